This is an optimization exercise on Yosys and OpenROAD, whose aim is small area and a short achievable clock period, not a production implementation.
RTL that was checked went through simulation tests only; none was proved equivalent to the original.
Order is by start time. A run may have started before the one above it ended, and the first run may already hold edits.
Not every run is shown, and edits may drop behaviour that the tests do not exercise.
The RTL of runs 4 and 5 was laid out without a check of its function.
The clock port is modelled as an ideal driver; clocking choices that lean on that would not hold on a real chip.

==> flow/design.v <==
`timescale 1ns/1ps
module bus_decoder (
    input  logic        BUS_CLK,
    input  logic        BUS_RST,
    input  logic [15:0] bus_add,
    input  logic [7:0]  bus_wr_data,
    input  logic        bus_rd,
    input  logic        bus_wr,
    output logic [7:0]  bus_rd_data,
    output logic        sys_rd,
    output logic        sys_wr,
    input  logic [7:0]  sys_rdata,
    output logic        pulse_rd,
    output logic        pulse_wr,
    input  logic [7:0]  pulse_rdata,
    output logic        ts_inj_rd,
    output logic        ts_inj_wr,
    input  logic [7:0]  ts_inj_rdata,
    output logic        ts_hor_rd,
    output logic        ts_hor_wr,
    input  logic [7:0]  ts_hor_rdata,
    output logic [8-1:0] offset,
    output logic [7:0]  wdata
);
    logic sel_sys;
    logic sel_pulse;
    logic sel_ts_inj;
    logic sel_ts_hor;
    assign sel_sys    = (bus_add >= 16'h0300) && (bus_add <= 16'h03FF);
    assign sel_pulse  = (bus_add >= 16'h0100) && (bus_add <= 16'h01FF);
    assign sel_ts_inj = (bus_add >= 16'h0700) && (bus_add <= 16'h07FF);
    assign sel_ts_hor = (bus_add >= 16'h0900) && (bus_add <= 16'h09FF);
    assign sys_rd    = bus_rd & sel_sys;
    assign sys_wr    = bus_wr & sel_sys;
    assign pulse_rd  = bus_rd & sel_pulse;
    assign pulse_wr  = bus_wr & sel_pulse;
    assign ts_inj_rd = bus_rd & sel_ts_inj;
    assign ts_inj_wr = bus_wr & sel_ts_inj;
    assign ts_hor_rd = bus_rd & sel_ts_hor;
    assign ts_hor_wr = bus_wr & sel_ts_hor;
    assign offset = bus_add[8-1:0];
    assign wdata  = bus_wr_data;
    always_ff @(posedge BUS_CLK) begin
        if (BUS_RST) begin
            bus_rd_data <= 8'h00;
        end else if (bus_rd) begin
            if (sel_sys)
                bus_rd_data <= sys_rdata;
            else if (sel_pulse)
                bus_rd_data <= pulse_rdata;
            else if (sel_ts_inj)
                bus_rd_data <= ts_inj_rdata;
            else if (sel_ts_hor)
                bus_rd_data <= ts_hor_rdata;
            else
                bus_rd_data <= 8'h00;
        end
    end
endmodule
`timescale 1ns/1ps
module system_regs (
    input  logic                 BUS_CLK,
    input  logic                 BUS_RST,
    input  logic                 regs_rd,
    input  logic                 regs_wr,
    input  logic [8-1:0] regs_offset,
    input  logic [7:0]           regs_wdata,
    output logic [7:0]           regs_rdata,
    output logic [28-1:0] ts_now,
    output logic                 resetb_ext,
    output logic [4:0]           led
);
    logic                 configured;
    logic [7:0]           gpio;
    logic [28-1:0] ts_snap;
    always_ff @(posedge BUS_CLK) begin
        if (BUS_RST)
            ts_now <= '0;
        else
            ts_now <= ts_now + 1'b1;
    end
    always_ff @(posedge BUS_CLK) begin
        if (BUS_RST) begin
            configured <= 1'b0;
            gpio       <= 8'h00;
        end else if (regs_wr) begin
            if (regs_offset == 8'd5)
                configured <= regs_wdata[0];
            if (regs_offset == 8'd8)
                gpio <= regs_wdata;
        end
    end
    always_ff @(posedge BUS_CLK) begin
        if (regs_rd && regs_offset == 8'd12)
            ts_snap <= ts_now;
    end
    assign resetb_ext = ~gpio[0];
    assign led        = gpio[5:1];
    always_comb begin
        case (regs_offset)
            8'd0:            regs_rdata = 8'd1;
            8'd1:              regs_rdata = 8'd0;
            8'd2:              regs_rdata = 8'd1;
            8'd3:              regs_rdata = 8'd0;
            8'd4:         regs_rdata = {7'b0, configured};
            8'd8:               regs_rdata = gpio;
            8'd12:          regs_rdata = ts_now[7:0];
            8'd12 + 8'd1:   regs_rdata = ts_snap[15:8];
            8'd12 + 8'd2:   regs_rdata = ts_snap[23:16];
            8'd12 + 8'd3:   regs_rdata = {4'b0, ts_snap[27:24]};
            default:                     regs_rdata = 8'h00;
        endcase
    end
endmodule
`timescale 1ns/1ps
module pulse_gen (
    input  logic     BUS_CLK,
    input  logic     BUS_RST,
    input  logic     regs_wr,
    input  logic [8-1:0] regs_offset,
    input  logic [7:0] regs_wdata,
    output logic [7:0] regs_rdata,
    input  logic     trig_in,
    output logic     pulse
);
    localparam logic [1:0] ST_IDLE  = 2'd0;
    localparam logic [1:0] ST_DELAY = 2'd1;
    localparam logic [1:0] ST_HIGH  = 2'd2;
    logic [7:0] delay;
    logic [7:0] width;
    logic       ext_en;
    logic [1:0] state;
    logic [7:0] cnt;
    logic       start;
    assign start = (regs_wr && regs_offset == 8'd0) || (trig_in && ext_en);
    always_ff @(posedge BUS_CLK) begin
        if (BUS_RST) begin
            delay  <= 8'h00;
            width  <= 8'h00;
            ext_en <= 1'b0;
        end else if (regs_wr) begin
            if (regs_offset == 8'd1)
                delay <= regs_wdata;
            if (regs_offset == 8'd2)
                width <= regs_wdata;
            if (regs_offset == 8'd3)
                ext_en <= regs_wdata[0];
        end
    end
    always_ff @(posedge BUS_CLK) begin
        if (BUS_RST) begin
            state <= ST_IDLE;
            cnt   <= 8'h00;
            pulse <= 1'b0;
        end else begin
            case (state)
                ST_IDLE: begin
                    if (start && width != 8'h00) begin
                        state <= ST_DELAY;
                        cnt   <= delay;
                    end
                end
                ST_DELAY: begin
                    if (cnt == 8'h00) begin
                        state <= ST_HIGH;
                        pulse <= 1'b1;
                        cnt   <= width - 8'd1;
                    end else begin
                        cnt <= cnt - 8'd1;
                    end
                end
                ST_HIGH: begin
                    if (cnt == 8'h00) begin
                        state <= ST_IDLE;
                        pulse <= 1'b0;
                    end else begin
                        cnt <= cnt - 8'd1;
                    end
                end
                default: begin
                    state <= ST_IDLE;
                    pulse <= 1'b0;
                end
            endcase
        end
    end
    always_comb begin
        case (regs_offset)
            8'd0: regs_rdata = {7'b0, state == ST_IDLE};
            8'd1: regs_rdata = delay;
            8'd2: regs_rdata = width;
            8'd3:  regs_rdata = {7'b0, ext_en};
            default:          regs_rdata = 8'h00;
        endcase
    end
endmodule
`timescale 1ns/1ps
module edge_timestamper #(
    parameter logic [3:0] IDENTIFIER = 4'b0000
) (
    input  logic                 BUS_CLK,
    input  logic                 BUS_RST,
    input  logic                 regs_wr,
    input  logic [8-1:0] regs_offset,
    input  logic [7:0]           regs_wdata,
    output logic [7:0]           regs_rdata,
    input  logic                 di,
    input  logic [28-1:0] ts_now,
    input  logic                 fifo_read,
    output logic                 fifo_empty,
    output logic [31:0]          fifo_data
);
    localparam int AW = $clog2(8);
    logic [1:0]    di_sync;
    logic          di_prev;
    logic          rise;
    logic          enable;
    logic [7:0]    lost;
    logic [31:0]   push_word;
    logic [31:0]   mem [8];
    logic [AW-1:0] wr_ptr;
    logic [AW-1:0] rd_ptr;
    logic [AW:0]   count;
    logic          full;
    logic          push;
    logic          pop;
    always_ff @(posedge BUS_CLK) begin
        if (BUS_RST) begin
            di_sync <= 2'b00;
            di_prev <= 1'b0;
        end else begin
            di_sync <= {di_sync[0], di};
            di_prev <= di_sync[1];
        end
    end
    assign rise = di_sync[1] & ~di_prev;
    assign push_word = {IDENTIFIER, ts_now};
    assign full       = (count == (AW + 1)'(8));
    assign fifo_empty = (count == '0);
    assign push       = rise & enable & ~full;
    assign pop        = fifo_read & ~fifo_empty;
    assign fifo_data  = mem[rd_ptr];
    always_ff @(posedge BUS_CLK) begin
        if (push)
            mem[wr_ptr] <= push_word;
    end
    always_ff @(posedge BUS_CLK) begin
        if (BUS_RST) begin
            wr_ptr <= '0;
            rd_ptr <= '0;
            count  <= '0;
        end else begin
            if (push)
                wr_ptr <= wr_ptr + 1'b1;
            if (pop)
                rd_ptr <= rd_ptr + 1'b1;
            if (push && !pop)
                count <= count + 1'b1;
            else if (pop && !push)
                count <= count - 1'b1;
        end
    end
    always_ff @(posedge BUS_CLK) begin
        if (BUS_RST) begin
            enable <= 1'b0;
            lost   <= 8'h00;
        end else begin
            if (regs_wr && regs_offset == 8'd0)
                enable <= regs_wdata[0];
            if (regs_wr && regs_offset == 8'd1)
                lost <= 8'h00;
            else if (rise && enable && full && lost != 8'hFF)
                lost <= lost + 8'd1;
        end
    end
    always_comb begin
        case (regs_offset)
            8'd0: regs_rdata = {7'b0, enable};
            8'd1:   regs_rdata = lost;
            default:        regs_rdata = 8'h00;
        endcase
    end
endmodule
`timescale 1ns/1ps
module rr_arbiter #(
    parameter int NUM_SOURCES = 2
) (
    input  logic                      BUS_CLK,
    input  logic                      BUS_RST,
    input  logic [NUM_SOURCES-1:0]    src_empty,
    input  logic [32*NUM_SOURCES-1:0] src_data,
    output logic [NUM_SOURCES-1:0]    src_read,
    input  logic                      arb_ready,
    output logic                      arb_write,
    output logic [31:0]               arb_data
);
    localparam int IW = (NUM_SOURCES > 1) ? $clog2(NUM_SOURCES) : 1;
    logic [IW-1:0] last;
    logic [IW-1:0] pick;
    logic          found;
    logic          pop;
    always_comb begin
        int cand;
        found = 1'b0;
        pick  = '0;
        for (int i = 1; i <= NUM_SOURCES; i++) begin
            cand = int'(last) + i;
            if (cand >= NUM_SOURCES)
                cand = cand - NUM_SOURCES;
            if (!found && !src_empty[cand]) begin
                found = 1'b1;
                pick  = IW'(cand);
            end
        end
    end
    assign pop      = found & arb_ready;
    assign src_read = pop ? (NUM_SOURCES'(1) << pick) : '0;
    always_ff @(posedge BUS_CLK) begin
        if (BUS_RST) begin
            last      <= IW'(NUM_SOURCES - 1);
            arb_write <= 1'b0;
        end else begin
            arb_write <= pop;
            if (pop)
                last <= pick;
        end
    end
    always_ff @(posedge BUS_CLK) begin
        if (pop)
            arb_data <= src_data[32*pick +: 32];
    end
endmodule
`timescale 1ns/1ps
module daq_core (
    input  logic        BUS_CLK,
    input  logic        BUS_RST,
    input  logic [15:0] bus_add,
    input  logic [7:0]  bus_wr_data,
    output logic [7:0]  bus_rd_data,
    input  logic        bus_rd,
    input  logic        bus_wr,
    input  logic        trig_in,
    input  logic        inj_loop_in,
    input  logic        hitor_in,
    output logic        inj_pulse,
    output logic        resetb_ext,
    output logic [4:0]  led,
    input  logic        arb_ready,
    output logic        arb_write,
    output logic [31:0] arb_data
);
    logic [28-1:0] ts_now;
    logic [1:0]           src_empty;
    logic [1:0]           src_read;
    logic [63:0]          src_data;
    logic [8-1:0] offset;
    logic [7:0] wdata;
    logic       sys_rd, sys_wr, pulse_rd, pulse_wr;
    logic       ts_inj_rd, ts_inj_wr, ts_hor_rd, ts_hor_wr;
    logic [7:0] sys_rdata, pulse_rdata, ts_inj_rdata, ts_hor_rdata;
    bus_decoder bus_decoder0 (
        .BUS_CLK      (BUS_CLK),
        .BUS_RST      (BUS_RST),
        .bus_add      (bus_add),
        .bus_wr_data  (bus_wr_data),
        .bus_rd       (bus_rd),
        .bus_wr       (bus_wr),
        .bus_rd_data  (bus_rd_data),
        .sys_rd       (sys_rd),
        .sys_wr       (sys_wr),
        .sys_rdata    (sys_rdata),
        .pulse_rd     (pulse_rd),
        .pulse_wr     (pulse_wr),
        .pulse_rdata  (pulse_rdata),
        .ts_inj_rd    (ts_inj_rd),
        .ts_inj_wr    (ts_inj_wr),
        .ts_inj_rdata (ts_inj_rdata),
        .ts_hor_rd    (ts_hor_rd),
        .ts_hor_wr    (ts_hor_wr),
        .ts_hor_rdata (ts_hor_rdata),
        .offset       (offset),
        .wdata        (wdata)
    );
    system_regs system_regs0 (
        .BUS_CLK     (BUS_CLK),
        .BUS_RST     (BUS_RST),
        .regs_rd     (sys_rd),
        .regs_wr     (sys_wr),
        .regs_offset (offset),
        .regs_wdata  (wdata),
        .regs_rdata  (sys_rdata),
        .ts_now      (ts_now),
        .resetb_ext  (resetb_ext),
        .led         (led)
    );
    pulse_gen pulse_inj (
        .BUS_CLK     (BUS_CLK),
        .BUS_RST     (BUS_RST),
        .regs_wr     (pulse_wr),
        .regs_offset (offset),
        .regs_wdata  (wdata),
        .regs_rdata  (pulse_rdata),
        .trig_in     (trig_in),
        .pulse       (inj_pulse)
    );
    edge_timestamper #(.IDENTIFIER(4'b0110)) ts_inj (
        .BUS_CLK     (BUS_CLK),
        .BUS_RST     (BUS_RST),
        .regs_wr     (ts_inj_wr),
        .regs_offset (offset),
        .regs_wdata  (wdata),
        .regs_rdata  (ts_inj_rdata),
        .di          (inj_loop_in),
        .ts_now      (ts_now),
        .fifo_read   (src_read[0]),
        .fifo_empty  (src_empty[0]),
        .fifo_data   (src_data[31:0])
    );
    edge_timestamper #(.IDENTIFIER(4'b0010)) ts_hor (
        .BUS_CLK     (BUS_CLK),
        .BUS_RST     (BUS_RST),
        .regs_wr     (ts_hor_wr),
        .regs_offset (offset),
        .regs_wdata  (wdata),
        .regs_rdata  (ts_hor_rdata),
        .di          (hitor_in),
        .ts_now      (ts_now),
        .fifo_read   (src_read[1]),
        .fifo_empty  (src_empty[1]),
        .fifo_data   (src_data[63:32])
    );
    rr_arbiter #(.NUM_SOURCES(2)) rr_arbiter0 (
        .BUS_CLK   (BUS_CLK),
        .BUS_RST   (BUS_RST),
        .src_empty (src_empty),
        .src_data  (src_data),
        .src_read  (src_read),
        .arb_ready (arb_ready),
        .arb_write (arb_write),
        .arb_data  (arb_data)
    );
endmodule
==> flow/run.sh <==
#!/bin/bash
# synth_recipe.tcl (not shown) runs the flow's synth.tcl, then flattens the netlist and writes it again
# the make line also repeats each setting of config.mk as NAME=value (left out here)
make -C /OpenROAD-flow-scripts/flow DESIGN_CONFIG=/design/flow/config.mk WORK_HOME=/design/flow/orfs CLKGATE_MAP_FILE= SYNTH_SCRIPT=/design/flow/synth_recipe.tcl finish
==> flow/config.mk <==
export PLATFORM = sky130hd
export DESIGN_NAME = daq_core
export DESIGN_NICKNAME = daq_core
export VERILOG_FILES = /design/flow/design.v
export SDC_FILE = /design/flow/constraint.sdc
export NUM_CORES = 4
export LEC_CHECK = 0
export CAP_MARGIN = 20
export CORE_MARGIN = 2
export CORE_UTILIZATION = 40
export SLEW_MARGIN = 20
==> flow/constraint.sdc <==
create_clock -name core_clock -period 3.0 [get_ports {BUS_CLK}]
set_input_delay 0.6000 -clock core_clock [delete_from_list [all_inputs] [get_ports {BUS_CLK}]]
set_output_delay 0.6000 -clock core_clock [all_outputs]
set_load 0.01 [all_outputs]
==> impl_table.tex, run 1 <==
\begin{tabular}{lr}
\hline
Metric & Value \\
\hline
\multicolumn{2}{l}{\textbf{Worst setup path}} \\
\quad Critical path endpoint category & flip-flop \\
\quad Critical path peak fanout & 5 \\
\quad Worst reg2reg setup slack & 170 ps \\
\quad Critical path's slowest cell & sky130\_fd\_sc\_hd\_\_or4\_4 \\
\quad Worst setup path category & flip-flop to flip-flop \\
\quad Critical Path, Cell by Cell & or4\_4, a21oi\_2, inv\_2, nand3\_2, ha\_2, inv\_2, ha\_1, a21o\_1, a21oi\_2, xnor2\_1, or3\_1, a21oi\_1 \\
\quad Critical path destination & ts\_inj.count[3]\$\_SDFFE\_PP0P\_ \\
\quad Worst reg2reg path startpoint & ts\_inj.count[1]\$\_SDFFE\_PP0P\_ \\
\quad Crit start category & flip-flop \\
\quad Number of cell instances on the worst register-to-register path & 12 \\
\quad Crit path largest cell delay & 540 ps \\
\quad Worst reg2reg path endpoint & ts\_inj.count[3]\$\_SDFFE\_PP0P\_ \\
\quad Launching element of the worst setup path & ts\_inj.count[1]\$\_SDFFE\_PP0P\_ \\
\quad Worst endpoint required time & 3520 ps \\
\quad Data arrival time at the worst-slack endpoint & 3340 ps \\
\multicolumn{2}{l}{\textbf{Synth}} \\
\quad Netlist cell types & 70 \\
\quad Largest area contributor in the netlist & sky130\_fd\_sc\_hd\_\_edfxtp\_1 \\
\quad Main flop type after synthesis & sky130\_fd\_sc\_hd\_\_edfxtp\_1 \\
\quad FFs w/ async S/R, synth & 0\% \\
\quad Number of synthesized flops with an enable pin & 497 \\
\quad Ranking of synthesized cells by instance count & sky130\_fd\_sc\_hd\_\_edfxtp\_1, sky130\_fd\_sc\_hd\_\_dfxtp\_1, sky130\_fd\_sc\_hd\_\_nor2\_1, sky130\_fd\_sc\_hd\_\_mux4\_2, sky130\_fd\_sc\_hd\_\_a21oi\_1 \\
\quad Number of warnings reported in the yosys synthesis log & 6 \\
\quad Synthesized area divided by synthesized cell count & between 15 and 20 µm² \\
\quad Cell types occupying the most area after synthesis & sky130\_fd\_sc\_hd\_\_edfxtp\_1, sky130\_fd\_sc\_hd\_\_mux4\_2, sky130\_fd\_sc\_hd\_\_dfxtp\_1 \\
\quad Leading cell type by number of instances after synthesis & sky130\_fd\_sc\_hd\_\_edfxtp\_1 \\
\quad Number of standard cells after synthesis & 1559 \\
\quad Cell area after technology mapping & 25200 µm² \\
\quad Number of synthesized register bits & just over 600 \\
\quad Seq/Total Area, Yosys & around 69\% \\
\quad Post-synth top area share & 59.2\% \\
\multicolumn{2}{l}{\textbf{Clock tree}} \\
\quad TritonCTS clock tree & done \\
\quad TritonCTS sink count & 622 \\
\quad Clock tree buffer depth & 3 \\
\quad Clock transition time at the flip-flop clock pins of the worst setup and hold paths & 60 ps \\
\quad Total CTS buffers & 67 \\
\quad Buffers inserted during post-CTS setup optimization & 0 \\
\quad Clock Latency Late Sink & 590 ps \\
\quad Cell at the root of the clock tree & sky130\_fd\_sc\_hd\_\_clkbuf\_16 \\
\quad CTS H-tree lvls & 3 \\
\quad \# hold bufs at CTS & 0 \\
\multicolumn{2}{l}{\textbf{Global route}} \\
\quad All-layer global routing usage & 17.7\% \\
\quad Global Route met3 Usage & 2.96\% \\
\quad Met1 usage in global routing & a little under a quarter \\
\quad Sum of overflow across all layers after global routing & 0 \\
\quad Via count of the first global-routing pass & between 10k and 15k \\
\quad Global-route met2 utilization & 30.2\% \\
\quad Pin count of the biggest net entering global routing & 59 \\
\quad First-pass GRT wire length & 86500 µm \\
\quad Number of antenna violations at the first check in global routing & 1 \\
\quad Most used routing layer & met2 \\
\multicolumn{2}{l}{\textbf{Floorplan}} \\
\quad Top Ports & 80 \\
\quad Height of the die & 255 µm \\
\quad Area of the core & 62600 µm² \\
\quad Number of placement rows & 92 \\
\quad Area of the die & 65000 µm² \\
\quad Effective utilization at floorplan & 40.2\% \\
\quad Die extent in x & 255 µm \\
\multicolumn{2}{l}{\textbf{Placement}} \\
\quad IO Port Bufs & 76 \\
\quad Last weighted congestion value of the routability-driven placer & 0.879 \\
\quad Placement-stage worst setup slack & -71.9 ps \\
\quad Final HPWL from detailed placement & roughly 34000 µm \\
\multicolumn{2}{l}{\textbf{STA}} \\
\quad Max transition margin & 45.1\% \\
\quad Total count of max-transition violations in the final report & 0 \\
\quad Unrepaired setup endpoints after global routing & false \\
\quad Total negative slack for setup checks & 0 ps \\
\quad Setup clock skew after layout & 14.2 ps \\
\quad \# setup viols final & 0 \\
\quad Slew at the pin closest to its max-slew limit & $\sim$800 ps \\
\quad Upper clock frequency limit & 354 MHz \\
\quad Final setup margin & 174 ps \\
\quad Fin. Hold Viols & 0 \\
\quad Tcrit/Tclk final & 94.2\% \\
\quad Final critical-path required period & 2830 ps \\
\multicolumn{2}{l}{\textbf{Final layout}} \\
\quad Layout cell share with drive strength beyond 1 & 19.0\% \\
\quad ANT cells & 0 \\
\quad Number of filler cells placed in the layout & around 5.4k \\
\quad Nets@finish & 1760 \\
\quad Synthesis-to-layout area growth & 17.9\% \\
\quad Core occupancy in the finished layout & 47.5\% \\
\multicolumn{2}{l}{\textbf{Detailed routing}} \\
\quad Pre-antenna DRT Iters & 7 \\
\quad Final WL & 56300 µm \\
\quad Via density per instance & 5.43 \\
\quad Detailed router's first-iteration violation count & roughly 1.1k \\
\quad Detail-routed net length per standard cell & 21.6 µm \\
\quad DRC violation count after routing & 0 \\
\quad Post-DRT Antenna Nets & 0 \\
\quad Vias & 14.1k \\
\multicolumn{2}{l}{\textbf{Hold path}} \\
\quad HP Start & ts\_hor.di\_sync[0]\$\_SDFF\_PP0\_ \\
\quad Worst hold-check path type & flip-flop to flip-flop \\
\multicolumn{2}{l}{\textbf{Run status}} \\
\quad Status & no timing/DRC/antenna violations \\
\multicolumn{2}{l}{\textbf{Flow run}} \\
\quad Max cap viols & 0 \\
\hline
\end{tabular}
-- placed cells by master, fill, tap and decap left out, types with 16 or more instances in the layout --
master / count
sky130_fd_sc_hd__a211oi_1: 33
sky130_fd_sc_hd__a21oi_1: 61
sky130_fd_sc_hd__buf_12: 16
sky130_fd_sc_hd__buf_4: 65
sky130_fd_sc_hd__clkbuf_1: 17
sky130_fd_sc_hd__clkbuf_16: 69
sky130_fd_sc_hd__clkdlybuf4s50_1: 75
sky130_fd_sc_hd__dfxtp_1: 119
sky130_fd_sc_hd__edfxtp_1: 497
sky130_fd_sc_hd__ha_1: 20
sky130_fd_sc_hd__inv_1: 21
sky130_fd_sc_hd__mux2i_1: 59
sky130_fd_sc_hd__mux4_2: 112
sky130_fd_sc_hd__nand2_1: 50
sky130_fd_sc_hd__nand3_1: 31
sky130_fd_sc_hd__nor2_1: 112
sky130_fd_sc_hd__nor2b_1: 44
sky130_fd_sc_hd__nor4_1: 17
sky130_fd_sc_hd__o21ai_0: 37
sky130_fd_sc_hd__xnor2_1: 31
sky130_fd_sc_hd__xor2_1: 29
-- critical path: cells and delay by family (launching register included) --
kind | cells | cell delay [ps]
compound gates | 4 | 710
simple gates | 3 | 980
fa+ha+maj | 2 | 480
buf+inv | 2 | 140
flops | 1 | 360
xor+xnor | 1 | 90
-- timing repair --
item,in CTS,in global routing
pin swaps,0,0
setup endpoints to repair,1,1
resized for setup,2,6
-- sequential cells by signal (all words and copies together), names as in the netlist, 8 cells and up, named ones only --
register	count
ts_inj.lost	8
rr_arbiter0.arb_data	29
pulse_inj.width	8
pulse_inj.delay	8
ts_hor.mem	224
bus_decoder0.bus_rd_data	8
system_regs0.ts_now	28
ts_inj.mem	224
ts_hor.lost	8
system_regs0.ts_snap	20
pulse_inj.cnt	8
system_regs0.gpio	8
-- worst min-delay path by stage --
stage	cells past startpoint	end	slack [ps]
floorplan	1	ts_hor.di_sync[1]$_SDFF_PP0_	410
global placement	1	ts_hor.di_sync[1]$_SDFF_PP0_	420
detailed placement	1	ts_hor.di_sync[1]$_SDFF_PP0_	430
CTS	1	ts_hor.di_sync[1]$_SDFF_PP0_	440
global route	1	ts_hor.di_sync[1]$_SDFF_PP0_	470
finish	1	ts_hor.di_sync[1]$_SDFF_PP0_	440
-- metal layers --
layer  vias to the layer above  wire length, µm
li1                       6442                -
met1                      7146            24100
met2                       448            28200
met3                        84             2880
met4                         0             1130
met5                         -                0
-- logic make-up after synthesis --
family                     count (synthesis)  synth area share, %
other                                      2               0.0298
adders and majority gates                 23                 1.20
AOI/OAI and AO/OA                        212                 5.69
DFF                                      622                 69.2
buffers and inverters                    104                 1.79
and+or+nand+nor                          358                 7.37
xor gates and xnor gates                  60                 2.09
muxes                                    178                 12.7
-- metrics by stage --
| step | hold slack, ps | cells | area [µm²] |
|---|---|---|---|
| after floorplan | 414 | 1560 | 25200 |
| after global placement | 419 | 2482 | 27600 |
| after detailed placement | 429 | 2482 | 27600 |
| after CTS | 443 | 2602 | 29700 |
| after global routing | 471 | 2602 | 29700 |
| final | 439 | 2602 | 29700 |
-- layout make-up --
type | count | area [µm²] | share of cell area [%]
Timing Repair Buffer | 156 | 1560 | 5.25
Inverter | 24 | 90.1 | 0.303
Tap cell | 846 | 1060 | 3.56
Clock buffer | 87 | 1800 | 6.07
Sequential cell | 622 | 17400 | 58.7
Clock inverter | 33 | 292 | 0.981
Multi-Input combinational cell | 834 | 7470 | 25.1
Power of run 1 is not shown: the default activity estimate is doubtful for this run.
==> inputs of run 2 (changes only) <==
==> flow/design.v (replaced) <==
`timescale 1ns/1ps
module bus_decoder (
    input  logic        BUS_CLK,
    input  logic        BUS_RST,
    input  logic [15:0] bus_add,
    input  logic        bus_rd,
    input  logic        bus_wr,
    output logic [7:0]  bus_rd_data,
    output logic        sys_rd,
    output logic        sys_wr,
    input  logic [7:0]  sys_rdata,
    output logic        pulse_wr,
    input  logic [7:0]  pulse_rdata,
    output logic        ts_inj_wr,
    input  logic [7:0]  ts_inj_rdata,
    output logic        ts_hor_wr,
    input  logic [7:0]  ts_hor_rdata
);
    localparam logic [15:0] SYS_BASE   = 16'h0300;
    localparam logic [15:0] PULSE_BASE = 16'h0100;
    localparam logic [15:0] TSI_BASE   = 16'h0700;
    localparam logic [15:0] TSH_BASE   = 16'h0900;
    logic sel_sys, sel_pulse, sel_ts_inj, sel_ts_hor;
    assign sel_sys    = bus_add[15:8] == SYS_BASE[15:8];
    assign sel_pulse  = bus_add[15:8] == PULSE_BASE[15:8];
    assign sel_ts_inj = bus_add[15:8] == TSI_BASE[15:8];
    assign sel_ts_hor = bus_add[15:8] == TSH_BASE[15:8];
    assign sys_rd    = bus_rd & sel_sys;
    assign sys_wr    = bus_wr & sel_sys;
    assign pulse_wr  = bus_wr & sel_pulse;
    assign ts_inj_wr = bus_wr & sel_ts_inj;
    assign ts_hor_wr = bus_wr & sel_ts_hor;
    always_ff @(posedge BUS_CLK) begin
        if (BUS_RST)
            bus_rd_data <= 8'h00;
        else if (bus_rd)
            bus_rd_data <= ({8{sel_sys}}    & sys_rdata)
                         | ({8{sel_pulse}}  & pulse_rdata)
                         | ({8{sel_ts_inj}} & ts_inj_rdata)
                         | ({8{sel_ts_hor}} & ts_hor_rdata);
    end
endmodule
`timescale 1ns/1ps
module system_regs (
    input  logic                 BUS_CLK,
    input  logic                 BUS_RST,
    input  logic                 regs_rd,
    input  logic                 regs_wr,
    input  logic [8-1:0] regs_offset,
    input  logic [7:0]           regs_wdata,
    output logic [7:0]           regs_rdata,
    output logic [28-1:0] ts_now,
    output logic                 resetb_ext,
    output logic [4:0]           led
);
    logic                 configured;
    logic [7:1]           gpio;
    logic [28-1:8] ts_snap;
    always_ff @(posedge BUS_CLK) begin
        if (BUS_RST)
            ts_now <= '0;
        else
            ts_now <= ts_now + 1'b1;
    end
    always_ff @(posedge BUS_CLK) begin
        if (BUS_RST) begin
            configured <= 1'b0;
            gpio       <= '0;
            resetb_ext <= 1'b1;
        end else if (regs_wr) begin
            if (regs_offset == 8'd5)
                configured <= regs_wdata[0];
            if (regs_offset == 8'd8) begin
                gpio       <= regs_wdata[7:1];
                resetb_ext <= ~regs_wdata[0];
            end
        end
    end
    always_ff @(posedge BUS_CLK) begin
        if (regs_rd && regs_offset == 8'd12)
            ts_snap <= ts_now[28-1:8];
    end
    assign led = gpio[5:1];
    always_comb begin
        case (regs_offset)
            8'd0:            regs_rdata = 8'd1;
            8'd1:              regs_rdata = 8'd0;
            8'd2:              regs_rdata = 8'd1;
            8'd3:              regs_rdata = 8'd0;
            8'd4:         regs_rdata = {7'b0, configured};
            8'd8:               regs_rdata = {gpio, ~resetb_ext};
            8'd12:          regs_rdata = ts_now[7:0];
            8'd12 + 8'd1:   regs_rdata = ts_snap[15:8];
            8'd12 + 8'd2:   regs_rdata = ts_snap[23:16];
            8'd12 + 8'd3:   regs_rdata = {4'b0, ts_snap[27:24]};
            default:                     regs_rdata = 8'h00;
        endcase
    end
endmodule
`timescale 1ns/1ps
module pulse_gen (
    input  logic     BUS_CLK,
    input  logic     BUS_RST,
    input  logic     regs_wr,
    input  logic [8-1:0] regs_offset,
    input  logic [7:0] regs_wdata,
    output logic [7:0] regs_rdata,
    input  logic     trig_in,
    output logic     pulse
);
    logic [7:0] delay;
    logic [7:0] width;
    logic       ext_en;
    logic       busy;
    logic [7:0] cnt;
    logic       start;
    logic       cnt_zero;
    assign start    = (regs_wr && regs_offset == 8'd0) || (trig_in && ext_en);
    assign cnt_zero = (cnt == 8'h00);
    always_ff @(posedge BUS_CLK) begin
        if (BUS_RST) begin
            delay  <= 8'h00;
            width  <= 8'h00;
            ext_en <= 1'b0;
        end else if (regs_wr) begin
            if (regs_offset == 8'd1)
                delay <= regs_wdata;
            if (regs_offset == 8'd2)
                width <= regs_wdata;
            if (regs_offset == 8'd3)
                ext_en <= regs_wdata[0];
        end
    end
    always_ff @(posedge BUS_CLK) begin
        if (BUS_RST) begin
            busy  <= 1'b0;
            pulse <= 1'b0;
        end else if (!busy) begin
            if (start && width != 8'h00)
                busy <= 1'b1;
        end else if (cnt_zero) begin
            busy  <= ~pulse;
            pulse <= ~pulse;
        end
    end
    always_ff @(posedge BUS_CLK) begin
        if (!busy)
            cnt <= delay;
        else if (cnt_zero)
            cnt <= width - 8'd1;
        else
            cnt <= cnt - 8'd1;
    end
    always_comb begin
        case (regs_offset)
            8'd0: regs_rdata = {7'b0, ~busy};
            8'd1: regs_rdata = delay;
            8'd2: regs_rdata = width;
            8'd3:  regs_rdata = {7'b0, ext_en};
            default:          regs_rdata = 8'h00;
        endcase
    end
endmodule
`timescale 1ns/1ps
module edge_timestamper (
    input  logic                 BUS_CLK,
    input  logic                 BUS_RST,
    input  logic                 regs_wr,
    input  logic [8-1:0] regs_offset,
    input  logic [7:0]           regs_wdata,
    output logic [7:0]           regs_rdata,
    input  logic                 di,
    input  logic [28-1:0] ts_now,
    input  logic                 fifo_read,
    output logic                 fifo_empty,
    output logic [8-1:0] fifo_head,
    output logic [8*28-1:0] fifo_mem
);
    localparam int D = 8;
    localparam int W = 28;
    logic [1:0]    di_sync;
    logic          di_prev;
    logic          rise;
    logic          enable;
    logic [7:0]    lost;
    logic [D-1:0]  fill;
    logic          full;
    logic          push;
    logic          pop;
    always_ff @(posedge BUS_CLK) begin
        if (BUS_RST) begin
            di_sync <= 2'b00;
            di_prev <= 1'b0;
        end else begin
            di_sync <= {di_sync[0], di};
            di_prev <= di_sync[1];
        end
    end
    assign rise       = di_sync[1] & ~di_prev;
    assign full       = fill[D-1];
    assign fifo_empty = ~fill[0];
    assign push       = rise & enable & ~full;
    assign pop        = fifo_read;
    assign fifo_head  = fill & ~{1'b0, fill[D-1:1]};
    always_ff @(posedge BUS_CLK) begin
        if (push)
            fifo_mem <= {fifo_mem[(D-1)*W-1:0], ts_now};
    end
    always_ff @(posedge BUS_CLK) begin
        if (BUS_RST)
            fill <= '0;
        else if (push && !pop)
            fill <= {fill[D-2:0], 1'b1};
        else if (pop && !push)
            fill <= {1'b0, fill[D-1:1]};
    end
    always_ff @(posedge BUS_CLK) begin
        if (BUS_RST) begin
            enable <= 1'b0;
            lost   <= 8'h00;
        end else begin
            if (regs_wr && regs_offset == 8'd0)
                enable <= regs_wdata[0];
            if (regs_wr && regs_offset == 8'd1)
                lost <= 8'h00;
            else if (rise && enable && full && lost != 8'hFF)
                lost <= lost + 8'd1;
        end
    end
    always_comb begin
        case (regs_offset)
            8'd0: regs_rdata = {7'b0, enable};
            8'd1:   regs_rdata = lost;
            default:        regs_rdata = 8'h00;
        endcase
    end
endmodule
`timescale 1ns/1ps
module rr_arbiter (
    input  logic                      BUS_CLK,
    input  logic                      BUS_RST,
    input  logic [1:0]                src_empty,
    input  logic [8-1:0] src0_head,
    input  logic [8*28-1:0] src0_mem,
    input  logic [8-1:0] src1_head,
    input  logic [8*28-1:0] src1_mem,
    output logic [1:0]                src_read,
    input  logic                      arb_ready,
    output logic                      arb_write,
    output logic [31:0]               arb_data
);
    localparam int D = 8;
    localparam int W = 28;
    localparam logic [3:0] ID0 = 4'b0110;
    localparam logic [3:0] ID1 = 4'b0010;
    logic          last0;
    logic          pick1;
    logic          found;
    logic          pop;
    logic [D-1:0]  sel0, sel1;
    logic [W-1:0]  word;
    logic [W-1:0]  ts_q;
    assign pick1 = last0 ? ~src_empty[1] : src_empty[0];
    assign found = ~(src_empty[0] & src_empty[1]);
    assign pop   = found & arb_ready;
    assign src_read = {pop & pick1, pop & ~pick1};
    assign sel0 = src0_head & {D{~pick1}};
    assign sel1 = src1_head & {D{pick1}};
    always_comb begin
        word = '0;
        for (int i = 0; i < D; i++)
            word = word | ({W{sel0[i]}} & src0_mem[i*W +: W])
                        | ({W{sel1[i]}} & src1_mem[i*W +: W]);
    end
    always_ff @(posedge BUS_CLK) begin
        if (BUS_RST) begin
            last0     <= 1'b0;
            arb_write <= 1'b0;
        end else begin
            arb_write <= pop;
            if (pop)
                last0 <= ~pick1;
        end
    end
    always_ff @(posedge BUS_CLK)
        ts_q <= word;
    assign arb_data = {last0 ? ID0 : ID1, ts_q};
endmodule
`timescale 1ns/1ps
module daq_core (
    input  logic        BUS_CLK,
    input  logic        BUS_RST,
    input  logic [15:0] bus_add,
    input  logic [7:0]  bus_wr_data,
    output logic [7:0]  bus_rd_data,
    input  logic        bus_rd,
    input  logic        bus_wr,
    input  logic        trig_in,
    input  logic        inj_loop_in,
    input  logic        hitor_in,
    output logic        inj_pulse,
    output logic        resetb_ext,
    output logic [4:0]  led,
    input  logic        arb_ready,
    output logic        arb_write,
    output logic [31:0] arb_data
);
    localparam int D = 8;
    localparam int W = 28;
    logic [W-1:0]   ts_now;
    logic [1:0]     src_empty;
    logic [1:0]     src_read;
    logic [D-1:0]   head0, head1;
    logic [D*W-1:0] mem0, mem1;
    logic [8-1:0] offset;
    logic       sys_rd, sys_wr, pulse_wr, ts_inj_wr, ts_hor_wr;
    logic [7:0] sys_rdata, pulse_rdata, ts_inj_rdata, ts_hor_rdata;
    assign offset = bus_add[8-1:0];
    bus_decoder bus_decoder0 (
        .BUS_CLK      (BUS_CLK),
        .BUS_RST      (BUS_RST),
        .bus_add      (bus_add),
        .bus_rd       (bus_rd),
        .bus_wr       (bus_wr),
        .bus_rd_data  (bus_rd_data),
        .sys_rd       (sys_rd),
        .sys_wr       (sys_wr),
        .sys_rdata    (sys_rdata),
        .pulse_wr     (pulse_wr),
        .pulse_rdata  (pulse_rdata),
        .ts_inj_wr    (ts_inj_wr),
        .ts_inj_rdata (ts_inj_rdata),
        .ts_hor_wr    (ts_hor_wr),
        .ts_hor_rdata (ts_hor_rdata)
    );
    system_regs system_regs0 (
        .BUS_CLK     (BUS_CLK),
        .BUS_RST     (BUS_RST),
        .regs_rd     (sys_rd),
        .regs_wr     (sys_wr),
        .regs_offset (offset),
        .regs_wdata  (bus_wr_data),
        .regs_rdata  (sys_rdata),
        .ts_now      (ts_now),
        .resetb_ext  (resetb_ext),
        .led         (led)
    );
    pulse_gen pulse_inj (
        .BUS_CLK     (BUS_CLK),
        .BUS_RST     (BUS_RST),
        .regs_wr     (pulse_wr),
        .regs_offset (offset),
        .regs_wdata  (bus_wr_data),
        .regs_rdata  (pulse_rdata),
        .trig_in     (trig_in),
        .pulse       (inj_pulse)
    );
    edge_timestamper ts_inj (
        .BUS_CLK     (BUS_CLK),
        .BUS_RST     (BUS_RST),
        .regs_wr     (ts_inj_wr),
        .regs_offset (offset),
        .regs_wdata  (bus_wr_data),
        .regs_rdata  (ts_inj_rdata),
        .di          (inj_loop_in),
        .ts_now      (ts_now),
        .fifo_read   (src_read[0]),
        .fifo_empty  (src_empty[0]),
        .fifo_head   (head0),
        .fifo_mem    (mem0)
    );
    edge_timestamper ts_hor (
        .BUS_CLK     (BUS_CLK),
        .BUS_RST     (BUS_RST),
        .regs_wr     (ts_hor_wr),
        .regs_offset (offset),
        .regs_wdata  (bus_wr_data),
        .regs_rdata  (ts_hor_rdata),
        .di          (hitor_in),
        .ts_now      (ts_now),
        .fifo_read   (src_read[1]),
        .fifo_empty  (src_empty[1]),
        .fifo_head   (head1),
        .fifo_mem    (mem1)
    );
    rr_arbiter rr_arbiter0 (
        .BUS_CLK   (BUS_CLK),
        .BUS_RST   (BUS_RST),
        .src_empty (src_empty),
        .src0_head (head0),
        .src0_mem  (mem0),
        .src1_head (head1),
        .src1_mem  (mem1),
        .src_read  (src_read),
        .arb_ready (arb_ready),
        .arb_write (arb_write),
        .arb_data  (arb_data)
    );
endmodule
==> impl_table.tex, run 2 <==
\begin{tabular}{lr}
\hline
Metric & Value \\
\hline
\multicolumn{2}{l}{\textbf{Run status}} \\
\quad Status & no timing/DRC/antenna violations \\
\multicolumn{2}{l}{\textbf{STA}} \\
\quad Slew at the pin closest to its max-slew limit & 936 ps \\
\quad Total count of max-transition violations in the final report & 0 \\
\quad Final setup margin & roughly 430 ps \\
\quad Setup clock skew after layout & 27.7 ps \\
\quad Max transition margin & 37.4\% \\
\quad Final critical-path required period & about 2600 ps \\
\quad \# setup viols final & 0 \\
\quad Tcrit/Tclk final & between 80\% and 90\% \\
\quad Minimum hold slack & approximately 440 ps \\
\quad Fin. Hold Viols & 0 \\
\quad Unrepaired setup endpoints after global routing & false \\
\quad Upper clock frequency limit & 389 MHz \\
\multicolumn{2}{l}{\textbf{Worst setup path}} \\
\quad Crit start category & flip-flop \\
\quad Crit path largest cell delay & 460 ps \\
\quad Critical path endpoint category & flip-flop \\
\quad CP dominant cell by count & sky130\_fd\_sc\_hd\_\_a21oi\_1 \\
\quad Worst endpoint required time & between 3000 and 4000 ps \\
\quad Data arrival time at the worst-slack endpoint & between 3000 and 4000 ps \\
\quad Worst setup path category & flip-flop to flip-flop \\
\quad Critical path's slowest cell & sky130\_fd\_sc\_hd\_\_or4b\_1 \\
\quad Critical path peak fanout & 10 \\
\quad Critical Path, Cell by Cell & nor3\_1, and3\_1, a21oi\_1, ha\_1, or4b\_1, a31oi\_1, inv\_1, o41a\_1, a21oi\_1 \\
\multicolumn{2}{l}{\textbf{Detailed routing}} \\
\quad Via density per instance & roughly 5.7 \\
\quad Post-DRT Antenna Nets & 0 \\
\quad Final WL & approximately 57000 µm \\
\quad Detail-routed net length per standard cell & $\sim$22 µm \\
\quad Pre-antenna DRT Iters & 6 \\
\quad Detailed router's first-iteration violation count & 1449 \\
\quad Vias & 14.3k \\
\quad DRC violation count after routing & 0 \\
\multicolumn{2}{l}{\textbf{Clock tree}} \\
\quad Clock Latency Late Sink & 630 ps \\
\quad \# hold bufs at CTS & 0 \\
\quad Buffers inserted during post-CTS setup optimization & 0 \\
\quad Total CTS buffers & 60 \\
\quad TritonCTS clock tree & done \\
\quad CTS H-tree lvls & 2 \\
\quad Resize count post-CTS & 0 \\
\quad TritonCTS sink count & 610 \\
\quad Cell at the root of the clock tree & sky130\_fd\_sc\_hd\_\_clkbuf\_16 \\
\quad Clock transition time at the flip-flop clock pins of the worst setup and hold paths & $\sim$60 ps \\
\quad Clock tree buffer depth & 3 \\
\multicolumn{2}{l}{\textbf{Final layout}} \\
\quad Nets@finish & 1735 \\
\quad Layout cell share with drive strength beyond 1 & 11.5\% \\
\quad Non-Filler Instances & $\sim$2.5k \\
\quad Most frequent cells in the layout & sky130\_fd\_sc\_hd\_\_edfxtp\_1, sky130\_fd\_sc\_hd\_\_dfxtp\_1, sky130\_fd\_sc\_hd\_\_nor2\_1 \\
\quad Core occupancy in the finished layout & 47.1\% \\
\quad Largest registers & ts\_hor.fifo\_mem (224), ts\_inj.fifo\_mem (224) \\
\quad ANT cells & 0 \\
\quad Synthesis-to-layout area growth & 17.0\% \\
\quad Most common cell after layout, fill and taps aside & sky130\_fd\_sc\_hd\_\_edfxtp\_1 \\
\multicolumn{2}{l}{\textbf{Synth}} \\
\quad Seq/Total Area, Yosys & 73.1\% \\
\quad Main flop type after synthesis & sky130\_fd\_sc\_hd\_\_edfxtp\_1 \\
\quad Leading cell type by number of instances after synthesis & sky130\_fd\_sc\_hd\_\_edfxtp\_1 \\
\quad Cell area after technology mapping & 23100 µm² \\
\quad Post-synth top area share & 60.8\% \\
\quad FFs w/ async S/R, synth & 0\% \\
\quad Synthesized area divided by synthesized cell count & around 14 µm² \\
\quad Number of warnings reported in the yosys synthesis log & 5 \\
\quad Netlist cell types & between 60 and 70 \\
\quad Largest area contributor in the netlist & sky130\_fd\_sc\_hd\_\_edfxtp\_1 \\
\quad Number of synthesized register bits & 610 \\
\quad Cell types occupying the most area after synthesis & sky130\_fd\_sc\_hd\_\_edfxtp\_1, sky130\_fd\_sc\_hd\_\_dfxtp\_1, sky130\_fd\_sc\_hd\_\_a22oi\_1 \\
\quad Number of synthesized flops with an enable pin & 468 \\
\quad Number of standard cells after synthesis & about 1.6k \\
\quad Ranking of synthesized cells by instance count & sky130\_fd\_sc\_hd\_\_edfxtp\_1, sky130\_fd\_sc\_hd\_\_dfxtp\_1, sky130\_fd\_sc\_hd\_\_nor2\_1, sky130\_fd\_sc\_hd\_\_a22oi\_1, sky130\_fd\_sc\_hd\_\_nand2\_1 \\
\multicolumn{2}{l}{\textbf{Floorplan}} \\
\quad Area of the die & 59700 µm² \\
\quad Effective utilization at floorplan & 40.2\% \\
\quad Die extent in x & $\sim$240 µm \\
\quad Top Ports & 80 \\
\quad Area of the core & 57500 µm² \\
\quad Height of the die & 244 µm \\
\quad Number of placement rows & 88 \\
\multicolumn{2}{l}{\textbf{Global route}} \\
\quad Sum of overflow across all layers after global routing & 0 \\
\quad First-pass GRT wire length & roughly 86000 µm \\
\quad Via count of the first global-routing pass & 14.3k \\
\quad Number of antenna violations at the first check in global routing & 0 \\
\quad All-layer global routing usage & 18.7\% \\
\quad Pin count of the biggest net entering global routing & between 100 and 150 \\
\multicolumn{2}{l}{\textbf{Flow run}} \\
\quad Max cap viols & 0 \\
\multicolumn{2}{l}{\textbf{Placement}} \\
\quad Dpl cells & 2400 \\
\quad Last weighted congestion value of the routability-driven placer & approximately 0.86 \\
\quad Placement-stage worst setup slack & about 220 ps \\
\quad IO Port Bufs & 76 \\
\quad Final HPWL from detailed placement & 34900 µm \\
\multicolumn{2}{l}{\textbf{Hold path}} \\
\quad Worst hold-check path type & flip-flop to flip-flop \\
\hline
\end{tabular}
run 2: kinds of logic (layout without fill, tap and decap cells):
group | count (synthesis) | count (layout) | synth area share [%]
flip-flops | 610 | 610 | 73.1
AND/OR/NAND/NOR | 436 | 436 | 9.48
AO/OA/AOI/OAI | 348 | 348 | 11.2
buffers and inverters | 109 | 259 | 2.07
multiplexers | 48 | 48 | 2.35
XOR/XNOR | 39 | 39 | 1.48
adder cells (fa/ha/maj) | 6 | 6 | 0.325
other | 2 | 3 | 0.0325
run 2: layer usage:
| layer | vias up | GRT usage, % | routed length, µm | part of all wire [%] |
|---|---|---|---|---|
| li1 | 6489 | - | - | - |
| met1 | 7191 | 25.0 | 23900 | 42 |
| met2 | 530 | 30.8 | 27000 | 48 |
| met3 | 108 | 3.97 | 4090 | 7.2 |
| met4 | 0 | 5.69 | 1530 | 2.7 |
| met5 | - | 0 | 0 | 0 |
run 2: cell type report:
class / instances / area, µm²
clock buffers: 76 / 1660
clock inverters: 38 / 362
fillers: 5010 / 30400
inverters: 8 / 30.0
multi-input cells: 880 / 5850
flip-flops and latches: 610 / 16900
well taps: 765 / 957
repair buffers: 137 / 1290
run 2: per-stage QoR:
step                      TNS (ps)  area, µm²
after floorplan           -2494920      23200
after global placement           0      25000
after detailed placement         0      25000
after CTS                        0      27000
after global routing             0      27000
final                            0      27000
run 2: worst paths after layout:
path	depth (start not counted)	slack (ps)	to	from
worst max register to register	9	430	pulse_inj.cnt[6]$_DFF_P_	pulse_inj.cnt[5]$_DFF_P_
worst min register to register	0	440	ts_inj.fifo_mem[84]$_DFFE_PP_	ts_inj.fifo_mem[56]$_DFFE_PP_
worst max-delay path	9	430	pulse_inj.cnt[6]$_DFF_P_	pulse_inj.cnt[5]$_DFF_P_
worst min-delay path	0	440	ts_inj.fifo_mem[84]$_DFFE_PP_	ts_inj.fifo_mem[56]$_DFFE_PP_
run 2: critical path: cells and delay by family, from the launching register on:
family | cells | cell delay, ps
AO/OA/AOI/OAI | 4 | 880
adder cells (fa/ha/maj) | 1 | 230
buffers and inverters | 1 | 90
flip-flops | 1 | 410
AND/OR/NAND/NOR | 3 | 900
Power of run 2 is not shown: the default activity estimate is doubtful for this run.
==> inputs of run 3 (changes only) <==
--- a/flow/config.mk
+++ b/flow/config.mk
@@ -5,7 +5,9 @@
 export SDC_FILE = /design/flow/constraint.sdc
 export NUM_CORES = 4
 export LEC_CHECK = 0
+export ABC_CLOCK_PERIOD_IN_PS = 1500
 export CAP_MARGIN = 20
 export CORE_MARGIN = 2
 export CORE_UTILIZATION = 40
+export SETUP_SLACK_MARGIN = 1.2
 export SLEW_MARGIN = 20
==> impl_table.tex, run 3 <==
\begin{tabular}{lr}
\hline
Metric & Value \\
\hline
\multicolumn{2}{l}{\textbf{Floorplan}} \\
\quad Height of the die & 244 µm \\
\quad Number of placement rows & 88 \\
\quad Die extent in x & 244 µm \\
\quad Area of the core & between 50000 and 60000 µm² \\
\quad Top Ports & 80 \\
\quad Area of the die & 59700 µm² \\
\quad Effective utilization at floorplan & roughly two fifths \\
\multicolumn{2}{l}{\textbf{STA}} \\
\quad Tcrit/Tclk final & a little under three quarters \\
\quad Slew at the pin closest to its max-slew limit & 607 ps \\
\quad Upper clock frequency limit & 470 MHz \\
\quad Total count of max-transition violations in the final report & 0 \\
\quad \# setup viols final & 0 \\
\quad Setup clock skew after layout & about 24 ps \\
\quad Minimum hold slack & $\sim$440 ps \\
\quad Fin. Hold Viols & 0 \\
\quad Unrepaired setup endpoints after global routing & true \\
\quad Final critical-path required period & 2130 ps \\
\quad Max transition margin & 59.5\% \\
\multicolumn{2}{l}{\textbf{Final layout}} \\
\quad Layout cell share with drive strength beyond 1 & 22.6\% \\
\quad Nets@finish & around 1.8k \\
\quad ANT cells & 0 \\
\quad Largest registers & ts\_hor.fifo\_mem (224), ts\_inj.fifo\_mem (224) \\
\quad Area taken by flip-flops and latches & around 17000 µm² \\
\quad Most frequent cells in the layout & sky130\_fd\_sc\_hd\_\_edfxtp\_1, sky130\_fd\_sc\_hd\_\_nor2\_1, sky130\_fd\_sc\_hd\_\_a22oi\_1 \\
\quad Area of combinational cells with multiple inputs & 6200 µm² \\
\quad Most common cell after layout, fill and taps aside & sky130\_fd\_sc\_hd\_\_edfxtp\_1 \\
\quad Number of filler cells placed in the layout & 4996 \\
\quad Synthesis-to-layout area growth & 22.3\% \\
\multicolumn{2}{l}{\textbf{Worst setup path}} \\
\quad Critical path peak fanout & 4 \\
\quad Critical path endpoint category & flip-flop \\
\quad Crit path largest cell delay & 430 ps \\
\quad Worst setup path category & flip-flop to flip-flop \\
\quad Data arrival time at the worst-slack endpoint & 2680 ps \\
\quad Critical path's slowest cell & sky130\_fd\_sc\_hd\_\_or4b\_1 \\
\quad Worst path bufs/invs & 1 \\
\quad Gate family responsible for the most delay along the worst path & compound AO/OA/AOI/OAI gates \\
\quad Worst endpoint required time & 3550 ps \\
\quad Critical Path, Cell by Cell & nor3\_4, and3\_4, a21oi\_4, ha\_4, or4b\_1, a31oi\_1, inv\_1, o41a\_1, a21oi\_1 \\
\quad Crit start category & flip-flop \\
\multicolumn{2}{l}{\textbf{Clock tree}} \\
\quad Total CTS buffers & 60 \\
\quad CTS H-tree lvls & 2 \\
\quad \# hold bufs at CTS & 0 \\
\quad Clock Latency Late Sink & approximately 640 ps \\
\quad Clock transition time at the flip-flop clock pins of the worst setup and hold paths & 60 ps \\
\quad TritonCTS clock tree & done \\
\quad Clock tree buffer depth & 3 \\
\quad Cell at the root of the clock tree & sky130\_fd\_sc\_hd\_\_clkbuf\_16 \\
\quad TritonCTS sink count & 610 \\
\multicolumn{2}{l}{\textbf{Detailed routing}} \\
\quad Detailed router's first-iteration violation count & approximately 1.5k \\
\quad Pre-antenna DRT Iters & 8 \\
\quad Post-DRT Antenna Nets & 0 \\
\quad Via density per instance & $\sim$5.8 \\
\quad DRC violation count after routing & 0 \\
\quad Final WL & 60300 µm \\
\quad Vias & $\sim$15k \\
\quad Detail-routed net length per standard cell & 23.2 µm \\
\multicolumn{2}{l}{\textbf{Global route}} \\
\quad First-pass GRT wire length & 89700 µm \\
\quad Sum of overflow across all layers after global routing & 0 \\
\quad Via count of the first global-routing pass & 14.5k \\
\quad Pin count of the biggest net entering global routing & 74 \\
\quad Number of antenna violations at the first check in global routing & 0 \\
\quad All-layer global routing usage & 19.6\% \\
\multicolumn{2}{l}{\textbf{Synth}} \\
\quad Seq/Total Area, Yosys & 73.1\% \\
\quad Number of standard cells after synthesis & about 1.6k \\
\quad Cell types occupying the most area after synthesis & sky130\_fd\_sc\_hd\_\_edfxtp\_1, sky130\_fd\_sc\_hd\_\_dfxtp\_1, sky130\_fd\_sc\_hd\_\_a22oi\_1 \\
\quad Leading cell type by number of instances after synthesis & sky130\_fd\_sc\_hd\_\_edfxtp\_1 \\
\quad Ranking of synthesized cells by instance count & sky130\_fd\_sc\_hd\_\_edfxtp\_1, sky130\_fd\_sc\_hd\_\_dfxtp\_1, sky130\_fd\_sc\_hd\_\_nor2\_1, sky130\_fd\_sc\_hd\_\_a22oi\_1, sky130\_fd\_sc\_hd\_\_nand2\_1 \\
\quad Largest area contributor in the netlist & sky130\_fd\_sc\_hd\_\_edfxtp\_1 \\
\quad Number of warnings reported in the yosys synthesis log & 5 \\
\quad Post-synth top area share & 60.8\% \\
\quad Cell area after technology mapping & 23100 µm² \\
\quad Synthesized area divided by synthesized cell count & roughly 14 µm² \\
\quad Number of synthesized flops with an enable pin & 468 \\
\quad Number of synthesized register bits & 610 \\
\quad Netlist cell types & 66 \\
\quad FFs w/ async S/R, synth & 0\% \\
\quad Main flop type after synthesis & sky130\_fd\_sc\_hd\_\_edfxtp\_1 \\
\multicolumn{2}{l}{\textbf{Placement}} \\
\quad Final HPWL from detailed placement & between 30000 and 40000 µm \\
\quad IO Port Bufs & 76 \\
\quad Last weighted congestion value of the routability-driven placer & a little over 0.8 \\
\multicolumn{2}{l}{\textbf{Run status}} \\
\quad Status & no timing/DRC/antenna violations \\
\multicolumn{2}{l}{\textbf{Flow run}} \\
\quad Max cap viols & 0 \\
\multicolumn{2}{l}{\textbf{Hold path}} \\
\quad Worst hold-check path type & flip-flop to flip-flop \\
\hline
\end{tabular}
## run 3: cell counts after synthesis
Identical to the previous run, type by type.
## run 3: worst paths after layout
check / end / start / cells after the start / slack, ps
worst max register to register: pulse_inj.cnt[6]$_DFF_P_ / pulse_inj.cnt[0]$_DFF_P_ / 9 / 870
worst max-delay path: pulse_inj.cnt[6]$_DFF_P_ / pulse_inj.cnt[0]$_DFF_P_ / 9 / 870
worst min-delay path: ts_hor.fifo_mem[96]$_DFFE_PP_ / ts_hor.fifo_mem[68]$_DFFE_PP_ / 0 / 440
worst min register to register: ts_hor.fifo_mem[96]$_DFFE_PP_ / ts_hor.fifo_mem[68]$_DFFE_PP_ / 0 / 440
## run 3: cell families (layout without fill, tap and decap cells)
logic type               count (synthesis)  after routing  share of synthesized area [%]
buffers and inverters                  109            337                           2.07
AO/OA/AOI/OAI                          348            348                           11.2
XOR/XNOR                                39             39                           1.48
other                                    2              3                         0.0325
adder cells (fa/ha/maj)                  6              6                          0.325
AND/OR/NAND/NOR                        436            438                           9.48
flip-flops                             610            610                           73.1
multiplexers                            48             48                           2.35
## run 3: layout make-up
class / instances / area share [%]
clock inverter: 34 / 1.25
tap: 765 / 3.38
inverter: 8 / 0.106
timing repair buffer: 215 / 7.53
clock buffer: 80 / 5.79
sequential: 610 / 60.0
multi-input combinational: 882 / 21.9
## run 3: timing repair
item / 4_1_cts / 5_1_grt
pin swaps: 42 / 34
gates cloned: 6 / 4
resized for setup: 260 / 71
setup endpoints to repair: 497 / 487
setup buffers: 52 / 23
## run 3: routing by layer
metal	GRT usage, %	vias to the layer above	routed length (µm)
li1	-	6659	-
met1	27.0	7609	25000
met2	32.0	630	28900
met3	3.33	110	4740
met4	6.08	0	1600
met5	0	-	0
## run 3: stage by stage
stage / setup slack, ps / instance area [µm²] / util, % / instances / TNS, ps
global route: 738 / 28300 / 49.2 / 2594 / 0
detailed placement: 258 / 25100 / 43.7 / 2395 / 0
global placement: 320 / 25100 / 43.7 / 2395 / 0
finish: 872 / 28300 / 49.2 / 2594 / 0
floorplan: -6330 / 23400 / - / 1599 / -2494920
CTS: 817 / 27900 / 48.5 / 2567 / 0
Power of run 3 is not shown: the default activity estimate is doubtful for this run.
==> inputs of run 4 (changes only) <==
--- a/flow/design.v
+++ b/flow/design.v
@@ -56,11 +56,17 @@
     logic                 configured;
     logic [7:1]           gpio;
     logic [28-1:8] ts_snap;
+    logic [28-1:0] ts_carry;
+    always_comb begin
+        ts_carry[0] = 1'b1;
+        for (int i = 1; i < 28; i++)
+            ts_carry[i] = ts_carry[i-1] & ts_now[i-1];
+    end
     always_ff @(posedge BUS_CLK) begin
         if (BUS_RST)
             ts_now <= '0;
         else
-            ts_now <= ts_now + 1'b1;
+            ts_now <= ts_now ^ ts_carry;
     end
     always_ff @(posedge BUS_CLK) begin
         if (BUS_RST) begin
@@ -113,10 +119,18 @@
     logic       ext_en;
     logic       busy;
     logic [7:0] cnt;
+    logic [7:0] cnt_dec;
+    logic [7:0] borrow;
     logic       start;
-    logic       cnt_zero;
-    assign start    = (regs_wr && regs_offset == 8'd0) || (trig_in && ext_en);
-    assign cnt_zero = (cnt == 8'h00);
+    logic       last;
+    assign start = (regs_wr && regs_offset == 8'd0) || (trig_in && ext_en);
+    assign last  = (cnt[7:1] == 7'd0) && (cnt[0] == pulse);
+    always_comb begin
+        borrow[0] = 1'b1;
+        for (int i = 1; i < 8; i++)
+            borrow[i] = borrow[i-1] & ~cnt[i-1];
+    end
+    assign cnt_dec = cnt ^ borrow;
     always_ff @(posedge BUS_CLK) begin
         if (BUS_RST) begin
             delay  <= 8'h00;
@@ -138,7 +152,7 @@
         end else if (!busy) begin
             if (start && width != 8'h00)
                 busy <= 1'b1;
-        end else if (cnt_zero) begin
+        end else if (last) begin
             busy  <= ~pulse;
             pulse <= ~pulse;
         end
@@ -146,10 +160,10 @@
     always_ff @(posedge BUS_CLK) begin
         if (!busy)
             cnt <= delay;
-        else if (cnt_zero)
-            cnt <= width - 8'd1;
+        else if (last)
+            cnt <= width;
         else
-            cnt <= cnt - 8'd1;
+            cnt <= cnt_dec;
     end
     always_comb begin
         case (regs_offset)
@@ -183,7 +197,9 @@
     logic          rise;
     logic          enable;
     logic [7:0]    lost;
-    logic [D-1:0]  fill;
+    logic [D:0]    occ;
+    logic [7:0]    lost_inc;
+    logic [7:0]    lost_carry;
     logic          full;
     logic          push;
     logic          pop;
@@ -197,23 +213,29 @@
         end
     end
     assign rise       = di_sync[1] & ~di_prev;
-    assign full       = fill[D-1];
-    assign fifo_empty = ~fill[0];
+    assign full       = occ[D];
+    assign fifo_empty = occ[0];
     assign push       = rise & enable & ~full;
     assign pop        = fifo_read;
-    assign fifo_head  = fill & ~{1'b0, fill[D-1:1]};
+    assign fifo_head  = occ[D:1];
     always_ff @(posedge BUS_CLK) begin
         if (push)
             fifo_mem <= {fifo_mem[(D-1)*W-1:0], ts_now};
     end
     always_ff @(posedge BUS_CLK) begin
         if (BUS_RST)
-            fill <= '0;
+            occ <= (D+1)'(1);
         else if (push && !pop)
-            fill <= {fill[D-2:0], 1'b1};
+            occ <= {occ[D-1:0], 1'b0};
         else if (pop && !push)
-            fill <= {1'b0, fill[D-1:1]};
+            occ <= {1'b0, occ[D:1]};
     end
+    always_comb begin
+        lost_carry[0] = 1'b1;
+        for (int i = 1; i < 8; i++)
+            lost_carry[i] = lost_carry[i-1] & lost[i-1];
+    end
+    assign lost_inc = lost ^ lost_carry;
     always_ff @(posedge BUS_CLK) begin
         if (BUS_RST) begin
             enable <= 1'b0;
@@ -224,7 +246,7 @@
             if (regs_wr && regs_offset == 8'd1)
                 lost <= 8'h00;
             else if (rise && enable && full && lost != 8'hFF)
-                lost <= lost + 8'd1;
+                lost <= lost_inc;
         end
     end
     always_comb begin
@@ -257,20 +279,19 @@
     logic          pick1;
     logic          found;
     logic          pop;
-    logic [D-1:0]  sel0, sel1;
-    logic [W-1:0]  word;
+    logic [W-1:0]  word0, word1;
     logic [W-1:0]  ts_q;
     assign pick1 = last0 ? ~src_empty[1] : src_empty[0];
     assign found = ~(src_empty[0] & src_empty[1]);
     assign pop   = found & arb_ready;
     assign src_read = {pop & pick1, pop & ~pick1};
-    assign sel0 = src0_head & {D{~pick1}};
-    assign sel1 = src1_head & {D{pick1}};
     always_comb begin
-        word = '0;
-        for (int i = 0; i < D; i++)
-            word = word | ({W{sel0[i]}} & src0_mem[i*W +: W])
-                        | ({W{sel1[i]}} & src1_mem[i*W +: W]);
+        word0 = '0;
+        word1 = '0;
+        for (int i = 0; i < D; i++) begin
+            word0 = word0 | ({W{src0_head[i]}} & src0_mem[i*W +: W]);
+            word1 = word1 | ({W{src1_head[i]}} & src1_mem[i*W +: W]);
+        end
     end
     always_ff @(posedge BUS_CLK) begin
         if (BUS_RST) begin
@@ -283,7 +304,7 @@
         end
     end
     always_ff @(posedge BUS_CLK)
-        ts_q <= word;
+        ts_q <= pick1 ? word1 : word0;
     assign arb_data = {last0 ? ID0 : ID1, ts_q};
 endmodule
 `timescale 1ns/1ps
--- a/flow/config.mk
+++ b/flow/config.mk
@@ -9,5 +9,5 @@
 export CAP_MARGIN = 20
 export CORE_MARGIN = 2
 export CORE_UTILIZATION = 40
-export SETUP_SLACK_MARGIN = 1.2
+export SETUP_SLACK_MARGIN = 1.3
 export SLEW_MARGIN = 20
==> impl_table.tex, run 4 <==
\begin{tabular}{lr}
\hline
Metric & Value \\
\hline
\multicolumn{2}{l}{\textbf{Worst setup path}} \\
\quad Critical path peak fanout & 2 \\
\quad Data arrival time at the worst-slack endpoint & 5150 ps \\
\quad Gate family responsible for the most delay along the worst path & adder cells \\
\quad Worst path bufs/invs & 0 \\
\quad Worst endpoint required time & around 3500 ps \\
\quad Crit path largest cell delay & 330 ps \\
\quad Critical path endpoint category & flip-flop \\
\quad Worst reg2reg setup slack & -1680 ps \\
\quad Worst setup path category & flip-flop to flip-flop \\
\quad Crit start category & flip-flop \\
\quad Critical path's slowest cell & sky130\_fd\_sc\_hd\_\_dfxtp\_2 \\
\quad CP dominant cell by count & sky130\_fd\_sc\_hd\_\_ha\_4 \\
\multicolumn{2}{l}{\textbf{Detailed routing}} \\
\quad Vias & 13.8k \\
\quad Detailed router's first-iteration violation count & 1151 \\
\quad Final WL & between 50000 and 60000 µm \\
\quad Via density per instance & around 5.6 \\
\quad DRC violation count after routing & 0 \\
\quad Pre-antenna DRT Iters & 5 \\
\quad Detail-routed net length per standard cell & around 23 µm \\
\quad Post-DRT Antenna Nets & 0 \\
\multicolumn{2}{l}{\textbf{Global route}} \\
\quad Number of antenna violations at the first check in global routing & 1 \\
\quad Pin count of the biggest net entering global routing & 95 \\
\quad Sum of overflow across all layers after global routing & 0 \\
\quad Via count of the first global-routing pass & about 14k \\
\quad All-layer global routing usage & 18.4\% \\
\quad First-pass GRT wire length & between 80000 and 90000 µm \\
\multicolumn{2}{l}{\textbf{Clock tree}} \\
\quad TritonCTS sink count & 612 \\
\quad Clock Latency Late Sink & 630 ps \\
\quad Clock tree buffer depth & 3 \\
\quad Clock transition time at the flip-flop clock pins of the worst setup and hold paths & approximately 60 ps \\
\quad Total CTS buffers & 60 \\
\quad CTS H-tree lvls & 2 \\
\quad \# hold bufs at CTS & 0 \\
\quad Cell at the root of the clock tree & sky130\_fd\_sc\_hd\_\_clkbuf\_16 \\
\quad TritonCTS clock tree & done \\
\multicolumn{2}{l}{\textbf{Synth}} \\
\quad Post-synth top area share & 61.6\% \\
\quad Cell area after technology mapping & 22800 µm² \\
\quad Number of synthesized register bits & approximately 610 \\
\quad Number of standard cells after synthesis & between 1k and 1.5k \\
\quad Number of synthesized flops with an enable pin & 468 \\
\quad Ranking of synthesized cells by instance count & sky130\_fd\_sc\_hd\_\_edfxtp\_1, sky130\_fd\_sc\_hd\_\_dfxtp\_1, sky130\_fd\_sc\_hd\_\_nor2\_1, sky130\_fd\_sc\_hd\_\_a22oi\_1, sky130\_fd\_sc\_hd\_\_clkbuf\_1 \\
\quad Seq/Total Area, Yosys & between 70\% and 80\% \\
\quad Number of warnings reported in the yosys synthesis log & 5 \\
\quad Largest area contributor in the netlist & sky130\_fd\_sc\_hd\_\_edfxtp\_1 \\
\quad Main flop type after synthesis & sky130\_fd\_sc\_hd\_\_edfxtp\_1 \\
\quad Synthesized area divided by synthesized cell count & $\sim$15 µm² \\
\quad Netlist cell types & 53 \\
\quad FFs w/ async S/R, synth & 0\% \\
\quad Cell types occupying the most area after synthesis & sky130\_fd\_sc\_hd\_\_edfxtp\_1, sky130\_fd\_sc\_hd\_\_dfxtp\_1, sky130\_fd\_sc\_hd\_\_a22oi\_1 \\
\quad Leading cell type by number of instances after synthesis & sky130\_fd\_sc\_hd\_\_edfxtp\_1 \\
\multicolumn{2}{l}{\textbf{Final layout}} \\
\quad Most frequent cells in the layout & sky130\_fd\_sc\_hd\_\_edfxtp\_1, sky130\_fd\_sc\_hd\_\_a22oi\_1, sky130\_fd\_sc\_hd\_\_nor2\_1 \\
\quad Non-Filler Instances & 2469 \\
\quad Layout cell share with drive strength beyond 1 & 26.0\% \\
\quad Nets@finish & approximately 1.7k \\
\quad Number of filler cells placed in the layout & $\sim$4.7k \\
\quad Most common cell after layout, fill and taps aside & sky130\_fd\_sc\_hd\_\_edfxtp\_1 \\
\quad Synthesis-to-layout area growth & 25.4\% \\
\quad Largest registers & ts\_hor.fifo\_mem (224), ts\_inj.fifo\_mem (224) \\
\multicolumn{2}{l}{\textbf{STA}} \\
\quad Tcrit/Tclk final & 156\% \\
\quad Unrepaired setup endpoints after global routing & true \\
\quad \# setup viols final & 12 \\
\quad Final setup margin & -1680 ps \\
\quad Upper clock frequency limit & 214 MHz \\
\quad Final critical-path required period & 4680 ps \\
\quad Total count of max-transition violations in the final report & 0 \\
\quad Fin. Hold Viols & 0 \\
\quad Setup clock skew after layout & 21.8 ps \\
\quad Max transition margin & 28.2\% \\
\quad Slew at the pin closest to its max-slew limit & roughly 1100 ps \\
\multicolumn{2}{l}{\textbf{Placement}} \\
\quad Dpl cells & between 2k and 2.5k \\
\quad Final HPWL from detailed placement & 32900 µm \\
\quad IO Port Bufs & 76 \\
\quad Last weighted congestion value of the routability-driven placer & 0.784 \\
\multicolumn{2}{l}{\textbf{Floorplan}} \\
\quad Height of the die & 243 µm \\
\quad Effective utilization at floorplan & between 40\% and 50\% \\
\quad Die extent in x & 243 µm \\
\quad Area of the die & 58900 µm² \\
\quad Area of the core & $\sim$56000 µm² \\
\quad Number of placement rows & 87 \\
\quad Top Ports & 80 \\
\multicolumn{2}{l}{\textbf{Run status}} \\
\quad Layout check faults & negative setup slack \\
\quad Status & failed layout checks \\
\multicolumn{2}{l}{\textbf{Hold path}} \\
\quad Worst hold-check path type & flip-flop to flip-flop \\
\multicolumn{2}{l}{\textbf{Flow run}} \\
\quad Max cap viols & 0 \\
\hline
\end{tabular}
[run 4: worst paths after layout]
path / end / cells past startpoint / from
setup / recovery: system_regs0.ts_now[26]$_SDFF_PP0_ / 27 / system_regs0.ts_now[0]$_SDFF_PP0_
hold / removal: ts_hor.fifo_mem[193]$_DFFE_PP_ / 0 / ts_hor.fifo_mem[165]$_DFFE_PP_
setup reg to reg: system_regs0.ts_now[26]$_SDFF_PP0_ / 27 / system_regs0.ts_now[0]$_SDFF_PP0_
hold reg to reg: ts_hor.fifo_mem[193]$_DFFE_PP_ / 0 / ts_hor.fifo_mem[165]$_DFFE_PP_
[run 4: layer usage]
layer,GRT usage (%),vias up,routed length (µm)
li1,-,6231,-
met1,25.2,7044,24700
met2,29.9,488,27000
met3,4.10,78,3580
met4,4.85,0,1190
met5,0,-,0
[run 4: what timing repair did]
action | CTS | global route
setup buffers | 33 | 23
pin swaps | 25 | 27
resized for setup | 332 | 90
setup endpoints to repair | 631 | 431
cloned | 8 | 13
[run 4: per-stage QoR]
stage               setup TNS (ps)  area (µm²)  worst slack [ps]  hold slack, ps  utilization [%]
CTS                         -11820       27900             -1700             430             49.5
floorplan                 -2443030       23500             -6180             414                -
global placement            -11000       25200             -1680             428             44.7
global route                -12650       28600             -1790             432             50.7
detailed placement          -11680       25200             -1690             434             44.7
finish                      -11560       28600             -1680             436             50.7
[run 4: kinds of logic after synthesis]
kind of cell / after synthesis / share of synthesized area (%)
xor+xnor: 8 / 0.307
mux: 65 / 3.02
simple gates: 264 / 5.84
other cells: 2 / 0.0329
fa+ha+maj: 46 / 2.52
buf+inv: 114 / 2.07
flops: 612 / 74.3
compound gates: 370 / 11.9
[run 4: area by class of cell]
cell class              instances  area, µm²  share of cell area [%]
diodes                          1       2.50                 0.00875
clock buffers                  88       1700                    5.94
clock inverters                24        258                   0.901
inverters                      18       67.6                   0.236
multi-input cells             756       6300                    22.0
flip-flops and latches        612      17000                    59.5
well taps                     756        946                    3.31
repair buffers                214       2310                    8.09
Power of run 4 is not shown: the default activity estimate is doubtful for this run.
==> inputs of run 5 (changes only) <==
--- a/flow/config.mk
+++ b/flow/config.mk
@@ -8,6 +8,7 @@
 export ABC_CLOCK_PERIOD_IN_PS = 1500
 export CAP_MARGIN = 20
 export CORE_MARGIN = 2
-export CORE_UTILIZATION = 40
+export CORE_UTILIZATION = 60
+export CTS_CLUSTER_SIZE = 25
 export SETUP_SLACK_MARGIN = 1.3
 export SLEW_MARGIN = 20
==> impl_table.tex, run 5 <==
\begin{tabular}{lr}
\hline
Metric & Value \\
\hline
\multicolumn{2}{l}{\textbf{Placement}} \\
\quad Total cell area at the placement stage & between 20000 and 25000 µm² \\
\quad Last weighted congestion value of the routability-driven placer & 0.847 \\
\quad IO Port Bufs & 76 \\
\quad Final HPWL from detailed placement & 32300 µm \\
\quad Dpl cells & 2039 \\
\multicolumn{2}{l}{\textbf{STA}} \\
\quad Upper clock frequency limit & 215 MHz \\
\quad Max transition margin & 44.5\% \\
\quad Unrepaired setup endpoints after global routing & true \\
\quad Tcrit/Tclk final & 155\% \\
\quad Final setup margin & -1660 ps \\
\quad \# setup viols final & 12 \\
\quad Final critical-path required period & 4660 ps \\
\quad Minimum hold slack & 440 ps \\
\quad Total negative slack for setup checks & -11490 ps \\
\quad Slew at the pin closest to its max-slew limit & 833 ps \\
\quad Fin. Hold Viols & 0 \\
\quad Total count of max-transition violations in the final report & 0 \\
\quad Setup clock skew after layout & 14.9 ps \\
\multicolumn{2}{l}{\textbf{Global route}} \\
\quad Sum of overflow across all layers after global routing & 0 \\
\quad Via count of the first global-routing pass & 13.6k \\
\quad First-pass GRT wire length & 81500 µm \\
\quad Pin count of the biggest net entering global routing & 89 \\
\quad All-layer global routing usage & $\sim$28\% \\
\quad Number of antenna violations at the first check in global routing & 2 \\
\multicolumn{2}{l}{\textbf{Clock tree}} \\
\quad Total CTS buffers & 58 \\
\quad TritonCTS sink count & 612 \\
\quad TritonCTS clock tree & done \\
\quad Cell at the root of the clock tree & sky130\_fd\_sc\_hd\_\_clkbuf\_16 \\
\quad Clock transition time at the flip-flop clock pins of the worst setup and hold paths & 60 ps \\
\quad Clock tree buffer depth & 3 \\
\quad Clock Latency Late Sink & 610 ps \\
\quad \# hold bufs at CTS & 0 \\
\quad CTS H-tree lvls & 2 \\
\multicolumn{2}{l}{\textbf{Detailed routing}} \\
\quad Post-DRT Antenna Nets & 0 \\
\quad Pre-antenna DRT Iters & 5 \\
\quad Vias & 13.9k \\
\quad Via density per instance & about 6.3 \\
\quad Final WL & 54900 µm \\
\quad Detail-routed net length per standard cell & roughly 25 µm \\
\quad Detailed router's first-iteration violation count & 1185 \\
\quad DRC violation count after routing & 0 \\
\multicolumn{2}{l}{\textbf{Synth}} \\
\quad Cell area after technology mapping & 22800 µm² \\
\quad Main flop type after synthesis & sky130\_fd\_sc\_hd\_\_edfxtp\_1 \\
\quad Number of synthesized register bits & 612 \\
\quad Number of synthesized flops with an enable pin & 468 \\
\quad Post-synth top area share & 61.6\% \\
\quad Cell types occupying the most area after synthesis & sky130\_fd\_sc\_hd\_\_edfxtp\_1, sky130\_fd\_sc\_hd\_\_dfxtp\_1, sky130\_fd\_sc\_hd\_\_a22oi\_1 \\
\quad Number of warnings reported in the yosys synthesis log & 5 \\
\quad Number of standard cells after synthesis & 1481 \\
\quad Netlist cell types & 53 \\
\quad Seq/Total Area, Yosys & 74.3\% \\
\quad Largest area contributor in the netlist & sky130\_fd\_sc\_hd\_\_edfxtp\_1 \\
\quad Leading cell type by number of instances after synthesis & sky130\_fd\_sc\_hd\_\_edfxtp\_1 \\
\quad FFs w/ async S/R, synth & 0\% \\
\quad Synthesized area divided by synthesized cell count & 15.4 µm² \\
\quad Ranking of synthesized cells by instance count & sky130\_fd\_sc\_hd\_\_edfxtp\_1, sky130\_fd\_sc\_hd\_\_dfxtp\_1, sky130\_fd\_sc\_hd\_\_nor2\_1, sky130\_fd\_sc\_hd\_\_a22oi\_1, sky130\_fd\_sc\_hd\_\_clkbuf\_1 \\
\multicolumn{2}{l}{\textbf{Worst setup path}} \\
\quad Critical path peak fanout & 2 \\
\quad Data arrival time at the worst-slack endpoint & 5120 ps \\
\quad Worst endpoint required time & 3460 ps \\
\quad Critical path endpoint category & flip-flop \\
\quad Crit start category & flip-flop \\
\quad Worst setup path category & flip-flop to flip-flop \\
\multicolumn{2}{l}{\textbf{Final layout}} \\
\quad Nets@finish & 1731 \\
\quad Most common cell after layout, fill and taps aside & sky130\_fd\_sc\_hd\_\_edfxtp\_1 \\
\quad Largest registers & ts\_hor.fifo\_mem (224), ts\_inj.fifo\_mem (224) \\
\quad Synthesis-to-layout area growth & 22.1\% \\
\quad Non-Filler Instances & 2213 \\
\quad ANT cells & 0 \\
\quad Final instance area & 27800 µm² \\
\quad Layout cell share with drive strength beyond 1 & about a quarter \\
\quad Most frequent cells in the layout & sky130\_fd\_sc\_hd\_\_edfxtp\_1, sky130\_fd\_sc\_hd\_\_a22oi\_1, sky130\_fd\_sc\_hd\_\_nor2\_1 \\
\multicolumn{2}{l}{\textbf{Run status}} \\
\quad Status & failed layout checks \\
\quad Layout check faults & negative setup slack \\
\multicolumn{2}{l}{\textbf{Floorplan}} \\
\quad Height of the die & 199 µm \\
\quad Area of the die & 39600 µm² \\
\quad Number of placement rows & 71 \\
\quad Effective utilization at floorplan & 60.7\% \\
\quad Area of the core & roughly 38000 µm² \\
\quad Die extent in x & 199 µm \\
\quad Top Ports & 80 \\
\multicolumn{2}{l}{\textbf{Hold path}} \\
\quad Worst hold-check path type & flip-flop to flip-flop \\
\multicolumn{2}{l}{\textbf{Flow run}} \\
\quad Max cap viols & 0 \\
\hline
\end{tabular}
## run 5: cell types whose count changed in the layout (fill, tap and decap cells not counted), sizes merged, moves of 2 or more
| cell | change |
|---|---|
| bufinv | +3 |
| buf | -6 |
| clkbuf | -12 |
| clkinv | +5 |
| inv | -3 |
| dlygate4sd2 | -2 |
## run 5: final timing paths
path                                           from                            endpoint  slack (ps)  cells after the start
setup / recovery  system_regs0.ts_now[0]$_SDFF_PP0_  system_regs0.ts_now[26]$_SDFF_PP0_       -1660                     27
hold / removal       ts_inj.fifo_mem[129]$_DFFE_PP_      ts_inj.fifo_mem[157]$_DFFE_PP_         440                      0
setup reg to reg  system_regs0.ts_now[0]$_SDFF_PP0_  system_regs0.ts_now[26]$_SDFF_PP0_       -1660                     27
hold reg to reg      ts_inj.fifo_mem[129]$_DFFE_PP_      ts_inj.fifo_mem[157]$_DFFE_PP_         440                      0
## run 5: kinds of logic after synthesis
logic type / Yosys count / share of synthesized area [%]
DFF: 612 / 74.3
adders and majority gates: 46 / 2.52
other: 2 / 0.0329
AOI/OAI and AO/OA: 370 / 11.9
xor gates and xnor gates: 8 / 0.307
muxes: 65 / 3.02
buffers and inverters: 114 / 2.07
and+or+nand+nor: 264 / 5.84
## run 5: per-stage QoR
stage	utilization (%)	setup WS, ps
finish	74.1	-1660
detailed placement	66.3	-1680
global route	74.1	-1790
global placement	66.3	-1630
CTS	73.1	-1670
floorplan	-	-6180
## run 5: layer usage
metal	global-route usage, %	vias up	part of all wire (%)	wire length (µm)
li1	-	6209	-	-
met1	37.0	6902	39	21500
met2	47.3	634	50	27400
met3	3.41	109	7.3	4000
met4	11.5	0	3.7	2010
met5	0	-	0	0
## run 5: repair_timing
action,CTS,global route
pin swaps,25,21
endpoints found under the setup margin,573,486
gates resized for setup,313,89
gates cloned,6,4
setup buffers,44,11
## run 5: final cells by class
| type | instances | area (µm²) |
|---|---|---|
| clock buffers | 79 | 1610 |
| clock inverters | 30 | 342 |
| fillers | 2376 | 9740 |
| inverters | 18 | 67.6 |
| multi-input cells | 758 | 6310 |
| flip-flops and latches | 612 | 17000 |
| well taps | 511 | 639 |
| repair buffers | 205 | 1870 |
## run 5: critical path: stages, from the launching register on
cell and delay, ps:
sky130_fd_sc_hd__dfxtp_2 340, sky130_fd_sc_hd__ha_4 160, sky130_fd_sc_hd__ha_4 150, sky130_fd_sc_hd__ha_4 150, sky130_fd_sc_hd__ha_4 160, sky130_fd_sc_hd__ha_4 160
sky130_fd_sc_hd__ha_4 150, sky130_fd_sc_hd__ha_4 160, sky130_fd_sc_hd__ha_4 150, sky130_fd_sc_hd__ha_4 160, sky130_fd_sc_hd__ha_4 160, sky130_fd_sc_hd__ha_4 150
sky130_fd_sc_hd__ha_4 150, sky130_fd_sc_hd__ha_4 150, sky130_fd_sc_hd__ha_4 150, sky130_fd_sc_hd__ha_4 150, sky130_fd_sc_hd__ha_4 150, sky130_fd_sc_hd__ha_4 150
sky130_fd_sc_hd__ha_4 150, sky130_fd_sc_hd__ha_4 150, sky130_fd_sc_hd__ha_4 160, sky130_fd_sc_hd__ha_4 150, sky130_fd_sc_hd__ha_4 150, sky130_fd_sc_hd__ha_4 150
sky130_fd_sc_hd__ha_4 150, sky130_fd_sc_hd__ha_4 150, sky130_fd_sc_hd__ha_4 200, sky130_fd_sc_hd__nor2b_1 120
Power of run 5 is not shown: the default activity estimate is doubtful for this run.
==> inputs of run 6 (changes only) <==
--- a/flow/design.v
+++ b/flow/design.v
@@ -57,10 +57,9 @@
     logic [7:1]           gpio;
     logic [28-1:8] ts_snap;
     logic [28-1:0] ts_carry;
-    always_comb begin
-        ts_carry[0] = 1'b1;
-        for (int i = 1; i < 28; i++)
-            ts_carry[i] = ts_carry[i-1] & ts_now[i-1];
+    assign ts_carry[0] = 1'b1;
+    for (genvar i = 1; i < 28; i++) begin : g_carry
+        assign ts_carry[i] = &ts_now[i-1:0];
     end
     always_ff @(posedge BUS_CLK) begin
         if (BUS_RST)
@@ -125,10 +124,9 @@
     logic       last;
     assign start = (regs_wr && regs_offset == 8'd0) || (trig_in && ext_en);
     assign last  = (cnt[7:1] == 7'd0) && (cnt[0] == pulse);
-    always_comb begin
-        borrow[0] = 1'b1;
-        for (int i = 1; i < 8; i++)
-            borrow[i] = borrow[i-1] & ~cnt[i-1];
+    assign borrow[0] = 1'b1;
+    for (genvar i = 1; i < 8; i++) begin : g_borrow
+        assign borrow[i] = ~|cnt[i-1:0];
     end
     assign cnt_dec = cnt ^ borrow;
     always_ff @(posedge BUS_CLK) begin
@@ -230,10 +228,9 @@
         else if (pop && !push)
             occ <= {1'b0, occ[D:1]};
     end
-    always_comb begin
-        lost_carry[0] = 1'b1;
-        for (int i = 1; i < 8; i++)
-            lost_carry[i] = lost_carry[i-1] & lost[i-1];
+    assign lost_carry[0] = 1'b1;
+    for (genvar i = 1; i < 8; i++) begin : g_carry
+        assign lost_carry[i] = &lost[i-1:0];
     end
     assign lost_inc = lost ^ lost_carry;
     always_ff @(posedge BUS_CLK) begin
--- a/flow/config.mk
+++ b/flow/config.mk
@@ -8,7 +8,6 @@
 export ABC_CLOCK_PERIOD_IN_PS = 1500
 export CAP_MARGIN = 20
 export CORE_MARGIN = 2
-export CORE_UTILIZATION = 60
-export CTS_CLUSTER_SIZE = 25
+export CORE_UTILIZATION = 65
 export SETUP_SLACK_MARGIN = 1.3
 export SLEW_MARGIN = 20
==> impl_table.tex, run 6 <==
\begin{tabular}{lr}
\hline
Metric & Value \\
\hline
\multicolumn{2}{l}{\textbf{Final layout}} \\
\quad Most common cell after layout, fill and taps aside & sky130\_fd\_sc\_hd\_\_edfxtp\_1 \\
\quad Non-Filler Instances & 2182 \\
\quad ANT cells & 0 \\
\quad Synthesis-to-layout area growth & 19.4\% \\
\quad Layout cell share with drive strength beyond 1 & 21.4\% \\
\quad Largest registers & ts\_hor.fifo\_mem (224), ts\_inj.fifo\_mem (224) \\
\quad Nets@finish & 1725 \\
\quad Most frequent cells in the layout & sky130\_fd\_sc\_hd\_\_edfxtp\_1, sky130\_fd\_sc\_hd\_\_nor2\_1, sky130\_fd\_sc\_hd\_\_a22oi\_1 \\
\multicolumn{2}{l}{\textbf{Worst setup path}} \\
\quad Number of cell instances on the worst register-to-register path & 4 \\
\quad Critical path endpoint category & flip-flop \\
\quad Launching element of the worst setup path & ts\_hor.enable\$\_SDFFE\_PP0P\_ \\
\quad Worst setup path category & flip-flop to flip-flop \\
\quad Critical path peak fanout & 86 \\
\quad Worst endpoint required time & 3260 ps \\
\quad Worst reg2reg path startpoint & ts\_hor.enable\$\_SDFFE\_PP0P\_ \\
\quad Crit start category & flip-flop \\
\quad Data arrival time at the worst-slack endpoint & approximately 2000 ps \\
\multicolumn{2}{l}{\textbf{Synth}} \\
\quad Cell types occupying the most area after synthesis & sky130\_fd\_sc\_hd\_\_edfxtp\_1, sky130\_fd\_sc\_hd\_\_dfxtp\_1, sky130\_fd\_sc\_hd\_\_a22oi\_1 \\
\quad Multiplexer area fraction after synthesis & 2.76\% \\
\quad Netlist cell types & 60 \\
\quad Adder and majority cell fraction of the synthesized area & less than 1\% \\
\quad Leading cell type by number of instances after synthesis & sky130\_fd\_sc\_hd\_\_edfxtp\_1 \\
\quad Number of warnings reported in the yosys synthesis log & 5 \\
\quad Post-synth top area share & 61.5\% \\
\quad FFs w/ async S/R, synth & 0\% \\
\quad Synthesized area divided by synthesized cell count & 14.9 µm² \\
\quad Synthesized-area fraction occupied by ao, oa, aoi and oai cells & 11.9\% \\
\quad Main combinational cell family by area after synthesis & compound AO/OA/AOI/OAI gates \\
\quad Post-synthesis share of cell area spent on and, or, nand and nor gates & 7.05\% \\
\quad Number of synthesized flops with an enable pin & 468 \\
\quad Seq/Total Area, Yosys & 74.2\% \\
\quad Post-synthesis xor/xnor area fraction & roughly 1.2\% \\
\quad Main flop type after synthesis & sky130\_fd\_sc\_hd\_\_edfxtp\_1 \\
\quad Cell area after technology mapping & 22800 µm² \\
\quad Number of standard cells after synthesis & 1531 \\
\quad Ranking of synthesized cells by instance count & sky130\_fd\_sc\_hd\_\_edfxtp\_1, sky130\_fd\_sc\_hd\_\_nor2\_1, sky130\_fd\_sc\_hd\_\_dfxtp\_1, sky130\_fd\_sc\_hd\_\_a22oi\_1, sky130\_fd\_sc\_hd\_\_clkbuf\_1 \\
\quad Number of synthesized register bits & 612 \\
\quad Largest area contributor in the netlist & sky130\_fd\_sc\_hd\_\_edfxtp\_1 \\
\multicolumn{2}{l}{\textbf{Flow run}} \\
\quad Max cap viols & 0 \\
\multicolumn{2}{l}{\textbf{Global route}} \\
\quad Global Route met3 Usage & between 6 and 7\% \\
\quad Pin count of the biggest net entering global routing & 90 \\
\quad First-pass GRT wire length & just over 80000 µm \\
\quad Global-route met2 utilization & 47.5\% \\
\quad All-layer global routing usage & 30.4\% \\
\quad Met1 usage in global routing & 41.7\% \\
\quad Via count of the first global-routing pass & 13.9k \\
\quad Number of antenna violations at the first check in global routing & 2 \\
\quad Sum of overflow across all layers after global routing & 0 \\
\quad Most used routing layer & met2 \\
\multicolumn{2}{l}{\textbf{Hold path}} \\
\quad Worst hold-check path type & input pin to flip-flop \\
\quad HP Start & bus\_add[3] \\
\quad Worst hold stages & 4 \\
\multicolumn{2}{l}{\textbf{Clock tree}} \\
\quad CTS H-tree lvls & 2 \\
\quad Clock Latency Late Sink & 620 ps \\
\quad \# hold bufs at CTS & 0 \\
\quad TritonCTS clock tree & done \\
\quad Total CTS buffers & a little under 60 \\
\quad Cell at the root of the clock tree & sky130\_fd\_sc\_hd\_\_clkbuf\_16 \\
\quad Clock tree buffer depth & 3 \\
\quad TritonCTS sink count & 612 \\
\quad Clock transition time at the flip-flop clock pins of the worst setup and hold paths & 60 ps \\
\multicolumn{2}{l}{\textbf{Detailed routing}} \\
\quad Pre-antenna DRT Iters & 5 \\
\quad Post-DRT Antenna Nets & 0 \\
\quad Final WL & about 56000 µm \\
\quad Via density per instance & 6.55 \\
\quad Detail-routed net length per standard cell & 25.6 µm \\
\quad DRC violation count after routing & 0 \\
\quad Vias & between 10k and 15k \\
\quad Detailed router's first-iteration violation count & 1421 \\
\multicolumn{2}{l}{\textbf{STA}} \\
\quad Max transition margin & 51.7\% \\
\quad \# setup viols final & 0 \\
\quad Slew at the pin closest to its max-slew limit & 724 ps \\
\quad Unrepaired setup endpoints after global routing & true \\
\quad Fin. Hold Viols & 0 \\
\quad Setup clock skew after layout & 16.0 ps \\
\quad Tcrit/Tclk final & 57.8\% \\
\quad Upper clock frequency limit & 577 MHz \\
\quad Total count of max-transition violations in the final report & 0 \\
\quad Final critical-path required period & $\sim$1700 ps \\
\multicolumn{2}{l}{\textbf{Floorplan}} \\
\quad Height of the die & 191 µm \\
\quad Area of the core & 34500 µm² \\
\quad Area of the die & between 30000 and 40000 µm² \\
\quad Number of placement rows & roughly 70 \\
\quad Top Ports & 80 \\
\quad Effective utilization at floorplan & 66.1\% \\
\quad Die extent in x & $\sim$190 µm \\
\multicolumn{2}{l}{\textbf{Placement}} \\
\quad Last weighted congestion value of the routability-driven placer & 0.839 \\
\quad Final HPWL from detailed placement & 32700 µm \\
\quad IO Port Bufs & 76 \\
\quad Dpl cells & a little over 2k \\
\multicolumn{2}{l}{\textbf{Run status}} \\
\quad Status & no timing/DRC/antenna violations \\
\hline
\end{tabular}
-- run 6: cell count changes after synthesis, sizes merged, moves of 7 or more --
cell | previous run | this run
xor2 | 3 | 16
mux2i | 52 | 45
nand3 | 11 | 19
a21oi | 44 | 52
ha | 46 | 16
xnor2 | 5 | 14
nor2b | 34 | 16
nand4 | 33 | 44
nand2 | 28 | 40
nor2 | 126 | 153
-- run 6: layout make-up --
class	count	area (µm²)
sequential	612	17000
fill	1976	7280
multi-input combinational	806	5850
timing repair buffer	182	1710
clock buffer	78	1650
tap	455	569
clock inverter	33	392
inverter	16	60.1
-- run 6: worst paths after layout --
| check | to | slack [ps] |
|---|---|---|
| worst max register to register | ts_hor.fifo_mem[180]$_DFFE_PP_ | 1270 |
| worst max-delay path | ts_hor.fifo_mem[180]$_DFFE_PP_ | 1270 |
| worst min-delay path | system_regs0.configured$_SDFFE_PP0P_ | 430 |
| worst min register to register | ts_inj.di_sync[1]$_SDFF_PP0_ | 430 |
-- run 6: critical path, cell delays in order, from the launching register on --
cell                       delay, ps
sky130_fd_sc_hd__dfxtp_4         380
sky130_fd_sc_hd__nor4bb_4        300
sky130_fd_sc_hd__buf_6           150
sky130_fd_sc_hd__buf_4           140
sky130_fd_sc_hd__buf_12          370
-- run 6: per-layer routing --
layer	routed length [µm]	part of all wire, %	vias up
li1	-	-	6306
met1	22000	39	7114
met2	26700	48	748
met3	4750	8.5	127
met4	2410	4.3	0
met5	0	0	-
-- run 6: logic make-up after synthesis --
group,after synthesis
fa+ha+maj,16
flops,612
buf+inv,116
xor+xnor,30
mux,60
other cells,2
compound gates,368
simple gates,327
-- run 6: repair_timing --
item | 4_1_cts | 5_1_grt
gates cloned | 5 | 2
resized for setup | 305 | 69
setup buffers | 22 | 26
setup endpoints to repair | 643 | 259
pin swaps | 15 | 28
-- run 6: stage by stage --
| stage | hold WS, ps | utilization [%] | TNS (ps) | cell area (µm²) | setup WS (ps) |
|---|---|---|---|---|---|
| final | 427 | 78.9 | 0 | 27300 | 1270 |
| after global routing | 412 | 78.9 | 0 | 27300 | 1180 |
| after CTS | 439 | 77.6 | 0 | 26800 | 1280 |
| after detailed placement | 426 | 70.6 | 0 | 24400 | 241 |
| after global placement | 428 | 70.6 | 0 | 24400 | 285 |
| after floorplan | 414 | - | -2434050 | 23100 | -6180 |
Power of run 6 is not shown: the default activity estimate is doubtful for this run.
==> inputs of run 7 (changes only) <==
--- a/flow/config.mk
+++ b/flow/config.mk
@@ -9,5 +9,7 @@
 export CAP_MARGIN = 20
 export CORE_MARGIN = 2
 export CORE_UTILIZATION = 65
+export CTS_CLUSTER_DIAMETER = 80
+export CTS_CLUSTER_SIZE = 30
 export SETUP_SLACK_MARGIN = 1.3
 export SLEW_MARGIN = 20
==> impl_table.tex, run 7 <==
\begin{tabular}{lr}
\hline
Metric & Value \\
\hline
\multicolumn{2}{l}{\textbf{Worst setup path}} \\
\quad Worst endpoint required time & 2400 ps \\
\quad Worst reg2reg path endpoint & ts\_inj.occ[3]\$\_SDFFE\_PP0P\_ \\
\quad Worst reg2reg path startpoint & ts\_inj.di\_sync[1]\$\_SDFF\_PP0\_ \\
\quad Data arrival time at the worst-slack endpoint & 1100 ps \\
\quad Critical path peak fanout & 2 \\
\quad Number of cell instances on the worst register-to-register path & 8 \\
\quad Worst reg2reg setup slack & 1310 ps \\
\quad Worst path bufs/invs & 1 \\
\quad Critical Path Stages & 1 \\
\quad Worst setup path category & flip-flop to output port \\
\quad Gate family responsible for the most delay along the worst path & flip-flops \\
\quad Critical Path, Cell by Cell & buf\_6 \\
\quad Critical path endpoint category & output port \\
\quad Crit start category & flip-flop \\
\quad Crit path largest cell delay & 380 ps \\
\quad Critical path's slowest cell & sky130\_fd\_sc\_hd\_\_dfxtp\_2 \\
\multicolumn{2}{l}{\textbf{Floorplan}} \\
\quad Area of the core & 34500 µm² \\
\quad Top Ports & 80 \\
\quad Effective utilization at floorplan & 66.1\% \\
\quad Number of placement rows & 68 \\
\quad Area of the die & $\sim$37000 µm² \\
\quad Die extent in x & 191 µm \\
\quad Height of the die & 191 µm \\
\multicolumn{2}{l}{\textbf{Detailed routing}} \\
\quad Final WL & 54200 µm \\
\quad Vias & around 14k \\
\quad Detailed router's first-iteration violation count & 1303 \\
\quad Post-DRT Antenna Nets & 0 \\
\quad Via density per instance & roughly 6.6 \\
\quad Detail-routed net length per standard cell & 25.5 µm \\
\quad Pre-antenna DRT Iters & 5 \\
\quad DRC violation count after routing & 0 \\
\multicolumn{2}{l}{\textbf{Synth}} \\
\quad Largest area contributor in the netlist & sky130\_fd\_sc\_hd\_\_edfxtp\_1 \\
\quad Ranking of synthesized cells by instance count & sky130\_fd\_sc\_hd\_\_edfxtp\_1, sky130\_fd\_sc\_hd\_\_nor2\_1, sky130\_fd\_sc\_hd\_\_dfxtp\_1, sky130\_fd\_sc\_hd\_\_a22oi\_1, sky130\_fd\_sc\_hd\_\_clkbuf\_1 \\
\quad Seq/Total Area, Yosys & 74.2\% \\
\quad Synthesized area divided by synthesized cell count & 14.9 µm² \\
\quad Leading cell type by number of instances after synthesis & sky130\_fd\_sc\_hd\_\_edfxtp\_1 \\
\quad FFs w/ async S/R, synth & 0\% \\
\quad Cell types occupying the most area after synthesis & sky130\_fd\_sc\_hd\_\_edfxtp\_1, sky130\_fd\_sc\_hd\_\_dfxtp\_1, sky130\_fd\_sc\_hd\_\_a22oi\_1 \\
\quad Number of standard cells after synthesis & 1531 \\
\quad Number of synthesized register bits & slightly above 600 \\
\quad Netlist cell types & 60 \\
\quad Cell area after technology mapping & between 20000 and 25000 µm² \\
\quad Post-synth top area share & 61.5\% \\
\quad Main flop type after synthesis & sky130\_fd\_sc\_hd\_\_edfxtp\_1 \\
\quad Number of synthesized flops with an enable pin & about 470 \\
\quad Number of warnings reported in the yosys synthesis log & 5 \\
\multicolumn{2}{l}{\textbf{Global route}} \\
\quad Global Route met3 Usage & 4.52\% \\
\quad Number of antenna violations at the first check in global routing & 1 \\
\quad Met1 usage in global routing & between 40\% and 50\% \\
\quad First-pass GRT wire length & 79700 µm \\
\quad Sum of overflow across all layers after global routing & 0 \\
\quad All-layer global routing usage & 29.1\% \\
\quad Most used routing layer & met2 \\
\quad Global-route met2 utilization & 47.1\% \\
\quad Via count of the first global-routing pass & 13.4k \\
\quad Pin count of the biggest net entering global routing & 90 \\
\multicolumn{2}{l}{\textbf{STA}} \\
\quad Fin. Hold Viols & 0 \\
\quad Upper clock frequency limit & about 590 MHz \\
\quad Setup clock skew after layout & 21.2 ps \\
\quad Max transition margin & 51.7\% \\
\quad Tcrit/Tclk final & 56.5\% \\
\quad \# setup viols final & 0 \\
\quad Final critical-path required period & 1700 ps \\
\quad Unrepaired setup endpoints after global routing & true \\
\quad Slew at the pin closest to its max-slew limit & 724 ps \\
\quad Total count of max-transition violations in the final report & 0 \\
\multicolumn{2}{l}{\textbf{Placement}} \\
\quad Dpl cells & 2016 \\
\quad Last weighted congestion value of the routability-driven placer & 0.839 \\
\quad IO Port Bufs & 76 \\
\quad Final HPWL from detailed placement & approximately 33000 µm \\
\multicolumn{2}{l}{\textbf{Final layout}} \\
\quad Number of filler cells placed in the layout & $\sim$2.1k \\
\quad Largest registers & ts\_hor.fifo\_mem (224), ts\_inj.fifo\_mem (224) \\
\quad Most common cell after layout, fill and taps aside & sky130\_fd\_sc\_hd\_\_edfxtp\_1 \\
\quad Non-Filler Instances & roughly 2.1k \\
\quad Layout cell share with drive strength beyond 1 & 20.4\% \\
\quad Most frequent cells in the layout & sky130\_fd\_sc\_hd\_\_edfxtp\_1, sky130\_fd\_sc\_hd\_\_nor2\_1, sky130\_fd\_sc\_hd\_\_a22oi\_1 \\
\quad Synthesis-to-layout area growth & 14.6\% \\
\quad Nets@finish & 1695 \\
\multicolumn{2}{l}{\textbf{Clock tree}} \\
\quad \# hold bufs at CTS & 0 \\
\quad TritonCTS clock tree & done \\
\quad Total CTS buffers & 27 \\
\quad Clock Latency Late Sink & roughly 600 ps \\
\quad Clock transition time at the flip-flop clock pins of the worst setup and hold paths & 120 ps \\
\quad Cell at the root of the clock tree & sky130\_fd\_sc\_hd\_\_clkbuf\_16 \\
\quad Clock tree buffer depth & 3 \\
\quad TritonCTS sink count & 612 \\
\quad CTS H-tree lvls & 1 \\
\multicolumn{2}{l}{\textbf{Hold path}} \\
\quad Worst hold-check path type & input pin to flip-flop \\
\quad Worst hold stages & 3 \\
\quad HP Start & arb\_ready \\
\quad Endpoint with the worst hold slack & rr\_arbiter0.arb\_write\$\_SDFF\_PP0\_ \\
\multicolumn{2}{l}{\textbf{Run status}} \\
\quad Status & no timing/DRC/antenna violations \\
\multicolumn{2}{l}{\textbf{Flow run}} \\
\quad Max cap viols & 0 \\
\hline
\end{tabular}
run 7: changes by cell type in the layout (fill, tap and decap cells not counted), moves of 7 or more:
cell / delta
sky130_fd_sc_hd__dfxtp_2: +8
sky130_fd_sc_hd__clkinv_2: -7
sky130_fd_sc_hd__bufinv_16: -9
sky130_fd_sc_hd__buf_2: +8
sky130_fd_sc_hd__clkinv_1: -13
sky130_fd_sc_hd__clkbuf_16: -30
sky130_fd_sc_hd__buf_6: -8
run 7: kinds of logic (layout without fill, tap and decap cells):
group                      after synthesis  after routing  synth area share, %
DFF                                    612            612                 74.2
buffers and inverters                  116            250                 2.11
and+or+nand+nor                        327            328                 7.05
adders and majority gates               16             16                0.877
xor gates and xnor gates                30             30                 1.15
other                                    2              5               0.0329
muxes                                   60             60                 2.76
AOI/OAI and AO/OA                      368            369                 11.9
run 7: worst max-delay path by stage:
stage                                           endpoint                                startpoint  slack [ps]
finish                                    bus_rd_data[0]  bus_decoder0.bus_rd_data[0]$_SDFFE_PP0P_        1300
global route                  ts_inj.occ[3]$_SDFFE_PP0P_              ts_inj.di_sync[1]$_SDFF_PP0_        1220
CTS                           ts_inj.occ[1]$_SDFFE_PP0P_                ts_inj.enable$_SDFFE_PP0P_        1280
detailed placement  system_regs0.resetb_ext$_SDFFE_PP1P_                                bus_add[5]         240
global placement    system_regs0.resetb_ext$_SDFFE_PP1P_                                bus_add[5]         280
floorplan                     ts_inj.occ[1]$_SDFFE_PP0P_                ts_inj.occ[8]$_SDFFE_PP0P_       -6180
run 7: per-stage QoR:
step,setup TNS [ps],area [µm²],hold slack (ps),setup slack (ps),util [%]
after floorplan,-2434050,23100,414,-6180,-
after global placement,0,24400,428,285,70.6
after detailed placement,0,24400,426,241,70.6
after CTS,0,25600,442,1280,74.2
after global routing,0,26200,420,1220,75.7
final,0,26200,425,1300,75.7
run 7: routing by layer:
layer | wire length [µm] | up-vias
met1 | 21600 | 7016
met4 | 1860 | 0
met2 | 26200 | 662
met5 | 0 | -
li1 | - | 6220
met3 | 4470 | 105
run 7: area by class of cell:
cell class | count | area [µm²] | share of cell area (%)
Clock buffer | 36 | 752 | 2.87
Antenna cell | 2 | 5.00 | 0.0191
Multi-Input combinational cell | 806 | 5860 | 22.4
Sequential cell | 612 | 17000 | 65.1
Inverter | 16 | 60.1 | 0.230
Tap cell | 455 | 569 | 2.18
Clock inverter | 14 | 140 | 0.536
Timing Repair Buffer | 184 | 1740 | 6.64
run 7: timing repair:
action	in CTS	in global routing
endpoints found under the hold margin	0	0
cloned	5	4
setup buffers	22	26
pin swaps	16	25
setup endpoints to repair	644	500
resized for setup	302	80
run 7: worst min-delay path, stage by stage:
cell and delay (ps):
sky130_fd_sc_hd__dlymetal6s2s_1 160, sky130_fd_sc_hd__inv_1 130, sky130_fd_sc_hd__a211oi_1 80
Power of run 7 is not shown: the default activity estimate is doubtful for this run.
==> inputs of run 8 (changes only) <==
--- a/flow/config.mk
+++ b/flow/config.mk
@@ -8,8 +8,8 @@
 export ABC_CLOCK_PERIOD_IN_PS = 1500
 export CAP_MARGIN = 20
 export CORE_MARGIN = 2
-export CORE_UTILIZATION = 65
+export CORE_UTILIZATION = 75
 export CTS_CLUSTER_DIAMETER = 80
 export CTS_CLUSTER_SIZE = 30
-export SETUP_SLACK_MARGIN = 1.3
+export SETUP_SLACK_MARGIN = 1.35
 export SLEW_MARGIN = 20
==> impl_table.tex, run 8 <==
\begin{tabular}{lr}
\hline
Metric & Value \\
\hline
\multicolumn{2}{l}{\textbf{Run status}} \\
\quad Status & aborted with a tool error \\
\quad Stage where the run ended & clock tree synthesis (4\_1\_cts) \\
\quad Tool error & [ERROR DPL-0033] detailed placement checks failed during check placement. \\
\multicolumn{2}{l}{\textbf{Placement}} \\
\quad Last weighted congestion value of the routability-driven placer & slightly above 0.9 \\
\quad Dpl cells & slightly below 2k \\
\quad IO Port Bufs & 76 \\
\quad Final HPWL from detailed placement & 34800 µm \\
\multicolumn{2}{l}{\textbf{Synth}} \\
\quad Number of warnings reported in the yosys synthesis log & 5 \\
\quad Number of standard cells after synthesis & around 1.5k \\
\quad Cell area after technology mapping & 22800 µm² \\
\quad FFs w/ async S/R, synth & 0\% \\
\quad Netlist cell types & 60 \\
\quad Largest area contributor in the netlist & sky130\_fd\_sc\_hd\_\_edfxtp\_1 \\
\quad Multiplexer area fraction after synthesis & around 2.8\% \\
\quad Synthesized-area fraction occupied by ao, oa, aoi and oai cells & 11.9\% \\
\quad Cell types occupying the most area after synthesis & sky130\_fd\_sc\_hd\_\_edfxtp\_1, sky130\_fd\_sc\_hd\_\_dfxtp\_1, sky130\_fd\_sc\_hd\_\_a22oi\_1 \\
\quad Seq/Total Area, Yosys & 74.2\% \\
\quad Adder and majority cell fraction of the synthesized area & 0.877\% \\
\quad Number of synthesized register bits & 612 \\
\quad Post-synthesis xor/xnor area fraction & 1.15\% \\
\quad Main combinational cell family by area after synthesis & compound AO/OA/AOI/OAI gates \\
\quad Leading cell type by number of instances after synthesis & sky130\_fd\_sc\_hd\_\_edfxtp\_1 \\
\quad Post-synth top area share & approximately three fifths \\
\quad Main flop type after synthesis & sky130\_fd\_sc\_hd\_\_edfxtp\_1 \\
\quad Post-synthesis share of cell area spent on and, or, nand and nor gates & 7.05\% \\
\quad Number of synthesized flops with an enable pin & 468 \\
\quad Ranking of synthesized cells by instance count & sky130\_fd\_sc\_hd\_\_edfxtp\_1, sky130\_fd\_sc\_hd\_\_nor2\_1, sky130\_fd\_sc\_hd\_\_dfxtp\_1, sky130\_fd\_sc\_hd\_\_a22oi\_1, sky130\_fd\_sc\_hd\_\_clkbuf\_1 \\
\quad Synthesized area divided by synthesized cell count & 14.9 µm² \\
\multicolumn{2}{l}{\textbf{Floorplan}} \\
\quad Top Ports & 80 \\
\quad Effective utilization at floorplan & 76.7\% \\
\quad Height of the die & 179 µm \\
\quad Die extent in x & between 150 and 200 µm \\
\quad Number of placement rows & 63 \\
\multicolumn{2}{l}{\textbf{Clock tree}} \\
\quad \# hold bufs at CTS & 0 \\
\quad Total CTS buffers & 25 \\
\quad Cell at the root of the clock tree & sky130\_fd\_sc\_hd\_\_clkbuf\_16 \\
\quad TritonCTS sink count & 612 \\
\quad CTS H-tree lvls & 1 \\
\quad Clock tree buffer depth & 3 \\
\quad Resize count post-CTS & 372 \\
\quad Buffers inserted during post-CTS setup optimization & 41 \\
\hline
\end{tabular}
-- run 8: cell counts after synthesis --
Identical to the previous run, type by type.
-- run 8: how the worst min path moves through the flow --
stage | from | endpoint | slack (ps) | cells past startpoint
after floorplan | ts_hor.di_sync[0]$_SDFF_PP0_ | ts_hor.di_sync[1]$_SDFF_PP0_ | 410 | 1
after global placement | ts_inj.di_sync[0]$_SDFF_PP0_ | ts_inj.di_sync[1]$_SDFF_PP0_ | 420 | 1
after detailed placement | ts_hor.di_sync[0]$_SDFF_PP0_ | ts_hor.di_sync[1]$_SDFF_PP0_ | 440 | 1
-- run 8: cell families after synthesis --
kind of cell               Yosys count
muxes                               60
AOI/OAI and AO/OA                  368
buffers and inverters              116
other                                2
DFF                                612
and+or+nand+nor                    327
xor gates and xnor gates            30
adders and majority gates           16
-- run 8: metrics by stage --
stage	setup slack (ps)	utilization (%)	area [µm²]	TNS, ps	hold slack [ps]
detailed placement	218	81.4	24300	0	436
floorplan	-6180	-	23100	-2434050	414
global placement	258	81.4	24300	0	422
==> inputs of run 9 (changes only) <==
==> flow/config.mk (replaced) <==
export PLATFORM = sky130hd
export DESIGN_NAME = daq_core
export DESIGN_NICKNAME = daq_core
export VERILOG_FILES = /design/flow/design.v
export SDC_FILE = /design/flow/constraint.sdc
export NUM_CORES = 4
export LEC_CHECK = 0
export ABC_CLOCK_PERIOD_IN_PS = 1400
export CAP_MARGIN = 20
export CORE_MARGIN = 2
export CORE_UTILIZATION = 70
export CTS_CLUSTER_DIAMETER = 80
export CTS_CLUSTER_SIZE = 30
export SETUP_SLACK_MARGIN = 1.45
export SLEW_MARGIN = 20
==> impl_table.tex, run 9 <==
\begin{tabular}{lr}
\hline
Metric & Value \\
\hline
\multicolumn{2}{l}{\textbf{STA}} \\
\quad Setup clock skew after layout & 19.4 ps \\
\quad Unrepaired setup endpoints after global routing & true \\
\quad Max transition margin & 60.5\% \\
\quad \# setup viols final & 0 \\
\quad Fin. Hold Viols & 0 \\
\quad Tcrit/Tclk final & 59.4\% \\
\quad Total negative slack for setup checks & 0 ps \\
\quad Upper clock frequency limit & about 560 MHz \\
\quad Total count of max-transition violations in the final report & 0 \\
\quad Slew at the pin closest to its max-slew limit & 593 ps \\
\quad Final critical-path required period & 1780 ps \\
\multicolumn{2}{l}{\textbf{Final layout}} \\
\quad Most common cell after layout, fill and taps aside & sky130\_fd\_sc\_hd\_\_edfxtp\_1 \\
\quad Most frequent cells in the layout & sky130\_fd\_sc\_hd\_\_edfxtp\_1, sky130\_fd\_sc\_hd\_\_nor2\_1, sky130\_fd\_sc\_hd\_\_a22oi\_1 \\
\quad Layout cell share with drive strength beyond 1 & $\sim$26\% \\
\quad Nets@finish & 1725 \\
\quad Largest registers & ts\_hor.fifo\_mem (224), ts\_inj.fifo\_mem (224) \\
\quad Area taken by flip-flops and latches & 17100 µm² \\
\quad Number of filler cells placed in the layout & 1576 \\
\quad Synthesis-to-layout area growth & 18.1\% \\
\quad Area of combinational cells with multiple inputs & a little over 6000 µm² \\
\multicolumn{2}{l}{\textbf{Clock tree}} \\
\quad CTS H-tree lvls & 1 \\
\quad TritonCTS sink count & 612 \\
\quad Clock Latency Late Sink & approximately 570 ps \\
\quad TritonCTS clock tree & done \\
\quad Total CTS buffers & 25 \\
\quad \# hold bufs at CTS & 0 \\
\quad Clock tree buffer depth & 3 \\
\quad Cell at the root of the clock tree & sky130\_fd\_sc\_hd\_\_clkbuf\_16 \\
\quad Clock transition time at the flip-flop clock pins of the worst setup and hold paths & 100 ps \\
\multicolumn{2}{l}{\textbf{Worst setup path}} \\
\quad Worst setup path category & flip-flop to flip-flop \\
\quad Worst endpoint required time & approximately 3400 ps \\
\quad Worst reg2reg path endpoint & ts\_hor.occ[3]\$\_SDFFE\_PP0P\_ \\
\quad Data arrival time at the worst-slack endpoint & 2220 ps \\
\quad Crit path largest cell delay & 370 ps \\
\quad Critical Path, Cell by Cell & nor4bb\_4, buf\_6, ha\_4, buf\_6, mux2i\_2, nor2\_1, a21oi\_1, nor2\_1 \\
\quad Critical path endpoint category & flip-flop \\
\quad Critical path's slowest cell & sky130\_fd\_sc\_hd\_\_dfxtp\_2 \\
\quad Worst reg2reg path startpoint & ts\_hor.di\_sync[1]\$\_SDFF\_PP0\_ \\
\quad Worst reg2reg setup slack & between 1000 and 1500 ps \\
\quad Number of cell instances on the worst register-to-register path & 8 \\
\quad Critical path destination & ts\_hor.occ[3]\$\_SDFFE\_PP0P\_ \\
\quad Worst path bufs/invs & 2 \\
\quad Launching element of the worst setup path & ts\_hor.di\_sync[1]\$\_SDFF\_PP0\_ \\
\quad Crit start category & flip-flop \\
\quad Critical Path Stages & 8 \\
\quad Critical path peak fanout & 4 \\
\quad Gate family responsible for the most delay along the worst path & simple AND/OR/NAND/NOR gates \\
\multicolumn{2}{l}{\textbf{Synth}} \\
\quad FFs w/ async S/R, synth & 0\% \\
\quad Seq/Total Area, Yosys & about three quarters \\
\quad Largest area contributor in the netlist & sky130\_fd\_sc\_hd\_\_edfxtp\_1 \\
\quad Main flop type after synthesis & sky130\_fd\_sc\_hd\_\_edfxtp\_1 \\
\quad Number of synthesized flops with an enable pin & about 470 \\
\quad Number of warnings reported in the yosys synthesis log & 5 \\
\quad Synthesized area divided by synthesized cell count & around 15 µm² \\
\quad Cell types occupying the most area after synthesis & sky130\_fd\_sc\_hd\_\_edfxtp\_1, sky130\_fd\_sc\_hd\_\_dfxtp\_1, sky130\_fd\_sc\_hd\_\_a22oi\_1 \\
\quad Post-synth top area share & around three fifths \\
\quad Number of synthesized register bits & 612 \\
\quad Cell area after technology mapping & 22800 µm² \\
\quad Netlist cell types & 60 \\
\quad Number of standard cells after synthesis & 1531 \\
\quad Leading cell type by number of instances after synthesis & sky130\_fd\_sc\_hd\_\_edfxtp\_1 \\
\quad Ranking of synthesized cells by instance count & sky130\_fd\_sc\_hd\_\_edfxtp\_1, sky130\_fd\_sc\_hd\_\_nor2\_1, sky130\_fd\_sc\_hd\_\_dfxtp\_1, sky130\_fd\_sc\_hd\_\_a22oi\_1, sky130\_fd\_sc\_hd\_\_clkbuf\_1 \\
\multicolumn{2}{l}{\textbf{Detailed routing}} \\
\quad Via density per instance & 6.75 \\
\quad Detailed router's first-iteration violation count & 1857 \\
\quad Post-DRT Antenna Nets & 0 \\
\quad Detail-routed net length per standard cell & 26.1 µm \\
\quad DRC violation count after routing & 0 \\
\quad Vias & 14.4k \\
\quad Pre-antenna DRT Iters & 6 \\
\quad Final WL & around 56000 µm \\
\multicolumn{2}{l}{\textbf{Placement}} \\
\quad IO Port Bufs & 76 \\
\quad Final HPWL from detailed placement & 32200 µm \\
\quad Last weighted congestion value of the routability-driven placer & 0.864 \\
\multicolumn{2}{l}{\textbf{Floorplan}} \\
\quad Die extent in x & 185 µm \\
\quad Number of placement rows & 66 \\
\quad Top Ports & 80 \\
\quad Area of the die & 34100 µm² \\
\quad Height of the die & 185 µm \\
\quad Area of the core & approximately 32000 µm² \\
\quad Effective utilization at floorplan & 70.6\% \\
\multicolumn{2}{l}{\textbf{Global route}} \\
\quad Pin count of the biggest net entering global routing & 97 \\
\quad Number of antenna violations at the first check in global routing & 0 \\
\quad First-pass GRT wire length & 79400 µm \\
\quad All-layer global routing usage & between 30\% and 40\% \\
\quad Sum of overflow across all layers after global routing & 0 \\
\quad Via count of the first global-routing pass & 13.4k \\
\multicolumn{2}{l}{\textbf{Hold path}} \\
\quad Worst hold-check path type & flip-flop to flip-flop \\
\multicolumn{2}{l}{\textbf{Flow run}} \\
\quad Max cap viols & 0 \\
\multicolumn{2}{l}{\textbf{Run status}} \\
\quad Status & no timing/DRC/antenna violations \\
\hline
\end{tabular}
==> run 9: cell counts after synthesis <==
Identical to the previous run, type by type.
==> run 9: how the worst min path moves through the flow <==
stage,from,endpoint,slack [ps],cells past startpoint
2_1_floorplan,ts_hor.di_sync[0]$_SDFF_PP0_,ts_hor.di_sync[1]$_SDFF_PP0_,410,1
3_3_place_gp,ts_hor.di_sync[0]$_SDFF_PP0_,ts_hor.di_sync[1]$_SDFF_PP0_,420,1
3_5_place_dp,ts_inj.di_sync[0]$_SDFF_PP0_,ts_inj.di_sync[1]$_SDFF_PP0_,420,1
4_1_cts,ts_hor.di_sync[0]$_SDFF_PP0_,ts_hor.di_sync[1]$_SDFF_PP0_,450,1
5_1_grt,ts_hor.fifo_mem[172]$_DFFE_PP_,ts_hor.fifo_mem[200]$_DFFE_PP_,460,0
6_report,ts_hor.di_sync[0]$_SDFF_PP0_,ts_hor.di_sync[1]$_SDFF_PP0_,440,1
==> run 9: cell type report <==
type	instances	share of cell area (%)
antenna	2	0.0186
clock buffer	39	2.52
clock inverter	5	0.237
inverter	16	0.223
multi-input combinational	806	22.9
sequential	612	63.3
tap	442	2.05
timing repair buffer	216	8.72
==> run 9: what timing repair did <==
| action | CTS | global route |
|---|---|---|
| setup buffers | 44 | 33 |
| pin swaps | 39 | 61 |
| resized for setup | 416 | 137 |
| endpoints found under the setup margin | 642 | 546 |
| gates cloned | 9 | 11 |
==> run 9: layer usage <==
layer	share of wire (%)	global-route usage, %	vias to the layer above	routed length, µm
met2	48	51.1	829	27000
li1	-	-	6281	-
met4	4.5	12.0	0	2530
met5	0	0	-	0
met3	8.7	3.75	135	4880
met1	38	44.0	7197	21400
==> run 9: cells by family (layout without fill, tap and decap cells) <==
family / after synthesis / after routing / synth area share, %
DFF: 612 / 612 / 74.2
muxes: 60 / 60 / 2.76
adders and majority gates: 16 / 16 / 0.877
AOI/OAI and AO/OA: 368 / 368 / 11.9
xor gates and xnor gates: 30 / 30 / 1.15
other: 2 / 5 / 0.0329
and+or+nand+nor: 327 / 329 / 7.05
buffers and inverters: 116 / 276 / 2.11
==> run 9: through the flow <==
stage	utilization [%]	cell area [µm²]	hold WS, ps	std cells	worst slack (ps)
final	83.3	27000	444	2138	1220
after global routing	83.3	27000	464	2136	1150
after CTS	80.3	26000	446	2092	1310
after detailed placement	75.1	24300	424	1995	172
after global placement	75.1	24300	425	1995	184
after floorplan	-	23100	414	1532	-6180
Power of run 9 is not shown: the default activity estimate is doubtful for this run.
==> inputs of run 10 (changes only) <==
==> flow/flow/run.sh (new file) <==
#!/bin/bash
set -euo pipefail
export CTS_ARGS="-sink_clustering_enable -repair_clock_nets -sink_clustering_size 30 -sink_clustering_max_diameter 80 -dont_use_dummy_load"
export BUFFER_PORTS_ARGS="-buffer_cell sky130_fd_sc_hd__buf_2"
bash standard.sh > standard_flow.log 2>&1
==> flow/standard.sh (new file) <==
#!/bin/bash
# synth_recipe.tcl (not shown) runs the flow's synth.tcl, then flattens the netlist and writes it again
# the make line also repeats each setting of config.mk as NAME=value (left out here)
make -C /OpenROAD-flow-scripts/flow DESIGN_CONFIG=/design/flow/config.mk WORK_HOME=/design/flow/orfs CLKGATE_MAP_FILE= SYNTH_SCRIPT=/design/flow/synth_recipe.tcl "${@:-finish}"
==> flow/config.mk (replaced) <==
export PLATFORM = sky130hd
export DESIGN_NAME = daq_core
export DESIGN_NICKNAME = daq_core
export VERILOG_FILES = /design/flow/design.v
export SDC_FILE = /design/flow/constraint.sdc
export NUM_CORES = 4
export LEC_CHECK = 0
export ABC_CLOCK_PERIOD_IN_PS = 1500
export CAP_MARGIN = 20
export CORE_MARGIN = 2
export CORE_UTILIZATION = 65
export CTS_CLUSTER_DIAMETER = 80
export CTS_CLUSTER_SIZE = 30
export SETUP_SLACK_MARGIN = 1.35
export SLEW_MARGIN = 20
removed: flow/run.sh
==> impl_table.tex, run 10 <==
\begin{tabular}{lr}
\hline
Metric & Value \\
\hline
\multicolumn{2}{l}{\textbf{Worst setup path}} \\
\quad Worst setup path category & flip-flop to flip-flop \\
\quad Number of cell instances on the worst register-to-register path & 6 \\
\quad Worst reg2reg path startpoint & ts\_hor.occ[8]\$\_SDFFE\_PP0P\_ \\
\quad Data arrival time at the worst-slack endpoint & 2060 ps \\
\quad Crit start category & flip-flop \\
\quad Critical path destination & ts\_hor.fifo\_mem[100]\$\_DFFE\_PP\_ \\
\quad Launching element of the worst setup path & ts\_hor.occ[8]\$\_SDFFE\_PP0P\_ \\
\quad Worst reg2reg path endpoint & ts\_hor.fifo\_mem[100]\$\_DFFE\_PP\_ \\
\quad Critical path peak fanout & 9 \\
\quad Critical path endpoint category & flip-flop \\
\quad Worst endpoint required time & 3290 ps \\
\quad Worst reg2reg setup slack & 1240 ps \\
\multicolumn{2}{l}{\textbf{Clock tree}} \\
\quad Clock transition time at the flip-flop clock pins of the worst setup and hold paths & about 110 ps \\
\quad Clock tree buffer depth & 3 \\
\quad Total CTS buffers & 26 \\
\quad Clock Latency Late Sink & 590 ps \\
\quad Cell at the root of the clock tree & sky130\_fd\_sc\_hd\_\_clkbuf\_16 \\
\quad TritonCTS sink count & 612 \\
\quad TritonCTS clock tree & done \\
\quad CTS H-tree lvls & 1 \\
\quad \# hold bufs at CTS & 0 \\
\multicolumn{2}{l}{\textbf{Final layout}} \\
\quad Most frequent cells in the layout & sky130\_fd\_sc\_hd\_\_edfxtp\_1, sky130\_fd\_sc\_hd\_\_nor2\_1, sky130\_fd\_sc\_hd\_\_a22oi\_1 \\
\quad Most common cell after layout, fill and taps aside & sky130\_fd\_sc\_hd\_\_edfxtp\_1 \\
\quad Area of combinational cells with multiple inputs & between 5000 and 6000 µm² \\
\quad Layout cell share with drive strength beyond 1 & 21.8\% \\
\quad Area taken by flip-flops and latches & 17100 µm² \\
\quad Nets@finish & around 1.7k \\
\quad Non-Filler Instances & between 2k and 2.5k \\
\quad Synthesis-to-layout area growth & 14.3\% \\
\quad Largest registers & ts\_hor.fifo\_mem (224), ts\_inj.fifo\_mem (224) \\
\quad Number of filler cells placed in the layout & 2174 \\
\multicolumn{2}{l}{\textbf{Synth}} \\
\quad FFs w/ async S/R, synth & 0\% \\
\quad Leading cell type by number of instances after synthesis & sky130\_fd\_sc\_hd\_\_edfxtp\_1 \\
\quad Ranking of synthesized cells by instance count & sky130\_fd\_sc\_hd\_\_edfxtp\_1, sky130\_fd\_sc\_hd\_\_nor2\_1, sky130\_fd\_sc\_hd\_\_dfxtp\_1, sky130\_fd\_sc\_hd\_\_a22oi\_1, sky130\_fd\_sc\_hd\_\_clkbuf\_1 \\
\quad Seq/Total Area, Yosys & 74.2\% \\
\quad Number of standard cells after synthesis & 1531 \\
\quad Cell area after technology mapping & $\sim$23000 µm² \\
\quad Synthesized area divided by synthesized cell count & 14.9 µm² \\
\quad Largest area contributor in the netlist & sky130\_fd\_sc\_hd\_\_edfxtp\_1 \\
\quad Number of synthesized flops with an enable pin & 468 \\
\quad Number of warnings reported in the yosys synthesis log & 5 \\
\quad Main flop type after synthesis & sky130\_fd\_sc\_hd\_\_edfxtp\_1 \\
\quad Netlist cell types & 60 \\
\quad Cell types occupying the most area after synthesis & sky130\_fd\_sc\_hd\_\_edfxtp\_1, sky130\_fd\_sc\_hd\_\_dfxtp\_1, sky130\_fd\_sc\_hd\_\_a22oi\_1 \\
\quad Post-synth top area share & 61.5\% \\
\quad Number of synthesized register bits & 612 \\
\multicolumn{2}{l}{\textbf{Floorplan}} \\
\quad Number of placement rows & 68 \\
\quad Die extent in x & 191 µm \\
\quad Height of the die & 191 µm \\
\quad Effective utilization at floorplan & 66.1\% \\
\quad Area of the core & between 30000 and 40000 µm² \\
\quad Area of the die & 36700 µm² \\
\quad Top Ports & 80 \\
\multicolumn{2}{l}{\textbf{Detailed routing}} \\
\quad Final WL & between 50000 and 60000 µm \\
\quad Vias & 14.1k \\
\quad DRC violation count after routing & 0 \\
\quad Post-DRT Antenna Nets & 0 \\
\quad Pre-antenna DRT Iters & 6 \\
\quad Detail-routed net length per standard cell & around 26 µm \\
\quad Via density per instance & 6.65 \\
\quad Detailed router's first-iteration violation count & $\sim$1.6k \\
\multicolumn{2}{l}{\textbf{STA}} \\
\quad \# setup viols final & 0 \\
\quad Upper clock frequency limit & roughly 570 MHz \\
\quad Total count of max-transition violations in the final report & 0 \\
\quad Fin. Hold Viols & 0 \\
\quad Unrepaired setup endpoints after global routing & true \\
\quad Tcrit/Tclk final & around three fifths \\
\quad Max transition margin & between 40\% and 50\% \\
\quad Setup clock skew after layout & 42.0 ps \\
\quad Slew at the pin closest to its max-slew limit & 783 ps \\
\quad Final critical-path required period & 1760 ps \\
\multicolumn{2}{l}{\textbf{Global route}} \\
\quad Number of antenna violations at the first check in global routing & 1 \\
\quad Via count of the first global-routing pass & 13.3k \\
\quad Pin count of the biggest net entering global routing & 65 \\
\quad First-pass GRT wire length & 80200 µm \\
\quad Sum of overflow across all layers after global routing & 0 \\
\quad All-layer global routing usage & $\sim$30\% \\
\multicolumn{2}{l}{\textbf{Placement}} \\
\quad Dpl cells & 2008 \\
\quad Final HPWL from detailed placement & 32800 µm \\
\quad Last weighted congestion value of the routability-driven placer & 0.846 \\
\quad IO Port Bufs & 76 \\
\multicolumn{2}{l}{\textbf{Flow run}} \\
\quad Max cap viols & 0 \\
\multicolumn{2}{l}{\textbf{Run status}} \\
\quad Status & no timing/DRC/antenna violations \\
\multicolumn{2}{l}{\textbf{Hold path}} \\
\quad Worst hold-check path type & input pin to flip-flop \\
\hline
\end{tabular}
## run 10: cell counts after synthesis
No cell type changed its count.
## run 10: cell families after synthesis
kind of cell,Yosys count,synth area share [%]
other,2,0.0329
buffers and inverters,116,2.11
XOR/XNOR,30,1.15
multiplexers,60,2.76
flip-flops,612,74.2
adder cells (fa/ha/maj),16,0.877
AO/OA/AOI/OAI,368,11.9
AND/OR/NAND/NOR,327,7.05
## run 10: what timing repair did
item / CTS / global route
cloned: 10 / 4
setup buffers: 31 / 39
resized for setup: 121 / 67
setup endpoints to repair: 605 / 271
pin swaps: 13 / 24
## run 10: cell type report
cell class,instances,share of cell area (%)
Clock buffer,26,2.49
Tap cell,455,2.18
Sequential cell,612,65.3
Timing Repair Buffer,202,7.45
Inverter,16,0.230
Antenna cell,1,0.00958
Multi-Input combinational cell,807,22.3
## run 10: metrics by stage
stage	utilization, %	hold slack, ps	cell area [µm²]	setup slack (ps)	TNS, ps
floorplan	-	414	23100	-6180	-2434050
global placement	69.2	427	23900	537	0
detailed placement	69.2	423	23900	488	0
CTS	73.8	211	25500	1250	0
global route	75.6	235	26100	1190	0
finish	75.6	225	26100	1240	0
## run 10: worst min-delay path by stage
stage,startpoint,to,slack (ps),cells after the start
floorplan,ts_hor.di_sync[0]$_SDFF_PP0_,ts_hor.di_sync[1]$_SDFF_PP0_,410,1
CTS,hitor_in,ts_hor.di_sync[0]$_SDFF_PP0_,210,2
finish,hitor_in,ts_hor.di_sync[0]$_SDFF_PP0_,230,2
global placement,ts_inj.di_sync[0]$_SDFF_PP0_,ts_inj.di_sync[1]$_SDFF_PP0_,430,1
detailed placement,ts_hor.di_sync[0]$_SDFF_PP0_,ts_hor.di_sync[1]$_SDFF_PP0_,420,1
global route,hitor_in,ts_hor.di_sync[0]$_SDFF_PP0_,240,2
## run 10: worst max-delay path, cell delays in order (launching register included)
cell                        delay (ps)
sky130_fd_sc_hd__dfxtp_4           380
sky130_fd_sc_hd__nor4bb_4          360
sky130_fd_sc_hd__buf_4             180
sky130_fd_sc_hd__buf_6              90
sky130_fd_sc_hd__buf_12            170
sky130_fd_sc_hd__buf_12            130
sky130_fd_sc_hd__clkbuf_16         140
## run 10: routing by layer
metal | routed length (µm) | part of all wire (%) | GRT usage (%)
met5 | 0 | 0 | 0
met1 | 22100 | 41 | 42.4
met4 | 1940 | 3.6 | 9.64
met3 | 4350 | 8.0 | 3.91
met2 | 26200 | 48 | 46.9
Power of run 10 is not shown: the default activity estimate is doubtful for this run.
==> inputs of run 11 (changes only) <==
==> flow/run.sh (new file) <==
#!/bin/bash
# synth_recipe.tcl (not shown) runs the flow's synth.tcl, then flattens the netlist and writes it again
# the make line also repeats each setting of config.mk as NAME=value (left out here)
make -C /OpenROAD-flow-scripts/flow DESIGN_CONFIG=/design/flow/config.mk WORK_HOME=/design/flow/orfs CLKGATE_MAP_FILE= SYNTH_SCRIPT=/design/flow/synth_recipe.tcl finish
--- a/flow/config.mk
+++ b/flow/config.mk
@@ -11,5 +11,5 @@
 export CORE_UTILIZATION = 65
 export CTS_CLUSTER_DIAMETER = 80
 export CTS_CLUSTER_SIZE = 30
-export SETUP_SLACK_MARGIN = 1.35
+export SETUP_SLACK_MARGIN = 1.2
 export SLEW_MARGIN = 20
removed: flow/flow/run.sh
removed: flow/standard.sh
==> impl_table.tex, run 11 <==
\begin{tabular}{lr}
\hline
Metric & Value \\
\hline
\multicolumn{2}{l}{\textbf{Run status}} \\
\quad Status & no timing/DRC/antenna violations \\
\multicolumn{2}{l}{\textbf{Clock tree}} \\
\quad TritonCTS sink count & 612 \\
\quad Clock transition time at the flip-flop clock pins of the worst setup and hold paths & roughly 110 ps \\
\quad Total CTS buffers & 27 \\
\quad \# hold bufs at CTS & 0 \\
\quad Clock tree buffer depth & 3 \\
\quad TritonCTS clock tree & done \\
\quad Cell at the root of the clock tree & sky130\_fd\_sc\_hd\_\_clkbuf\_16 \\
\quad CTS H-tree lvls & 1 \\
\quad Clock Latency Late Sink & 590 ps \\
\multicolumn{2}{l}{\textbf{Global route}} \\
\quad Number of antenna violations at the first check in global routing & 2 \\
\quad All-layer global routing usage & 29.1\% \\
\quad Sum of overflow across all layers after global routing & 0 \\
\quad Pin count of the biggest net entering global routing & 113 \\
\quad Via count of the first global-routing pass & 13.3k \\
\quad First-pass GRT wire length & 79500 µm \\
\multicolumn{2}{l}{\textbf{Synth}} \\
\quad Seq/Total Area, Yosys & 74.2\% \\
\quad Number of synthesized register bits & 612 \\
\quad Synthesized area divided by synthesized cell count & 14.9 µm² \\
\quad Cell area after technology mapping & 22800 µm² \\
\quad Number of synthesized flops with an enable pin & approximately 470 \\
\quad Leading cell type by number of instances after synthesis & sky130\_fd\_sc\_hd\_\_edfxtp\_1 \\
\quad Number of warnings reported in the yosys synthesis log & 5 \\
\quad Number of standard cells after synthesis & 1531 \\
\quad Netlist cell types & 60 \\
\quad FFs w/ async S/R, synth & 0\% \\
\quad Cell types occupying the most area after synthesis & sky130\_fd\_sc\_hd\_\_edfxtp\_1, sky130\_fd\_sc\_hd\_\_dfxtp\_1, sky130\_fd\_sc\_hd\_\_a22oi\_1 \\
\quad Largest area contributor in the netlist & sky130\_fd\_sc\_hd\_\_edfxtp\_1 \\
\quad Post-synth top area share & 61.5\% \\
\quad Ranking of synthesized cells by instance count & sky130\_fd\_sc\_hd\_\_edfxtp\_1, sky130\_fd\_sc\_hd\_\_nor2\_1, sky130\_fd\_sc\_hd\_\_dfxtp\_1, sky130\_fd\_sc\_hd\_\_a22oi\_1, sky130\_fd\_sc\_hd\_\_clkbuf\_1 \\
\quad Main flop type after synthesis & sky130\_fd\_sc\_hd\_\_edfxtp\_1 \\
\multicolumn{2}{l}{\textbf{STA}} \\
\quad Fin. Hold Viols & 0 \\
\quad Tcrit/Tclk final & 59.9\% \\
\quad Setup clock skew after layout & $\sim$21 ps \\
\quad Total count of max-transition violations in the final report & 0 \\
\quad Upper clock frequency limit & 556 MHz \\
\quad Final critical-path required period & roughly 1800 ps \\
\quad Final setup margin & around 1200 ps \\
\quad Max transition margin & 49.3\% \\
\quad Slew at the pin closest to its max-slew limit & approximately 760 ps \\
\quad Unrepaired setup endpoints after global routing & true \\
\quad \# setup viols final & 0 \\
\multicolumn{2}{l}{\textbf{Worst setup path}} \\
\quad Critical Path, Cell by Cell & nand4\_1, nor3\_4, buf\_4, nand3\_2, or3\_1, a21oi\_1 \\
\quad Crit start category & flip-flop \\
\quad Crit path largest cell delay & 500 ps \\
\quad Gate family responsible for the most delay along the worst path & simple AND/OR/NAND/NOR gates \\
\quad Worst path bufs/invs & 1 \\
\quad Critical path's slowest cell & sky130\_fd\_sc\_hd\_\_dfxtp\_2 \\
\quad Worst setup path category & flip-flop to flip-flop \\
\quad Critical path endpoint category & flip-flop \\
\quad Data arrival time at the worst-slack endpoint & about 2300 ps \\
\quad Worst endpoint required time & about 3500 ps \\
\quad Critical path peak fanout & 6 \\
\multicolumn{2}{l}{\textbf{Detailed routing}} \\
\quad Detailed router's first-iteration violation count & 1539 \\
\quad DRC violation count after routing & 0 \\
\quad Final WL & 53700 µm \\
\quad Post-DRT Antenna Nets & 0 \\
\quad Vias & 13.9k \\
\quad Pre-antenna DRT Iters & 7 \\
\quad Via density per instance & 6.61 \\
\quad Detail-routed net length per standard cell & 25.6 µm \\
\multicolumn{2}{l}{\textbf{Final layout}} \\
\quad ANT cells & 0 \\
\quad Layout cell share with drive strength beyond 1 & between 10\% and 20\% \\
\quad Final instance area & 25900 µm² \\
\quad Nets@finish & around 1.7k \\
\quad Synthesis-to-layout area growth & 13.4\% \\
\quad Largest registers & ts\_hor.fifo\_mem (224), ts\_inj.fifo\_mem (224) \\
\quad Non-Filler Instances & 2101 \\
\quad Core occupancy in the finished layout & 74.9\% \\
\quad Most frequent cells in the layout & sky130\_fd\_sc\_hd\_\_edfxtp\_1, sky130\_fd\_sc\_hd\_\_nor2\_1, sky130\_fd\_sc\_hd\_\_a22oi\_1 \\
\quad Most common cell after layout, fill and taps aside & sky130\_fd\_sc\_hd\_\_edfxtp\_1 \\
\multicolumn{2}{l}{\textbf{Floorplan}} \\
\quad Number of placement rows & just under 70 \\
\quad Top Ports & 80 \\
\quad Area of the die & 36700 µm² \\
\quad Die extent in x & 191 µm \\
\quad Area of the core & around 35000 µm² \\
\quad Height of the die & between 150 and 200 µm \\
\quad Effective utilization at floorplan & 66.1\% \\
\multicolumn{2}{l}{\textbf{Placement}} \\
\quad IO Port Bufs & between 70 and 80 \\
\quad Placement-stage worst setup slack & 221 ps \\
\quad Last weighted congestion value of the routability-driven placer & 0.913 \\
\quad Dpl cells & between 2k and 2.5k \\
\quad Final HPWL from detailed placement & 33000 µm \\
\quad Total cell area at the placement stage & 24300 µm² \\
\multicolumn{2}{l}{\textbf{Hold path}} \\
\quad Worst hold-check path type & flip-flop to flip-flop \\
\multicolumn{2}{l}{\textbf{Flow run}} \\
\quad Max cap viols & 0 \\
\hline
\end{tabular}
-- run 11: per-layer routing --
metal,vias to the layer above,global-route usage (%),part of all wire [%]
met1,6978,40.1,40
met3,106,4.46,7.8
li1,6172,-,-
met5,-,0,0.022
met2,620,47.1,48
met4,2,11.3,4.3
-- run 11: metrics by stage --
step                hold slack, ps  TNS [ps]
detailed placement             430         0
global route                   457         0
CTS                            451         0
finish                         448         0
global placement               417         0
floorplan                      414  -2434050
-- run 11: worst register-to-register path, cell delays in order (launching register included) --
cell	delay, ps
sky130_fd_sc_hd__dfxtp_2	500
sky130_fd_sc_hd__nand4_1	250
sky130_fd_sc_hd__nor3_4	180
sky130_fd_sc_hd__buf_4	150
sky130_fd_sc_hd__nand3_2	110
sky130_fd_sc_hd__or3_1	390
sky130_fd_sc_hd__a21oi_1	150
-- run 11: worst paths after layout --
path                                     start                            endpoint  slack [ps]  cells past startpoint
max          system_regs0.ts_now[9]$_SDFF_PP0_  system_regs0.ts_now[23]$_SDFF_PP0_        1200                      6
max reg2reg  system_regs0.ts_now[9]$_SDFF_PP0_  system_regs0.ts_now[23]$_SDFF_PP0_        1200                      6
min               ts_inj.di_sync[0]$_SDFF_PP0_        ts_inj.di_sync[1]$_SDFF_PP0_         450                      1
min reg2reg       ts_inj.di_sync[0]$_SDFF_PP0_        ts_inj.di_sync[1]$_SDFF_PP0_         450                      1
-- run 11: area by class of cell --
cell class	instances	area, µm²
sequential	612	17000
fill	2191	8650
multi-input combinational	806	5800
timing repair buffer	162	1580
clock buffer	35	706
tap	455	569
clock inverter	15	163
inverter	16	60.1
-- run 11: logic make-up (layout without fill, tap and decap cells) --
| group | count (synthesis) | in the layout | share of synthesized area (%) |
|---|---|---|---|
| multiplexers | 60 | 60 | 2.76 |
| other | 2 | 3 | 0.0329 |
| AO/OA/AOI/OAI | 368 | 369 | 11.9 |
| adder cells (fa/ha/maj) | 16 | 16 | 0.877 |
| flip-flops | 612 | 612 | 74.2 |
| buffers and inverters | 116 | 228 | 2.11 |
| AND/OR/NAND/NOR | 327 | 328 | 7.05 |
| XOR/XNOR | 30 | 30 | 1.15 |
-- run 11: what timing repair did --
action / CTS / global route
endpoints found under the setup margin: 632 / 541
gates resized for setup: 174 / 92
pin swaps: 9 / 13
setup buffers: 15 / 17
cloned: 5 / 3
Power of run 11 is not shown: the default activity estimate is doubtful for this run.
==> inputs of run 12 (changes only) <==
==> flow/config.mk (replaced) <==
export PLATFORM = sky130hd
export DESIGN_NAME = daq_core
export DESIGN_NICKNAME = daq_core
export VERILOG_FILES = /design/flow/design.v
export SDC_FILE = /design/flow/constraint.sdc
export NUM_CORES = 4
export LEC_CHECK = 0
export CAP_MARGIN = 10
export CORE_MARGIN = 2
export CORE_UTILIZATION = 70
export CTS_CLUSTER_DIAMETER = 80
export CTS_CLUSTER_SIZE = 30
export SETUP_SLACK_MARGIN = 1.3
export SLEW_MARGIN = 10
==> impl_table.tex, run 12 <==
\begin{tabular}{lr}
\hline
Metric & Value \\
\hline
\multicolumn{2}{l}{\textbf{Detailed routing}} \\
\quad Detail-routed net length per standard cell & roughly 26 µm \\
\quad Detailed router's first-iteration violation count & 1644 \\
\quad Final WL & $\sim$54000 µm \\
\quad Via density per instance & 6.66 \\
\quad Pre-antenna DRT Iters & 5 \\
\quad Post-DRT Antenna Nets & 0 \\
\quad Vias & 14.1k \\
\quad DRC violation count after routing & 0 \\
\multicolumn{2}{l}{\textbf{STA}} \\
\quad \# setup viols final & 0 \\
\quad Unrepaired setup endpoints after global routing & true \\
\quad Slew at the pin closest to its max-slew limit & 774 ps \\
\quad Final setup margin & about 1300 ps \\
\quad Total count of max-transition violations in the final report & 0 \\
\quad Tcrit/Tclk final & 57.5\% \\
\quad Fin. Hold Viols & 0 \\
\quad Setup clock skew after layout & 24.7 ps \\
\quad Minimum hold slack & 448 ps \\
\quad Upper clock frequency limit & 579 MHz \\
\quad Max transition margin & 48.4\% \\
\quad Final critical-path required period & 1730 ps \\
\multicolumn{2}{l}{\textbf{Final layout}} \\
\quad Most frequent cells in the layout & sky130\_fd\_sc\_hd\_\_edfxtp\_1, sky130\_fd\_sc\_hd\_\_nor2\_1, sky130\_fd\_sc\_hd\_\_a22oi\_1 \\
\quad Number of filler cells placed in the layout & 1785 \\
\quad Most common cell after layout, fill and taps aside & sky130\_fd\_sc\_hd\_\_edfxtp\_1 \\
\quad Layout cell share with drive strength beyond 1 & 20.4\% \\
\quad Nets@finish & 1698 \\
\quad Core occupancy in the finished layout & approximately four fifths \\
\quad Largest registers & ts\_hor.fifo\_mem (224), ts\_inj.fifo\_mem (224) \\
\quad Synthesis-to-layout area growth & 14.3\% \\
\multicolumn{2}{l}{\textbf{Floorplan}} \\
\quad Die extent in x & 185 µm \\
\quad Number of placement rows & 66 \\
\quad Height of the die & 185 µm \\
\quad Area of the core & 32400 µm² \\
\quad Top Ports & 80 \\
\quad Effective utilization at floorplan & between 70\% and 80\% \\
\quad Area of the die & 34100 µm² \\
\multicolumn{2}{l}{\textbf{Global route}} \\
\quad Number of antenna violations at the first check in global routing & 1 \\
\quad Pin count of the biggest net entering global routing & 78 \\
\quad Sum of overflow across all layers after global routing & 0 \\
\quad Via count of the first global-routing pass & around 13k \\
\quad First-pass GRT wire length & 78800 µm \\
\quad All-layer global routing usage & 31.1\% \\
\multicolumn{2}{l}{\textbf{Synth}} \\
\quad Seq/Total Area, Yosys & 74.2\% \\
\quad Main flop type after synthesis & sky130\_fd\_sc\_hd\_\_edfxtp\_1 \\
\quad Leading cell type by number of instances after synthesis & sky130\_fd\_sc\_hd\_\_edfxtp\_1 \\
\quad Ranking of synthesized cells by instance count & sky130\_fd\_sc\_hd\_\_edfxtp\_1, sky130\_fd\_sc\_hd\_\_nor2\_1, sky130\_fd\_sc\_hd\_\_dfxtp\_1, sky130\_fd\_sc\_hd\_\_a22oi\_1, sky130\_fd\_sc\_hd\_\_clkbuf\_1 \\
\quad FFs w/ async S/R, synth & 0\% \\
\quad Synthesized area divided by synthesized cell count & 14.9 µm² \\
\quad Cell area after technology mapping & 22800 µm² \\
\quad Number of standard cells after synthesis & 1531 \\
\quad Post-synth top area share & 61.5\% \\
\quad Number of synthesized flops with an enable pin & 468 \\
\quad Largest area contributor in the netlist & sky130\_fd\_sc\_hd\_\_edfxtp\_1 \\
\quad Netlist cell types & 60 \\
\quad Cell types occupying the most area after synthesis & sky130\_fd\_sc\_hd\_\_edfxtp\_1, sky130\_fd\_sc\_hd\_\_dfxtp\_1, sky130\_fd\_sc\_hd\_\_a22oi\_1 \\
\quad Number of warnings reported in the yosys synthesis log & 5 \\
\quad Number of synthesized register bits & roughly 600 \\
\multicolumn{2}{l}{\textbf{Run status}} \\
\quad Status & no timing/DRC/antenna violations \\
\multicolumn{2}{l}{\textbf{Worst setup path}} \\
\quad Crit path largest cell delay & 410 ps \\
\quad Worst reg2reg path endpoint & ts\_hor.occ[1]\$\_SDFFE\_PP0P\_ \\
\quad Worst reg2reg path startpoint & ts\_hor.enable\$\_SDFFE\_PP0P\_ \\
\quad Worst path bufs/invs & 1 \\
\quad Data arrival time at the worst-slack endpoint & 1130 ps \\
\quad Critical Path, Cell by Cell & buf\_6 \\
\quad Critical path endpoint category & output port \\
\quad Number of cell instances on the worst register-to-register path & 8 \\
\quad Critical path peak fanout & 6 \\
\quad Worst reg2reg setup slack & 1290 ps \\
\quad Critical path destination & arb\_data[30] \\
\quad Launching element of the worst setup path & rr\_arbiter0.last0\$\_SDFFE\_PP0P\_ \\
\quad Critical Path Stages & 1 \\
\quad Crit start category & flip-flop \\
\quad Gate family responsible for the most delay along the worst path & flip-flops \\
\quad Worst endpoint required time & 2400 ps \\
\quad Critical path's slowest cell & sky130\_fd\_sc\_hd\_\_dfxtp\_4 \\
\quad Worst setup path category & flip-flop to output port \\
\multicolumn{2}{l}{\textbf{Clock tree}} \\
\quad TritonCTS sink count & 612 \\
\quad TritonCTS clock tree & done \\
\quad Clock transition time at the flip-flop clock pins of the worst setup and hold paths & 110 ps \\
\quad Total CTS buffers & 26 \\
\quad Cell at the root of the clock tree & sky130\_fd\_sc\_hd\_\_clkbuf\_16 \\
\quad Clock Latency Late Sink & between 500 and 600 ps \\
\quad Clock tree buffer depth & 3 \\
\quad CTS H-tree lvls & 1 \\
\multicolumn{2}{l}{\textbf{Placement}} \\
\quad Final HPWL from detailed placement & 32300 µm \\
\quad Placement-stage worst setup slack & 234 ps \\
\quad IO Port Bufs & 76 \\
\quad Last weighted congestion value of the routability-driven placer & 0.864 \\
\multicolumn{2}{l}{\textbf{Hold path}} \\
\quad Worst hold-check path type & flip-flop to flip-flop \\
\multicolumn{2}{l}{\textbf{Flow run}} \\
\quad Max cap viols & 0 \\
\hline
\end{tabular}
## run 12: how the worst min path moves through the flow
stage / startpoint / end / cells past startpoint
after floorplan: ts_hor.di_sync[0]$_SDFF_PP0_ / ts_hor.di_sync[1]$_SDFF_PP0_ / 1
after global placement: ts_hor.di_sync[0]$_SDFF_PP0_ / ts_hor.di_sync[1]$_SDFF_PP0_ / 1
after detailed placement: ts_hor.di_sync[0]$_SDFF_PP0_ / ts_hor.di_sync[1]$_SDFF_PP0_ / 1
after CTS: ts_hor.di_sync[0]$_SDFF_PP0_ / ts_hor.di_sync[1]$_SDFF_PP0_ / 1
after global routing: ts_hor.fifo_mem[40]$_DFFE_PP_ / ts_hor.fifo_mem[68]$_DFFE_PP_ / 0
final: ts_inj.di_sync[0]$_SDFF_PP0_ / ts_inj.di_sync[1]$_SDFF_PP0_ / 1
## run 12: what timing repair did
item / CTS / global route
hold buffers: 0 / 0
setup buffers: 27 / 31
setup endpoints to repair: 639 / 494
gates resized for setup: 308 / 73
gates cloned: 7 / 3
pin swaps: 17 / 24
## run 12: per-layer routing
metal | GRT usage, % | vias up | routed length (µm)
met5 | 0 | - | 0
met4 | 10.7 | 0 | 1970
met3 | 5.59 | 110 | 4730
met2 | 50.8 | 710 | 26500
met1 | 42.7 | 7027 | 21000
li1 | - | 6235 | -
## run 12: cell type report
type,count,area [µm²],area share (%)
Multi-Input combinational cell,805,5840,22.4
Tap cell,442,553,2.12
Inverter,16,60.1,0.230
Antenna cell,1,2.50,0.00958
Timing Repair Buffer,189,1750,6.70
Clock buffer,41,748,2.87
Sequential cell,612,17000,65.3
Clock inverter,7,106,0.407
## run 12: logic make-up (layout without fill, tap and decap cells)
family | Yosys count | after routing | share of synthesized area, %
DFF | 612 | 612 | 74.2
AOI/OAI and AO/OA | 368 | 368 | 11.9
and+or+nand+nor | 327 | 328 | 7.05
buffers and inverters | 116 | 253 | 2.11
muxes | 60 | 60 | 2.76
xor gates and xnor gates | 30 | 30 | 1.15
adders and majority gates | 16 | 16 | 0.877
other | 2 | 4 | 0.0329
## run 12: stage by stage
stage | instance area [µm²] | setup TNS (ps) | cells
CTS | 25600 | 0 | 2078
global placement | 24300 | 0 | 1996
finish | 26100 | 0 | 2113
floorplan | 23100 | -2434050 | 1532
detailed placement | 24300 | 0 | 1996
global route | 26100 | 0 | 2112
Power of run 12 is not shown: the default activity estimate is doubtful for this run.
==> inputs of run 13 (changes only) <==
--- a/flow/config.mk
+++ b/flow/config.mk
@@ -5,10 +5,10 @@
 export SDC_FILE = /design/flow/constraint.sdc
 export NUM_CORES = 4
 export LEC_CHECK = 0
-export CAP_MARGIN = 10
+export CAP_MARGIN = 20
 export CORE_MARGIN = 2
 export CORE_UTILIZATION = 70
 export CTS_CLUSTER_DIAMETER = 80
 export CTS_CLUSTER_SIZE = 30
 export SETUP_SLACK_MARGIN = 1.3
-export SLEW_MARGIN = 10
+export SLEW_MARGIN = 20
==> impl_table.tex, run 13 <==
\begin{tabular}{lr}
\hline
Metric & Value \\
\hline
\multicolumn{2}{l}{\textbf{Global route}} \\
\quad Pin count of the biggest net entering global routing & 78 \\
\quad Sum of overflow across all layers after global routing & 0 \\
\quad All-layer global routing usage & a little over 30\% \\
\quad Via count of the first global-routing pass & roughly 13k \\
\quad Number of antenna violations at the first check in global routing & 1 \\
\quad First-pass GRT wire length & approximately 80000 µm \\
\multicolumn{2}{l}{\textbf{Clock tree}} \\
\quad Clock tree buffer depth & 3 \\
\quad TritonCTS clock tree & done \\
\quad \# hold bufs at CTS & 0 \\
\quad Total CTS buffers & 26 \\
\quad Clock Latency Late Sink & a little under 600 ps \\
\quad Clock transition time at the flip-flop clock pins of the worst setup and hold paths & between 100 and 150 ps \\
\quad Cell at the root of the clock tree & sky130\_fd\_sc\_hd\_\_clkbuf\_16 \\
\quad CTS H-tree lvls & 1 \\
\quad TritonCTS sink count & 612 \\
\multicolumn{2}{l}{\textbf{Detailed routing}} \\
\quad Detailed router's first-iteration violation count & 1644 \\
\quad Vias & 14.1k \\
\quad Final WL & 54200 µm \\
\quad Detail-routed net length per standard cell & between 20 and 30 µm \\
\quad Via density per instance & 6.66 \\
\quad DRC violation count after routing & 0 \\
\quad Post-DRT Antenna Nets & 0 \\
\quad Pre-antenna DRT Iters & 5 \\
\multicolumn{2}{l}{\textbf{Synth}} \\
\quad Number of synthesized flops with an enable pin & about 470 \\
\quad Cell area after technology mapping & $\sim$23000 µm² \\
\quad Seq/Total Area, Yosys & 74.2\% \\
\quad Number of warnings reported in the yosys synthesis log & 5 \\
\quad Post-synth top area share & 61.5\% \\
\quad FFs w/ async S/R, synth & 0\% \\
\quad Main flop type after synthesis & sky130\_fd\_sc\_hd\_\_edfxtp\_1 \\
\quad Ranking of synthesized cells by instance count & sky130\_fd\_sc\_hd\_\_edfxtp\_1, sky130\_fd\_sc\_hd\_\_nor2\_1, sky130\_fd\_sc\_hd\_\_dfxtp\_1, sky130\_fd\_sc\_hd\_\_a22oi\_1, sky130\_fd\_sc\_hd\_\_clkbuf\_1 \\
\quad Cell types occupying the most area after synthesis & sky130\_fd\_sc\_hd\_\_edfxtp\_1, sky130\_fd\_sc\_hd\_\_dfxtp\_1, sky130\_fd\_sc\_hd\_\_a22oi\_1 \\
\quad Netlist cell types & 60 \\
\quad Largest area contributor in the netlist & sky130\_fd\_sc\_hd\_\_edfxtp\_1 \\
\quad Number of synthesized register bits & approximately 600 \\
\quad Number of standard cells after synthesis & 1531 \\
\quad Synthesized area divided by synthesized cell count & 14.9 µm² \\
\quad Leading cell type by number of instances after synthesis & sky130\_fd\_sc\_hd\_\_edfxtp\_1 \\
\multicolumn{2}{l}{\textbf{Final layout}} \\
\quad Most common cell after layout, fill and taps aside & sky130\_fd\_sc\_hd\_\_edfxtp\_1 \\
\quad Nets@finish & roughly 1.7k \\
\quad Most frequent cells in the layout & sky130\_fd\_sc\_hd\_\_edfxtp\_1, sky130\_fd\_sc\_hd\_\_nor2\_1, sky130\_fd\_sc\_hd\_\_a22oi\_1 \\
\quad Non-Filler Instances & 2113 \\
\quad Largest registers & ts\_hor.fifo\_mem (224), ts\_inj.fifo\_mem (224) \\
\quad Core occupancy in the finished layout & between 80\% and 90\% \\
\quad Synthesis-to-layout area growth & 14.3\% \\
\quad Layout cell share with drive strength beyond 1 & 20.4\% \\
\multicolumn{2}{l}{\textbf{Floorplan}} \\
\quad Die extent in x & 185 µm \\
\quad Area of the core & roughly 32000 µm² \\
\quad Height of the die & roughly 180 µm \\
\quad Effective utilization at floorplan & approximately 71\% \\
\quad Number of placement rows & 66 \\
\quad Area of the die & $\sim$34000 µm² \\
\quad Top Ports & 80 \\
\multicolumn{2}{l}{\textbf{Worst setup path}} \\
\quad Worst endpoint required time & roughly 2400 ps \\
\quad Data arrival time at the worst-slack endpoint & 1130 ps \\
\quad Critical path endpoint category & output port \\
\quad Crit path largest cell delay & 410 ps \\
\quad Worst reg2reg setup slack & 1290 ps \\
\quad Gate family responsible for the most delay along the worst path & flip-flops \\
\quad Crit start category & flip-flop \\
\quad Critical Path, Cell by Cell & buf\_6 \\
\quad Worst setup path category & flip-flop to output port \\
\quad Worst path bufs/invs & 1 \\
\quad Worst reg2reg path startpoint & ts\_hor.enable\$\_SDFFE\_PP0P\_ \\
\quad Critical path's slowest cell & sky130\_fd\_sc\_hd\_\_dfxtp\_4 \\
\quad Number of cell instances on the worst register-to-register path & 8 \\
\quad Critical path peak fanout & 6 \\
\quad Worst reg2reg path endpoint & ts\_hor.occ[1]\$\_SDFFE\_PP0P\_ \\
\multicolumn{2}{l}{\textbf{STA}} \\
\quad Upper clock frequency limit & between 500 and 600 MHz \\
\quad \# setup viols final & 0 \\
\quad Fin. Hold Viols & 0 \\
\quad Final setup margin & 1270 ps \\
\quad Slew at the pin closest to its max-slew limit & 774 ps \\
\quad Setup clock skew after layout & 24.7 ps \\
\quad Unrepaired setup endpoints after global routing & true \\
\quad Final critical-path required period & 1730 ps \\
\quad Max transition margin & 48.4\% \\
\quad Tcrit/Tclk final & 57.5\% \\
\quad Total count of max-transition violations in the final report & 0 \\
\quad Minimum hold slack & roughly 450 ps \\
\multicolumn{2}{l}{\textbf{Hold path}} \\
\quad HP Start & ts\_inj.di\_sync[0]\$\_SDFF\_PP0\_ \\
\quad Worst hold-check path type & flip-flop to flip-flop \\
\quad Worst hold stages & 1 \\
\quad Endpoint with the worst hold slack & ts\_inj.di\_sync[1]\$\_SDFF\_PP0\_ \\
\multicolumn{2}{l}{\textbf{Placement}} \\
\quad Last weighted congestion value of the routability-driven placer & 0.864 \\
\quad Placement-stage worst setup slack & $\sim$230 ps \\
\quad IO Port Bufs & 76 \\
\quad Dpl cells & around 2.0k \\
\quad Final HPWL from detailed placement & $\sim$32000 µm \\
\multicolumn{2}{l}{\textbf{Flow run}} \\
\quad Max cap viols & 0 \\
\multicolumn{2}{l}{\textbf{Run status}} \\
\quad Status & no timing/DRC/antenna violations \\
\hline
\end{tabular}
run 13: cell counts after synthesis:
Identical to the previous run, type by type.
run 13: kinds of logic after synthesis:
kind of cell,Yosys count,share of synthesized area [%]
compound gates,368,11.9
flops,612,74.2
buf+inv,116,2.11
simple gates,327,7.05
other cells,2,0.0329
fa+ha+maj,16,0.877
xor+xnor,30,1.15
mux,60,2.76
run 13: how the worst max path moves through the flow:
stage | from | to | slack [ps] | depth (start not counted)
after floorplan | ts_inj.occ[8]$_SDFFE_PP0P_ | ts_inj.occ[1]$_SDFFE_PP0P_ | -6180 | 7
after global placement | bus_add[11] | system_regs0.resetb_ext$_SDFFE_PP1P_ | 250 | 5
after detailed placement | bus_add[11] | system_regs0.resetb_ext$_SDFFE_PP1P_ | 230 | 5
after CTS | rr_arbiter0.last0$_SDFFE_PP0P_ | arb_data[30] | 1230 | 1
after global routing | arb_ready | ts_hor.occ[6]$_SDFFE_PP0P_ | 1180 | 10
final | rr_arbiter0.last0$_SDFFE_PP0P_ | arb_data[30] | 1270 | 1
run 13: routing by layer:
metal	share of wire, %	global-route usage (%)	vias to the layer above	routed length (µm)
met5	0	0	-	0
met1	39	42.7	7027	21000
li1	-	-	6235	-
met3	8.7	5.59	110	4730
met4	3.6	10.7	0	1970
met2	49	50.8	710	26500
run 13: final cells by class:
cell class	instances	area (µm²)
sequential	612	17000
fill	1785	6260
multi-input combinational	805	5840
timing repair buffer	189	1750
clock buffer	41	748
tap	442	553
clock inverter	7	106
inverter	16	60.1
antenna	1	2.50
run 13: metrics by stage:
stage          setup TNS, ps  instance area, µm²
6_report                   0               26100
5_1_grt                    0               26100
4_1_cts                    0               25600
3_5_place_dp               0               24300
3_3_place_gp               0               24300
2_1_floorplan       -2434050               23100
run 13: what timing repair did:
action                     in CTS  in global routing
pin swaps                      17                 24
cloned                          7                  3
setup endpoints to repair     639                494
setup buffers                  27                 31
resized for setup             308                 73
Power of run 13 is not shown: the default activity estimate is doubtful for this run.
==> inputs of run 14 (changes only) <==
--- a/flow/config.mk
+++ b/flow/config.mk
@@ -7,8 +7,9 @@
 export LEC_CHECK = 0
 export CAP_MARGIN = 20
 export CORE_MARGIN = 2
-export CORE_UTILIZATION = 70
+export CORE_UTILIZATION = 65
 export CTS_CLUSTER_DIAMETER = 80
 export CTS_CLUSTER_SIZE = 30
 export SETUP_SLACK_MARGIN = 1.3
 export SLEW_MARGIN = 20
+export TNS_END_PERCENT = 50
==> impl_table.tex, run 14 <==
\begin{tabular}{lr}
\hline
Metric & Value \\
\hline
\multicolumn{2}{l}{\textbf{STA}} \\
\quad Slew at the pin closest to its max-slew limit & 632 ps \\
\quad Total negative slack for setup checks & 0 ps \\
\quad Tcrit/Tclk final & 58.3\% \\
\quad Fin. Hold Viols & 0 \\
\quad Final critical-path required period & 1750 ps \\
\quad Final setup margin & 1250 ps \\
\quad Setup clock skew after layout & 23.8 ps \\
\quad Total count of max-transition violations in the final report & 0 \\
\quad Unrepaired setup endpoints after global routing & true \\
\quad Max transition margin & 57.8\% \\
\quad \# setup viols final & 0 \\
\quad Upper clock frequency limit & 572 MHz \\
\multicolumn{2}{l}{\textbf{Synth}} \\
\quad Cell area after technology mapping & 22800 µm² \\
\quad Post-synth top area share & 61.5\% \\
\quad Number of synthesized register bits & just over 600 \\
\quad Seq/Total Area, Yosys & between 70 and 80\% \\
\quad Netlist cell types & 60 \\
\quad Main flop type after synthesis & sky130\_fd\_sc\_hd\_\_edfxtp\_1 \\
\quad Number of standard cells after synthesis & 1531 \\
\quad Number of warnings reported in the yosys synthesis log & 5 \\
\quad Largest area contributor in the netlist & sky130\_fd\_sc\_hd\_\_edfxtp\_1 \\
\quad Number of synthesized flops with an enable pin & approximately 470 \\
\quad Leading cell type by number of instances after synthesis & sky130\_fd\_sc\_hd\_\_edfxtp\_1 \\
\quad Cell types occupying the most area after synthesis & sky130\_fd\_sc\_hd\_\_edfxtp\_1, sky130\_fd\_sc\_hd\_\_dfxtp\_1, sky130\_fd\_sc\_hd\_\_a22oi\_1 \\
\quad FFs w/ async S/R, synth & 0\% \\
\quad Synthesized area divided by synthesized cell count & 14.9 µm² \\
\quad Ranking of synthesized cells by instance count & sky130\_fd\_sc\_hd\_\_edfxtp\_1, sky130\_fd\_sc\_hd\_\_nor2\_1, sky130\_fd\_sc\_hd\_\_dfxtp\_1, sky130\_fd\_sc\_hd\_\_a22oi\_1, sky130\_fd\_sc\_hd\_\_clkbuf\_1 \\
\multicolumn{2}{l}{\textbf{Detailed routing}} \\
\quad Final WL & between 50000 and 60000 µm \\
\quad Post-DRT Antenna Nets & 0 \\
\quad Detail-routed net length per standard cell & roughly 25 µm \\
\quad DRC violation count after routing & 0 \\
\quad Detailed router's first-iteration violation count & 1361 \\
\quad Via density per instance & 6.54 \\
\quad Vias & about 14k \\
\quad Pre-antenna DRT Iters & 6 \\
\multicolumn{2}{l}{\textbf{Clock tree}} \\
\quad Clock Latency Late Sink & between 500 and 600 ps \\
\quad TritonCTS sink count & a little over 600 \\
\quad Clock tree buffer depth & 3 \\
\quad TritonCTS clock tree & done \\
\quad Total CTS buffers & 25 \\
\quad Cell at the root of the clock tree & sky130\_fd\_sc\_hd\_\_clkbuf\_16 \\
\quad CTS H-tree lvls & 1 \\
\quad Clock transition time at the flip-flop clock pins of the worst setup and hold paths & $\sim$110 ps \\
\multicolumn{2}{l}{\textbf{Final layout}} \\
\quad Nets@finish & about 1.7k \\
\quad Layout cell share with drive strength beyond 1 & 20.0\% \\
\quad Non-Filler Instances & about 2.1k \\
\quad Most common cell after layout, fill and taps aside & sky130\_fd\_sc\_hd\_\_edfxtp\_1 \\
\quad Area taken by flip-flops and latches & 17000 µm² \\
\quad Most frequent cells in the layout & sky130\_fd\_sc\_hd\_\_edfxtp\_1, sky130\_fd\_sc\_hd\_\_nor2\_1, sky130\_fd\_sc\_hd\_\_a22oi\_1 \\
\quad Number of filler cells placed in the layout & 2159 \\
\quad Synthesis-to-layout area growth & 14.1\% \\
\quad Largest registers & ts\_hor.fifo\_mem (224), ts\_inj.fifo\_mem (224) \\
\quad Area of combinational cells with multiple inputs & 5850 µm² \\
\multicolumn{2}{l}{\textbf{Worst setup path}} \\
\quad Critical path's slowest cell & sky130\_fd\_sc\_hd\_\_dfxtp\_4 \\
\quad Data arrival time at the worst-slack endpoint & 2210 ps \\
\quad Worst endpoint required time & 3460 ps \\
\quad Worst reg2reg setup slack & 1250 ps \\
\quad Worst path bufs/invs & 3 \\
\quad Critical path endpoint category & flip-flop \\
\quad Critical Path, Cell by Cell & nor4bb\_4, buf\_4, buf\_6, ha\_4, buf\_6, mux2i\_1, nor2\_1, a21oi\_1, nor2\_1 \\
\quad Critical path peak fanout & 4 \\
\quad Number of cell instances on the worst register-to-register path & 9 \\
\quad Gate family responsible for the most delay along the worst path & buffers and inverters \\
\quad Crit path largest cell delay & 380 ps \\
\quad Critical Path Stages & 9 \\
\quad Worst reg2reg path endpoint & ts\_hor.occ[7]\$\_SDFFE\_PP0P\_ \\
\quad Worst setup path category & flip-flop to flip-flop \\
\quad Worst reg2reg path startpoint & ts\_hor.occ[8]\$\_SDFFE\_PP0P\_ \\
\quad Crit start category & flip-flop \\
\multicolumn{2}{l}{\textbf{Hold path}} \\
\quad HP Start & ts\_inj.di\_sync[0]\$\_SDFF\_PP0\_ \\
\quad Endpoint with the worst hold slack & ts\_inj.di\_sync[1]\$\_SDFF\_PP0\_ \\
\quad Worst hold-check path type & flip-flop to flip-flop \\
\quad Worst hold stages & 1 \\
\multicolumn{2}{l}{\textbf{Global route}} \\
\quad Via count of the first global-routing pass & 13.3k \\
\quad First-pass GRT wire length & 79400 µm \\
\quad Pin count of the biggest net entering global routing & 77 \\
\quad Number of antenna violations at the first check in global routing & 2 \\
\quad All-layer global routing usage & 29.0\% \\
\quad Sum of overflow across all layers after global routing & 0 \\
\multicolumn{2}{l}{\textbf{Placement}} \\
\quad IO Port Bufs & 76 \\
\quad Last weighted congestion value of the routability-driven placer & 0.857 \\
\quad Dpl cells & 2021 \\
\quad Final HPWL from detailed placement & 32700 µm \\
\quad Placement-stage worst setup slack & $\sim$260 ps \\
\multicolumn{2}{l}{\textbf{Run status}} \\
\quad Status & no timing/DRC/antenna violations \\
\multicolumn{2}{l}{\textbf{Floorplan}} \\
\quad Top Ports & 80 \\
\quad Area of the die & 36700 µm² \\
\quad Effective utilization at floorplan & 66.1\% \\
\quad Die extent in x & 191 µm \\
\quad Number of placement rows & 68 \\
\quad Area of the core & 34500 µm² \\
\quad Height of the die & 191 µm \\
\multicolumn{2}{l}{\textbf{Flow run}} \\
\quad Max cap viols & 0 \\
\hline
\end{tabular}
-- run 14: logic make-up (layout without fill, tap and decap cells) --
| kind of cell | after synthesis | count (layout) | synth area share, % |
|---|---|---|---|
| flip-flops | 612 | 612 | 74.2 |
| AO/OA/AOI/OAI | 368 | 368 | 11.9 |
| AND/OR/NAND/NOR | 327 | 329 | 7.05 |
| buffers and inverters | 116 | 253 | 2.11 |
| multiplexers | 60 | 60 | 2.76 |
| XOR/XNOR | 30 | 30 | 1.15 |
| adder cells (fa/ha/maj) | 16 | 16 | 0.877 |
| other | 2 | 4 | 0.0329 |
-- run 14: repair_timing --
item	4_1_cts	5_1_grt
endpoints found under the setup margin	631	310
setup buffers	26	27
hold buffers	0	0
cloned	6	1
pin swaps	16	32
gates resized for setup	302	89
-- run 14: layer usage --
| metal | routed length (µm) | share of wire (%) | track usage [%] |
|---|---|---|---|
| met5 | 0 | 0 | 0 |
| met4 | 2250 | 4.2 | 10.4 |
| met3 | 3930 | 7.3 | 3.73 |
| met2 | 25500 | 48 | 47.0 |
| met1 | 21800 | 41 | 41.0 |
-- run 14: worst max-delay path by stage --
stage                                           from                                    to  slack, ps
final                     ts_hor.occ[8]$_SDFFE_PP0P_            ts_hor.occ[7]$_SDFFE_PP0P_       1250
after detailed placement                  bus_add[9]  system_regs0.resetb_ext$_SDFFE_PP1P_        260
after global routing      ts_hor.occ[8]$_SDFFE_PP0P_            ts_hor.occ[5]$_SDFFE_PP0P_       1190
after CTS                                bus_add[10]  system_regs0.resetb_ext$_SDFFE_PP1P_       1150
after floorplan           ts_inj.occ[8]$_SDFFE_PP0P_            ts_inj.occ[1]$_SDFFE_PP0P_      -6180
after global placement                    bus_add[9]  system_regs0.resetb_ext$_SDFFE_PP1P_        240
-- run 14: final cells by class --
type / count / share of cell area [%]
Antenna cell: 1 / 0.00960
Clock buffer: 37 / 2.61
Clock inverter: 8 / 0.451
Inverter: 16 / 0.230
Multi-Input combinational cell: 806 / 22.4
Sequential cell: 612 / 65.4
Tap cell: 455 / 2.18
Timing Repair Buffer: 192 / 6.70
-- run 14: metrics by stage --
step	hold WS [ps]	area (µm²)	util, %
floorplan	414	23000	-
global route	464	26100	75.5
detailed placement	426	24300	70.4
CTS	452	25600	74.0
global placement	424	24300	70.4
finish	448	26100	75.5
Power of run 14 is not shown: the default activity estimate is doubtful for this run.
==> inputs of run 15 (changes only) <==
--- a/flow/config.mk
+++ b/flow/config.mk
@@ -7,9 +7,8 @@
 export LEC_CHECK = 0
 export CAP_MARGIN = 20
 export CORE_MARGIN = 2
-export CORE_UTILIZATION = 65
+export CORE_UTILIZATION = 60
 export CTS_CLUSTER_DIAMETER = 80
 export CTS_CLUSTER_SIZE = 30
 export SETUP_SLACK_MARGIN = 1.3
 export SLEW_MARGIN = 20
-export TNS_END_PERCENT = 50
==> impl_table.tex, run 15 <==
\begin{tabular}{lr}
\hline
Metric & Value \\
\hline
\multicolumn{2}{l}{\textbf{Worst setup path}} \\
\quad Critical Path, Cell by Cell & clkbuf\_2 \\
\quad Worst setup path category & flip-flop to output port \\
\quad Worst reg2reg path endpoint & rr\_arbiter0.ts\_q[12]\$\_DFF\_P\_ \\
\quad Worst endpoint required time & approximately 2400 ps \\
\quad Crit start category & flip-flop \\
\quad Crit path largest cell delay & 410 ps \\
\quad Critical path's slowest cell & sky130\_fd\_sc\_hd\_\_dfxtp\_4 \\
\quad Data arrival time at the worst-slack endpoint & 1140 ps \\
\quad Gate family responsible for the most delay along the worst path & flip-flops \\
\quad Critical path peak fanout & 6 \\
\quad Worst path bufs/invs & 1 \\
\quad Critical path endpoint category & output port \\
\quad Worst reg2reg path startpoint & ts\_inj.occ[6]\$\_SDFFE\_PP0P\_ \\
\quad Worst reg2reg setup slack & 1310 ps \\
\quad Number of cell instances on the worst register-to-register path & 5 \\
\quad Launching element of the worst setup path & rr\_arbiter0.last0\$\_SDFFE\_PP0P\_ \\
\multicolumn{2}{l}{\textbf{Hold path}} \\
\quad Endpoint with the worst hold slack & ts\_inj.fifo\_mem[174]\$\_DFFE\_PP\_ \\
\quad Worst hold stages & 0 \\
\quad HP Start & ts\_inj.fifo\_mem[146]\$\_DFFE\_PP\_ \\
\quad Worst hold-check path type & flip-flop to flip-flop \\
\multicolumn{2}{l}{\textbf{Synth}} \\
\quad FFs w/ async S/R, synth & 0\% \\
\quad Post-synth top area share & 61.5\% \\
\quad Number of synthesized flops with an enable pin & 468 \\
\quad Number of standard cells after synthesis & approximately 1.5k \\
\quad Number of warnings reported in the yosys synthesis log & 5 \\
\quad Cell types occupying the most area after synthesis & sky130\_fd\_sc\_hd\_\_edfxtp\_1, sky130\_fd\_sc\_hd\_\_dfxtp\_1, sky130\_fd\_sc\_hd\_\_a22oi\_1 \\
\quad Largest area contributor in the netlist & sky130\_fd\_sc\_hd\_\_edfxtp\_1 \\
\quad Leading cell type by number of instances after synthesis & sky130\_fd\_sc\_hd\_\_edfxtp\_1 \\
\quad Ranking of synthesized cells by instance count & sky130\_fd\_sc\_hd\_\_edfxtp\_1, sky130\_fd\_sc\_hd\_\_nor2\_1, sky130\_fd\_sc\_hd\_\_dfxtp\_1, sky130\_fd\_sc\_hd\_\_a22oi\_1, sky130\_fd\_sc\_hd\_\_clkbuf\_1 \\
\quad Seq/Total Area, Yosys & 74.2\% \\
\quad Netlist cell types & 60 \\
\quad Number of synthesized register bits & approximately 610 \\
\quad Cell area after technology mapping & approximately 23000 µm² \\
\quad Synthesized area divided by synthesized cell count & 14.9 µm² \\
\quad Main flop type after synthesis & sky130\_fd\_sc\_hd\_\_edfxtp\_1 \\
\multicolumn{2}{l}{\textbf{Detailed routing}} \\
\quad Vias & 13.9k \\
\quad DRC violation count after routing & 0 \\
\quad Detail-routed net length per standard cell & 24.7 µm \\
\quad Via density per instance & 6.30 \\
\quad Pre-antenna DRT Iters & 5 \\
\quad Final WL & 54400 µm \\
\quad Post-DRT Antenna Nets & 0 \\
\quad Detailed router's first-iteration violation count & 1405 \\
\multicolumn{2}{l}{\textbf{STA}} \\
\quad Slew at the pin closest to its max-slew limit & 730 ps \\
\quad Upper clock frequency limit & 573 MHz \\
\quad Final critical-path required period & between 1500 and 2000 ps \\
\quad Setup clock skew after layout & 18.9 ps \\
\quad Tcrit/Tclk final & about three fifths \\
\quad Unrepaired setup endpoints after global routing & true \\
\quad Total count of max-transition violations in the final report & 0 \\
\quad Max transition margin & 51.3\% \\
\quad Total negative slack for setup checks & 0 ps \\
\quad \# setup viols final & 0 \\
\quad Fin. Hold Viols & 0 \\
\multicolumn{2}{l}{\textbf{Floorplan}} \\
\quad Top Ports & 80 \\
\quad Number of placement rows & 71 \\
\quad Effective utilization at floorplan & 60.8\% \\
\quad Die extent in x & 199 µm \\
\quad Height of the die & between 150 and 200 µm \\
\quad Area of the core & 37600 µm² \\
\quad Area of the die & 39600 µm² \\
\multicolumn{2}{l}{\textbf{Placement}} \\
\quad Final HPWL from detailed placement & about 34000 µm \\
\quad IO Port Bufs & 76 \\
\quad Last weighted congestion value of the routability-driven placer & 0.885 \\
\multicolumn{2}{l}{\textbf{Clock tree}} \\
\quad TritonCTS sink count & 612 \\
\quad Clock transition time at the flip-flop clock pins of the worst setup and hold paths & 110 ps \\
\quad Total CTS buffers & 27 \\
\quad Clock tree buffer depth & 3 \\
\quad Cell at the root of the clock tree & sky130\_fd\_sc\_hd\_\_clkbuf\_16 \\
\quad TritonCTS clock tree & done \\
\quad CTS H-tree lvls & 1 \\
\quad Clock Latency Late Sink & 590 ps \\
\multicolumn{2}{l}{\textbf{Global route}} \\
\quad Pin count of the biggest net entering global routing & 94 \\
\quad First-pass GRT wire length & 79500 µm \\
\quad All-layer global routing usage & 26.9\% \\
\quad Sum of overflow across all layers after global routing & 0 \\
\quad Number of antenna violations at the first check in global routing & 2 \\
\quad Via count of the first global-routing pass & approximately 13k \\
\multicolumn{2}{l}{\textbf{Final layout}} \\
\quad Most frequent cells in the layout & sky130\_fd\_sc\_hd\_\_edfxtp\_1, sky130\_fd\_sc\_hd\_\_nor2\_1, sky130\_fd\_sc\_hd\_\_a22oi\_1 \\
\quad Layout cell share with drive strength beyond 1 & 21.0\% \\
\quad Synthesis-to-layout area growth & 15.8\% \\
\quad Nets@finish & 1715 \\
\quad Largest registers & ts\_hor.fifo\_mem (224), ts\_inj.fifo\_mem (224) \\
\quad Most common cell after layout, fill and taps aside & sky130\_fd\_sc\_hd\_\_edfxtp\_1 \\
\multicolumn{2}{l}{\textbf{Run status}} \\
\quad Status & no timing/DRC/antenna violations \\
\multicolumn{2}{l}{\textbf{Flow run}} \\
\quad Max cap viols & 0 \\
\hline
\end{tabular}
## run 15: cell counts after synthesis
Identical to the previous run, type by type.
## run 15: kinds of logic after synthesis
family                     synth area share (%)
other                                    0.0329
xor gates and xnor gates                   1.15
buffers and inverters                      2.11
DFF                                        74.2
adders and majority gates                 0.877
and+or+nand+nor                            7.05
muxes                                      2.76
AOI/OAI and AO/OA                          11.9
## run 15: worst max path at each step
stage          slack [ps]                              endpoint  depth (start not counted)
5_1_grt              1210                          arb_data[30]                          1
3_5_place_dp          210  system_regs0.resetb_ext$_SDFFE_PP1P_                          5
2_1_floorplan       -6180            ts_inj.occ[1]$_SDFFE_PP0P_                          7
4_1_cts              1100                          arb_data[30]                          1
3_3_place_gp          230  system_regs0.resetb_ext$_SDFFE_PP1P_                          5
6_report             1260                          arb_data[30]                          1
## run 15: metal layers
| metal | track usage, % | share of wire, % | wire [µm] | vias up |
|---|---|---|---|---|
| li1 | - | - | - | 6264 |
| met1 | 39.0 | 43 | 23200 | 7024 |
| met2 | 43.6 | 48 | 26300 | 501 |
| met3 | 3.11 | 5.9 | 3220 | 71 |
| met4 | 7.49 | 3.0 | 1650 | 0 |
| met5 | 0 | 0 | 0 | - |
## run 15: per-stage QoR
| stage | instance area (µm²) | std cells | utilization (%) | setup WS (ps) | hold WS (ps) |
|---|---|---|---|---|---|
| after floorplan | 23100 | 1532 | - | -6180 | 414 |
| after global placement | 24500 | 2076 | 65.2 | 228 | 428 |
| after detailed placement | 24500 | 2076 | 65.2 | 205 | 434 |
| after CTS | 25800 | 2150 | 68.6 | 1100 | 456 |
| after global routing | 26500 | 2199 | 70.4 | 1210 | 466 |
| final | 26500 | 2200 | 70.4 | 1260 | 449 |
## run 15: layout make-up
class	instances	area, µm²
Timing Repair Buffer	205	1980
Sequential cell	612	17100
Multi-Input combinational cell	805	5850
Clock inverter	10	125
Inverter	16	60.1
Antenna cell	2	5.00
Clock buffer	39	741
Fill cell	2554	11100
Tap cell	511	639
## run 15: repair_timing
item	4_1_cts	5_1_grt
gates cloned	5	6
setup buffers	20	42
gates resized for setup	297	83
endpoints found under the setup margin	627	551
pin swaps	18	20
hold buffers	0	0
Power of run 15 is not shown: the default activity estimate is doubtful for this run.
==> inputs of run 16 (changes only) <==
--- a/flow/config.mk
+++ b/flow/config.mk
@@ -7,8 +7,9 @@
 export LEC_CHECK = 0
 export CAP_MARGIN = 20
 export CORE_MARGIN = 2
-export CORE_UTILIZATION = 60
+export CORE_UTILIZATION = 65
 export CTS_CLUSTER_DIAMETER = 80
 export CTS_CLUSTER_SIZE = 30
+export PLACE_DENSITY = 0.75
 export SETUP_SLACK_MARGIN = 1.3
 export SLEW_MARGIN = 20
==> impl_table.tex, run 16 <==
\begin{tabular}{lr}
\hline
Metric & Value \\
\hline
\multicolumn{2}{l}{\textbf{Run status}} \\
\quad Status & no timing/DRC/antenna violations \\
\multicolumn{2}{l}{\textbf{Clock tree}} \\
\quad Cell at the root of the clock tree & sky130\_fd\_sc\_hd\_\_clkbuf\_16 \\
\quad Clock Latency Late Sink & around 580 ps \\
\quad Clock tree buffer depth & 3 \\
\quad TritonCTS clock tree & done \\
\quad TritonCTS sink count & between 600 and 700 \\
\quad CTS H-tree lvls & 1 \\
\quad Clock transition time at the flip-flop clock pins of the worst setup and hold paths & 110 ps \\
\quad Total CTS buffers & 25 \\
\multicolumn{2}{l}{\textbf{Floorplan}} \\
\quad Effective utilization at floorplan & 66.1\% \\
\quad Area of the die & 36700 µm² \\
\quad Area of the core & 34500 µm² \\
\quad Top Ports & 80 \\
\quad Number of placement rows & 68 \\
\quad Die extent in x & $\sim$190 µm \\
\quad Height of the die & approximately 190 µm \\
\multicolumn{2}{l}{\textbf{Hold path}} \\
\quad HP Start & arb\_ready \\
\quad Endpoint with the worst hold slack & rr\_arbiter0.arb\_write\$\_SDFF\_PP0\_ \\
\quad Worst hold-check path type & input pin to flip-flop \\
\quad Worst hold stages & 3 \\
\multicolumn{2}{l}{\textbf{STA}} \\
\quad Slew at the pin closest to its max-slew limit & 681 ps \\
\quad Tcrit/Tclk final & 60.1\% \\
\quad Fin. Hold Viols & 0 \\
\quad Max transition margin & 54.5\% \\
\quad Total count of max-transition violations in the final report & 0 \\
\quad Unrepaired setup endpoints after global routing & true \\
\quad \# setup viols final & 0 \\
\quad Final critical-path required period & 1800 ps \\
\quad Upper clock frequency limit & 554 MHz \\
\quad Total negative slack for setup checks & 0 ps \\
\quad Setup clock skew after layout & 26.3 ps \\
\multicolumn{2}{l}{\textbf{Worst setup path}} \\
\quad Worst reg2reg path endpoint & ts\_hor.occ[5]\$\_SDFFE\_PP0P\_ \\
\quad Worst endpoint required time & 3460 ps \\
\quad Critical path peak fanout & 4 \\
\quad Worst setup path category & flip-flop to flip-flop \\
\quad Data arrival time at the worst-slack endpoint & 2270 ps \\
\quad Critical path endpoint category & flip-flop \\
\quad Worst reg2reg path startpoint & rr\_arbiter0.last0\$\_SDFFE\_PP0P\_ \\
\quad Worst reg2reg setup slack & 1200 ps \\
\quad Critical path's slowest cell & sky130\_fd\_sc\_hd\_\_dfxtp\_4 \\
\quad Critical Path, Cell by Cell & buf\_4, o21ai\_0, ha\_4, buf\_12, mux2i\_1, nor2\_1, a21oi\_1, nor2\_1 \\
\quad Crit path largest cell delay & 360 ps \\
\quad Number of cell instances on the worst register-to-register path & 8 \\
\quad CP dominant cell by count & sky130\_fd\_sc\_hd\_\_nor2\_1 \\
\quad Crit start category & flip-flop \\
\multicolumn{2}{l}{\textbf{Global route}} \\
\quad All-layer global routing usage & 28.8\% \\
\quad Most used routing layer & met2 \\
\quad Via count of the first global-routing pass & 13.4k \\
\quad Met1 usage in global routing & approximately 41\% \\
\quad Pin count of the biggest net entering global routing & 101 \\
\quad Number of antenna violations at the first check in global routing & 0 \\
\quad Global Route met3 Usage & 2.42\% \\
\quad Sum of overflow across all layers after global routing & 0 \\
\quad Global-route met2 utilization & 47.7\% \\
\quad First-pass GRT wire length & 79300 µm \\
\multicolumn{2}{l}{\textbf{Final layout}} \\
\quad Most frequent cells in the layout & sky130\_fd\_sc\_hd\_\_edfxtp\_1, sky130\_fd\_sc\_hd\_\_nor2\_1, sky130\_fd\_sc\_hd\_\_a22oi\_1 \\
\quad Largest registers & ts\_hor.fifo\_mem (224), ts\_inj.fifo\_mem (224) \\
\quad ANT cells & 0 \\
\quad Final instance area & roughly 26000 µm² \\
\quad Number of filler cells placed in the layout & 2129 \\
\quad Most common cell after layout, fill and taps aside & sky130\_fd\_sc\_hd\_\_edfxtp\_1 \\
\quad Nets@finish & 1693 \\
\quad Core occupancy in the finished layout & 75.2\% \\
\quad Layout cell share with drive strength beyond 1 & 19.5\% \\
\quad Synthesis-to-layout area growth & 13.7\% \\
\multicolumn{2}{l}{\textbf{Synth}} \\
\quad Number of standard cells after synthesis & 1531 \\
\quad Number of warnings reported in the yosys synthesis log & 5 \\
\quad Largest area contributor in the netlist & sky130\_fd\_sc\_hd\_\_edfxtp\_1 \\
\quad FFs w/ async S/R, synth & 0\% \\
\quad Cell area after technology mapping & 22800 µm² \\
\quad Synthesized area divided by synthesized cell count & around 15 µm² \\
\quad Number of synthesized register bits & 612 \\
\quad Main flop type after synthesis & sky130\_fd\_sc\_hd\_\_edfxtp\_1 \\
\quad Ranking of synthesized cells by instance count & sky130\_fd\_sc\_hd\_\_edfxtp\_1, sky130\_fd\_sc\_hd\_\_nor2\_1, sky130\_fd\_sc\_hd\_\_dfxtp\_1, sky130\_fd\_sc\_hd\_\_a22oi\_1, sky130\_fd\_sc\_hd\_\_clkbuf\_1 \\
\quad Leading cell type by number of instances after synthesis & sky130\_fd\_sc\_hd\_\_edfxtp\_1 \\
\quad Netlist cell types & 60 \\
\quad Seq/Total Area, Yosys & 74.2\% \\
\quad Post-synth top area share & 61.5\% \\
\quad Cell types occupying the most area after synthesis & sky130\_fd\_sc\_hd\_\_edfxtp\_1, sky130\_fd\_sc\_hd\_\_dfxtp\_1, sky130\_fd\_sc\_hd\_\_a22oi\_1 \\
\quad Number of synthesized flops with an enable pin & around 470 \\
\multicolumn{2}{l}{\textbf{Flow run}} \\
\quad Max cap viols & 0 \\
\multicolumn{2}{l}{\textbf{Placement}} \\
\quad IO Port Bufs & 76 \\
\quad Total cell area at the placement stage & 24300 µm² \\
\quad Final HPWL from detailed placement & 32000 µm \\
\quad Last weighted congestion value of the routability-driven placer & 0.871 \\
\multicolumn{2}{l}{\textbf{Detailed routing}} \\
\quad Pre-antenna DRT Iters & 6 \\
\quad Vias & 14.1k \\
\quad Via density per instance & 6.64 \\
\quad Detailed router's first-iteration violation count & $\sim$1.6k \\
\quad Detail-routed net length per standard cell & 25.3 µm \\
\quad Post-DRT Antenna Nets & 0 \\
\quad Final WL & 53600 µm \\
\quad DRC violation count after routing & 0 \\
\hline
\end{tabular}
## run 16: cell type report
cell class | count | area [µm²] | share of cell area (%)
inverter | 16 | 60.1 | 0.231
timing repair buffer | 185 | 1720 | 6.60
clock inverter | 6 | 65.1 | 0.250
tap | 455 | 569 | 2.19
multi-input combinational | 805 | 5840 | 22.5
clock buffer | 40 | 692 | 2.66
sequential | 612 | 17000 | 65.6
## run 16: how the worst max path moves through the flow
stage	startpoint	to	slack, ps	depth (start not counted)
2_1_floorplan	ts_inj.occ[8]$_SDFFE_PP0P_	ts_inj.occ[1]$_SDFFE_PP0P_	-6180	7
3_3_place_gp	bus_add[3]	pulse_inj.delay[2]$_SDFFE_PP0P_	160	6
3_5_place_dp	bus_add[3]	pulse_inj.delay[3]$_SDFFE_PP0P_	130	6
4_1_cts	system_regs0.ts_now[11]$_SDFF_PP0_	system_regs0.ts_now[16]$_SDFF_PP0_	1210	6
5_1_grt	rr_arbiter0.last0$_SDFFE_PP0P_	ts_hor.occ[5]$_SDFFE_PP0P_	1060	8
6_report	rr_arbiter0.last0$_SDFFE_PP0P_	ts_hor.occ[5]$_SDFFE_PP0P_	1200	8
## run 16: worst max-delay path, delay by kind of cell (launching register included)
family | cells | cell delay (ps)
mux | 1 | 190
fa+ha+maj | 1 | 240
buf+inv | 2 | 270
flops | 1 | 360
simple gates | 2 | 140
compound gates | 2 | 490
## run 16: what timing repair did
item,in CTS,in global routing
gates cloned,6,3
pin swaps,18,24
setup endpoints to repair,629,227
resized for setup,315,70
hold buffers,0,0
setup buffers,24,31
## run 16: cells by family after synthesis
group | synth area share (%)
DFF | 74.2
AOI/OAI and AO/OA | 11.9
and+or+nand+nor | 7.05
buffers and inverters | 2.11
muxes | 2.76
xor gates and xnor gates | 1.15
adders and majority gates | 0.877
other | 0.0329
## run 16: metal layers
metal | part of all wire (%) | wire (µm)
met1 | 40 | 21400
met2 | 50 | 26600
met3 | 7.5 | 4000
met4 | 3.0 | 1590
met5 | 0 | 0
## run 16: per-stage QoR
step | instances | setup slack [ps] | hold WS [ps]
4_1_cts | 2085 | 1210 | 422
5_1_grt | 2119 | 1060 | 426
3_3_place_gp | 2009 | 156 | 421
2_1_floorplan | 1532 | -6180 | 414
6_report | 2119 | 1200 | 421
3_5_place_dp | 2009 | 127 | 432
Power of run 16 is not shown: the default activity estimate is doubtful for this run.
==> inputs of run 17 (changes only) <==
--- a/flow/config.mk
+++ b/flow/config.mk
@@ -10,6 +10,6 @@
 export CORE_UTILIZATION = 65
 export CTS_CLUSTER_DIAMETER = 80
 export CTS_CLUSTER_SIZE = 30
-export PLACE_DENSITY = 0.75
+export PLACE_DENSITY = 0.88
 export SETUP_SLACK_MARGIN = 1.3
 export SLEW_MARGIN = 20
==> impl_table.tex, run 17 <==
\begin{tabular}{lr}
\hline
Metric & Value \\
\hline
\multicolumn{2}{l}{\textbf{Clock tree}} \\
\quad Cell at the root of the clock tree & sky130\_fd\_sc\_hd\_\_clkbuf\_16 \\
\quad Clock tree buffer depth & 3 \\
\quad TritonCTS clock tree & done \\
\quad TritonCTS sink count & 612 \\
\quad Clock transition time at the flip-flop clock pins of the worst setup and hold paths & 120 ps \\
\quad CTS H-tree lvls & 1 \\
\quad Total CTS buffers & 25 \\
\quad Clock Latency Late Sink & about 610 ps \\
\multicolumn{2}{l}{\textbf{Worst setup path}} \\
\quad Worst reg2reg path endpoint & ts\_hor.occ[2]\$\_SDFFE\_PP0P\_ \\
\quad Critical path endpoint category & flip-flop \\
\quad Launching element of the worst setup path & ts\_hor.occ[8]\$\_SDFFE\_PP0P\_ \\
\quad Critical path peak fanout & 8 \\
\quad Data arrival time at the worst-slack endpoint & 2330 ps \\
\quad Worst reg2reg setup slack & 1150 ps \\
\quad Number of cell instances on the worst register-to-register path & 8 \\
\quad Crit start category & flip-flop \\
\quad Critical path destination & ts\_hor.occ[2]\$\_SDFFE\_PP0P\_ \\
\quad Worst setup path category & flip-flop to flip-flop \\
\quad Worst endpoint required time & 3470 ps \\
\quad Worst reg2reg path startpoint & ts\_hor.occ[8]\$\_SDFFE\_PP0P\_ \\
\multicolumn{2}{l}{\textbf{Detailed routing}} \\
\quad Pre-antenna DRT Iters & 6 \\
\quad Vias & roughly 15k \\
\quad Post-DRT Antenna Nets & 0 \\
\quad Detailed router's first-iteration violation count & about 2.3k \\
\quad DRC violation count after routing & 0 \\
\quad Via density per instance & between 7 and 8 \\
\quad Final WL & 64300 µm \\
\quad Detail-routed net length per standard cell & 29.7 µm \\
\multicolumn{2}{l}{\textbf{Global route}} \\
\quad Global-route met2 utilization & 55.1\% \\
\quad Sum of overflow across all layers after global routing & 0 \\
\quad Pin count of the biggest net entering global routing & 68 \\
\quad Met1 usage in global routing & 40.1\% \\
\quad Via count of the first global-routing pass & 14.6k \\
\quad Most used routing layer & met2 \\
\quad All-layer global routing usage & 32.3\% \\
\quad First-pass GRT wire length & 87800 µm \\
\quad Global Route met3 Usage & 4.72\% \\
\quad Number of antenna violations at the first check in global routing & 0 \\
\multicolumn{2}{l}{\textbf{Placement}} \\
\quad Last weighted congestion value of the routability-driven placer & 0.875 \\
\quad IO Port Bufs & 76 \\
\quad Final HPWL from detailed placement & approximately 34000 µm \\
\multicolumn{2}{l}{\textbf{STA}} \\
\quad Tcrit/Tclk final & 61.8\% \\
\quad Fin. Hold Viols & 0 \\
\quad Max transition margin & 51.9\% \\
\quad Total negative slack for setup checks & 0 ps \\
\quad Total count of max-transition violations in the final report & 0 \\
\quad Setup clock skew after layout & 44.1 ps \\
\quad Final critical-path required period & between 1500 and 2000 ps \\
\quad \# setup viols final & 0 \\
\quad Unrepaired setup endpoints after global routing & true \\
\quad Slew at the pin closest to its max-slew limit & 718 ps \\
\quad Upper clock frequency limit & 540 MHz \\
\multicolumn{2}{l}{\textbf{Synth}} \\
\quad Largest area contributor in the netlist & sky130\_fd\_sc\_hd\_\_edfxtp\_1 \\
\quad Adder and majority cell fraction of the synthesized area & 0.877\% \\
\quad Synthesized-area fraction occupied by ao, oa, aoi and oai cells & 11.9\% \\
\quad Post-synthesis share of cell area spent on and, or, nand and nor gates & 7.05\% \\
\quad Main combinational cell family by area after synthesis & compound AO/OA/AOI/OAI gates \\
\quad Multiplexer area fraction after synthesis & between 2 and 3\% \\
\quad Ranking of synthesized cells by instance count & sky130\_fd\_sc\_hd\_\_edfxtp\_1, sky130\_fd\_sc\_hd\_\_nor2\_1, sky130\_fd\_sc\_hd\_\_dfxtp\_1, sky130\_fd\_sc\_hd\_\_a22oi\_1, sky130\_fd\_sc\_hd\_\_clkbuf\_1 \\
\quad FFs w/ async S/R, synth & 0\% \\
\quad Netlist cell types & 60 \\
\quad Post-synthesis xor/xnor area fraction & between 1 and 1.5\% \\
\quad Seq/Total Area, Yosys & 74.2\% \\
\quad Synthesized area divided by synthesized cell count & 14.9 µm² \\
\quad Leading cell type by number of instances after synthesis & sky130\_fd\_sc\_hd\_\_edfxtp\_1 \\
\quad Number of synthesized flops with an enable pin & around 470 \\
\quad Main flop type after synthesis & sky130\_fd\_sc\_hd\_\_edfxtp\_1 \\
\quad Number of warnings reported in the yosys synthesis log & 5 \\
\quad Number of standard cells after synthesis & approximately 1.5k \\
\quad Cell types occupying the most area after synthesis & sky130\_fd\_sc\_hd\_\_edfxtp\_1, sky130\_fd\_sc\_hd\_\_dfxtp\_1, sky130\_fd\_sc\_hd\_\_a22oi\_1 \\
\quad Cell area after technology mapping & between 20000 and 25000 µm² \\
\quad Number of synthesized register bits & between 600 and 700 \\
\quad Post-synth top area share & about three fifths \\
\multicolumn{2}{l}{\textbf{Final layout}} \\
\quad Most frequent cells in the layout & sky130\_fd\_sc\_hd\_\_edfxtp\_1, sky130\_fd\_sc\_hd\_\_nor2\_1, sky130\_fd\_sc\_hd\_\_a22oi\_1 \\
\quad Nets@finish & 1734 \\
\quad Layout cell share with drive strength beyond 1 & 22.7\% \\
\quad Most common cell after layout, fill and taps aside & sky130\_fd\_sc\_hd\_\_edfxtp\_1 \\
\quad Largest registers & ts\_hor.fifo\_mem (224), ts\_inj.fifo\_mem (224) \\
\quad Synthesis-to-layout area growth & 16.9\% \\
\multicolumn{2}{l}{\textbf{Floorplan}} \\
\quad Number of placement rows & 68 \\
\quad Height of the die & 191 µm \\
\quad Effective utilization at floorplan & between 60\% and 70\% \\
\quad Area of the core & roughly 35000 µm² \\
\quad Top Ports & 80 \\
\quad Area of the die & 36700 µm² \\
\quad Die extent in x & 191 µm \\
\multicolumn{2}{l}{\textbf{Hold path}} \\
\quad Worst hold-check path type & input pin to flip-flop \\
\quad HP Start & BUS\_RST \\
\multicolumn{2}{l}{\textbf{Flow run}} \\
\quad Max cap viols & 0 \\
\multicolumn{2}{l}{\textbf{Run status}} \\
\quad Status & no timing/DRC/antenna violations \\
\hline
\end{tabular}
==> run 17: final cells by class <==
class / count / area [µm²]
sequential: 612 / 17100
tap: 455 / 569
timing repair buffer: 223 / 2300
fill: 1727 / 7830
antenna: 1 / 2.50
clock inverter: 7 / 91.3
inverter: 16 / 60.1
clock buffer: 39 / 678
multi-input combinational: 808 / 5950
==> run 17: how the worst min path moves through the flow <==
stage                     depth (start not counted)  slack, ps                       endpoint
after global placement                            0        430  ts_hor.fifo_mem[91]$_DFFE_PP_
after CTS                                         2        230   ts_inj.di_sync[0]$_SDFF_PP0_
after global routing                              2        250   ts_inj.di_sync[0]$_SDFF_PP0_
final                                             2        250   ts_inj.di_sync[0]$_SDFF_PP0_
after detailed placement                          0        430  ts_inj.fifo_mem[72]$_DFFE_PP_
after floorplan                                   1        410   ts_hor.di_sync[1]$_SDFF_PP0_
==> run 17: per-stage QoR <==
stage	worst slack (ps)	instances	hold WS [ps]	cell area, µm²	utilization (%)
6_report	1150	2161	253	26700	77.3
2_1_floorplan	-6180	1532	414	23100	-
3_3_place_gp	307	2009	428	24300	70.4
5_1_grt	1070	2160	245	26700	77.3
4_1_cts	1240	2107	231	25800	74.7
3_5_place_dp	272	2009	434	24300	70.4
==> run 17: worst max-delay path: stages (launching register included) <==
cell                       delay [ps]
sky130_fd_sc_hd__dfxtp_4          390
sky130_fd_sc_hd__nor4bb_4         270
sky130_fd_sc_hd__buf_6            160
sky130_fd_sc_hd__buf_6            100
sky130_fd_sc_hd__ha_4             220
sky130_fd_sc_hd__mux2i_1          260
sky130_fd_sc_hd__nor2_1            80
sky130_fd_sc_hd__a21oi_1          160
sky130_fd_sc_hd__nor2_1            80
==> run 17: repair_timing <==
item / CTS / global route
pin swaps: 17 / 36
setup buffers: 42 / 38
endpoints found under the setup margin: 643 / 413
hold buffers: 0 / 0
resized for setup: 324 / 92
cloned: 10 / 15
==> run 17: cells by family after synthesis <==
family / Yosys count
AOI/OAI and AO/OA: 368
xor gates and xnor gates: 30
adders and majority gates: 16
buffers and inverters: 116
DFF: 612
muxes: 60
other: 2
and+or+nand+nor: 327
==> run 17: per-layer routing <==
metal / wire, µm / share of wire, %
met1: 21100 / 33
met3: 7410 / 12
met2: 31800 / 49
met4: 3970 / 6.2
met5: 0 / 0
Power of run 17 is not shown: the default activity estimate is doubtful for this run.
==> inputs of run 18 (changes only) <==
--- a/flow/design.v
+++ b/flow/design.v
@@ -61,11 +61,13 @@
     for (genvar i = 1; i < 28; i++) begin : g_carry
         assign ts_carry[i] = &ts_now[i-1:0];
     end
+    logic [28-1:0] ts_toggle;
+    assign ts_toggle = ts_carry & {28{~BUS_RST}};
     always_ff @(posedge BUS_CLK) begin
         if (BUS_RST)
             ts_now <= '0;
         else
-            ts_now <= ts_now ^ ts_carry;
+            ts_now <= ts_now ^ ts_toggle;
     end
     always_ff @(posedge BUS_CLK) begin
         if (BUS_RST) begin
@@ -128,7 +130,7 @@
     for (genvar i = 1; i < 8; i++) begin : g_borrow
         assign borrow[i] = ~|cnt[i-1:0];
     end
-    assign cnt_dec = cnt ^ borrow;
+    assign cnt_dec = cnt ^ (borrow & {8{busy}});
     always_ff @(posedge BUS_CLK) begin
         if (BUS_RST) begin
             delay  <= 8'h00;
@@ -198,6 +200,7 @@
     logic [D:0]    occ;
     logic [7:0]    lost_inc;
     logic [7:0]    lost_carry;
+    logic          lost_en;
     logic          full;
     logic          push;
     logic          pop;
@@ -223,16 +226,16 @@
     always_ff @(posedge BUS_CLK) begin
         if (BUS_RST)
             occ <= (D+1)'(1);
-        else if (push && !pop)
-            occ <= {occ[D-1:0], 1'b0};
-        else if (pop && !push)
-            occ <= {1'b0, occ[D:1]};
+        else
+            occ <= push ? (pop ? occ : {occ[D-1:0], 1'b0})
+                        : (pop ? {1'b0, occ[D:1]} : occ);
     end
+    assign lost_en = rise & enable & full & (lost != 8'hFF);
     assign lost_carry[0] = 1'b1;
     for (genvar i = 1; i < 8; i++) begin : g_carry
         assign lost_carry[i] = &lost[i-1:0];
     end
-    assign lost_inc = lost ^ lost_carry;
+    assign lost_inc = lost ^ (lost_carry & {8{lost_en}});
     always_ff @(posedge BUS_CLK) begin
         if (BUS_RST) begin
             enable <= 1'b0;
@@ -242,7 +245,7 @@
                 enable <= regs_wdata[0];
             if (regs_wr && regs_offset == 8'd1)
                 lost <= 8'h00;
-            else if (rise && enable && full && lost != 8'hFF)
+            else
                 lost <= lost_inc;
         end
     end
--- a/flow/config.mk
+++ b/flow/config.mk
@@ -5,11 +5,11 @@
 export SDC_FILE = /design/flow/constraint.sdc
 export NUM_CORES = 4
 export LEC_CHECK = 0
+export ABC_CLOCK_PERIOD_IN_PS = 1500
 export CAP_MARGIN = 20
 export CORE_MARGIN = 2
 export CORE_UTILIZATION = 65
 export CTS_CLUSTER_DIAMETER = 80
 export CTS_CLUSTER_SIZE = 30
-export PLACE_DENSITY = 0.88
 export SETUP_SLACK_MARGIN = 1.3
 export SLEW_MARGIN = 20
==> impl_table.tex, run 18 <==
\begin{tabular}{lr}
\hline
Metric & Value \\
\hline
\multicolumn{2}{l}{\textbf{Run status}} \\
\quad Status & no timing/DRC/antenna violations \\
\multicolumn{2}{l}{\textbf{Floorplan}} \\
\quad Area of the die & between 30000 and 40000 µm² \\
\quad Height of the die & 191 µm \\
\quad Effective utilization at floorplan & 66.0\% \\
\quad Number of placement rows & 68 \\
\quad Die extent in x & 191 µm \\
\quad Top Ports & 80 \\
\quad Area of the core & 34500 µm² \\
\multicolumn{2}{l}{\textbf{STA}} \\
\quad Fin. Hold Viols & 0 \\
\quad \# setup viols final & 0 \\
\quad Final critical-path required period & 1760 ps \\
\quad Tcrit/Tclk final & 58.6\% \\
\quad Max transition margin & 65.8\% \\
\quad Setup clock skew after layout & between 30 and 40 ps \\
\quad Slew at the pin closest to its max-slew limit & 512 ps \\
\quad Total count of max-transition violations in the final report & 0 \\
\quad Unrepaired setup endpoints after global routing & true \\
\quad Upper clock frequency limit & 569 MHz \\
\multicolumn{2}{l}{\textbf{Detailed routing}} \\
\quad Pre-antenna DRT Iters & 7 \\
\quad Detailed router's first-iteration violation count & 1599 \\
\quad Vias & $\sim$14k \\
\quad Final WL & 55200 µm \\
\quad Post-DRT Antenna Nets & 0 \\
\quad DRC violation count after routing & 0 \\
\quad Detail-routed net length per standard cell & 25.8 µm \\
\quad Via density per instance & 6.71 \\
\multicolumn{2}{l}{\textbf{Clock tree}} \\
\quad Clock tree buffer depth & 3 \\
\quad Clock transition time at the flip-flop clock pins of the worst setup and hold paths & 110 ps \\
\quad CTS H-tree lvls & 1 \\
\quad Clock Latency Late Sink & 600 ps \\
\quad TritonCTS clock tree & done \\
\quad Cell at the root of the clock tree & sky130\_fd\_sc\_hd\_\_clkbuf\_16 \\
\quad Total CTS buffers & 28 \\
\quad TritonCTS sink count & just over 600 \\
\multicolumn{2}{l}{\textbf{Flow run}} \\
\quad Max cap viols & 0 \\
\multicolumn{2}{l}{\textbf{Worst setup path}} \\
\quad Worst reg2reg path startpoint & system\_regs0.ts\_now[14]\$\_SDFF\_PP0\_ \\
\quad Gate family responsible for the most delay along the worst path & flip-flops \\
\quad Critical path endpoint category & output port \\
\quad Critical path peak fanout & 3 \\
\quad Critical path's slowest cell & sky130\_fd\_sc\_hd\_\_dfxtp\_2 \\
\quad Data arrival time at the worst-slack endpoint & approximately 1200 ps \\
\quad Crit path largest cell delay & 410 ps \\
\quad Worst path bufs/invs & 1 \\
\quad Crit start category & flip-flop \\
\quad Worst setup path category & flip-flop to output port \\
\quad Critical Path, Cell by Cell & clkbuf\_2 \\
\quad Worst endpoint required time & between 2000 and 2500 ps \\
\quad Launching element of the worst setup path & system\_regs0.gpio[5]\$\_SDFFE\_PP0P\_ \\
\multicolumn{2}{l}{\textbf{Final layout}} \\
\quad Nets@finish & 1694 \\
\quad Core occupancy in the finished layout & 75.4\% \\
\quad Synthesis-to-layout area growth & 14.2\% \\
\quad Most frequent cells in the layout & sky130\_fd\_sc\_hd\_\_edfxtp\_1, sky130\_fd\_sc\_hd\_\_a22oi\_1, sky130\_fd\_sc\_hd\_\_nor2\_1 \\
\quad Most common cell after layout, fill and taps aside & sky130\_fd\_sc\_hd\_\_edfxtp\_1 \\
\quad Layout cell share with drive strength beyond 1 & between 20\% and 30\% \\
\quad Largest registers & ts\_hor.fifo\_mem (224), ts\_inj.fifo\_mem (224) \\
\quad ANT cells & 0 \\
\multicolumn{2}{l}{\textbf{Synth}} \\
\quad Cell types occupying the most area after synthesis & sky130\_fd\_sc\_hd\_\_edfxtp\_1, sky130\_fd\_sc\_hd\_\_dfxtp\_1, sky130\_fd\_sc\_hd\_\_a22oi\_1 \\
\quad Number of standard cells after synthesis & 1525 \\
\quad Ranking of synthesized cells by instance count & sky130\_fd\_sc\_hd\_\_edfxtp\_1, sky130\_fd\_sc\_hd\_\_dfxtp\_1, sky130\_fd\_sc\_hd\_\_a22oi\_1, sky130\_fd\_sc\_hd\_\_nor2\_1, sky130\_fd\_sc\_hd\_\_clkbuf\_1 \\
\quad Post-synth top area share & 61.6\% \\
\quad Number of synthesized register bits & 612 \\
\quad Number of synthesized flops with an enable pin & approximately 470 \\
\quad Largest area contributor in the netlist & sky130\_fd\_sc\_hd\_\_edfxtp\_1 \\
\quad Netlist cell types & 64 \\
\quad Seq/Total Area, Yosys & 74.3\% \\
\quad Synthesized area divided by synthesized cell count & 15.0 µm² \\
\quad Number of warnings reported in the yosys synthesis log & 5 \\
\quad Leading cell type by number of instances after synthesis & sky130\_fd\_sc\_hd\_\_edfxtp\_1 \\
\quad Cell area after technology mapping & 22800 µm² \\
\quad FFs w/ async S/R, synth & 0\% \\
\quad Main flop type after synthesis & sky130\_fd\_sc\_hd\_\_edfxtp\_1 \\
\multicolumn{2}{l}{\textbf{Placement}} \\
\quad IO Port Bufs & 76 \\
\quad Last weighted congestion value of the routability-driven placer & 0.964 \\
\quad Final HPWL from detailed placement & $\sim$34000 µm \\
\multicolumn{2}{l}{\textbf{Global route}} \\
\quad Via count of the first global-routing pass & 13.7k \\
\quad Pin count of the biggest net entering global routing & 79 \\
\quad All-layer global routing usage & 30.0\% \\
\quad Sum of overflow across all layers after global routing & 0 \\
\quad First-pass GRT wire length & 82500 µm \\
\quad Number of antenna violations at the first check in global routing & 0 \\
\multicolumn{2}{l}{\textbf{Hold path}} \\
\quad HP Start & BUS\_RST \\
\quad Worst hold-check path type & input pin to flip-flop \\
\hline
\end{tabular}
## run 18: changes by cell type after synthesis, moves of 6 or more
cell	before	now
sky130_fd_sc_hd__a21oi_1	51	38
sky130_fd_sc_hd__a22oi_1	122	134
sky130_fd_sc_hd__and2_1	6	0
sky130_fd_sc_hd__and4_1	1	7
sky130_fd_sc_hd__ha_1	16	4
sky130_fd_sc_hd__mux2_2	14	6
sky130_fd_sc_hd__mux2i_1	45	38
sky130_fd_sc_hd__nand2_1	40	51
sky130_fd_sc_hd__nand3_1	18	31
sky130_fd_sc_hd__nand4_1	43	37
sky130_fd_sc_hd__nor2_1	153	126
sky130_fd_sc_hd__nor3_1	11	25
sky130_fd_sc_hd__xnor2_1	14	23
## run 18: final timing paths
kind                                         to  slack (ps)  depth (start not counted)
max                                      led[4]        1240                          1
min           system_regs0.ts_now[1]$_SDFF_PP0_         400                          2
max reg2reg  system_regs0.ts_now[19]$_SDFF_PP0_        1250                          5
min reg2reg      ts_hor.fifo_mem[189]$_DFFE_PP_         450                          0
## run 18: cell families after synthesis
kind of cell             synth area share, %
XOR/XNOR                                1.34
buffers and inverters                   1.96
AND/OR/NAND/NOR                         7.62
multiplexers                            2.16
AO/OA/AOI/OAI                           12.4
flip-flops                              74.3
other                                 0.0329
adder cells (fa/ha/maj)                0.219
## run 18: layout make-up
class	count	area [µm²]
Clock buffer	38	759
Clock inverter	14	190
Fill cell	2144	8500
Inverter	16	68.8
Multi-Input combinational cell	808	5790
Sequential cell	612	17100
Tap cell	455	569
Timing Repair Buffer	192	1610
## run 18: repair_timing
item,4_1_cts,5_1_grt
resized for setup,290,69
pin swaps,19,16
setup buffers,31,24
cloned,4,0
setup endpoints to repair,513,147
hold buffers,0,0
## run 18: metal layers
metal | part of all wire (%) | track usage (%)
met4 | 3.5 | 9.79
met2 | 49 | 48.9
met3 | 7.6 | 3.07
met5 | 0 | 0
met1 | 40 | 43.0
## run 18: metrics by stage
stage / setup WS, ps / TNS [ps] / cells / hold slack, ps / area, µm²
after CTS: 1100 / 0 / 2111 / 375 / 25700
after global routing: 1210 / 0 / 2135 / 421 / 26000
after detailed placement: 221 / 0 / 2024 / 433 / 24400
final: 1240 / 0 / 2135 / 404 / 26000
after floorplan: -403 / -4280 / 1526 / 414 / 23000
after global placement: 280 / 0 / 2024 / 418 / 24400
Power of run 18 is not shown: the default activity estimate is doubtful for this run.
==> inputs of run 19 (changes only) <==
--- a/flow/config.mk
+++ b/flow/config.mk
@@ -11,5 +11,5 @@
 export CORE_UTILIZATION = 65
 export CTS_CLUSTER_DIAMETER = 80
 export CTS_CLUSTER_SIZE = 30
-export SETUP_SLACK_MARGIN = 1.3
+export SETUP_SLACK_MARGIN = 1.4
 export SLEW_MARGIN = 20
==> impl_table.tex, run 19 <==
\begin{tabular}{lr}
\hline
Metric & Value \\
\hline
\multicolumn{2}{l}{\textbf{Synth}} \\
\quad Number of synthesized flops with an enable pin & 468 \\
\quad Seq/Total Area, Yosys & 74.3\% \\
\quad Synthesized area divided by synthesized cell count & 15.0 µm² \\
\quad Post-synth top area share & 61.6\% \\
\quad Number of standard cells after synthesis & 1525 \\
\quad Netlist cell types & 64 \\
\quad FFs w/ async S/R, synth & 0\% \\
\quad Number of warnings reported in the yosys synthesis log & 5 \\
\quad Largest area contributor in the netlist & sky130\_fd\_sc\_hd\_\_edfxtp\_1 \\
\quad Main flop type after synthesis & sky130\_fd\_sc\_hd\_\_edfxtp\_1 \\
\quad Leading cell type by number of instances after synthesis & sky130\_fd\_sc\_hd\_\_edfxtp\_1 \\
\quad Ranking of synthesized cells by instance count & sky130\_fd\_sc\_hd\_\_edfxtp\_1, sky130\_fd\_sc\_hd\_\_dfxtp\_1, sky130\_fd\_sc\_hd\_\_a22oi\_1, sky130\_fd\_sc\_hd\_\_nor2\_1, sky130\_fd\_sc\_hd\_\_clkbuf\_1 \\
\quad Cell area after technology mapping & 22800 µm² \\
\quad Cell types occupying the most area after synthesis & sky130\_fd\_sc\_hd\_\_edfxtp\_1, sky130\_fd\_sc\_hd\_\_dfxtp\_1, sky130\_fd\_sc\_hd\_\_a22oi\_1 \\
\quad Number of synthesized register bits & 612 \\
\multicolumn{2}{l}{\textbf{Floorplan}} \\
\quad Effective utilization at floorplan & 66.0\% \\
\quad Die extent in x & 191 µm \\
\quad Top Ports & 80 \\
\quad Height of the die & 191 µm \\
\quad Area of the die & 36600 µm² \\
\quad Number of placement rows & 68 \\
\quad Area of the core & 34500 µm² \\
\multicolumn{2}{l}{\textbf{Final layout}} \\
\quad Most frequent cells in the layout & sky130\_fd\_sc\_hd\_\_edfxtp\_1, sky130\_fd\_sc\_hd\_\_a22oi\_1, sky130\_fd\_sc\_hd\_\_nor2\_1 \\
\quad Final instance area & 26500 µm² \\
\quad Number of filler cells placed in the layout & 2095 \\
\quad Most common cell after layout, fill and taps aside & sky130\_fd\_sc\_hd\_\_edfxtp\_1 \\
\quad Largest registers & ts\_hor.fifo\_mem (224), ts\_inj.fifo\_mem (224) \\
\quad Core occupancy in the finished layout & 76.7\% \\
\quad Area taken by flip-flops and latches & 17100 µm² \\
\quad Nets@finish & about 1.7k \\
\quad Layout cell share with drive strength beyond 1 & 22.7\% \\
\quad Synthesis-to-layout area growth & 16.2\% \\
\quad Area of combinational cells with multiple inputs & between 5000 and 6000 µm² \\
\multicolumn{2}{l}{\textbf{Placement}} \\
\quad Placement-stage worst setup slack & 321 ps \\
\quad Last weighted congestion value of the routability-driven placer & 0.951 \\
\quad Total cell area at the placement stage & about 24000 µm² \\
\quad Final HPWL from detailed placement & 34000 µm \\
\quad IO Port Bufs & 76 \\
\multicolumn{2}{l}{\textbf{STA}} \\
\quad Final critical-path required period & 1690 ps \\
\quad Minimum hold slack & 451 ps \\
\quad Setup clock skew after layout & 25.9 ps \\
\quad Total count of max-transition violations in the final report & 0 \\
\quad Unrepaired setup endpoints after global routing & true \\
\quad Final setup margin & 1310 ps \\
\quad Upper clock frequency limit & 591 MHz \\
\quad Tcrit/Tclk final & 56.4\% \\
\quad Fin. Hold Viols & 0 \\
\quad \# setup viols final & 0 \\
\multicolumn{2}{l}{\textbf{Worst setup path}} \\
\quad Critical path peak fanout & 3 \\
\quad Data arrival time at the worst-slack endpoint & between 1000 and 1500 ps \\
\quad Critical path's slowest cell & sky130\_fd\_sc\_hd\_\_dfxtp\_4 \\
\quad Crit path largest cell delay & 380 ps \\
\quad Worst reg2reg path startpoint & system\_regs0.ts\_now[10]\$\_SDFF\_PP0\_ \\
\quad Worst path bufs/invs & 1 \\
\quad Worst reg2reg path endpoint & system\_regs0.ts\_now[19]\$\_SDFF\_PP0\_ \\
\quad Worst setup path category & flip-flop to output port \\
\quad Number of cell instances on the worst register-to-register path & 5 \\
\quad Critical Path, Cell by Cell & buf\_6 \\
\quad Crit start category & flip-flop \\
\quad Worst reg2reg setup slack & 1310 ps \\
\quad Gate family responsible for the most delay along the worst path & flip-flops \\
\quad Worst endpoint required time & 2400 ps \\
\quad Critical path endpoint category & output port \\
\multicolumn{2}{l}{\textbf{Clock tree}} \\
\quad TritonCTS clock tree & done \\
\quad Total CTS buffers & 26 \\
\quad Cell at the root of the clock tree & sky130\_fd\_sc\_hd\_\_clkbuf\_16 \\
\quad \# hold bufs at CTS & 0 \\
\quad Clock transition time at the flip-flop clock pins of the worst setup and hold paths & 120 ps \\
\quad CTS H-tree lvls & 1 \\
\quad Clock tree buffer depth & 3 \\
\quad Clock Latency Late Sink & 590 ps \\
\quad TritonCTS sink count & 612 \\
\multicolumn{2}{l}{\textbf{Global route}} \\
\quad First-pass GRT wire length & 81500 µm \\
\quad Via count of the first global-routing pass & 13.7k \\
\quad Number of antenna violations at the first check in global routing & 2 \\
\quad Pin count of the biggest net entering global routing & between 80 and 90 \\
\quad Sum of overflow across all layers after global routing & 0 \\
\quad All-layer global routing usage & 29.8\% \\
\multicolumn{2}{l}{\textbf{Detailed routing}} \\
\quad Post-DRT Antenna Nets & 0 \\
\quad Detail-routed net length per standard cell & about 26 µm \\
\quad Final WL & 55600 µm \\
\quad Vias & 14.5k \\
\quad Pre-antenna DRT Iters & 6 \\
\quad Via density per instance & just under 7 \\
\quad Detailed router's first-iteration violation count & 1699 \\
\quad DRC violation count after routing & 0 \\
\multicolumn{2}{l}{\textbf{Flow run}} \\
\quad Max cap viols & 0 \\
\multicolumn{2}{l}{\textbf{Hold path}} \\
\quad Worst hold stages & 0 \\
\quad HP Start & ts\_inj.fifo\_mem[163]\$\_DFFE\_PP\_ \\
\quad Worst hold-check path type & flip-flop to flip-flop \\
\quad Endpoint with the worst hold slack & ts\_inj.fifo\_mem[191]\$\_DFFE\_PP\_ \\
\multicolumn{2}{l}{\textbf{Run status}} \\
\quad Status & no timing/DRC/antenna violations \\
\hline
\end{tabular}
==> run 19: cell types whose count changed in the layout (fill, tap and decap cells not counted), moves of 4 or more <==
cell / delta
sky130_fd_sc_hd__clkinv_8: -4
sky130_fd_sc_hd__buf_12: +4
sky130_fd_sc_hd__dfxtp_1: -7
sky130_fd_sc_hd__buf_2: -14
sky130_fd_sc_hd__dfxtp_4: +7
sky130_fd_sc_hd__buf_4: -5
sky130_fd_sc_hd__buf_6: +38
==> run 19: worst max-delay path by stage <==
| stage | depth (start not counted) | to | slack [ps] | startpoint |
|---|---|---|---|---|
| after floorplan | 5 | ts_inj.occ[1]$_SDFFE_PP0P_ | -400 | ts_inj.occ[8]$_SDFFE_PP0P_ |
| after global placement | 7 | pulse_inj.delay[0]$_SDFFE_PP0P_ | 370 | bus_add[9] |
| after detailed placement | 7 | pulse_inj.delay[7]$_SDFFE_PP0P_ | 320 | bus_add[3] |
| after CTS | 1 | bus_rd_data[0] | 1290 | bus_decoder0.bus_rd_data[0]$_SDFFE_PP0P_ |
| after global routing | 5 | system_regs0.ts_now[19]$_SDFF_PP0_ | 1250 | system_regs0.ts_now[10]$_SDFF_PP0_ |
| final | 1 | bus_rd_data[0] | 1310 | bus_decoder0.bus_rd_data[0]$_SDFFE_PP0P_ |
==> run 19: repair_timing <==
action	CTS	global route
pin swaps	26	40
resized for setup	352	100
cloned	3	3
setup buffers	52	20
endpoints found under the setup margin	552	303
==> run 19: final cells by class <==
| type | instances | share of cell area [%] |
|---|---|---|
| sequential | 612 | 64.5 |
| clock buffer | 39 | 2.80 |
| timing repair buffer | 210 | 7.63 |
| clock inverter | 9 | 0.453 |
| tap | 455 | 2.15 |
| antenna | 1 | 0.00944 |
| multi-input combinational | 807 | 22.3 |
| inverter | 16 | 0.250 |
==> run 19: kinds of logic after synthesis <==
logic type | count (synthesis) | share of synthesized area (%)
XOR/XNOR | 35 | 1.34
multiplexers | 47 | 2.16
other | 2 | 0.0329
AO/OA/AOI/OAI | 381 | 12.4
buffers and inverters | 108 | 1.96
AND/OR/NAND/NOR | 336 | 7.62
adder cells (fa/ha/maj) | 4 | 0.219
flip-flops | 612 | 74.3
==> run 19: layer usage <==
layer | up-vias | wire length, µm | track usage [%]
met2 | 809 | 26800 | 48.3
met4 | 4 | 2250 | 10.7
met1 | 7219 | 21600 | 41.8
met3 | 119 | 4840 | 4.11
li1 | 6318 | - | -
met5 | - | 34 | 0
==> run 19: through the flow <==
step	setup TNS, ps	cells
2_1_floorplan	-4280	1526
3_3_place_gp	0	2022
3_5_place_dp	0	2022
4_1_cts	0	2125
5_1_grt	0	2148
6_report	0	2149
==> run 19: worst reg2reg max path: cells and delay by family, from the launching register on <==
family,cells,cell delay (ps)
AND/OR/NAND/NOR,4,920
flip-flops,1,380
multiplexers,1,310
Power of run 19 is not shown: the default activity estimate is doubtful for this run.
==> inputs of run 20 (changes only) <==
--- a/flow/config.mk
+++ b/flow/config.mk
@@ -11,5 +11,5 @@
 export CORE_UTILIZATION = 65
 export CTS_CLUSTER_DIAMETER = 80
 export CTS_CLUSTER_SIZE = 30
-export SETUP_SLACK_MARGIN = 1.4
+export SETUP_SLACK_MARGIN = 1.35
 export SLEW_MARGIN = 20
==> impl_table.tex, run 20 <==
\begin{tabular}{lr}
\hline
Metric & Value \\
\hline
\multicolumn{2}{l}{\textbf{Hold path}} \\
\quad Worst hold-check path type & flip-flop to flip-flop \\
\quad Worst hold stages & 1 \\
\quad Endpoint with the worst hold slack & ts\_inj.di\_sync[1]\$\_SDFF\_PP0\_ \\
\quad HP Start & ts\_inj.di\_sync[0]\$\_SDFF\_PP0\_ \\
\multicolumn{2}{l}{\textbf{Floorplan}} \\
\quad Area of the core & 34500 µm² \\
\quad Height of the die & 191 µm \\
\quad Top Ports & 80 \\
\quad Die extent in x & 191 µm \\
\quad Area of the die & 36600 µm² \\
\quad Number of placement rows & 68 \\
\quad Effective utilization at floorplan & 66.0\% \\
\multicolumn{2}{l}{\textbf{Global route}} \\
\quad All-layer global routing usage & a little over 30\% \\
\quad Via count of the first global-routing pass & 13.9k \\
\quad Number of antenna violations at the first check in global routing & 2 \\
\quad Pin count of the biggest net entering global routing & 94 \\
\quad First-pass GRT wire length & 83400 µm \\
\quad Sum of overflow across all layers after global routing & 0 \\
\multicolumn{2}{l}{\textbf{STA}} \\
\quad Tcrit/Tclk final & 57.5\% \\
\quad Setup clock skew after layout & 28.5 ps \\
\quad Unrepaired setup endpoints after global routing & true \\
\quad \# setup viols final & 0 \\
\quad Slew at the pin closest to its max-slew limit & between 700 and 800 ps \\
\quad Total count of max-transition violations in the final report & 0 \\
\quad Max transition margin & 52.5\% \\
\quad Upper clock frequency limit & 580 MHz \\
\quad Final critical-path required period & between 1500 and 2000 ps \\
\quad Fin. Hold Viols & 0 \\
\quad Minimum hold slack & between 400 and 500 ps \\
\multicolumn{2}{l}{\textbf{Clock tree}} \\
\quad TritonCTS sink count & 612 \\
\quad Cell at the root of the clock tree & sky130\_fd\_sc\_hd\_\_clkbuf\_16 \\
\quad Clock transition time at the flip-flop clock pins of the worst setup and hold paths & about 110 ps \\
\quad Total CTS buffers & 27 \\
\quad CTS H-tree lvls & 1 \\
\quad Clock Latency Late Sink & 600 ps \\
\quad Clock tree buffer depth & 3 \\
\quad TritonCTS clock tree & done \\
\multicolumn{2}{l}{\textbf{Placement}} \\
\quad Dpl cells & 2027 \\
\quad Last weighted congestion value of the routability-driven placer & 0.959 \\
\quad Final HPWL from detailed placement & 33800 µm \\
\quad IO Port Bufs & 76 \\
\multicolumn{2}{l}{\textbf{Synth}} \\
\quad Seq/Total Area, Yosys & 74.3\% \\
\quad Number of synthesized register bits & 612 \\
\quad Post-synth top area share & 61.6\% \\
\quad FFs w/ async S/R, synth & 0\% \\
\quad Synthesized-area fraction occupied by ao, oa, aoi and oai cells & 12.4\% \\
\quad Netlist cell types & 64 \\
\quad Number of warnings reported in the yosys synthesis log & 5 \\
\quad Multiplexer area fraction after synthesis & 2.16\% \\
\quad Ranking of synthesized cells by instance count & sky130\_fd\_sc\_hd\_\_edfxtp\_1, sky130\_fd\_sc\_hd\_\_dfxtp\_1, sky130\_fd\_sc\_hd\_\_a22oi\_1, sky130\_fd\_sc\_hd\_\_nor2\_1, sky130\_fd\_sc\_hd\_\_clkbuf\_1 \\
\quad Cell area after technology mapping & 22800 µm² \\
\quad Main flop type after synthesis & sky130\_fd\_sc\_hd\_\_edfxtp\_1 \\
\quad Leading cell type by number of instances after synthesis & sky130\_fd\_sc\_hd\_\_edfxtp\_1 \\
\quad Adder and majority cell fraction of the synthesized area & 0.219\% \\
\quad Cell types occupying the most area after synthesis & sky130\_fd\_sc\_hd\_\_edfxtp\_1, sky130\_fd\_sc\_hd\_\_dfxtp\_1, sky130\_fd\_sc\_hd\_\_a22oi\_1 \\
\quad Largest area contributor in the netlist & sky130\_fd\_sc\_hd\_\_edfxtp\_1 \\
\quad Number of standard cells after synthesis & around 1.5k \\
\quad Number of synthesized flops with an enable pin & 468 \\
\quad Post-synthesis share of cell area spent on and, or, nand and nor gates & $\sim$7.6\% \\
\quad Post-synthesis xor/xnor area fraction & 1.34\% \\
\quad Synthesized area divided by synthesized cell count & between 10 and 15 µm² \\
\quad Main combinational cell family by area after synthesis & compound AO/OA/AOI/OAI gates \\
\multicolumn{2}{l}{\textbf{Detailed routing}} \\
\quad Detail-routed net length per standard cell & 26.2 µm \\
\quad Vias & about 15k \\
\quad Via density per instance & 6.75 \\
\quad Detailed router's first-iteration violation count & 1527 \\
\quad Final WL & 56700 µm \\
\quad Post-DRT Antenna Nets & 0 \\
\quad Pre-antenna DRT Iters & 5 \\
\quad DRC violation count after routing & 0 \\
\multicolumn{2}{l}{\textbf{Worst setup path}} \\
\quad Worst endpoint required time & between 3000 and 4000 ps \\
\quad Worst reg2reg path startpoint & system\_regs0.ts\_now[25]\$\_SDFF\_PP0\_ \\
\quad Critical path peak fanout & 6 \\
\quad Data arrival time at the worst-slack endpoint & approximately 2200 ps \\
\quad Worst reg2reg path endpoint & system\_regs0.ts\_now[27]\$\_SDFF\_PP0\_ \\
\quad Crit start category & flip-flop \\
\quad Launching element of the worst setup path & system\_regs0.ts\_now[25]\$\_SDFF\_PP0\_ \\
\quad Number of cell instances on the worst register-to-register path & 4 \\
\quad Worst setup path category & flip-flop to flip-flop \\
\quad Worst reg2reg setup slack & 1280 ps \\
\quad Critical path endpoint category & flip-flop \\
\multicolumn{2}{l}{\textbf{Final layout}} \\
\quad Synthesis-to-layout area growth & 16.7\% \\
\quad Most common cell after layout, fill and taps aside & sky130\_fd\_sc\_hd\_\_edfxtp\_1 \\
\quad Layout cell share with drive strength beyond 1 & 23.0\% \\
\quad Largest registers & ts\_hor.fifo\_mem (224), ts\_inj.fifo\_mem (224) \\
\quad Nets@finish & 1726 \\
\quad Non-Filler Instances & 2167 \\
\quad Most frequent cells in the layout & sky130\_fd\_sc\_hd\_\_edfxtp\_1, sky130\_fd\_sc\_hd\_\_a22oi\_1, sky130\_fd\_sc\_hd\_\_nor2\_1 \\
\multicolumn{2}{l}{\textbf{Run status}} \\
\quad Status & no timing/DRC/antenna violations \\
\multicolumn{2}{l}{\textbf{Flow run}} \\
\quad Max cap viols & 0 \\
\hline
\end{tabular}
==> run 20: per-layer routing <==
layer	vias up	wire length, µm	global-route usage [%]	part of all wire, %
met3	120	4910	4.11	8.7
li1	6363	-	-	-
met4	0	2360	11.1	4.2
met1	7382	22300	43.1	39
met2	771	27100	49.2	48
met5	-	0	0	0
==> run 20: layout make-up <==
cell class / instances / area, µm²
fill: 2085 / 7920
clock buffer: 40 / 746
timing repair buffer: 225 / 2140
sequential: 612 / 17100
multi-input combinational: 808 / 5910
inverter: 16 / 65.1
tap: 455 / 569
antenna: 2 / 5.00
clock inverter: 9 / 130
==> run 20: kinds of logic after synthesis <==
group,count (synthesis)
flip-flops,612
AO/OA/AOI/OAI,381
AND/OR/NAND/NOR,336
buffers and inverters,108
multiplexers,47
XOR/XNOR,35
adder cells (fa/ha/maj),4
other,2
==> run 20: worst max-delay path: stages (launching register included) <==
cell	delay, ps
sky130_fd_sc_hd__dfxtp_1	690
sky130_fd_sc_hd__nand4_1	250
sky130_fd_sc_hd__nor4_4	380
sky130_fd_sc_hd__a21oi_1	110
sky130_fd_sc_hd__o21a_1	190
==> run 20: timing repair <==
action	4_1_cts	5_1_grt
endpoints found under the setup margin	470	469
pin swaps	26	35
gates resized for setup	337	89
cloned	4	4
hold buffers	0	0
setup buffers	52	29
==> run 20: per-stage QoR <==
step | setup slack, ps | setup TNS (ps) | area [µm²] | utilization (%)
finish | 1280 | 0 | 26600 | 77.1
global placement | 275 | 0 | 24400 | 70.8
floorplan | -403 | -4280 | 23000 | -
CTS | 1200 | 0 | 26000 | 75.3
global route | 1210 | 0 | 26600 | 77.0
detailed placement | 221 | 0 | 24400 | 70.8
==> run 20: how the worst max path moves through the flow <==
stage                     depth (start not counted)                                 end  slack [ps]
after detailed placement                          8     pulse_inj.delay[5]$_SDFFE_PP0P_         220
after CTS                                         1                        arb_data[30]        1200
final                                             4  system_regs0.ts_now[27]$_SDFF_PP0_        1280
after global placement                            8     pulse_inj.delay[3]$_SDFFE_PP0P_         270
after floorplan                                   5          ts_inj.occ[1]$_SDFFE_PP0P_        -400
after global routing                              7  system_regs0.ts_now[20]$_SDFF_PP0_        1210
Power of run 20 is not shown: the default activity estimate is doubtful for this run.
==> inputs of run 21 (changes only) <==
--- a/flow/config.mk
+++ b/flow/config.mk
@@ -8,8 +8,8 @@
 export ABC_CLOCK_PERIOD_IN_PS = 1500
 export CAP_MARGIN = 20
 export CORE_MARGIN = 2
-export CORE_UTILIZATION = 65
+export CORE_UTILIZATION = 60
 export CTS_CLUSTER_DIAMETER = 80
 export CTS_CLUSTER_SIZE = 30
-export SETUP_SLACK_MARGIN = 1.35
+export SETUP_SLACK_MARGIN = 1.4
 export SLEW_MARGIN = 20
==> impl_table.tex, run 21 <==
\begin{tabular}{lr}
\hline
Metric & Value \\
\hline
\multicolumn{2}{l}{\textbf{Floorplan}} \\
\quad Area of the die & 39600 µm² \\
\quad Top Ports & 80 \\
\quad Height of the die & approximately 200 µm \\
\quad Die extent in x & between 150 and 200 µm \\
\quad Number of placement rows & 71 \\
\quad Effective utilization at floorplan & between 60\% and 70\% \\
\quad Area of the core & 37600 µm² \\
\multicolumn{2}{l}{\textbf{Final layout}} \\
\quad Most frequent cells in the layout & sky130\_fd\_sc\_hd\_\_edfxtp\_1, sky130\_fd\_sc\_hd\_\_a22oi\_1, sky130\_fd\_sc\_hd\_\_nor2\_1 \\
\quad Layout cell share with drive strength beyond 1 & 25.4\% \\
\quad Most common cell after layout, fill and taps aside & sky130\_fd\_sc\_hd\_\_edfxtp\_1 \\
\quad Synthesis-to-layout area growth & 19.2\% \\
\quad Number of filler cells placed in the layout & 2462 \\
\quad Largest registers & ts\_hor.fifo\_mem (224), ts\_inj.fifo\_mem (224) \\
\quad Nets@finish & 1730 \\
\multicolumn{2}{l}{\textbf{Synth}} \\
\quad FFs w/ async S/R, synth & 0\% \\
\quad Number of warnings reported in the yosys synthesis log & 5 \\
\quad Number of standard cells after synthesis & 1525 \\
\quad Number of synthesized register bits & around 610 \\
\quad Cell types occupying the most area after synthesis & sky130\_fd\_sc\_hd\_\_edfxtp\_1, sky130\_fd\_sc\_hd\_\_dfxtp\_1, sky130\_fd\_sc\_hd\_\_a22oi\_1 \\
\quad Ranking of synthesized cells by instance count & sky130\_fd\_sc\_hd\_\_edfxtp\_1, sky130\_fd\_sc\_hd\_\_dfxtp\_1, sky130\_fd\_sc\_hd\_\_a22oi\_1, sky130\_fd\_sc\_hd\_\_nor2\_1, sky130\_fd\_sc\_hd\_\_clkbuf\_1 \\
\quad Netlist cell types & 64 \\
\quad Main flop type after synthesis & sky130\_fd\_sc\_hd\_\_edfxtp\_1 \\
\quad Leading cell type by number of instances after synthesis & sky130\_fd\_sc\_hd\_\_edfxtp\_1 \\
\quad Largest area contributor in the netlist & sky130\_fd\_sc\_hd\_\_edfxtp\_1 \\
\quad Cell area after technology mapping & 22800 µm² \\
\quad Seq/Total Area, Yosys & 74.3\% \\
\quad Post-synth top area share & 61.6\% \\
\quad Synthesized area divided by synthesized cell count & 15.0 µm² \\
\quad Number of synthesized flops with an enable pin & 468 \\
\multicolumn{2}{l}{\textbf{Run status}} \\
\quad Status & no timing/DRC/antenna violations \\
\multicolumn{2}{l}{\textbf{Worst setup path}} \\
\quad Critical path peak fanout & 5 \\
\quad Critical path endpoint category & flip-flop \\
\quad Crit path largest cell delay & 340 ps \\
\quad Worst setup path category & flip-flop to flip-flop \\
\quad Crit start category & flip-flop \\
\quad Critical path's slowest cell & sky130\_fd\_sc\_hd\_\_dfxtp\_2 \\
\quad Worst endpoint required time & 3480 ps \\
\quad Critical Path, Cell by Cell & buf\_6, and4\_4, nand3\_4, nor3\_4, nand4\_1, mux2\_1 \\
\quad Data arrival time at the worst-slack endpoint & 2170 ps \\
\multicolumn{2}{l}{\textbf{STA}} \\
\quad \# setup viols final & 0 \\
\quad Total count of max-transition violations in the final report & 0 \\
\quad Total negative slack for setup checks & 0 ps \\
\quad Fin. Hold Viols & 0 \\
\quad Final critical-path required period & approximately 1700 ps \\
\quad Unrepaired setup endpoints after global routing & true \\
\quad Tcrit/Tclk final & 56.3\% \\
\quad Slew at the pin closest to its max-slew limit & roughly 500 ps \\
\quad Upper clock frequency limit & 593 MHz \\
\quad Final setup margin & 1310 ps \\
\quad Minimum hold slack & 405 ps \\
\quad Setup clock skew after layout & 30.2 ps \\
\quad Max transition margin & roughly two thirds \\
\multicolumn{2}{l}{\textbf{Detailed routing}} \\
\quad Detail-routed net length per standard cell & 26.0 µm \\
\quad Pre-antenna DRT Iters & 6 \\
\quad Via density per instance & between 6 and 7 \\
\quad Final WL & 58000 µm \\
\quad Post-DRT Antenna Nets & 0 \\
\quad Detailed router's first-iteration violation count & 1575 \\
\quad Vias & around 14k \\
\quad DRC violation count after routing & 0 \\
\multicolumn{2}{l}{\textbf{Clock tree}} \\
\quad \# hold bufs at CTS & 0 \\
\quad CTS H-tree lvls & 2 \\
\quad Clock transition time at the flip-flop clock pins of the worst setup and hold paths & 120 ps \\
\quad Clock Latency Late Sink & roughly 580 ps \\
\quad TritonCTS sink count & 612 \\
\quad Clock tree buffer depth & 3 \\
\quad Cell at the root of the clock tree & sky130\_fd\_sc\_hd\_\_clkbuf\_16 \\
\quad Total CTS buffers & 34 \\
\quad TritonCTS clock tree & done \\
\multicolumn{2}{l}{\textbf{Hold path}} \\
\quad Worst hold-check path type & input pin to flip-flop \\
\multicolumn{2}{l}{\textbf{Global route}} \\
\quad All-layer global routing usage & between 20\% and 30\% \\
\quad Sum of overflow across all layers after global routing & 0 \\
\quad Pin count of the biggest net entering global routing & 74 \\
\quad First-pass GRT wire length & 84000 µm \\
\quad Via count of the first global-routing pass & $\sim$14k \\
\quad Number of antenna violations at the first check in global routing & 2 \\
\multicolumn{2}{l}{\textbf{Placement}} \\
\quad Last weighted congestion value of the routability-driven placer & 0.967 \\
\quad Final HPWL from detailed placement & 34100 µm \\
\quad IO Port Bufs & 76 \\
\quad Placement-stage worst setup slack & roughly 300 ps \\
\multicolumn{2}{l}{\textbf{Flow run}} \\
\quad Max cap viols & 0 \\
\hline
\end{tabular}
[run 21: cell counts after synthesis]
Identical to the previous run, type by type.
[run 21: per-stage QoR]
| step | util [%] | instance area, µm² | cells |
|---|---|---|---|
| final | 72.4 | 27200 | 2231 |
| after global routing | 72.4 | 27200 | 2230 |
| after CTS | 70.5 | 26500 | 2200 |
| after detailed placement | 65.2 | 24500 | 2077 |
| after global placement | 65.2 | 24500 | 2077 |
| after floorplan | - | 23000 | 1526 |
[run 21: final cells by class]
class                      instances  area (µm²)  share of cell area, %
antenna                            1        2.50                0.00920
clock buffer                      36         880                   3.23
clock inverter                    25         300                   1.10
inverter                          16        70.1                  0.258
multi-input combinational        809        5950                   21.9
sequential                       612       17100                   62.8
tap                              511         639                   2.35
timing repair buffer             221        2270                   8.33
[run 21: metal layers]
layer / track usage [%] / share of wire (%)
met1: 39.9 / 41
met2: 46.6 / 48
met3: 3.59 / 7.4
met4: 12.0 / 3.9
met5: 0 / 0.022
[run 21: logic make-up after synthesis]
group | count (synthesis) | share of synthesized area, %
other | 2 | 0.0329
and+or+nand+nor | 336 | 7.62
adders and majority gates | 4 | 0.219
AOI/OAI and AO/OA | 381 | 12.4
muxes | 47 | 2.16
DFF | 612 | 74.3
xor gates and xnor gates | 35 | 1.34
buffers and inverters | 108 | 1.96
[run 21: timing repair]
item / in CTS / in global routing
pin swaps: 31 / 40
endpoints found under the hold margin: 0 / 0
cloned: 5 / 8
endpoints found under the setup margin: 606 / 484
gates resized for setup: 358 / 136
setup buffers: 57 / 22
[run 21: final timing paths]
check / from / to / slack, ps / cells past startpoint
hold reg to reg: ts_hor.fifo_mem[4]$_DFFE_PP_ / ts_hor.fifo_mem[32]$_DFFE_PP_ / 440 / 0
setup reg to reg: system_regs0.ts_now[0]$_SDFF_PP0_ / system_regs0.ts_now[19]$_SDFF_PP0_ / 1310 / 6
setup / recovery: system_regs0.ts_now[0]$_SDFF_PP0_ / system_regs0.ts_now[19]$_SDFF_PP0_ / 1310 / 6
hold / removal: BUS_RST / system_regs0.ts_now[2]$_SDFF_PP0_ / 410 / 2
[run 21: critical path: cells and delay by family (launching register included)]
kind / cells / cell delay [ps]
buffers and inverters: 1 / 90
flip-flops: 1 / 340
multiplexers: 1 / 310
AND/OR/NAND/NOR: 4 / 830
Power of run 21 is not shown: the default activity estimate is doubtful for this run.
==> inputs of run 22 (changes only) <==
--- a/flow/design.v
+++ b/flow/design.v
@@ -61,13 +61,11 @@
     for (genvar i = 1; i < 28; i++) begin : g_carry
         assign ts_carry[i] = &ts_now[i-1:0];
     end
-    logic [28-1:0] ts_toggle;
-    assign ts_toggle = ts_carry & {28{~BUS_RST}};
     always_ff @(posedge BUS_CLK) begin
         if (BUS_RST)
             ts_now <= '0;
         else
-            ts_now <= ts_now ^ ts_toggle;
+            ts_now <= ts_now ^ ts_carry;
     end
     always_ff @(posedge BUS_CLK) begin
         if (BUS_RST) begin
@@ -130,7 +128,7 @@
     for (genvar i = 1; i < 8; i++) begin : g_borrow
         assign borrow[i] = ~|cnt[i-1:0];
     end
-    assign cnt_dec = cnt ^ (borrow & {8{busy}});
+    assign cnt_dec = cnt ^ borrow;
     always_ff @(posedge BUS_CLK) begin
         if (BUS_RST) begin
             delay  <= 8'h00;
@@ -200,7 +198,6 @@
     logic [D:0]    occ;
     logic [7:0]    lost_inc;
     logic [7:0]    lost_carry;
-    logic          lost_en;
     logic          full;
     logic          push;
     logic          pop;
@@ -226,16 +223,16 @@
     always_ff @(posedge BUS_CLK) begin
         if (BUS_RST)
             occ <= (D+1)'(1);
-        else
-            occ <= push ? (pop ? occ : {occ[D-1:0], 1'b0})
-                        : (pop ? {1'b0, occ[D:1]} : occ);
+        else if (push && !pop)
+            occ <= {occ[D-1:0], 1'b0};
+        else if (pop && !push)
+            occ <= {1'b0, occ[D:1]};
     end
-    assign lost_en = rise & enable & full & (lost != 8'hFF);
     assign lost_carry[0] = 1'b1;
     for (genvar i = 1; i < 8; i++) begin : g_carry
         assign lost_carry[i] = &lost[i-1:0];
     end
-    assign lost_inc = lost ^ (lost_carry & {8{lost_en}});
+    assign lost_inc = lost ^ lost_carry;
     always_ff @(posedge BUS_CLK) begin
         if (BUS_RST) begin
             enable <= 1'b0;
@@ -245,7 +242,7 @@
                 enable <= regs_wdata[0];
             if (regs_wr && regs_offset == 8'd1)
                 lost <= 8'h00;
-            else
+            else if (rise && enable && full && lost != 8'hFF)
                 lost <= lost_inc;
         end
     end
--- a/flow/config.mk
+++ b/flow/config.mk
@@ -8,8 +8,8 @@
 export ABC_CLOCK_PERIOD_IN_PS = 1500
 export CAP_MARGIN = 20
 export CORE_MARGIN = 2
-export CORE_UTILIZATION = 60
-export CTS_CLUSTER_DIAMETER = 80
-export CTS_CLUSTER_SIZE = 30
-export SETUP_SLACK_MARGIN = 1.4
+export CORE_UTILIZATION = 65
+export CTS_CLUSTER_DIAMETER = 60
+export CTS_CLUSTER_SIZE = 24
+export SETUP_SLACK_MARGIN = 1.3
 export SLEW_MARGIN = 20
==> impl_table.tex, run 22 <==
\begin{tabular}{lr}
\hline
Metric & Value \\
\hline
\multicolumn{2}{l}{\textbf{Worst setup path}} \\
\quad Number of cell instances on the worst register-to-register path & 4 \\
\quad Critical Path Stages & 4 \\
\quad Worst setup path category & flip-flop to flip-flop \\
\quad Critical path peak fanout & 69 \\
\quad Worst endpoint required time & 3230 ps \\
\quad Crit path largest cell delay & 370 ps \\
\quad Data arrival time at the worst-slack endpoint & $\sim$2000 ps \\
\quad Critical Path, Cell by Cell & nor4bb\_4, buf\_6, buf\_4, buf\_16 \\
\quad Crit start category & flip-flop \\
\quad Critical path's slowest cell & sky130\_fd\_sc\_hd\_\_dfxtp\_2 \\
\quad Gate family responsible for the most delay along the worst path & buffers and inverters \\
\quad Worst path bufs/invs & 3 \\
\quad Critical path endpoint category & flip-flop \\
\multicolumn{2}{l}{\textbf{STA}} \\
\quad Upper clock frequency limit & 575 MHz \\
\quad \# setup viols final & 0 \\
\quad Max transition margin & 51.9\% \\
\quad Unrepaired setup endpoints after global routing & true \\
\quad Slew at the pin closest to its max-slew limit & 721 ps \\
\quad Fin. Hold Viols & 0 \\
\quad Total count of max-transition violations in the final report & 0 \\
\quad Final critical-path required period & 1740 ps \\
\quad Tcrit/Tclk final & between 50\% and 60\% \\
\quad Setup clock skew after layout & 22.0 ps \\
\multicolumn{2}{l}{\textbf{Floorplan}} \\
\quad Area of the core & between 30000 and 40000 µm² \\
\quad Height of the die & 191 µm \\
\quad Top Ports & 80 \\
\quad Number of placement rows & 68 \\
\quad Die extent in x & 191 µm \\
\quad Effective utilization at floorplan & 66.1\% \\
\quad Area of the die & $\sim$37000 µm² \\
\multicolumn{2}{l}{\textbf{Placement}} \\
\quad Final HPWL from detailed placement & 32700 µm \\
\quad Dpl cells & just over 2k \\
\quad IO Port Bufs & 76 \\
\quad Last weighted congestion value of the routability-driven placer & 0.839 \\
\multicolumn{2}{l}{\textbf{Synth}} \\
\quad FFs w/ async S/R, synth & 0\% \\
\quad Number of synthesized register bits & between 600 and 700 \\
\quad Seq/Total Area, Yosys & 74.2\% \\
\quad Number of standard cells after synthesis & roughly 1.5k \\
\quad Post-synth top area share & 61.5\% \\
\quad Netlist cell types & 60 \\
\quad Leading cell type by number of instances after synthesis & sky130\_fd\_sc\_hd\_\_edfxtp\_1 \\
\quad Number of synthesized flops with an enable pin & 468 \\
\quad Cell types occupying the most area after synthesis & sky130\_fd\_sc\_hd\_\_edfxtp\_1, sky130\_fd\_sc\_hd\_\_dfxtp\_1, sky130\_fd\_sc\_hd\_\_a22oi\_1 \\
\quad Synthesized area divided by synthesized cell count & 14.9 µm² \\
\quad Largest area contributor in the netlist & sky130\_fd\_sc\_hd\_\_edfxtp\_1 \\
\quad Cell area after technology mapping & 22800 µm² \\
\quad Ranking of synthesized cells by instance count & sky130\_fd\_sc\_hd\_\_edfxtp\_1, sky130\_fd\_sc\_hd\_\_nor2\_1, sky130\_fd\_sc\_hd\_\_dfxtp\_1, sky130\_fd\_sc\_hd\_\_a22oi\_1, sky130\_fd\_sc\_hd\_\_clkbuf\_1 \\
\quad Main flop type after synthesis & sky130\_fd\_sc\_hd\_\_edfxtp\_1 \\
\quad Number of warnings reported in the yosys synthesis log & 5 \\
\multicolumn{2}{l}{\textbf{Detailed routing}} \\
\quad Vias & about 14k \\
\quad Detail-routed net length per standard cell & $\sim$25 µm \\
\quad DRC violation count after routing & 0 \\
\quad Final WL & 54200 µm \\
\quad Post-DRT Antenna Nets & 0 \\
\quad Pre-antenna DRT Iters & 5 \\
\quad Via density per instance & 6.57 \\
\quad Detailed router's first-iteration violation count & roughly 1.4k \\
\multicolumn{2}{l}{\textbf{Final layout}} \\
\quad Non-Filler Instances & 2145 \\
\quad Largest registers & ts\_hor.fifo\_mem (224), ts\_inj.fifo\_mem (224) \\
\quad Nets@finish & 1709 \\
\quad Most frequent cells in the layout & sky130\_fd\_sc\_hd\_\_edfxtp\_1, sky130\_fd\_sc\_hd\_\_nor2\_1, sky130\_fd\_sc\_hd\_\_a22oi\_1 \\
\quad Layout cell share with drive strength beyond 1 & 21.4\% \\
\quad Most common cell after layout, fill and taps aside & sky130\_fd\_sc\_hd\_\_edfxtp\_1 \\
\quad Synthesis-to-layout area growth & 16.0\% \\
\quad ANT cells & 0 \\
\multicolumn{2}{l}{\textbf{Clock tree}} \\
\quad TritonCTS clock tree & done \\
\quad Clock transition time at the flip-flop clock pins of the worst setup and hold paths & 80 ps \\
\quad Clock tree buffer depth & 3 \\
\quad CTS H-tree lvls & 2 \\
\quad Total CTS buffers & 37 \\
\quad Clock Latency Late Sink & 560 ps \\
\quad TritonCTS sink count & just over 600 \\
\quad Cell at the root of the clock tree & sky130\_fd\_sc\_hd\_\_clkbuf\_16 \\
\multicolumn{2}{l}{\textbf{Global route}} \\
\quad All-layer global routing usage & 29.4\% \\
\quad First-pass GRT wire length & 80000 µm \\
\quad Via count of the first global-routing pass & roughly 14k \\
\quad Number of antenna violations at the first check in global routing & 2 \\
\quad Pin count of the biggest net entering global routing & 136 \\
\quad Sum of overflow across all layers after global routing & 0 \\
\multicolumn{2}{l}{\textbf{Hold path}} \\
\quad Worst hold-check path type & flip-flop to flip-flop \\
\quad Worst hold stages & 1 \\
\multicolumn{2}{l}{\textbf{Flow run}} \\
\quad Max cap viols & 0 \\
\multicolumn{2}{l}{\textbf{Run status}} \\
\quad Status & no timing/DRC/antenna violations \\
\hline
\end{tabular}
==> run 22: path summary, 6_finish.rpt <==
path / from / endpoint / slack (ps)
worst min-delay path: ts_inj.di_sync[0]$_SDFF_PP0_ / ts_inj.di_sync[1]$_SDFF_PP0_ / 420
worst max register to register: ts_hor.di_sync[1]$_SDFF_PP0_ / ts_hor.fifo_mem[126]$_DFFE_PP_ / 1260
worst min register to register: ts_inj.di_sync[0]$_SDFF_PP0_ / ts_inj.di_sync[1]$_SDFF_PP0_ / 420
worst max-delay path: ts_hor.di_sync[1]$_SDFF_PP0_ / ts_hor.fifo_mem[126]$_DFFE_PP_ / 1260
==> run 22: timing repair <==
| item | 4_1_cts | 5_1_grt |
|---|---|---|
| hold buffers | 0 | 0 |
| pin swaps | 15 | 24 |
| endpoints found under the setup margin | 644 | 435 |
| gates cloned | 5 | 4 |
| resized for setup | 303 | 72 |
| setup buffers | 26 | 26 |
==> run 22: kinds of logic (layout without fill, tap and decap cells) <==
family	count (synthesis)	count (layout)	synth area share (%)
AO/OA/AOI/OAI	368	369	11.9
XOR/XNOR	30	30	1.15
buffers and inverters	116	272	2.11
other	2	3	0.0329
AND/OR/NAND/NOR	327	328	7.05
flip-flops	612	612	74.2
adder cells (fa/ha/maj)	16	16	0.877
multiplexers	60	60	2.76
==> run 22: layout make-up <==
type | instances | area (µm²)
Clock buffer | 47 | 1040
Clock inverter | 21 | 246
Fill cell | 2093 | 8050
Inverter | 16 | 60.1
Multi-Input combinational cell | 806 | 5870
Sequential cell | 612 | 17000
Tap cell | 455 | 569
Timing Repair Buffer | 188 | 1670
==> run 22: worst register-to-register path, stage by stage, from the launching register on <==
cell	delay [ps]
sky130_fd_sc_hd__dfxtp_2	370
sky130_fd_sc_hd__nor4bb_4	330
sky130_fd_sc_hd__buf_6	150
sky130_fd_sc_hd__buf_4	180
sky130_fd_sc_hd__buf_16	300
==> run 22: per-stage QoR <==
step            TNS, ps  hold WS (ps)  util, %  area (µm²)  setup slack (ps)
6_report              0           420     76.7       26500              1260
5_1_grt               0           427     76.7       26500              1200
4_1_cts               0           441     75.4       26100              1240
3_5_place_dp          0           426     70.6       24400               241
3_3_place_gp          0           428     70.6       24400               285
2_1_floorplan  -2434050           414        -       23100             -6180
==> run 22: routing by layer <==
metal / vias to the layer above / track usage, % / wire length, µm
met5: - / 0 / 0
met4: 0 / 12.0 / 2190
met3: 110 / 5.01 / 4370
met2: 670 / 46.7 / 25900
met1: 7053 / 40.8 / 21800
li1: 6253 / - / -
Power of run 22 is not shown: the default activity estimate is doubtful for this run.
==> inputs of run 23 (changes only) <==
==> flow/flow/run.sh (new file) <==
#!/bin/bash
set -euo pipefail
export CTS_ARGS="-sink_clustering_enable -repair_clock_nets -sink_clustering_size 30 -sink_clustering_max_diameter 80 -dont_use_dummy_load"
export BUFFER_PORTS_ARGS="-buffer_cell sky130_fd_sc_hd__buf_2"
bash standard.sh > standard_flow.log 2>&1
==> flow/standard.sh (new file) <==
#!/bin/bash
# synth_recipe.tcl (not shown) runs the flow's synth.tcl, then flattens the netlist and writes it again
# the make line also repeats each setting of config.mk as NAME=value (left out here)
make -C /OpenROAD-flow-scripts/flow DESIGN_CONFIG=/design/flow/config.mk WORK_HOME=/design/flow/orfs CLKGATE_MAP_FILE= SYNTH_SCRIPT=/design/flow/synth_recipe.tcl "${@:-finish}"
--- a/flow/config.mk
+++ b/flow/config.mk
@@ -9,7 +9,7 @@
 export CAP_MARGIN = 20
 export CORE_MARGIN = 2
 export CORE_UTILIZATION = 65
-export CTS_CLUSTER_DIAMETER = 60
-export CTS_CLUSTER_SIZE = 24
+export CTS_CLUSTER_DIAMETER = 80
+export CTS_CLUSTER_SIZE = 30
 export SETUP_SLACK_MARGIN = 1.3
 export SLEW_MARGIN = 20
removed: flow/run.sh
==> impl_table.tex, run 23 <==
\begin{tabular}{lr}
\hline
Metric & Value \\
\hline
\multicolumn{2}{l}{\textbf{Detailed routing}} \\
\quad Detail-routed net length per standard cell & around 26 µm \\
\quad DRC violation count after routing & 0 \\
\quad Pre-antenna DRT Iters & 6 \\
\quad Vias & 13.8k \\
\quad Via density per instance & around 6.6 \\
\quad Detailed router's first-iteration violation count & 1470 \\
\quad Final WL & around 54000 µm \\
\quad Post-DRT Antenna Nets & 0 \\
\multicolumn{2}{l}{\textbf{Hold path}} \\
\quad Worst hold-check path type & input pin to flip-flop \\
\multicolumn{2}{l}{\textbf{Global route}} \\
\quad Number of antenna violations at the first check in global routing & 0 \\
\quad Via count of the first global-routing pass & $\sim$13k \\
\quad All-layer global routing usage & 29.4\% \\
\quad First-pass GRT wire length & $\sim$81000 µm \\
\quad Sum of overflow across all layers after global routing & 0 \\
\quad Pin count of the biggest net entering global routing & 74 \\
\multicolumn{2}{l}{\textbf{Floorplan}} \\
\quad Area of the die & between 30000 and 40000 µm² \\
\quad Effective utilization at floorplan & 66.1\% \\
\quad Area of the core & 34500 µm² \\
\quad Top Ports & 80 \\
\quad Height of the die & 191 µm \\
\quad Number of placement rows & 68 \\
\quad Die extent in x & between 150 and 200 µm \\
\multicolumn{2}{l}{\textbf{Synth}} \\
\quad Number of standard cells after synthesis & 1531 \\
\quad Number of synthesized flops with an enable pin & 468 \\
\quad Post-synth top area share & 61.5\% \\
\quad Number of synthesized register bits & between 600 and 700 \\
\quad Main flop type after synthesis & sky130\_fd\_sc\_hd\_\_edfxtp\_1 \\
\quad Synthesized area divided by synthesized cell count & approximately 15 µm² \\
\quad FFs w/ async S/R, synth & 0\% \\
\quad Leading cell type by number of instances after synthesis & sky130\_fd\_sc\_hd\_\_edfxtp\_1 \\
\quad Cell types occupying the most area after synthesis & sky130\_fd\_sc\_hd\_\_edfxtp\_1, sky130\_fd\_sc\_hd\_\_dfxtp\_1, sky130\_fd\_sc\_hd\_\_a22oi\_1 \\
\quad Seq/Total Area, Yosys & 74.2\% \\
\quad Ranking of synthesized cells by instance count & sky130\_fd\_sc\_hd\_\_edfxtp\_1, sky130\_fd\_sc\_hd\_\_nor2\_1, sky130\_fd\_sc\_hd\_\_dfxtp\_1, sky130\_fd\_sc\_hd\_\_a22oi\_1, sky130\_fd\_sc\_hd\_\_clkbuf\_1 \\
\quad Largest area contributor in the netlist & sky130\_fd\_sc\_hd\_\_edfxtp\_1 \\
\quad Number of warnings reported in the yosys synthesis log & 5 \\
\quad Cell area after technology mapping & about 23000 µm² \\
\quad Netlist cell types & 60 \\
\multicolumn{2}{l}{\textbf{Clock tree}} \\
\quad Clock transition time at the flip-flop clock pins of the worst setup and hold paths & 120 ps \\
\quad CTS H-tree lvls & 1 \\
\quad Clock tree buffer depth & 3 \\
\quad Cell at the root of the clock tree & sky130\_fd\_sc\_hd\_\_clkbuf\_16 \\
\quad Clock Latency Late Sink & 590 ps \\
\quad TritonCTS sink count & 612 \\
\quad Total CTS buffers & 26 \\
\quad TritonCTS clock tree & done \\
\multicolumn{2}{l}{\textbf{Placement}} \\
\quad Placement-stage worst setup slack & 408 ps \\
\quad Dpl cells & between 2k and 2.5k \\
\quad Final HPWL from detailed placement & 32600 µm \\
\quad IO Port Bufs & 76 \\
\quad Last weighted congestion value of the routability-driven placer & 0.890 \\
\multicolumn{2}{l}{\textbf{Final layout}} \\
\quad Layout cell share with drive strength beyond 1 & 18.9\% \\
\quad ANT cells & 0 \\
\quad Nets@finish & roughly 1.7k \\
\quad Number of filler cells placed in the layout & about 2.3k \\
\quad Most frequent cells in the layout & sky130\_fd\_sc\_hd\_\_edfxtp\_1, sky130\_fd\_sc\_hd\_\_nor2\_1, sky130\_fd\_sc\_hd\_\_a22oi\_1 \\
\quad Non-Filler Instances & $\sim$2.1k \\
\quad Core occupancy in the finished layout & 73.7\% \\
\quad Most common cell after layout, fill and taps aside & sky130\_fd\_sc\_hd\_\_edfxtp\_1 \\
\quad Largest registers & ts\_hor.fifo\_mem (224), ts\_inj.fifo\_mem (224) \\
\quad Synthesis-to-layout area growth & 11.5\% \\
\multicolumn{2}{l}{\textbf{STA}} \\
\quad Max transition margin & 61.3\% \\
\quad Upper clock frequency limit & 559 MHz \\
\quad Slew at the pin closest to its max-slew limit & 580 ps \\
\quad Final critical-path required period & 1790 ps \\
\quad Total count of max-transition violations in the final report & 0 \\
\quad Fin. Hold Viols & 0 \\
\quad \# setup viols final & 0 \\
\quad Final setup margin & 1210 ps \\
\quad Unrepaired setup endpoints after global routing & true \\
\quad Setup clock skew after layout & 44.7 ps \\
\quad Tcrit/Tclk final & 59.6\% \\
\multicolumn{2}{l}{\textbf{Worst setup path}} \\
\quad Launching element of the worst setup path & ts\_hor.occ[8]\$\_SDFFE\_PP0P\_ \\
\quad Data arrival time at the worst-slack endpoint & 2270 ps \\
\quad Worst reg2reg setup slack & 1210 ps \\
\quad Crit start category & flip-flop \\
\quad Critical path peak fanout & 5 \\
\quad Worst reg2reg path startpoint & ts\_hor.occ[8]\$\_SDFFE\_PP0P\_ \\
\quad Number of cell instances on the worst register-to-register path & 7 \\
\quad Worst reg2reg path endpoint & ts\_hor.occ[3]\$\_SDFFE\_PP0P\_ \\
\quad Critical path endpoint category & flip-flop \\
\quad Worst endpoint required time & between 3000 and 4000 ps \\
\quad Worst setup path category & flip-flop to flip-flop \\
\quad Critical path destination & ts\_hor.occ[3]\$\_SDFFE\_PP0P\_ \\
\multicolumn{2}{l}{\textbf{Run status}} \\
\quad Status & no timing/DRC/antenna violations \\
\multicolumn{2}{l}{\textbf{Flow run}} \\
\quad Max cap viols & 0 \\
\hline
\end{tabular}
==> run 23: worst min-delay path by stage <==
stage | from | end | slack (ps) | cells after the start
final | inj_loop_in | ts_inj.di_sync[0]$_SDFF_PP0_ | 230 | 2
after global routing | hitor_in | ts_hor.di_sync[0]$_SDFF_PP0_ | 250 | 2
after floorplan | ts_hor.di_sync[0]$_SDFF_PP0_ | ts_hor.di_sync[1]$_SDFF_PP0_ | 410 | 1
after detailed placement | ts_inj.di_sync[0]$_SDFF_PP0_ | ts_inj.di_sync[1]$_SDFF_PP0_ | 430 | 1
after CTS | inj_loop_in | ts_inj.di_sync[0]$_SDFF_PP0_ | 210 | 2
after global placement | ts_inj.di_sync[0]$_SDFF_PP0_ | ts_inj.di_sync[1]$_SDFF_PP0_ | 420 | 1
==> run 23: cell type report <==
| class | count | area (µm²) | area share [%] |
|---|---|---|---|
| flip-flops and latches | 612 | 17000 | 66.9 |
| multi-input cells | 805 | 5740 | 22.6 |
| repair buffers | 168 | 1410 | 5.53 |
| inverters | 16 | 60.1 | 0.236 |
| clock buffers | 26 | 651 | 2.56 |
| well taps | 455 | 569 | 2.24 |
==> run 23: metrics by stage <==
step | TNS, ps | hold WS (ps) | instance area (µm²)
2_1_floorplan | -2434050 | 414 | 23100
3_3_place_gp | 0 | 423 | 23900
3_5_place_dp | 0 | 430 | 23900
6_report | 0 | 230 | 25500
5_1_grt | 0 | 250 | 25500
4_1_cts | 0 | 212 | 25000
==> run 23: logic make-up after synthesis <==
logic type	Yosys count	synth area share (%)
flops	612	74.2
other cells	2	0.0329
mux	60	2.76
simple gates	327	7.05
buf+inv	116	2.11
fa+ha+maj	16	0.877
compound gates	368	11.9
xor+xnor	30	1.15
==> run 23: repair_timing <==
item	CTS	global route
setup buffers	14	27
gates resized for setup	83	52
hold buffers	0	0
pin swaps	7	18
endpoints found under the hold margin	0	0
gates cloned	6	3
endpoints found under the setup margin	583	325
==> run 23: layer usage <==
| layer | share of wire [%] | track usage (%) | vias to the layer above |
|---|---|---|---|
| li1 | - | - | 6158 |
| met1 | 40 | 42.4 | 6964 |
| met2 | 49 | 48.1 | 645 |
| met3 | 8.3 | 3.62 | 73 |
| met4 | 2.5 | 7.46 | 0 |
| met5 | 0 | 0 | - |
==> run 23: critical path, cell delays in order, from the launching register on <==
cell                       delay [ps]
sky130_fd_sc_hd__dfxtp_4          400
sky130_fd_sc_hd__nor4bb_4         360
sky130_fd_sc_hd__buf_4            180
sky130_fd_sc_hd__ha_4             180
sky130_fd_sc_hd__mux2i_1          240
sky130_fd_sc_hd__nor2_1            60
sky130_fd_sc_hd__a21oi_1          170
sky130_fd_sc_hd__nor2_1            80
Power of run 23 is not shown: the default activity estimate is doubtful for this run.
==> inputs of run 24 (changes only) <==
--- a/flow/design.v
+++ b/flow/design.v
@@ -61,11 +61,13 @@
     for (genvar i = 1; i < 28; i++) begin : g_carry
         assign ts_carry[i] = &ts_now[i-1:0];
     end
+    logic [28-1:0] ts_toggle;
+    assign ts_toggle = ts_carry & {28{~BUS_RST}};
     always_ff @(posedge BUS_CLK) begin
         if (BUS_RST)
             ts_now <= '0;
         else
-            ts_now <= ts_now ^ ts_carry;
+            ts_now <= ts_now ^ ts_toggle;
     end
     always_ff @(posedge BUS_CLK) begin
         if (BUS_RST) begin
@@ -128,7 +130,7 @@
     for (genvar i = 1; i < 8; i++) begin : g_borrow
         assign borrow[i] = ~|cnt[i-1:0];
     end
-    assign cnt_dec = cnt ^ borrow;
+    assign cnt_dec = cnt ^ (borrow & {8{busy}});
     always_ff @(posedge BUS_CLK) begin
         if (BUS_RST) begin
             delay  <= 8'h00;
@@ -198,6 +200,7 @@
     logic [D:0]    occ;
     logic [7:0]    lost_inc;
     logic [7:0]    lost_carry;
+    logic          lost_en;
     logic          full;
     logic          push;
     logic          pop;
@@ -223,16 +226,16 @@
     always_ff @(posedge BUS_CLK) begin
         if (BUS_RST)
             occ <= (D+1)'(1);
-        else if (push && !pop)
-            occ <= {occ[D-1:0], 1'b0};
-        else if (pop && !push)
-            occ <= {1'b0, occ[D:1]};
+        else
+            occ <= push ? (pop ? occ : {occ[D-1:0], 1'b0})
+                        : (pop ? {1'b0, occ[D:1]} : occ);
     end
+    assign lost_en = rise & enable & full & (lost != 8'hFF);
     assign lost_carry[0] = 1'b1;
     for (genvar i = 1; i < 8; i++) begin : g_carry
         assign lost_carry[i] = &lost[i-1:0];
     end
-    assign lost_inc = lost ^ lost_carry;
+    assign lost_inc = lost ^ (lost_carry & {8{lost_en}});
     always_ff @(posedge BUS_CLK) begin
         if (BUS_RST) begin
             enable <= 1'b0;
@@ -242,7 +245,7 @@
                 enable <= regs_wdata[0];
             if (regs_wr && regs_offset == 8'd1)
                 lost <= 8'h00;
-            else if (rise && enable && full && lost != 8'hFF)
+            else
                 lost <= lost_inc;
         end
     end
--- a/flow/config.mk
+++ b/flow/config.mk
@@ -5,7 +5,6 @@
 export SDC_FILE = /design/flow/constraint.sdc
 export NUM_CORES = 4
 export LEC_CHECK = 0
-export ABC_CLOCK_PERIOD_IN_PS = 1500
 export CAP_MARGIN = 20
 export CORE_MARGIN = 2
 export CORE_UTILIZATION = 65
==> impl_table.tex, run 24 <==
\begin{tabular}{lr}
\hline
Metric & Value \\
\hline
\multicolumn{2}{l}{\textbf{Synth}} \\
\quad Cell area after technology mapping & about 23000 µm² \\
\quad Cell types occupying the most area after synthesis & sky130\_fd\_sc\_hd\_\_edfxtp\_1, sky130\_fd\_sc\_hd\_\_dfxtp\_1, sky130\_fd\_sc\_hd\_\_a22oi\_1 \\
\quad Netlist cell types & 64 \\
\quad Multiplexer area fraction after synthesis & 2.16\% \\
\quad Number of synthesized flops with an enable pin & between 400 and 500 \\
\quad Number of standard cells after synthesis & between 1.5k and 2k \\
\quad FFs w/ async S/R, synth & 0\% \\
\quad Synthesized area divided by synthesized cell count & 15.0 µm² \\
\quad Synthesized-area fraction occupied by ao, oa, aoi and oai cells & 12.4\% \\
\quad Post-synthesis share of cell area spent on and, or, nand and nor gates & under 10\% \\
\quad Seq/Total Area, Yosys & 74.3\% \\
\quad Main combinational cell family by area after synthesis & compound AO/OA/AOI/OAI gates \\
\quad Number of warnings reported in the yosys synthesis log & 5 \\
\quad Largest area contributor in the netlist & sky130\_fd\_sc\_hd\_\_edfxtp\_1 \\
\quad Post-synth top area share & 61.6\% \\
\quad Leading cell type by number of instances after synthesis & sky130\_fd\_sc\_hd\_\_edfxtp\_1 \\
\quad Number of synthesized register bits & 612 \\
\quad Post-synthesis xor/xnor area fraction & 1.34\% \\
\quad Adder and majority cell fraction of the synthesized area & less than 1\% \\
\quad Ranking of synthesized cells by instance count & sky130\_fd\_sc\_hd\_\_edfxtp\_1, sky130\_fd\_sc\_hd\_\_dfxtp\_1, sky130\_fd\_sc\_hd\_\_a22oi\_1, sky130\_fd\_sc\_hd\_\_nor2\_1, sky130\_fd\_sc\_hd\_\_clkbuf\_1 \\
\quad Main flop type after synthesis & sky130\_fd\_sc\_hd\_\_edfxtp\_1 \\
\multicolumn{2}{l}{\textbf{Final layout}} \\
\quad Largest registers & ts\_hor.fifo\_mem (224), ts\_inj.fifo\_mem (224) \\
\quad ANT cells & 0 \\
\quad Core occupancy in the finished layout & roughly three quarters \\
\quad Most common cell after layout, fill and taps aside & sky130\_fd\_sc\_hd\_\_edfxtp\_1 \\
\quad Layout cell share with drive strength beyond 1 & 20.1\% \\
\quad Non-Filler Instances & around 2.1k \\
\quad Most frequent cells in the layout & sky130\_fd\_sc\_hd\_\_edfxtp\_1, sky130\_fd\_sc\_hd\_\_a22oi\_1, sky130\_fd\_sc\_hd\_\_nor2\_1 \\
\quad Nets@finish & 1687 \\
\quad Synthesis-to-layout area growth & 12.2\% \\
\multicolumn{2}{l}{\textbf{Detailed routing}} \\
\quad Pre-antenna DRT Iters & 6 \\
\quad Detail-routed net length per standard cell & 25.7 µm \\
\quad Vias & 14.2k \\
\quad Via density per instance & 6.77 \\
\quad Post-DRT Antenna Nets & 0 \\
\quad Final WL & 54100 µm \\
\quad Detailed router's first-iteration violation count & 1728 \\
\quad DRC violation count after routing & 0 \\
\multicolumn{2}{l}{\textbf{Placement}} \\
\quad Final HPWL from detailed placement & around 33000 µm \\
\quad Last weighted congestion value of the routability-driven placer & roughly 0.93 \\
\quad Placement-stage worst setup slack & 501 ps \\
\quad Dpl cells & 2010 \\
\quad IO Port Bufs & 76 \\
\multicolumn{2}{l}{\textbf{Global route}} \\
\quad Number of antenna violations at the first check in global routing & 0 \\
\quad All-layer global routing usage & 28.9\% \\
\quad First-pass GRT wire length & 79400 µm \\
\quad Sum of overflow across all layers after global routing & 0 \\
\quad Pin count of the biggest net entering global routing & 94 \\
\quad Via count of the first global-routing pass & between 10k and 15k \\
\multicolumn{2}{l}{\textbf{Floorplan}} \\
\quad Number of placement rows & 68 \\
\quad Effective utilization at floorplan & 66.0\% \\
\quad Area of the die & 36600 µm² \\
\quad Top Ports & 80 \\
\quad Area of the core & 34500 µm² \\
\quad Die extent in x & 191 µm \\
\quad Height of the die & about 190 µm \\
\multicolumn{2}{l}{\textbf{STA}} \\
\quad Unrepaired setup endpoints after global routing & true \\
\quad Upper clock frequency limit & between 500 and 600 MHz \\
\quad Setup clock skew after layout & 49.2 ps \\
\quad Tcrit/Tclk final & 58.8\% \\
\quad Max transition margin & 29.2\% \\
\quad Fin. Hold Viols & 0 \\
\quad Total count of max-transition violations in the final report & 0 \\
\quad Final setup margin & 1240 ps \\
\quad Minimum hold slack & 211 ps \\
\quad Final critical-path required period & 1760 ps \\
\quad Slew at the pin closest to its max-slew limit & around 1100 ps \\
\quad \# setup viols final & 0 \\
\multicolumn{2}{l}{\textbf{Hold path}} \\
\quad Worst hold stages & 2 \\
\quad Worst hold-check path type & input pin to flip-flop \\
\multicolumn{2}{l}{\textbf{Clock tree}} \\
\quad Clock tree buffer depth & 3 \\
\quad Total CTS buffers & 26 \\
\quad \# hold bufs at CTS & 0 \\
\quad TritonCTS sink count & 612 \\
\quad Clock Latency Late Sink & 580 ps \\
\quad CTS H-tree lvls & 1 \\
\quad TritonCTS clock tree & done \\
\quad Clock transition time at the flip-flop clock pins of the worst setup and hold paths & 110 ps \\
\quad Cell at the root of the clock tree & sky130\_fd\_sc\_hd\_\_clkbuf\_16 \\
\multicolumn{2}{l}{\textbf{Worst setup path}} \\
\quad Critical path peak fanout & 6 \\
\quad Number of cell instances on the worst register-to-register path & 5 \\
\quad Worst endpoint required time & around 3500 ps \\
\quad Crit start category & flip-flop \\
\quad Worst setup path category & flip-flop to flip-flop \\
\quad Data arrival time at the worst-slack endpoint & 2210 ps \\
\quad Critical path endpoint category & flip-flop \\
\multicolumn{2}{l}{\textbf{Run status}} \\
\quad Status & no timing/DRC/antenna violations \\
\multicolumn{2}{l}{\textbf{Flow run}} \\
\quad Max cap viols & 0 \\
\hline
\end{tabular}
==> run 24: cell types whose count changed after synthesis, sizes merged, moves of 12 or more <==
| cell | delta |
|---|---|
| nor2 | -27 |
| nor3 | +16 |
| ha | -12 |
| nand3 | +14 |
| a22oi | +12 |
| a21oi | -14 |
==> run 24: cell type report <==
cell class                 count  area (µm²)
multi-input combinational    809        5760
tap                          455         569
sequential                   612       17000
timing repair buffer         186        1510
clock buffer                  26         651
inverter                      16        62.6
fill                        2201        8940
==> run 24: cells by family after synthesis <==
| logic type | count (synthesis) |
|---|---|
| AO/OA/AOI/OAI | 381 |
| XOR/XNOR | 35 |
| adder cells (fa/ha/maj) | 4 |
| buffers and inverters | 108 |
| flip-flops | 612 |
| multiplexers | 47 |
| other | 2 |
| AND/OR/NAND/NOR | 336 |
==> run 24: stage by stage <==
step                instance area [µm²]  TNS, ps
global route                      25600        0
finish                            25600        0
floorplan                         23000    -4280
CTS                               25000        0
global placement                  23900        0
detailed placement                23900        0
==> run 24: final timing paths <==
check	end	slack (ps)	start
setup / recovery	system_regs0.ts_now[19]$_SDFF_PP0_	1240	system_regs0.ts_now[10]$_SDFF_PP0_
hold / removal	ts_inj.di_sync[0]$_SDFF_PP0_	210	inj_loop_in
setup reg to reg	system_regs0.ts_now[19]$_SDFF_PP0_	1240	system_regs0.ts_now[10]$_SDFF_PP0_
hold reg to reg	ts_inj.fifo_mem[64]$_DFFE_PP_	430	ts_inj.fifo_mem[36]$_DFFE_PP_
==> run 24: what timing repair did <==
item / CTS / global route
setup buffers: 16 / 45
cloned: 3 / 4
pin swaps: 8 / 18
resized for setup: 60 / 66
setup endpoints to repair: 475 / 181
==> run 24: layer usage <==
layer / GRT usage (%) / part of all wire [%] / up-vias
li1: - / - / 6268
met1: 40.7 / 40 / 7156
met2: 47.0 / 48 / 713
met3: 4.68 / 8.4 / 104
met4: 8.79 / 3.4 / 0
met5: 0 / 0 / -
==> run 24: critical path, stage by stage, from the launching register on <==
cell and delay, ps:
sky130_fd_sc_hd__dfxtp_4 380, sky130_fd_sc_hd__nand2_2 60, sky130_fd_sc_hd__or3_4 470, sky130_fd_sc_hd__nor3_4 240, sky130_fd_sc_hd__nand4_1 160, sky130_fd_sc_hd__mux2_4 320
Power of run 24 is not shown: the default activity estimate is doubtful for this run.
==> inputs of run 25 (changes only) <==
--- a/flow/config.mk
+++ b/flow/config.mk
@@ -10,5 +10,5 @@
 export CORE_UTILIZATION = 65
 export CTS_CLUSTER_DIAMETER = 80
 export CTS_CLUSTER_SIZE = 30
-export SETUP_SLACK_MARGIN = 1.3
+export SETUP_SLACK_MARGIN = 1.4
 export SLEW_MARGIN = 20
==> impl_table.tex, run 25 <==
\begin{tabular}{lr}
\hline
Metric & Value \\
\hline
\multicolumn{2}{l}{\textbf{Detailed routing}} \\
\quad Detail-routed net length per standard cell & roughly 27 µm \\
\quad Final WL & 57200 µm \\
\quad DRC violation count after routing & 0 \\
\quad Detailed router's first-iteration violation count & 1771 \\
\quad Vias & about 15k \\
\quad Pre-antenna DRT Iters & 5 \\
\quad Post-DRT Antenna Nets & 0 \\
\quad Via density per instance & 6.86 \\
\multicolumn{2}{l}{\textbf{STA}} \\
\quad Fin. Hold Viols & 0 \\
\quad Minimum hold slack & around 230 ps \\
\quad Final critical-path required period & 1680 ps \\
\quad Upper clock frequency limit & 597 MHz \\
\quad \# setup viols final & 0 \\
\quad Slew at the pin closest to its max-slew limit & 523 ps \\
\quad Total count of max-transition violations in the final report & 0 \\
\quad Setup clock skew after layout & 54.3 ps \\
\quad Unrepaired setup endpoints after global routing & true \\
\quad Tcrit/Tclk final & a little under three fifths \\
\quad Max transition margin & 65.1\% \\
\multicolumn{2}{l}{\textbf{Global route}} \\
\quad Pin count of the biggest net entering global routing & between 70 and 80 \\
\quad Via count of the first global-routing pass & 13.6k \\
\quad Number of antenna violations at the first check in global routing & 0 \\
\quad First-pass GRT wire length & 82100 µm \\
\quad Sum of overflow across all layers after global routing & 0 \\
\quad All-layer global routing usage & 30.1\% \\
\multicolumn{2}{l}{\textbf{Synth}} \\
\quad Post-synth top area share & 61.6\% \\
\quad Netlist cell types & 64 \\
\quad Ranking of synthesized cells by instance count & sky130\_fd\_sc\_hd\_\_edfxtp\_1, sky130\_fd\_sc\_hd\_\_dfxtp\_1, sky130\_fd\_sc\_hd\_\_a22oi\_1, sky130\_fd\_sc\_hd\_\_nor2\_1, sky130\_fd\_sc\_hd\_\_clkbuf\_1 \\
\quad Number of synthesized register bits & $\sim$610 \\
\quad Largest area contributor in the netlist & sky130\_fd\_sc\_hd\_\_edfxtp\_1 \\
\quad Cell area after technology mapping & 22800 µm² \\
\quad Leading cell type by number of instances after synthesis & sky130\_fd\_sc\_hd\_\_edfxtp\_1 \\
\quad Number of synthesized flops with an enable pin & 468 \\
\quad Number of warnings reported in the yosys synthesis log & 5 \\
\quad Main flop type after synthesis & sky130\_fd\_sc\_hd\_\_edfxtp\_1 \\
\quad Cell types occupying the most area after synthesis & sky130\_fd\_sc\_hd\_\_edfxtp\_1, sky130\_fd\_sc\_hd\_\_dfxtp\_1, sky130\_fd\_sc\_hd\_\_a22oi\_1 \\
\quad FFs w/ async S/R, synth & 0\% \\
\quad Number of standard cells after synthesis & 1525 \\
\quad Synthesized area divided by synthesized cell count & 15.0 µm² \\
\quad Seq/Total Area, Yosys & about three quarters \\
\multicolumn{2}{l}{\textbf{Clock tree}} \\
\quad TritonCTS sink count & approximately 600 \\
\quad Clock tree buffer depth & 3 \\
\quad Total CTS buffers & 26 \\
\quad \# hold bufs at CTS & 0 \\
\quad Clock transition time at the flip-flop clock pins of the worst setup and hold paths & 110 ps \\
\quad CTS H-tree lvls & 1 \\
\quad Clock Latency Late Sink & 590 ps \\
\quad Cell at the root of the clock tree & sky130\_fd\_sc\_hd\_\_clkbuf\_16 \\
\quad TritonCTS clock tree & done \\
\multicolumn{2}{l}{\textbf{Final layout}} \\
\quad Layout cell share with drive strength beyond 1 & 24.3\% \\
\quad Synthesis-to-layout area growth & 15.4\% \\
\quad Nets@finish & between 1.5k and 2k \\
\quad Most common cell after layout, fill and taps aside & sky130\_fd\_sc\_hd\_\_edfxtp\_1 \\
\quad Most frequent cells in the layout & sky130\_fd\_sc\_hd\_\_edfxtp\_1, sky130\_fd\_sc\_hd\_\_a22oi\_1, sky130\_fd\_sc\_hd\_\_nor2\_1 \\
\quad Area of combinational cells with multiple inputs & 5930 µm² \\
\quad ANT cells & 0 \\
\quad Area taken by flip-flops and latches & about 17000 µm² \\
\quad Largest registers & ts\_hor.fifo\_mem (224), ts\_inj.fifo\_mem (224) \\
\quad Number of filler cells placed in the layout & 2075 \\
\quad Non-Filler Instances & 2127 \\
\multicolumn{2}{l}{\textbf{Floorplan}} \\
\quad Height of the die & 191 µm \\
\quad Area of the core & 34500 µm² \\
\quad Area of the die & 36600 µm² \\
\quad Number of placement rows & 68 \\
\quad Effective utilization at floorplan & 66.0\% \\
\quad Die extent in x & 191 µm \\
\quad Top Ports & 80 \\
\multicolumn{2}{l}{\textbf{Worst setup path}} \\
\quad Crit start category & flip-flop \\
\quad Gate family responsible for the most delay along the worst path & flip-flops \\
\quad Data arrival time at the worst-slack endpoint & 1080 ps \\
\quad Critical path peak fanout & 2 \\
\quad Worst endpoint required time & 2400 ps \\
\quad Critical path endpoint category & output port \\
\quad Worst path bufs/invs & 1 \\
\quad Critical path's slowest cell & sky130\_fd\_sc\_hd\_\_dfxtp\_4 \\
\quad Crit path largest cell delay & 360 ps \\
\quad Worst setup path category & flip-flop to output port \\
\quad Critical Path, Cell by Cell & buf\_6 \\
\multicolumn{2}{l}{\textbf{Placement}} \\
\quad Final HPWL from detailed placement & 33600 µm \\
\quad IO Port Bufs & 76 \\
\quad Last weighted congestion value of the routability-driven placer & 0.928 \\
\quad Dpl cells & 2008 \\
\multicolumn{2}{l}{\textbf{Run status}} \\
\quad Status & no timing/DRC/antenna violations \\
\multicolumn{2}{l}{\textbf{Hold path}} \\
\quad Worst hold-check path type & input pin to flip-flop \\
\multicolumn{2}{l}{\textbf{Flow run}} \\
\quad Max cap viols & 0 \\
\hline
\end{tabular}
run 25: changes by cell type in the layout (fill, tap and decap cells not counted), sizes merged:
| cell | change |
|---|---|
| clkinvlp | +1 |
| bufbuf | -1 |
| clkinv | -1 |
| buf | +14 |
| clkbuf | +10 |
run 25: path summary, 6_finish.rpt:
| path | startpoint | endpoint | slack, ps | cells after the start |
|---|---|---|---|---|
| hold reg to reg | ts_inj.fifo_mem[128]$_DFFE_PP_ | ts_inj.fifo_mem[156]$_DFFE_PP_ | 430 | 0 |
| setup / recovery | rr_arbiter0.last0$_SDFFE_PP0P_ | arb_data[30] | 1320 | 1 |
| setup reg to reg | system_regs0.ts_now[13]$_SDFF_PP0_ | system_regs0.ts_now[20]$_SDFF_PP0_ | 1340 | 6 |
| hold / removal | inj_loop_in | ts_inj.di_sync[0]$_SDFF_PP0_ | 230 | 2 |
run 25: kinds of logic after synthesis:
family / share of synthesized area, %
DFF: 74.3
AOI/OAI and AO/OA: 12.4
and+or+nand+nor: 7.62
buffers and inverters: 1.96
muxes: 2.16
xor gates and xnor gates: 1.34
adders and majority gates: 0.219
other: 0.0329
run 25: layout make-up:
class / instances / area share [%]
Multi-Input combinational cell: 809 / 22.5
Inverter: 16 / 0.252
Clock buffer: 26 / 2.47
Tap cell: 455 / 2.16
Timing Repair Buffer: 209 / 7.69
Sequential cell: 612 / 64.9
run 25: timing repair:
item / CTS / global route
gates resized for setup: 140 / 91
endpoints found under the setup margin: 610 / 486
cloned: 4 / 10
pin swaps: 15 / 27
setup buffers: 44 / 35
run 25: through the flow:
step | setup WS, ps | setup TNS, ps | utilization [%] | area [µm²]
after floorplan | -403 | -4280 | - | 23000
after global placement | 485 | 0 | 69.3 | 23900
after detailed placement | 452 | 0 | 69.3 | 23900
after CTS | 1310 | 0 | 73.7 | 25500
after global routing | 1280 | 0 | 76.2 | 26300
final | 1320 | 0 | 76.2 | 26300
run 25: worst reg2reg max path, stage by stage (launching register included):
cell	delay, ps
sky130_fd_sc_hd__dfxtp_4	370
sky130_fd_sc_hd__nand2_2	50
sky130_fd_sc_hd__or3_4	440
sky130_fd_sc_hd__nor3_4	210
sky130_fd_sc_hd__buf_6	150
sky130_fd_sc_hd__nand2_2	50
sky130_fd_sc_hd__mux2_2	270
run 25: per-layer routing:
layer  track usage (%)  routed length [µm]  up-vias
met5                 0                   0        -
met4              8.82                1900        0
met3              2.96                5090      107
met2              48.9               27800      851
met1              43.8               22400     7335
li1                  -                   -     6302
Power of run 25 is not shown: the default activity estimate is doubtful for this run.
==> inputs of run 26 (changes only) <==
--- a/flow/config.mk
+++ b/flow/config.mk
@@ -10,5 +10,5 @@
 export CORE_UTILIZATION = 65
 export CTS_CLUSTER_DIAMETER = 80
 export CTS_CLUSTER_SIZE = 30
-export SETUP_SLACK_MARGIN = 1.4
+export SETUP_SLACK_MARGIN = 1.5
 export SLEW_MARGIN = 20
==> impl_table.tex, run 26 <==
\begin{tabular}{lr}
\hline
Metric & Value \\
\hline
\multicolumn{2}{l}{\textbf{Run status}} \\
\quad Status & no timing/DRC/antenna violations \\
\multicolumn{2}{l}{\textbf{Placement}} \\
\quad Last weighted congestion value of the routability-driven placer & approximately 0.9 \\
\quad IO Port Bufs & 76 \\
\quad Final HPWL from detailed placement & 33600 µm \\
\multicolumn{2}{l}{\textbf{Detailed routing}} \\
\quad Pre-antenna DRT Iters & 6 \\
\quad Detailed router's first-iteration violation count & roughly 1.6k \\
\quad DRC violation count after routing & 0 \\
\quad Detail-routed net length per standard cell & 27.4 µm \\
\quad Final WL & 59800 µm \\
\quad Vias & 14.9k \\
\quad Via density per instance & a little under 7 \\
\quad Post-DRT Antenna Nets & 0 \\
\multicolumn{2}{l}{\textbf{STA}} \\
\quad \# setup viols final & 0 \\
\quad Tcrit/Tclk final & 56.3\% \\
\quad Max transition margin & $\sim$60\% \\
\quad Minimum hold slack & 227 ps \\
\quad Final critical-path required period & 1690 ps \\
\quad Fin. Hold Viols & 0 \\
\quad Slew at the pin closest to its max-slew limit & 578 ps \\
\quad Setup clock skew after layout & 41.2 ps \\
\quad Total count of max-transition violations in the final report & 0 \\
\quad Total negative slack for setup checks & 0 ps \\
\quad Unrepaired setup endpoints after global routing & true \\
\quad Upper clock frequency limit & between 500 and 600 MHz \\
\multicolumn{2}{l}{\textbf{Global route}} \\
\quad Sum of overflow across all layers after global routing & 0 \\
\quad Pin count of the biggest net entering global routing & 60 \\
\quad Number of antenna violations at the first check in global routing & 1 \\
\quad First-pass GRT wire length & roughly 85000 µm \\
\quad All-layer global routing usage & 31.2\% \\
\quad Via count of the first global-routing pass & 14.0k \\
\multicolumn{2}{l}{\textbf{Synth}} \\
\quad FFs w/ async S/R, synth & 0\% \\
\quad Number of synthesized flops with an enable pin & 468 \\
\quad Ranking of synthesized cells by instance count & sky130\_fd\_sc\_hd\_\_edfxtp\_1, sky130\_fd\_sc\_hd\_\_dfxtp\_1, sky130\_fd\_sc\_hd\_\_a22oi\_1, sky130\_fd\_sc\_hd\_\_nor2\_1, sky130\_fd\_sc\_hd\_\_clkbuf\_1 \\
\quad Number of standard cells after synthesis & 1525 \\
\quad Synthesized area divided by synthesized cell count & around 15 µm² \\
\quad Post-synth top area share & 61.6\% \\
\quad Cell area after technology mapping & roughly 23000 µm² \\
\quad Number of synthesized register bits & 612 \\
\quad Largest area contributor in the netlist & sky130\_fd\_sc\_hd\_\_edfxtp\_1 \\
\quad Main flop type after synthesis & sky130\_fd\_sc\_hd\_\_edfxtp\_1 \\
\quad Seq/Total Area, Yosys & 74.3\% \\
\quad Cell types occupying the most area after synthesis & sky130\_fd\_sc\_hd\_\_edfxtp\_1, sky130\_fd\_sc\_hd\_\_dfxtp\_1, sky130\_fd\_sc\_hd\_\_a22oi\_1 \\
\quad Number of warnings reported in the yosys synthesis log & 5 \\
\quad Netlist cell types & 64 \\
\quad Leading cell type by number of instances after synthesis & sky130\_fd\_sc\_hd\_\_edfxtp\_1 \\
\multicolumn{2}{l}{\textbf{Clock tree}} \\
\quad Clock transition time at the flip-flop clock pins of the worst setup and hold paths & roughly 110 ps \\
\quad Cell at the root of the clock tree & sky130\_fd\_sc\_hd\_\_clkbuf\_16 \\
\quad TritonCTS sink count & 612 \\
\quad CTS H-tree lvls & 1 \\
\quad \# hold bufs at CTS & 0 \\
\quad TritonCTS clock tree & done \\
\quad Clock tree buffer depth & 3 \\
\quad Total CTS buffers & 26 \\
\quad Clock Latency Late Sink & roughly 580 ps \\
\multicolumn{2}{l}{\textbf{Floorplan}} \\
\quad Area of the core & approximately 35000 µm² \\
\quad Top Ports & 80 \\
\quad Die extent in x & 191 µm \\
\quad Area of the die & 36600 µm² \\
\quad Effective utilization at floorplan & 66.0\% \\
\quad Number of placement rows & 68 \\
\quad Height of the die & approximately 190 µm \\
\multicolumn{2}{l}{\textbf{Final layout}} \\
\quad Nets@finish & about 1.8k \\
\quad Most frequent cells in the layout & sky130\_fd\_sc\_hd\_\_edfxtp\_1, sky130\_fd\_sc\_hd\_\_a22oi\_1, sky130\_fd\_sc\_hd\_\_nor2\_1 \\
\quad Largest registers & ts\_hor.fifo\_mem (224), ts\_inj.fifo\_mem (224) \\
\quad Synthesis-to-layout area growth & 21.5\% \\
\quad Number of filler cells placed in the layout & 1885 \\
\quad Layout cell share with drive strength beyond 1 & 31.0\% \\
\quad Most common cell after layout, fill and taps aside & sky130\_fd\_sc\_hd\_\_edfxtp\_1 \\
\multicolumn{2}{l}{\textbf{Worst setup path}} \\
\quad Critical path endpoint category & flip-flop \\
\quad Crit start category & flip-flop \\
\quad Worst setup path category & flip-flop to flip-flop \\
\quad Worst endpoint required time & 3480 ps \\
\quad Number of cell instances on the worst register-to-register path & 5 \\
\quad Data arrival time at the worst-slack endpoint & about 2200 ps \\
\quad Critical path peak fanout & 5 \\
\multicolumn{2}{l}{\textbf{Hold path}} \\
\quad Worst hold-check path type & input pin to flip-flop \\
\quad Worst hold stages & 2 \\
\multicolumn{2}{l}{\textbf{Flow run}} \\
\quad Max cap viols & 0 \\
\hline
\end{tabular}
## run 26: metal layers
metal / wire [µm] / part of all wire [%] / track usage, % / up-vias
met2: 28400 / 47 / 48.7 / 883
met1: 22500 / 38 / 43.2 / 7392
met4: 3010 / 5.0 / 14.3 / 0
met3: 5870 / 9.8 / 5.73 / 148
met5: 0 / 0 / 0 / -
li1: - / - / - / 6443
## run 26: through the flow
step                      instances  worst slack (ps)  cell area, µm²  utilization [%]
after floorplan                1526              -403           23100                -
after global placement         2010               563           24000             69.5
after detailed placement       2010               509           24000             69.5
after CTS                      2128              1330           26300             76.1
after global routing           2184              1250           27700             80.2
final                          2185              1310           27700             80.2
## run 26: layout make-up
class / instances / area (µm²) / share of cell area (%)
flip-flops and latches: 612 / 17100 / 61.8
multi-input cells: 807 / 6330 / 22.8
repair buffers: 268 / 2960 / 10.7
clock buffers: 26 / 651 / 2.35
well taps: 455 / 569 / 2.05
inverters: 16 / 65.1 / 0.235
diodes: 1 / 2.50 / 0.00903
## run 26: critical path: stages, from the launching register on
cell	delay (ps)
sky130_fd_sc_hd__dfxtp_4	380
sky130_fd_sc_hd__nand2_2	60
sky130_fd_sc_hd__or3_4	440
sky130_fd_sc_hd__nor3_4	240
sky130_fd_sc_hd__nand4_1	160
sky130_fd_sc_hd__mux2_4	320
## run 26: worst paths after layout
kind                                          start                                  to  slack (ps)
hold reg to reg       ts_hor.fifo_mem[28]$_DFFE_PP_       ts_hor.fifo_mem[56]$_DFFE_PP_         430
setup reg to reg  system_regs0.ts_now[9]$_SDFF_PP0_  system_regs0.ts_now[19]$_SDFF_PP0_        1310
hold / removal                             hitor_in        ts_hor.di_sync[0]$_SDFF_PP0_         230
setup / recovery  system_regs0.ts_now[9]$_SDFF_PP0_  system_regs0.ts_now[19]$_SDFF_PP0_        1310
## run 26: what timing repair did
action | in CTS | in global routing
resized for setup | 190 | 178
pin swaps | 44 | 76
setup endpoints to repair | 615 | 435
setup buffers | 82 | 40
gates cloned | 10 | 16
## run 26: logic make-up after synthesis
logic type	after synthesis	synth area share (%)
AOI/OAI and AO/OA	381	12.4
xor gates and xnor gates	35	1.34
adders and majority gates	4	0.219
buffers and inverters	108	1.96
DFF	612	74.3
muxes	47	2.16
other	2	0.0329
and+or+nand+nor	336	7.62
Power of run 26 is not shown: the default activity estimate is doubtful for this run.
==> inputs of run 27 (changes only) <==
==> flow/flow/run.sh (replaced) <==
#!/bin/bash
set -euo pipefail
export OWN_FLOW_DIR="$PWD/flow"
export CTS_ARGS="-sink_clustering_enable -repair_clock_nets -sink_clustering_size 30 -sink_clustering_max_diameter 80 -dont_use_dummy_load"
export BUFFER_PORTS_ARGS="-buffer_cell sky130_fd_sc_hd__buf_2"
export POST_GLOBAL_ROUTE_TCL="$OWN_FLOW_DIR/post_grt.tcl"
export DS_LOCAL_MARGIN=1.42
export DS_GLOBAL_MARGIN=1.40
bash standard.sh > standard_flow.log 2>&1
==> flow/flow/downsize.tcl (new file) <==
# Area recovery that keeps timing: swap each cell for the smallest cell of its own
# family (same name up to the drive-strength suffix) that keeps the slack of every
# pin of the cell at or above DS_LOCAL ns and the design's worst slack at or above
# its value before the pass (or DS_GLOBAL ns if that is lower). Clock-tree cells,
# tap and filler cells are left alone.
proc ds_run {local_margin global_margin} {
  set dont_use {}
  if {[info exists ::env(DONT_USE_CELLS)]} { set dont_use $::env(DONT_USE_CELLS) }
  set wns0 [expr {[sta::worst_slack_cmd max] * 1e9}]
  set gmin [expr {min($wns0, $global_margin)}]
  # family -> list of {area libcell}
  array set fam {}
  foreach lc [get_lib_cells sky130_fd_sc_hd__*] {
    set n [get_name $lc]
    if {[lsearch -exact $dont_use $n] >= 0} continue
    if {![regexp {^(.*)_([0-9]+)$} $n -> base drv]} continue
    lappend fam($base) [list [get_property $lc area] $n]
  }
  foreach b [array names fam] { set fam($b) [lsort -real -index 0 $fam($b)] }
  set saved 0.0
  set swaps 0
  foreach inst [get_cells *] {
    set ref [get_property $inst ref_name]
    if {![regexp {^(.*)_([0-9]+)$} $ref -> base drv]} continue
    if {[string match "*clkbuf*" $ref] || [string match "*clkinv*" $ref] || [string match "*tap*" $ref] || [string match "*fill*" $ref] || [string match "*decap*" $ref] || [string match "*conb*" $ref]} continue
    if {![info exists fam($base)]} continue
    set iname [get_full_name $inst]
    if {[string match "clk*" $iname]} continue
    set a0 [get_property [get_lib_cells $ref] area]
    foreach cand $fam($base) {
      lassign $cand a n
      if {$a >= $a0} break
      replace_cell $inst $n
      estimate_parasitics -global_routing
      set ok 1
      foreach p [get_pins -of_objects $inst] {
        set s [get_property $p slack_max]
        if {$s ne "" && $s < $local_margin} { set ok 0; break }
      }
      if {$ok && [sta::worst_slack_cmd max] * 1e9 < $gmin} { set ok 0 }
      if {$ok} {
        set saved [expr {$saved + $a0 - $a}]
        incr swaps
        break
      }
      replace_cell $inst $ref
      estimate_parasitics -global_routing
    }
  }
  puts "downsize: $swaps cells, [format %.1f $saved] um2 saved, worst slack [format %.3f [expr {[sta::worst_slack_cmd max]*1e9}]] (was [format %.3f $wns0])"
}
==> flow/flow/post_grt.tcl (new file) <==
# Hook run by ORFS's global_route.tcl after its timing repair (POST_GLOBAL_ROUTE_TCL):
# recover area on cells with slack to spare, then reroute the touched nets and
# rewrite the route guides for detailed routing.
source $::env(OWN_FLOW_DIR)/downsize.tcl
global_route -start_incremental
ds_run $::env(DS_LOCAL_MARGIN) $::env(DS_GLOBAL_MARGIN)
global_route -end_incremental
estimate_parasitics -global_routing
report_worst_slack
report_design_area
write_guides $::env(RESULTS_DIR)/route.guide
--- a/flow/config.mk
+++ b/flow/config.mk
@@ -10,5 +10,5 @@
 export CORE_UTILIZATION = 65
 export CTS_CLUSTER_DIAMETER = 80
 export CTS_CLUSTER_SIZE = 30
-export SETUP_SLACK_MARGIN = 1.5
+export SETUP_SLACK_MARGIN = 1.4
 export SLEW_MARGIN = 20
==> impl_table.tex, run 27 <==
\begin{tabular}{lr}
\hline
Metric & Value \\
\hline
\multicolumn{2}{l}{\textbf{Clock tree}} \\
\quad Clock tree buffer depth & 3 \\
\quad CTS H-tree lvls & 1 \\
\quad Clock Latency Late Sink & between 500 and 600 ps \\
\quad Total CTS buffers & 26 \\
\quad \# hold bufs at CTS & 0 \\
\quad Clock transition time at the flip-flop clock pins of the worst setup and hold paths & approximately 110 ps \\
\quad Cell at the root of the clock tree & sky130\_fd\_sc\_hd\_\_clkbuf\_16 \\
\quad Buffers inserted during post-CTS setup optimization & 44 \\
\quad Resize count post-CTS & 140 \\
\quad TritonCTS clock tree & done \\
\quad TritonCTS sink count & 612 \\
\multicolumn{2}{l}{\textbf{Synth}} \\
\quad Cell types occupying the most area after synthesis & sky130\_fd\_sc\_hd\_\_edfxtp\_1, sky130\_fd\_sc\_hd\_\_dfxtp\_1, sky130\_fd\_sc\_hd\_\_a22oi\_1 \\
\quad Post-synth top area share & about three fifths \\
\quad Synthesized area divided by synthesized cell count & between 10 and 15 µm² \\
\quad Number of synthesized flops with an enable pin & between 400 and 500 \\
\quad Number of warnings reported in the yosys synthesis log & 5 \\
\quad Leading cell type by number of instances after synthesis & sky130\_fd\_sc\_hd\_\_edfxtp\_1 \\
\quad Largest area contributor in the netlist & sky130\_fd\_sc\_hd\_\_edfxtp\_1 \\
\quad FFs w/ async S/R, synth & 0\% \\
\quad Number of standard cells after synthesis & 1525 \\
\quad Number of synthesized register bits & 612 \\
\quad Main flop type after synthesis & sky130\_fd\_sc\_hd\_\_edfxtp\_1 \\
\quad Ranking of synthesized cells by instance count & sky130\_fd\_sc\_hd\_\_edfxtp\_1, sky130\_fd\_sc\_hd\_\_dfxtp\_1, sky130\_fd\_sc\_hd\_\_a22oi\_1, sky130\_fd\_sc\_hd\_\_nor2\_1, sky130\_fd\_sc\_hd\_\_clkbuf\_1 \\
\quad Netlist cell types & 64 \\
\quad Cell area after technology mapping & 22800 µm² \\
\quad Seq/Total Area, Yosys & between 70\% and 80\% \\
\multicolumn{2}{l}{\textbf{Detailed routing}} \\
\quad DRC violation count after routing & 0 \\
\quad Vias & 14.5k \\
\quad Detail-routed net length per standard cell & 26.9 µm \\
\quad Final WL & about 57000 µm \\
\quad Detailed router's first-iteration violation count & 1669 \\
\quad Pre-antenna DRT Iters & 5 \\
\quad Post-DRT Antenna Nets & 0 \\
\quad Via density per instance & between 6 and 7 \\
\multicolumn{2}{l}{\textbf{Hold path}} \\
\quad HP Start & inj\_loop\_in \\
\quad Endpoint with the worst hold slack & ts\_inj.di\_sync[0]\$\_SDFF\_PP0\_ \\
\quad Worst hold stages & 2 \\
\quad Worst hold-check path type & input pin to flip-flop \\
\multicolumn{2}{l}{\textbf{Final layout}} \\
\quad Number of filler cells placed in the layout & 2137 \\
\quad Most common cell after layout, fill and taps aside & sky130\_fd\_sc\_hd\_\_edfxtp\_1 \\
\quad Most frequent cells in the layout & sky130\_fd\_sc\_hd\_\_edfxtp\_1, sky130\_fd\_sc\_hd\_\_a22oi\_1, sky130\_fd\_sc\_hd\_\_nor2\_1 \\
\quad Nets@finish & 1710 \\
\quad Synthesis-to-layout area growth & 14.3\% \\
\quad Area of combinational cells with multiple inputs & 5910 µm² \\
\quad Area taken by flip-flops and latches & between 15000 and 20000 µm² \\
\quad Layout cell share with drive strength beyond 1 & around a fifth \\
\quad Largest registers & ts\_hor.fifo\_mem (224), ts\_inj.fifo\_mem (224) \\
\quad ANT cells & 0 \\
\multicolumn{2}{l}{\textbf{STA}} \\
\quad \# setup viols final & 0 \\
\quad Total count of max-transition violations in the final report & 0 \\
\quad Setup clock skew after layout & 52.8 ps \\
\quad Final critical-path required period & 1680 ps \\
\quad Final setup margin & between 1000 and 1500 ps \\
\quad Upper clock frequency limit & $\sim$600 MHz \\
\quad Max transition margin & 56.6\% \\
\quad Fin. Hold Viols & 0 \\
\quad Tcrit/Tclk final & 55.9\% \\
\quad Slew at the pin closest to its max-slew limit & $\sim$640 ps \\
\multicolumn{2}{l}{\textbf{Floorplan}} \\
\quad Area of the core & 34500 µm² \\
\quad Die extent in x & roughly 190 µm \\
\quad Height of the die & 191 µm \\
\quad Effective utilization at floorplan & about 66\% \\
\quad Number of placement rows & 68 \\
\quad Area of the die & approximately 37000 µm² \\
\quad Top Ports & 80 \\
\multicolumn{2}{l}{\textbf{Worst setup path}} \\
\quad Worst reg2reg setup slack & 1340 ps \\
\quad Number of cell instances on the worst register-to-register path & 6 \\
\quad Critical path's slowest cell & sky130\_fd\_sc\_hd\_\_dfxtp\_4 \\
\quad Worst endpoint required time & 2400 ps \\
\quad Critical Path, Cell by Cell & buf\_6 \\
\quad Gate family responsible for the most delay along the worst path & flip-flops \\
\quad Crit start category & flip-flop \\
\quad Critical path endpoint category & output port \\
\quad Worst setup path category & flip-flop to output port \\
\quad Critical path peak fanout & 2 \\
\quad Worst reg2reg path endpoint & system\_regs0.ts\_now[20]\$\_SDFF\_PP0\_ \\
\quad Data arrival time at the worst-slack endpoint & 1080 ps \\
\quad Critical Path Stages & 1 \\
\quad Crit path largest cell delay & between 300 and 400 ps \\
\quad Worst reg2reg path startpoint & system\_regs0.ts\_now[13]\$\_SDFF\_PP0\_ \\
\quad Worst path bufs/invs & 1 \\
\multicolumn{2}{l}{\textbf{Placement}} \\
\quad Final HPWL from detailed placement & 33600 µm \\
\quad IO Port Bufs & 76 \\
\quad Placement-stage worst setup slack & 452 ps \\
\quad Last weighted congestion value of the routability-driven placer & 0.928 \\
\multicolumn{2}{l}{\textbf{Global route}} \\
\quad All-layer global routing usage & 30.1\% \\
\quad Pin count of the biggest net entering global routing & 79 \\
\quad Sum of overflow across all layers after global routing & 0 \\
\quad Number of antenna violations at the first check in global routing & 0 \\
\quad First-pass GRT wire length & 82100 µm \\
\quad Via count of the first global-routing pass & 13.6k \\
\multicolumn{2}{l}{\textbf{Flow run}} \\
\quad Max cap viols & 0 \\
\multicolumn{2}{l}{\textbf{Run status}} \\
\quad Status & no timing/DRC/antenna violations \\
\hline
\end{tabular}
-- run 27: cell counts after synthesis --
Identical to the previous run, type by type.
-- run 27: metal layers --
metal  GRT usage [%]  up-vias  share of wire, %
li1                -     6301                 -
met1            43.8     7275                40
met2            48.9      825                49
met3            2.96      103               8.4
met4            8.82        0               3.2
met5               0        -                 0
-- run 27: worst max-delay path by stage --
stage / startpoint / to
floorplan: ts_inj.occ[8]$_SDFFE_PP0P_ / ts_inj.occ[1]$_SDFFE_PP0P_
global placement: bus_add[6] / pulse_inj.delay[2]$_SDFFE_PP0P_
detailed placement: bus_add[6] / pulse_inj.delay[3]$_SDFFE_PP0P_
CTS: rr_arbiter0.last0$_SDFFE_PP0P_ / arb_data[30]
finish: rr_arbiter0.last0$_SDFFE_PP0P_ / arb_data[30]
-- run 27: cell type report --
| cell class | instances | area share [%] |
|---|---|---|
| multi-input cells | 809 | 22.7 |
| well taps | 455 | 2.18 |
| flip-flops and latches | 612 | 65.5 |
| repair buffers | 209 | 6.92 |
| clock buffers | 26 | 2.49 |
| inverters | 16 | 0.245 |
-- run 27: logic make-up (layout without fill, tap and decap cells) --
family	after synthesis	count (layout)	synth area share [%]
buffers and inverters	108	251	1.96
other	2	3	0.0329
and+or+nand+nor	336	338	7.62
adders and majority gates	4	4	0.219
xor gates and xnor gates	35	35	1.34
AOI/OAI and AO/OA	381	382	12.4
DFF	612	612	74.3
muxes	47	47	2.16
-- run 27: metrics by stage --
step	setup TNS, ps	hold WS [ps]	area [µm²]	cells	utilization [%]
finish	0	224	26100	2127	75.5
CTS	0	216	25500	2082	73.7
detailed placement	0	433	23900	2008	69.3
global placement	0	423	23900	2008	69.3
floorplan	-4280	414	23000	1526	-
Power of run 27 is not shown: the default activity estimate is doubtful for this run.
==> inputs of run 28 (changes only) <==
==> flow/flow/run.sh (replaced) <==
#!/bin/bash
set -euo pipefail
export OWN_FLOW_DIR="$PWD/flow"
export CTS_ARGS="-sink_clustering_enable -repair_clock_nets -sink_clustering_size 30 -sink_clustering_max_diameter 80 -dont_use_dummy_load"
export BUFFER_PORTS_ARGS="-buffer_cell sky130_fd_sc_hd__buf_2"
export POST_GLOBAL_ROUTE_TCL="$OWN_FLOW_DIR/post_grt.tcl"
export DS_LOCAL_MARGIN=1.37
export DS_GLOBAL_MARGIN=1.40
bash standard.sh > standard_flow.log 2>&1
==> impl_table.tex, run 28 <==
\begin{tabular}{lr}
\hline
Metric & Value \\
\hline
\multicolumn{2}{l}{\textbf{Worst setup path}} \\
\quad Critical path peak fanout & 2 \\
\quad Crit path largest cell delay & 360 ps \\
\quad Gate family responsible for the most delay along the worst path & flip-flops \\
\quad Critical path endpoint category & output port \\
\quad Critical path's slowest cell & sky130\_fd\_sc\_hd\_\_dfxtp\_4 \\
\quad Worst endpoint required time & about 2400 ps \\
\quad Worst setup path category & flip-flop to output port \\
\quad Crit start category & flip-flop \\
\quad Data arrival time at the worst-slack endpoint & about 1100 ps \\
\quad Worst path bufs/invs & 1 \\
\quad Critical Path, Cell by Cell & buf\_6 \\
\multicolumn{2}{l}{\textbf{Synth}} \\
\quad Netlist cell types & 64 \\
\quad Cell types occupying the most area after synthesis & sky130\_fd\_sc\_hd\_\_edfxtp\_1, sky130\_fd\_sc\_hd\_\_dfxtp\_1, sky130\_fd\_sc\_hd\_\_a22oi\_1 \\
\quad Ranking of synthesized cells by instance count & sky130\_fd\_sc\_hd\_\_edfxtp\_1, sky130\_fd\_sc\_hd\_\_dfxtp\_1, sky130\_fd\_sc\_hd\_\_a22oi\_1, sky130\_fd\_sc\_hd\_\_nor2\_1, sky130\_fd\_sc\_hd\_\_clkbuf\_1 \\
\quad Synthesized area divided by synthesized cell count & approximately 15 µm² \\
\quad Cell area after technology mapping & 22800 µm² \\
\quad Number of synthesized register bits & 612 \\
\quad Number of synthesized flops with an enable pin & 468 \\
\quad Number of warnings reported in the yosys synthesis log & 5 \\
\quad Number of standard cells after synthesis & 1525 \\
\quad Main flop type after synthesis & sky130\_fd\_sc\_hd\_\_edfxtp\_1 \\
\quad Seq/Total Area, Yosys & 74.3\% \\
\quad FFs w/ async S/R, synth & 0\% \\
\quad Largest area contributor in the netlist & sky130\_fd\_sc\_hd\_\_edfxtp\_1 \\
\quad Leading cell type by number of instances after synthesis & sky130\_fd\_sc\_hd\_\_edfxtp\_1 \\
\quad Post-synth top area share & about three fifths \\
\multicolumn{2}{l}{\textbf{Global route}} \\
\quad Via count of the first global-routing pass & 13.6k \\
\quad First-pass GRT wire length & 82100 µm \\
\quad Number of antenna violations at the first check in global routing & 0 \\
\quad All-layer global routing usage & 30.1\% \\
\quad Pin count of the biggest net entering global routing & 79 \\
\quad Sum of overflow across all layers after global routing & 0 \\
\multicolumn{2}{l}{\textbf{Clock tree}} \\
\quad TritonCTS clock tree & done \\
\quad Clock tree buffer depth & 3 \\
\quad Resize count post-CTS & 140 \\
\quad Total CTS buffers & 26 \\
\quad Buffers inserted during post-CTS setup optimization & 44 \\
\quad TritonCTS sink count & 612 \\
\quad \# hold bufs at CTS & 0 \\
\quad Clock Latency Late Sink & 590 ps \\
\quad Cell at the root of the clock tree & sky130\_fd\_sc\_hd\_\_clkbuf\_16 \\
\quad Clock transition time at the flip-flop clock pins of the worst setup and hold paths & about 110 ps \\
\quad CTS H-tree lvls & 1 \\
\multicolumn{2}{l}{\textbf{STA}} \\
\quad Minimum hold slack & about 220 ps \\
\quad Total negative slack for setup checks & 0 ps \\
\quad Tcrit/Tclk final & 55.9\% \\
\quad Setup clock skew after layout & $\sim$54 ps \\
\quad Max transition margin & a little under three fifths \\
\quad \# setup viols final & 0 \\
\quad Upper clock frequency limit & 596 MHz \\
\quad Fin. Hold Viols & 0 \\
\quad Total count of max-transition violations in the final report & 0 \\
\quad Final critical-path required period & 1680 ps \\
\quad Slew at the pin closest to its max-slew limit & 652 ps \\
\multicolumn{2}{l}{\textbf{Placement}} \\
\quad IO Port Bufs & 76 \\
\quad Last weighted congestion value of the routability-driven placer & slightly above 0.9 \\
\quad Final HPWL from detailed placement & roughly 34000 µm \\
\quad Total cell area at the placement stage & 23900 µm² \\
\multicolumn{2}{l}{\textbf{Floorplan}} \\
\quad Die extent in x & 191 µm \\
\quad Top Ports & 80 \\
\quad Area of the die & 36600 µm² \\
\quad Height of the die & between 150 and 200 µm \\
\quad Effective utilization at floorplan & 66.0\% \\
\quad Number of placement rows & 68 \\
\quad Area of the core & 34500 µm² \\
\multicolumn{2}{l}{\textbf{Final layout}} \\
\quad ANT cells & 0 \\
\quad Nets@finish & between 1.5k and 2k \\
\quad Most frequent cells in the layout & sky130\_fd\_sc\_hd\_\_edfxtp\_1, sky130\_fd\_sc\_hd\_\_a22oi\_1, sky130\_fd\_sc\_hd\_\_nor2\_1 \\
\quad Final instance area & 25800 µm² \\
\quad Synthesis-to-layout area growth & 13.3\% \\
\quad Largest registers & ts\_hor.fifo\_mem (224), ts\_inj.fifo\_mem (224) \\
\quad Layout cell share with drive strength beyond 1 & about 20\% \\
\quad Most common cell after layout, fill and taps aside & sky130\_fd\_sc\_hd\_\_edfxtp\_1 \\
\quad Core occupancy in the finished layout & between 70\% and 80\% \\
\multicolumn{2}{l}{\textbf{Detailed routing}} \\
\quad Detail-routed net length per standard cell & 26.9 µm \\
\quad Final WL & 57200 µm \\
\quad Detailed router's first-iteration violation count & 1756 \\
\quad Vias & 14.5k \\
\quad Post-DRT Antenna Nets & 0 \\
\quad DRC violation count after routing & 0 \\
\quad Via density per instance & 6.82 \\
\quad Pre-antenna DRT Iters & 8 \\
\multicolumn{2}{l}{\textbf{Hold path}} \\
\quad Worst hold-check path type & input pin to flip-flop \\
\multicolumn{2}{l}{\textbf{Run status}} \\
\quad Status & no timing/DRC/antenna violations \\
\multicolumn{2}{l}{\textbf{Flow run}} \\
\quad Max cap viols & 0 \\
\hline
\end{tabular}
## run 28: changes by cell type in the layout (fill, tap and decap cells not counted), moves of 3 or more
cell                       delta
sky130_fd_sc_hd__buf_1       +12
sky130_fd_sc_hd__dfxtp_1      +5
sky130_fd_sc_hd__a211oi_1     +3
sky130_fd_sc_hd__dfxtp_4      -4
sky130_fd_sc_hd__buf_12       -3
sky130_fd_sc_hd__a21oi_2      -3
sky130_fd_sc_hd__buf_6        -3
sky130_fd_sc_hd__buf_4       -10
sky130_fd_sc_hd__a211oi_2     -3
sky130_fd_sc_hd__a21oi_1      +3
sky130_fd_sc_hd__buf_2        +6
## run 28: logic make-up after synthesis
kind of cell    Yosys count  synth area share (%)
other cells               2                0.0329
flops                   612                  74.3
mux                      47                  2.16
fa+ha+maj                 4                 0.219
compound gates          381                  12.4
xor+xnor                 35                  1.34
buf+inv                 108                  1.96
simple gates            336                  7.62
## run 28: per-stage QoR
stage / worst slack (ps) / instances
floorplan: -403 / 1526
global placement: 485 / 2008
detailed placement: 452 / 2008
CTS: 1310 / 2082
finish: 1320 / 2127
## run 28: final timing paths
check	from	to	slack (ps)	cells after the start
worst max-delay path	rr_arbiter0.last0$_SDFFE_PP0P_	arb_data[30]	1320	1
worst min-delay path	inj_loop_in	ts_inj.di_sync[0]$_SDFF_PP0_	220	2
worst max register to register	system_regs0.ts_now[13]$_SDFF_PP0_	system_regs0.ts_now[20]$_SDFF_PP0_	1350	6
worst min register to register	ts_inj.fifo_mem[128]$_DFFE_PP_	ts_inj.fifo_mem[156]$_DFFE_PP_	420	0
## run 28: area by class of cell
class,instances,area [µm²]
flip-flops and latches,612,17100
fillers,2190,8700
multi-input cells,809,5830
repair buffers,209,1660
clock buffers,26,651
well taps,455,569
inverters,16,63.8
## run 28: metal layers
layer | global-route usage, % | routed length [µm] | vias to the layer above
li1 | - | - | 6307
met1 | 43.8 | 22500 | 7231
met2 | 48.9 | 27600 | 843
met3 | 2.96 | 5070 | 122
met4 | 8.82 | 2020 | 0
met5 | 0 | 0 | -
Power of run 28 is not shown: the default activity estimate is doubtful for this run.
==> inputs of run 29 (changes only) <==
==> flow/flow/run.sh (replaced) <==
#!/bin/bash
set -euo pipefail
export OWN_FLOW_DIR="$PWD/flow"
export CTS_ARGS="-sink_clustering_enable -repair_clock_nets -sink_clustering_size 30 -sink_clustering_max_diameter 80 -dont_use_dummy_load"
export BUFFER_PORTS_ARGS="-buffer_cell sky130_fd_sc_hd__buf_2"
export POST_GLOBAL_ROUTE_TCL="$OWN_FLOW_DIR/post_grt.tcl"
export DS_LOCAL_MARGIN=1.33
export DS_GLOBAL_MARGIN=1.40
bash standard.sh > standard_flow.log 2>&1
==> impl_table.tex, run 29 <==
\begin{tabular}{lr}
\hline
Metric & Value \\
\hline
\multicolumn{2}{l}{\textbf{Run status}} \\
\quad Status & no timing/DRC/antenna violations \\
\multicolumn{2}{l}{\textbf{Final layout}} \\
\quad Number of filler cells placed in the layout & 2251 \\
\quad ANT cells & 0 \\
\quad Layout cell share with drive strength beyond 1 & 17.5\% \\
\quad Most frequent cells in the layout & sky130\_fd\_sc\_hd\_\_edfxtp\_1, sky130\_fd\_sc\_hd\_\_a22oi\_1, sky130\_fd\_sc\_hd\_\_nor2\_1 \\
\quad Largest registers & ts\_hor.fifo\_mem (224), ts\_inj.fifo\_mem (224) \\
\quad Core occupancy in the finished layout & about three quarters \\
\quad Nets@finish & 1710 \\
\quad Non-Filler Instances & 2127 \\
\quad Most common cell after layout, fill and taps aside & sky130\_fd\_sc\_hd\_\_edfxtp\_1 \\
\quad Area of combinational cells with multiple inputs & 5750 µm² \\
\quad Area taken by flip-flops and latches & about 17000 µm² \\
\quad Synthesis-to-layout area growth & 12.2\% \\
\multicolumn{2}{l}{\textbf{Synth}} \\
\quad Ranking of synthesized cells by instance count & sky130\_fd\_sc\_hd\_\_edfxtp\_1, sky130\_fd\_sc\_hd\_\_dfxtp\_1, sky130\_fd\_sc\_hd\_\_a22oi\_1, sky130\_fd\_sc\_hd\_\_nor2\_1, sky130\_fd\_sc\_hd\_\_clkbuf\_1 \\
\quad Post-synth top area share & 61.6\% \\
\quad Largest area contributor in the netlist & sky130\_fd\_sc\_hd\_\_edfxtp\_1 \\
\quad Cell types occupying the most area after synthesis & sky130\_fd\_sc\_hd\_\_edfxtp\_1, sky130\_fd\_sc\_hd\_\_dfxtp\_1, sky130\_fd\_sc\_hd\_\_a22oi\_1 \\
\quad Netlist cell types & 64 \\
\quad Leading cell type by number of instances after synthesis & sky130\_fd\_sc\_hd\_\_edfxtp\_1 \\
\quad Synthesized area divided by synthesized cell count & 15.0 µm² \\
\quad Number of warnings reported in the yosys synthesis log & 5 \\
\quad Main flop type after synthesis & sky130\_fd\_sc\_hd\_\_edfxtp\_1 \\
\quad Number of synthesized register bits & 612 \\
\quad Seq/Total Area, Yosys & 74.3\% \\
\quad FFs w/ async S/R, synth & 0\% \\
\quad Number of synthesized flops with an enable pin & 468 \\
\quad Number of standard cells after synthesis & 1525 \\
\quad Cell area after technology mapping & 22800 µm² \\
\multicolumn{2}{l}{\textbf{Worst setup path}} \\
\quad Critical path endpoint category & output port \\
\quad Critical path peak fanout & 2 \\
\quad Worst endpoint required time & approximately 2400 ps \\
\quad Crit start category & flip-flop \\
\quad Critical Path, Cell by Cell & buf\_6 \\
\quad Data arrival time at the worst-slack endpoint & 1080 ps \\
\quad Crit path largest cell delay & 360 ps \\
\quad Critical path's slowest cell & sky130\_fd\_sc\_hd\_\_dfxtp\_4 \\
\quad Gate family responsible for the most delay along the worst path & flip-flops \\
\quad Worst setup path category & flip-flop to output port \\
\quad Worst path bufs/invs & 1 \\
\multicolumn{2}{l}{\textbf{Detailed routing}} \\
\quad Detail-routed net length per standard cell & 27.0 µm \\
\quad Pre-antenna DRT Iters & 6 \\
\quad DRC violation count after routing & 0 \\
\quad Final WL & approximately 57000 µm \\
\quad Detailed router's first-iteration violation count & 1744 \\
\quad Via density per instance & 6.80 \\
\quad Vias & 14.5k \\
\quad Post-DRT Antenna Nets & 0 \\
\multicolumn{2}{l}{\textbf{Global route}} \\
\quad First-pass GRT wire length & 82100 µm \\
\quad Number of antenna violations at the first check in global routing & 0 \\
\quad Pin count of the biggest net entering global routing & 79 \\
\quad Via count of the first global-routing pass & about 14k \\
\quad Sum of overflow across all layers after global routing & 0 \\
\quad All-layer global routing usage & 30.1\% \\
\multicolumn{2}{l}{\textbf{Floorplan}} \\
\quad Die extent in x & $\sim$190 µm \\
\quad Number of placement rows & 68 \\
\quad Effective utilization at floorplan & between 60\% and 70\% \\
\quad Height of the die & 191 µm \\
\quad Area of the core & approximately 35000 µm² \\
\quad Top Ports & 80 \\
\quad Area of the die & 36600 µm² \\
\multicolumn{2}{l}{\textbf{STA}} \\
\quad Tcrit/Tclk final & between 50\% and 60\% \\
\quad Slew at the pin closest to its max-slew limit & 661 ps \\
\quad Upper clock frequency limit & 593 MHz \\
\quad Total count of max-transition violations in the final report & 0 \\
\quad \# setup viols final & 0 \\
\quad Max transition margin & 55.3\% \\
\quad Fin. Hold Viols & 0 \\
\quad Setup clock skew after layout & 58.6 ps \\
\quad Final critical-path required period & 1680 ps \\
\multicolumn{2}{l}{\textbf{Clock tree}} \\
\quad TritonCTS clock tree & done \\
\quad \# hold bufs at CTS & 0 \\
\quad Clock tree buffer depth & 3 \\
\quad Cell at the root of the clock tree & sky130\_fd\_sc\_hd\_\_clkbuf\_16 \\
\quad Clock transition time at the flip-flop clock pins of the worst setup and hold paths & 120 ps \\
\quad TritonCTS sink count & between 600 and 700 \\
\quad Total CTS buffers & 26 \\
\quad Buffers inserted during post-CTS setup optimization & 44 \\
\quad Resize count post-CTS & 140 \\
\quad Clock Latency Late Sink & 600 ps \\
\quad CTS H-tree lvls & 1 \\
\multicolumn{2}{l}{\textbf{Placement}} \\
\quad Last weighted congestion value of the routability-driven placer & $\sim$0.93 \\
\quad Dpl cells & 2008 \\
\quad IO Port Bufs & 76 \\
\quad Final HPWL from detailed placement & 33600 µm \\
\multicolumn{2}{l}{\textbf{Hold path}} \\
\quad Worst hold-check path type & input pin to flip-flop \\
\multicolumn{2}{l}{\textbf{Flow run}} \\
\quad Max cap viols & 0 \\
\hline
\end{tabular}
==> run 29: cells by family after synthesis <==
kind of cell | after synthesis | share of synthesized area (%)
AO/OA/AOI/OAI | 381 | 12.4
AND/OR/NAND/NOR | 336 | 7.62
XOR/XNOR | 35 | 1.34
other | 2 | 0.0329
multiplexers | 47 | 2.16
buffers and inverters | 108 | 1.96
adder cells (fa/ha/maj) | 4 | 0.219
flip-flops | 612 | 74.3
==> run 29: final cells by class <==
| cell class | instances | area share [%] |
|---|---|---|
| repair buffers | 209 | 5.85 |
| inverters | 16 | 0.249 |
| clock buffers | 26 | 2.54 |
| well taps | 455 | 2.23 |
| flip-flops and latches | 612 | 66.6 |
| multi-input cells | 809 | 22.5 |
==> run 29: final timing paths <==
kind,cells past startpoint,from,slack (ps),to
setup reg to reg,6,system_regs0.ts_now[1]$_SDFF_PP0_,1320,bus_decoder0.bus_rd_data[1]$_SDFFE_PP0P_
setup / recovery,1,rr_arbiter0.last0$_SDFFE_PP0P_,1320,arb_data[30]
hold / removal,2,inj_loop_in,220,ts_inj.di_sync[0]$_SDFF_PP0_
hold reg to reg,0,ts_inj.fifo_mem[128]$_DFFE_PP_,430,ts_inj.fifo_mem[156]$_DFFE_PP_
==> run 29: layer usage <==
| layer | part of all wire (%) | track usage [%] |
|---|---|---|
| met5 | 0 | 0 |
| met4 | 3.4 | 8.82 |
| met3 | 8.3 | 2.96 |
| met2 | 48 | 48.9 |
| met1 | 40 | 43.8 |
==> run 29: stage by stage <==
step,hold WS (ps),setup TNS [ps],cell area (µm²),setup slack (ps)
after CTS,216,0,25500,1310
after global placement,423,0,23900,485
after detailed placement,433,0,23900,452
final,224,0,25600,1320
after floorplan,414,-4280,23000,-403
Power of run 29 is not shown: the default activity estimate is doubtful for this run.
==> inputs of run 30 (changes only) <==
==> flow/flow/run.sh (replaced) <==
#!/bin/bash
set -euo pipefail
export OWN_FLOW_DIR="$PWD/flow"
export CTS_ARGS="-sink_clustering_enable -repair_clock_nets -sink_clustering_size 30 -sink_clustering_max_diameter 80 -dont_use_dummy_load"
export BUFFER_PORTS_ARGS="-buffer_cell sky130_fd_sc_hd__buf_2"
export POST_GLOBAL_ROUTE_TCL="$OWN_FLOW_DIR/post_grt.tcl"
export DS_LOCAL_MARGIN=1.35
export DS_GLOBAL_MARGIN=1.40
bash standard.sh > standard_flow.log 2>&1
==> impl_table.tex, run 30 <==
\begin{tabular}{lr}
\hline
Metric & Value \\
\hline
\multicolumn{2}{l}{\textbf{Global route}} \\
\quad First-pass GRT wire length & between 80000 and 90000 µm \\
\quad All-layer global routing usage & between 30\% and 40\% \\
\quad Pin count of the biggest net entering global routing & 79 \\
\quad Via count of the first global-routing pass & 13.6k \\
\quad Sum of overflow across all layers after global routing & 0 \\
\quad Number of antenna violations at the first check in global routing & 0 \\
\multicolumn{2}{l}{\textbf{Worst setup path}} \\
\quad Critical path peak fanout & 2 \\
\quad Critical path endpoint category & output port \\
\quad Number of cell instances on the worst register-to-register path & 4 \\
\quad Worst setup path category & flip-flop to output port \\
\quad Worst reg2reg path endpoint & rr\_arbiter0.ts\_q[4]\$\_DFF\_P\_ \\
\quad Data arrival time at the worst-slack endpoint & 1080 ps \\
\quad Worst reg2reg path startpoint & ts\_hor.occ[7]\$\_SDFFE\_PP0P\_ \\
\quad Launching element of the worst setup path & rr\_arbiter0.last0\$\_SDFFE\_PP0P\_ \\
\quad Worst path bufs/invs & 1 \\
\quad Worst endpoint required time & 2400 ps \\
\quad Critical path destination & arb\_data[30] \\
\quad Critical path's slowest cell & sky130\_fd\_sc\_hd\_\_dfxtp\_4 \\
\quad Crit start category & flip-flop \\
\quad Crit path largest cell delay & 360 ps \\
\quad Critical Path Stages & 1 \\
\quad Worst reg2reg setup slack & around 1300 ps \\
\quad Gate family responsible for the most delay along the worst path & flip-flops \\
\quad Critical Path, Cell by Cell & buf\_6 \\
\multicolumn{2}{l}{\textbf{Synth}} \\
\quad FFs w/ async S/R, synth & 0\% \\
\quad Netlist cell types & 64 \\
\quad Cell area after technology mapping & around 23000 µm² \\
\quad Number of synthesized register bits & 612 \\
\quad Main flop type after synthesis & sky130\_fd\_sc\_hd\_\_edfxtp\_1 \\
\quad Seq/Total Area, Yosys & 74.3\% \\
\quad Ranking of synthesized cells by instance count & sky130\_fd\_sc\_hd\_\_edfxtp\_1, sky130\_fd\_sc\_hd\_\_dfxtp\_1, sky130\_fd\_sc\_hd\_\_a22oi\_1, sky130\_fd\_sc\_hd\_\_nor2\_1, sky130\_fd\_sc\_hd\_\_clkbuf\_1 \\
\quad Leading cell type by number of instances after synthesis & sky130\_fd\_sc\_hd\_\_edfxtp\_1 \\
\quad Cell types occupying the most area after synthesis & sky130\_fd\_sc\_hd\_\_edfxtp\_1, sky130\_fd\_sc\_hd\_\_dfxtp\_1, sky130\_fd\_sc\_hd\_\_a22oi\_1 \\
\quad Synthesized area divided by synthesized cell count & 15.0 µm² \\
\quad Post-synth top area share & 61.6\% \\
\quad Largest area contributor in the netlist & sky130\_fd\_sc\_hd\_\_edfxtp\_1 \\
\quad Number of synthesized flops with an enable pin & 468 \\
\quad Number of warnings reported in the yosys synthesis log & 5 \\
\quad Number of standard cells after synthesis & roughly 1.5k \\
\multicolumn{2}{l}{\textbf{STA}} \\
\quad Fin. Hold Viols & 0 \\
\quad Total count of max-transition violations in the final report & 0 \\
\quad Slew at the pin closest to its max-slew limit & 655 ps \\
\quad Setup clock skew after layout & 54.3 ps \\
\quad Upper clock frequency limit & 596 MHz \\
\quad Final critical-path required period & roughly 1700 ps \\
\quad Max transition margin & 55.7\% \\
\quad \# setup viols final & 0 \\
\quad Tcrit/Tclk final & 56.0\% \\
\multicolumn{2}{l}{\textbf{Detailed routing}} \\
\quad Detailed router's first-iteration violation count & 1806 \\
\quad Vias & 14.5k \\
\quad Via density per instance & between 6 and 7 \\
\quad DRC violation count after routing & 0 \\
\quad Final WL & 57300 µm \\
\quad Post-DRT Antenna Nets & 0 \\
\quad Detail-routed net length per standard cell & $\sim$27 µm \\
\quad Pre-antenna DRT Iters & 5 \\
\multicolumn{2}{l}{\textbf{Clock tree}} \\
\quad Clock Latency Late Sink & 600 ps \\
\quad Clock transition time at the flip-flop clock pins of the worst setup and hold paths & 110 ps \\
\quad Cell at the root of the clock tree & sky130\_fd\_sc\_hd\_\_clkbuf\_16 \\
\quad Buffers inserted during post-CTS setup optimization & 44 \\
\quad \# hold bufs at CTS & 0 \\
\quad Total CTS buffers & 26 \\
\quad CTS H-tree lvls & 1 \\
\quad Resize count post-CTS & 140 \\
\quad TritonCTS clock tree & done \\
\quad TritonCTS sink count & 612 \\
\quad Clock tree buffer depth & 3 \\
\multicolumn{2}{l}{\textbf{Final layout}} \\
\quad Layout cell share with drive strength beyond 1 & about a fifth \\
\quad Number of filler cells placed in the layout & 2217 \\
\quad Area of combinational cells with multiple inputs & 5800 µm² \\
\quad Most frequent cells in the layout & sky130\_fd\_sc\_hd\_\_edfxtp\_1, sky130\_fd\_sc\_hd\_\_a22oi\_1, sky130\_fd\_sc\_hd\_\_nor2\_1 \\
\quad Synthesis-to-layout area growth & 12.9\% \\
\quad Area taken by flip-flops and latches & 17100 µm² \\
\quad Final instance area & 25700 µm² \\
\quad Most common cell after layout, fill and taps aside & sky130\_fd\_sc\_hd\_\_edfxtp\_1 \\
\quad Largest registers & ts\_hor.fifo\_mem (224), ts\_inj.fifo\_mem (224) \\
\quad ANT cells & 0 \\
\quad Core occupancy in the finished layout & 74.5\% \\
\quad Nets@finish & $\sim$1.7k \\
\multicolumn{2}{l}{\textbf{Hold path}} \\
\quad Worst hold-check path type & input pin to flip-flop \\
\quad HP Start & inj\_loop\_in \\
\multicolumn{2}{l}{\textbf{Floorplan}} \\
\quad Number of placement rows & 68 \\
\quad Effective utilization at floorplan & 66.0\% \\
\quad Area of the die & 36600 µm² \\
\quad Die extent in x & $\sim$190 µm \\
\quad Height of the die & 191 µm \\
\quad Area of the core & roughly 35000 µm² \\
\quad Top Ports & 80 \\
\multicolumn{2}{l}{\textbf{Placement}} \\
\quad IO Port Bufs & 76 \\
\quad Total cell area at the placement stage & 23900 µm² \\
\quad Last weighted congestion value of the routability-driven placer & 0.928 \\
\quad Final HPWL from detailed placement & about 34000 µm \\
\multicolumn{2}{l}{\textbf{Run status}} \\
\quad Status & no timing/DRC/antenna violations \\
\multicolumn{2}{l}{\textbf{Flow run}} \\
\quad Max cap viols & 0 \\
\hline
\end{tabular}
-- run 30: cell counts after synthesis --
No cell type changed its count.
-- run 30: metrics by stage --
step                      setup TNS, ps  worst slack [ps]  hold slack [ps]  std cells
after floorplan                   -4280              -403              414       1526
after global placement                0               485              423       2008
after detailed placement              0               452              433       2008
after CTS                             0              1310              216       2082
final                                 0              1320              224       2127
-- run 30: how the worst min path moves through the flow --
stage                                           to  depth (start not counted)
floorplan             ts_hor.di_sync[1]$_SDFF_PP0_                          1
global placement      ts_hor.di_sync[1]$_SDFF_PP0_                          1
detailed placement  ts_inj.fifo_mem[178]$_DFFE_PP_                          0
CTS                   ts_inj.di_sync[0]$_SDFF_PP0_                          2
finish                ts_inj.di_sync[0]$_SDFF_PP0_                          2
-- run 30: logic make-up (layout without fill, tap and decap cells) --
| group | Yosys count | count (layout) | share of synthesized area, % |
|---|---|---|---|
| mux | 47 | 47 | 2.16 |
| buf+inv | 108 | 251 | 1.96 |
| flops | 612 | 612 | 74.3 |
| other cells | 2 | 3 | 0.0329 |
| simple gates | 336 | 338 | 7.62 |
| compound gates | 381 | 382 | 12.4 |
| xor+xnor | 35 | 35 | 1.34 |
| fa+ha+maj | 4 | 4 | 0.219 |
-- run 30: cell type report --
class / instances / area share, %
Clock buffer: 26 / 2.53
Inverter: 16 / 0.248
Multi-Input combinational cell: 809 / 22.5
Sequential cell: 612 / 66.3
Timing Repair Buffer: 209 / 6.23
Tap cell: 455 / 2.21
-- run 30: metal layers --
layer | track usage (%) | routed length (µm) | vias to the layer above
met5 | 0 | 0 | -
met4 | 8.82 | 1980 | 0
met3 | 2.96 | 5030 | 110
met2 | 48.9 | 27600 | 796
met1 | 43.8 | 22700 | 7286
li1 | - | - | 6297
Power of run 30 is not shown: the default activity estimate is doubtful for this run.
==> inputs of run 31 (changes only) <==
==> flow/flow/run.sh (replaced) <==
#!/bin/bash
set -euo pipefail
export OWN_FLOW_DIR="$PWD/flow"
export CTS_ARGS="-sink_clustering_enable -repair_clock_nets -sink_clustering_size 30 -sink_clustering_max_diameter 80 -dont_use_dummy_load"
export BUFFER_PORTS_ARGS="-buffer_cell sky130_fd_sc_hd__buf_2"
export POST_GLOBAL_ROUTE_TCL="$OWN_FLOW_DIR/post_grt.tcl"
export DS_LOCAL_MARGIN=1.37
export DS_GLOBAL_MARGIN=1.40
bash standard.sh > standard_flow.log 2>&1
--- a/flow/flow/downsize.tcl
+++ b/flow/flow/downsize.tcl
@@ -1,13 +1,18 @@
 # Area recovery that keeps timing: swap each cell for the smallest cell of its own
 # family (same name up to the drive-strength suffix) that keeps the slack of every
 # pin of the cell at or above DS_LOCAL ns and the design's worst slack at or above
-# its value before the pass (or DS_GLOBAL ns if that is lower). Clock-tree cells,
-# tap and filler cells are left alone.
+# its value before the pass (or DS_GLOBAL ns if that is lower), with no new max-slew
+# or max-capacitance violation and the worst hold slack kept above 0.05 ns (or its
+# value before the pass if lower). Clock-tree cells, tap and filler cells are left alone.
 proc ds_run {local_margin global_margin} {
   set dont_use {}
   if {[info exists ::env(DONT_USE_CELLS)]} { set dont_use $::env(DONT_USE_CELLS) }
   set wns0 [expr {[sta::worst_slack_cmd max] * 1e9}]
   set gmin [expr {min($wns0, $global_margin)}]
+  set hold0 [expr {[sta::worst_slack_cmd min] * 1e9}]
+  set hmin [expr {min($hold0, 0.05)}]
+  set slew0 [sta::max_slew_violation_count]
+  set cap0 [sta::max_capacitance_violation_count]
   # family -> list of {area libcell}
   array set fam {}
   foreach lc [get_lib_cells sky130_fd_sc_hd__*] {
@@ -38,6 +43,8 @@
         if {$s ne "" && $s < $local_margin} { set ok 0; break }
       }
       if {$ok && [sta::worst_slack_cmd max] * 1e9 < $gmin} { set ok 0 }
+      if {$ok && [sta::worst_slack_cmd min] * 1e9 < $hmin} { set ok 0 }
+      if {$ok && ([sta::max_slew_violation_count] > $slew0 || [sta::max_capacitance_violation_count] > $cap0)} { set ok 0 }
       if {$ok} {
         set saved [expr {$saved + $a0 - $a}]
         incr swaps
@@ -47,5 +54,5 @@
       estimate_parasitics -global_routing
     }
   }
-  puts "downsize: $swaps cells, [format %.1f $saved] um2 saved, worst slack [format %.3f [expr {[sta::worst_slack_cmd max]*1e9}]] (was [format %.3f $wns0])"
+  puts "downsize: $swaps cells, [format %.1f $saved] um2 saved, worst slack [format %.3f [expr {[sta::worst_slack_cmd max]*1e9}]] (was [format %.3f $wns0]), worst hold slack [format %.3f [expr {[sta::worst_slack_cmd min]*1e9}]], slew/cap violations [sta::max_slew_violation_count]/[sta::max_capacitance_violation_count]"
 }
==> impl_table.tex, run 31 <==
\begin{tabular}{lr}
\hline
Metric & Value \\
\hline
\multicolumn{2}{l}{\textbf{Run status}} \\
\quad Status & no timing/DRC/antenna violations \\
\multicolumn{2}{l}{\textbf{Clock tree}} \\
\quad Cell at the root of the clock tree & sky130\_fd\_sc\_hd\_\_clkbuf\_16 \\
\quad Total CTS buffers & 26 \\
\quad TritonCTS clock tree & done \\
\quad Clock tree buffer depth & 3 \\
\quad CTS H-tree lvls & 1 \\
\quad \# hold bufs at CTS & 0 \\
\quad Resize count post-CTS & 140 \\
\quad Clock Latency Late Sink & between 500 and 600 ps \\
\quad Clock transition time at the flip-flop clock pins of the worst setup and hold paths & 110 ps \\
\quad Buffers inserted during post-CTS setup optimization & 44 \\
\quad TritonCTS sink count & 612 \\
\multicolumn{2}{l}{\textbf{Detailed routing}} \\
\quad Final WL & 57200 µm \\
\quad Detailed router's first-iteration violation count & approximately 1.8k \\
\quad Pre-antenna DRT Iters & 8 \\
\quad Post-DRT Antenna Nets & 0 \\
\quad Vias & 14.5k \\
\quad Via density per instance & 6.82 \\
\quad DRC violation count after routing & 0 \\
\quad Detail-routed net length per standard cell & 26.9 µm \\
\multicolumn{2}{l}{\textbf{Final layout}} \\
\quad Largest registers & ts\_hor.fifo\_mem (224), ts\_inj.fifo\_mem (224) \\
\quad Layout cell share with drive strength beyond 1 & 19.6\% \\
\quad Area taken by flip-flops and latches & 17100 µm² \\
\quad Non-Filler Instances & 2127 \\
\quad Most common cell after layout, fill and taps aside & sky130\_fd\_sc\_hd\_\_edfxtp\_1 \\
\quad Synthesis-to-layout area growth & 13.3\% \\
\quad Area of combinational cells with multiple inputs & 5830 µm² \\
\quad ANT cells & 0 \\
\quad Nets@finish & between 1.5k and 2k \\
\quad Final instance area & 25800 µm² \\
\quad Most frequent cells in the layout & sky130\_fd\_sc\_hd\_\_edfxtp\_1, sky130\_fd\_sc\_hd\_\_a22oi\_1, sky130\_fd\_sc\_hd\_\_nor2\_1 \\
\quad Number of filler cells placed in the layout & between 2k and 2.5k \\
\multicolumn{2}{l}{\textbf{Synth}} \\
\quad Number of warnings reported in the yosys synthesis log & 5 \\
\quad Leading cell type by number of instances after synthesis & sky130\_fd\_sc\_hd\_\_edfxtp\_1 \\
\quad Number of synthesized register bits & between 600 and 700 \\
\quad Number of standard cells after synthesis & 1525 \\
\quad Largest area contributor in the netlist & sky130\_fd\_sc\_hd\_\_edfxtp\_1 \\
\quad Main flop type after synthesis & sky130\_fd\_sc\_hd\_\_edfxtp\_1 \\
\quad Cell types occupying the most area after synthesis & sky130\_fd\_sc\_hd\_\_edfxtp\_1, sky130\_fd\_sc\_hd\_\_dfxtp\_1, sky130\_fd\_sc\_hd\_\_a22oi\_1 \\
\quad Seq/Total Area, Yosys & 74.3\% \\
\quad Number of synthesized flops with an enable pin & approximately 470 \\
\quad Post-synth top area share & 61.6\% \\
\quad FFs w/ async S/R, synth & 0\% \\
\quad Netlist cell types & 64 \\
\quad Ranking of synthesized cells by instance count & sky130\_fd\_sc\_hd\_\_edfxtp\_1, sky130\_fd\_sc\_hd\_\_dfxtp\_1, sky130\_fd\_sc\_hd\_\_a22oi\_1, sky130\_fd\_sc\_hd\_\_nor2\_1, sky130\_fd\_sc\_hd\_\_clkbuf\_1 \\
\quad Cell area after technology mapping & 22800 µm² \\
\quad Synthesized area divided by synthesized cell count & 15.0 µm² \\
\multicolumn{2}{l}{\textbf{STA}} \\
\quad Max transition margin & between 50\% and 60\% \\
\quad Setup clock skew after layout & approximately 54 ps \\
\quad Minimum hold slack & about 220 ps \\
\quad Total negative slack for setup checks & 0 ps \\
\quad Upper clock frequency limit & 596 MHz \\
\quad Slew at the pin closest to its max-slew limit & around 650 ps \\
\quad Fin. Hold Viols & 0 \\
\quad Tcrit/Tclk final & between 50\% and 60\% \\
\quad \# setup viols final & 0 \\
\quad Final critical-path required period & 1680 ps \\
\quad Total count of max-transition violations in the final report & 0 \\
\multicolumn{2}{l}{\textbf{Worst setup path}} \\
\quad Crit path largest cell delay & 360 ps \\
\quad Critical path peak fanout & 2 \\
\quad Critical Path Stages & 1 \\
\quad Worst reg2reg path startpoint & system\_regs0.ts\_now[13]\$\_SDFF\_PP0\_ \\
\quad Number of cell instances on the worst register-to-register path & 6 \\
\quad Worst endpoint required time & 2400 ps \\
\quad Worst reg2reg path endpoint & system\_regs0.ts\_now[20]\$\_SDFF\_PP0\_ \\
\quad Critical path destination & arb\_data[30] \\
\quad Gate family responsible for the most delay along the worst path & flip-flops \\
\quad Worst path bufs/invs & 1 \\
\quad Data arrival time at the worst-slack endpoint & 1080 ps \\
\quad Worst setup path category & flip-flop to output port \\
\quad Critical path endpoint category & output port \\
\quad Critical path's slowest cell & sky130\_fd\_sc\_hd\_\_dfxtp\_4 \\
\quad Worst reg2reg setup slack & 1350 ps \\
\quad Crit start category & flip-flop \\
\quad Critical Path, Cell by Cell & buf\_6 \\
\quad Launching element of the worst setup path & rr\_arbiter0.last0\$\_SDFFE\_PP0P\_ \\
\multicolumn{2}{l}{\textbf{Global route}} \\
\quad Sum of overflow across all layers after global routing & 0 \\
\quad Via count of the first global-routing pass & 13.6k \\
\quad First-pass GRT wire length & 82100 µm \\
\quad All-layer global routing usage & 30.1\% \\
\quad Pin count of the biggest net entering global routing & 79 \\
\quad Number of antenna violations at the first check in global routing & 0 \\
\multicolumn{2}{l}{\textbf{Floorplan}} \\
\quad Height of the die & 191 µm \\
\quad Area of the die & about 37000 µm² \\
\quad Number of placement rows & 68 \\
\quad Area of the core & 34500 µm² \\
\quad Effective utilization at floorplan & approximately 66\% \\
\quad Top Ports & 80 \\
\quad Die extent in x & approximately 190 µm \\
\multicolumn{2}{l}{\textbf{Placement}} \\
\quad Final HPWL from detailed placement & 33600 µm \\
\quad Total cell area at the placement stage & 23900 µm² \\
\quad Dpl cells & 2008 \\
\quad Last weighted congestion value of the routability-driven placer & 0.928 \\
\quad IO Port Bufs & 76 \\
\multicolumn{2}{l}{\textbf{Flow run}} \\
\quad Max cap viols & 0 \\
\multicolumn{2}{l}{\textbf{Hold path}} \\
\quad Worst hold-check path type & input pin to flip-flop \\
\hline
\end{tabular}
-- run 31: cell counts after synthesis --
No cell type changed its count.
-- run 31: kinds of logic after synthesis --
family                   Yosys count  synth area share, %
flip-flops                       612                 74.3
AO/OA/AOI/OAI                    381                 12.4
AND/OR/NAND/NOR                  336                 7.62
buffers and inverters            108                 1.96
multiplexers                      47                 2.16
XOR/XNOR                          35                 1.34
adder cells (fa/ha/maj)            4                0.219
other                              2               0.0329
-- run 31: per-layer routing --
metal	vias up	global-route usage [%]	wire, µm
li1	6307	-	-
met1	7231	43.8	22500
met2	843	48.9	27600
met3	122	2.96	5070
met4	0	8.82	2020
met5	-	0	0
-- run 31: how the worst min path moves through the flow --
stage                                   start                              to  slack [ps]  depth (start not counted)
4_1_cts                           inj_loop_in    ts_inj.di_sync[0]$_SDFF_PP0_         220                          2
3_5_place_dp   ts_inj.fifo_mem[150]$_DFFE_PP_  ts_inj.fifo_mem[178]$_DFFE_PP_         430                          0
3_3_place_gp     ts_hor.di_sync[0]$_SDFF_PP0_    ts_hor.di_sync[1]$_SDFF_PP0_         420                          1
6_report                          inj_loop_in    ts_inj.di_sync[0]$_SDFF_PP0_         220                          2
2_1_floorplan    ts_hor.di_sync[0]$_SDFF_PP0_    ts_hor.di_sync[1]$_SDFF_PP0_         410                          1
-- run 31: worst register-to-register path: cells and delay by family, from the launching register on --
family,cells,cell delay [ps]
multiplexers,1,270
AND/OR/NAND/NOR,4,740
flip-flops,1,370
buffers and inverters,1,150
-- run 31: metrics by stage --
step           worst slack [ps]  util (%)
2_1_floorplan              -403         -
3_3_place_gp                485      69.3
3_5_place_dp                452      69.3
4_1_cts                    1310      73.7
6_report                   1320      74.8
-- run 31: area by class of cell --
cell class,count,share of cell area (%)
repair buffers,209,6.41
inverters,16,0.247
flip-flops and latches,612,66.1
multi-input cells,809,22.6
clock buffers,26,2.52
well taps,455,2.20
Power of run 31 is not shown: the default activity estimate is doubtful for this run.
==> inputs of run 32 (changes only) <==
--- a/flow/config.mk
+++ b/flow/config.mk
@@ -10,5 +10,5 @@
 export CORE_UTILIZATION = 65
 export CTS_CLUSTER_DIAMETER = 80
 export CTS_CLUSTER_SIZE = 30
-export SETUP_SLACK_MARGIN = 1.4
+export SETUP_SLACK_MARGIN = 1.45
 export SLEW_MARGIN = 20
==> impl_table.tex, run 32 <==
\begin{tabular}{lr}
\hline
Metric & Value \\
\hline
\multicolumn{2}{l}{\textbf{Run status}} \\
\quad Status & no timing/DRC/antenna violations \\
\multicolumn{2}{l}{\textbf{Worst setup path}} \\
\quad CP dominant cell by count & sky130\_fd\_sc\_hd\_\_buf\_6 \\
\quad Critical path's slowest cell & sky130\_fd\_sc\_hd\_\_dfxtp\_4 \\
\quad Worst endpoint required time & 3470 ps \\
\quad Critical Path, Cell by Cell & and4\_4, nand3\_4, buf\_6, buf\_6, nor3\_4, a21oi\_2, a31o\_2 \\
\quad Worst reg2reg setup slack & approximately 1300 ps \\
\quad Critical path peak fanout & 5 \\
\quad Gate family responsible for the most delay along the worst path & simple AND/OR/NAND/NOR gates \\
\quad Worst path bufs/invs & 2 \\
\quad Worst setup path category & flip-flop to flip-flop \\
\quad Crit start category & flip-flop \\
\quad Data arrival time at the worst-slack endpoint & 2180 ps \\
\quad Critical path endpoint category & flip-flop \\
\quad Crit path largest cell delay & between 300 and 400 ps \\
\multicolumn{2}{l}{\textbf{Final layout}} \\
\quad Synthesis-to-layout area growth & 14.6\% \\
\quad Non-Filler Instances & 2165 \\
\quad Most common cell after layout, fill and taps aside & sky130\_fd\_sc\_hd\_\_edfxtp\_1 \\
\quad Most frequent cells in the layout & sky130\_fd\_sc\_hd\_\_edfxtp\_1, sky130\_fd\_sc\_hd\_\_a22oi\_1, sky130\_fd\_sc\_hd\_\_nor2\_1 \\
\quad Core occupancy in the finished layout & 75.7\% \\
\quad Largest registers & ts\_hor.fifo\_mem (224), ts\_inj.fifo\_mem (224) \\
\quad Nets@finish & 1747 \\
\quad Layout cell share with drive strength beyond 1 & a little over 20\% \\
\multicolumn{2}{l}{\textbf{Floorplan}} \\
\quad Height of the die & 191 µm \\
\quad Area of the core & about 35000 µm² \\
\quad Number of placement rows & between 60 and 70 \\
\quad Effective utilization at floorplan & between 60\% and 70\% \\
\quad Area of the die & 36600 µm² \\
\quad Top Ports & 80 \\
\quad Die extent in x & 191 µm \\
\multicolumn{2}{l}{\textbf{Clock tree}} \\
\quad Buffers inserted during post-CTS setup optimization & 62 \\
\quad Cell at the root of the clock tree & sky130\_fd\_sc\_hd\_\_clkbuf\_16 \\
\quad Clock Latency Late Sink & 600 ps \\
\quad \# hold bufs at CTS & 0 \\
\quad TritonCTS clock tree & done \\
\quad Resize count post-CTS & 163 \\
\quad Total CTS buffers & 27 \\
\quad Clock transition time at the flip-flop clock pins of the worst setup and hold paths & 110 ps \\
\quad Clock tree buffer depth & 3 \\
\quad TritonCTS sink count & approximately 610 \\
\quad CTS H-tree lvls & 1 \\
\multicolumn{2}{l}{\textbf{Synth}} \\
\quad Cell types occupying the most area after synthesis & sky130\_fd\_sc\_hd\_\_edfxtp\_1, sky130\_fd\_sc\_hd\_\_dfxtp\_1, sky130\_fd\_sc\_hd\_\_a22oi\_1 \\
\quad Number of standard cells after synthesis & 1525 \\
\quad Number of synthesized register bits & 612 \\
\quad Number of warnings reported in the yosys synthesis log & 5 \\
\quad Largest area contributor in the netlist & sky130\_fd\_sc\_hd\_\_edfxtp\_1 \\
\quad FFs w/ async S/R, synth & 0\% \\
\quad Cell area after technology mapping & 22800 µm² \\
\quad Ranking of synthesized cells by instance count & sky130\_fd\_sc\_hd\_\_edfxtp\_1, sky130\_fd\_sc\_hd\_\_dfxtp\_1, sky130\_fd\_sc\_hd\_\_a22oi\_1, sky130\_fd\_sc\_hd\_\_nor2\_1, sky130\_fd\_sc\_hd\_\_clkbuf\_1 \\
\quad Synthesized area divided by synthesized cell count & 15.0 µm² \\
\quad Post-synth top area share & 61.6\% \\
\quad Number of synthesized flops with an enable pin & 468 \\
\quad Leading cell type by number of instances after synthesis & sky130\_fd\_sc\_hd\_\_edfxtp\_1 \\
\quad Netlist cell types & 64 \\
\quad Main flop type after synthesis & sky130\_fd\_sc\_hd\_\_edfxtp\_1 \\
\quad Seq/Total Area, Yosys & 74.3\% \\
\multicolumn{2}{l}{\textbf{Detailed routing}} \\
\quad Pre-antenna DRT Iters & 5 \\
\quad Final WL & 57200 µm \\
\quad Post-DRT Antenna Nets & 0 \\
\quad DRC violation count after routing & 0 \\
\quad Vias & $\sim$15k \\
\quad Detail-routed net length per standard cell & 26.4 µm \\
\quad Detailed router's first-iteration violation count & between 1.5k and 2k \\
\quad Via density per instance & 6.75 \\
\multicolumn{2}{l}{\textbf{Global route}} \\
\quad Number of antenna violations at the first check in global routing & 0 \\
\quad Sum of overflow across all layers after global routing & 0 \\
\quad First-pass GRT wire length & just over 80000 µm \\
\quad Via count of the first global-routing pass & 13.9k \\
\quad Pin count of the biggest net entering global routing & 61 \\
\quad All-layer global routing usage & 30.1\% \\
\multicolumn{2}{l}{\textbf{Placement}} \\
\quad Placement-stage worst setup slack & about 510 ps \\
\quad IO Port Bufs & 76 \\
\quad Final HPWL from detailed placement & 33300 µm \\
\quad Dpl cells & 2016 \\
\quad Last weighted congestion value of the routability-driven placer & 0.915 \\
\multicolumn{2}{l}{\textbf{STA}} \\
\quad Fin. Hold Viols & 0 \\
\quad \# setup viols final & 0 \\
\quad Setup clock skew after layout & slightly above 50 ps \\
\quad Max transition margin & 46.5\% \\
\quad Final setup margin & $\sim$1300 ps \\
\quad Tcrit/Tclk final & 56.8\% \\
\quad Total count of max-transition violations in the final report & 0 \\
\quad Slew at the pin closest to its max-slew limit & 792 ps \\
\quad Upper clock frequency limit & roughly 590 MHz \\
\quad Final critical-path required period & 1700 ps \\
\quad Minimum hold slack & 197 ps \\
\multicolumn{2}{l}{\textbf{Flow run}} \\
\quad Max cap viols & 0 \\
\multicolumn{2}{l}{\textbf{Hold path}} \\
\quad Worst hold-check path type & input pin to flip-flop \\
\hline
\end{tabular}
-- run 32: cell counts after synthesis --
No cell type changed its count.
-- run 32: routing by layer --
layer  part of all wire, %  vias to the layer above  GRT usage, %  routed length (µm)
li1                      -                     6395             -                   -
met1                    40                     7341          42.8               22600
met2                    48                      757          48.4               27400
met3                   8.3                      125          3.82                4740
met4                   4.3                        0          11.2                2440
met5                     0                        -             0                   0
-- run 32: cell families (layout without fill, tap and decap cells) --
kind of cell	Yosys count	in the layout	share of synthesized area, %
compound gates	381	381	12.4
simple gates	336	340	7.62
other cells	2	4	0.0329
xor+xnor	35	35	1.34
fa+ha+maj	4	4	0.219
mux	47	47	2.16
flops	612	612	74.3
buf+inv	108	287	1.96
-- run 32: layout make-up --
cell class / count / area [µm²]
Timing Repair Buffer: 244 / 1870
Sequential cell: 612 / 17100
Multi-Input combinational cell: 810 / 5870
Tap cell: 455 / 569
Antenna cell: 1 / 2.50
Fill cell: 2232 / 8390
Inverter: 16 / 65.1
Clock buffer: 27 / 676
-- run 32: metrics by stage --
| stage | instance area [µm²] | TNS (ps) |
|---|---|---|
| 2_1_floorplan | 23100 | -4280 |
| 3_3_place_gp | 24100 | 0 |
| 3_5_place_dp | 24100 | 0 |
| 4_1_cts | 25900 | 0 |
| 6_report | 26100 | 0 |
-- run 32: path summary, 6_finish.rpt --
| kind | startpoint | endpoint | cells past startpoint |
|---|---|---|---|
| max | system_regs0.ts_now[2]$_SDFF_PP0_ | system_regs0.ts_now[23]$_SDFF_PP0_ | 7 |
| min | inj_loop_in | ts_inj.di_sync[0]$_SDFF_PP0_ | 2 |
| max reg2reg | system_regs0.ts_now[2]$_SDFF_PP0_ | system_regs0.ts_now[23]$_SDFF_PP0_ | 7 |
| min reg2reg | ts_hor.fifo_mem[28]$_DFFE_PP_ | ts_hor.fifo_mem[56]$_DFFE_PP_ | 0 |
-- run 32: worst reg2reg max path, cell delays in order, from the launching register on --
cell and delay [ps]:
sky130_fd_sc_hd__dfxtp_4 390, sky130_fd_sc_hd__and4_4 250, sky130_fd_sc_hd__nand3_4 140, sky130_fd_sc_hd__buf_6 150
sky130_fd_sc_hd__buf_6 110, sky130_fd_sc_hd__nor3_4 230, sky130_fd_sc_hd__a21oi_2 90, sky130_fd_sc_hd__a31o_2 210
Power of run 32 is not shown: the default activity estimate is doubtful for this run.
==> inputs of run 33 (changes only) <==
==> flow/flow/run.sh (replaced) <==
#!/bin/bash
set -euo pipefail
export OWN_FLOW_DIR="$PWD/flow"
export CTS_ARGS="-sink_clustering_enable -repair_clock_nets -sink_clustering_size 30 -sink_clustering_max_diameter 80 -dont_use_dummy_load"
export BUFFER_PORTS_ARGS="-buffer_cell sky130_fd_sc_hd__buf_2"
export POST_GLOBAL_ROUTE_TCL="$OWN_FLOW_DIR/post_grt.tcl"
export POST_CTS_TCL="$OWN_FLOW_DIR/post_cts.tcl"
export DS_LOCAL_MARGIN=1.37
export DS_GLOBAL_MARGIN=1.40
bash standard.sh > standard_flow.log 2>&1
--- a/flow/flow/downsize.tcl
+++ b/flow/flow/downsize.tcl
@@ -4,6 +4,7 @@
 # its value before the pass (or DS_GLOBAL ns if that is lower), with no new max-slew
 # or max-capacitance violation and the worst hold slack kept above 0.05 ns (or its
 # value before the pass if lower). Clock-tree cells, tap and filler cells are left alone.
+if {![info exists ::ds_est]} { set ::ds_est {estimate_parasitics -global_routing} }
 proc ds_run {local_margin global_margin} {
   set dont_use {}
   if {[info exists ::env(DONT_USE_CELLS)]} { set dont_use $::env(DONT_USE_CELLS) }
@@ -36,7 +37,7 @@
       lassign $cand a n
       if {$a >= $a0} break
       replace_cell $inst $n
-      estimate_parasitics -global_routing
+      eval $::ds_est
       set ok 1
       foreach p [get_pins -of_objects $inst] {
         set s [get_property $p slack_max]
@@ -51,7 +52,7 @@
         break
       }
       replace_cell $inst $ref
-      estimate_parasitics -global_routing
+      eval $::ds_est
     }
   }
   puts "downsize: $swaps cells, [format %.1f $saved] um2 saved, worst slack [format %.3f [expr {[sta::worst_slack_cmd max]*1e9}]] (was [format %.3f $wns0]), worst hold slack [format %.3f [expr {[sta::worst_slack_cmd min]*1e9}]], slew/cap violations [sta::max_slew_violation_count]/[sta::max_capacitance_violation_count]"
==> flow/flow/post_cts.tcl (new file) <==
# Hook run by ORFS's cts.tcl after its timing repair (POST_CTS_TCL): take out repair
# buffers that timing no longer needs (placement parasitics).
source $::env(OWN_FLOW_DIR)/unbuffer.tcl
ub_run $::env(DS_LOCAL_MARGIN) {estimate_parasitics -placement}
report_design_area
--- a/flow/flow/post_grt.tcl
+++ b/flow/flow/post_grt.tcl
@@ -2,6 +2,7 @@
 # recover area on cells with slack to spare, then reroute the touched nets and
 # rewrite the route guides for detailed routing.
 source $::env(OWN_FLOW_DIR)/downsize.tcl
+set ::ds_est {estimate_parasitics -global_routing}
 global_route -start_incremental
 ds_run $::env(DS_LOCAL_MARGIN) $::env(DS_GLOBAL_MARGIN)
 global_route -end_incremental
==> flow/flow/unbuffer.tcl (new file) <==
# Remove timing-repair buffers that are no longer needed: a buffer (not a port or
# clock buffer) is taken out, its loads moved to its input net, when every former
# load pin keeps at least the given setup slack, the worst setup slack does not drop,
# the worst hold slack stays above 0.05 ns (or its value before, if lower), and no
# new max-slew or max-capacitance violation appears. Otherwise the buffer is put back.
proc ub_run {local_margin est_cmd} {
  set block [ord::get_db_block]
  set wns0 [expr {[sta::worst_slack_cmd max] * 1e9}]
  set hold0 [expr {[sta::worst_slack_cmd min] * 1e9}]
  set hmin [expr {min($hold0, 0.05)}]
  set slew0 [sta::max_slew_violation_count]
  set cap0 [sta::max_capacitance_violation_count]
  set removed 0
  set saved 0.0
  foreach inst [$block getInsts] {
    set master [$inst getMaster]
    set mname [$master getName]
    if {![regexp {^sky130_fd_sc_hd__buf_[0-9]+$} $mname]} continue
    set iname [$inst getName]
    if {[string match "input*" $iname] || [string match "output*" $iname] || [string match "clk*" $iname]} continue
    set a [$inst findITerm A]
    set x [$inst findITerm X]
    set in_net [$a getNet]
    set out_net [$x getNet]
    if {$in_net eq "NULL" || $out_net eq "NULL"} continue
    if {[llength [$out_net getBTerms]] > 0} continue
    if {[$in_net getSigType] ne "SIGNAL" || [$out_net getSigType] ne "SIGNAL"} continue
    set loads {}
    foreach it [$out_net getITerms] {
      if {[$it getInst] ne $inst} { lappend loads $it }
    }
    set area [expr {[$master getWidth] * [$master getHeight] / 1e6}]
    foreach it $loads { $it disconnect; $it connect $in_net }
    $a disconnect
    $x disconnect
    eval $est_cmd
    set ok 1
    foreach it $loads {
      set s [get_property [get_pins [$it getName]] slack_max]
      if {$s ne "" && $s < $local_margin} { set ok 0; break }
    }
    if {$ok && [sta::worst_slack_cmd max] * 1e9 < $wns0 - 1e-4} { set ok 0 }
    if {$ok && [sta::worst_slack_cmd min] * 1e9 < $hmin} { set ok 0 }
    if {$ok && ([sta::max_slew_violation_count] > $slew0 || [sta::max_capacitance_violation_count] > $cap0)} { set ok 0 }
    if {$ok} {
      odb::dbInst_destroy $inst
      odb::dbNet_destroy $out_net
      incr removed
      set saved [expr {$saved + $area}]
    } else {
      foreach it $loads { $it disconnect; $it connect $out_net }
      $a connect $in_net
      $x connect $out_net
      eval $est_cmd
    }
  }
  puts "unbuffer: $removed buffers removed, [format %.1f $saved] um2 saved, worst slack [format %.3f [expr {[sta::worst_slack_cmd max]*1e9}]] (was [format %.3f $wns0])"
}
--- a/flow/config.mk
+++ b/flow/config.mk
@@ -10,5 +10,5 @@
 export CORE_UTILIZATION = 65
 export CTS_CLUSTER_DIAMETER = 80
 export CTS_CLUSTER_SIZE = 30
-export SETUP_SLACK_MARGIN = 1.45
+export SETUP_SLACK_MARGIN = 1.4
 export SLEW_MARGIN = 20
==> impl_table.tex, run 33 <==
\begin{tabular}{lr}
\hline
Metric & Value \\
\hline
\multicolumn{2}{l}{\textbf{Floorplan}} \\
\quad Number of placement rows & slightly below 70 \\
\quad Die extent in x & 191 µm \\
\quad Effective utilization at floorplan & 66.0\% \\
\quad Height of the die & 191 µm \\
\quad Top Ports & 80 \\
\quad Area of the core & 34500 µm² \\
\quad Area of the die & 36600 µm² \\
\multicolumn{2}{l}{\textbf{Run status}} \\
\quad Status & no timing/DRC/antenna violations \\
\multicolumn{2}{l}{\textbf{Final layout}} \\
\quad Nets@finish & 1711 \\
\quad ANT cells & 0 \\
\quad Number of filler cells placed in the layout & around 2.2k \\
\quad Most frequent cells in the layout & sky130\_fd\_sc\_hd\_\_edfxtp\_1, sky130\_fd\_sc\_hd\_\_a22oi\_1, sky130\_fd\_sc\_hd\_\_nor2\_1 \\
\quad Area taken by flip-flops and latches & 17100 µm² \\
\quad Most common cell after layout, fill and taps aside & sky130\_fd\_sc\_hd\_\_edfxtp\_1 \\
\quad Layout cell share with drive strength beyond 1 & 19.3\% \\
\quad Largest registers & ts\_hor.fifo\_mem (224), ts\_inj.fifo\_mem (224) \\
\quad Area of combinational cells with multiple inputs & 5850 µm² \\
\quad Synthesis-to-layout area growth & 13.3\% \\
\multicolumn{2}{l}{\textbf{Global route}} \\
\quad Sum of overflow across all layers after global routing & 0 \\
\quad First-pass GRT wire length & slightly above 80000 µm \\
\quad Pin count of the biggest net entering global routing & 79 \\
\quad All-layer global routing usage & 30.1\% \\
\quad Via count of the first global-routing pass & 13.6k \\
\quad Number of antenna violations at the first check in global routing & 0 \\
\multicolumn{2}{l}{\textbf{Worst setup path}} \\
\quad Worst setup path category & flip-flop to flip-flop \\
\quad Data arrival time at the worst-slack endpoint & 2130 ps \\
\quad Critical path endpoint category & flip-flop \\
\quad Critical path peak fanout & 6 \\
\quad Crit start category & flip-flop \\
\quad Worst endpoint required time & 3450 ps \\
\multicolumn{2}{l}{\textbf{Synth}} \\
\quad Seq/Total Area, Yosys & 74.3\% \\
\quad Cell area after technology mapping & between 20000 and 25000 µm² \\
\quad Number of standard cells after synthesis & 1525 \\
\quad Post-synth top area share & 61.6\% \\
\quad Number of synthesized register bits & 612 \\
\quad Synthesized area divided by synthesized cell count & 15.0 µm² \\
\quad Number of synthesized flops with an enable pin & 468 \\
\quad Cell types occupying the most area after synthesis & sky130\_fd\_sc\_hd\_\_edfxtp\_1, sky130\_fd\_sc\_hd\_\_dfxtp\_1, sky130\_fd\_sc\_hd\_\_a22oi\_1 \\
\quad Number of warnings reported in the yosys synthesis log & 5 \\
\quad FFs w/ async S/R, synth & 0\% \\
\quad Largest area contributor in the netlist & sky130\_fd\_sc\_hd\_\_edfxtp\_1 \\
\quad Netlist cell types & 64 \\
\quad Ranking of synthesized cells by instance count & sky130\_fd\_sc\_hd\_\_edfxtp\_1, sky130\_fd\_sc\_hd\_\_dfxtp\_1, sky130\_fd\_sc\_hd\_\_a22oi\_1, sky130\_fd\_sc\_hd\_\_nor2\_1, sky130\_fd\_sc\_hd\_\_clkbuf\_1 \\
\quad Main flop type after synthesis & sky130\_fd\_sc\_hd\_\_edfxtp\_1 \\
\quad Leading cell type by number of instances after synthesis & sky130\_fd\_sc\_hd\_\_edfxtp\_1 \\
\multicolumn{2}{l}{\textbf{STA}} \\
\quad Max transition margin & 53.4\% \\
\quad Total negative slack for setup checks & 0 ps \\
\quad Tcrit/Tclk final & a little under three fifths \\
\quad Total count of max-transition violations in the final report & 0 \\
\quad Slew at the pin closest to its max-slew limit & about 700 ps \\
\quad Setup clock skew after layout & 52.3 ps \\
\quad Upper clock frequency limit & 596 MHz \\
\quad \# setup viols final & 0 \\
\quad Fin. Hold Viols & 0 \\
\quad Final critical-path required period & $\sim$1700 ps \\
\multicolumn{2}{l}{\textbf{Detailed routing}} \\
\quad Final WL & 57400 µm \\
\quad Vias & about 15k \\
\quad Via density per instance & 6.83 \\
\quad DRC violation count after routing & 0 \\
\quad Pre-antenna DRT Iters & 5 \\
\quad Detailed router's first-iteration violation count & 1687 \\
\quad Detail-routed net length per standard cell & 27.0 µm \\
\quad Post-DRT Antenna Nets & 0 \\
\multicolumn{2}{l}{\textbf{Placement}} \\
\quad Final HPWL from detailed placement & 33600 µm \\
\quad IO Port Bufs & 76 \\
\quad Last weighted congestion value of the routability-driven placer & 0.928 \\
\multicolumn{2}{l}{\textbf{Clock tree}} \\
\quad Clock Latency Late Sink & just under 600 ps \\
\quad TritonCTS sink count & around 600 \\
\quad Clock transition time at the flip-flop clock pins of the worst setup and hold paths & 110 ps \\
\quad TritonCTS clock tree & done \\
\multicolumn{2}{l}{\textbf{Flow run}} \\
\quad Max cap viols & 0 \\
\multicolumn{2}{l}{\textbf{Hold path}} \\
\quad Worst hold-check path type & input pin to flip-flop \\
\hline
\end{tabular}
-- run 33: cell counts after synthesis --
Identical to the previous run, type by type.
-- run 33: area by class of cell --
| cell class | count | area share [%] |
|---|---|---|
| flip-flops and latches | 612 | 66.1 |
| repair buffers | 210 | 6.31 |
| well taps | 455 | 2.20 |
| inverters | 16 | 0.247 |
| multi-input cells | 809 | 22.6 |
| clock buffers | 26 | 2.52 |
-- run 33: path summary, 6_finish.rpt --
kind	startpoint	endpoint	slack (ps)	cells after the start
setup reg to reg	system_regs0.ts_now[0]$_SDFF_PP0_	system_regs0.ts_now[17]$_SDFF_PP0_	1320	7
hold reg to reg	ts_inj.fifo_mem[128]$_DFFE_PP_	ts_inj.fifo_mem[156]$_DFFE_PP_	430	0
setup / recovery	system_regs0.ts_now[0]$_SDFF_PP0_	system_regs0.ts_now[17]$_SDFF_PP0_	1320	7
hold / removal	inj_loop_in	ts_inj.di_sync[0]$_SDFF_PP0_	220	2
-- run 33: cells by family (layout without fill, tap and decap cells) --
| logic type | after synthesis | in the layout | share of synthesized area, % |
|---|---|---|---|
| AO/OA/AOI/OAI | 381 | 382 | 12.4 |
| XOR/XNOR | 35 | 35 | 1.34 |
| adder cells (fa/ha/maj) | 4 | 4 | 0.219 |
| buffers and inverters | 108 | 252 | 1.96 |
| flip-flops | 612 | 612 | 74.3 |
| multiplexers | 47 | 47 | 2.16 |
| other | 2 | 3 | 0.0329 |
| AND/OR/NAND/NOR | 336 | 338 | 7.62 |
-- run 33: worst max-delay path, stage by stage, from the launching register on --
cell	delay [ps]
sky130_fd_sc_hd__dfxtp_2	330
sky130_fd_sc_hd__buf_6	90
sky130_fd_sc_hd__and4_4	240
sky130_fd_sc_hd__nand3_4	130
sky130_fd_sc_hd__nor3_4	290
sky130_fd_sc_hd__buf_6	150
sky130_fd_sc_hd__nand2_1	70
sky130_fd_sc_hd__mux2_2	280
-- run 33: per-layer routing --
metal | vias to the layer above | track usage, % | wire, µm
li1 | 6291 | - | -
met1 | 7275 | 43.3 | 22500
met2 | 867 | 49.1 | 27700
met3 | 109 | 3.29 | 5270
met4 | 0 | 8.82 | 1930
met5 | - | 0 | 0
-- run 33: stage by stage --
step / instance area (µm²) / hold WS (ps) / worst slack, ps / instances / util (%)
after global placement: 23900 / 423 / 485 / 2008 / 69.3
after detailed placement: 23900 / 433 / 452 / 2008 / 69.3
final: 25800 / 223 / 1320 / 2128 / 74.8
after floorplan: 23000 / 414 / -403 / 1526 / -
Power of run 33 is not shown: the default activity estimate is doubtful for this run.
==> inputs of run 34 (changes only) <==
==> flow/flow/post_cts.tcl (replaced) <==
# Hook run by ORFS's cts.tcl after its timing repair (POST_CTS_TCL): take out repair
# buffers that timing no longer needs, then downsize (placement parasitics).
source $::env(OWN_FLOW_DIR)/unbuffer.tcl
source $::env(OWN_FLOW_DIR)/downsize.tcl
ub_run $::env(DS_LOCAL_MARGIN) {estimate_parasitics -placement}
set ::ds_est {estimate_parasitics -placement}
ds_run $::env(DS_LOCAL_MARGIN) $::env(DS_GLOBAL_MARGIN)
report_design_area
==> impl_table.tex, run 34 <==
\begin{tabular}{lr}
\hline
Metric & Value \\
\hline
\multicolumn{2}{l}{\textbf{STA}} \\
\quad Final critical-path required period & 1670 ps \\
\quad Total count of max-transition violations in the final report & 0 \\
\quad Total negative slack for setup checks & 0 ps \\
\quad Tcrit/Tclk final & 55.8\% \\
\quad Max transition margin & 55.5\% \\
\quad \# setup viols final & 0 \\
\quad Slew at the pin closest to its max-slew limit & 658 ps \\
\quad Upper clock frequency limit & between 500 and 600 MHz \\
\quad Fin. Hold Viols & 0 \\
\quad Setup clock skew after layout & 50.6 ps \\
\multicolumn{2}{l}{\textbf{Worst setup path}} \\
\quad Worst endpoint required time & 2400 ps \\
\quad Worst reg2reg path endpoint & system\_regs0.ts\_now[17]\$\_SDFF\_PP0\_ \\
\quad Critical Path Stages & 1 \\
\quad Critical path's slowest cell & sky130\_fd\_sc\_hd\_\_dfxtp\_4 \\
\quad Critical path destination & arb\_data[30] \\
\quad Data arrival time at the worst-slack endpoint & between 1000 and 1500 ps \\
\quad Number of cell instances on the worst register-to-register path & 7 \\
\quad Worst reg2reg path startpoint & system\_regs0.ts\_now[0]\$\_SDFF\_PP0\_ \\
\quad Worst reg2reg setup slack & 1340 ps \\
\quad Worst setup path category & flip-flop to output port \\
\quad Critical Path, Cell by Cell & buf\_6 \\
\quad Critical path peak fanout & 2 \\
\quad Gate family responsible for the most delay along the worst path & flip-flops \\
\quad Launching element of the worst setup path & rr\_arbiter0.last0\$\_SDFFE\_PP0P\_ \\
\quad Critical path endpoint category & output port \\
\quad Crit start category & flip-flop \\
\quad Worst path bufs/invs & 1 \\
\quad Crit path largest cell delay & 370 ps \\
\multicolumn{2}{l}{\textbf{Floorplan}} \\
\quad Effective utilization at floorplan & between 60\% and 70\% \\
\quad Die extent in x & 191 µm \\
\quad Area of the die & between 30000 and 40000 µm² \\
\quad Height of the die & 191 µm \\
\quad Top Ports & 80 \\
\quad Number of placement rows & 68 \\
\quad Area of the core & 34500 µm² \\
\multicolumn{2}{l}{\textbf{Placement}} \\
\quad Last weighted congestion value of the routability-driven placer & just over 0.9 \\
\quad IO Port Bufs & 76 \\
\quad Final HPWL from detailed placement & 33600 µm \\
\quad Dpl cells & 2008 \\
\quad Total cell area at the placement stage & between 20000 and 25000 µm² \\
\multicolumn{2}{l}{\textbf{Synth}} \\
\quad Number of synthesized register bits & 612 \\
\quad Number of synthesized flops with an enable pin & 468 \\
\quad Cell area after technology mapping & 22800 µm² \\
\quad Main flop type after synthesis & sky130\_fd\_sc\_hd\_\_edfxtp\_1 \\
\quad Synthesized area divided by synthesized cell count & 15.0 µm² \\
\quad Cell types occupying the most area after synthesis & sky130\_fd\_sc\_hd\_\_edfxtp\_1, sky130\_fd\_sc\_hd\_\_dfxtp\_1, sky130\_fd\_sc\_hd\_\_a22oi\_1 \\
\quad FFs w/ async S/R, synth & 0\% \\
\quad Seq/Total Area, Yosys & 74.3\% \\
\quad Largest area contributor in the netlist & sky130\_fd\_sc\_hd\_\_edfxtp\_1 \\
\quad Ranking of synthesized cells by instance count & sky130\_fd\_sc\_hd\_\_edfxtp\_1, sky130\_fd\_sc\_hd\_\_dfxtp\_1, sky130\_fd\_sc\_hd\_\_a22oi\_1, sky130\_fd\_sc\_hd\_\_nor2\_1, sky130\_fd\_sc\_hd\_\_clkbuf\_1 \\
\quad Leading cell type by number of instances after synthesis & sky130\_fd\_sc\_hd\_\_edfxtp\_1 \\
\quad Number of standard cells after synthesis & 1525 \\
\quad Netlist cell types & 64 \\
\quad Number of warnings reported in the yosys synthesis log & 5 \\
\quad Post-synth top area share & between 60 and 70\% \\
\multicolumn{2}{l}{\textbf{Clock tree}} \\
\quad TritonCTS sink count & 612 \\
\quad Clock Latency Late Sink & 590 ps \\
\quad TritonCTS clock tree & done \\
\quad Clock transition time at the flip-flop clock pins of the worst setup and hold paths & 110 ps \\
\multicolumn{2}{l}{\textbf{Flow run}} \\
\quad Max cap viols & 0 \\
\multicolumn{2}{l}{\textbf{Final layout}} \\
\quad Most frequent cells in the layout & sky130\_fd\_sc\_hd\_\_edfxtp\_1, sky130\_fd\_sc\_hd\_\_a22oi\_1, sky130\_fd\_sc\_hd\_\_nor2\_1 \\
\quad Layout cell share with drive strength beyond 1 & 18.8\% \\
\quad Non-Filler Instances & approximately 2.1k \\
\quad Nets@finish & 1706 \\
\quad Final instance area & 25800 µm² \\
\quad Largest registers & ts\_hor.fifo\_mem (224), ts\_inj.fifo\_mem (224) \\
\quad Number of filler cells placed in the layout & $\sim$2.2k \\
\quad Synthesis-to-layout area growth & 13.0\% \\
\quad Most common cell after layout, fill and taps aside & sky130\_fd\_sc\_hd\_\_edfxtp\_1 \\
\multicolumn{2}{l}{\textbf{Global route}} \\
\quad Sum of overflow across all layers after global routing & 0 \\
\quad Via count of the first global-routing pass & $\sim$14k \\
\quad Number of antenna violations at the first check in global routing & 0 \\
\quad Pin count of the biggest net entering global routing & 79 \\
\quad All-layer global routing usage & 30.1\% \\
\quad First-pass GRT wire length & 82100 µm \\
\multicolumn{2}{l}{\textbf{Detailed routing}} \\
\quad DRC violation count after routing & 0 \\
\quad Final WL & between 50000 and 60000 µm \\
\quad Vias & 14.5k \\
\quad Post-DRT Antenna Nets & 0 \\
\quad Via density per instance & 6.82 \\
\quad Pre-antenna DRT Iters & 7 \\
\quad Detailed router's first-iteration violation count & between 1.5k and 2k \\
\quad Detail-routed net length per standard cell & 26.9 µm \\
\multicolumn{2}{l}{\textbf{Hold path}} \\
\quad Worst hold-check path type & input pin to flip-flop \\
\multicolumn{2}{l}{\textbf{Run status}} \\
\quad Status & no timing/DRC/antenna violations \\
\hline
\end{tabular}
==> run 34: cell count changes in the layout (fill, tap and decap cells not counted), sizes merged <==
cell | previous run | this run
bufbuf | 0 | 1
buf | 198 | 186
clkbuf | 38 | 44
diode | 0 | 1
==> run 34: worst min path at each step <==
stage | startpoint | cells after the start | slack (ps) | to
after floorplan | ts_hor.di_sync[0]$_SDFF_PP0_ | 1 | 410 | ts_hor.di_sync[1]$_SDFF_PP0_
after global placement | ts_hor.di_sync[0]$_SDFF_PP0_ | 1 | 420 | ts_hor.di_sync[1]$_SDFF_PP0_
after detailed placement | ts_inj.fifo_mem[150]$_DFFE_PP_ | 0 | 430 | ts_inj.fifo_mem[178]$_DFFE_PP_
final | inj_loop_in | 2 | 220 | ts_inj.di_sync[0]$_SDFF_PP0_
==> run 34: layout make-up <==
class                   instances  area [µm²]  share of cell area (%)
flip-flops and latches        612       17100                    66.2
multi-input cells             809        5850                    22.7
repair buffers                205        1590                    6.15
clock buffers                  26         651                    2.52
well taps                     455         569                    2.21
inverters                      16        63.8                   0.248
diodes                          1        2.50                 0.00971
==> run 34: metrics by stage <==
stage	hold WS (ps)	worst slack [ps]	util (%)
after detailed placement	433	452	69.3
after global placement	423	485	69.3
after floorplan	414	-403	-
final	223	1330	74.6
==> run 34: routing by layer <==
metal / vias up / track usage (%) / wire [µm]
li1: 6293 / - / -
met1: 7281 / 43.3 / 22800
met2: 819 / 49.1 / 27700
met3: 98 / 3.29 / 4750
met4: 0 / 8.91 / 1810
met5: - / 0 / 0
==> run 34: cells by family (layout without fill, tap and decap cells) <==
kind of cell / Yosys count / in the layout / synth area share [%]
DFF: 612 / 612 / 74.3
AOI/OAI and AO/OA: 381 / 382 / 12.4
and+or+nand+nor: 336 / 338 / 7.62
buffers and inverters: 108 / 247 / 1.96
muxes: 47 / 47 / 2.16
xor gates and xnor gates: 35 / 35 / 1.34
adders and majority gates: 4 / 4 / 0.219
other: 2 / 4 / 0.0329
Power of run 34 is not shown: the default activity estimate is doubtful for this run.
==> inputs of run 35 (changes only) <==
--- a/flow/flow/downsize.tcl
+++ b/flow/flow/downsize.tcl
@@ -8,6 +8,7 @@
 proc ds_run {local_margin global_margin} {
   set dont_use {}
   if {[info exists ::env(DONT_USE_CELLS)]} { set dont_use $::env(DONT_USE_CELLS) }
+  eval $::ds_est
   set wns0 [expr {[sta::worst_slack_cmd max] * 1e9}]
   set gmin [expr {min($wns0, $global_margin)}]
   set hold0 [expr {[sta::worst_slack_cmd min] * 1e9}]
==> flow/flow/post_cts.tcl (replaced) <==
# Hook run by ORFS's cts.tcl after its timing repair (POST_CTS_TCL): take out repair
# buffers that timing no longer needs (placement parasitics).
source $::env(OWN_FLOW_DIR)/unbuffer.tcl
ub_run $::env(DS_LOCAL_MARGIN) {estimate_parasitics -placement}
report_design_area
--- a/flow/flow/unbuffer.tcl
+++ b/flow/flow/unbuffer.tcl
@@ -5,6 +5,7 @@
 # new max-slew or max-capacitance violation appears. Otherwise the buffer is put back.
 proc ub_run {local_margin est_cmd} {
   set block [ord::get_db_block]
+  eval $est_cmd
   set wns0 [expr {[sta::worst_slack_cmd max] * 1e9}]
   set hold0 [expr {[sta::worst_slack_cmd min] * 1e9}]
   set hmin [expr {min($hold0, 0.05)}]
==> impl_table.tex, run 35 <==
\begin{tabular}{lr}
\hline
Metric & Value \\
\hline
\multicolumn{2}{l}{\textbf{STA}} \\
\quad Total count of max-transition violations in the final report & 0 \\
\quad Final critical-path required period & 1700 ps \\
\quad Upper clock frequency limit & approximately 590 MHz \\
\quad Slew at the pin closest to its max-slew limit & 667 ps \\
\quad Max transition margin & 55.5\% \\
\quad Tcrit/Tclk final & a little under three fifths \\
\quad \# setup viols final & 0 \\
\quad Minimum hold slack & 223 ps \\
\quad Fin. Hold Viols & 0 \\
\quad Total negative slack for setup checks & 0 ps \\
\quad Setup clock skew after layout & 49.5 ps \\
\multicolumn{2}{l}{\textbf{Synth}} \\
\quad Ranking of synthesized cells by instance count & sky130\_fd\_sc\_hd\_\_edfxtp\_1, sky130\_fd\_sc\_hd\_\_dfxtp\_1, sky130\_fd\_sc\_hd\_\_a22oi\_1, sky130\_fd\_sc\_hd\_\_nor2\_1, sky130\_fd\_sc\_hd\_\_clkbuf\_1 \\
\quad Synthesized area divided by synthesized cell count & roughly 15 µm² \\
\quad Main flop type after synthesis & sky130\_fd\_sc\_hd\_\_edfxtp\_1 \\
\quad Post-synth top area share & a little over 60\% \\
\quad Number of synthesized register bits & a little over 600 \\
\quad Number of synthesized flops with an enable pin & 468 \\
\quad Cell types occupying the most area after synthesis & sky130\_fd\_sc\_hd\_\_edfxtp\_1, sky130\_fd\_sc\_hd\_\_dfxtp\_1, sky130\_fd\_sc\_hd\_\_a22oi\_1 \\
\quad Cell area after technology mapping & 22800 µm² \\
\quad FFs w/ async S/R, synth & 0\% \\
\quad Seq/Total Area, Yosys & 74.3\% \\
\quad Number of warnings reported in the yosys synthesis log & 5 \\
\quad Netlist cell types & 64 \\
\quad Largest area contributor in the netlist & sky130\_fd\_sc\_hd\_\_edfxtp\_1 \\
\quad Leading cell type by number of instances after synthesis & sky130\_fd\_sc\_hd\_\_edfxtp\_1 \\
\quad Number of standard cells after synthesis & approximately 1.5k \\
\multicolumn{2}{l}{\textbf{Floorplan}} \\
\quad Die extent in x & 191 µm \\
\quad Area of the die & 36600 µm² \\
\quad Number of placement rows & 68 \\
\quad Area of the core & roughly 35000 µm² \\
\quad Top Ports & 80 \\
\quad Effective utilization at floorplan & between 60\% and 70\% \\
\quad Height of the die & 191 µm \\
\multicolumn{2}{l}{\textbf{Clock tree}} \\
\quad TritonCTS clock tree & done \\
\quad TritonCTS sink count & 612 \\
\quad Clock Latency Late Sink & 590 ps \\
\quad Clock transition time at the flip-flop clock pins of the worst setup and hold paths & approximately 110 ps \\
\multicolumn{2}{l}{\textbf{Worst setup path}} \\
\quad Critical path's slowest cell & sky130\_fd\_sc\_hd\_\_or3\_4 \\
\quad Worst reg2reg path startpoint & system\_regs0.ts\_now[13]\$\_SDFF\_PP0\_ \\
\quad Critical Path, Cell by Cell & nand2\_2, or3\_4, nor3\_4, buf\_6, nand2\_1, mux2\_2 \\
\quad Crit start category & flip-flop \\
\quad Critical path peak fanout & 4 \\
\quad Crit path largest cell delay & between 400 and 500 ps \\
\quad Critical path endpoint category & flip-flop \\
\quad Data arrival time at the worst-slack endpoint & 2150 ps \\
\quad Worst setup path category & flip-flop to flip-flop \\
\quad Gate family responsible for the most delay along the worst path & simple AND/OR/NAND/NOR gates \\
\quad Worst reg2reg path endpoint & system\_regs0.ts\_now[17]\$\_SDFF\_PP0\_ \\
\quad Number of cell instances on the worst register-to-register path & 6 \\
\quad Worst reg2reg setup slack & 1300 ps \\
\quad Worst endpoint required time & 3450 ps \\
\quad Launching element of the worst setup path & system\_regs0.ts\_now[13]\$\_SDFF\_PP0\_ \\
\quad Worst path bufs/invs & 1 \\
\multicolumn{2}{l}{\textbf{Flow run}} \\
\quad Max cap viols & 0 \\
\multicolumn{2}{l}{\textbf{Detailed routing}} \\
\quad Detail-routed net length per standard cell & 26.5 µm \\
\quad DRC violation count after routing & 0 \\
\quad Vias & 14.4k \\
\quad Pre-antenna DRT Iters & 6 \\
\quad Post-DRT Antenna Nets & 0 \\
\quad Via density per instance & 6.78 \\
\quad Detailed router's first-iteration violation count & 1711 \\
\quad Final WL & 56000 µm \\
\multicolumn{2}{l}{\textbf{Placement}} \\
\quad Final HPWL from detailed placement & approximately 34000 µm \\
\quad Last weighted congestion value of the routability-driven placer & 0.928 \\
\quad IO Port Bufs & 76 \\
\multicolumn{2}{l}{\textbf{Final layout}} \\
\quad Nets@finish & between 1.5k and 2k \\
\quad Synthesis-to-layout area growth & 12.7\% \\
\quad ANT cells & 0 \\
\quad Most common cell after layout, fill and taps aside & sky130\_fd\_sc\_hd\_\_edfxtp\_1 \\
\quad Largest registers & ts\_hor.fifo\_mem (224), ts\_inj.fifo\_mem (224) \\
\quad Most frequent cells in the layout & sky130\_fd\_sc\_hd\_\_edfxtp\_1, sky130\_fd\_sc\_hd\_\_a22oi\_1, sky130\_fd\_sc\_hd\_\_nor2\_1 \\
\quad Layout cell share with drive strength beyond 1 & 18.9\% \\
\quad Core occupancy in the finished layout & 74.4\% \\
\multicolumn{2}{l}{\textbf{Global route}} \\
\quad All-layer global routing usage & between 20 and 30\% \\
\quad Via count of the first global-routing pass & 13.5k \\
\quad Pin count of the biggest net entering global routing & approximately 80 \\
\quad Sum of overflow across all layers after global routing & 0 \\
\quad Number of antenna violations at the first check in global routing & 0 \\
\quad First-pass GRT wire length & between 80000 and 90000 µm \\
\multicolumn{2}{l}{\textbf{Hold path}} \\
\quad Endpoint with the worst hold slack & ts\_inj.di\_sync[0]\$\_SDFF\_PP0\_ \\
\quad HP Start & inj\_loop\_in \\
\quad Worst hold-check path type & input pin to flip-flop \\
\quad Worst hold stages & 2 \\
\multicolumn{2}{l}{\textbf{Run status}} \\
\quad Status & no timing/DRC/antenna violations \\
\hline
\end{tabular}
==> run 35: cell counts after synthesis <==
No cell type changed its count.
==> run 35: routing by layer <==
layer	vias to the layer above	routed length [µm]	global-route usage [%]
met1	7185	22600	43.3
met3	112	4420	3.10
met2	782	27000	48.4
met4	0	2070	9.14
li1	6275	-	-
met5	-	0	0
==> run 35: worst max path at each step <==
| stage | to | depth (start not counted) |
|---|---|---|
| after detailed placement | pulse_inj.delay[3]$_SDFFE_PP0P_ | 6 |
| final | system_regs0.ts_now[17]$_SDFF_PP0_ | 6 |
| after floorplan | ts_inj.occ[1]$_SDFFE_PP0P_ | 5 |
| after global placement | pulse_inj.delay[2]$_SDFFE_PP0P_ | 6 |
==> run 35: area by class of cell <==
| cell class | count | area [µm²] |
|---|---|---|
| Sequential cell | 612 | 17100 |
| Clock buffer | 26 | 651 |
| Fill cell | 2204 | 8830 |
| Inverter | 16 | 63.8 |
| Multi-Input combinational cell | 809 | 5830 |
| Tap cell | 455 | 569 |
| Timing Repair Buffer | 198 | 1530 |
==> run 35: metrics by stage <==
step	area (µm²)	setup WS [ps]	std cells
floorplan	23000	-403	1526
global placement	23900	485	2008
detailed placement	23900	452	2008
finish	25700	1300	2116
==> run 35: kinds of logic after synthesis <==
family | count (synthesis) | synth area share (%)
DFF | 612 | 74.3
AOI/OAI and AO/OA | 381 | 12.4
and+or+nand+nor | 336 | 7.62
buffers and inverters | 108 | 1.96
muxes | 47 | 2.16
xor gates and xnor gates | 35 | 1.34
adders and majority gates | 4 | 0.219
other | 2 | 0.0329
Power of run 35 is not shown: the default activity estimate is doubtful for this run.
==> inputs of run 36 (changes only) <==
==> flow/flow/post_cts.tcl (replaced) <==
# Hook run by ORFS's cts.tcl after its timing repair (POST_CTS_TCL): take out repair
# buffers that timing no longer needs, then downsize (placement parasitics).
source $::env(OWN_FLOW_DIR)/unbuffer.tcl
source $::env(OWN_FLOW_DIR)/downsize.tcl
ub_run $::env(DS_LOCAL_MARGIN) {estimate_parasitics -placement}
set ::ds_est {estimate_parasitics -placement}
ds_run $::env(DS_LOCAL_MARGIN) $::env(DS_GLOBAL_MARGIN)
report_design_area
==> impl_table.tex, run 36 <==
\begin{tabular}{lr}
\hline
Metric & Value \\
\hline
\multicolumn{2}{l}{\textbf{Final layout}} \\
\quad Most common cell after layout, fill and taps aside & sky130\_fd\_sc\_hd\_\_edfxtp\_1 \\
\quad Synthesis-to-layout area growth & 12.4\% \\
\quad Most frequent cells in the layout & sky130\_fd\_sc\_hd\_\_edfxtp\_1, sky130\_fd\_sc\_hd\_\_a22oi\_1, sky130\_fd\_sc\_hd\_\_nor2\_1 \\
\quad Layout cell share with drive strength beyond 1 & 18.2\% \\
\quad Largest registers & ts\_hor.fifo\_mem (224), ts\_inj.fifo\_mem (224) \\
\quad ANT cells & 0 \\
\quad Nets@finish & 1697 \\
\multicolumn{2}{l}{\textbf{Hold path}} \\
\quad HP Start & inj\_loop\_in \\
\quad Worst hold-check path type & input pin to flip-flop \\
\multicolumn{2}{l}{\textbf{Global route}} \\
\quad Number of antenna violations at the first check in global routing & 0 \\
\quad Sum of overflow across all layers after global routing & 0 \\
\quad Via count of the first global-routing pass & around 14k \\
\quad All-layer global routing usage & between 20\% and 30\% \\
\quad First-pass GRT wire length & 81500 µm \\
\quad Pin count of the biggest net entering global routing & 79 \\
\multicolumn{2}{l}{\textbf{Synth}} \\
\quad Post-synthesis share of cell area spent on and, or, nand and nor gates & 7.62\% \\
\quad Main flop type after synthesis & sky130\_fd\_sc\_hd\_\_edfxtp\_1 \\
\quad Cell types occupying the most area after synthesis & sky130\_fd\_sc\_hd\_\_edfxtp\_1, sky130\_fd\_sc\_hd\_\_dfxtp\_1, sky130\_fd\_sc\_hd\_\_a22oi\_1 \\
\quad Synthesized area divided by synthesized cell count & 15.0 µm² \\
\quad Main combinational cell family by area after synthesis & compound AO/OA/AOI/OAI gates \\
\quad Adder and majority cell fraction of the synthesized area & 0.219\% \\
\quad Number of synthesized register bits & 612 \\
\quad Seq/Total Area, Yosys & 74.3\% \\
\quad Post-synth top area share & 61.6\% \\
\quad FFs w/ async S/R, synth & 0\% \\
\quad Ranking of synthesized cells by instance count & sky130\_fd\_sc\_hd\_\_edfxtp\_1, sky130\_fd\_sc\_hd\_\_dfxtp\_1, sky130\_fd\_sc\_hd\_\_a22oi\_1, sky130\_fd\_sc\_hd\_\_nor2\_1, sky130\_fd\_sc\_hd\_\_clkbuf\_1 \\
\quad Cell area after technology mapping & 22800 µm² \\
\quad Netlist cell types & 64 \\
\quad Largest area contributor in the netlist & sky130\_fd\_sc\_hd\_\_edfxtp\_1 \\
\quad Synthesized-area fraction occupied by ao, oa, aoi and oai cells & 12.4\% \\
\quad Leading cell type by number of instances after synthesis & sky130\_fd\_sc\_hd\_\_edfxtp\_1 \\
\quad Number of synthesized flops with an enable pin & 468 \\
\quad Number of standard cells after synthesis & 1525 \\
\quad Multiplexer area fraction after synthesis & 2.16\% \\
\quad Post-synthesis xor/xnor area fraction & 1.34\% \\
\quad Number of warnings reported in the yosys synthesis log & 5 \\
\multicolumn{2}{l}{\textbf{Worst setup path}} \\
\quad Worst endpoint required time & 3450 ps \\
\quad Critical Path, Cell by Cell & nand2\_2, or3\_4, nor3\_4, buf\_6, nand2\_1, mux2\_2 \\
\quad Crit path largest cell delay & 430 ps \\
\quad Critical path's slowest cell & sky130\_fd\_sc\_hd\_\_or3\_4 \\
\quad Worst reg2reg path startpoint & system\_regs0.ts\_now[13]\$\_SDFF\_PP0\_ \\
\quad Crit start category & flip-flop \\
\quad Critical path peak fanout & 4 \\
\quad Worst setup path category & flip-flop to flip-flop \\
\quad Launching element of the worst setup path & system\_regs0.ts\_now[13]\$\_SDFF\_PP0\_ \\
\quad Data arrival time at the worst-slack endpoint & 2130 ps \\
\quad Critical path endpoint category & flip-flop \\
\multicolumn{2}{l}{\textbf{STA}} \\
\quad Slew at the pin closest to its max-slew limit & 705 ps \\
\quad Minimum hold slack & $\sim$220 ps \\
\quad Fin. Hold Viols & 0 \\
\quad Max transition margin & 52.3\% \\
\quad Final critical-path required period & 1680 ps \\
\quad Tcrit/Tclk final & between 50\% and 60\% \\
\quad \# setup viols final & 0 \\
\quad Setup clock skew after layout & 52.8 ps \\
\quad Upper clock frequency limit & 593 MHz \\
\quad Total count of max-transition violations in the final report & 0 \\
\multicolumn{2}{l}{\textbf{Detailed routing}} \\
\quad Detail-routed net length per standard cell & approximately 27 µm \\
\quad Final WL & 56700 µm \\
\quad Post-DRT Antenna Nets & 0 \\
\quad Detailed router's first-iteration violation count & roughly 1.7k \\
\quad Vias & approximately 14k \\
\quad Pre-antenna DRT Iters & 6 \\
\quad DRC violation count after routing & 0 \\
\quad Via density per instance & 6.86 \\
\multicolumn{2}{l}{\textbf{Floorplan}} \\
\quad Effective utilization at floorplan & 66.0\% \\
\quad Area of the die & between 30000 and 40000 µm² \\
\quad Height of the die & 191 µm \\
\quad Top Ports & 80 \\
\quad Number of placement rows & 68 \\
\quad Die extent in x & 191 µm \\
\quad Area of the core & 34500 µm² \\
\multicolumn{2}{l}{\textbf{Placement}} \\
\quad IO Port Bufs & between 70 and 80 \\
\quad Final HPWL from detailed placement & 33600 µm \\
\quad Last weighted congestion value of the routability-driven placer & around 0.93 \\
\multicolumn{2}{l}{\textbf{Clock tree}} \\
\quad TritonCTS sink count & between 600 and 700 \\
\quad Clock Latency Late Sink & 590 ps \\
\quad Clock transition time at the flip-flop clock pins of the worst setup and hold paths & between 100 and 150 ps \\
\quad TritonCTS clock tree & done \\
\multicolumn{2}{l}{\textbf{Flow run}} \\
\quad Max cap viols & 0 \\
\multicolumn{2}{l}{\textbf{Run status}} \\
\quad Status & no timing/DRC/antenna violations \\
\hline
\end{tabular}
## run 36: stage by stage
| step | instance area, µm² | setup TNS [ps] | setup slack (ps) | std cells | utilization, % |
|---|---|---|---|---|---|
| 6_report | 25600 | 0 | 1320 | 2114 | 74.2 |
| 3_5_place_dp | 23900 | 0 | 452 | 2008 | 69.3 |
| 3_3_place_gp | 23900 | 0 | 485 | 2008 | 69.3 |
| 2_1_floorplan | 23000 | -4280 | -403 | 1526 | - |
## run 36: final timing paths
kind | slack [ps] | end | cells after the start
max reg2reg | 1320 | system_regs0.ts_now[17]$_SDFF_PP0_ | 6
min | 220 | ts_inj.di_sync[0]$_SDFF_PP0_ | 2
max | 1320 | system_regs0.ts_now[17]$_SDFF_PP0_ | 6
min reg2reg | 430 | ts_inj.fifo_mem[100]$_DFFE_PP_ | 0
## run 36: per-layer routing
metal | wire [µm] | track usage, % | part of all wire (%)
met5 | 0 | 0 | 0
met4 | 1910 | 9.23 | 3.4
met3 | 4620 | 3.10 | 8.1
met2 | 27400 | 48.3 | 48
met1 | 22800 | 43.3 | 40
## run 36: cell families (layout without fill, tap and decap cells)
logic type,count (synthesis),in the layout
adder cells (fa/ha/maj),4,4
buffers and inverters,108,238
XOR/XNOR,35,35
other,2,3
AND/OR/NAND/NOR,336,338
multiplexers,47,47
AO/OA/AOI/OAI,381,382
flip-flops,612,612
## run 36: worst max-delay path, delay by kind of cell, from the launching register on
| family | cells | cell delay (ps) |
|---|---|---|
| AND/OR/NAND/NOR | 4 | 780 |
| flip-flops | 1 | 360 |
| multiplexers | 1 | 260 |
| buffers and inverters | 1 | 150 |
## run 36: cell type report
class	instances	area, µm²
repair buffers	196	1490
flip-flops and latches	612	17100
well taps	455	569
fillers	2215	8900
inverters	16	63.8
clock buffers	26	651
multi-input cells	809	5800
Power of run 36 is not shown: the default activity estimate is doubtful for this run.
==> inputs of run 37 (changes only) <==
--- a/flow/flow/run.sh
+++ b/flow/flow/run.sh
@@ -5,6 +5,6 @@
 export BUFFER_PORTS_ARGS="-buffer_cell sky130_fd_sc_hd__buf_2"
 export POST_GLOBAL_ROUTE_TCL="$OWN_FLOW_DIR/post_grt.tcl"
 export POST_CTS_TCL="$OWN_FLOW_DIR/post_cts.tcl"
-export DS_LOCAL_MARGIN=1.37
+export DS_LOCAL_MARGIN=1.39
 export DS_GLOBAL_MARGIN=1.40
 bash standard.sh > standard_flow.log 2>&1
==> flow/flow/post_cts.tcl (replaced) <==
# Hook run by ORFS's cts.tcl after its timing repair (POST_CTS_TCL): take out repair
# buffers that timing no longer needs (placement parasitics).
source $::env(OWN_FLOW_DIR)/unbuffer.tcl
ub_run $::env(DS_LOCAL_MARGIN) {estimate_parasitics -placement}
report_design_area
==> impl_table.tex, run 37 <==
\begin{tabular}{lr}
\hline
Metric & Value \\
\hline
\multicolumn{2}{l}{\textbf{STA}} \\
\quad Final critical-path required period & roughly 1700 ps \\
\quad Final setup margin & 1290 ps \\
\quad Fin. Hold Viols & 0 \\
\quad \# setup viols final & 0 \\
\quad Total count of max-transition violations in the final report & 0 \\
\quad Upper clock frequency limit & 586 MHz \\
\quad Tcrit/Tclk final & 56.9\% \\
\quad Total negative slack for setup checks & 0 ps \\
\quad Max transition margin & 52.6\% \\
\quad Minimum hold slack & around 220 ps \\
\quad Slew at the pin closest to its max-slew limit & between 700 and 800 ps \\
\quad Setup clock skew after layout & 50.9 ps \\
\multicolumn{2}{l}{\textbf{Floorplan}} \\
\quad Height of the die & 191 µm \\
\quad Die extent in x & 191 µm \\
\quad Effective utilization at floorplan & 66.0\% \\
\quad Area of the core & 34500 µm² \\
\quad Area of the die & 36600 µm² \\
\quad Number of placement rows & 68 \\
\quad Top Ports & 80 \\
\multicolumn{2}{l}{\textbf{Worst setup path}} \\
\quad Number of cell instances on the worst register-to-register path & 6 \\
\quad Crit path largest cell delay & 430 ps \\
\quad Critical path endpoint category & flip-flop \\
\quad Critical path destination & system\_regs0.ts\_now[17]\$\_SDFF\_PP0\_ \\
\quad Worst endpoint required time & 3450 ps \\
\quad Launching element of the worst setup path & system\_regs0.ts\_now[13]\$\_SDFF\_PP0\_ \\
\quad Critical path's slowest cell & sky130\_fd\_sc\_hd\_\_or3\_4 \\
\quad Worst reg2reg path endpoint & system\_regs0.ts\_now[17]\$\_SDFF\_PP0\_ \\
\quad Crit start category & flip-flop \\
\quad Critical path peak fanout & 4 \\
\quad Critical Path, Cell by Cell & nand2\_2, or3\_4, nor3\_4, buf\_6, nand2\_1, mux2\_2 \\
\quad Data arrival time at the worst-slack endpoint & 2150 ps \\
\quad Worst reg2reg path startpoint & system\_regs0.ts\_now[13]\$\_SDFF\_PP0\_ \\
\quad Worst reg2reg setup slack & 1290 ps \\
\quad Worst setup path category & flip-flop to flip-flop \\
\quad Worst path bufs/invs & 1 \\
\quad Gate family responsible for the most delay along the worst path & simple AND/OR/NAND/NOR gates \\
\quad Critical Path Stages & 6 \\
\multicolumn{2}{l}{\textbf{Synth}} \\
\quad FFs w/ async S/R, synth & 0\% \\
\quad Number of synthesized register bits & 612 \\
\quad Main combinational cell family by area after synthesis & compound AO/OA/AOI/OAI gates \\
\quad Ranking of synthesized cells by instance count & sky130\_fd\_sc\_hd\_\_edfxtp\_1, sky130\_fd\_sc\_hd\_\_dfxtp\_1, sky130\_fd\_sc\_hd\_\_a22oi\_1, sky130\_fd\_sc\_hd\_\_nor2\_1, sky130\_fd\_sc\_hd\_\_clkbuf\_1 \\
\quad Number of warnings reported in the yosys synthesis log & 5 \\
\quad Number of synthesized flops with an enable pin & 468 \\
\quad Post-synthesis xor/xnor area fraction & 1.34\% \\
\quad Post-synth top area share & 61.6\% \\
\quad Cell area after technology mapping & 22800 µm² \\
\quad Multiplexer area fraction after synthesis & 2.16\% \\
\quad Cell types occupying the most area after synthesis & sky130\_fd\_sc\_hd\_\_edfxtp\_1, sky130\_fd\_sc\_hd\_\_dfxtp\_1, sky130\_fd\_sc\_hd\_\_a22oi\_1 \\
\quad Synthesized area divided by synthesized cell count & 15.0 µm² \\
\quad Seq/Total Area, Yosys & 74.3\% \\
\quad Number of standard cells after synthesis & 1525 \\
\quad Leading cell type by number of instances after synthesis & sky130\_fd\_sc\_hd\_\_edfxtp\_1 \\
\quad Adder and majority cell fraction of the synthesized area & less than 1\% \\
\quad Largest area contributor in the netlist & sky130\_fd\_sc\_hd\_\_edfxtp\_1 \\
\quad Synthesized-area fraction occupied by ao, oa, aoi and oai cells & 12.4\% \\
\quad Netlist cell types & 64 \\
\quad Main flop type after synthesis & sky130\_fd\_sc\_hd\_\_edfxtp\_1 \\
\quad Post-synthesis share of cell area spent on and, or, nand and nor gates & 7.62\% \\
\multicolumn{2}{l}{\textbf{Placement}} \\
\quad Last weighted congestion value of the routability-driven placer & between 0.9 and 1 \\
\quad Final HPWL from detailed placement & 33600 µm \\
\quad Placement-stage worst setup slack & between 400 and 500 ps \\
\quad IO Port Bufs & 76 \\
\multicolumn{2}{l}{\textbf{Global route}} \\
\quad Via count of the first global-routing pass & 13.5k \\
\quad First-pass GRT wire length & slightly above 80000 µm \\
\quad All-layer global routing usage & 29.9\% \\
\quad Sum of overflow across all layers after global routing & 0 \\
\quad Number of antenna violations at the first check in global routing & 0 \\
\quad Pin count of the biggest net entering global routing & 79 \\
\multicolumn{2}{l}{\textbf{Final layout}} \\
\quad Nets@finish & 1699 \\
\quad Core occupancy in the finished layout & $\sim$75\% \\
\quad Area taken by flip-flops and latches & 17100 µm² \\
\quad Area of combinational cells with multiple inputs & 5900 µm² \\
\quad Most common cell after layout, fill and taps aside & sky130\_fd\_sc\_hd\_\_edfxtp\_1 \\
\quad Synthesis-to-layout area growth & 13.2\% \\
\quad Layout cell share with drive strength beyond 1 & 20.1\% \\
\quad Largest registers & ts\_hor.fifo\_mem (224), ts\_inj.fifo\_mem (224) \\
\quad ANT cells & 0 \\
\quad Most frequent cells in the layout & sky130\_fd\_sc\_hd\_\_edfxtp\_1, sky130\_fd\_sc\_hd\_\_a22oi\_1, sky130\_fd\_sc\_hd\_\_nor2\_1 \\
\quad Number of filler cells placed in the layout & 2176 \\
\multicolumn{2}{l}{\textbf{Detailed routing}} \\
\quad Detailed router's first-iteration violation count & 1641 \\
\quad Detail-routed net length per standard cell & 26.5 µm \\
\quad Final WL & 56200 µm \\
\quad Post-DRT Antenna Nets & 0 \\
\quad Vias & around 14k \\
\quad Via density per instance & approximately 6.8 \\
\quad Pre-antenna DRT Iters & 5 \\
\quad DRC violation count after routing & 0 \\
\multicolumn{2}{l}{\textbf{Clock tree}} \\
\quad Clock transition time at the flip-flop clock pins of the worst setup and hold paths & about 110 ps \\
\quad TritonCTS clock tree & done \\
\quad Clock Latency Late Sink & 590 ps \\
\quad TritonCTS sink count & 612 \\
\multicolumn{2}{l}{\textbf{Hold path}} \\
\quad Worst hold-check path type & input pin to flip-flop \\
\multicolumn{2}{l}{\textbf{Run status}} \\
\quad Status & no timing/DRC/antenna violations \\
\multicolumn{2}{l}{\textbf{Flow run}} \\
\quad Max cap viols & 0 \\
\hline
\end{tabular}
-- run 37: cell counts after synthesis --
Identical to the previous run, type by type.
-- run 37: logic make-up after synthesis --
group	after synthesis
compound gates	381
simple gates	336
fa+ha+maj	4
flops	612
buf+inv	108
other cells	2
xor+xnor	35
mux	47
-- run 37: layout make-up --
type / count / share of cell area, %
clock buffer: 26 / 2.52
sequential: 612 / 66.2
inverter: 16 / 0.247
tap: 455 / 2.20
timing repair buffer: 198 / 6.02
multi-input combinational: 809 / 22.8
-- run 37: worst min-delay path by stage --
stage                                              start                              to  slack, ps  cells after the start
after detailed placement  ts_inj.fifo_mem[150]$_DFFE_PP_  ts_inj.fifo_mem[178]$_DFFE_PP_        430                      0
after global placement      ts_hor.di_sync[0]$_SDFF_PP0_    ts_hor.di_sync[1]$_SDFF_PP0_        420                      1
final                                        inj_loop_in    ts_inj.di_sync[0]$_SDFF_PP0_        220                      2
after floorplan             ts_hor.di_sync[0]$_SDFF_PP0_    ts_hor.di_sync[1]$_SDFF_PP0_        410                      1
-- run 37: metal layers --
| metal | vias to the layer above | GRT usage (%) | part of all wire (%) |
|---|---|---|---|
| met5 | - | 0 | 0 |
| met4 | 0 | 9.14 | 3.5 |
| met3 | 100 | 3.10 | 7.9 |
| met2 | 763 | 48.4 | 48 |
| met1 | 7227 | 43.3 | 40 |
| li1 | 6274 | - | - |
-- run 37: through the flow --
step | area, µm² | std cells
after detailed placement | 23900 | 2008
final | 25800 | 2116
after floorplan | 23000 | 1526
after global placement | 23900 | 2008
Power of run 37 is not shown: the default activity estimate is doubtful for this run.
==> inputs of run 38 (changes only) <==
==> flow/flow/run.sh (replaced) <==
#!/bin/bash
set -euo pipefail
export OWN_FLOW_DIR="$PWD/flow"
export CTS_ARGS="-sink_clustering_enable -repair_clock_nets -sink_clustering_size 30 -sink_clustering_max_diameter 80 -dont_use_dummy_load"
export BUFFER_PORTS_ARGS="-buffer_cell sky130_fd_sc_hd__buf_2"
export POST_GLOBAL_ROUTE_TCL="$OWN_FLOW_DIR/post_grt.tcl"
export DS_LOCAL_MARGIN=1.37
export DS_GLOBAL_MARGIN=1.40
bash standard.sh > standard_flow.log 2>&1
--- a/flow/flow/downsize.tcl
+++ b/flow/flow/downsize.tcl
@@ -4,11 +4,9 @@
 # its value before the pass (or DS_GLOBAL ns if that is lower), with no new max-slew
 # or max-capacitance violation and the worst hold slack kept above 0.05 ns (or its
 # value before the pass if lower). Clock-tree cells, tap and filler cells are left alone.
-if {![info exists ::ds_est]} { set ::ds_est {estimate_parasitics -global_routing} }
 proc ds_run {local_margin global_margin} {
   set dont_use {}
   if {[info exists ::env(DONT_USE_CELLS)]} { set dont_use $::env(DONT_USE_CELLS) }
-  eval $::ds_est
   set wns0 [expr {[sta::worst_slack_cmd max] * 1e9}]
   set gmin [expr {min($wns0, $global_margin)}]
   set hold0 [expr {[sta::worst_slack_cmd min] * 1e9}]
@@ -38,7 +36,7 @@
       lassign $cand a n
       if {$a >= $a0} break
       replace_cell $inst $n
-      eval $::ds_est
+      estimate_parasitics -global_routing
       set ok 1
       foreach p [get_pins -of_objects $inst] {
         set s [get_property $p slack_max]
@@ -53,7 +51,7 @@
         break
       }
       replace_cell $inst $ref
-      eval $::ds_est
+      estimate_parasitics -global_routing
     }
   }
   puts "downsize: $swaps cells, [format %.1f $saved] um2 saved, worst slack [format %.3f [expr {[sta::worst_slack_cmd max]*1e9}]] (was [format %.3f $wns0]), worst hold slack [format %.3f [expr {[sta::worst_slack_cmd min]*1e9}]], slew/cap violations [sta::max_slew_violation_count]/[sta::max_capacitance_violation_count]"
--- a/flow/flow/post_grt.tcl
+++ b/flow/flow/post_grt.tcl
@@ -2,7 +2,6 @@
 # recover area on cells with slack to spare, then reroute the touched nets and
 # rewrite the route guides for detailed routing.
 source $::env(OWN_FLOW_DIR)/downsize.tcl
-set ::ds_est {estimate_parasitics -global_routing}
 global_route -start_incremental
 ds_run $::env(DS_LOCAL_MARGIN) $::env(DS_GLOBAL_MARGIN)
 global_route -end_incremental
--- a/flow/config.mk
+++ b/flow/config.mk
@@ -10,5 +10,5 @@
 export CORE_UTILIZATION = 65
 export CTS_CLUSTER_DIAMETER = 80
 export CTS_CLUSTER_SIZE = 30
-export SETUP_SLACK_MARGIN = 1.4
+export SETUP_SLACK_MARGIN = 1.38
 export SLEW_MARGIN = 20
removed: flow/flow/post_cts.tcl
removed: flow/flow/unbuffer.tcl
==> impl_table.tex, run 38 <==
\begin{tabular}{lr}
\hline
Metric & Value \\
\hline
\multicolumn{2}{l}{\textbf{Run status}} \\
\quad Status & no timing/DRC/antenna violations \\
\multicolumn{2}{l}{\textbf{STA}} \\
\quad Total count of max-transition violations in the final report & 0 \\
\quad Max transition margin & roughly two fifths \\
\quad Setup clock skew after layout & $\sim$57 ps \\
\quad Upper clock frequency limit & 577 MHz \\
\quad Slew at the pin closest to its max-slew limit & 929 ps \\
\quad Final setup margin & about 1300 ps \\
\quad Tcrit/Tclk final & 57.7\% \\
\quad Fin. Hold Viols & 0 \\
\quad Final critical-path required period & about 1700 ps \\
\quad \# setup viols final & 0 \\
\multicolumn{2}{l}{\textbf{Floorplan}} \\
\quad Height of the die & roughly 190 µm \\
\quad Area of the die & 36600 µm² \\
\quad Number of placement rows & 68 \\
\quad Effective utilization at floorplan & 66.0\% \\
\quad Area of the core & 34500 µm² \\
\quad Top Ports & 80 \\
\quad Die extent in x & 191 µm \\
\multicolumn{2}{l}{\textbf{Clock tree}} \\
\quad CTS H-tree lvls & 1 \\
\quad TritonCTS sink count & 612 \\
\quad Clock transition time at the flip-flop clock pins of the worst setup and hold paths & 110 ps \\
\quad Buffers inserted during post-CTS setup optimization & 37 \\
\quad Total CTS buffers & 27 \\
\quad Clock tree buffer depth & 3 \\
\quad \# hold bufs at CTS & 0 \\
\quad Resize count post-CTS & $\sim$120 \\
\quad TritonCTS clock tree & done \\
\quad Clock Latency Late Sink & roughly 600 ps \\
\quad Cell at the root of the clock tree & sky130\_fd\_sc\_hd\_\_clkbuf\_16 \\
\multicolumn{2}{l}{\textbf{Final layout}} \\
\quad Layout cell share with drive strength beyond 1 & 19.3\% \\
\quad Number of filler cells placed in the layout & 2240 \\
\quad Most frequent cells in the layout & sky130\_fd\_sc\_hd\_\_edfxtp\_1, sky130\_fd\_sc\_hd\_\_a22oi\_1, sky130\_fd\_sc\_hd\_\_nor2\_1 \\
\quad Synthesis-to-layout area growth & 12.6\% \\
\quad Most common cell after layout, fill and taps aside & sky130\_fd\_sc\_hd\_\_edfxtp\_1 \\
\quad ANT cells & 0 \\
\quad Final instance area & 25700 µm² \\
\quad Nets@finish & 1693 \\
\quad Largest registers & ts\_hor.fifo\_mem (224), ts\_inj.fifo\_mem (224) \\
\multicolumn{2}{l}{\textbf{Worst setup path}} \\
\quad Worst reg2reg path endpoint & system\_regs0.ts\_now[19]\$\_SDFF\_PP0\_ \\
\quad Critical Path, Cell by Cell & nand2\_1, or3\_4, nor3\_4, nand4\_1, mux2\_1 \\
\quad Launching element of the worst setup path & system\_regs0.ts\_now[14]\$\_SDFF\_PP0\_ \\
\quad Critical path destination & system\_regs0.ts\_now[19]\$\_SDFF\_PP0\_ \\
\quad Crit start category & flip-flop \\
\quad Worst setup path category & flip-flop to flip-flop \\
\quad Crit path largest cell delay & 410 ps \\
\quad Number of cell instances on the worst register-to-register path & 5 \\
\quad Worst endpoint required time & 3440 ps \\
\quad Critical path peak fanout & 5 \\
\quad Critical path's slowest cell & sky130\_fd\_sc\_hd\_\_dfxtp\_4 \\
\quad Critical Path Stages & 5 \\
\quad Worst path bufs/invs & 0 \\
\quad Gate family responsible for the most delay along the worst path & simple AND/OR/NAND/NOR gates \\
\quad Data arrival time at the worst-slack endpoint & 2170 ps \\
\quad Critical path endpoint category & flip-flop \\
\quad Worst reg2reg path startpoint & system\_regs0.ts\_now[14]\$\_SDFF\_PP0\_ \\
\quad Worst reg2reg setup slack & roughly 1300 ps \\
\multicolumn{2}{l}{\textbf{Global route}} \\
\quad First-pass GRT wire length & 82300 µm \\
\quad Number of antenna violations at the first check in global routing & 0 \\
\quad Via count of the first global-routing pass & 13.6k \\
\quad Pin count of the biggest net entering global routing & 94 \\
\quad All-layer global routing usage & 30.0\% \\
\quad Sum of overflow across all layers after global routing & 0 \\
\multicolumn{2}{l}{\textbf{Detailed routing}} \\
\quad Detail-routed net length per standard cell & 26.1 µm \\
\quad Final WL & between 50000 and 60000 µm \\
\quad Met2 WL & between 20000 and 30000 µm \\
\quad Highest routing layer actually used & met4 \\
\quad Via density per instance & roughly 6.8 \\
\quad Vias & about 14k \\
\quad Detailed router's first-iteration violation count & roughly 1.6k \\
\quad Detailed route wirelength on metal3 & just over 4000 µm \\
\quad Post-route met1 wirelength & 22300 µm \\
\quad Post-DRT Antenna Nets & 0 \\
\quad Pre-antenna DRT Iters & 6 \\
\quad DRC violation count after routing & 0 \\
\multicolumn{2}{l}{\textbf{Synth}} \\
\quad FFs w/ async S/R, synth & 0\% \\
\quad Leading cell type by number of instances after synthesis & sky130\_fd\_sc\_hd\_\_edfxtp\_1 \\
\quad Number of standard cells after synthesis & 1525 \\
\quad Number of synthesized register bits & about 610 \\
\quad Synthesized area divided by synthesized cell count & 15.0 µm² \\
\quad Post-synth top area share & 61.6\% \\
\quad Main flop type after synthesis & sky130\_fd\_sc\_hd\_\_edfxtp\_1 \\
\quad Seq/Total Area, Yosys & about three quarters \\
\quad Number of synthesized flops with an enable pin & 468 \\
\quad Cell area after technology mapping & 22800 µm² \\
\quad Netlist cell types & 64 \\
\quad Largest area contributor in the netlist & sky130\_fd\_sc\_hd\_\_edfxtp\_1 \\
\quad Cell types occupying the most area after synthesis & sky130\_fd\_sc\_hd\_\_edfxtp\_1, sky130\_fd\_sc\_hd\_\_dfxtp\_1, sky130\_fd\_sc\_hd\_\_a22oi\_1 \\
\quad Ranking of synthesized cells by instance count & sky130\_fd\_sc\_hd\_\_edfxtp\_1, sky130\_fd\_sc\_hd\_\_dfxtp\_1, sky130\_fd\_sc\_hd\_\_a22oi\_1, sky130\_fd\_sc\_hd\_\_nor2\_1, sky130\_fd\_sc\_hd\_\_clkbuf\_1 \\
\quad Number of warnings reported in the yosys synthesis log & 5 \\
\multicolumn{2}{l}{\textbf{Placement}} \\
\quad Total cell area at the placement stage & 24000 µm² \\
\quad Placement-stage worst setup slack & 532 ps \\
\quad Last weighted congestion value of the routability-driven placer & 0.914 \\
\quad IO Port Bufs & 76 \\
\quad Final HPWL from detailed placement & 33300 µm \\
\multicolumn{2}{l}{\textbf{Hold path}} \\
\quad Worst hold-check path type & input pin to flip-flop \\
\multicolumn{2}{l}{\textbf{Flow run}} \\
\quad Max cap viols & 0 \\
\hline
\end{tabular}
==> run 38: how the worst min path moves through the flow <==
stage / from / endpoint / depth (start not counted)
CTS: inj_loop_in / ts_inj.di_sync[0]$_SDFF_PP0_ / 2
floorplan: ts_hor.di_sync[0]$_SDFF_PP0_ / ts_hor.di_sync[1]$_SDFF_PP0_ / 1
finish: inj_loop_in / ts_inj.di_sync[0]$_SDFF_PP0_ / 2
detailed placement: ts_inj.di_sync[0]$_SDFF_PP0_ / ts_inj.di_sync[1]$_SDFF_PP0_ / 1
global placement: ts_inj.di_sync[0]$_SDFF_PP0_ / ts_inj.di_sync[1]$_SDFF_PP0_ / 1
==> run 38: layer usage <==
| layer | global-route usage [%] | vias up |
|---|---|---|
| met2 | 48.1 | 708 |
| met4 | 10.8 | 0 |
| met5 | 0 | - |
| met3 | 2.88 | 95 |
| met1 | 43.5 | 7245 |
| li1 | - | 6270 |
==> run 38: final cells by class <==
class,instances,area [µm²],share of cell area (%)
Inverter,16,61.3,0.239
Timing Repair Buffer,192,1500,5.83
Sequential cell,612,17100,66.5
Multi-Input combinational cell,808,5800,22.6
Clock buffer,27,676,2.63
Tap cell,455,569,2.22
==> run 38: cell families (layout without fill, tap and decap cells) <==
family / Yosys count / after routing / share of synthesized area [%]
compound gates: 381 / 381 / 12.4
xor+xnor: 35 / 35 / 1.34
fa+ha+maj: 4 / 4 / 0.219
buf+inv: 108 / 235 / 1.96
flops: 612 / 612 / 74.3
mux: 47 / 47 / 2.16
other cells: 2 / 3 / 0.0329
simple gates: 336 / 338 / 7.62
==> run 38: stage by stage <==
step | util, % | instances | setup TNS [ps] | hold slack (ps)
2_1_floorplan | - | 1526 | -4280 | 414
3_3_place_gp | 69.4 | 2012 | 0 | 418
3_5_place_dp | 69.4 | 2012 | 0 | 430
4_1_cts | 73.6 | 2079 | 0 | 218
6_report | 74.3 | 2110 | 0 | 232
Power of run 38 is not shown: the default activity estimate is doubtful for this run.

-- re-timing with driven ports --
No port has a modelled driver above. Below, the same layouts with a new extraction and two added sets of constraints. Step 1, drivers: a clkbuf_16 drives BUS_CLK and a buf_2 each remaining input, both assumed. Step 2 also shifts input and output timing later by t, the mid clock arrival at the registers, as if the neighbouring blocks saw the same clock. Three values: ideal, step 1, step 2; two values: the first two.
run	t, ns	slack for setup (ns)	worst hold slack (ns)	worst setup path at the end	pins driven straight from the clock port
run 1	0.641	0.174 / 0.174 / 0.033	0.439 / 0.439 / 0.439	input to register	1
run 2	0.677	0.432 / 0.432 / 0.201	0.444 / 0.444 / 0.444	input to register	1
run 3	0.687	0.872 / 0.872 / 0.580	0.441 / 0.414 / 0.441	input to register	1
run 4	0.677	-1.677 / -1.677 / -1.677	0.436 / 0.436 / 0.436	register to register	1
run 5	0.659	-1.661 / -1.662 / -1.662	0.440 / 0.440 / 0.440	register to register	1
run 6	0.666	1.266 / 1.259 / 0.660	0.427 / 0.402 / 0.433	input to register	1
run 7	0.646	1.305 / 1.248 / 0.758	0.425 / 0.396 / 0.439	input to register	1
run 9	0.619	1.218 / 1.218 / 0.798	0.444 / 0.444 / 0.444	input to register	1
run 10	0.623	1.235 / 1.235 / 0.815	0.225 / 0.191 / 0.433	input to register	1
run 11	0.634	1.202 / 1.175 / 0.651	0.448 / 0.448 / 0.448	input to register	1
run 12	0.635	1.274 / 1.220 / 0.664	0.448 / 0.448 / 0.448	input to register	1
run 13	0.635	1.274 / 1.220 / 0.664	0.448 / 0.448 / 0.448	input to register	1
run 14	0.631	1.252 / 1.252 / 0.736	0.448 / 0.438 / 0.448	input to register	1
run 15	0.640	1.256 / 1.201 / 0.708	0.449 / 0.449 / 0.449	input to register	1
run 16	0.622	1.196 / 1.196 / 0.735	0.421 / 0.386 / 0.449	input to register	1
run 17	0.639	1.147 / 1.147 / 0.718	0.253 / 0.220 / 0.443	input to register	1
run 18	0.643	1.243 / 1.186 / 0.692	0.404 / 0.367 / 0.450	input to register	1
run 19	0.637	1.308 / 1.251 / 0.801	0.451 / 0.420 / 0.451	input to register	1
run 20	0.636	1.276 / 1.257 / 0.774	0.448 / 0.448 / 0.448	input to register	1
run 21	0.619	1.312 / 1.262 / 0.765	0.405 / 0.369 / 0.445	input to register	1
run 22	0.605	1.261 / 1.261 / 0.719	0.420 / 0.419 / 0.420	input to register	1
run 23	0.625	1.212 / 1.212 / 0.697	0.230 / 0.196 / 0.431	input to register	1
run 24	0.617	1.236 / 1.236 / 0.751	0.211 / 0.177 / 0.433	input to register	1
run 25	0.616	1.324 / 1.269 / 0.807	0.229 / 0.199 / 0.430	input to register	1
run 26	0.619	1.312 / 1.292 / 0.796	0.227 / 0.194 / 0.432	input to register	1
run 27	0.617	1.323 / 1.268 / 0.811	0.224 / 0.195 / 0.427	input to register	1
run 28	0.618	1.322 / 1.267 / 0.814	0.224 / 0.196 / 0.424	input to register	1
run 29	0.621	1.315 / 1.260 / 0.789	0.224 / 0.195 / 0.426	input to register	1
run 30	0.619	1.321 / 1.266 / 0.807	0.224 / 0.195 / 0.429	input to register	1
run 31	0.618	1.322 / 1.267 / 0.814	0.224 / 0.196 / 0.424	input to register	1
run 32	0.633	1.297 / 1.274 / 0.806	0.197 / 0.162 / 0.430	input to register	1
run 33	0.619	1.323 / 1.268 / 0.807	0.223 / 0.194 / 0.430	input to register	1
run 34	0.615	1.326 / 1.271 / 0.790	0.223 / 0.194 / 0.430	input to register	1
run 35	0.615	1.301 / 1.274 / 0.824	0.223 / 0.196 / 0.427	input to register	1
run 36	0.618	1.315 / 1.270 / 0.797	0.222 / 0.193 / 0.432	input to register	1
run 37	0.617	1.293 / 1.270 / 0.806	0.222 / 0.193 / 0.430	input to register	1
run 38	0.615	1.268 / 1.268 / 0.773	0.232 / 0.199 / 0.414	input to register	1
